What follows belongs to an exercise in optimizing a design on an open flow for small area, a short achievable clock period and few clock cycles; a production flow would make more cautious choices.
Where RTL was checked, it was by simulation tests only, not by an equivalence proof against the original.
Order is by start time. A run may have started before the one above it ended, and the first run may already hold edits.
Not every run is shown, and edits may drop behaviour that the tests do not exercise.
No functional check of the RTL was part of runs 7 to 11, 14 to 17 and 25.

File: flow/design.v
`timescale 1ns/100ps
`default_nettype none
module sw_pe (
    input  wire                clk,
    input  wire                rst,
    input  wire                i_clear,
    input  wire                i_ref_valid,
    input  wire [1:0]          i_ref_base,
    input  wire [3:0]          i_ref_col,
    input  wire [1:0]          i_read_base,
    input  wire signed [9:0]   i_top_h,
    input  wire signed [9:0]   i_top_f,
    output wire                o_ref_valid,
    output wire [1:0]          o_ref_base,
    output wire [3:0]          o_ref_col,
    output wire                o_valid,
    output wire signed [9:0]   o_h,
    output wire signed [9:0]   o_f,
    output wire [3:0]          o_col
);
    localparam signed [9:0] MATCH_SCORE    = 10'sd1;
    localparam signed [9:0] MISMATCH_SCORE = -10'sd4;
    localparam signed [9:0] GAP_OPEN       = -10'sd6;
    localparam signed [9:0] GAP_EXTEND     = -10'sd1;
    reg                ref_valid_q;
    reg  [1:0]         ref_base_q;
    reg  [3:0]         ref_col_q;
    reg                valid_q;
    reg  signed [9:0]  h_q;
    reg  signed [9:0]  e_q;
    reg  signed [9:0]  f_q;
    reg  [3:0]         col_q;
    reg  signed [9:0]  diag_q;      
    wire signed [9:0]  sub_score;
    wire signed [9:0]  e_open;
    wire signed [9:0]  e_ext;
    wire signed [9:0]  e_gap;
    wire signed [9:0]  e_new;
    wire signed [9:0]  f_open;
    wire signed [9:0]  f_ext;
    wire signed [9:0]  f_gap;
    wire signed [9:0]  f_new;
    wire signed [9:0]  d_new;
    wire signed [9:0]  d_pos;
    wire signed [9:0]  ef_max;
    wire signed [9:0]  h_new;
    assign sub_score = (i_ref_base == i_read_base) ? MATCH_SCORE : MISMATCH_SCORE;
    assign e_open = h_q + GAP_OPEN;
    assign e_ext  = e_q + GAP_EXTEND;
    assign e_gap  = (e_open > e_ext) ? e_open : e_ext;
    assign e_new  = (e_gap > 10'sd0) ? e_gap : 10'sd0;
    assign f_open = i_top_h + GAP_OPEN;
    assign f_ext  = i_top_f + GAP_EXTEND;
    assign f_gap  = (f_open > f_ext) ? f_open : f_ext;
    assign f_new  = (f_gap > 10'sd0) ? f_gap : 10'sd0;
    assign d_new  = diag_q + sub_score;
    assign d_pos  = (10'sd0 > d_new) ? 10'sd0 : d_new;
    assign ef_max = (e_new > f_new) ? e_new : f_new;
    assign h_new  = (d_pos > ef_max) ? d_pos : ef_max;
    always @(posedge clk or posedge rst) begin
        if (rst) begin
            ref_valid_q <= 1'b0;
            ref_base_q  <= 2'd0;
            ref_col_q   <= 4'd0;
            valid_q     <= 1'b0;
            h_q         <= 10'sd0;
            e_q         <= 10'sd0;
            f_q         <= 10'sd0;
            col_q       <= 4'd0;
            diag_q      <= 10'sd0;
        end else if (i_clear) begin
            ref_valid_q <= 1'b0;     
            ref_base_q  <= 2'd0;
            ref_col_q   <= 4'd0;
            valid_q     <= 1'b0;
            h_q         <= 10'sd0;
            e_q         <= 10'sd0;
            f_q         <= 10'sd0;
            col_q       <= 4'd0;
            diag_q      <= 10'sd0;
        end else begin
            ref_valid_q <= i_ref_valid;
            ref_base_q  <= i_ref_base;
            ref_col_q   <= i_ref_col;
            valid_q     <= i_ref_valid;     
            if (i_ref_valid) begin
                h_q   <= h_new;
                e_q   <= e_new;
                f_q   <= f_new;
                col_q <= i_ref_col;
            end
            diag_q <= i_top_h;
        end
    end
    assign o_ref_valid = ref_valid_q;
    assign o_ref_base  = ref_base_q;
    assign o_ref_col   = ref_col_q;
    assign o_valid     = valid_q;
    assign o_h         = h_q;
    assign o_f         = f_q;
    assign o_col       = col_q;
endmodule
`default_nettype wire
`timescale 1ns/100ps
`default_nettype none
module sw_pe_array (
    input  wire              clk,
    input  wire              rst,
    input  wire              i_clear,
    input  wire              i_ref_valid,
    input  wire [1:0]        i_ref_base,
    input  wire [3:0]        i_ref_col,
    input  wire [31:0]       i_read_bases,    
    output wire [15:0]       o_valid,         
    output wire [159:0]      o_h,             
    output wire [63:0]       o_col            
);
    wire [15:0]  link_valid;
    wire [31:0]  link_base;
    wire [63:0]  link_col;
    wire [159:0] f_link;
    genvar r;
    generate
        for (r = 0; r < 16; r = r + 1) begin : g_row
            wire              ref_valid_in;
            wire [1:0]        ref_base_in;
            wire [3:0]        ref_col_in;
            wire signed [9:0] top_h_in;
            wire signed [9:0] top_f_in;
            if (r == 0) begin : g_first
                assign ref_valid_in = i_ref_valid;
                assign ref_base_in  = i_ref_base;
                assign ref_col_in   = i_ref_col;
                assign top_h_in     = 10'sd0;      
                assign top_f_in     = 10'sd0;
            end else begin : g_chain
                assign ref_valid_in = link_valid[r-1];
                assign ref_base_in  = link_base[2*r-1:2*r-2];
                assign ref_col_in   = link_col[4*r-1:4*r-4];
                assign top_h_in     = o_h[10*r-1:10*r-10];
                assign top_f_in     = f_link[10*r-1:10*r-10];
            end
            sw_pe sw_pe_i (
                .clk         (clk),
                .rst         (rst),
                .i_clear     (i_clear),
                .i_ref_valid (ref_valid_in),
                .i_ref_base  (ref_base_in),
                .i_ref_col   (ref_col_in),
                .i_read_base (i_read_bases[2*r+1:2*r]),
                .i_top_h     (top_h_in),
                .i_top_f     (top_f_in),
                .o_ref_valid (link_valid[r]),
                .o_ref_base  (link_base[2*r+1:2*r]),
                .o_ref_col   (link_col[4*r+3:4*r]),
                .o_valid     (o_valid[r]),
                .o_h         (o_h[10*r+9:10*r]),
                .o_f         (f_link[10*r+9:10*r]),
                .o_col       (o_col[4*r+3:4*r])
            );
        end
    endgenerate
endmodule
`default_nettype wire
`timescale 1ns/100ps
`default_nettype none
module sw_max_tracker (
    input  wire          clk,
    input  wire          rst,
    input  wire          i_clear,
    input  wire [15:0]   i_valid,
    input  wire [159:0]  i_h,
    input  wire [63:0]   i_col,
    input  wire          i_scan,
    input  wire [4:0]    i_read_len,
    output wire          o_scan_done,
    output wire [17:0]   o_best           
);
    reg  [159:0]       row_h_q;
    reg  [159:0]       row_h_d;
    reg  [63:0]        row_col_q;
    reg  [63:0]        row_col_d;
    reg  [3:0]         scan_row;
    wire [4:0]         scan_last;
    reg  signed [9:0]  best_score;
    reg  [3:0]         best_row;
    reg  [3:0]         best_col;
    wire signed [9:0]  scan_h;
    wire [3:0]         scan_col;
    integer r;
    always @(*) begin
        row_h_d = row_h_q;
        row_col_d = row_col_q;
        for (r = 0; r < 16; r = r + 1) begin
            if (i_valid[r] && ($signed(i_h[10*r +: 10]) > $signed(row_h_q[10*r +: 10]))) begin
                row_h_d[10*r +: 10] = i_h[10*r +: 10];
                row_col_d[4*r +: 4] = i_col[4*r +: 4];
            end
        end
    end
    always @(posedge clk) begin
        if (i_clear) begin
            row_h_q <= 160'd0;
            row_col_q <= 64'd0;
        end else begin
            row_h_q <= row_h_d;
            row_col_q <= row_col_d;
        end
    end
    assign scan_last = i_read_len - 1'b1;
    assign o_scan_done = i_scan && ({1'b0, scan_row} == scan_last);
    assign scan_h = row_h_d[10*scan_row +: 10];
    assign scan_col = row_col_d[4*scan_row +: 4];
    always @(posedge clk or posedge rst) begin
        if (rst) begin
            best_score <= 10'sd0;
            best_row <= 4'd0;
            best_col <= 4'd0;
            scan_row <= 4'd0;
        end else if (i_clear) begin
            best_score <= 10'sd0;    
            best_row <= 4'd0;
            best_col <= 4'd0;
            scan_row <= 4'd0;
        end else if (i_scan) begin
            if (scan_h > best_score) begin     
                best_score <= scan_h;
                best_row <= scan_row;
                best_col <= scan_col;
            end
            scan_row <= o_scan_done ? 4'd0 : scan_row + 1'b1;
        end
    end
    assign o_best = {best_score, best_row, best_col};
endmodule
`default_nettype wire
`timescale 1ns/100ps
`default_nettype none
module sw_controller (
    input  wire          clk,
    input  wire          rst,
    input  wire          i_valid,
    input  wire [73:0]   i_job,
    input  wire          i_ready,
    input  wire          i_scan_done,
    output wire          o_ready,
    output wire          o_clear,
    output wire          o_ref_valid,
    output wire [1:0]    o_ref_base,
    output wire [3:0]    o_ref_col,
    output wire [31:0]   o_read_bases,    
    output wire [4:0]    o_read_len,
    output wire          o_scan,
    output wire          o_valid
);
    localparam [2:0] ST_IDLE    = 3'd0;
    localparam [2:0] ST_LOAD    = 3'd1;
    localparam [2:0] ST_COMPUTE = 3'd2;
    localparam [2:0] ST_SCAN    = 3'd3;
    localparam [2:0] ST_DONE    = 3'd4;
    reg  [2:0]   state_q;
    reg  [5:0]   step_q;      
    wire [5:0]   last_step;
    reg  [31:0]  ref_shift;
    reg  [31:0]  read_q;
    reg  [4:0]   ref_len_q;
    reg  [4:0]   read_len_q;
    wire         accept;
    assign accept = (state_q == ST_IDLE) && i_valid;
    assign last_step = {1'b0, ref_len_q} + {1'b0, read_len_q} - 6'd2;
    always @(posedge clk or posedge rst) begin
        if (rst) begin
            state_q <= ST_IDLE;
            step_q <= 6'd0;
        end else begin
            case (state_q)
                ST_IDLE: begin
                    if (accept)
                        state_q <= ST_LOAD;
                end
                ST_LOAD: begin
                    step_q <= 6'd0;
                    state_q <= ST_COMPUTE;
                end
                ST_COMPUTE: begin
                    step_q <= step_q + 1'b1;
                    if (step_q == last_step)
                        state_q <= ST_SCAN;
                end
                ST_SCAN: begin
                    if (i_scan_done)
                        state_q <= ST_DONE;
                end
                ST_DONE: begin
                    if (i_ready)
                        state_q <= ST_IDLE;
                end
                default: state_q <= ST_IDLE;
            endcase
        end
    end
    integer r;
    always @(posedge clk) begin
        if (accept) begin
            ref_shift <= i_job[73:42];
            ref_len_q <= i_job[9:5];
            read_len_q <= i_job[4:0];
            for (r = 0; r < 16; r = r + 1)
                read_q[2*r +: 2] <= i_job[10 + 2*(15-r) +: 2];
        end else if (state_q == ST_COMPUTE) begin
            ref_shift <= {ref_shift[29:0], 2'b00};
        end
    end
    assign o_ref_valid = (state_q == ST_COMPUTE) && (step_q < {1'b0, ref_len_q});
    assign o_ref_base = ref_shift[31:30];
    assign o_ref_col = step_q[3:0];
    assign o_ready = (state_q == ST_IDLE);
    assign o_clear = (state_q == ST_LOAD);
    assign o_scan = (state_q == ST_SCAN);
    assign o_valid = (state_q == ST_DONE);
    assign o_read_bases = read_q;
    assign o_read_len = read_len_q;
endmodule
`default_nettype wire
`timescale 1ns/100ps
`default_nettype none
module sw_top (
    input  wire          clk,
    input  wire          rst,
    input  wire          i_valid,
    input  wire [73:0]   i_job,
    input  wire          i_ready,
    output wire          o_ready,
    output wire          o_valid,
    output wire [17:0]   o_result
);
    wire          clear;
    wire          ref_valid;
    wire [1:0]    ref_base;
    wire [3:0]    ref_col;
    wire [31:0]   read_bases;
    wire [4:0]    read_len;
    wire          scan;
    wire          scan_done;
    wire [15:0]   cell_valid;
    wire [159:0]  cell_h;
    wire [63:0]   cell_col;
    sw_controller sw_controller_i (
        .clk          (clk),
        .rst          (rst),
        .i_valid      (i_valid),
        .i_job        (i_job),
        .i_ready      (i_ready),
        .i_scan_done  (scan_done),
        .o_ready      (o_ready),
        .o_clear      (clear),
        .o_ref_valid  (ref_valid),
        .o_ref_base   (ref_base),
        .o_ref_col    (ref_col),
        .o_read_bases (read_bases),
        .o_read_len   (read_len),
        .o_scan       (scan),
        .o_valid      (o_valid)
    );
    sw_pe_array sw_pe_array_i (
        .clk          (clk),
        .rst          (rst),
        .i_clear      (clear),
        .i_ref_valid  (ref_valid),
        .i_ref_base   (ref_base),
        .i_ref_col    (ref_col),
        .i_read_bases (read_bases),
        .o_valid      (cell_valid),
        .o_h          (cell_h),
        .o_col        (cell_col)
    );
    sw_max_tracker sw_max_tracker_i (
        .clk          (clk),
        .rst          (rst),
        .i_clear      (clear),
        .i_valid      (cell_valid),
        .i_h          (cell_h),
        .i_col        (cell_col),
        .i_scan       (scan),
        .i_read_len   (read_len),
        .o_scan_done  (scan_done),
        .o_best       (o_result)     
    );
endmodule
`default_nettype wire
File: flow/run.sh
#!/bin/bash
# synth_recipe.tcl (not shown) runs the flow's synth.tcl, then flattens the netlist and writes it again
# the make line also repeats each setting of config.mk as NAME=value (left out here)
make -C /OpenROAD-flow-scripts/flow DESIGN_CONFIG=/design/flow/config.mk WORK_HOME=/design/flow/orfs CLKGATE_MAP_FILE= SYNTH_SCRIPT=/design/flow/synth_recipe.tcl finish
File: flow/config.mk
export PLATFORM = sky130hd
export DESIGN_NAME = sw_top
export DESIGN_NICKNAME = sw_top
export VERILOG_FILES = /design/flow/design.v
export SDC_FILE = /design/flow/constraint.sdc
export NUM_CORES = 4
export LEC_CHECK = 0
export CAP_MARGIN = 20
export CORE_MARGIN = 2
export CORE_UTILIZATION = 40
export SLEW_MARGIN = 20
File: flow/constraint.sdc
create_clock -name core_clock -period 10.0 [get_ports {clk}]
set_input_delay 2.0000 -clock core_clock [delete_from_list [all_inputs] [get_ports {clk}]]
set_output_delay 2.0000 -clock core_clock [all_outputs]
set_load 0.01 [all_outputs]
==> results of run 1 <==
[path summary, 6_finish.rpt]
check / start / end / slack, ps / depth (start not counted)
max: sw_pe_array_i.g_row[13].sw_pe_i.h_q[5] / sw_pe_array_i.g_row[14].sw_pe_i.h_q[8] / 1680 / 31
min: sw_pe_array_i.g_row[4].sw_pe_i.ref_col_q[1] / sw_pe_array_i.g_row[5].sw_pe_i.ref_col_q[1] / 450 / 1
max reg2reg: sw_pe_array_i.g_row[13].sw_pe_i.h_q[5] / sw_pe_array_i.g_row[14].sw_pe_i.h_q[8] / 1680 / 31
min reg2reg: sw_pe_array_i.g_row[4].sw_pe_i.ref_col_q[1] / sw_pe_array_i.g_row[5].sw_pe_i.ref_col_q[1] / 450 / 1
max in group asynchronous: rst / sw_pe_array_i.g_row[3].sw_pe_i.diag_q[4] / 6280 / 4
min in group asynchronous: rst / sw_pe_array_i.g_row[9].sw_pe_i.e_q[8] / 1580 / 2
[critical path, delay by kind of cell, from the launching register on]
family	cells	cell delay (ps)
fa+ha+maj	3	1040
simple gates	10	2560
flops	1	510
buf+inv	3	560
mux	1	470
compound gates	13	2690
xor+xnor	1	290
[placed cells by master, fill, tap and decap left out, drive strengths merged, types with 278 or more instances in the layout]
cell type / n
nor2: 1053
o21ai: 363
inv: 624
ha: 939
nor3: 278
xnor2: 303
mux2i: 390
a21oi: 454
nand2: 551
and2: 302
dfrtp: 811
[sequential cells by signal (all words and copies together) (netlist names), 6 cells and up]
register and flops:
sw_pe_array_i.g_row.sw_pe_i.valid_q 16, sw_controller_i.read_q 32, sw_max_tracker_i.best_score 10, sw_pe_array_i.g_row.sw_pe_i.ref_base_q 30
sw_pe_array_i.g_row.sw_pe_i.e_q 160, sw_pe_array_i.g_row.sw_pe_i.col_q 64, sw_pe_array_i.g_row.sw_pe_i.f_q 140, sw_max_tracker_i.row_col_q 64
sw_max_tracker_i.row_h_q 160, sw_pe_array_i.g_row.sw_pe_i.ref_col_q 60, sw_pe_array_i.g_row.sw_pe_i.diag_q 150, sw_pe_array_i.g_row.sw_pe_i.h_q 160
sw_controller_i.ref_shift 32, sw_controller_i.step_q 6
[final cells by class]
class	count	area share, %
Multi-Input combinational cell	7038	56.17
Clock buffer	185	4.310
Clock inverter	65	0.9283
Sequential cell	1109	30.31
Tap cell	2656	3.730
Inverter	622	2.625
Timing Repair Buffer	187	1.932
[through the flow]
step | hold slack (ps) | cells | setup slack, ps | area [µm²] | setup TNS, ps
floorplan | 446.6 | 9090 | -3135 | 80540 | -2542160
global placement | 459.1 | 11610 | 2011 | 84370 | 0
detailed placement | 468.9 | 11610 | 1844 | 84370 | 0
CTS | 446.7 | 11860 | 1745 | 89040 | 0
global route | 487.7 | 11860 | 1021 | 89100 | 0
finish | 451.1 | 11860 | 1678 | 89100 | 0
[metal layers]
layer | vias to the layer above | GRT usage (%) | wire length [µm]
met1 | 33480 | 31.68 | 109900
li1 | 32710 | - | -
met3 | 422 | 2.946 | 12630
met5 | - | 0 | 0
met4 | 0 | 9.021 | 9608
met2 | 1997 | 38.50 | 113700
[logic make-up (layout without fill, tap and decap cells)]
kind of cell    Yosys count  after routing  share of synthesized area, %
mux                     461            461                         5.900
compound gates         1962           1962                         16.32
buf+inv                 943           1059                         4.517
xor+xnor                525            525                         5.768
flops                  1109           1109                         33.57
fa+ha+maj               949            949                         14.75
other cells               2             30                      0.009337
simple gates           3111           3111                         19.17
==> summary.txt, run 1 <==
status no timing/DRC/antenna violations; Final ANT Viol Nets 0; largest net degree at the start of global routing 160; Worst-path clk slew 60 ps; worst slew pin tran 1206 ps; total of max-cap violations 0; Top FF cell, synth dfrtp_1; RSZ-0062 raised after global routing no; first-pass GRT wire length 387.2 mm; Die Height 452.4 µm; top cells by area, synth dfrtp_1, ha_1, dfxtp_1; Avg Inst Size Synth 8.876 µm²; # diodes 0; endpoint type of the worst setup path flip-flop; worst-path fanout max 12; hold_buf cts 0; GRT overflow 0; storage element area 27000 µm²; Post-CTS Setup Inserts 0; final-report hold violation count 0; area of the multi-input gates 50040 µm²; Synth area leader dfrtp_1; Seq/Total Area, Yosys 33.57%; initial antenna violation count 1; Worst Path Class, Setup reg -> reg; mapped cell area 80430 µm²; Max Buffers Root-to-Sink 3; crit-path max cell delay 610 ps; via count 68600; Final GP Congestion 0.9299; # DRC 0; WL final 245.9 mm; num ports 98; Buffers on Ports 97; Worst Path Arrival 8950 ps; Core Rows 164; Routed wire per std cell 20.73 µm; Crit path required time 10630 ps; drt initial violations 5004; synth warn 3; DR pass1 iterations 9; DP HPWL 185.0 mm; global-route usage over all layers 23.55%; final period utilization 83.22%; Slew Viols, Final 0; Area Overhead vs Synth 10.77%; Worst slew margin 19.60%; core outline area 199900 µm²; via/cell ratio 5.784; async set-reset flop share out of synthesis 73.13%; CTS tree done; Final Setup Violations 0; most common cell in the netlist nor2_1; number of synthesized flops with an enable pin 74; total CTS buffers 135; # fillers 19360; nets 10110; flops & latches, synth 1109; Die Span X 452.4 µm; hold crit path type reg -> reg; slowest CP cell or4_4; Synth Instances 9062; die footprint 204700 µm²; clock skew 42.93 ps; Clock Tree Root clkbuf_16; Synth top cells by count nor2_1, ha_1, dfrtp_1; fin crit period 8322 ps; H-tree depth 4; CP startpoint kind flip-flop; share of layout cells above drive strength 1 5.659%; Worst path most repeated cell o21ai_0; Skew-Pair Late Insertion Delay 790 ps; fmax 0.1202 GHz; Yosys top cell area share 25.23%; Initial Util 40.25%; clock sinks 1109; post-CTS sizing 0; final core utilization 44.58%; vias in the first global route 67540; count of different cell masters after synthesis 124
Testbench counts, summed over its fixed seeds: cycles 51,438.
Power of run 1 is not shown: default switching activity piles up to over one toggle a cycle in this logic, so the estimate is an artifact.
==> run 2, diff against run 1 <==
==> flow/design.v (replaced) <==
`timescale 1ns/100ps
`default_nettype none
module sw_pe #(
    parameter [3:0] ROW = 4'd0
) (
    input  wire        clk,
    input  wire        rst,
    input  wire [1:0]  i_nx_base,
    input  wire        i_nx_first,
    input  wire        i_nx_last,
    input  wire        i_nx_buf,
    input  wire        i_rb_ld,
    input  wire [1:0]  i_rb,
    input  wire        i_en_ld,
    input  wire        i_en,
    input  wire [4:0]  i_h,         
    input  wire [3:0]  i_f,         
    input  wire [4:0]  i_c_score,
    input  wire [3:0]  i_c_row,
    output reg  [1:0]  o_base,
    output reg         o_first,
    output reg         o_last,
    output reg         o_buf,
    output wire [4:0]  o_h,
    output wire [3:0]  o_f,
    output reg  [4:0]  o_c_score,
    output reg  [3:0]  o_c_row
);
    reg  [1:0]  rb_q;
    reg         en_q;
    reg  [4:0]  d_q;
    reg  [3:0]  e_q;
    reg  [3:0]  f_q;
    reg  [4:0]  h_q;
    always @(posedge clk or posedge rst) begin
        if (rst) begin
            o_first <= 1'b0;
            o_last  <= 1'b0;
        end else begin
            o_first <= i_nx_first;
            o_last  <= i_nx_last;
        end
    end
    always @(posedge clk) begin
        o_base <= i_nx_base;
        o_buf  <= i_nx_buf;
        if (i_rb_ld)
            rb_q <= i_rb;
        if (i_en_ld)
            en_q <= i_en;
    end
    wire [4:0] diag  = i_nx_first ? 5'd0 : i_h;
    wire       match = (i_nx_base == rb_q);
    wire [5:0] dsum  = {1'b0, diag} + (match ? 6'd1 : 6'h3c);
    wire [4:0] d_new = match ? dsum[4:0] : (dsum[5] ? 5'd0 : dsum[4:0]);
    wire [4:0] de  = (d_q > {1'b0, e_q}) ? d_q : {1'b0, e_q};
    wire [4:0] df  = (d_q > {1'b0, i_f}) ? d_q : {1'b0, i_f};
    wire [4:0] h   = (de > {1'b0, i_f}) ? de : {1'b0, i_f};
    wire [3:0] em1 = (e_q == 4'd0) ? 4'd0 : e_q - 4'd1;
    wire [3:0] fm1 = (i_f == 4'd0) ? 4'd0 : i_f - 4'd1;
    wire [3:0] dfm6 = (df > 5'd6) ? df[3:0] - 4'd6 : 4'd0;
    wire [3:0] dem6 = (de > 5'd6) ? de[3:0] - 4'd6 : 4'd0;
    wire [3:0] e_new = (dfm6 > em1) ? dfm6 : em1;
    wire [3:0] f_new = (dem6 > fm1) ? dem6 : fm1;
    always @(posedge clk) begin
        d_q <= d_new;
        e_q <= i_nx_first ? 4'd0 : e_new;
        f_q <= f_new;
        h_q <= en_q ? h : 5'd0;
        if (h_q > i_c_score) begin     
            o_c_score <= h_q;
            o_c_row   <= ROW;
        end else begin
            o_c_score <= i_c_score;
            o_c_row   <= i_c_row;
        end
    end
    assign o_h = h_q;
    assign o_f = f_q;
endmodule
`default_nettype wire
`timescale 1ns/100ps
`default_nettype none
module sw_pe_array (
    input  wire          clk,
    input  wire          rst,
    input  wire [1:0]    i_base,
    input  wire          i_first,
    input  wire          i_last,
    input  wire          i_buf,
    input  wire          i_rb0_ld,
    input  wire [1:0]    i_rb0,
    input  wire [31:0]   i_read_a,
    input  wire [31:0]   i_read_b,
    input  wire [15:0]   i_en_a,
    input  wire [15:0]   i_en_b,
    output wire          o_st14_first,
    output wire          o_st14_buf,
    output wire          o_first,
    output wire          o_last,
    output wire [4:0]    o_c_score,
    output wire [3:0]    o_c_row
);
    wire [1:0]  st_base  [0:16];
    wire        st_first [0:16];
    wire        st_last  [0:16];
    wire        st_buf   [0:16];
    wire [4:0]  h        [0:16];
    wire [3:0]  f        [0:16];
    wire [4:0]  c_score  [0:16];
    wire [3:0]  c_row    [0:16];
    assign st_base[0]  = i_base;
    assign st_first[0] = i_first;
    assign st_last[0]  = i_last;
    assign st_buf[0]   = i_buf;
    assign h[0]        = 5'd0;       
    assign f[0]        = 4'd0;
    assign c_score[0]  = 5'd0;
    assign c_row[0]    = 4'd0;
    genvar r;
    generate
        for (r = 0; r < 16; r = r + 1) begin : g_row
            wire       rb_ld;
            wire [1:0] rb;
            wire       en_ld;
            wire       en;
            if (r == 0) begin : g_first
                assign rb_ld = i_rb0_ld;
                assign rb    = i_rb0;
                assign en_ld = 1'b1;
                assign en    = 1'b1;
            end else begin : g_rest
                assign rb_ld = st_first[r-1];
                assign rb    = st_buf[r-1] ? i_read_b[2*r +: 2] : i_read_a[2*r +: 2];
                assign en_ld = st_first[r];
                assign en    = st_buf[r] ? i_en_b[r] : i_en_a[r];
            end
            sw_pe #(.ROW(r)) sw_pe_i (
                .clk        (clk),
                .rst        (rst),
                .i_nx_base  (st_base[r]),
                .i_nx_first (st_first[r]),
                .i_nx_last  (st_last[r]),
                .i_nx_buf   (st_buf[r]),
                .i_rb_ld    (rb_ld),
                .i_rb       (rb),
                .i_en_ld    (en_ld),
                .i_en       (en),
                .i_h        (h[r]),
                .i_f        (f[r]),
                .i_c_score  (c_score[r]),
                .i_c_row    (c_row[r]),
                .o_base     (st_base[r+1]),
                .o_first    (st_first[r+1]),
                .o_last     (st_last[r+1]),
                .o_buf      (st_buf[r+1]),
                .o_h        (h[r+1]),
                .o_f        (f[r+1]),
                .o_c_score  (c_score[r+1]),
                .o_c_row    (c_row[r+1])
            );
        end
    endgenerate
    assign o_st14_first = st_first[14];
    assign o_st14_buf   = st_buf[14];
    assign o_first      = st_first[16];
    assign o_last       = st_last[16];
    assign o_c_score    = c_score[16];
    assign o_c_row      = c_row[16];
endmodule
`default_nettype wire
`timescale 1ns/100ps
`default_nettype none
module sw_max_tracker #(
    parameter DEPTH = 4
) (
    input  wire          clk,
    input  wire          rst,
    input  wire          i_first,         
    input  wire          i_last,
    input  wire [4:0]    i_c_score,       
    input  wire [3:0]    i_c_row,
    input  wire          i_ready,
    output wire          o_valid,
    output wire [17:0]   o_result,
    output wire          o_take
);
    reg          first_q [0:1];
    reg          last_q  [0:2];
    reg  [4:0]   best_score;
    reg  [3:0]   best_row;
    reg  [3:0]   best_col;
    reg  [3:0]   col_q;
    always @(posedge clk or posedge rst) begin
        if (rst) begin
            first_q[0] <= 1'b0;
            first_q[1] <= 1'b0;
            last_q[0]  <= 1'b0;
            last_q[1]  <= 1'b0;
            last_q[2]  <= 1'b0;
        end else begin
            first_q[0] <= i_first;
            first_q[1] <= first_q[0];
            last_q[0]  <= i_last;
            last_q[1]  <= last_q[0];
            last_q[2]  <= last_q[1];
        end
    end
    wire better = (i_c_score > best_score) ||
                  ((i_c_score == best_score) && (i_c_row < best_row));
    always @(posedge clk) begin
        if (first_q[1]) begin
            best_score <= i_c_score;
            best_row   <= i_c_row;
            best_col   <= 4'd0;
            col_q      <= 4'd1;
        end else begin
            if (better) begin
                best_score <= i_c_score;
                best_row   <= i_c_row;
                best_col   <= col_q;
            end
            col_q <= col_q + 4'd1;
        end
    end
    wire        push = last_q[2];
    wire [12:0] pd   = {best_score, best_row, best_col};
    reg  [12:0] q [0:DEPTH-1];
    reg  [DEPTH-1:0] v;
    wire        take = v[0] & i_ready;
    integer j;
    always @(posedge clk or posedge rst) begin
        if (rst) begin
            v <= {DEPTH{1'b0}};
        end else begin
            for (j = 0; j < DEPTH; j = j + 1) begin
                if (take)
                    v[j] <= ((j + 1 < DEPTH) ? v[(j+1) % DEPTH] : 1'b0) | (push & v[j]);
                else
                    v[j] <= v[j] | (push & ((j == 0) ? 1'b1 : v[(j+DEPTH-1) % DEPTH]));
            end
        end
    end
    always @(posedge clk) begin
        for (j = 0; j < DEPTH; j = j + 1) begin
            if (take) begin
                if ((j + 1 < DEPTH) && v[(j+1) % DEPTH])
                    q[j] <= q[(j+1) % DEPTH];
                else if (push && v[j])
                    q[j] <= pd;
            end else begin
                if (push && !v[j] && ((j == 0) || v[(j+DEPTH-1) % DEPTH]))
                    q[j] <= pd;
            end
        end
    end
    assign o_valid  = v[0];
    assign o_result = {5'd0, q[0]};
    assign o_take   = take;
endmodule
`default_nettype wire
`timescale 1ns/100ps
`default_nettype none
module sw_controller #(
    parameter DEPTH = 4
) (
    input  wire          clk,
    input  wire          rst,
    input  wire          i_valid,
    input  wire [73:0]   i_job,
    input  wire          i_take,          
    input  wire          i_rel_first,     
    input  wire          i_rel_buf,
    output wire          o_ready,
    output wire [1:0]    o_base,
    output wire          o_first,
    output wire          o_last,
    output wire          o_buf,
    output wire          o_rb0_ld,
    output wire [1:0]    o_rb0,
    output wire [31:0]   o_read_a,
    output wire [31:0]   o_read_b,
    output wire [15:0]   o_en_a,
    output wire [15:0]   o_en_b
);
    localparam CW = 3;       
    reg           ready_q;
    reg           act_q;       
    reg           first_q;
    reg  [4:0]    cnt_q;       
    reg           nxt_q;       
    reg  [1:0]    busy_q;
    reg  [CW-1:0] jobs_q;      
    reg  [31:0]   ref_q;
    reg  [31:0]   read_a_q;
    reg  [31:0]   read_b_q;
    reg  [4:0]    len_a_q;
    reg  [4:0]    len_b_q;
    wire accept = ready_q & i_valid;
    wire last   = act_q & (cnt_q == 5'd1);
    wire [1:0] rel = {i_rel_first & i_rel_buf, i_rel_first & ~i_rel_buf};
    wire can_start = (~act_q | (cnt_q == 5'd1) | (cnt_q == 5'd2))
                   & (nxt_q ? (~busy_q[1] | rel[1]) : (~busy_q[0] | rel[0]))
                   & ((jobs_q != DEPTH[CW-1:0]) | i_take);
    always @(posedge clk or posedge rst) begin
        if (rst) begin
            ready_q <= 1'b1;
            act_q   <= 1'b0;
            first_q <= 1'b0;
            nxt_q   <= 1'b0;
            busy_q  <= 2'b00;
            jobs_q  <= {CW{1'b0}};
        end else begin
            ready_q <= ~accept & can_start;
            act_q   <= ready_q ? i_valid : (act_q & ~last);
            first_q <= accept;
            nxt_q   <= nxt_q ^ accept;
            busy_q[0] <= (accept & ~nxt_q) | (busy_q[0] & ~rel[0]);
            busy_q[1] <= (accept &  nxt_q) | (busy_q[1] & ~rel[1]);
            jobs_q  <= jobs_q + {{(CW-1){1'b0}}, accept} - {{(CW-1){1'b0}}, i_take};
        end
    end
    integer r;
    always @(posedge clk) begin
        cnt_q <= ready_q ? i_job[9:5] : cnt_q - 5'd1;
        ref_q <= ready_q ? i_job[73:42] : {ref_q[29:0], 2'b00};
        if (ready_q & ~nxt_q) begin
            len_a_q <= i_job[4:0];
            for (r = 0; r < 16; r = r + 1)
                read_a_q[2*r +: 2] <= i_job[10 + 2*(15-r) +: 2];
        end
        if (ready_q & nxt_q) begin
            len_b_q <= i_job[4:0];
            for (r = 0; r < 16; r = r + 1)
                read_b_q[2*r +: 2] <= i_job[10 + 2*(15-r) +: 2];
        end
    end
    genvar k;
    generate
        for (k = 0; k < 16; k = k + 1) begin : g_en
            assign o_en_a[k] = (len_a_q > k);
            assign o_en_b[k] = (len_b_q > k);
        end
    endgenerate
    assign o_ready  = ready_q;
    assign o_base   = ref_q[31:30];
    assign o_first  = first_q;
    assign o_last   = last;
    assign o_buf    = ~nxt_q;
    assign o_rb0_ld = ready_q;
    assign o_rb0    = i_job[10 + 30 +: 2];
    assign o_read_a = read_a_q;
    assign o_read_b = read_b_q;
endmodule
`default_nettype wire
`timescale 1ns/100ps
`default_nettype none
module sw_top (
    input  wire          clk,
    input  wire          rst,
    input  wire          i_valid,
    input  wire [73:0]   i_job,
    input  wire          i_ready,
    output wire          o_ready,
    output wire          o_valid,
    output wire [17:0]   o_result
);
    localparam DEPTH = 4;
    wire          take;
    wire          rel_first;
    wire          rel_buf;
    wire [1:0]    base;
    wire          first;
    wire          last;
    wire          buf_sel;
    wire          rb0_ld;
    wire [1:0]    rb0;
    wire [31:0]   read_a;
    wire [31:0]   read_b;
    wire [15:0]   en_a;
    wire [15:0]   en_b;
    wire          out_first;
    wire          out_last;
    wire [4:0]    c_score;
    wire [3:0]    c_row;
    sw_controller #(.DEPTH(DEPTH)) sw_controller_i (
        .clk         (clk),
        .rst         (rst),
        .i_valid     (i_valid),
        .i_job       (i_job),
        .i_take      (take),
        .i_rel_first (rel_first),
        .i_rel_buf   (rel_buf),
        .o_ready     (o_ready),
        .o_base      (base),
        .o_first     (first),
        .o_last      (last),
        .o_buf       (buf_sel),
        .o_rb0_ld    (rb0_ld),
        .o_rb0       (rb0),
        .o_read_a    (read_a),
        .o_read_b    (read_b),
        .o_en_a      (en_a),
        .o_en_b      (en_b)
    );
    sw_pe_array sw_pe_array_i (
        .clk          (clk),
        .rst          (rst),
        .i_base       (base),
        .i_first      (first),
        .i_last       (last),
        .i_buf        (buf_sel),
        .i_rb0_ld     (rb0_ld),
        .i_rb0        (rb0),
        .i_read_a     (read_a),
        .i_read_b     (read_b),
        .i_en_a       (en_a),
        .i_en_b       (en_b),
        .o_st14_first (rel_first),
        .o_st14_buf   (rel_buf),
        .o_first      (out_first),
        .o_last       (out_last),
        .o_c_score    (c_score),
        .o_c_row      (c_row)
    );
    sw_max_tracker #(.DEPTH(DEPTH)) sw_max_tracker_i (
        .clk       (clk),
        .rst       (rst),
        .i_first   (out_first),
        .i_last    (out_last),
        .i_c_score (c_score),
        .i_c_row   (c_row),
        .i_ready   (i_ready),
        .o_valid   (o_valid),
        .o_result  (o_result),
        .o_take    (take)
    );
endmodule
`default_nettype wire
==> run 2 against run 1 <==
Effect of this change:
- routed wire length decreased by 64%
- synthesized cell count down 54%
- cell area shrank 48%
- via count down 56%
- first-iteration DRC count decreased by 71%
- critical path depth is 12 lower
- clock-buffer cell count shrank 78
==> summary.txt, run 2 <==
Top Layer Used met5; fin crit period 4759 ps (-3563 ps); final-report hold violation count 0 (unchanged); worst-path fanout max 9 (-3); RSZ-0062 raised after global routing no; top cells by area, synth dfxtp_1, ha_1, edfxtp_1; Synth Instances 4134 (-54%); largest net degree at the start of global routing 51 (-68%); Final ANT Viol Nets 0 (unchanged); CP top delay family compound AO/OA/AOI/OAI gates; Slew Viols, Final 0 (unchanged); CTS tree done; final setup TNS 0 ps (unchanged); Routed wire per std cell 15.45 µm (-25%); Crit path buffers/inverters 2 (-1); r2r worst-path depth 19 (-39%); crit-path max cell delay 500 ps (-110 ps); final period utilization 47.59% (-36 points); Synth top cells by count dfxtp_1, ha_1, inv_1; hold_buf cts 0 (unchanged); Synth area leader dfxtp_1; routed length on met2 40.42 mm (-64%); Worst path most repeated cell ha_1; Setup crit end sw_pe_array_i.g_row[2].sw_pe_i.e_q[2]; Worst slew margin 36.30% (+17 points); Largest regs sw_pe_array_i.g_row.sw_pe_i.h_q x80, sw_pe_array_i.g_row.sw_pe_i.o_c_score x80, sw_pe_array_i.g_row.sw_pe_i.d_q x77; Post-CTS Setup Inserts 0 (unchanged); Crit path required time 10560 ps (-70 ps); Worst-path clk slew 60 ps (about the same); die footprint 105800 µm² (-48%); # DRC 0 (unchanged); async set-reset flop share out of synthesis 6.868% (-66 points); Reg2Reg Setup Slack 5240 ps (+3560 ps); Reg-to-Reg Start sw_pe_array_i.g_row[1].sw_pe_i.f_q[1]; Seq/Total Area, Yosys 40.23% (+6.7 points); mapped cell area 41280 µm² (-49%); fmax 0.2101 GHz (+75%); first-pass GRT wire length 145.8 mm (-62%); Core Rows 117 (-29%); WL final 87.75 mm (-64%); drt initial violations 1438 (-71%); total of max-cap violations 0 (unchanged); number of synthesized flops with an enable pin 178 (+140%); Yosys top cell area share 24.25% (-0.98 points); initial antenna violation count 10 (+9); Final Setup Violations 0 (unchanged); share of layout cells above drive strength 1 12.41% (+6.8 points); num ports 98 (unchanged); count of different cell masters after synthesis 99 (-20%); via/cell ratio 5.265 (-9.0%); synth warn 22 (+19); Clock Tree Root clkbuf_16; endpoint type of the worst setup path flip-flop; clock skew 30.18 ps (-12.74 ps); Die Height 325.3 µm (-28%); CP startpoint kind flip-flop; DR pass1 iterations 5 (-4); Avg Inst Size Synth 9.986 µm² (+13%); Area Overhead vs Synth 12.86%; flops & latches, synth 728 (-34%); total CTS buffers 84 (-38%); hold crit path type reg -> reg; crit-path cells inv_1 -> ha_1 -> nor2b_1 -> o21a_1 -> o31a_1 -> nor2_1 -> mux2_2 -> ha_1 -> nor3_1 -> nor2_1 -> mux2i_1 -> inv_1 -> ha_1 -> nor2b_1 -> o211ai_1 -> a21oi_1 -> and3_1 -> o311ai_0 -> a31oi_1; slowest CP cell a21oi_1; Final GP Congestion 0.8525 (-8.3%); Buffers on Ports 92 (-5.2%); Initial Util 40.46% (+0.21 points); Die Span X 325.3 µm (-28%); DP HPWL 66.50 mm (-64%); GRT overflow 0 (unchanged); M1 wire length 41.45 mm (-62%); met3 WL 3.885 mm (-69%); Worst R2R End sw_pe_array_i.g_row[2].sw_pe_i.e_q[2]; Worst Path Class, Setup reg -> reg; worst slew pin tran 951.9 ps (-254.0 ps); Max Buffers Root-to-Sink 3 (unchanged); vias in the first global route 29190 (-57%); global-route usage over all layers 16.43% (-7.1 points); status no timing/DRC/antenna violations; clock sinks 728 (-34%); core outline area 102000 µm² (-49%); post-CTS sizing 0 (unchanged); commonest non-fill, non-tap cells in the layout ha_1, dfxtp_1, inv_1; Top FF cell, synth dfxtp_1; H-tree depth 3 (-1); Worst Setup SP sw_pe_array_i.g_row[1].sw_pe_i.f_q[1]; nets 4820 (-52%); Worst Path Arrival 5320 ps (-3630 ps); via count 29900 (-56%); WP depth 19 (-39%); Skew-Pair Late Insertion Delay 650 ps (-140 ps)
==> run 2: changes by cell type after synthesis, sizes merged, moves of 283 or more <==
cell	delta
mux2i	-318
nand2	-397
dfrtp	-762
and2	-283
nor2	-782
ha	-439
==> run 2: worst register-to-register path, cell delays in order (launching register included) <==
cell and delay (ps):
dfxtp_1 460, inv_1 130, ha_1 300, nor2b_1 140, o21a_1 170, o31a_1 290
nor2_1 360, mux2_2 390, ha_1 270, nor3_1 210, nor2_1 70, mux2i_1 230
inv_1 80, ha_1 290, nor2b_1 140, o211ai_1 90, a21oi_1 500, and3_1 230
o311ai_0 120, a31oi_1 210
==> run 2: worst min path at each step <==
stage	from	to	slack (ps)	depth (start not counted)
after floorplan	sw_pe_array_i.g_row[15].sw_pe_i.o_first	sw_max_tracker_i.first_q[0]	330	0
after global placement	sw_pe_array_i.g_row[8].sw_pe_i.o_last	sw_pe_array_i.g_row[9].sw_pe_i.o_last	330	0
after detailed placement	sw_pe_array_i.g_row[9].sw_pe_i.o_last	sw_pe_array_i.g_row[10].sw_pe_i.o_last	330	0
after CTS	sw_pe_array_i.g_row[9].sw_pe_i.o_last	sw_pe_array_i.g_row[10].sw_pe_i.o_last	340	0
after global routing	sw_pe_array_i.g_row[9].sw_pe_i.o_last	sw_pe_array_i.g_row[10].sw_pe_i.o_last	350	0
final	sw_pe_array_i.g_row[9].sw_pe_i.o_last	sw_pe_array_i.g_row[10].sw_pe_i.o_last	340	0
==> run 2: stage by stage <==
| step | area, µm² | worst slack (ps) | util [%] | hold WS [ps] | cells |
|---|---|---|---|---|---|
| 6_report | 46590 | 5241 | 45.66 | 342.2 | 5680 |
| 5_1_grt | 46590 | 4915 | 45.66 | 350.0 | 5679 |
| 4_1_cts | 46590 | 5313 | 45.66 | 342.6 | 5679 |
| 3_5_place_dp | 43670 | 5357 | 42.80 | 334.7 | 5523 |
| 3_3_place_gp | 43670 | 5479 | 42.80 | 331.7 | 5523 |
| 2_1_floorplan | 41300 | 5841 | - | 331.2 | 4139 |
==> run 2: metal layers <==
metal / global-route usage, % / up-vias
met2: 27.53 / 397
met3: 3.464 / 132
met1: 21.34 / 14060
met4: 4.529 / 16
li1: - / 15290
met5: 0 / -
==> run 2: cell type report <==
cell class | count | area [µm²]
clock inverter | 49 | 621.8
inverter | 358 | 1345
antenna | 1 | 2.502
fill | 9599 | 55440
multi-input combinational | 2969 | 23020
clock buffer | 107 | 2300
timing repair buffer | 100 | 980.9
tap | 1368 | 1712
sequential | 728 | 16610
==> run 2: cells by family after synthesis <==
group           after synthesis  synth area share [%]
simple gates               1031                 12.97
fa+ha+maj                   501                 15.20
compound gates             1016                 16.88
flops                       728                 40.23
mux                         330                 8.820
xor+xnor                     85                 1.803
buf+inv                     442                 4.083
other cells                   1              0.009084
Testbench counts for the RTL of run 2, summed over its fixed seeds: cycles 16,691.
Power of run 2 is left out for the same reason.
==> run 3, diff against run 2 <==
--- a/flow/design.v
+++ b/flow/design.v
@@ -53,15 +53,38 @@
     wire       match = (i_nx_base == rb_q);
     wire [5:0] dsum  = {1'b0, diag} + (match ? 6'd1 : 6'h3c);
     wire [4:0] d_new = match ? dsum[4:0] : (dsum[5] ? 5'd0 : dsum[4:0]);
-    wire [4:0] de  = (d_q > {1'b0, e_q}) ? d_q : {1'b0, e_q};
-    wire [4:0] df  = (d_q > {1'b0, i_f}) ? d_q : {1'b0, i_f};
-    wire [4:0] h   = (de > {1'b0, i_f}) ? de : {1'b0, i_f};
-    wire [3:0] em1 = (e_q == 4'd0) ? 4'd0 : e_q - 4'd1;
-    wire [3:0] fm1 = (i_f == 4'd0) ? 4'd0 : i_f - 4'd1;
-    wire [3:0] dfm6 = (df > 5'd6) ? df[3:0] - 4'd6 : 4'd0;
-    wire [3:0] dem6 = (de > 5'd6) ? de[3:0] - 4'd6 : 4'd0;
-    wire [3:0] e_new = (dfm6 > em1) ? dfm6 : em1;
-    wire [3:0] f_new = (dem6 > fm1) ? dem6 : fm1;
+    function automatic ge5(input [4:0] a, input [4:0] b);
+        integer k;
+        reg r;
+        begin
+            r = 1'b1;
+            for (k = 0; k < 5; k = k + 1)
+                r = (a[k] & ~b[k]) | ((a[k] | ~b[k]) & r);
+            ge5 = r;
+        end
+    endfunction
+    function automatic [3:0] sat6(input [4:0] x);
+        sat6 = (x == 5'd7)  ? 4'd1 :
+               (x == 5'd8)  ? 4'd2 :
+               (x == 5'd9)  ? 4'd3 :
+               (x == 5'd10) ? 4'd4 :
+               (x == 5'd11) ? 4'd5 :
+               (x == 5'd12) ? 4'd6 :
+               (x == 5'd13) ? 4'd7 :
+               (x == 5'd14) ? 4'd8 :
+               (x == 5'd15) ? 4'd9 :
+               (x == 5'd16) ? 4'd10 : 4'd0;
+    endfunction
+    function automatic [3:0] sat1(input [3:0] x);
+        sat1 = (x == 4'd0) ? 4'd0 : x - 4'd1;
+    endfunction
+    wire [4:0] e5 = {1'b0, e_q};
+    wire [4:0] f5 = {1'b0, i_f};
+    wire [4:0] m  = ge5(d_q, f5) ? d_q : f5;
+    wire [4:0] n  = ge5(d_q, e5) ? d_q : e5;
+    wire [4:0] h  = ge5(m, e5) ? m : e5;
+    wire [3:0] e_new = ge5(m, e5 + 5'd6) ? m[3:0] - 4'd6 : sat1(e_q);
+    wire [3:0] f_new = ge5(n, f5 + 5'd6) ? n[3:0] - 4'd6 : sat1(i_f);
     always @(posedge clk) begin
         d_q <= d_new;
         e_q <= i_nx_first ? 4'd0 : e_new;
@@ -223,39 +246,54 @@
             col_q <= col_q + 4'd1;
         end
     end
-    wire        push = last_q[2];
-    wire [12:0] pd   = {best_score, best_row, best_col};
-    reg  [12:0] q [0:DEPTH-1];
-    reg  [DEPTH-1:0] v;
-    wire        take = v[0] & i_ready;
+    localparam FD = DEPTH - 1;
+    wire          push = last_q[2];
+    wire [12:0]   pd   = {best_score, best_row, best_col};
+    reg  [12:0]   out_q;
+    reg           out_v;
+    reg  [12:0]   f [0:FD-1];
+    reg  [FD-1:0] wp;         
+    reg  [FD-1:0] rp;         
+    reg  [FD-1:0] fc;         
+    wire          take   = out_v & i_ready;
+    wire          out_ld = ~out_v | i_ready;       
+    wire          pop    = out_ld & fc[0];
+    wire          wr     = push & ~(out_ld & ~fc[0]);
+    reg  [12:0]   f_rd;
     integer j;
+    always @(*) begin
+        f_rd = 13'd0;
+        for (j = 0; j < FD; j = j + 1)
+            f_rd = f_rd | ({13{rp[j]}} & f[j]);
+    end
     always @(posedge clk or posedge rst) begin
         if (rst) begin
-            v <= {DEPTH{1'b0}};
+            out_v <= 1'b0;
+            wp    <= {{(FD-1){1'b0}}, 1'b1};
+            rp    <= {{(FD-1){1'b0}}, 1'b1};
+            fc    <= {FD{1'b0}};
         end else begin
-            for (j = 0; j < DEPTH; j = j + 1) begin
-                if (take)
-                    v[j] <= ((j + 1 < DEPTH) ? v[(j+1) % DEPTH] : 1'b0) | (push & v[j]);
-                else
-                    v[j] <= v[j] | (push & ((j == 0) ? 1'b1 : v[(j+DEPTH-1) % DEPTH]));
-            end
+            if (out_ld)
+                out_v <= fc[0] | push;
+            if (wr)
+                wp <= {wp[FD-2:0], wp[FD-1]};
+            if (pop)
+                rp <= {rp[FD-2:0], rp[FD-1]};
+            if (wr & ~pop)
+                fc <= {fc[FD-2:0], 1'b1};
+            else if (pop & ~wr)
+                fc <= {1'b0, fc[FD-1:1]};
         end
     end
     always @(posedge clk) begin
-        for (j = 0; j < DEPTH; j = j + 1) begin
-            if (take) begin
-                if ((j + 1 < DEPTH) && v[(j+1) % DEPTH])
-                    q[j] <= q[(j+1) % DEPTH];
-                else if (push && v[j])
-                    q[j] <= pd;
-            end else begin
-                if (push && !v[j] && ((j == 0) || v[(j+DEPTH-1) % DEPTH]))
-                    q[j] <= pd;
-            end
-        end
+        if (out_ld)
+            out_q <= fc[0] ? f_rd : pd;
+        for (j = 0; j < FD; j = j + 1)
+            if (push && wp[j])
+                f[j] <= pd;
     end
-    assign o_valid  = v[0];
-    assign o_result = {5'd0, q[0]};
+    assign o_valid  = out_v;
+    assign o_result = {5'd0, out_q};
     assign o_take   = take;
 endmodule
 `default_nettype wire
@@ -283,14 +321,13 @@
     output wire [15:0]   o_en_a,
     output wire [15:0]   o_en_b
 );
-    localparam CW = 3;       
     reg           ready_q;
     reg           act_q;       
     reg           first_q;
     reg  [4:0]    cnt_q;       
     reg           nxt_q;       
     reg  [1:0]    busy_q;
-    reg  [CW-1:0] jobs_q;      
+    reg  [DEPTH-1:0] jobs_q;   
     reg  [31:0]   ref_q;
     reg  [31:0]   read_a_q;
     reg  [31:0]   read_b_q;
@@ -301,7 +338,7 @@
     wire [1:0] rel = {i_rel_first & i_rel_buf, i_rel_first & ~i_rel_buf};
     wire can_start = (~act_q | (cnt_q == 5'd1) | (cnt_q == 5'd2))
                    & (nxt_q ? (~busy_q[1] | rel[1]) : (~busy_q[0] | rel[0]))
-                   & ((jobs_q != DEPTH[CW-1:0]) | i_take);
+                   & (~jobs_q[DEPTH-1] | i_take);
     always @(posedge clk or posedge rst) begin
         if (rst) begin
             ready_q <= 1'b1;
@@ -309,7 +346,7 @@
             first_q <= 1'b0;
             nxt_q   <= 1'b0;
             busy_q  <= 2'b00;
-            jobs_q  <= {CW{1'b0}};
+            jobs_q  <= {DEPTH{1'b0}};
         end else begin
             ready_q <= ~accept & can_start;
             act_q   <= ready_q ? i_valid : (act_q & ~last);
@@ -317,7 +354,10 @@
             nxt_q   <= nxt_q ^ accept;
             busy_q[0] <= (accept & ~nxt_q) | (busy_q[0] & ~rel[0]);
             busy_q[1] <= (accept &  nxt_q) | (busy_q[1] & ~rel[1]);
-            jobs_q  <= jobs_q + {{(CW-1){1'b0}}, accept} - {{(CW-1){1'b0}}, i_take};
+            if (accept & ~i_take)
+                jobs_q <= {jobs_q[DEPTH-2:0], 1'b1};
+            else if (i_take & ~accept)
+                jobs_q <= {1'b0, jobs_q[DEPTH-1:1]};
         end
     end
     integer r;
--- a/flow/config.mk
+++ b/flow/config.mk
@@ -5,6 +5,7 @@
 export SDC_FILE = /design/flow/constraint.sdc
 export NUM_CORES = 4
 export LEC_CHECK = 0
+export ABC_AREA = 1
 export CAP_MARGIN = 20
 export CORE_MARGIN = 2
 export CORE_UTILIZATION = 40
==> run 3 against run 2 <==
Effect of this change:
- final cell count increased by 14%
- register-to-register slack improved by 1900 ps
- critical endpoint is now o_ready
- still clean
- fmax increased by 13%
==> summary.txt, run 3 <==
most common cell in the netlist nand2_1; Final ANT Viol Nets 0 (unchanged); flops & latches, synth 735 (+0.96%); area of the multi-input gates 18670 µm² (-19%); DP HPWL 66.64 mm (+0.21%); total CTS buffers 83 (-1.2%); final period utilization 42.09% (-5.5 points); final worst slack 5791 ps (+549.6 ps); Synth area leader dfxtp_1; Die Span X 314.5 µm (-3.3%); H-tree depth 3 (unchanged); number of synthesized flops with an enable pin 178 (unchanged); Largest regs sw_pe_array_i.g_row.sw_pe_i.h_q x80, sw_pe_array_i.g_row.sw_pe_i.o_c_score x80, sw_pe_array_i.g_row.sw_pe_i.d_q x77; final-report hold violation count 0 (unchanged); Worst slew margin 43.33% (+7.0 points); core outline area 95290 µm² (-6.6%); first-pass GRT wire length 145.5 mm (-0.24%); commonest non-fill, non-tap cells in the layout nand2_1, inv_1, dfxtp_1; num ports 98 (unchanged); count of different cell masters after synthesis 52 (-47%); hold_buf cts 0 (unchanged); Yosys top cell area share 25.96% (+1.7 points); CTS tree done; crit-path max cell delay 630 ps (+130 ps); Worst Path Arrival 2210 ps (-3110 ps); total of max-cap violations 0 (unchanged); mapped cell area 38560 µm² (-6.6%); Core Rows 113 (-3.4%); Worst-path clk slew 60 ps (about the same); storage element area 16780 µm² (+1.1%); Clock Tree Root clkbuf_16; Routed wire per std cell 13.59 µm (-12%); hold crit path type reg -> reg; most common cell after layout, fill and taps aside nand2_1; Max Buffers Root-to-Sink 3 (unchanged); Worst Path Class, Setup reg -> out; final setup TNS 0 ps (unchanged); endpoint type of the worst setup path output port; pre-CTS setup slack 5868 ps (+510.9 ps); crit-path cells buf_4 -> clkdlybuf4s50_1; post-CTS sizing 0 (unchanged); Buffers on Ports 92 (unchanged); fin crit period 4209 ps (-549.6 ps); Final GP Congestion 0.8682 (+1.8%); async set-reset flop share out of synthesis 7.755% (+0.89 points); DR pass1 iterations 5 (unchanged); Synth Instances 5045 (+22%); Hold Startpoint sw_pe_array_i.g_row[5].sw_pe_i.o_last; GRT overflow 0 (unchanged); Post-CTS Setup Inserts 0 (unchanged); largest net degree at the start of global routing 58 (+14%); clock skew 18.43 ps (-11.76 ps); Skew-Pair Late Insertion Delay 640 ps (about the same); synth warn 22 (unchanged); share of layout cells above drive strength 1 8.343% (-4.1 points); nets 5493 (+14%); Reg-to-Reg Start sw_controller_i.ready_q; global-route usage over all layers 17.88% (+1.4 points); r2r worst-path depth 5 (-14); top cells by area, synth dfxtp_1, edfxtp_1, nand2_1; Initial Util 40.47% (about the same); Crit path buffers/inverters 2 (unchanged); Slew Viols, Final 0 (unchanged); Crit path required time 8000 ps (-2560 ps); initial antenna violation count 3 (-7); WP depth 2 (-17); Avg Inst Size Synth 7.644 µm² (-23%); die footprint 98910 µm² (-6.5%); Area Overhead vs Synth 13.01%; worst-path fanout max 49 (+40); worst slew pin tran 850.1 ps (-101.8 ps); Worst Setup SP sw_controller_i.ready_q; final core utilization 45.74% (+0.072 points); CP startpoint kind flip-flop; Final Setup Violations 0 (unchanged); drt initial violations 1832 (+27%); Top FF cell, synth dfxtp_1; Placed Cells 6336 (+15%); # DRC 0 (unchanged); fmax 0.2376 GHz (+13%); Die Height 314.5 µm (-3.3%); # fillers 9495 (-1.1%); via count 31220 (+4.4%); status no timing/DRC/antenna violations; Synth top cells by count nand2_1, inv_1, dfxtp_1; vias in the first global route 29520 (+1.2%); CP top delay family buffers and inverters; via/cell ratio 4.809 (-8.7%); RSZ-0062 raised after global routing no; clock sinks 735 (+0.96%); Final Non-Filler Cells 6493 (+14%); WL final 88.26 mm (+0.58%); hold depth 0 (unchanged); slowest CP cell clkdlybuf4s50_1; Seq/Total Area, Yosys 43.52% (+3.3 points)
==> run 3: cell count changes in the layout (fill, tap and decap cells not counted), sizes merged, moves of 178 or more <==
cell   change
nand2   +1342
inv      +369
nand3    +317
ha       -243
mux2     -241
nor2b    -178
==> run 3: cell type report <==
| class | instances | area share, % |
|---|---|---|
| timing repair buffer | 99 | 2.256 |
| inverter | 743 | 6.402 |
| clock buffer | 116 | 5.503 |
| tap | 1265 | 3.632 |
| antenna | 2 | 0.01148 |
| multi-input combinational | 3496 | 42.83 |
| sequential | 735 | 38.51 |
| clock inverter | 37 | 0.8555 |
==> run 3: path summary, 6_finish.rpt <==
path,slack [ps],end
worst max-delay path,5790,o_ready
worst min-delay path,340,sw_pe_array_i.g_row[6].sw_pe_i.o_last
worst max register to register,7180,sw_controller_i.read_a_q[29]
worst min register to register,340,sw_pe_array_i.g_row[6].sw_pe_i.o_last
max in group asynchronous,7490,sw_pe_array_i.g_row[7].sw_pe_i.o_first
min in group asynchronous,1910,sw_max_tracker_i.out_v
==> run 3: stage by stage <==
| stage | hold slack (ps) | area, µm² |
|---|---|---|
| floorplan | 331.2 | 38580 |
| global placement | 335.0 | 40780 |
| detailed placement | 334.7 | 40780 |
| CTS | 344.5 | 43550 |
| global route | 348.0 | 43580 |
| finish | 343.2 | 43580 |
==> run 3: metal layers <==
layer,GRT usage [%],up-vias,part of all wire (%)
li1,-,16550,-
met1,23.55,14050,47
met2,30.42,508,47
met3,3.043,113,4.2
met4,4.329,4,1.8
met5,0,-,0.031
==> run 3: worst reg2reg max path: cells and delay by family (launching register included) <==
kind                   cells  cell delay (ps)
buffers and inverters      4             1520
DFF                        1              510
and+or+nand+nor            1              370
==> run 3: cells by family after synthesis <==
logic type / after synthesis / synth area share, %
muxes: 17 / 0.4964
xor gates and xnor gates: 113 / 2.566
other: 1 / 0.009724
DFF: 735 / 43.52
and+or+nand+nor: 2373 / 25.88
buffers and inverters: 819 / 8.144
adders and majority gates: 257 / 8.338
AOI/OAI and AO/OA: 730 / 11.04
Testbench counts for the RTL of run 3, summed over its fixed seeds: cycles 16,691.
Power of run 3 is not shown: the default activity estimate is doubtful for this run.
==> run 4, diff against run 3 <==
--- a/flow/config.mk
+++ b/flow/config.mk
@@ -5,7 +5,6 @@
 export SDC_FILE = /design/flow/constraint.sdc
 export NUM_CORES = 4
 export LEC_CHECK = 0
-export ABC_AREA = 1
 export CAP_MARGIN = 20
 export CORE_MARGIN = 2
 export CORE_UTILIZATION = 40
==> run 4 against run 3 <==
Effect of this change:
- first-iteration DRC count is 32% higher
- fmax is 1.1% lower
- via count is 0.64% higher
- flip-flop and latch count stayed put
- still clean on timing, DRC and antenna
- worst hold slack worse by 12 ps
- non-clock buffer count is 1 lower
- worst setup slack worse by 49 ps
- routed wire length is 6.6% higher
==> summary.txt, run 4 <==
status no timing/DRC/antenna violations; # DRC 0 (unchanged); total of max-cap violations 0 (unchanged); flops & latches, synth 735 (unchanged); DP HPWL 68.58 mm (+2.9%); Post-CTS Setup Inserts 0 (unchanged); Worst Path Arrival 2260 ps (+50 ps); Clock Tree Root clkbuf_16; Slew Viols, Final 0 (unchanged); Worst Path Class, Setup reg -> out; final-report hold violation count 0 (unchanged); vias in the first global route 29840 (+1.1%); Area Overhead vs Synth 11.93%; most common cell in the netlist dfxtp_1; Max Buffers Root-to-Sink 3 (unchanged); slowest CP cell clkdlybuf4s50_1; Seq/Total Area, Yosys 42.26% (-1.3 points); commonest non-fill, non-tap cells in the layout dfxtp_1, nand2_1, o21ai_0; synth warn 22 (unchanged); Avg Inst Size Synth 9.095 µm² (+19%); Worst-path clk slew 60 ps (about the same); crit-path cells buf_4 -> clkdlybuf4s50_1; Buffers on Ports 92 (unchanged); number of synthesized flops with an enable pin 178 (unchanged); initial antenna violation count 5 (+2); most common cell after layout, fill and taps aside dfxtp_1; Final GP Congestion 0.8791 (+1.3%); Routed wire per std cell 16.41 µm (+21%); Final Setup Violations 0 (unchanged); hold_buf cts 0 (unchanged); post-CTS sizing 0 (unchanged); count of different cell masters after synthesis 105 (+100%); final instance area 44460 µm² (+2.0%); Synth top cells by count dfxtp_1, nand2_1, o21ai_0; share of layout cells above drive strength 1 7.556% (-0.79 points); fmax 0.2349 GHz (-1.1%); RSZ-0062 raised after global routing no; Synth Instances 4367 (-13%); Largest regs sw_pe_array_i.g_row.sw_pe_i.h_q x80, sw_pe_array_i.g_row.sw_pe_i.o_c_score x80, sw_pe_array_i.g_row.sw_pe_i.d_q x77; Die Span X 319.1 µm (+1.5%); Core Rows 115 (+1.8%); nets 4712 (-14%); H-tree depth 3 (unchanged); CP startpoint kind flip-flop; Crit path required time 8000 ps (about the same); fin crit period 4258 ps (+48.79 ps); CTS tree done; async set-reset flop share out of synthesis 7.755% (unchanged); crit-path max cell delay 640 ps (about the same); worst-path fanout max 45 (-8.2%); Worst slew margin 39.17% (-4.2 points); final setup TNS 0 ps (unchanged); die footprint 101800 µm² (+3.0%); final period utilization 42.58% (+0.49 points); GRT overflow 0 (unchanged); mapped cell area 39720 µm² (+3.0%); # fillers 9490 (-0.053%); core outline area 98420 µm² (+3.3%); Crit path buffers/inverters 2 (unchanged); WL final 94.12 mm (+6.6%); Yosys top cell area share 25.20% (-0.75 points); endpoint type of the worst setup path output port; Area after DPL 41590 µm² (+2.0%); CP top delay family buffers and inverters; first-pass GRT wire length 153.9 mm (+5.8%); largest net degree at the start of global routing 58 (unchanged); hold crit path type reg -> reg; Initial Util 40.36% (-0.11 points); worst slew pin tran 908.3 ps (+58.16 ps); global-route usage over all layers 18.20% (+0.33 points); DR pass1 iterations 6 (+1); Skew-Pair Late Insertion Delay 670 ps (+30 ps); Die Height 319.1 µm (+1.5%); total CTS buffers 82 (-1.2%); clock skew 41.33 ps (+22.90 ps); Top FF cell, synth dfxtp_1; clock sinks 735 (unchanged); top cells by area, synth dfxtp_1, edfxtp_1, ha_1; Synth area leader dfxtp_1; drt initial violations 2411 (+32%); num ports 98 (unchanged); via count 31420 (+0.64%); Final ANT Viol Nets 0 (unchanged); via/cell ratio 5.479 (+14%)
-- run 4: cell count changes in the layout (fill, tap and decap cells not counted), moves of 72 or more --
cell      change
mux2i_1      +83
inv_1       -358
nor2b_1     +208
nand3_1     -288
nand2b_1     +94
o21ai_0      +91
nand2_2      -78
mux2_2       +93
nand2_1    -1023
inv_2       -110
nor3_1       +72
-- run 4: kinds of logic after synthesis --
logic type | share of synthesized area [%]
buf+inv | 4.382
mux | 5.579
fa+ha+maj | 8.631
xor+xnor | 2.404
compound gates | 19.40
other cells | 0.009441
simple gates | 17.34
flops | 42.26
-- run 4: cell type report --
| cell class | instances | area [µm²] | area share, % |
|---|---|---|---|
| Clock buffer | 117 | 2375 | 5.342 |
| Antenna cell | 1 | 2.502 | 0.005629 |
| Tap cell | 1287 | 1610 | 3.622 |
| Multi-Input combinational cell | 3192 | 21230 | 47.75 |
| Clock inverter | 37 | 485.5 | 1.092 |
| Sequential cell | 735 | 16780 | 37.76 |
| Timing Repair Buffer | 98 | 963.4 | 2.167 |
| Inverter | 268 | 1007 | 2.266 |
-- run 4: worst paths after layout --
kind                                                  startpoint                                     end  slack (ps)  cells after the start
hold reg to reg            sw_pe_array_i.g_row[9].sw_pe_i.o_last  sw_pe_array_i.g_row[10].sw_pe_i.o_last         330                      0
min in group asynchronous                                    rst  sw_pe_array_i.g_row[15].sw_pe_i.o_last        1920                      3
setup / recovery                         sw_controller_i.ready_q                                 o_ready        5740                      2
setup reg to reg           sw_pe_array_i.g_row[5].sw_pe_i.e_q[0]   sw_pe_array_i.g_row[5].sw_pe_i.f_q[0]        6640                      9
max in group asynchronous                                    rst  sw_pe_array_i.g_row[7].sw_pe_i.o_first        7490                      3
hold / removal             sw_pe_array_i.g_row[9].sw_pe_i.o_last  sw_pe_array_i.g_row[10].sw_pe_i.o_last         330                      0
-- run 4: worst reg2reg max path, stage by stage, from the launching register on --
cell and delay (ps):
dfxtp_1 590, or3b_1 430, a222oi_1 220, o22ai_1 160, a21oi_2 250, mux2_2 390, o221a_2 280, maj3_1 350
o21a_1 240, mux2_1 340
-- run 4: metrics by stage --
step                      hold slack, ps  setup slack [ps]  utilization (%)  instances
after global placement             330.7              6129            42.26       5579
final                              330.8              5742            45.17       5735
after detailed placement           333.8              6067            42.26       5579
after CTS                          324.1              5662            45.16       5733
after global routing               336.8              5598            45.17       5734
after floorplan                    331.2              6605                -       4372
-- run 4: per-layer routing --
layer  vias to the layer above  GRT usage (%)  share of wire, %
li1                      15750              -                 -
met1                     14780          24.29                47
met2                       727          30.25                46
met3                       165          2.826               4.7
met4                         6          5.597               2.4
met5                         -              0             0.041
Power of run 4 is not shown: the default activity estimate is doubtful for this run.
==> run 5, diff against run 4 <==
--- a/flow/design.v
+++ b/flow/design.v
@@ -7,8 +7,7 @@
     input  wire        rst,
     input  wire [1:0]  i_nx_base,
     input  wire        i_nx_first,
-    input  wire        i_nx_last,
-    input  wire        i_nx_buf,
+    input  wire        i_nx_x,        
     input  wire        i_rb_ld,
     input  wire [1:0]  i_rb,
     input  wire        i_en_ld,
@@ -19,40 +18,58 @@
     input  wire [3:0]  i_c_row,
     output reg  [1:0]  o_base,
     output reg         o_first,
-    output reg         o_last,
-    output reg         o_buf,
+    output reg         o_x,
     output wire [4:0]  o_h,
     output wire [3:0]  o_f,
-    output reg  [4:0]  o_c_score,
-    output reg  [3:0]  o_c_row
+    output wire [4:0]  o_c_score,
+    output wire [3:0]  o_c_row
 );
-    reg  [1:0]  rb_q;
-    reg         en_q;
-    reg  [4:0]  d_q;
-    reg  [3:0]  e_q;
-    reg  [3:0]  f_q;
-    reg  [4:0]  h_q;
+    function automatic integer nbits(input integer v);
+        integer w;
+        begin
+            nbits = 0;
+            for (w = 0; w < 6; w = w + 1)
+                if (v >= (1 << w))
+                    nbits = w + 1;
+        end
+    endfunction
+    localparam integer WH  = nbits(ROW + 1);                  
+    localparam integer WE  = (ROW > 5) ? nbits(ROW - 5) : 0;  
+    localparam integer WF  = (ROW > 6) ? nbits(ROW - 6) : 0;  
+    localparam integer WR  = nbits(ROW);                      
+    localparam integer WER = (WE > 0) ? WE : 1;
+    localparam integer WRR = (WR > 0) ? WR : 1;
+    reg  [1:0]     rb_q;
+    reg            en_q;
+    reg  [WH-1:0]  d_q;
+    reg  [WER-1:0] e_q;
+    reg  [WER-1:0] f_q;
+    reg  [WH-1:0]  h_q;
+    reg  [WH-1:0]  c_score_q;
+    reg  [WRR-1:0] c_row_q;
+    wire [4:0] d5  = d_q;
+    wire [4:0] e5  = (WE > 0) ? e_q : 5'd0;
+    wire [4:0] f5  = (WF > 0) ? i_f : 5'd0;
+    wire [4:0] h5  = h_q;
+    wire [4:0] ih5 = (ROW > 0) ? i_h : 5'd0;
+    wire [4:0] cs5 = (ROW > 0) ? i_c_score : 5'd0;
+    wire [3:0] cr4 = (ROW > 0) ? i_c_row : 4'd0;
     always @(posedge clk or posedge rst) begin
         if (rst) begin
             o_first <= 1'b0;
-            o_last  <= 1'b0;
+            o_x     <= 1'b0;
         end else begin
             o_first <= i_nx_first;
-            o_last  <= i_nx_last;
+            o_x     <= i_nx_x;
         end
     end
     always @(posedge clk) begin
         o_base <= i_nx_base;
-        o_buf  <= i_nx_buf;
         if (i_rb_ld)
             rb_q <= i_rb;
         if (i_en_ld)
             en_q <= i_en;
     end
-    wire [4:0] diag  = i_nx_first ? 5'd0 : i_h;
-    wire       match = (i_nx_base == rb_q);
-    wire [5:0] dsum  = {1'b0, diag} + (match ? 6'd1 : 6'h3c);
-    wire [4:0] d_new = match ? dsum[4:0] : (dsum[5] ? 5'd0 : dsum[4:0]);
     function automatic ge5(input [4:0] a, input [4:0] b);
         integer k;
         reg r;
@@ -63,43 +80,40 @@
             ge5 = r;
         end
     endfunction
-    function automatic [3:0] sat6(input [4:0] x);
-        sat6 = (x == 5'd7)  ? 4'd1 :
-               (x == 5'd8)  ? 4'd2 :
-               (x == 5'd9)  ? 4'd3 :
-               (x == 5'd10) ? 4'd4 :
-               (x == 5'd11) ? 4'd5 :
-               (x == 5'd12) ? 4'd6 :
-               (x == 5'd13) ? 4'd7 :
-               (x == 5'd14) ? 4'd8 :
-               (x == 5'd15) ? 4'd9 :
-               (x == 5'd16) ? 4'd10 : 4'd0;
-    endfunction
-    function automatic [3:0] sat1(input [3:0] x);
-        sat1 = (x == 4'd0) ? 4'd0 : x - 4'd1;
+    function automatic [4:0] tab_add(input [4:0] x, input integer k, input integer lo);
+        integer v;
+        begin
+            tab_add = 5'd0;
+            for (v = 0; v < 32; v = v + 1)
+                if (x == v)
+                    tab_add = (v + k < lo) ? lo : v + k;
+        end
     endfunction
-    wire [4:0] e5 = {1'b0, e_q};
-    wire [4:0] f5 = {1'b0, i_f};
-    wire [4:0] m  = ge5(d_q, f5) ? d_q : f5;
-    wire [4:0] n  = ge5(d_q, e5) ? d_q : e5;
-    wire [4:0] h  = ge5(m, e5) ? m : e5;
-    wire [3:0] e_new = ge5(m, e5 + 5'd6) ? m[3:0] - 4'd6 : sat1(e_q);
-    wire [3:0] f_new = ge5(n, f5 + 5'd6) ? n[3:0] - 4'd6 : sat1(i_f);
+    wire [4:0] diag  = i_nx_first ? 5'd0 : ih5;
+    wire       match = (i_nx_base == rb_q);
+    wire [4:0] d_new = match ? tab_add(diag, 1, 0) : tab_add(diag, -4, 0);
+    wire [4:0] m     = ge5(d5, f5) ? d5 : f5;
+    wire [4:0] n     = ge5(d5, e5) ? d5 : e5;
+    wire [4:0] h     = ge5(m, e5) ? m : e5;
+    wire [4:0] e_new = ge5(m, e5 + 5'd6) ? m - 5'd6 : tab_add(e5, -1, 0);
+    wire [4:0] f_new = ge5(n, f5 + 5'd6) ? n - 5'd6 : tab_add(f5, -1, 0);
     always @(posedge clk) begin
-        d_q <= d_new;
-        e_q <= i_nx_first ? 4'd0 : e_new;
-        f_q <= f_new;
-        h_q <= en_q ? h : 5'd0;
-        if (h_q > i_c_score) begin     
-            o_c_score <= h_q;
-            o_c_row   <= ROW;
+        d_q <= d_new[WH-1:0];
+        e_q <= i_nx_first ? {WER{1'b0}} : e_new[WER-1:0];
+        f_q <= f_new[WER-1:0];
+        h_q <= en_q ? h[WH-1:0] : {WH{1'b0}};
+        if (!ge5(cs5, h5)) begin     
+            c_score_q <= h_q;
+            c_row_q   <= ROW;
         end else begin
-            o_c_score <= i_c_score;
-            o_c_row   <= i_c_row;
+            c_score_q <= cs5[WH-1:0];
+            c_row_q   <= cr4[WRR-1:0];
         end
     end
-    assign o_h = h_q;
-    assign o_f = f_q;
+    assign o_h       = h5;
+    assign o_f       = (WE > 0) ? f_q : 4'd0;
+    assign o_c_score = c_score_q;
+    assign o_c_row   = (WR > 0) ? c_row_q : 4'd0;
 endmodule
 `default_nettype wire
 `timescale 1ns/100ps
@@ -109,8 +123,7 @@
     input  wire          rst,
     input  wire [1:0]    i_base,
     input  wire          i_first,
-    input  wire          i_last,
-    input  wire          i_buf,
+    input  wire          i_x,             
     input  wire          i_rb0_ld,
     input  wire [1:0]    i_rb0,
     input  wire [31:0]   i_read_a,
@@ -120,22 +133,20 @@
     output wire          o_st14_first,
     output wire          o_st14_buf,
     output wire          o_first,
-    output wire          o_last,
+    output wire          o_x,
     output wire [4:0]    o_c_score,
     output wire [3:0]    o_c_row
 );
     wire [1:0]  st_base  [0:16];
     wire        st_first [0:16];
-    wire        st_last  [0:16];
-    wire        st_buf   [0:16];
+    wire        st_x     [0:16];
     wire [4:0]  h        [0:16];
     wire [3:0]  f        [0:16];
     wire [4:0]  c_score  [0:16];
     wire [3:0]  c_row    [0:16];
     assign st_base[0]  = i_base;
     assign st_first[0] = i_first;
-    assign st_last[0]  = i_last;
-    assign st_buf[0]   = i_buf;
+    assign st_x[0]     = i_x;
     assign h[0]        = 5'd0;       
     assign f[0]        = 4'd0;
     assign c_score[0]  = 5'd0;
@@ -154,17 +165,16 @@
                 assign en    = 1'b1;
             end else begin : g_rest
                 assign rb_ld = st_first[r-1];
-                assign rb    = st_buf[r-1] ? i_read_b[2*r +: 2] : i_read_a[2*r +: 2];
+                assign rb    = st_x[r-1] ? i_read_b[2*r +: 2] : i_read_a[2*r +: 2];
                 assign en_ld = st_first[r];
-                assign en    = st_buf[r] ? i_en_b[r] : i_en_a[r];
+                assign en    = st_x[r] ? i_en_b[r] : i_en_a[r];
             end
             sw_pe #(.ROW(r)) sw_pe_i (
                 .clk        (clk),
                 .rst        (rst),
                 .i_nx_base  (st_base[r]),
                 .i_nx_first (st_first[r]),
-                .i_nx_last  (st_last[r]),
-                .i_nx_buf   (st_buf[r]),
+                .i_nx_x     (st_x[r]),
                 .i_rb_ld    (rb_ld),
                 .i_rb       (rb),
                 .i_en_ld    (en_ld),
@@ -175,8 +185,7 @@
                 .i_c_row    (c_row[r]),
                 .o_base     (st_base[r+1]),
                 .o_first    (st_first[r+1]),
-                .o_last     (st_last[r+1]),
-                .o_buf      (st_buf[r+1]),
+                .o_x        (st_x[r+1]),
                 .o_h        (h[r+1]),
                 .o_f        (f[r+1]),
                 .o_c_score  (c_score[r+1]),
@@ -185,9 +194,9 @@
         end
     endgenerate
     assign o_st14_first = st_first[14];
-    assign o_st14_buf   = st_buf[14];
+    assign o_st14_buf   = st_x[14];
     assign o_first      = st_first[16];
-    assign o_last       = st_last[16];
+    assign o_x          = st_x[16];
     assign o_c_score    = c_score[16];
     assign o_c_row      = c_row[16];
 endmodule
@@ -200,7 +209,7 @@
     input  wire          clk,
     input  wire          rst,
     input  wire          i_first,         
-    input  wire          i_last,
+    input  wire          i_x,
     input  wire [4:0]    i_c_score,       
     input  wire [3:0]    i_c_row,
     input  wire          i_ready,
@@ -209,7 +218,8 @@
     output wire          o_take
 );
     reg          first_q [0:1];
-    reg          last_q  [0:2];
+    reg          x_q     [0:1];
+    reg          push;
     reg  [4:0]   best_score;
     reg  [3:0]   best_row;
     reg  [3:0]   best_col;
@@ -218,15 +228,15 @@
         if (rst) begin
             first_q[0] <= 1'b0;
             first_q[1] <= 1'b0;
-            last_q[0]  <= 1'b0;
-            last_q[1]  <= 1'b0;
-            last_q[2]  <= 1'b0;
+            x_q[0]     <= 1'b0;
+            x_q[1]     <= 1'b0;
+            push       <= 1'b0;
         end else begin
             first_q[0] <= i_first;
             first_q[1] <= first_q[0];
-            last_q[0]  <= i_last;
-            last_q[1]  <= last_q[0];
-            last_q[2]  <= last_q[1];
+            x_q[0]     <= i_x;
+            x_q[1]     <= x_q[0];
+            push       <= (first_q[1] | x_q[1]) & (first_q[0] | ~x_q[0]);
         end
     end
     wire better = (i_c_score > best_score) ||
@@ -247,7 +257,6 @@
         end
     end
     localparam FD = DEPTH - 1;
-    wire          push = last_q[2];
     wire [12:0]   pd   = {best_score, best_row, best_col};
     reg  [12:0]   out_q;
     reg           out_v;
@@ -312,8 +321,7 @@
     output wire          o_ready,
     output wire [1:0]    o_base,
     output wire          o_first,
-    output wire          o_last,
-    output wire          o_buf,
+    output wire          o_x,             
     output wire          o_rb0_ld,
     output wire [1:0]    o_rb0,
     output wire [31:0]   o_read_a,
@@ -335,6 +343,7 @@
     reg  [4:0]    len_b_q;
     wire accept = ready_q & i_valid;
     wire last   = act_q & (cnt_q == 5'd1);
+    wire sfree  = ~act_q | (cnt_q == 5'd1);
     wire [1:0] rel = {i_rel_first & i_rel_buf, i_rel_first & ~i_rel_buf};
     wire can_start = (~act_q | (cnt_q == 5'd1) | (cnt_q == 5'd2))
                    & (nxt_q ? (~busy_q[1] | rel[1]) : (~busy_q[0] | rel[0]))
@@ -362,14 +371,14 @@
     end
     integer r;
     always @(posedge clk) begin
-        cnt_q <= ready_q ? i_job[9:5] : cnt_q - 5'd1;
-        ref_q <= ready_q ? i_job[73:42] : {ref_q[29:0], 2'b00};
-        if (ready_q & ~nxt_q) begin
+        cnt_q <= sfree ? i_job[9:5] : cnt_q - 5'd1;
+        ref_q <= sfree ? i_job[73:42] : {ref_q[29:0], 2'b00};
+        if (~busy_q[0] & ~nxt_q) begin
             len_a_q <= i_job[4:0];
             for (r = 0; r < 16; r = r + 1)
                 read_a_q[2*r +: 2] <= i_job[10 + 2*(15-r) +: 2];
         end
-        if (ready_q & nxt_q) begin
+        if (~busy_q[1] & nxt_q) begin
             len_b_q <= i_job[4:0];
             for (r = 0; r < 16; r = r + 1)
                 read_b_q[2*r +: 2] <= i_job[10 + 2*(15-r) +: 2];
@@ -385,9 +394,8 @@
     assign o_ready  = ready_q;
     assign o_base   = ref_q[31:30];
     assign o_first  = first_q;
-    assign o_last   = last;
-    assign o_buf    = ~nxt_q;
-    assign o_rb0_ld = ready_q;
+    assign o_x      = first_q ? ~nxt_q : act_q;
+    assign o_rb0_ld = sfree;
     assign o_rb0    = i_job[10 + 30 +: 2];
     assign o_read_a = read_a_q;
     assign o_read_b = read_b_q;
@@ -411,8 +419,7 @@
     wire          rel_buf;
     wire [1:0]    base;
     wire          first;
-    wire          last;
-    wire          buf_sel;
+    wire          x;
     wire          rb0_ld;
     wire [1:0]    rb0;
     wire [31:0]   read_a;
@@ -420,7 +427,7 @@
     wire [15:0]   en_a;
     wire [15:0]   en_b;
     wire          out_first;
-    wire          out_last;
+    wire          out_x;
     wire [4:0]    c_score;
     wire [3:0]    c_row;
     sw_controller #(.DEPTH(DEPTH)) sw_controller_i (
@@ -434,8 +441,7 @@
         .o_ready     (o_ready),
         .o_base      (base),
         .o_first     (first),
-        .o_last      (last),
-        .o_buf       (buf_sel),
+        .o_x         (x),
         .o_rb0_ld    (rb0_ld),
         .o_rb0       (rb0),
         .o_read_a    (read_a),
@@ -448,8 +454,7 @@
         .rst          (rst),
         .i_base       (base),
         .i_first      (first),
-        .i_last       (last),
-        .i_buf        (buf_sel),
+        .i_x          (x),
         .i_rb0_ld     (rb0_ld),
         .i_rb0        (rb0),
         .i_read_a     (read_a),
@@ -459,7 +464,7 @@
         .o_st14_first (rel_first),
         .o_st14_buf   (rel_buf),
         .o_first      (out_first),
-        .o_last       (out_last),
+        .o_x          (out_x),
         .o_c_score    (c_score),
         .o_c_row      (c_row)
     );
@@ -467,7 +472,7 @@
         .clk       (clk),
         .rst       (rst),
         .i_first   (out_first),
-        .i_last    (out_last),
+        .i_x       (out_x),
         .i_c_score (c_score),
         .i_c_row   (c_row),
         .i_ready   (i_ready),
--- a/flow/config.mk
+++ b/flow/config.mk
@@ -5,6 +5,7 @@
 export SDC_FILE = /design/flow/constraint.sdc
 export NUM_CORES = 4
 export LEC_CHECK = 0
+export ABC_AREA = 1
 export CAP_MARGIN = 20
 export CORE_MARGIN = 2
 export CORE_UTILIZATION = 40
==> run 5 against run 4 <==
Effect of this change:
- still clean
- worst setup slack better by 500 ps
- first-iteration DRC count is 56% lower
- utilization grew 1.9 points
- clock-buffer cell count is 43 lower
- worst hold slack got worse by 3.4 ps
- critical path depth fell by 1
- via count decreased by 42%
- cell area shrank 36%
- highest routed layer is now met4
==> summary.txt, run 5 <==
Reg-to-Reg Start sw_max_tracker_i.fc[0]; top cells by area, synth dfxtp_1, edfxtp_1, nand2_1; Largest regs sw_pe_array_i.g_row.sw_pe_i.c_score_q x54, sw_pe_array_i.g_row.sw_pe_i.d_q x54, sw_pe_array_i.g_row.sw_pe_i.h_q x54; most common cell in the netlist nand2_1; Area Overhead vs Synth 16.19%; Routed wire per std cell 13.12 µm (-20%); final period utilization 37.53% (-5.0 points); core outline area 60470 µm² (-39%); GRT overflow 0 (unchanged); commonest non-fill, non-tap cells in the layout nand2_1, inv_1, dfxtp_1; num ports 98 (unchanged); clock sinks 575 (-22%); Min-Delay Endpoint sw_pe_array_i.g_row[0].sw_pe_i.h_q; Max Buffers Root-to-Sink 3 (unchanged); vias in the first global route 17800 (-40%); Top FF cell, synth dfxtp_1; grt met2 use 26.90% (-3.3 points); crit-path max cell delay 570 ps (-70 ps); Worst Path Arrival 1750 ps (-510 ps); Worst-path clk slew 70 ps (about the same); Slew Viols, Final 0 (unchanged); first-pass GRT wire length 82.73 mm (-46%); # DRC 0 (unchanged); Crit path required time 8000 ps (about the same); CP top delay family flip-flops; simple-gate portion of the synthesized area 19.83% (+2.5 points); fmax 0.2664 GHz (+13%); busiest layer in global routing met2; DP HPWL 35.72 mm (-48%); r2r worst-path depth 6 (-3); die footprint 63210 µm² (-38%); Clock Tree Root clkbuf_16; Crit path buffers/inverters 1 (-1); drt initial violations 1067 (-56%); CTS tree done; status no timing/DRC/antenna violations; Hold Startpoint sw_pe_array_i.g_row[0].sw_pe_i.d_q; DR pass1 iterations 7 (+1); worst-path fanout max 3 (-93%); routing usage on met3 2.156% (-0.67 points); Reg2Reg Setup Slack 7830 ps (+1190 ps); global-route usage over all layers 15.56% (-2.6 points); Initial Util 40.49% (+0.14 points); Synth top cells by count nand2_1, inv_1, dfxtp_1; post-CTS sizing 0 (unchanged); # fillers 5591 (-41%); adder and majority gate portion of the synthesized area 3.751% (-4.9 points); Hold Worst Slack 327.5 ps (-3.357 ps); flops & latches, synth 575 (-22%); final-report hold violation count 0 (unchanged); Worst R2R End sw_max_tracker_i.fc[0]; Synth area leader dfxtp_1; Final ANT Viol Nets 0 (unchanged); CP startpoint kind flip-flop; endpoint type of the worst setup path output port; H-tree depth 2 (-1); Buffers on Ports 92 (unchanged); number of synthesized flops with an enable pin 178 (unchanged); slowest CP cell dfstp_2; Core Rows 90 (-22%); total of max-cap violations 0 (unchanged); via/cell ratio 4.876 (-11%); count of different cell masters after synthesis 69 (-34%); synth warn 22 (unchanged); post-synthesis xor/xnor area fraction 1.681% (-0.72 points); Worst slew margin 36.40% (-2.8 points); most common cell after layout, fill and taps aside nand2_1; Die Span X 251.4 µm (-21%); final setup TNS 0 ps (unchanged); post-synthesis compound-gate area fraction 11.63% (-7.8 points); Die Height 251.4 µm (-21%); Avg Inst Size Synth 8.802 µm² (-3.2%); pre-CTS setup slack 5903 ps (-163.9 ps); final worst slack 6247 ps (+504.9 ps); crit-path cells clkdlybuf4s50_1; fin crit period 3753 ps (-504.9 ps); combinational family with the most area after synthesis simple AND/OR/NAND/NOR gates; # diodes 0 (-1); via count 18280 (-42%); Skew-Pair Late Insertion Delay 640 ps (-30 ps); post-synthesis mux area share 0.9198% (-4.7 points); clock skew 57.06 ps (+15.73 ps); RSZ-0062 raised after global routing no; Seq/Total Area, Yosys 55.47% (+13 points); worst slew pin tran 951.0 ps (+42.77 ps); Worst Path Class, Setup reg -> out; mapped cell area 24490 µm² (-38%); async set-reset flop share out of synthesis 9.913% (+2.2 points); Final GP Congestion 0.8736 (-0.63%); hold crit path type reg -> reg; WL final 49.17 mm (-48%); hold depth 0 (unchanged); total CTS buffers 61 (-26%); met1 usage 20.19% (-4.1 points); largest net degree at the start of global routing 58 (unchanged); Post-CTS Setup Inserts 0 (unchanged); hold_buf cts 0 (unchanged); Final Setup Violations 0 (unchanged); initial antenna violation count 0 (-5); nets 3062 (-35%); share of layout cells above drive strength 1 8.597% (+1.0 points); Yosys top cell area share 27.80% (+2.6 points); Synth Instances 2782 (-36%)
run 5: changes by cell type in the layout (fill, tap and decap cells not counted), sizes merged, moves of 103 or more:
cell / before / now
inv: 270 / 398
o21ai: 359 / 207
ha: 257 / 71
nor2: 344 / 239
dfxtp: 500 / 340
mux2: 123 / 20
nor2b: 208 / 0
a21oi: 256 / 128
nand2: 377 / 699
run 5: cell families after synthesis:
logic type / count (synthesis)
simple gates: 1160
flops: 575
compound gates: 477
buf+inv: 428
fa+ha+maj: 74
xor+xnor: 47
mux: 20
other cells: 1
run 5: metrics by stage:
| step | instance area [µm²] | std cells | util [%] |
|---|---|---|---|
| final | 28450 | 3748 | 47.05 |
| after global routing | 28450 | 3748 | 47.05 |
| after CTS | 28390 | 3746 | 46.95 |
| after detailed placement | 26280 | 3630 | 43.45 |
| after global placement | 26280 | 3630 | 43.45 |
| after floorplan | 24500 | 2786 | - |
run 5: final cells by class:
cell class	instances	area, µm²	share of cell area (%)
clock buffer	74	1635	5.748
clock inverter	42	481.7	1.693
inverter	396	1489	5.234
multi-input combinational	1783	9293	32.66
sequential	575	13580	47.74
tap	782	978.4	3.439
timing repair buffer	96	991.0	3.483
run 5: how the worst max path moves through the flow:
stage	from	cells after the start	to
3_5_place_dp	i_ready	8	sw_max_tracker_i.fc[0]
3_3_place_gp	i_ready	8	sw_max_tracker_i.fc[0]
5_1_grt	sw_controller_i.ready_q	1	o_ready
4_1_cts	sw_controller_i.ready_q	1	o_ready
6_report	sw_controller_i.ready_q	1	o_ready
2_1_floorplan	rst	1	sw_controller_i.act_q
run 5: routing by layer:
metal,vias up,routed length (µm),part of all wire [%]
met5,-,0,0
met1,8445,22970,47
li1,9383,-,-
met3,80,1906,3.9
met4,0,1162,2.4
met2,368,23140,47
Testbench counts for the RTL of run 5, summed over its fixed seeds: cycles 16,691.
Power of run 5 is not shown: the default activity estimate is doubtful for this run.
==> run 6, diff against run 5 <==
==> flow/flow/run.sh (new file) <==
#!/bin/bash
# The standard layout, with the port buffers made from plain buf_2 cells instead of the delay
# buffer that buffer_ports picks on its own. Every make step's output goes to make.log here;
# ORFS keeps each tool's full log under orfs/logs/.
set -euo pipefail
bash standard.sh "BUFFER_PORTS_ARGS=-buffer_cell sky130_fd_sc_hd__buf_2" finish > make.log 2>&1
==> flow/standard.sh (new file) <==
#!/bin/bash
# synth_recipe.tcl (not shown) runs the flow's synth.tcl, then flattens the netlist and writes it again
# the make line also repeats each setting of config.mk as NAME=value (left out here)
make -C /OpenROAD-flow-scripts/flow DESIGN_CONFIG=/design/flow/config.mk WORK_HOME=/design/flow/orfs CLKGATE_MAP_FILE= SYNTH_SCRIPT=/design/flow/synth_recipe.tcl "${@:-finish}"
removed: flow/run.sh
==> run 6 against run 5 <==
Effect of this change:
- cell area shrank 2.3%
- synthesized area is the same
- critical path depth is the same
- clock skew shrank 18 ps
- die area is the same
- fmax grew 13%
- flip-flop and latch count is the same
- worst hold slack lost 0.82 ps
==> summary.txt, run 6 <==
area of the multi-input gates 9293 µm² (unchanged); initial antenna violation count 2 (+2); Max Buffers Root-to-Sink 3 (unchanged); synth warn 22 (unchanged); clock skew 39.53 ps (-17.53 ps); via/cell ratio 4.867 (-0.18%); Worst Path Class, Setup reg -> out; simple-gate portion of the synthesized area 19.83% (unchanged); Seq/Total Area, Yosys 55.47% (unchanged); H-tree depth 2 (unchanged); Synth area leader dfxtp_1; Final ANT Viol Nets 0 (unchanged); Synth top cells by count nand2_1, inv_1, dfxtp_1; status no timing/DRC/antenna violations; RSZ-0062 raised after global routing no; Final GP Congestion 0.8761 (+0.29%); worst slew pin tran 991.2 ps (+40.13 ps); hold crit path type reg -> reg; drt initial violations 1275 (+19%); final-report hold violation count 0 (unchanged); adder and majority gate portion of the synthesized area 3.751% (unchanged); crit-path max cell delay 570 ps (about the same); Avg Inst Size Synth 8.802 µm² (unchanged); Die Height 251.4 µm (unchanged); largest net degree at the start of global routing 58 (unchanged); most common cell after layout, fill and taps aside nand2_1; Post-CTS Setup Inserts 0 (unchanged); DP HPWL 35.87 mm (+0.42%); # DRC 0 (unchanged); Die Span X 251.4 µm (unchanged); nets 3057 (-0.16%); total of max-cap violations 0 (unchanged); Buffers on Ports 92 (unchanged); crit-path cells buf_2; global-route usage over all layers 15.61% (+0.048 points); Worst Path Arrival 1330 ps (-420 ps); Routed wire per std cell 13.30 µm (+1.4%); most common cell in the netlist nand2_1; Final Setup Violations 0 (unchanged); Top FF cell, synth dfxtp_1; post-synthesis mux area share 0.9198% (unchanged); worst-path fanout max 3 (unchanged); vias in the first global route 17710 (-0.51%); fmax 0.3007 GHz (+13%); core outline area 60470 µm² (unchanged); DR pass1 iterations 5 (-2); top cells by area, synth dfxtp_1, edfxtp_1, nand2_1; final period utilization 33.25% (-4.3 points); endpoint type of the worst setup path output port; Core Rows 90 (unchanged); final setup TNS 0 ps (unchanged); mapped cell area 24490 µm² (unchanged); first-pass GRT wire length 82.57 mm (-0.20%); Skew-Pair Late Insertion Delay 620 ps (-20 ps); slowest CP cell dfstp_2; CTS tree done; fin crit period 3325 ps (-427.7 ps); WL final 49.75 mm (+1.2%); Largest regs sw_pe_array_i.g_row.sw_pe_i.c_score_q x54, sw_pe_array_i.g_row.sw_pe_i.d_q x54, sw_pe_array_i.g_row.sw_pe_i.h_q x54; share of layout cells above drive strength 1 11.30% (+2.7 points); Crit path buffers/inverters 1 (unchanged); total CTS buffers 57 (-6.6%); Area Overhead vs Synth 13.51%; post-synthesis xor/xnor area fraction 1.681% (unchanged); Slew Viols, Final 0 (unchanged); hold_buf cts 0 (unchanged); flops & latches, synth 575 (unchanged); via count 18200 (-0.39%); clock sinks 575 (unchanged); Initial Util 40.49% (unchanged); commonest non-fill, non-tap cells in the layout nand2_1, inv_1, dfxtp_1; Clock Tree Root clkbuf_16; post-CTS sizing 0 (unchanged); Yosys top cell area share 27.80% (unchanged); post-synthesis compound-gate area fraction 11.63% (unchanged); number of synthesized flops with an enable pin 178 (unchanged); Worst slew margin 33.72% (-2.7 points); CP top delay family flip-flops; Crit path required time 8000 ps (about the same); GRT overflow 0 (unchanged); Synth Instances 2782 (unchanged); # fillers 5590 (-0.018%); die footprint 63210 µm² (unchanged); count of different cell masters after synthesis 69 (unchanged); combinational family with the most area after synthesis simple AND/OR/NAND/NOR gates; async set-reset flop share out of synthesis 9.913% (unchanged); num ports 98 (unchanged); CP startpoint kind flip-flop; storage element area 13580 µm² (unchanged); Worst-path clk slew 60 ps (about the same)
==> run 6: cell counts after synthesis <==
Identical to the previous run, type by type.
==> run 6: path summary, 6_finish.rpt <==
| path | startpoint | endpoint | slack [ps] | depth (start not counted) |
|---|---|---|---|---|
| worst min register to register | sw_pe_array_i.g_row[0].sw_pe_i.d_q | sw_pe_array_i.g_row[0].sw_pe_i.h_q | 330 | 0 |
| worst min-delay path | sw_pe_array_i.g_row[0].sw_pe_i.d_q | sw_pe_array_i.g_row[0].sw_pe_i.h_q | 330 | 0 |
| min in group asynchronous | rst | sw_controller_i.first_q | 1660 | 3 |
| max in group asynchronous | rst | sw_max_tracker_i.fc[2] | 7760 | 3 |
| worst max register to register | sw_max_tracker_i.fc[0] | sw_max_tracker_i.fc[0] | 7730 | 6 |
| worst max-delay path | sw_controller_i.ready_q | o_ready | 6670 | 1 |
==> run 6: metal layers <==
| metal | wire length [µm] | part of all wire [%] | up-vias | GRT usage, % |
|---|---|---|---|---|
| li1 | - | - | 9372 | - |
| met1 | 22740 | 46 | 8397 | 19.96 |
| met2 | 23980 | 48 | 356 | 27.16 |
| met3 | 1921 | 3.9 | 79 | 2.393 |
| met4 | 1112 | 2.2 | 0 | 4.898 |
| met5 | 0 | 0 | - | 0 |
==> run 6: through the flow <==
step / util [%] / cells / hold WS, ps / area (µm²) / worst slack, ps
5_1_grt: 45.96 / 3740 / 331.3 / 27790 / 6626
4_1_cts: 45.87 / 3737 / 329.3 / 27740 / 6471
3_5_place_dp: 42.68 / 3629 / 314.3 / 25810 / 6186
3_3_place_gp: 42.68 / 3629 / 315.5 / 25810 / 6368
2_1_floorplan: - / 2786 / 309.6 / 24500 / 6605
6_report: 45.96 / 3740 / 326.7 / 27790 / 6675
==> run 6: final cells by class <==
| type | count | area share [%] |
|---|---|---|
| Sequential cell | 575 | 48.87 |
| Multi-Input combinational cell | 1783 | 33.43 |
| Clock buffer | 83 | 5.938 |
| Inverter | 396 | 5.357 |
| Tap cell | 782 | 3.520 |
| Timing Repair Buffer | 95 | 1.882 |
| Clock inverter | 25 | 0.9949 |
| Antenna cell | 1 | 0.009003 |
==> run 6: logic make-up (layout without fill, tap and decap cells) <==
kind of cell	Yosys count	in the layout
flops	575	575
simple gates	1160	1160
mux	20	20
buf+inv	428	599
other cells	1	6
xor+xnor	47	47
fa+ha+maj	74	74
compound gates	477	477
Power of run 6 is not shown: the default activity estimate is doubtful for this run.
==> run 7, diff against run 6 <==
--- a/flow/design.v
+++ b/flow/design.v
@@ -266,8 +266,6 @@
     reg  [FD-1:0] fc;         
     wire          take   = out_v & i_ready;
     wire          out_ld = ~out_v | i_ready;       
-    wire          pop    = out_ld & fc[0];
-    wire          wr     = push & ~(out_ld & ~fc[0]);
     reg  [12:0]   f_rd;
     integer j;
     always @(*) begin
@@ -275,6 +273,22 @@
         for (j = 0; j < FD; j = j + 1)
             f_rd = f_rd | ({13{rp[j]}} & f[j]);
     end
+    wire          pop0 = ~out_v & fc[0];
+    wire          wr0  = push & (out_v | fc[0]);
+    wire          pop1 = fc[0];
+    wire          wr1  = push & fc[0];
+    wire [FD-1:0] wp_r = {wp[FD-2:0], wp[FD-1]};
+    wire [FD-1:0] rp_r = {rp[FD-2:0], rp[FD-1]};
+    wire [FD-1:0] fc_u = {fc[FD-2:0], 1'b1};
+    wire [FD-1:0] fc_d = {1'b0, fc[FD-1:1]};
+    wire [FD-1:0] wp0  = wr0 ? wp_r : wp;
+    wire [FD-1:0] wp1  = wr1 ? wp_r : wp;
+    wire [FD-1:0] rp0  = pop0 ? rp_r : rp;
+    wire [FD-1:0] rp1  = pop1 ? rp_r : rp;
+    wire [FD-1:0] fc0  = (wr0 & ~pop0) ? fc_u : ((pop0 & ~wr0) ? fc_d : fc);
+    wire [FD-1:0] fc1  = (wr1 & ~pop1) ? fc_u : ((pop1 & ~wr1) ? fc_d : fc);
+    wire          ov0  = out_v | fc[0] | push;
+    wire          ov1  = fc[0] | push;
     always @(posedge clk or posedge rst) begin
         if (rst) begin
             out_v <= 1'b0;
@@ -282,16 +296,10 @@
             rp    <= {{(FD-1){1'b0}}, 1'b1};
             fc    <= {FD{1'b0}};
         end else begin
-            if (out_ld)
-                out_v <= fc[0] | push;
-            if (wr)
-                wp <= {wp[FD-2:0], wp[FD-1]};
-            if (pop)
-                rp <= {rp[FD-2:0], rp[FD-1]};
-            if (wr & ~pop)
-                fc <= {fc[FD-2:0], 1'b1};
-            else if (pop & ~wr)
-                fc <= {1'b0, fc[FD-1:1]};
+            out_v <= i_ready ? ov1 : ov0;
+            wp    <= i_ready ? wp1 : wp0;
+            rp    <= i_ready ? rp1 : rp0;
+            fc    <= i_ready ? fc1 : fc0;
         end
     end
     always @(posedge clk) begin
@@ -350,7 +358,7 @@
                    & (~jobs_q[DEPTH-1] | i_take);
     always @(posedge clk or posedge rst) begin
         if (rst) begin
-            ready_q <= 1'b1;
+            ready_q <= 1'b0;
             act_q   <= 1'b0;
             first_q <= 1'b0;
             nxt_q   <= 1'b0;
==> run 7 against run 6 <==
Effect of this change:
- still clean
- synthesized area about the same
- synthesized cell count rose by 1.5%
- fmax up 4.3%
- die area barely moved
- critical path depth unchanged
- non-clock buffer count up 2
==> summary.txt, run 7 <==
CTS tree done; mapped cell area 24470 µm² (about the same); Setup crit end o_ready; Worst Path Arrival 1190 ps (-140 ps); CP startpoint kind flip-flop; DR pass1 iterations 6 (+1); via/cell ratio 4.884 (+0.35%); worst slew pin tran 953.6 ps (-37.58 ps); RSZ-0062 raised after global routing no; most common cell in the netlist nand2_1; final core utilization 46.33% (+0.37 points); CP top delay family flip-flops; flops & latches, synth 575 (unchanged); Yosys top cell area share 27.81% (about the same); top cells by area, synth dfxtp_1, edfxtp_1, nand2_1; crit-path max cell delay 420 ps (-150 ps); Die Height 251.4 µm (about the same); Final ANT Viol Nets 0 (unchanged); # DRC 0 (unchanged); worst-path fanout max 3 (unchanged); Worst-path clk slew 60 ps (about the same); Reg2Reg Setup Slack 7870 ps (+140 ps); endpoint type of the worst setup path output port; Crit path buffers/inverters 1 (unchanged); num ports 98 (unchanged); M1 wire length 22.51 mm (-0.98%); total of max-cap violations 0 (unchanged); Slew Viols, Final 0 (unchanged); routed length on met2 23.76 mm (-0.93%); first-pass GRT wire length 81.66 mm (-1.1%); final period utilization 31.88% (-1.4 points); Buffers on Ports 92 (unchanged); initial antenna violation count 2 (unchanged); core outline area 60470 µm² (unchanged); via count 18520 (+1.7%); Die Span X 251.4 µm (about the same); Skew-Pair Late Insertion Delay 620 ps (about the same); Crit path required time 8000 ps (about the same); total CTS buffers 60 (+5.3%); Worst R2R End sw_controller_i.ready_q; Worst Path Class, Setup reg -> out; H-tree depth 2 (unchanged); fin crit period 3188 ps (-137.6 ps); global-route usage over all layers 15.45% (-0.16 points); r2r worst-path depth 8 (+2); most common cell after layout, fill and taps aside nand2_1; fmax 0.3137 GHz (+4.3%); GRT overflow 0 (unchanged); Synth top cells by count nand2_1, inv_1, dfxtp_1; Max Buffers Root-to-Sink 3 (unchanged); Largest regs sw_pe_array_i.g_row.sw_pe_i.c_score_q x54, sw_pe_array_i.g_row.sw_pe_i.d_q x54, sw_pe_array_i.g_row.sw_pe_i.h_q x54; crit-path cells buf_2; largest net degree at the start of global routing 58 (unchanged); # diodes 0 (-1); Routed wire per std cell 12.98 µm (-2.4%); number of synthesized flops with an enable pin 178 (unchanged); hold crit path type reg -> reg; Synth Instances 2825 (+1.5%); clock skew 14.81 ps (-24.72 ps); Final GP Congestion 0.8656 (-1.2%); synth warn 22 (unchanged); Reg-to-Reg Start sw_controller_i.cnt_q[1]; hold_buf cts 0 (unchanged); drt initial violations 1113 (-13%); Top Layer Used met4; WL final 49.22 mm (-1.1%); nets 3106 (+1.6%); Post-CTS Setup Inserts 0 (unchanged); Clock Tree Root clkbuf_16; Area Overhead vs Synth 14.48%; met3 WL 1.963 mm (+2.2%); Worst Setup SP sw_controller_i.ready_q; slowest CP cell dfrtp_1; die footprint 63180 µm² (about the same); Top FF cell, synth dfxtp_1; Avg Inst Size Synth 8.663 µm² (-1.6%); count of different cell masters after synthesis 58 (-16%); Core Rows 90 (unchanged); status no timing/DRC/antenna violations; DP HPWL 36.02 mm (+0.41%); clock sinks 575 (unchanged); Synth area leader dfxtp_1; Seq/Total Area, Yosys 55.49% (about the same); final setup TNS 0 ps (unchanged); Worst slew margin 36.23% (+2.5 points); Hold Worst Slack 327.9 ps (+1.235 ps); vias in the first global route 17770 (+0.33%); post-CTS sizing 0 (unchanged); async set-reset flop share out of synthesis 9.913% (unchanged); commonest non-fill, non-tap cells in the layout nand2_1, inv_1, dfxtp_1; final-report hold violation count 0 (unchanged); Final Setup Violations 0 (unchanged); share of layout cells above drive strength 1 10.27% (-1.0 points); WP depth 1 (unchanged); Initial Util 40.47% (about the same)
run 7: metal layers:
metal  vias up  GRT usage [%]
li1       9489              -
met1      8609          19.15
met2       349          27.53
met3        74          2.754
met4         0          4.286
met5         -              0
run 7: cells by family (layout without fill, tap and decap cells):
group,Yosys count,in the layout,synth area share [%]
other cells,1,5,0.01532
flops,575,575,55.49
mux,18,18,0.8282
simple gates,1191,1191,20.16
xor+xnor,49,49,1.754
fa+ha+maj,74,74,3.742
buf+inv,438,619,6.846
compound gates,479,479,11.16
run 7: how the worst min path moves through the flow:
stage                                       startpoint                                 end  slack (ps)  cells past startpoint
floorplan           sw_pe_array_i.g_row[0].sw_pe_i.d_q  sw_pe_array_i.g_row[0].sw_pe_i.h_q         310                      0
global placement    sw_pe_array_i.g_row[0].sw_pe_i.d_q  sw_pe_array_i.g_row[0].sw_pe_i.h_q         310                      0
detailed placement  sw_pe_array_i.g_row[0].sw_pe_i.d_q  sw_pe_array_i.g_row[0].sw_pe_i.h_q         320                      0
CTS                 sw_pe_array_i.g_row[0].sw_pe_i.d_q  sw_pe_array_i.g_row[0].sw_pe_i.h_q         330                      0
global route        sw_pe_array_i.g_row[0].sw_pe_i.d_q  sw_pe_array_i.g_row[0].sw_pe_i.h_q         330                      0
finish              sw_pe_array_i.g_row[0].sw_pe_i.d_q  sw_pe_array_i.g_row[0].sw_pe_i.h_q         330                      0
run 7: cell type report:
class / instances / area, µm²
inverters: 408 / 1534
well taps: 782 / 978.4
fillers: 5674 / 32450
repair buffers: 97 / 538.0
multi-input cells: 1816 / 9254
clock buffers: 75 / 1630
clock inverters: 39 / 503.0
flip-flops and latches: 575 / 13580
run 7: through the flow:
step,setup WS [ps],instance area [µm²],cells
after floorplan,6604,24490,2829
after global placement,6654,25830,3676
after detailed placement,6597,25830,3676
after CTS,6780,27960,3790
after global routing,6761,28020,3792
final,6812,28020,3792
Power of run 7 is not shown: the default activity estimate is doubtful for this run.
==> run 8, diff against run 7 <==
==> flow/flow/run.sh (replaced) <==
#!/bin/bash
# The standard layout, with the port buffers made from plain buf_2 cells instead of the delay
# buffer that buffer_ports picks on its own. Every make step's output goes to make.log here;
# ORFS keeps each tool's full log under orfs/logs/.
set -euo pipefail
bash standard.sh "BUFFER_PORTS_ARGS=-buffer_cell sky130_fd_sc_hd__buf_2" SETUP_SLACK_MARGIN=7 finish > make.log 2>&1
==> run 8 against run 7 <==
Effect of this change:
- sequential share of layout area about the same
- worst hold slack better by 4.1 ps
- critical path type unchanged
- fmax down 0.93%
- via count about the same
- synthesized area unchanged
- utilization about the same
- clock skew up 50 ps
- flip-flop and latch count unchanged
- first-iteration DRC count down 5.4%
- routed wire length up 0.12%
- register-to-register slack worse by 170 ps
- cell area about the same
==> summary.txt, run 8 <==
Synth area leader dfxtp_1; post-CTS sizing 0 (unchanged); drt initial violations 1053 (-5.4%); top cells by area, synth dfxtp_1, edfxtp_1, nand2_1; met3 WL 2.192 mm (+12%); Clock Tree Root clkbuf_16; DP HPWL 36.15 mm (+0.37%); via/cell ratio 4.880 (about the same); worst-path fanout max 3 (unchanged); H-tree depth 2 (unchanged); Yosys top cell area share 27.81% (unchanged); Synth top cells by count nand2_1, inv_1, dfxtp_1; flops & latches, synth 575 (unchanged); # diodes 0 (unchanged); final period utilization 32.18% (+0.30 points); most common cell in the netlist nand2_1; RSZ-0062 raised after global routing yes; Avg Inst Size Synth 8.663 µm² (unchanged); CP top delay family flip-flops; endpoint type of the worst setup path output port; Final ANT Viol Nets 0 (unchanged); worst slew pin tran 957.0 ps (+3.459 ps); fmax 0.3108 GHz (-0.93%); CTS tree done; count of different cell masters after synthesis 58 (unchanged); global-route usage over all layers 15.58% (+0.13 points); largest net degree at the start of global routing 58 (unchanged); Worst-path clk slew 60 ps (about the same); number of synthesized flops with an enable pin 178 (unchanged); Top FF cell, synth dfxtp_1; nets 3106 (unchanged); hold crit path type reg -> reg; Area Overhead vs Synth 14.51% (about the same); GRT overflow 0 (unchanged); mapped cell area 24470 µm² (unchanged); Crit path buffers/inverters 1 (unchanged); first-pass GRT wire length 82.15 mm (+0.60%); status no timing/DRC/antenna violations; routed length on met2 23.43 mm (-1.4%); Worst Path Arrival 1220 ps (+30 ps); async set-reset flop share out of synthesis 9.913% (unchanged); Final Setup Violations 0 (unchanged); commonest non-fill, non-tap cells in the layout nand2_1, inv_1, dfxtp_1; fin crit period 3218 ps (+29.93 ps); Area after DPL 25860 µm² (+0.12%); clock skew 64.69 ps (+49.88 ps); final instance area 28020 µm² (about the same); CP startpoint kind flip-flop; core outline area 60470 µm² (unchanged); slowest CP cell dfrtp_1; Initial Util 40.47% (unchanged); Core Rows 90 (unchanged); clock sinks 575 (unchanged); Buffers on Ports 92 (unchanged); final-report hold violation count 0 (unchanged); synth warn 22 (unchanged); Die Span X 251.4 µm (unchanged); # DRC 0 (unchanged); Seq/Total Area, Yosys 55.49% (unchanged); die footprint 63180 µm² (unchanged); num ports 98 (unchanged); Largest regs sw_pe_array_i.g_row.sw_pe_i.c_score_q x54, sw_pe_array_i.g_row.sw_pe_i.d_q x54, sw_pe_array_i.g_row.sw_pe_i.h_q x54; via count 18500 (-0.092%); Post-CTS Setup Inserts 0 (unchanged); total CTS buffers 60 (unchanged); Slew Viols, Final 0 (unchanged); Top Layer Used met4; Worst Path Class, Setup reg -> out; Crit path required time 8000 ps (about the same); Die Height 251.4 µm (unchanged); vias in the first global route 17740 (-0.14%); M1 wire length 22.57 mm (+0.25%); Synth Instances 2825 (unchanged); most common cell after layout, fill and taps aside nand2_1; Final GP Congestion 0.8656 (unchanged); share of layout cells above drive strength 1 10.17% (-0.10 points); WL final 49.28 mm (+0.12%); total of max-cap violations 0 (unchanged); crit-path max cell delay 430 ps (about the same); crit-path cells buf_2; hold_buf cts 0 (unchanged); Worst slew margin 36.00% (-0.23 points); final setup TNS 0 ps (unchanged); Skew-Pair Late Insertion Delay 630 ps (about the same); Routed wire per std cell 13.00 µm (+0.12%); DR pass1 iterations 5 (-1); initial antenna violation count 1 (-1); Max Buffers Root-to-Sink 3 (unchanged)
==> run 8: worst paths after layout <==
path | start | to | slack (ps) | cells past startpoint
setup reg to reg | sw_controller_i.cnt_q[1] | sw_controller_i.ready_q | 7700 | 8
setup / recovery | sw_controller_i.ready_q | o_ready | 6780 | 1
hold / removal | sw_pe_array_i.g_row[0].sw_pe_i.d_q | sw_pe_array_i.g_row[0].sw_pe_i.h_q | 330 | 0
hold reg to reg | sw_pe_array_i.g_row[0].sw_pe_i.d_q | sw_pe_array_i.g_row[0].sw_pe_i.h_q | 330 | 0
min in group asynchronous | rst | sw_pe_array_i.g_row[1].sw_pe_i.o_first | 1670 | 3
max in group asynchronous | rst | sw_max_tracker_i.x_q[1] | 7720 | 3
==> run 8: metal layers <==
layer	up-vias	global-route usage, %
li1	9508	-
met1	8522	20.04
met2	399	27.05
met3	75	2.278
met4	0	4.813
met5	-	0
==> run 8: cell type report <==
class / count / area, µm²
well taps: 782 / 978.4
inverters: 408 / 1538
fillers: 5566 / 32450
clock buffers: 81 / 1682
repair buffers: 97 / 530.5
flip-flops and latches: 575 / 13580
multi-input cells: 1816 / 9254
clock inverters: 33 / 461.7
==> run 8: kinds of logic (layout without fill, tap and decap cells) <==
| kind of cell | Yosys count | in the layout | share of synthesized area (%) |
|---|---|---|---|
| xor+xnor | 49 | 49 | 1.754 |
| fa+ha+maj | 74 | 74 | 3.742 |
| buf+inv | 438 | 619 | 6.846 |
| compound gates | 479 | 479 | 11.16 |
| flops | 575 | 575 | 55.49 |
| simple gates | 1191 | 1191 | 20.16 |
| mux | 18 | 18 | 0.8282 |
| other cells | 1 | 5 | 0.01532 |
==> run 8: stage by stage <==
step / setup slack (ps) / hold WS [ps] / util [%] / instances
6_report: 6782 / 332.0 / 46.34 / 3792
4_1_cts: 6718 / 333.7 / 46.31 / 3791
3_5_place_dp: 6735 / 319.1 / 42.77 / 3677
5_1_grt: 6723 / 342.0 / 46.34 / 3792
2_1_floorplan: 7004 / 309.6 / - / 2829
3_3_place_gp: 6763 / 313.1 / 42.72 / 3676
==> run 8: timing repair <==
| action | 4_1_cts | 5_1_grt |
|---|---|---|
| endpoints found under the setup margin | 15 | 15 |
| endpoints found under the hold margin | 0 | 0 |
| pin swaps | 0 | 0 |
Power of run 8 is not shown: the default activity estimate is doubtful for this run.
==> run 9, diff against run 8 <==
==> flow/flow/run.sh (replaced) <==
#!/bin/bash
# The standard layout, with the port buffers made from plain buf_2 cells instead of the delay
# buffer that buffer_ports picks on its own. Every make step's output goes to make.log here;
# ORFS keeps each tool's full log under orfs/logs/.
set -euo pipefail
bash standard.sh "BUFFER_PORTS_ARGS=-buffer_cell sky130_fd_sc_hd__buf_2" CTS_CLUSTER_SIZE=24 CTS_CLUSTER_DIAMETER=100 finish > make.log 2>&1
==> run 9 against run 8 <==
Effect of this change:
- largest cell class unchanged
- synthesized cell count unchanged
- clock-buffer cell count is 33 lower
- still clean
- critical endpoint unchanged
- worst hold slack better by 3.4 ps
==> summary.txt, run 9 <==
routed length on met2 23.31 mm (-0.53%); crit-path max cell delay 430 ps (about the same); Initial Util 40.47% (unchanged); Hold Worst Slack 335.4 ps (+3.438 ps); Worst-path clk slew 90 ps (+30 ps); most common cell after layout, fill and taps aside nand2_1; Core Rows 90 (unchanged); Synth top cells by count nand2_1, inv_1, dfxtp_1; worst-path fanout max 3 (unchanged); final period utilization 32.08% (-0.093 points); hold_buf cts 0 (unchanged); top cells by area, synth dfxtp_1, edfxtp_1, nand2_1; largest net degree at the start of global routing 58 (unchanged); via count 18270 (-1.3%); initial antenna violation count 2 (+1); WL final 48.15 mm (-2.3%); most common cell in the netlist nand2_1; endpoint type of the worst setup path output port; crit-path cells buf_2; Clock Tree Root clkbuf_16; total of max-cap violations 0 (unchanged); via/cell ratio 4.898 (+0.37%); Largest regs sw_pe_array_i.g_row.sw_pe_i.c_score_q x54, sw_pe_array_i.g_row.sw_pe_i.d_q x54, sw_pe_array_i.g_row.sw_pe_i.h_q x54; DR pass1 iterations 6 (+1); DP HPWL 36.02 mm (-0.37%); CP top delay family flip-flops; Post-CTS Setup Inserts 0 (unchanged); Avg Inst Size Synth 8.663 µm² (unchanged); met3 WL 1.577 mm (-28%); worst slew pin tran 942.4 ps (-14.66 ps); Worst slew margin 36.98% (+0.98 points); mapped cell area 24470 µm² (unchanged); final setup TNS 0 ps (unchanged); Slew Viols, Final 0 (unchanged); Worst Path Arrival 1210 ps (about the same); post-CTS sizing 0 (unchanged); Crit path buffers/inverters 1 (unchanged); number of synthesized flops with an enable pin 178 (unchanged); clock sinks 575 (unchanged); Final ANT Viol Nets 0 (unchanged); Die Span X 251.4 µm (unchanged); total CTS buffers 28 (-53%); Top FF cell, synth dfxtp_1; Crit path required time 8000 ps (about the same); Final Setup Violations 0 (unchanged); global-route usage over all layers 14.99% (-0.59 points); CP startpoint kind flip-flop; # diodes 0 (unchanged); area of the multi-input gates 9254 µm² (unchanged); count of different cell masters after synthesis 58 (unchanged); first-pass GRT wire length 80.17 mm (-2.4%); status no timing/DRC/antenna violations; H-tree depth 1 (-1); Die Height 251.4 µm (unchanged); Routed wire per std cell 12.91 µm (-0.66%); Area after DPL 25830 µm² (-0.12%); Placed Cells 3676 (-0.027%); Max Buffers Root-to-Sink 3 (unchanged); die footprint 63180 µm² (unchanged); Synth Instances 2825 (unchanged); slowest CP cell dfrtp_1; final instance area 26730 µm² (-4.6%); hold crit path type reg -> reg; flops & latches, synth 575 (unchanged); Seq/Total Area, Yosys 55.49% (unchanged); share of layout cells above drive strength 1 8.277% (-1.9 points); Skew-Pair Late Insertion Delay 610 ps (-20 ps); fmax 0.3117 GHz (+0.29%); # fillers 5760 (+3.5%); async set-reset flop share out of synthesis 9.913% (unchanged); Final GP Congestion 0.8656 (unchanged); synth warn 22 (unchanged); RSZ-0062 raised after global routing no; vias in the first global route 17390 (-2.0%); final-report hold violation count 0 (unchanged); CTS tree done; Synth area leader dfxtp_1; Top Layer Used met4; clock skew 32.08 ps (-32.61 ps); core outline area 60470 µm² (unchanged); # DRC 0 (unchanged); GRT overflow 0 (unchanged); M1 wire length 22.33 mm (-1.1%); drt initial violations 1103 (+4.7%); num ports 98 (unchanged); fin crit period 3208 ps (-9.300 ps); commonest non-fill, non-tap cells in the layout nand2_1, inv_1, dfxtp_1; Area Overhead vs Synth 9.213%; Buffers on Ports 92 (unchanged); storage element area 13580 µm² (unchanged); Worst Path Class, Setup reg -> out; Final Non-Filler Cells 3730 (-1.6%); nets 3074 (-1.0%); Yosys top cell area share 27.81% (unchanged)
==> run 9: cell counts after synthesis <==
Identical to the previous run, type by type.
==> run 9: final cells by class <==
cell class                 instances  share of cell area (%)
sequential                       575                   50.81
multi-input combinational       1816                   34.62
inverter                         408                   5.739
tap                              782                   3.661
clock buffer                      48                   2.940
timing repair buffer              97                   2.013
clock inverter                     4                  0.2153
==> run 9: per-layer routing <==
metal,up-vias,global-route usage (%)
met5,-,0
met4,0,3.044
met3,65,1.739
met2,313,27.16
met1,8496,19.24
li1,9395,-
==> run 9: cell families after synthesis <==
group	share of synthesized area (%)
flops	55.49
xor+xnor	1.754
simple gates	20.16
mux	0.8282
other cells	0.01532
fa+ha+maj	3.742
buf+inv	6.846
compound gates	11.16
==> run 9: path summary, 6_finish.rpt <==
kind	from	to	slack, ps	depth (start not counted)
max	sw_controller_i.ready_q	o_ready	6790	1
min	sw_pe_array_i.g_row[0].sw_pe_i.d_q	sw_pe_array_i.g_row[0].sw_pe_i.h_q	340	0
max reg2reg	sw_max_tracker_i.best_row[1]	sw_max_tracker_i.best_row[2]	7820	8
min reg2reg	sw_pe_array_i.g_row[0].sw_pe_i.d_q	sw_pe_array_i.g_row[0].sw_pe_i.h_q	340	0
max in group asynchronous	rst	sw_max_tracker_i.wp[1]	7790	3
min in group asynchronous	rst	sw_controller_i.jobs_q[1]	1590	3
==> run 9: metrics by stage <==
| step | worst slack (ps) | util, % |
|---|---|---|
| final | 6792 | 44.20 |
| after detailed placement | 6597 | 42.71 |
| after floorplan | 6604 | - |
| after global routing | 6746 | 44.20 |
| after CTS | 6758 | 44.11 |
| after global placement | 6654 | 42.71 |
Power of run 9 is not shown: the default activity estimate is doubtful for this run.
==> run 10, diff against run 9 <==
--- a/flow/config.mk
+++ b/flow/config.mk
@@ -8,5 +8,6 @@
 export ABC_AREA = 1
 export CAP_MARGIN = 20
 export CORE_MARGIN = 2
-export CORE_UTILIZATION = 40
+export CORE_UTILIZATION = 60
+export PLACE_DENSITY = 0.7
 export SLEW_MARGIN = 20
==> run 10 against run 9 <==
Effect of this change:
- still clean
- die area decreased by 33%
- non-clock buffer count shrank 1
- routed wire length is 1.4% lower
- utilization grew 22 points
- largest cell class unchanged
- via count about the same
- global-route usage grew 7.7 points
==> summary.txt, run 10 <==
H-tree depth 1 (unchanged); global-route usage over all layers 22.65% (+7.7 points); core outline area 40010 µm² (-34%); Post-CTS Setup Inserts 0 (unchanged); Final ANT Viol Nets 0 (unchanged); Skew-Pair Late Insertion Delay 590 ps (-20 ps); Synth Instances 2825 (unchanged); via/cell ratio 5.270 (+7.6%); Worst-path clk slew 90 ps (about the same); final setup TNS 0 ps (unchanged); worst-path fanout max 3 (unchanged); async set-reset flop share out of synthesis 9.913% (unchanged); final period utilization 31.73% (-0.35 points); mapped cell area 24470 µm² (unchanged); largest net degree at the start of global routing 58 (unchanged); Worst slew margin 32.96% (-4.0 points); worst slew pin tran 1003 ps (+60.14 ps); count of different cell masters after synthesis 58 (unchanged); hold_buf cts 0 (unchanged); Yosys top cell area share 27.81% (unchanged); slowest CP cell dfrtp_1; Worst Path Arrival 1170 ps (-40 ps); via count 18280 (+0.077%); most common cell after layout, fill and taps aside nand2_1; Synth top cells by count nand2_1, inv_1, dfxtp_1; number of synthesized flops with an enable pin 178 (unchanged); initial antenna violation count 3 (+1); flops & latches, synth 575 (unchanged); top cells by area, synth dfxtp_1, edfxtp_1, nand2_1; total CTS buffers 27 (-3.6%); Crit path required time 8000 ps (about the same); GRT overflow 0 (unchanged); Crit path buffers/inverters 1 (unchanged); Clock Tree Root clkbuf_16; die footprint 42420 µm² (-33%); clock sinks 575 (unchanged); Top FF cell, synth dfxtp_1; status no timing/DRC/antenna violations; num ports 98 (unchanged); most common cell in the netlist nand2_1; CP top delay family flip-flops; # DRC 0 (unchanged); drt initial violations 1308 (+19%); Routed wire per std cell 13.68 µm (+6.0%); Largest regs sw_pe_array_i.g_row.sw_pe_i.c_score_q x54, sw_pe_array_i.g_row.sw_pe_i.d_q x54, sw_pe_array_i.g_row.sw_pe_i.h_q x54; endpoint type of the worst setup path output port; final worst slack 6827 ps (+35.44 ps); fmax 0.3152 GHz (+1.1%); crit-path cells buf_2; vias in the first global route 17360 (-0.17%); commonest non-fill, non-tap cells in the layout nand2_1, inv_1, dfxtp_1; Die Span X 206.0 µm (-18%); Area Overhead vs Synth 7.510%; fin crit period 3173 ps (-35.44 ps); WL final 47.46 mm (-1.4%); synth warn 22 (unchanged); CTS tree done; Max Buffers Root-to-Sink 3 (unchanged); first-pass GRT wire length 79.31 mm (-1.1%); Buffers on Ports 92 (unchanged); share of layout cells above drive strength 1 8.090% (-0.19 points); DP HPWL 34.78 mm (-3.4%); Synth area leader dfxtp_1; nets 3072 (-0.065%); Final GP Congestion 0.8654 (about the same); Core Rows 73 (-19%); total of max-cap violations 0 (unchanged); RSZ-0062 raised after global routing no; Initial Util 61.17% (+21 points); DR pass1 iterations 6 (unchanged); final-report hold violation count 0 (unchanged); Slew Viols, Final 0 (unchanged); crit-path max cell delay 430 ps (about the same); clock skew 22.59 ps (-9.491 ps); Worst Path Class, Setup reg -> out; Hold Startpoint sw_pe_array_i.g_row[0].sw_pe_i.d_q; Seq/Total Area, Yosys 55.49% (unchanged); Worst Setup SP sw_max_tracker_i.out_v; Die Height 206.0 µm (-18%); CP startpoint kind flip-flop; pre-CTS setup slack 6511 ps (-85.57 ps); Avg Inst Size Synth 8.663 µm² (unchanged); Final Setup Violations 0 (unchanged); post-CTS sizing 0 (unchanged); Reg-to-Reg Start sw_max_tracker_i.best_row[1]; hold crit path type reg -> reg
## run 10: cells by family (layout without fill, tap and decap cells)
family / count (synthesis) / after routing / share of synthesized area, %
other: 1 / 7 / 0.01532
AO/OA/AOI/OAI: 479 / 479 / 11.16
XOR/XNOR: 49 / 49 / 1.754
AND/OR/NAND/NOR: 1191 / 1191 / 20.16
adder cells (fa/ha/maj): 74 / 74 / 3.742
flip-flops: 575 / 575 / 55.49
multiplexers: 18 / 18 / 0.8282
buffers and inverters: 438 / 551 / 6.846
## run 10: cell type report
class	count	area, µm²
tap	525	656.9
fill	3278	13690
sequential	575	13580
multi-input combinational	1816	9254
antenna	2	5.005
clock buffer	47	750.7
inverter	408	1534
timing repair buffer	96	530.5
## run 10: final timing paths
path                                                               end  slack [ps]  depth (start not counted)
min in group asynchronous       sw_pe_array_i.g_row[7].sw_pe_i.o_first        1670                          3
worst max register to register          sw_max_tracker_i.best_score[2]        7790                          8
worst max-delay path                                           o_valid        6830                          1
worst min register to register      sw_pe_array_i.g_row[0].sw_pe_i.h_q         340                          0
worst min-delay path                sw_pe_array_i.g_row[0].sw_pe_i.h_q         340                          0
max in group asynchronous       sw_pe_array_i.g_row[3].sw_pe_i.o_first        7770                          3
## run 10: routing by layer
metal	wire, µm	vias up	GRT usage, %	part of all wire, %
li1	-	9403	-	-
met1	22380	8413	30.75	47
met2	22260	415	38.81	47
met3	1999	52	2.507	4.2
met4	816	0	5.867	1.7
met5	0	-	0	0
## run 10: metrics by stage
stage | hold WS [ps] | instance area [µm²] | utilization (%) | std cells
CTS | 341.1 | 26250 | 65.62 | 3465
global placement | 314.1 | 25500 | 63.74 | 3418
detailed placement | 318.6 | 25500 | 63.74 | 3418
global route | 352.7 | 26310 | 65.77 | 3469
finish | 342.7 | 26310 | 65.77 | 3469
floorplan | 309.6 | 24490 | - | 2829
Power of run 10 is not shown: the default activity estimate is doubtful for this run.
==> run 11, diff against run 10 <==
==> flow/flow/run.sh (replaced) <==
#!/bin/bash
# The standard layout, with the port buffers made from plain buf_2 cells instead of the delay
# buffer that buffer_ports picks on its own. Every make step's output goes to make.log here;
# ORFS keeps each tool's full log under orfs/logs/.
set -euo pipefail
bash standard.sh "BUFFER_PORTS_ARGS=-buffer_cell sky130_fd_sc_hd__buf_2" CTS_CLUSTER_SIZE=32 CTS_CLUSTER_DIAMETER=80 finish > make.log 2>&1
--- a/flow/config.mk
+++ b/flow/config.mk
@@ -8,6 +8,5 @@
 export ABC_AREA = 1
 export CAP_MARGIN = 20
 export CORE_MARGIN = 2
-export CORE_UTILIZATION = 60
-export PLACE_DENSITY = 0.7
+export CORE_UTILIZATION = 40
 export SLEW_MARGIN = 20
==> run 11 against run 10 <==
Effect of this change:
- still clean on timing, DRC and antenna
- cell area rose by 2.1%
- clock-buffer cell count fell by 15
- first-iteration DRC count fell by 14%
- critical path type unchanged
- largest cell class unchanged
- worst hold slack barely moved
- die area rose by 49%
- global-route usage fell by 7.7 points
==> summary.txt, run 11 <==
status no timing/DRC/antenna violations; die footprint 63180 µm² (+49%); final instance area 26850 µm² (+2.1%); Clock Tree Root clkbuf_16; post-CTS sizing 0 (unchanged); num ports 98 (unchanged); Synth area leader dfxtp_1; Max Buffers Root-to-Sink 3 (unchanged); Initial Util 40.47% (-21 points); clock skew 41.34 ps (+18.75 ps); # diodes 0 (-2); first-pass GRT wire length 80.07 mm (+0.97%); Avg Inst Size Synth 8.663 µm² (unchanged); worst-path fanout max 3 (unchanged); Synth top cells by count nand2_1, inv_1, dfxtp_1; DP HPWL 36.02 mm (+3.6%); CP startpoint kind flip-flop; hold_buf cts 0 (unchanged); global-route usage over all layers 15.00% (-7.7 points); nets 3073 (+0.033%); Worst slew margin 37.11% (+4.1 points); Final Setup Violations 0 (unchanged); CTS tree done; async set-reset flop share out of synthesis 9.913% (unchanged); crit-path max cell delay 440 ps (about the same); synth warn 22 (unchanged); Seq/Total Area, Yosys 55.49% (unchanged); clock sinks 575 (unchanged); drt initial violations 1125 (-14%); Die Span X 251.4 µm (+22%); via/cell ratio 4.905 (-6.9%); worst slew pin tran 940.5 ps (-62.03 ps); Worst Path Class, Setup reg -> out; most common cell after layout, fill and taps aside nand2_1; hold crit path type reg -> reg; total CTS buffers 27 (unchanged); final-report hold violation count 0 (unchanged); Slew Viols, Final 0 (unchanged); # fillers 5757 (+76%); largest net degree at the start of global routing 58 (unchanged); WL final 48.14 mm (+1.4%); core outline area 60470 µm² (+51%); fin crit period 3226 ps (+52.55 ps); Core Rows 90 (+23%); Die Height 251.4 µm (+22%); vias in the first global route 17350 (-0.075%); # DRC 0 (unchanged); GRT overflow 0 (unchanged); H-tree depth 1 (unchanged); RSZ-0062 raised after global routing no; count of different cell masters after synthesis 58 (unchanged); Routed wire per std cell 12.91 µm (-5.6%); final period utilization 32.26% (+0.53 points); share of layout cells above drive strength 1 8.690% (+0.60 points); Largest regs sw_pe_array_i.g_row.sw_pe_i.c_score_q x54, sw_pe_array_i.g_row.sw_pe_i.d_q x54, sw_pe_array_i.g_row.sw_pe_i.h_q x54; Yosys top cell area share 27.81% (unchanged); slowest CP cell dfrtp_1; Top FF cell, synth dfxtp_1; initial antenna violation count 2 (-1); Crit path required time 8000 ps (about the same); Crit path buffers/inverters 1 (unchanged); fmax 0.3100 GHz (-1.6%); number of synthesized flops with an enable pin 178 (unchanged); Worst-path clk slew 110 ps (+20 ps); Area Overhead vs Synth 9.724%; mapped cell area 24470 µm² (unchanged); most common cell in the netlist nand2_1; total of max-cap violations 0 (unchanged); Post-CTS Setup Inserts 0 (unchanged); flops & latches, synth 575 (unchanged); endpoint type of the worst setup path output port; final setup TNS 0 ps (unchanged); DR pass1 iterations 6 (unchanged); Buffers on Ports 92 (unchanged); commonest non-fill, non-tap cells in the layout nand2_1, inv_1, dfxtp_1; Synth Instances 2825 (unchanged); Area after DPL 25830 µm² (+1.3%); via count 18290 (+0.016%); CP top delay family flip-flops; top cells by area, synth dfxtp_1, edfxtp_1, nand2_1; final core utilization 44.41% (-21 points); Worst Path Arrival 1230 ps (+60 ps); Skew-Pair Late Insertion Delay 620 ps (+30 ps); Final ANT Viol Nets 0 (unchanged); Final GP Congestion 0.8656 (about the same); crit-path cells buf_2
## run 11: cell counts after synthesis
Identical to the previous run, type by type.
## run 11: cells by family after synthesis
logic type / synth area share [%]
AND/OR/NAND/NOR: 20.16
other: 0.01532
adder cells (fa/ha/maj): 3.742
buffers and inverters: 6.846
AO/OA/AOI/OAI: 11.16
XOR/XNOR: 1.754
flip-flops: 55.49
multiplexers: 0.8282
## run 11: cell type report
cell class	instances	area [µm²]	share of cell area (%)
Clock inverter	18	274.0	1.020
Clock buffer	32	694.4	2.586
Timing Repair Buffer	97	538.0	2.004
Inverter	408	1534	5.712
Tap cell	782	978.4	3.644
Multi-Input combinational cell	1816	9254	34.46
Sequential cell	575	13580	50.57
## run 11: metal layers
layer	share of wire [%]	vias up	track usage, %
met4	2.0	0	3.265
met5	0	-	0
li1	-	9400	-
met3	3.7	69	1.781
met1	46	8472	19.24
met2	48	345	27.06
## run 11: stage by stage
step,hold slack (ps),instances,worst slack (ps)
3_3_place_gp,314.4,3676,6654
4_1_cts,343.9,3726,6737
3_5_place_dp,316.1,3676,6597
2_1_floorplan,309.6,2829,6604
5_1_grt,346.4,3728,6721
6_report,343.1,3728,6774
## run 11: final timing paths
kind / from / endpoint / slack, ps / cells after the start
worst min register to register: sw_pe_array_i.g_row[0].sw_pe_i.d_q / sw_pe_array_i.g_row[0].sw_pe_i.h_q / 340 / 0
max in group asynchronous: rst / sw_max_tracker_i.out_v / 7800 / 3
worst min-delay path: sw_pe_array_i.g_row[0].sw_pe_i.d_q / sw_pe_array_i.g_row[0].sw_pe_i.h_q / 340 / 0
worst max register to register: sw_max_tracker_i.best_row[1] / sw_max_tracker_i.best_score[2] / 7800 / 8
worst max-delay path: sw_controller_i.ready_q / o_ready / 6770 / 1
min in group asynchronous: rst / sw_controller_i.jobs_q[0] / 1580 / 3
Power of run 11 is not shown: the default activity estimate is doubtful for this run.
==> run 12, diff against run 11 <==
--- a/flow/design.v
+++ b/flow/design.v
@@ -358,14 +358,12 @@
                    & (~jobs_q[DEPTH-1] | i_take);
     always @(posedge clk or posedge rst) begin
         if (rst) begin
-            ready_q <= 1'b0;
             act_q   <= 1'b0;
             first_q <= 1'b0;
             nxt_q   <= 1'b0;
             busy_q  <= 2'b00;
             jobs_q  <= {DEPTH{1'b0}};
         end else begin
-            ready_q <= ~accept & can_start;
             act_q   <= ready_q ? i_valid : (act_q & ~last);
             first_q <= accept;
             nxt_q   <= nxt_q ^ accept;
@@ -377,6 +375,8 @@
                 jobs_q <= {1'b0, jobs_q[DEPTH-1:1]};
         end
     end
+    always @(posedge clk)
+        ready_q <= ~accept & can_start;
     integer r;
     always @(posedge clk) begin
         cnt_q <= sfree ? i_job[9:5] : cnt_q - 5'd1;
==> flow/flow/run.sh (replaced) <==
#!/bin/bash
# The standard layout, with the port buffers made from plain buf_2 cells instead of the delay
# buffer that buffer_ports picks on its own. Every make step's output goes to make.log here;
# ORFS keeps each tool's full log under orfs/logs/.
set -euo pipefail
bash standard.sh "BUFFER_PORTS_ARGS=-buffer_cell sky130_fd_sc_hd__buf_2" CTS_CLUSTER_SIZE=24 CTS_CLUSTER_DIAMETER=100 finish > make.log 2>&1
--- a/flow/config.mk
+++ b/flow/config.mk
@@ -8,5 +8,6 @@
 export ABC_AREA = 1
 export CAP_MARGIN = 20
 export CORE_MARGIN = 2
-export CORE_UTILIZATION = 40
+export CORE_UTILIZATION = 60
+export PLACE_DENSITY = 0.7
 export SLEW_MARGIN = 20
==> run 12 against run 11 <==
Effect of this change:
- synthesized area is essentially flat
- synthesized cell count is the same
- fmax grew 1.7%
- worst hold slack gained 6.0 ps
- cell area shrank 1.9%
==> summary.txt, run 12 <==
Routed wire per std cell 13.53 µm (+4.8%); Worst-path clk slew 100 ps (about the same); post-synthesis compound-gate area fraction 11.16% (about the same); Placed Cells 3418 (-7.0%); Slew Viols, Final 0 (unchanged); Synth top cells by count nand2_1, inv_1, dfxtp_1; WL final 46.97 mm (-2.4%); worst-path fanout max 3 (unchanged); post-synthesis mux area share 0.8284% (about the same); most common cell in the netlist nand2_1; Yosys top cell area share 27.90% (+0.088 points); Top FF cell, synth dfxtp_1; Skew-Pair Late Insertion Delay 600 ps (-20 ps); Final Setup Violations 0 (unchanged); Die Span X 205.9 µm (-18%); Clock Tree Root clkbuf_16; clock skew 29.88 ps (-11.46 ps); DP HPWL 34.49 mm (-4.2%); Area Overhead vs Synth 7.650%; via/cell ratio 5.228 (+6.6%); core outline area 40010 µm² (-34%); Synth area leader dfxtp_1; Largest regs sw_pe_array_i.g_row.sw_pe_i.c_score_q x54, sw_pe_array_i.g_row.sw_pe_i.d_q x54, sw_pe_array_i.g_row.sw_pe_i.h_q x54; status no timing/DRC/antenna violations; Max Buffers Root-to-Sink 3 (unchanged); drt initial violations 1328 (+18%); RSZ-0062 raised after global routing no; Core Rows 73 (-19%); Worst Path Arrival 1170 ps (-60 ps); die footprint 42410 µm² (-33%); post-CTS sizing 0 (unchanged); count of different cell masters after synthesis 58 (unchanged); global-route usage over all layers 22.43% (+7.4 points); vias in the first global route 17100 (-1.4%); share of layout cells above drive strength 1 8.189% (-0.50 points); worst slew pin tran 823.8 ps (-116.7 ps); flops & latches, synth 575 (unchanged); post-synthesis xor/xnor area fraction 1.754% (about the same); Crit path buffers/inverters 1 (unchanged); CTS tree done; final-report hold violation count 0 (unchanged); Final GP Congestion 0.8996 (+3.9%); final setup TNS 0 ps (unchanged); endpoint type of the worst setup path output port; initial antenna violation count 5 (+3); Reg2Reg Setup Slack 7800 ps (about the same); total CTS buffers 27 (unchanged); Final ANT Viol Nets 0 (unchanged); Final Non-Filler Cells 3472 (-6.9%); Buffers on Ports 92 (unchanged); Synth Instances 2825 (unchanged); final period utilization 31.71% (-0.54 points); H-tree depth 1 (unchanged); adder and majority gate portion of the synthesized area 3.743% (about the same); CP startpoint kind flip-flop; hold crit path type reg -> reg; fin crit period 3171 ps (-54.06 ps); async set-reset flop share out of synthesis 9.739% (-0.17 points); Die Height 205.9 µm (-18%); first-pass GRT wire length 78.92 mm (-1.4%); most common cell after layout, fill and taps aside nand2_1; Worst slew margin 45.08% (+8.0 points); CP top delay family flip-flops; largest net degree at the start of global routing 57 (-1.7%); Avg Inst Size Synth 8.661 µm² (about the same); Seq/Total Area, Yosys 55.48% (about the same); crit-path cells buf_2; Worst Path Class, Setup reg -> out; mapped cell area 24470 µm² (about the same); hold_buf cts 0 (unchanged); num ports 98 (unchanged); fmax 0.3153 GHz (+1.7%); crit-path max cell delay 430 ps (about the same); nets 3072 (-0.033%); combinational family with the most area after synthesis simple AND/OR/NAND/NOR gates; total of max-cap violations 0 (unchanged); simple-gate portion of the synthesized area 20.17% (about the same); Crit path required time 8000 ps (about the same); number of synthesized flops with an enable pin 178 (unchanged); DR pass1 iterations 5 (-1); clock sinks 575 (unchanged); GRT overflow 0 (unchanged); via count 18150 (-0.74%); Post-CTS Setup Inserts 0 (unchanged); final core utilization 65.84% (+21 points); top cells by area, synth dfxtp_1, edfxtp_1, nand2_1; slowest CP cell dfrtp_1; commonest non-fill, non-tap cells in the layout nand2_1, inv_1, dfxtp_1; synth warn 22 (unchanged); # DRC 0 (unchanged); Initial Util 61.16% (+21 points)
[run 12: cell count changes after synthesis, sizes merged]
| cell | delta |
|---|---|
| dfrtp | -1 |
| dfxtp | +1 |
[run 12: final timing paths]
| kind | from | end | cells after the start |
|---|---|---|---|
| setup / recovery | sw_max_tracker_i.out_v | o_valid | 1 |
| hold / removal | sw_pe_array_i.g_row[0].sw_pe_i.d_q | sw_pe_array_i.g_row[0].sw_pe_i.h_q | 0 |
| setup reg to reg | sw_max_tracker_i.best_row[1] | sw_max_tracker_i.best_score[4] | 8 |
| hold reg to reg | sw_pe_array_i.g_row[0].sw_pe_i.d_q | sw_pe_array_i.g_row[0].sw_pe_i.h_q | 0 |
| max in group asynchronous | rst | sw_max_tracker_i.wp[2] | 3 |
| min in group asynchronous | rst | sw_pe_array_i.g_row[8].sw_pe_i.o_first | 3 |
[run 12: layout make-up]
cell class	count	area (µm²)
antenna	4	10.01
clock buffer	47	752.0
clock inverter	1	20.02
fill	3282	13670
inverter	408	1534
multi-input combinational	1816	9261
sequential	575	13580
tap	525	656.9
timing repair buffer	96	530.5
[run 12: cell families after synthesis]
kind of cell,Yosys count
and+or+nand+nor,1191
DFF,575
AOI/OAI and AO/OA,479
buffers and inverters,438
adders and majority gates,74
xor gates and xnor gates,49
muxes,18
other,1
[run 12: through the flow]
stage	instance area, µm²	hold WS (ps)	setup WS, ps
final	26340	349.1	6829
after global routing	26340	358.7	6770
after CTS	26270	341.0	6801
after detailed placement	25500	318.4	6491
after global placement	25500	315.3	6593
after floorplan	24480	309.6	6632
[run 12: per-layer routing]
layer | track usage, % | part of all wire, % | routed length (µm)
met4 | 4.949 | 1.7 | 816
met2 | 38.35 | 47 | 21870
met3 | 2.239 | 3.4 | 1603
met5 | 0 | 0 | 0
met1 | 31.02 | 48 | 22680
Testbench counts for the RTL of run 12, summed over its fixed seeds: cycles 16,691.
Power of run 12 is not shown: the default activity estimate is doubtful for this run.
==> run 13, diff against run 12 <==
--- a/flow/config.mk
+++ b/flow/config.mk
@@ -8,6 +8,6 @@
 export ABC_AREA = 1
 export CAP_MARGIN = 20
 export CORE_MARGIN = 2
-export CORE_UTILIZATION = 60
-export PLACE_DENSITY = 0.7
+export CORE_UTILIZATION = 70
+export PLACE_DENSITY = 0.8
 export SLEW_MARGIN = 20
==> run 13 against run 12 <==
Effect of this change:
- register-to-register slack gained 90 ps
- via count grew 2.8%
- critical endpoint is now o_result[9]
- critical path depth is the same
- utilization increased by 10 points
- still clean on timing, DRC and antenna
- worst setup slack improved by 69 ps
- flip-flop and latch count stayed put
- die area shrank 14%
- non-clock buffer count stayed put
- synthesized area unchanged
==> summary.txt, run 13 <==
worst slew pin tran 973.2 ps (+149.4 ps); Routed wire per std cell 14.19 µm (+4.9%); final period utilization 31.02% (-0.69 points); DR pass1 iterations 6 (+1); Synth area leader dfxtp_1; final setup TNS 0 ps (unchanged); hold_buf cts 0 (unchanged); WL final 48.26 mm (+2.7%); top cells by area, synth dfxtp_1, edfxtp_1, nand2_1; num ports 98 (unchanged); slowest CP cell edfxtp_1; Die Height 191.0 µm (-7.3%); via/cell ratio 5.488 (+5.0%); GRT overflow 0 (unchanged); fin crit period 3102 ps (-69.25 ps); Clock Tree Root clkbuf_16; DP HPWL 34.87 mm (+1.1%); Slew Viols, Final 0 (unchanged); Seq/Total Area, Yosys 55.48% (unchanged); most common cell in the netlist nand2_1; Core Rows 68 (-6.8%); Buffers on Ports 92 (unchanged); Crit path buffers/inverters 1 (unchanged); H-tree depth 1 (unchanged); CP top delay family flip-flops; crit-path max cell delay 390 ps (-40 ps); Crit path required time 8000 ps (about the same); hold crit path type reg -> reg; CTS tree done; synth warn 22 (unchanged); clock skew 17.43 ps (-12.45 ps); Initial Util 71.01% (+9.8 points); nets 3072 (unchanged); Avg Inst Size Synth 8.661 µm² (unchanged); Final Setup Violations 0 (unchanged); Area Overhead vs Synth 7.184%; vias in the first global route 17980 (+5.1%); number of synthesized flops with an enable pin 178 (unchanged); Post-CTS Setup Inserts 0 (unchanged); total of max-cap violations 0 (unchanged); share of layout cells above drive strength 1 8.084% (-0.10 points); mapped cell area 24470 µm² (unchanged); total CTS buffers 27 (unchanged); worst-path fanout max 1 (-2); Final Non-Filler Cells 3401 (-2.0%); drt initial violations 1234 (-7.1%); Die Span X 191.0 µm (-7.3%); status no timing/DRC/antenna violations; endpoint type of the worst setup path output port; Top FF cell, synth dfxtp_1; Skew-Pair Late Insertion Delay 570 ps (-30 ps); global-route usage over all layers 26.77% (+4.3 points); # DRC 0 (unchanged); fmax 0.3224 GHz (+2.2%); post-CTS sizing 0 (unchanged); crit-path cells buf_2; Synth Instances 2825 (unchanged); via count 18660 (+2.8%); Worst-path clk slew 90 ps (about the same); die footprint 36470 µm² (-14%); Largest regs sw_pe_array_i.g_row.sw_pe_i.c_score_q x54, sw_pe_array_i.g_row.sw_pe_i.d_q x54, sw_pe_array_i.g_row.sw_pe_i.h_q x54; Worst slew margin 34.92% (-10 points); final-report hold violation count 0 (unchanged); Final GP Congestion 0.8729 (-3.0%); commonest non-fill, non-tap cells in the layout nand2_1, inv_1, dfxtp_1; Worst Path Arrival 1100 ps (-70 ps); core outline area 34460 µm² (-14%); Placed Cells 3348 (-2.0%); CP startpoint kind flip-flop; initial antenna violation count 2 (-3); clock sinks 575 (unchanged); Hold Worst Slack 336.3 ps (-12.83 ps); flops & latches, synth 575 (unchanged); first-pass GRT wire length 80.87 mm (+2.5%); Max Buffers Root-to-Sink 3 (unchanged); async set-reset flop share out of synthesis 9.739% (unchanged); most common cell after layout, fill and taps aside nand2_1; Yosys top cell area share 27.90% (unchanged); count of different cell masters after synthesis 58 (unchanged); largest net degree at the start of global routing 57 (unchanged); Final ANT Viol Nets 0 (unchanged); Synth top cells by count nand2_1, inv_1, dfxtp_1; RSZ-0062 raised after global routing no; Worst Path Class, Setup reg -> out
## run 13: cell type report
cell class | instances | area [µm²]
sequential | 575 | 13580
multi-input combinational | 1816 | 9254
fill | 2407 | 8232
inverter | 408 | 1534
clock buffer | 49 | 758.2
tap | 455 | 569.3
timing repair buffer | 96 | 530.5
antenna | 2 | 5.005
## run 13: path summary, 6_finish.rpt
kind / start / to / slack, ps / cells past startpoint
hold / removal: sw_pe_array_i.g_row[0].sw_pe_i.d_q / sw_pe_array_i.g_row[0].sw_pe_i.h_q / 340 / 0
max in group asynchronous: rst / sw_max_tracker_i.out_v / 7780 / 3
min in group asynchronous: rst / sw_pe_array_i.g_row[4].sw_pe_i.o_first / 1680 / 3
hold reg to reg: sw_pe_array_i.g_row[0].sw_pe_i.d_q / sw_pe_array_i.g_row[0].sw_pe_i.h_q / 340 / 0
setup reg to reg: sw_max_tracker_i.best_score[2] / sw_max_tracker_i.best_score[4] / 7890 / 8
setup / recovery: sw_max_tracker_i.out_q[9] / o_result[9] / 6900 / 1
## run 13: per-stage QoR
| step | util [%] | setup slack, ps | area (µm²) |
|---|---|---|---|
| floorplan | - | 6632 | 24480 |
| global placement | 73.74 | 6675 | 25410 |
| detailed placement | 73.74 | 6511 | 25410 |
| CTS | 75.94 | 6873 | 26170 |
| global route | 76.11 | 6847 | 26230 |
| finish | 76.11 | 6898 | 26230 |
## run 13: cells by family (layout without fill, tap and decap cells)
group | count (synthesis) | after routing | share of synthesized area [%]
simple gates | 1191 | 1191 | 20.17
flops | 575 | 575 | 55.48
compound gates | 479 | 479 | 11.16
buf+inv | 438 | 553 | 6.847
fa+ha+maj | 74 | 74 | 3.743
xor+xnor | 49 | 49 | 1.754
mux | 18 | 18 | 0.8284
other cells | 1 | 7 | 0.01533
## run 13: layer usage
layer | up-vias | wire length [µm] | global-route usage [%] | part of all wire (%)
li1 | 9388 | - | - | -
met1 | 8690 | 21200 | 34.54 | 44
met2 | 511 | 23900 | 48.19 | 50
met3 | 75 | 2248 | 2.625 | 4.7
met4 | 0 | 909 | 7.245 | 1.9
met5 | - | 0 | 0 | 0
Power of run 13 is not shown: the default activity estimate is doubtful for this run.
==> run 14, diff against run 13 <==
==> flow/design.v (replaced) <==
`timescale 1ns/100ps
`default_nettype none
module sw_pe #(
    parameter [3:0] ROW = 4'd0
) (
    input  wire        clk,
    input  wire        rst,
    input  wire [1:0]  i_nx_base_a,
    input  wire [1:0]  i_nx_base_b,
    input  wire        i_nx_first,
    input  wire        i_nx_x,        
    input  wire        i_nx_y,        
    input  wire        i_nx_vb,       
    input  wire        i_rb_ld,
    input  wire [1:0]  i_rb,
    input  wire        i_en_ld,
    input  wire        i_en,
    input  wire [4:0]  i_ha,          
    input  wire [4:0]  i_hb,          
    input  wire [3:0]  i_fa,          
    input  wire [3:0]  i_fb,          
    input  wire [4:0]  i_ca_score,
    input  wire [3:0]  i_ca_row,
    input  wire [4:0]  i_cb_score,
    input  wire [3:0]  i_cb_row,
    output reg  [1:0]  o_base_a,
    output reg  [1:0]  o_base_b,
    output reg         o_first,
    output reg         o_x,
    output reg         o_y,
    output reg         o_vb,
    output wire [4:0]  o_ha,
    output wire [4:0]  o_hb,
    output wire [3:0]  o_fa,
    output wire [3:0]  o_fb,
    output wire [4:0]  o_ca_score,
    output wire [3:0]  o_ca_row,
    output wire [4:0]  o_cb_score,
    output wire [3:0]  o_cb_row
);
    function automatic integer nbits(input integer v);
        integer w;
        begin
            nbits = 0;
            for (w = 0; w < 6; w = w + 1)
                if (v >= (1 << w))
                    nbits = w + 1;
        end
    endfunction
    localparam integer WH  = nbits(ROW + 1);                  
    localparam integer WE  = (ROW > 5) ? nbits(ROW - 5) : 0;  
    localparam integer WF  = (ROW > 6) ? nbits(ROW - 6) : 0;  
    localparam integer WR  = nbits(ROW);                      
    localparam integer WER = (WE > 0) ? WE : 1;
    localparam integer WRR = (WR > 0) ? WR : 1;
    function automatic ge5(input [4:0] a, input [4:0] b);
        integer k;
        reg r;
        begin
            r = 1'b1;
            for (k = 0; k < 5; k = k + 1)
                r = (a[k] & ~b[k]) | ((a[k] | ~b[k]) & r);
            ge5 = r;
        end
    endfunction
    function automatic [4:0] tab_add(input [4:0] x, input integer k, input integer lo);
        integer v;
        begin
            tab_add = 5'd0;
            for (v = 0; v < 32; v = v + 1)
                if (x == v)
                    tab_add = (v + k < lo) ? lo : v + k;
        end
    endfunction
    reg  [1:0]     rb_q;
    reg            en_q;
    reg  [WH-1:0]  da_q;
    reg  [WER-1:0] e_q;
    reg  [WER-1:0] fa_q;
    reg  [WER-1:0] fb_q;
    reg  [WH-1:0]  ha_q;
    reg  [WH-1:0]  hb_q;
    reg  [WH-1:0]  ca_score_q;
    reg  [WRR-1:0] ca_row_q;
    reg  [WH-1:0]  cb_score_q;
    reg  [WRR-1:0] cb_row_q;
    wire [4:0] da5  = da_q;
    wire [4:0] e5   = (WE > 0) ? e_q : 5'd0;
    wire [4:0] fa5  = (WF > 0) ? i_fa : 5'd0;
    wire [4:0] fb5  = (WF > 0) ? i_fb : 5'd0;
    wire [4:0] iha  = (ROW > 0) ? i_ha : 5'd0;
    wire [4:0] ihb  = (ROW > 0) ? i_hb : 5'd0;
    wire [4:0] ha5  = ha_q;
    wire [4:0] hb5  = hb_q;
    wire [4:0] cas5 = (ROW > 0) ? i_ca_score : 5'd0;
    wire [3:0] car4 = (ROW > 0) ? i_ca_row : 4'd0;
    wire [4:0] cbs5 = (ROW > 0) ? i_cb_score : 5'd0;
    wire [3:0] cbr4 = (ROW > 0) ? i_cb_row : 4'd0;
    always @(posedge clk or posedge rst) begin
        if (rst) begin
            o_first <= 1'b0;
            o_x     <= 1'b0;
        end else begin
            o_first <= i_nx_first;
            o_x     <= i_nx_x;
        end
    end
    always @(posedge clk) begin
        o_base_a <= i_nx_base_a;
        o_base_b <= i_nx_base_b;
        o_y      <= i_nx_y;
        o_vb     <= i_nx_vb;
        if (i_rb_ld)
            rb_q <= i_rb;
        if (i_en_ld)
            en_q <= i_en;
    end
    wire [4:0] diag_a  = i_nx_first ? 5'd0 : ihb;
    wire [1:0] rb_a    = i_nx_first ? i_rb : rb_q;
    wire       match_a = (i_nx_base_a == rb_a);
    wire [4:0] da_new  = match_a ? tab_add(diag_a, 1, 0) : tab_add(diag_a, -4, 0);
    wire       match_b = (o_base_b == rb_q);
    wire [4:0] db5     = match_b ? tab_add(iha, 1, 0) : tab_add(iha, -4, 0);
    wire [4:0] ma   = ge5(da5, fa5) ? da5 : fa5;
    wire [4:0] na   = ge5(da5, e5) ? da5 : e5;
    wire [4:0] ha   = ge5(ma, e5) ? ma : e5;
    wire [4:0] eb5  = ge5(ma, tab_add(e5, 6, 0)) ? tab_add(ma, -6, 0) : tab_add(e5, -1, 0);
    wire [4:0] foa  = ge5(na, tab_add(fa5, 6, 0)) ? tab_add(na, -6, 0) : tab_add(fa5, -1, 0);
    wire [4:0] mb   = ge5(db5, fb5) ? db5 : fb5;
    wire [4:0] nb   = ge5(db5, eb5) ? db5 : eb5;
    wire [4:0] hb   = ge5(mb, eb5) ? mb : eb5;
    wire [4:0] en5  = ge5(mb, tab_add(eb5, 6, 0)) ? tab_add(mb, -6, 0) : tab_add(eb5, -1, 0);
    wire [4:0] fob  = ge5(nb, tab_add(fb5, 6, 0)) ? tab_add(nb, -6, 0) : tab_add(fb5, -1, 0);
    always @(posedge clk) begin
        da_q <= da_new[WH-1:0];
        e_q  <= i_nx_first ? {WER{1'b0}} : en5[WER-1:0];
        fa_q <= foa[WER-1:0];
        fb_q <= fob[WER-1:0];
        ha_q <= en_q ? ha[WH-1:0] : {WH{1'b0}};
        hb_q <= en_q ? hb[WH-1:0] : {WH{1'b0}};
        if (!ge5(cas5, ha5)) begin
            ca_score_q <= ha_q;
            ca_row_q   <= ROW;
        end else begin
            ca_score_q <= cas5[WH-1:0];
            ca_row_q   <= car4[WRR-1:0];
        end
        if (!ge5(cbs5, hb5)) begin
            cb_score_q <= hb_q;
            cb_row_q   <= ROW;
        end else begin
            cb_score_q <= cbs5[WH-1:0];
            cb_row_q   <= cbr4[WRR-1:0];
        end
    end
    assign o_ha       = ha5;
    assign o_hb       = hb5;
    assign o_fa       = (WE > 0) ? fa_q : 4'd0;
    assign o_fb       = (WE > 0) ? fb_q : 4'd0;
    assign o_ca_score = ca_score_q;
    assign o_ca_row   = (WR > 0) ? ca_row_q : 4'd0;
    assign o_cb_score = cb_score_q;
    assign o_cb_row   = (WR > 0) ? cb_row_q : 4'd0;
endmodule
`default_nettype wire
`timescale 1ns/100ps
`default_nettype none
module sw_pe_array (
    input  wire          clk,
    input  wire          rst,
    input  wire [1:0]    i_base_a,
    input  wire [1:0]    i_base_b,
    input  wire          i_first,
    input  wire          i_x,             
    input  wire          i_y,             
    input  wire          i_vb,            
    input  wire [31:0]   i_read_0,
    input  wire [31:0]   i_read_1,
    input  wire [31:0]   i_read_2,
    input  wire [15:0]   i_en_0,
    input  wire [15:0]   i_en_1,
    input  wire [15:0]   i_en_2,
    output wire          o_st14_first,
    output wire [1:0]    o_st14_buf,
    output wire          o_first,
    output wire          o_x,
    output wire          o_vb,
    output wire [4:0]    o_ca_score,
    output wire [3:0]    o_ca_row,
    output wire [4:0]    o_cb_score,
    output wire [3:0]    o_cb_row
);
    wire [1:0]  st_base_a [0:16];
    wire [1:0]  st_base_b [0:16];
    wire        st_first  [0:16];
    wire        st_x      [0:16];
    wire        st_y      [0:16];
    wire        st_vb     [0:16];
    wire [4:0]  ha        [0:16];
    wire [4:0]  hb        [0:16];
    wire [3:0]  fa        [0:16];
    wire [3:0]  fb        [0:16];
    wire [4:0]  ca_score  [0:16];
    wire [3:0]  ca_row    [0:16];
    wire [4:0]  cb_score  [0:16];
    wire [3:0]  cb_row    [0:16];
    assign st_base_a[0] = i_base_a;
    assign st_base_b[0] = i_base_b;
    assign st_first[0]  = i_first;
    assign st_x[0]      = i_x;
    assign st_y[0]      = i_y;
    assign st_vb[0]     = i_vb;
    assign ha[0]        = 5'd0;       
    assign hb[0]        = 5'd0;
    assign fa[0]        = 4'd0;
    assign fb[0]        = 4'd0;
    assign ca_score[0]  = 5'd0;
    assign ca_row[0]    = 4'd0;
    assign cb_score[0]  = 5'd0;
    assign cb_row[0]    = 4'd0;
    genvar r;
    generate
        for (r = 0; r < 16; r = r + 1) begin : g_row
            wire       rb_ld;
            wire [1:0] rb;
            wire       en_ld;
            wire       en;
            if (r == 0) begin : g_first
                assign rb_ld = st_first[0];
                assign rb    = st_y[0] ? i_read_2[1:0] : st_x[0] ? i_read_1[1:0] : i_read_0[1:0];
                assign en_ld = 1'b1;
                assign en    = 1'b1;
            end else begin : g_rest
                assign rb_ld = st_first[r];
                assign rb    = st_y[r] ? i_read_2[2*r +: 2] :
                               st_x[r] ? i_read_1[2*r +: 2] : i_read_0[2*r +: 2];
                assign en_ld = st_first[r];
                assign en    = st_y[r] ? i_en_2[r] : st_x[r] ? i_en_1[r] : i_en_0[r];
            end
            sw_pe #(.ROW(r)) sw_pe_i (
                .clk         (clk),
                .rst         (rst),
                .i_nx_base_a (st_base_a[r]),
                .i_nx_base_b (st_base_b[r]),
                .i_nx_first  (st_first[r]),
                .i_nx_x      (st_x[r]),
                .i_nx_y      (st_y[r]),
                .i_nx_vb     (st_vb[r]),
                .i_rb_ld     (rb_ld),
                .i_rb        (rb),
                .i_en_ld     (en_ld),
                .i_en        (en),
                .i_ha        (ha[r]),
                .i_hb        (hb[r]),
                .i_fa        (fa[r]),
                .i_fb        (fb[r]),
                .i_ca_score  (ca_score[r]),
                .i_ca_row    (ca_row[r]),
                .i_cb_score  (cb_score[r]),
                .i_cb_row    (cb_row[r]),
                .o_base_a    (st_base_a[r+1]),
                .o_base_b    (st_base_b[r+1]),
                .o_first     (st_first[r+1]),
                .o_x         (st_x[r+1]),
                .o_y         (st_y[r+1]),
                .o_vb        (st_vb[r+1]),
                .o_ha        (ha[r+1]),
                .o_hb        (hb[r+1]),
                .o_fa        (fa[r+1]),
                .o_fb        (fb[r+1]),
                .o_ca_score  (ca_score[r+1]),
                .o_ca_row    (ca_row[r+1]),
                .o_cb_score  (cb_score[r+1]),
                .o_cb_row    (cb_row[r+1])
            );
        end
    endgenerate
    assign o_st14_first = st_first[14];
    assign o_st14_buf   = {st_y[14], st_x[14]};
    assign o_first      = st_first[16];
    assign o_x          = st_x[16];
    assign o_vb         = st_vb[16];
    assign o_ca_score   = ca_score[16];
    assign o_ca_row     = ca_row[16];
    assign o_cb_score   = cb_score[16];
    assign o_cb_row     = cb_row[16];
endmodule
`default_nettype wire
`timescale 1ns/100ps
`default_nettype none
module sw_max_tracker #(
    parameter DEPTH = 4
) (
    input  wire          clk,
    input  wire          rst,
    input  wire          i_first,         
    input  wire          i_x,
    input  wire          i_vb,
    input  wire [4:0]    i_ca_score,      
    input  wire [3:0]    i_ca_row,
    input  wire [4:0]    i_cb_score,
    input  wire [3:0]    i_cb_row,
    input  wire          i_ready,
    output wire          o_valid,
    output wire [17:0]   o_result,
    output wire          o_take
);
    reg          first_q [0:1];
    reg          x_q     [0:1];
    reg          vb_q    [0:1];
    reg          push;
    reg  [4:0]   best_score;
    reg  [3:0]   best_row;
    reg  [3:0]   best_col;
    reg  [2:0]   pair_q;
    always @(posedge clk or posedge rst) begin
        if (rst) begin
            first_q[0] <= 1'b0;
            first_q[1] <= 1'b0;
            x_q[0]     <= 1'b0;
            x_q[1]     <= 1'b0;
            push       <= 1'b0;
        end else begin
            first_q[0] <= i_first;
            first_q[1] <= first_q[0];
            x_q[0]     <= i_x;
            x_q[1]     <= x_q[0];
            push       <= (first_q[1] | x_q[1]) & (first_q[0] | ~x_q[0]);
        end
    end
    always @(posedge clk) begin
        vb_q[0] <= i_vb;
        vb_q[1] <= vb_q[0];
    end
    function automatic gt9(input [8:0] a, input [8:0] b);
        integer k;
        reg r;
        begin
            r = 1'b0;
            for (k = 0; k < 9; k = k + 1)
                r = (a[k] & ~b[k]) | ((a[k] | ~b[k]) & r);
            gt9 = r;
        end
    endfunction
    wire [8:0] key_a  = {i_ca_score, ~i_ca_row};
    wire [8:0] key_b  = {i_cb_score, ~i_cb_row};
    wire [8:0] key_s  = {best_score, ~best_row};
    wire [2:0] pair   = first_q[1] ? 3'd0 : pair_q;
    wire       a_best = first_q[1] | gt9(key_a, key_s);
    wire       b_best = first_q[1] | gt9(key_b, key_s);
    wire       take_b = vb_q[1] & b_best & gt9(key_b, key_a);
    wire       take_a = ~take_b & a_best;
    always @(posedge clk) begin
        if (take_b) begin
            best_score <= i_cb_score;
            best_row   <= i_cb_row;
            best_col   <= {pair, 1'b1};
        end else if (take_a) begin
            best_score <= i_ca_score;
            best_row   <= i_ca_row;
            best_col   <= {pair, 1'b0};
        end
        pair_q     <= pair + 3'd1;
    end
    localparam FD = DEPTH - 1;
    wire [12:0]   pd   = {best_score, best_row, best_col};
    reg  [12:0]   out_q;
    reg           out_v;
    reg  [12:0]   f [0:FD-1];
    reg  [FD-1:0] wp;         
    reg  [FD-1:0] rp;         
    reg  [FD-1:0] fc;         
    wire          take   = out_v & i_ready;
    wire          out_ld = ~out_v | i_ready;       
    reg  [12:0]   f_rd;
    integer j;
    always @(*) begin
        f_rd = 13'd0;
        for (j = 0; j < FD; j = j + 1)
            f_rd = f_rd | ({13{rp[j]}} & f[j]);
    end
    wire          pop0 = ~out_v & fc[0];
    wire          wr0  = push & (out_v | fc[0]);
    wire          pop1 = fc[0];
    wire          wr1  = push & fc[0];
    wire [FD-1:0] wp_r = {wp[FD-2:0], wp[FD-1]};
    wire [FD-1:0] rp_r = {rp[FD-2:0], rp[FD-1]};
    wire [FD-1:0] fc_u = {fc[FD-2:0], 1'b1};
    wire [FD-1:0] fc_d = {1'b0, fc[FD-1:1]};
    wire [FD-1:0] wp0  = wr0 ? wp_r : wp;
    wire [FD-1:0] wp1  = wr1 ? wp_r : wp;
    wire [FD-1:0] rp0  = pop0 ? rp_r : rp;
    wire [FD-1:0] rp1  = pop1 ? rp_r : rp;
    wire [FD-1:0] fc0  = (wr0 & ~pop0) ? fc_u : ((pop0 & ~wr0) ? fc_d : fc);
    wire [FD-1:0] fc1  = (wr1 & ~pop1) ? fc_u : ((pop1 & ~wr1) ? fc_d : fc);
    wire          ov0  = out_v | fc[0] | push;
    wire          ov1  = fc[0] | push;
    always @(posedge clk or posedge rst) begin
        if (rst) begin
            out_v <= 1'b0;
            wp    <= {{(FD-1){1'b0}}, 1'b1};
            rp    <= {{(FD-1){1'b0}}, 1'b1};
            fc    <= {FD{1'b0}};
        end else begin
            out_v <= i_ready ? ov1 : ov0;
            wp    <= i_ready ? wp1 : wp0;
            rp    <= i_ready ? rp1 : rp0;
            fc    <= i_ready ? fc1 : fc0;
        end
    end
    always @(posedge clk) begin
        if (out_ld)
            out_q <= fc[0] ? f_rd : pd;
        for (j = 0; j < FD; j = j + 1)
            if (push && wp[j])
                f[j] <= pd;
    end
    assign o_valid  = out_v;
    assign o_result = {5'd0, out_q};
    assign o_take   = take;
endmodule
`default_nettype wire
`timescale 1ns/100ps
`default_nettype none
module sw_controller #(
    parameter DEPTH = 6
) (
    input  wire          clk,
    input  wire          rst,
    input  wire          i_valid,
    input  wire [73:0]   i_job,
    input  wire          i_take,          
    input  wire          i_rel_first,     
    input  wire [1:0]    i_rel_buf,
    output wire          o_ready,
    output wire [1:0]    o_base_a,
    output wire [1:0]    o_base_b,
    output wire          o_first,
    output wire          o_x,             
    output wire          o_y,             
    output wire          o_vb,            
    output wire [31:0]   o_read_0,
    output wire [31:0]   o_read_1,
    output wire [31:0]   o_read_2,
    output wire [15:0]   o_en_0,
    output wire [15:0]   o_en_1,
    output wire [15:0]   o_en_2
);
    reg              ready_q;
    reg              act_q;       
    reg              first_q;
    reg  [4:0]       cnt_q;       
    reg  [1:0]       nxt_q;       
    reg  [1:0]       cur_q;       
    reg  [2:0]       busy_q;
    reg  [DEPTH-1:0] jobs_q;      
    reg  [31:0]      ref_q;
    reg  [31:0]      read_0_q, read_1_q, read_2_q;
    reg  [4:0]       len_0_q, len_1_q, len_2_q;
    reg  [31:0]      read_in;
    wire accept = ready_q & i_valid;
    wire cnt_le2 = (cnt_q == 5'd1) | (cnt_q == 5'd2);
    wire cnt_le4 = cnt_le2 | (cnt_q == 5'd3) | (cnt_q == 5'd4);
    wire last   = act_q & cnt_le2;
    wire sfree  = ~act_q | cnt_le2;
    wire [2:0] rel = {i_rel_first & (i_rel_buf == 2'd2),
                      i_rel_first & (i_rel_buf == 2'd1),
                      i_rel_first & (i_rel_buf == 2'd0)};
    wire [1:0] nxt_inc = (nxt_q == 2'd2) ? 2'd0 : nxt_q + 2'd1;
    wire can_start = (~act_q | cnt_le4)
                   & (~busy_q[nxt_q] | rel[nxt_q])
                   & (~jobs_q[DEPTH-1] | i_take);
    always @(posedge clk or posedge rst) begin
        if (rst) begin
            act_q   <= 1'b0;
            first_q <= 1'b0;
            nxt_q   <= 2'd0;
            busy_q  <= 3'b000;
            jobs_q  <= {DEPTH{1'b0}};
        end else begin
            act_q   <= ready_q ? i_valid : (act_q & ~last);
            first_q <= accept;
            if (accept)
                nxt_q <= nxt_inc;
            busy_q[0] <= (accept & (nxt_q == 2'd0)) | (busy_q[0] & ~rel[0]);
            busy_q[1] <= (accept & (nxt_q == 2'd1)) | (busy_q[1] & ~rel[1]);
            busy_q[2] <= (accept & (nxt_q == 2'd2)) | (busy_q[2] & ~rel[2]);
            if (accept & ~i_take)
                jobs_q <= {jobs_q[DEPTH-2:0], 1'b1};
            else if (i_take & ~accept)
                jobs_q <= {1'b0, jobs_q[DEPTH-1:1]};
        end
    end
    always @(posedge clk)
        ready_q <= ~accept & can_start;
    integer r;
    always @(*)
        for (r = 0; r < 16; r = r + 1)
            read_in[2*r +: 2] = i_job[10 + 2*(15-r) +: 2];
    always @(posedge clk) begin
        cnt_q <= sfree ? i_job[9:5] : cnt_q - 5'd2;
        ref_q <= sfree ? i_job[73:42] : {ref_q[27:0], 4'b0000};
        if (accept)
            cur_q <= nxt_q;
        if (~busy_q[0] & (nxt_q == 2'd0)) begin
            len_0_q  <= i_job[4:0];
            read_0_q <= read_in;
        end
        if (~busy_q[1] & (nxt_q == 2'd1)) begin
            len_1_q  <= i_job[4:0];
            read_1_q <= read_in;
        end
        if (~busy_q[2] & (nxt_q == 2'd2)) begin
            len_2_q  <= i_job[4:0];
            read_2_q <= read_in;
        end
    end
    genvar k;
    generate
        for (k = 0; k < 16; k = k + 1) begin : g_en
            assign o_en_0[k] = (len_0_q > k);
            assign o_en_1[k] = (len_1_q > k);
            assign o_en_2[k] = (len_2_q > k);
        end
    endgenerate
    assign o_ready  = ready_q;
    assign o_base_a = ref_q[31:30];
    assign o_base_b = ref_q[29:28];
    assign o_first  = first_q;
    assign o_x      = first_q ? cur_q[0] : act_q;
    assign o_y      = first_q & cur_q[1];
    assign o_vb     = act_q & ~(cnt_q == 5'd1);
    assign o_read_0 = read_0_q;
    assign o_read_1 = read_1_q;
    assign o_read_2 = read_2_q;
endmodule
`default_nettype wire
`timescale 1ns/100ps
`default_nettype none
module sw_top (
    input  wire          clk,
    input  wire          rst,
    input  wire          i_valid,
    input  wire [73:0]   i_job,
    input  wire          i_ready,
    output wire          o_ready,
    output wire          o_valid,
    output wire [17:0]   o_result
);
    localparam DEPTH = 5;
    wire          take;
    wire          rel_first;
    wire [1:0]    rel_buf;
    wire [1:0]    base_a;
    wire [1:0]    base_b;
    wire          first;
    wire          x;
    wire          y;
    wire          vb;
    wire [31:0]   read_0;
    wire [31:0]   read_1;
    wire [31:0]   read_2;
    wire [15:0]   en_0;
    wire [15:0]   en_1;
    wire [15:0]   en_2;
    wire          out_first;
    wire          out_x;
    wire          out_vb;
    wire [4:0]    ca_score;
    wire [3:0]    ca_row;
    wire [4:0]    cb_score;
    wire [3:0]    cb_row;
    sw_controller #(.DEPTH(DEPTH)) sw_controller_i (
        .clk         (clk),
        .rst         (rst),
        .i_valid     (i_valid),
        .i_job       (i_job),
        .i_take      (take),
        .i_rel_first (rel_first),
        .i_rel_buf   (rel_buf),
        .o_ready     (o_ready),
        .o_base_a    (base_a),
        .o_base_b    (base_b),
        .o_first     (first),
        .o_x         (x),
        .o_y         (y),
        .o_vb        (vb),
        .o_read_0    (read_0),
        .o_read_1    (read_1),
        .o_read_2    (read_2),
        .o_en_0      (en_0),
        .o_en_1      (en_1),
        .o_en_2      (en_2)
    );
    sw_pe_array sw_pe_array_i (
        .clk          (clk),
        .rst          (rst),
        .i_base_a     (base_a),
        .i_base_b     (base_b),
        .i_first      (first),
        .i_x          (x),
        .i_y          (y),
        .i_vb         (vb),
        .i_read_0     (read_0),
        .i_read_1     (read_1),
        .i_read_2     (read_2),
        .i_en_0       (en_0),
        .i_en_1       (en_1),
        .i_en_2       (en_2),
        .o_st14_first (rel_first),
        .o_st14_buf   (rel_buf),
        .o_first      (out_first),
        .o_x          (out_x),
        .o_vb         (out_vb),
        .o_ca_score   (ca_score),
        .o_ca_row     (ca_row),
        .o_cb_score   (cb_score),
        .o_cb_row     (cb_row)
    );
    sw_max_tracker #(.DEPTH(DEPTH)) sw_max_tracker_i (
        .clk        (clk),
        .rst        (rst),
        .i_first    (out_first),
        .i_x        (out_x),
        .i_vb       (out_vb),
        .i_ca_score (ca_score),
        .i_ca_row   (ca_row),
        .i_cb_score (cb_score),
        .i_cb_row   (cb_row),
        .i_ready    (i_ready),
        .o_valid    (o_valid),
        .o_result   (o_result),
        .o_take     (take)
    );
endmodule
`default_nettype wire
==> run 14 against run 13 <==
Effect of this change:
- still clean on timing, DRC and antenna
- sequential share of layout area fell by 6.3 points
- via count rose by 87%
- global-route usage rose by 4.1 points
- routed wire length rose by 99%
- critical path depth rose by 21
- final cell count rose by 83%
- worst hold slack got worse by 11 ps
- utilization fell by 1.1 points
- synthesized cell count rose by 88%
- flip-flop and latch count rose by 308
- clock-buffer cell count rose by 23
- non-clock buffer count rose by 1
- critical endpoint is now sw_pe_array_i.g_row[15].sw_pe_i.e_q[0]
- largest cell class unchanged
==> summary.txt, run 14 <==
Worst Path Arrival 4280 ps (+3180 ps); routed length on met2 46.60 mm (+95%); commonest non-fill, non-tap cells in the layout nand2_1, inv_1, dfxtp_1; most common cell after layout, fill and taps aside nand2_1; status no timing/DRC/antenna violations; most common cell in the netlist nand2_1; CTS tree done; flops & latches, synth 883 (+54%); synth warn 23 (+4.5%); Final GP Congestion 0.9478 (+8.6%); Max Buffers Root-to-Sink 3 (unchanged); Skew-Pair Late Insertion Delay 620 ps (+50 ps); crit-path cells inv_2 -> a21oi_1 -> o21ai_0 -> o21ai_1 -> inv_2 -> nand2_2 -> nand2_4 -> nand2_4 -> nand2_2 -> nand2_4 -> nor2_2 -> nand3_2 -> nand2_1 -> nor2_1 -> nand4_1 -> nand2_1 -> nand2_1 -> nand2_2 -> nand3_4 -> nand2_2 -> nand2_1 -> a21oi_1; # fillers 4557 (+89%); slowest CP cell a21oi_1; simple-gate portion of the synthesized area 23.27% (+3.1 points); vias in the first global route 31850 (+77%); # DRC 0 (unchanged); hold_buf cts 0 (unchanged); core outline area 58800 µm² (+71%); final-report hold violation count 0 (unchanged); largest net degree at the start of global routing 45 (-21%); area of the multi-input gates 17990 µm² (+94%); via/cell ratio 5.621 (+2.4%); endpoint type of the worst setup path flip-flop; initial antenna violation count 6 (+4); r2r worst-path depth 22 (+14); die footprint 61230 µm² (+68%); DR pass1 iterations 6 (unchanged); RSZ-0062 raised after global routing no; Synth top cells by count nand2_1, inv_1, dfxtp_1; total CTS buffers 44 (+63%); Worst R2R End sw_pe_array_i.g_row[15].sw_pe_i.e_q[0]; post-synthesis xor/xnor area fraction 1.583% (-0.17 points); final period utilization 37.27% (+6.3 points); Die Span X 247.4 µm (+30%); share of layout cells above drive strength 1 7.371% (-0.71 points); crit-path max cell delay 850 ps (+460 ps); hold crit path type reg -> reg; Final Setup Violations 0 (unchanged); drt initial violations 2727 (+120%); fmax 0.2683 GHz (-17%); Die Height 247.4 µm (+30%); clock sinks 883 (+54%); Synth area leader dfxtp_1; M1 wire length 41.28 mm (+95%); Slew Viols, Final 0 (unchanged); Routed wire per std cell 15.44 µm (+8.8%); top cells by area, synth dfxtp_1, edfxtp_1, nand2_1; storage element area 20050 µm² (+48%); Final ANT Viol Nets 0 (unchanged); async set-reset flop share out of synthesis 7.022% (-2.7 points); global-route usage over all layers 30.88% (+4.1 points); Clock Tree Root clkbuf_16; met3 WL 4.915 mm (+120%); WL final 96.00 mm (+99%); H-tree depth 2 (+1); mapped cell area 41480 µm² (+70%); Yosys top cell area share 29.68% (+1.8 points); DP HPWL 71.65 mm (+110%); post-CTS sizing 0 (unchanged); final setup TNS 0 ps (unchanged); Reg-to-Reg Start sw_pe_array_i.g_row[15].sw_pe_i.da_q[4]; Worst Setup SP sw_pe_array_i.g_row[15].sw_pe_i.da_q[4]; Seq/Total Area, Yosys 48.34% (-7.1 points); Core Rows 89 (+31%); total of max-cap violations 0 (unchanged); nets 5553 (+81%); fin crit period 3727 ps (+625.2 ps); Post-CTS Setup Inserts 0 (unchanged); Worst-path clk slew 100 ps (about the same); Setup crit end sw_pe_array_i.g_row[15].sw_pe_i.e_q[0]; Reg2Reg Setup Slack 6270 ps (-1620 ps); clock skew 24.78 ps (+7.354 ps); hold depth 0 (unchanged); combinational family with the most area after synthesis simple AND/OR/NAND/NOR gates; first-pass GRT wire length 154.4 mm (+91%); Buffers on Ports 92 (unchanged); worst-path fanout max 12 (+11); Worst Path Class, Setup reg -> reg; Synth Instances 5314 (+88%); CP startpoint kind flip-flop; count of different cell masters after synthesis 78 (+34%); Avg Inst Size Synth 7.807 µm² (-9.9%); post-synthesis mux area share 0.1086% (-0.72 points); worst slew pin tran 1055 ps (+81.49 ps); via count 34940 (+87%); Top Layer Used met5; number of synthesized flops with an enable pin 206 (+16%); GRT overflow 0 (unchanged); adder and majority gate portion of the synthesized area 2.220% (-1.5 points); num ports 98 (unchanged); Worst slew margin 29.69% (-5.2 points); Top FF cell, synth dfxtp_1; Initial Util 70.56% (-0.45 points); Hold Startpoint sw_pe_array_i.g_row[11].sw_pe_i.o_vb; Area Overhead vs Synth 6.243%; Crit path required time 10550 ps (+2550 ps); post-synthesis compound-gate area fraction 16.08% (+4.9 points)
## run 14: changes by cell type in the layout (fill, tap and decap cells not counted), moves of 26 or more
cell	change
a21oi_1	+136
inv_1	+426
nand2_2	+42
o31ai_1	+26
nor2_1	+236
dfxtp_1	+274
o22ai_1	+40
nand4_1	+29
o221ai_1	+42
nand3_1	+136
o21ai_0	+272
nand2_1	+500
o211ai_1	+33
edfxtp_1	+28
## run 14: kinds of logic after synthesis
kind of cell | Yosys count
other cells | 1
buf+inv | 913
mux | 4
simple gates | 2234
xor+xnor | 75
compound gates | 1129
fa+ha+maj | 75
flops | 883
## run 14: layout make-up
class | count | area share [%]
antenna | 3 | 0.01703
clock buffer | 72 | 2.737
clock inverter | 7 | 0.2896
inverter | 859 | 7.330
multi-input combinational | 3522 | 40.81
sequential | 883 | 45.49
tap | 773 | 2.194
timing repair buffer | 97 | 1.130
## run 14: worst min-delay path by stage
| stage | to |
|---|---|
| CTS | sw_pe_array_i.g_row[12].sw_pe_i.o_vb |
| global route | sw_pe_array_i.g_row[0].sw_pe_i.o_base_b[0] |
| floorplan | sw_max_tracker_i.vb_q[0] |
| finish | sw_pe_array_i.g_row[12].sw_pe_i.o_vb |
| detailed placement | sw_pe_array_i.g_row[15].sw_pe_i.o_vb |
| global placement | sw_pe_array_i.g_row[6].sw_pe_i.o_vb |
## run 14: layer usage
metal | up-vias | track usage [%]
li1 | 17650 | -
met1 | 16030 | 39.74
met2 | 1052 | 53.97
met3 | 202 | 3.536
met4 | 6 | 10.83
met5 | - | 0
## run 14: through the flow
stage               util (%)  setup slack [ps]  cell area, µm²  std cells  hold WS [ps]
global route           74.96              5851           44070       6216         337.9
finish                 74.96              6273           44070       6216         325.7
floorplan                  -              6462           41500       5318         309.6
CTS                    74.95              6335           44070       6213         330.3
global placement       72.68              6421           42730       6134         310.8
detailed placement     72.68              6363           42730       6134         312.8
## run 14: worst max-delay path: cells and delay by family, from the launching register on
| kind | cells | cell delay [ps] |
|---|---|---|
| simple gates | 16 | 1500 |
| compound gates | 4 | 1340 |
| flops | 1 | 590 |
| buf+inv | 2 | 250 |
Power of run 14 is not shown: the default activity estimate is doubtful for this run.
==> run 15, diff against run 14 <==
--- a/flow/design.v
+++ b/flow/design.v
@@ -54,15 +54,30 @@
     localparam integer WER = (WE > 0) ? WE : 1;
     localparam integer WRR = (WR > 0) ? WR : 1;
     function automatic ge5(input [4:0] a, input [4:0] b);
-        integer k;
-        reg r;
+        integer k, j;
+        reg r, t;
         begin
             r = 1'b1;
-            for (k = 0; k < 5; k = k + 1)
-                r = (a[k] & ~b[k]) | ((a[k] | ~b[k]) & r);
+            for (j = 0; j < 5; j = j + 1)
+                r = r & (a[j] | ~b[j]);
+            for (k = 0; k < 5; k = k + 1) begin
+                t = a[k] & ~b[k];
+                for (j = k + 1; j < 5; j = j + 1)
+                    t = t & (a[j] | ~b[j]);
+                r = r | t;
+            end
             ge5 = r;
         end
     endfunction
+    function automatic [4:0] max3(input [4:0] x, input [4:0] y, input [4:0] z);
+        reg xy, xz, yz;
+        begin
+            xy = ge5(x, y);
+            xz = ge5(x, z);
+            yz = ge5(y, z);
+            max3 = (xy & xz) ? x : (yz ? y : z);
+        end
+    endfunction
     function automatic [4:0] tab_add(input [4:0] x, input integer k, input integer lo);
         integer v;
         begin
@@ -124,12 +139,13 @@
     wire [4:0] ma   = ge5(da5, fa5) ? da5 : fa5;
     wire [4:0] na   = ge5(da5, e5) ? da5 : e5;
     wire [4:0] ha   = ge5(ma, e5) ? ma : e5;
-    wire [4:0] eb5  = ge5(ma, tab_add(e5, 6, 0)) ? tab_add(ma, -6, 0) : tab_add(e5, -1, 0);
     wire [4:0] foa  = ge5(na, tab_add(fa5, 6, 0)) ? tab_add(na, -6, 0) : tab_add(fa5, -1, 0);
+    wire [4:0] ma6  = tab_add(ma, -6, 0);
+    wire [4:0] em1  = tab_add(e5, -1, 0);
     wire [4:0] mb   = ge5(db5, fb5) ? db5 : fb5;
-    wire [4:0] nb   = ge5(db5, eb5) ? db5 : eb5;
-    wire [4:0] hb   = ge5(mb, eb5) ? mb : eb5;
-    wire [4:0] en5  = ge5(mb, tab_add(eb5, 6, 0)) ? tab_add(mb, -6, 0) : tab_add(eb5, -1, 0);
+    wire [4:0] hb   = max3(mb, ma6, em1);
+    wire [4:0] nb   = max3(db5, ma6, em1);
+    wire [4:0] en5  = max3(tab_add(mb, -6, 0), tab_add(ma, -7, 0), tab_add(e5, -2, 0));
     wire [4:0] fob  = ge5(nb, tab_add(fb5, 6, 0)) ? tab_add(nb, -6, 0) : tab_add(fb5, -1, 0);
     always @(posedge clk) begin
         da_q <= da_new[WH-1:0];
@@ -333,12 +349,16 @@
         vb_q[1] <= vb_q[0];
     end
     function automatic gt9(input [8:0] a, input [8:0] b);
-        integer k;
-        reg r;
+        integer k, j;
+        reg r, t;
         begin
             r = 1'b0;
-            for (k = 0; k < 9; k = k + 1)
-                r = (a[k] & ~b[k]) | ((a[k] | ~b[k]) & r);
+            for (k = 0; k < 9; k = k + 1) begin
+                t = a[k] & ~b[k];
+                for (j = k + 1; j < 9; j = j + 1)
+                    t = t & (a[j] | ~b[j]);
+                r = r | t;
+            end
             gt9 = r;
         end
     endfunction
==> run 15 against run 14 <==
Effect of this change:
- clock-buffer cell count grew 1
- first-iteration DRC count grew 18%
- critical endpoint is now sw_pe_array_i.g_row[15].sw_pe_i.hb_q[1]
- global-route usage grew 0.33 points
- largest cell class unchanged
- highest routed layer unchanged
- flip-flop and latch count is the same
- cell area grew 2.6%
- synthesized area grew 3.0%
- routed wire length grew 4.7%
==> summary.txt, run 15 <==
hold_buf cts 0 (unchanged); Reg2Reg Setup Slack 6640 ps (+370 ps); DR pass1 iterations 7 (+1); hold crit path type reg -> reg; vias in the first global route 33700 (+5.8%); fmax 0.2980 GHz (+11%); fin crit period 3356 ps (-371.2 ps); Buffers on Ports 92 (unchanged); initial antenna violation count 11 (+5); number of synthesized flops with an enable pin 206 (unchanged); clock sinks 883 (unchanged); core outline area 60360 µm² (+2.7%); first-pass GRT wire length 162.6 mm (+5.4%); via/cell ratio 5.672 (+0.90%); total of max-cap violations 0 (unchanged); nets 5857 (+5.5%); Skew-Pair Late Insertion Delay 630 ps (about the same); Post-CTS Setup Inserts 0 (unchanged); die footprint 63060 µm² (+3.0%); RSZ-0062 raised after global routing no; Crit path required time 10500 ps (-50 ps); Avg Inst Size Synth 7.589 µm² (-2.8%); Routed wire per std cell 15.38 µm (-0.39%); worst-path fanout max 11 (-1); Yosys top cell area share 28.80% (-0.88 points); most common cell in the netlist nand2_1; Slew Viols, Final 0 (unchanged); via count 37060 (+6.0%); Synth Instances 5633 (+6.0%); num ports 98 (unchanged); CTS tree done; CP startpoint kind flip-flop; Max Buffers Root-to-Sink 3 (unchanged); Top FF cell, synth dfxtp_1; endpoint type of the worst setup path flip-flop; Top Layer Used met5; Reg-to-Reg Start sw_pe_array_i.g_row[15].sw_pe_i.da_q[4]; # DRC 0 (unchanged); routed length on met2 46.68 mm (+0.17%); top cells by area, synth dfxtp_1, edfxtp_1, nand2_1; status no timing/DRC/antenna violations; Clock Tree Root clkbuf_16; total CTS buffers 43 (-2.3%); final period utilization 33.56% (-3.7 points); Worst Path Class, Setup reg -> reg; drt initial violations 3208 (+18%); Die Height 251.1 µm (+1.5%); commonest non-fill, non-tap cells in the layout nand2_1, inv_1, dfxtp_1; WL final 100.5 mm (+4.7%); Hold Startpoint sw_pe_array_i.g_row[9].sw_pe_i.o_vb; DP HPWL 76.33 mm (+6.5%); Synth top cells by count nand2_1, inv_1, dfxtp_1; Seq/Total Area, Yosys 46.91% (-1.4 points); Die Span X 251.1 µm (+1.5%); mapped cell area 42750 µm² (+3.0%); async set-reset flop share out of synthesis 7.022% (unchanged); Synth area leader dfxtp_1; most common cell after layout, fill and taps aside nand2_1; clock skew 35.70 ps (+10.92 ps); final-report hold violation count 0 (unchanged); Worst-path clk slew 100 ps (about the same); Worst Path Arrival 3850 ps (-430 ps); final setup TNS 0 ps (unchanged); Initial Util 70.82% (+0.27 points); H-tree depth 2 (unchanged); synth warn 23 (unchanged); Worst Setup SP sw_pe_array_i.g_row[15].sw_pe_i.da_q[4]; Final ANT Viol Nets 0 (unchanged); share of layout cells above drive strength 1 7.205% (-0.17 points); flops & latches, synth 883 (unchanged); met3 WL 7.038 mm (+43%); Final Setup Violations 0 (unchanged); largest net degree at the start of global routing 63 (+40%); Final GP Congestion 0.9640 (+1.7%); Worst slew margin 23.77% (-5.9 points); post-CTS sizing 0 (unchanged); GRT overflow 0 (unchanged); count of different cell masters after synthesis 83 (+6.4%); Area Overhead vs Synth 5.801%; global-route usage over all layers 31.21% (+0.33 points); worst slew pin tran 1132 ps (+76.87 ps); M1 wire length 43.53 mm (+5.5%); Core Rows 90 (+1.1%)
[run 15: cell count changes after synthesis, sizes merged, moves of 7 or more]
cell / change
nor2: +124
clkbuf: +8
a211oi: +17
a31oi: +8
o211ai: +14
o221ai: -8
o22ai: -7
inv: -11
o21a: +9
nor3: +15
o21ai: +15
nand2: +148
[run 15: logic make-up (layout without fill, tap and decap cells)]
family                     Yosys count  count (layout)  share of synthesized area [%]
DFF                                883             883                          46.91
buffers and inverters              914            1023                          8.225
xor gates and xnor gates            73              73                          1.496
adders and majority gates           68              68                          1.979
other                                1              10                       0.008772
and+or+nand+nor                   2515            2515                          24.91
AOI/OAI and AO/OA                 1177            1177                          16.43
muxes                                2               2                        0.04683
[run 15: area by class of cell]
class                      instances  area, µm²
sequential                       883      20050
multi-input combinational       3840      19210
tap                              782      978.4
antenna                            5      12.51
clock buffer                      73       1204
fill                            4791      15130
timing repair buffer              97      498.0
clock inverter                     5      76.32
inverter                         848       3192
[run 15: metrics by stage]
stage	utilization, %	area [µm²]	setup WS, ps	hold slack (ps)	instances
floorplan	-	42760	6462	309.6	5637
global placement	72.79	43930	6585	309.9	6450
detailed placement	72.79	43930	6507	312.1	6450
CTS	74.91	45210	6743	331.6	6528
global route	74.92	45220	6216	340.6	6530
finish	74.93	45230	6644	333.9	6533
[run 15: worst paths after layout]
check	end	depth (start not counted)
min in group asynchronous	sw_pe_array_i.g_row[0].sw_pe_i.o_x	3
worst max register to register	sw_pe_array_i.g_row[15].sw_pe_i.hb_q[1]	15
worst max-delay path	sw_pe_array_i.g_row[15].sw_pe_i.hb_q[1]	15
max in group asynchronous	sw_max_tracker_i.x_q[1]	3
worst min register to register	sw_pe_array_i.g_row[10].sw_pe_i.o_vb	0
worst min-delay path	sw_pe_array_i.g_row[10].sw_pe_i.o_vb	0
[run 15: per-layer routing]
layer | vias up | GRT usage (%)
met1 | 16940 | 42.04
li1 | 18600 | -
met3 | 209 | 3.955
met2 | 1299 | 52.47
met5 | - | 0
met4 | 8 | 10.26
[run 15: worst max-delay path, stage by stage (launching register included)]
cell	delay, ps
dfxtp_1	540
inv_1	180
a21oi_1	390
nor2_1	180
nand2_1	170
nand3_1	140
inv_2	80
nand2_1	50
nor2_1	570
nand2_1	220
a21oi_1	170
nand2_1	70
nand2_1	130
nand2_2	110
o21ai_0	180
nor2_1	70
Power of run 15 is not shown: the default activity estimate is doubtful for this run.
==> run 16, diff against run 15 <==
--- a/flow/config.mk
+++ b/flow/config.mk
@@ -5,7 +5,6 @@
 export SDC_FILE = /design/flow/constraint.sdc
 export NUM_CORES = 4
 export LEC_CHECK = 0
-export ABC_AREA = 1
 export CAP_MARGIN = 20
 export CORE_MARGIN = 2
 export CORE_UTILIZATION = 70
==> run 16 against run 15 <==
Effect of this change:
- clock-buffer cell count is 5 lower
- clock skew is 12 ps lower
- cell area is 0.75% lower
- still clean on timing, DRC and antenna
- critical path type unchanged
==> summary.txt, run 16 <==
Worst-path clk slew 90 ps (about the same); Synth top cells by count dfxtp_1, nand2_1, o21ai_0; met1 usage 43.15% (+1.1 points); H-tree depth 2 (unchanged); fin crit period 4361 ps (+1005 ps); Crit path buffers/inverters 0 (-2); initial antenna violation count 10 (-1); Worst Path Arrival 4830 ps (+980 ps); global-route usage over all layers 31.17% (-0.048 points); CP startpoint kind flip-flop; async set-reset flop share out of synthesis 7.022% (unchanged); r2r worst-path depth 13 (-2); RSZ-0062 raised after global routing no; # DRC 0 (unchanged); total of max-cap violations 0 (unchanged); Worst Path Class, Setup reg -> reg; worst-path fanout max 9 (-2); DR pass1 iterations 6 (-1); total CTS buffers 43 (unchanged); slowest CP cell a222oi_1; Area Overhead vs Synth 4.950%; WL final 100.3 mm (-0.24%); Worst path most repeated cell nor2_1; count of different cell masters after synthesis 99 (+19%); Slew Viols, Final 0 (unchanged); Routed wire per std cell 18.58 µm (+21%); Die Span X 251.2 µm (about the same); nets 4720 (-19%); via/cell ratio 6.223 (+9.7%); Initial Util 70.86% (about the same); Skew-Pair Late Insertion Delay 620 ps (about the same); synth warn 23 (unchanged); hold crit path type reg -> reg; GRT overflow 0 (unchanged); top cells by area, synth dfxtp_1, edfxtp_1, o21ai_0; Crit path required time 10470 ps (-30 ps); vias in the first global route 31130 (-7.6%); fmax 0.2293 GHz (-23%); Die Height 251.2 µm (about the same); flops & latches, synth 883 (unchanged); final core utilization 74.37% (-0.56 points); clock sinks 883 (unchanged); routing usage on met3 3.438% (-0.52 points); first-pass GRT wire length 161.4 mm (-0.77%); clock skew 23.58 ps (-12.12 ps); final setup TNS 0 ps (unchanged); Final Setup Violations 0 (unchanged); busiest layer in global routing met2; Synth area leader dfxtp_1; die footprint 63090 µm² (about the same); Seq/Total Area, Yosys 46.88% (about the same); Max Buffers Root-to-Sink 3 (unchanged); hold depth 0 (unchanged); num ports 98 (unchanged); Hold Worst Slack 331.3 ps (-2.606 ps); Avg Inst Size Synth 9.270 µm² (+22%); post-CTS sizing 0 (unchanged); core outline area 60360 µm² (unchanged); hold_buf cts 0 (unchanged); crit-path cells xor2_1 -> nor2_1 -> mux2i_4 -> o31ai_1 -> nand3_1 -> a222oi_1 -> or2_2 -> maj3_1 -> o22ai_1 -> o41ai_1 -> a21o_1 -> mux2i_1 -> nor2_1; grt met2 use 52.52% (about the same); most common cell after layout, fill and taps aside dfxtp_1; final period utilization 43.61% (+10 points); Synth Instances 4614 (-18%); largest net degree at the start of global routing 63 (unchanged); share of layout cells above drive strength 1 7.991% (+0.79 points); Buffers on Ports 92 (unchanged); Final ANT Viol Nets 0 (unchanged); number of synthesized flops with an enable pin 206 (unchanged); Reg2Reg Setup Slack 5640 ps (-1010 ps); Worst slew margin 33.89% (+10 points); crit-path max cell delay 840 ps (+270 ps); Top FF cell, synth dfxtp_1; WP depth 13 (-2); via count 33570 (-9.4%); Yosys top cell area share 28.79% (about the same); DP HPWL 72.83 mm (-4.6%); endpoint type of the worst setup path flip-flop; CTS tree done; final-report hold violation count 0 (unchanged); mapped cell area 42770 µm² (about the same); Clock Tree Root clkbuf_16; worst slew pin tran 991.7 ps (-139.8 ps); commonest non-fill, non-tap cells in the layout dfxtp_1, nand2_1, o21ai_0; Core Rows 90 (unchanged); CP top delay family compound AO/OA/AOI/OAI gates; drt initial violations 3262 (+1.7%); most common cell in the netlist dfxtp_1; Post-CTS Setup Inserts 0 (unchanged); status no timing/DRC/antenna violations; Final GP Congestion 0.9562 (-0.81%)
## run 16: cells by family (layout without fill, tap and decap cells)
kind of cell / Yosys count / in the layout / synth area share [%]
multiplexers: 244 / 244 / 6.099
other: 1 / 13 / 0.008768
AO/OA/AOI/OAI: 1314 / 1314 / 19.53
AND/OR/NAND/NOR: 1413 / 1413 / 15.93
buffers and inverters: 437 / 424 / 3.943
flip-flops: 883 / 883 / 46.88
adder cells (fa/ha/maj): 196 / 196 / 5.005
XOR/XNOR: 126 / 126 / 2.598
## run 16: path summary, 6_finish.rpt
path                                                         start                                       to
max                        sw_pe_array_i.g_row[13].sw_pe_i.rb_q[0]   sw_pe_array_i.g_row[13].sw_pe_i.e_q[1]
min                            sw_pe_array_i.g_row[3].sw_pe_i.o_vb      sw_pe_array_i.g_row[4].sw_pe_i.o_vb
max reg2reg                sw_pe_array_i.g_row[13].sw_pe_i.rb_q[0]   sw_pe_array_i.g_row[13].sw_pe_i.e_q[1]
min reg2reg                    sw_pe_array_i.g_row[3].sw_pe_i.o_vb      sw_pe_array_i.g_row[4].sw_pe_i.o_vb
max in group asynchronous                                      rst  sw_pe_array_i.g_row[10].sw_pe_i.o_first
min in group asynchronous                                      rst                   sw_max_tracker_i.out_v
## run 16: layout make-up
| cell class | instances | area, µm² |
|---|---|---|
| well taps | 782 | 978.4 |
| clock inverters | 6 | 91.34 |
| inverters | 247 | 928.4 |
| fillers | 4429 | 15470 |
| multi-input cells | 3298 | 21080 |
| diodes | 8 | 20.02 |
| clock buffers | 68 | 1170 |
| repair buffers | 103 | 563.0 |
| flip-flops and latches | 883 | 20050 |
## run 16: worst register-to-register path, delay by kind of cell (launching register included)
kind	cells	cell delay, ps
xor gates and xnor gates	1	530
DFF	1	390
adders and majority gates	1	160
muxes	2	490
and+or+nand+nor	4	700
AOI/OAI and AO/OA	5	1950
## run 16: routing by layer
metal	wire (µm)	up-vias	share of wire (%)
met5	68	-	0.068
met4	2382	10	2.4
met3	6058	180	6.0
met2	47790	1095	48
met1	43970	15850	44
li1	-	16440	-
## run 16: through the flow
step	cell area (µm²)	setup slack [ps]	cells
2_1_floorplan	42780	5890	4618
3_3_place_gp	43570	5779	5312
3_5_place_dp	43570	5706	5312
4_1_cts	44830	5682	5386
5_1_grt	44870	5350	5390
6_report	44890	5639	5395
Power of run 16 is not shown: the default activity estimate is doubtful for this run.
==> run 17, diff against run 16 <==
--- a/flow/design.v
+++ b/flow/design.v
@@ -19,6 +19,8 @@
     input  wire [4:0]  i_hb,          
     input  wire [3:0]  i_fa,          
     input  wire [3:0]  i_fb,          
+    input  wire [4:0]  i_db,          
+    input  wire        i_match_dn,
     input  wire [4:0]  i_ca_score,
     input  wire [3:0]  i_ca_row,
     input  wire [4:0]  i_cb_score,
@@ -33,6 +35,8 @@
     output wire [4:0]  o_hb,
     output wire [3:0]  o_fa,
     output wire [3:0]  o_fb,
+    output wire [4:0]  o_db,          
+    output wire        o_match_nb,    
     output wire [4:0]  o_ca_score,
     output wire [3:0]  o_ca_row,
     output wire [4:0]  o_cb_score,
@@ -53,6 +57,7 @@
     localparam integer WR  = nbits(ROW);                      
     localparam integer WER = (WE > 0) ? WE : 1;
     localparam integer WRR = (WR > 0) ? WR : 1;
+    localparam integer WD  = nbits(ROW + 2);                  
     function automatic ge5(input [4:0] a, input [4:0] b);
         integer k, j;
         reg r, t;
@@ -95,6 +100,7 @@
     reg  [WER-1:0] fb_q;
     reg  [WH-1:0]  ha_q;
     reg  [WH-1:0]  hb_q;
+    reg  [WD-1:0]  db_q;
     reg  [WH-1:0]  ca_score_q;
     reg  [WRR-1:0] ca_row_q;
     reg  [WH-1:0]  cb_score_q;
@@ -134,8 +140,8 @@
     wire [1:0] rb_a    = i_nx_first ? i_rb : rb_q;
     wire       match_a = (i_nx_base_a == rb_a);
     wire [4:0] da_new  = match_a ? tab_add(diag_a, 1, 0) : tab_add(diag_a, -4, 0);
-    wire       match_b = (o_base_b == rb_q);
-    wire [4:0] db5     = match_b ? tab_add(iha, 1, 0) : tab_add(iha, -4, 0);
+    assign o_match_nb = (i_nx_base_b == rb_a);
+    wire [4:0] db5 = i_db;
     wire [4:0] ma   = ge5(da5, fa5) ? da5 : fa5;
     wire [4:0] na   = ge5(da5, e5) ? da5 : e5;
     wire [4:0] ha   = ge5(ma, e5) ? ma : e5;
@@ -147,7 +153,9 @@
     wire [4:0] nb   = max3(db5, ma6, em1);
     wire [4:0] en5  = max3(tab_add(mb, -6, 0), tab_add(ma, -7, 0), tab_add(e5, -2, 0));
     wire [4:0] fob  = ge5(nb, tab_add(fb5, 6, 0)) ? tab_add(nb, -6, 0) : tab_add(fb5, -1, 0);
+    wire [4:0] db_dn = i_match_dn ? tab_add(ha, 1, 0) : tab_add(ha, -4, 0);
     always @(posedge clk) begin
+        db_q <= db_dn[WD-1:0];
         da_q <= da_new[WH-1:0];
         e_q  <= i_nx_first ? {WER{1'b0}} : en5[WER-1:0];
         fa_q <= foa[WER-1:0];
@@ -171,6 +179,7 @@
     end
     assign o_ha       = ha5;
     assign o_hb       = hb5;
+    assign o_db       = db_q;
     assign o_fa       = (WE > 0) ? fa_q : 4'd0;
     assign o_fb       = (WE > 0) ? fb_q : 4'd0;
     assign o_ca_score = ca_score_q;
@@ -216,6 +225,9 @@
     wire [4:0]  hb        [0:16];
     wire [3:0]  fa        [0:16];
     wire [3:0]  fb        [0:16];
+    wire [4:0]  db        [0:16];
+    wire        match_nb  [0:16];
+    reg         db0_q;
     wire [4:0]  ca_score  [0:16];
     wire [3:0]  ca_row    [0:16];
     wire [4:0]  cb_score  [0:16];
@@ -230,6 +242,10 @@
     assign hb[0]        = 5'd0;
     assign fa[0]        = 4'd0;
     assign fb[0]        = 4'd0;
+    assign match_nb[16] = 1'b0;
+    always @(posedge clk)
+        db0_q <= match_nb[0];
+    assign db[0] = {4'd0, db0_q};
     assign ca_score[0]  = 5'd0;
     assign ca_row[0]    = 4'd0;
     assign cb_score[0]  = 5'd0;
@@ -270,6 +286,8 @@
                 .i_hb        (hb[r]),
                 .i_fa        (fa[r]),
                 .i_fb        (fb[r]),
+                .i_db        (db[r]),
+                .i_match_dn  (match_nb[r+1]),
                 .i_ca_score  (ca_score[r]),
                 .i_ca_row    (ca_row[r]),
                 .i_cb_score  (cb_score[r]),
@@ -284,6 +302,8 @@
                 .o_hb        (hb[r+1]),
                 .o_fa        (fa[r+1]),
                 .o_fb        (fb[r+1]),
+                .o_db        (db[r+1]),
+                .o_match_nb  (match_nb[r]),
                 .o_ca_score  (ca_score[r+1]),
                 .o_ca_row    (ca_row[r+1]),
                 .o_cb_score  (cb_score[r+1]),
--- a/flow/config.mk
+++ b/flow/config.mk
@@ -5,6 +5,7 @@
 export SDC_FILE = /design/flow/constraint.sdc
 export NUM_CORES = 4
 export LEC_CHECK = 0
+export ABC_AREA = 1
 export CAP_MARGIN = 20
 export CORE_MARGIN = 2
 export CORE_UTILIZATION = 70
==> run 17 against run 16 <==
Effect of this change:
- still clean on timing, DRC and antenna
- cell area up 1.1%
- register-to-register slack improved by 1000 ps
- worst hold slack worse by 2.1 ps
- global-route usage fell by 0.39 points
- utilization rose by 0.71 points
- worst setup slack improved by 1000 ps
- fmax is 30% higher
- first-iteration DRC count decreased by 2.2%
- flip-flop and latch count increased by 52
- critical path type is now reg -> out
- largest cell class is now sequential cells
==> summary.txt, run 17 <==
async set-reset flop share out of synthesis 6.631% (-0.39 points); nets 5729 (+21%); CTS tree done; Worst-path clk slew 90 ps (about the same); fin crit period 3345 ps (-1017 ps); count of different cell masters after synthesis 75 (-24%); Routed wire per std cell 15.45 µm (-17%); synth warn 23 (unchanged); most common cell after layout, fill and taps aside nand2_1; flops & latches, synth 935 (+5.9%); Worst Path Class, Setup reg -> out; Final Setup Violations 0 (unchanged); number of synthesized flops with an enable pin 206 (unchanged); status no timing/DRC/antenna violations; via/cell ratio 5.667 (-8.9%); Post-CTS Setup Inserts 0 (unchanged); Crit path required time 8000 ps (-2470 ps); Max Buffers Root-to-Sink 3 (unchanged); Reg-to-Reg Start sw_pe_array_i.g_row[9].sw_pe_i.fa_q[1]; first-pass GRT wire length 160.1 mm (-0.78%); Buffers on Ports 92 (unchanged); drt initial violations 3190 (-2.2%); Crit path buffers/inverters 1 (+1); core outline area 60470 µm² (+0.19%); CP top delay family flip-flops; total of max-cap violations 0 (unchanged); crit-path max cell delay 530 ps (-310 ps); Yosys top cell area share 31.18% (+2.4 points); Worst Path Arrival 1340 ps (-3490 ps); worst slew pin tran 1032 ps (+40.18 ps); top cells by area, synth dfxtp_1, edfxtp_1, nand2_1; clock skew 24.15 ps (+0.5742 ps); Synth area leader dfxtp_1; fmax 0.2990 GHz (+30%); Worst R2R End sw_pe_array_i.g_row[10].sw_pe_i.db_q[0]; Synth Instances 5500 (+19%); RSZ-0062 raised after global routing no; Placed Cells 6322 (+19%); worst-path fanout max 4 (-5); Worst slew margin 31.21% (-2.7 points); share of layout cells above drive strength 1 5.427% (-2.6 points); Top FF cell, synth dfxtp_1; slowest CP cell dfrtp_1; Min-Delay Endpoint sw_pe_array_i.g_row[0].sw_pe_i.hb_q; mapped cell area 42830 µm² (+0.14%); clock sinks 935 (+5.9%); Synth top cells by count nand2_1, inv_1, dfxtp_1; r2r worst-path depth 17 (+4); Hold Startpoint sw_pe_array_i.db0_q; # diodes 0 (-8); hold_buf cts 0 (unchanged); Die Span X 251.4 µm (about the same); H-tree depth 2 (unchanged); num ports 98 (unchanged); GRT overflow 0 (unchanged); Reg2Reg Setup Slack 6660 ps (+1020 ps); most common cell in the netlist nand2_1; Core Rows 90 (unchanged); final period utilization 33.45% (-10 points); Area Overhead vs Synth 5.998%; commonest non-fill, non-tap cells in the layout nand2_1, inv_1, dfxtp_1; # DRC 0 (unchanged); global-route usage over all layers 30.78% (-0.39 points); Avg Inst Size Synth 7.787 µm² (-16%); Clock Tree Root clkbuf_16; endpoint type of the worst setup path output port; Slew Viols, Final 0 (unchanged); via count 36280 (+8.1%); hold crit path type reg -> reg; Final GP Congestion 0.9614 (+0.54%); hold depth 0 (unchanged); DR pass1 iterations 7 (+1); CP startpoint kind flip-flop; Initial Util 70.83% (about the same); Seq/Total Area, Yosys 49.25% (+2.4 points); final-report hold violation count 0 (unchanged); Die Height 251.4 µm (about the same); Final ANT Viol Nets 0 (unchanged); largest net degree at the start of global routing 63 (unchanged); DP HPWL 74.44 mm (+2.2%); final setup TNS 0 ps (unchanged); Final Non-Filler Cells 6402 (+19%); Skew-Pair Late Insertion Delay 630 ps (about the same); WL final 98.90 mm (-1.4%); initial antenna violation count 8 (-2); total CTS buffers 45 (+4.7%); die footprint 63180 µm² (+0.14%); post-CTS sizing 0 (unchanged); vias in the first global route 33130 (+6.4%); crit-path cells buf_2
[run 17: cells by family after synthesis]
group,Yosys count,share of synthesized area (%)
other,1,0.008756
AO/OA/AOI/OAI,1257,17.42
flip-flops,935,49.25
AND/OR/NAND/NOR,2206,21.31
adder cells (fa/ha/maj),69,1.987
buffers and inverters,958,8.513
multiplexers,1,0.02337
XOR/XNOR,73,1.493
[run 17: layout make-up]
cell class                 instances  area, µm²
clock buffer                      76       1264
clock inverter                     4      71.32
fill                            4569      15070
timing repair buffer              97      498.0
tap                              782      978.4
multi-input combinational       3611      18120
sequential                       935      21090
inverter                         897       3368
[run 17: how the worst max path moves through the flow]
stage                                           startpoint                                      end  depth (start not counted)
finish                              sw_max_tracker_i.out_v                                  o_valid                          1
global route        sw_pe_array_i.g_row[9].sw_pe_i.fa_q[1]  sw_pe_array_i.g_row[10].sw_pe_i.db_q[2]                         16
CTS                                 sw_max_tracker_i.out_v                                  o_valid                          1
detailed placement                                 i_ready                   sw_max_tracker_i.fc[1]                          9
global placement                                   i_ready                   sw_max_tracker_i.fc[1]                          9
floorplan                                              rst                    sw_controller_i.act_q                          1
[run 17: per-stage QoR]
| stage | worst slack [ps] | utilization [%] | hold WS [ps] | area [µm²] |
|---|---|---|---|---|
| after CTS | 6610 | 75.07 | 333.3 | 45400 |
| after global routing | 6283 | 75.07 | 339.4 | 45400 |
| after floorplan | 6462 | - | 309.6 | 42840 |
| final | 6655 | 75.07 | 329.2 | 45400 |
| after global placement | 6499 | 72.87 | 309.8 | 44060 |
| after detailed placement | 6425 | 72.87 | 313.5 | 44060 |
[run 17: per-layer routing]
layer	GRT usage (%)	up-vias	part of all wire (%)
met5	0	-	0.092
met2	52.55	1169	47
met4	7.585	14	2.1
met1	41.85	16650	44
li1	-	18280	-
met3	3.790	159	6.3
[run 17: worst reg2reg max path: cells and delay by family (launching register included)]
family / cells / cell delay, ps
and+or+nand+nor: 2 / 220
adders and majority gates: 1 / 230
buffers and inverters: 4 / 420
DFF: 1 / 430
AOI/OAI and AO/OA: 10 / 1900
Power of run 17 is not shown: the default activity estimate is doubtful for this run.
==> run 18, diff against run 17 <==
==> flow/design.v: back to that of run 12 <==
==> flow/flow/run.sh (replaced) <==
#!/bin/bash
# The standard layout, with the port buffers made from plain buf_2 cells instead of the delay
# buffer that buffer_ports picks on its own. Every make step's output goes to make.log here;
# ORFS keeps each tool's full log under orfs/logs/.
set -euo pipefail
bash standard.sh "BUFFER_PORTS_ARGS=-buffer_cell sky130_fd_sc_hd__buf_2" CTS_CLUSTER_SIZE=30 CTS_CLUSTER_DIAMETER=60 finish > make.log 2>&1
==> run 18 against run 17 <==
Effect of this change:
- still clean on timing, DRC and antenna
- worst setup slack better by 270 ps
- non-clock buffer count down 1
- synthesized area down 43%
- register-to-register slack better by 1200 ps
- synthesized cell count down 49%
- global-route usage down 3.7 points
- final cell count down 47%
- flip-flop and latch count down 360
- critical endpoint is now o_ready
- largest cell class unchanged
==> summary.txt, run 18 <==
pre-CTS setup slack 6511 ps (+85.83 ps); status no timing/DRC/antenna violations; storage element area 13580 µm² (-36%); num ports 98 (unchanged); DP HPWL 34.87 mm (-53%); CTS tree done; number of synthesized flops with an enable pin 178 (-14%); Routed wire per std cell 14.18 µm (-8.2%); Synth area leader dfxtp_1; first-pass GRT wire length 81.56 mm (-49%); WL final 48.40 mm (-51%); routing usage on met3 3.048% (-0.74 points); Die Height 191.0 µm (-24%); synth warn 22 (-4.3%); met1 usage 34.69% (-7.2 points); GRT overflow 0 (unchanged); Final GP Congestion 0.8729 (-9.2%); initial antenna violation count 2 (-6); Top FF cell, synth dfxtp_1; async set-reset flop share out of synthesis 9.739% (+3.1 points); Core Rows 68 (-24%); Reg2Reg Setup Slack 7880 ps (+1220 ps); fmax 0.3249 GHz (+8.7%); Crit path required time 8000 ps (about the same); Slew Viols, Final 0 (unchanged); crit-path cells buf_2; drt initial violations 1195 (-63%); die footprint 36470 µm² (-42%); Yosys top cell area share 27.90% (-3.3 points); post-CTS sizing 0 (unchanged); # DRC 0 (unchanged); via count 18760 (-48%); Initial Util 71.01% (+0.18 points); clock sinks 575 (-39%); final setup TNS 0 ps (unchanged); fin crit period 3078 ps (-266.9 ps); final period utilization 30.78% (-2.7 points); nets 3080 (-46%); Synth top cells by count nand2_1, inv_1, dfxtp_1; # fillers 2343 (-49%); share of layout cells above drive strength 1 9.165% (+3.7 points); crit-path max cell delay 380 ps (-150 ps); most common cell in the netlist nand2_1; slowest CP cell dfxtp_1; Worst Path Arrival 1080 ps (-260 ps); Max Buffers Root-to-Sink 3 (unchanged); hold_buf cts 0 (unchanged); Buffers on Ports 92 (unchanged); endpoint type of the worst setup path output port; Worst slew margin 44.20% (+13 points); Final Setup Violations 0 (unchanged); total of max-cap violations 0 (unchanged); hold crit path type reg -> reg; Worst-path clk slew 90 ps (about the same); area of the multi-input gates 9261 µm² (-49%); total CTS buffers 35 (-22%); flops & latches, synth 575 (-39%); busiest layer in global routing met2; Avg Inst Size Synth 8.661 µm² (+11%); DR pass1 iterations 7 (unchanged); global-route usage over all layers 27.11% (-3.7 points); Largest regs sw_pe_array_i.g_row.sw_pe_i.c_score_q x54, sw_pe_array_i.g_row.sw_pe_i.d_q x54, sw_pe_array_i.g_row.sw_pe_i.h_q x54; count of different cell masters after synthesis 58 (-23%); H-tree depth 2 (unchanged); core outline area 34460 µm² (-43%); grt met2 use 48.83% (-3.7 points); Clock Tree Root clkbuf_16; Area Overhead vs Synth 8.918%; Worst Path Class, Setup reg -> out; vias in the first global route 18110 (-45%); Crit path buffers/inverters 1 (unchanged); Skew-Pair Late Insertion Delay 540 ps (-90 ps); clock skew 24.86 ps (+0.7015 ps); most common cell after layout, fill and taps aside nand2_1; worst-path fanout max 3 (-1); final-report hold violation count 0 (unchanged); via/cell ratio 5.494 (-3.0%); Die Span X 191.0 µm (-24%); largest net degree at the start of global routing 57 (-9.5%); top cells by area, synth dfxtp_1, edfxtp_1, nand2_1; Seq/Total Area, Yosys 55.48% (+6.2 points); commonest non-fill, non-tap cells in the layout nand2_1, inv_1, dfxtp_1; Synth Instances 2825 (-49%); CP top delay family flip-flops; Final ANT Viol Nets 0 (unchanged); worst slew pin tran 837.0 ps (-194.9 ps); final worst slack 6922 ps (+266.9 ps); Post-CTS Setup Inserts 0 (unchanged); CP startpoint kind flip-flop; mapped cell area 24470 µm² (-43%); RSZ-0062 raised after global routing no
run 18: cells by family after synthesis:
family	Yosys count	synth area share [%]
XOR/XNOR	49	1.754
flip-flops	575	55.48
AO/OA/AOI/OAI	479	11.16
multiplexers	18	0.8284
buffers and inverters	438	6.847
other	1	0.01533
adder cells (fa/ha/maj)	74	3.743
AND/OR/NAND/NOR	1191	20.17
run 18: cell type report:
type                       instances  area share (%)
antenna                            2         0.01878
clock buffer                      40           3.516
clock inverter                    22          0.8920
inverter                         408           5.756
multi-input combinational       1816           34.75
sequential                       575           50.94
tap                              455           2.136
timing repair buffer              96           1.991
run 18: per-layer routing:
metal	part of all wire (%)	wire (µm)
met5	0	0
met4	2.2	1061
met3	4.9	2362
met2	49	23920
met1	44	21060
run 18: worst paths after layout:
kind,start,endpoint,depth (start not counted)
max,sw_controller_i.ready_q,o_ready,1
min,sw_pe_array_i.g_row[0].sw_pe_i.d_q,sw_pe_array_i.g_row[0].sw_pe_i.h_q,0
max reg2reg,sw_pe_array_i.g_row[11].sw_pe_i.o_first,sw_pe_array_i.g_row[12].sw_pe_i.d_q[2],9
min reg2reg,sw_pe_array_i.g_row[0].sw_pe_i.d_q,sw_pe_array_i.g_row[0].sw_pe_i.h_q,0
max in group asynchronous,rst,sw_max_tracker_i.fc[2],3
min in group asynchronous,rst,sw_pe_array_i.g_row[3].sw_pe_i.o_first,3
run 18: metrics by stage:
| step | instance area (µm²) | std cells | hold WS [ps] | utilization, % |
|---|---|---|---|---|
| 2_1_floorplan | 24480 | 2829 | 309.6 | - |
| 3_3_place_gp | 25410 | 3348 | 314.4 | 73.74 |
| 3_5_place_dp | 25410 | 3348 | 318.4 | 73.74 |
| 4_1_cts | 26580 | 3410 | 340.2 | 77.15 |
| 5_1_grt | 26650 | 3414 | 349.0 | 77.34 |
| 6_report | 26650 | 3414 | 338.7 | 77.34 |
Testbench counts for the RTL of run 18, summed over its fixed seeds: cycles 16,691.
Power of run 18 is not shown: the default activity estimate is doubtful for this run.
==> run 19, diff against run 18 <==
==> flow/design.v (replaced) <==
`timescale 1ns/100ps
`default_nettype none
module sw_pe #(
    parameter [3:0] ROW = 4'd0
) (
    input  wire        clk,
    input  wire        rst,
    input  wire [1:0]  i_nx_base_a,
    input  wire [1:0]  i_nx_base_b,
    input  wire        i_nx_first,
    input  wire        i_nx_x,        
    input  wire        i_nx_y,        
    input  wire        i_nx_vb,       
    input  wire        i_rb_ld,
    input  wire [1:0]  i_rb,
    input  wire        i_en_ld,
    input  wire        i_en,
    input  wire [4:0]  i_ha,          
    input  wire [4:0]  i_hb,          
    input  wire [3:0]  i_fa,          
    input  wire [3:0]  i_fb,          
    input  wire [4:0]  i_db,          
    input  wire        i_match_dn,
    input  wire [4:0]  i_c_score,
    input  wire [3:0]  i_c_row,
    input  wire        i_c_col,
    output reg  [1:0]  o_base_a,
    output reg  [1:0]  o_base_b,
    output reg         o_first,
    output reg         o_x,
    output reg         o_y,
    output reg         o_vb,
    output wire [4:0]  o_ha,
    output wire [4:0]  o_hb,
    output wire [3:0]  o_fa,
    output wire [3:0]  o_fb,
    output wire [4:0]  o_db,          
    output wire        o_match_nb,    
    output wire [4:0]  o_c_score,
    output wire [3:0]  o_c_row,
    output wire        o_c_col
);
    function automatic integer nbits(input integer v);
        integer w;
        begin
            nbits = 0;
            for (w = 0; w < 6; w = w + 1)
                if (v >= (1 << w))
                    nbits = w + 1;
        end
    endfunction
    localparam integer WH  = nbits(ROW + 1);                  
    localparam integer WE  = (ROW > 5) ? nbits(ROW - 5) : 0;  
    localparam integer WF  = (ROW > 6) ? nbits(ROW - 6) : 0;  
    localparam integer WR  = nbits(ROW);                      
    localparam integer WER = (WE > 0) ? WE : 1;
    localparam integer WRR = (WR > 0) ? WR : 1;
    localparam integer WD  = nbits(ROW + 2);                  
    function automatic ge5(input [4:0] a, input [4:0] b);
        integer k, j;
        reg r, t;
        begin
            r = 1'b1;
            for (j = 0; j < 5; j = j + 1)
                r = r & (a[j] | ~b[j]);
            for (k = 0; k < 5; k = k + 1) begin
                t = a[k] & ~b[k];
                for (j = k + 1; j < 5; j = j + 1)
                    t = t & (a[j] | ~b[j]);
                r = r | t;
            end
            ge5 = r;
        end
    endfunction
    function automatic [4:0] max3(input [4:0] x, input [4:0] y, input [4:0] z);
        reg xy, xz, yz;
        begin
            xy = ge5(x, y);
            xz = ge5(x, z);
            yz = ge5(y, z);
            max3 = (xy & xz) ? x : (yz ? y : z);
        end
    endfunction
    function automatic [4:0] tab_add(input [4:0] x, input integer k, input integer lo);
        integer v;
        begin
            tab_add = 5'd0;
            for (v = 0; v < 32; v = v + 1)
                if (x == v)
                    tab_add = (v + k < lo) ? lo : v + k;
        end
    endfunction
    reg  [1:0]     rb_q;
    reg            en_q;
    reg  [WH-1:0]  da_q;
    reg  [WER-1:0] e_q;
    reg  [WER-1:0] fa_q;
    reg  [WER-1:0] fb_q;
    reg  [WH-1:0]  ha_q;
    reg  [WH-1:0]  hb_q;
    reg  [WD-1:0]  db_q;
    reg  [WH-1:0]  c_score_q;
    reg  [WRR-1:0] c_row_q;
    reg            c_col_q;
    wire [4:0] da5  = da_q;
    wire [4:0] e5   = (WE > 0) ? e_q : 5'd0;
    wire [4:0] fa5  = (WF > 0) ? i_fa : 5'd0;
    wire [4:0] fb5  = (WF > 0) ? i_fb : 5'd0;
    wire [4:0] iha  = (ROW > 0) ? i_ha : 5'd0;
    wire [4:0] ihb  = (ROW > 0) ? i_hb : 5'd0;
    wire [4:0] ha5  = ha_q;
    wire [4:0] hb5  = hb_q;
    wire [4:0] cs5  = (ROW > 0) ? i_c_score : 5'd0;
    wire [3:0] cr4  = (ROW > 0) ? i_c_row : 4'd0;
    wire       cc1  = (ROW > 0) ? i_c_col : 1'b0;
    always @(posedge clk or posedge rst) begin
        if (rst) begin
            o_first <= 1'b0;
            o_x     <= 1'b0;
        end else begin
            o_first <= i_nx_first;
            o_x     <= i_nx_x;
        end
    end
    always @(posedge clk) begin
        o_base_a <= i_nx_base_a;
        o_base_b <= i_nx_base_b;
        o_y      <= i_nx_y;
        o_vb     <= i_nx_vb;
        if (i_rb_ld)
            rb_q <= i_rb;
        if (i_en_ld)
            en_q <= i_en;
    end
    wire [4:0] diag_a  = i_nx_first ? 5'd0 : ihb;
    wire [1:0] rb_a    = i_nx_first ? i_rb : rb_q;
    wire       match_a = (i_nx_base_a == rb_a);
    wire [4:0] da_new  = match_a ? tab_add(diag_a, 1, 0) : tab_add(diag_a, -4, 0);
    assign o_match_nb = (i_nx_base_b == rb_a);
    wire [4:0] db5 = i_db;
    wire [4:0] ma   = ge5(da5, fa5) ? da5 : fa5;
    wire [4:0] na   = ge5(da5, e5) ? da5 : e5;
    wire [4:0] ha   = ge5(ma, e5) ? ma : e5;
    wire [4:0] foa  = ge5(na, tab_add(fa5, 6, 0)) ? tab_add(na, -6, 0) : tab_add(fa5, -1, 0);
    wire [4:0] ma6  = tab_add(ma, -6, 0);
    wire [4:0] em1  = tab_add(e5, -1, 0);
    wire [4:0] mb   = ge5(db5, fb5) ? db5 : fb5;
    wire [4:0] hb   = max3(mb, ma6, em1);
    wire [4:0] nb   = max3(db5, ma6, em1);
    wire [4:0] en5  = max3(tab_add(mb, -6, 0), tab_add(ma, -7, 0), tab_add(e5, -2, 0));
    wire [4:0] fob  = ge5(nb, tab_add(fb5, 6, 0)) ? tab_add(nb, -6, 0) : tab_add(fb5, -1, 0);
    wire take_b = !ge5(cs5, hb5) & !ge5(ha5, hb5);
    wire take_a = !take_b & !ge5(cs5, ha5);
    wire [4:0] db_dn = i_match_dn ? tab_add(ha, 1, 0) : tab_add(ha, -4, 0);
    always @(posedge clk) begin
        db_q <= db_dn[WD-1:0];
        da_q <= da_new[WH-1:0];
        e_q  <= i_nx_first ? {WER{1'b0}} : en5[WER-1:0];
        fa_q <= foa[WER-1:0];
        fb_q <= fob[WER-1:0];
        ha_q <= en_q ? ha[WH-1:0] : {WH{1'b0}};
        hb_q <= (en_q & o_vb) ? hb[WH-1:0] : {WH{1'b0}};    
        if (take_b) begin
            c_score_q <= hb_q;
            c_row_q   <= ROW;
            c_col_q   <= 1'b1;
        end else if (take_a) begin
            c_score_q <= ha_q;
            c_row_q   <= ROW;
            c_col_q   <= 1'b0;
        end else begin
            c_score_q <= cs5[WH-1:0];
            c_row_q   <= cr4[WRR-1:0];
            c_col_q   <= cc1;
        end
    end
    assign o_ha       = ha5;
    assign o_hb       = hb5;
    assign o_db       = db_q;
    assign o_fa       = (WE > 0) ? fa_q : 4'd0;
    assign o_fb       = (WE > 0) ? fb_q : 4'd0;
    assign o_c_score  = c_score_q;
    assign o_c_row    = (WR > 0) ? c_row_q : 4'd0;
    assign o_c_col    = c_col_q;
endmodule
`default_nettype wire
`timescale 1ns/100ps
`default_nettype none
module sw_pe_array (
    input  wire          clk,
    input  wire          rst,
    input  wire [1:0]    i_base_a,
    input  wire [1:0]    i_base_b,
    input  wire          i_first,
    input  wire          i_x,             
    input  wire          i_y,             
    input  wire          i_vb,            
    input  wire [31:0]   i_read_0,
    input  wire [31:0]   i_read_1,
    input  wire [31:0]   i_read_2,
    input  wire [15:0]   i_en_0,
    input  wire [15:0]   i_en_1,
    input  wire [15:0]   i_en_2,
    output wire          o_st14_first,
    output wire [1:0]    o_st14_buf,
    output wire          o_first,
    output wire          o_x,
    output wire [4:0]    o_c_score,
    output wire [3:0]    o_c_row,
    output wire          o_c_col
);
    wire [1:0]  st_base_a [0:16];
    wire [1:0]  st_base_b [0:16];
    wire        st_first  [0:16];
    wire        st_x      [0:16];
    wire        st_y      [0:16];
    wire        st_vb     [0:16];
    wire [4:0]  ha        [0:16];
    wire [4:0]  hb        [0:16];
    wire [3:0]  fa        [0:16];
    wire [3:0]  fb        [0:16];
    wire [4:0]  db        [0:16];
    wire        match_nb  [0:16];
    reg         db0_q;
    wire [4:0]  c_score   [0:16];
    wire [3:0]  c_row     [0:16];
    wire        c_col     [0:16];
    assign st_base_a[0] = i_base_a;
    assign st_base_b[0] = i_base_b;
    assign st_first[0]  = i_first;
    assign st_x[0]      = i_x;
    assign st_y[0]      = i_y;
    assign st_vb[0]     = i_vb;
    assign ha[0]        = 5'd0;       
    assign hb[0]        = 5'd0;
    assign fa[0]        = 4'd0;
    assign fb[0]        = 4'd0;
    assign match_nb[16] = 1'b0;
    always @(posedge clk)
        db0_q <= match_nb[0];
    assign db[0] = {4'd0, db0_q};
    assign c_score[0]   = 5'd0;
    assign c_row[0]     = 4'd0;
    assign c_col[0]     = 1'b0;
    genvar r;
    generate
        for (r = 0; r < 16; r = r + 1) begin : g_row
            wire       rb_ld;
            wire [1:0] rb;
            wire       en_ld;
            wire       en;
            if (r == 0) begin : g_first
                assign rb_ld = st_first[0];
                assign rb    = st_y[0] ? i_read_2[1:0] : st_x[0] ? i_read_1[1:0] : i_read_0[1:0];
                assign en_ld = 1'b1;
                assign en    = 1'b1;
            end else begin : g_rest
                assign rb_ld = st_first[r];
                assign rb    = st_y[r] ? i_read_2[2*r +: 2] :
                               st_x[r] ? i_read_1[2*r +: 2] : i_read_0[2*r +: 2];
                assign en_ld = st_first[r];
                assign en    = st_y[r] ? i_en_2[r] : st_x[r] ? i_en_1[r] : i_en_0[r];
            end
            sw_pe #(.ROW(r)) sw_pe_i (
                .clk         (clk),
                .rst         (rst),
                .i_nx_base_a (st_base_a[r]),
                .i_nx_base_b (st_base_b[r]),
                .i_nx_first  (st_first[r]),
                .i_nx_x      (st_x[r]),
                .i_nx_y      (st_y[r]),
                .i_nx_vb     (st_vb[r]),
                .i_rb_ld     (rb_ld),
                .i_rb        (rb),
                .i_en_ld     (en_ld),
                .i_en        (en),
                .i_ha        (ha[r]),
                .i_hb        (hb[r]),
                .i_fa        (fa[r]),
                .i_fb        (fb[r]),
                .i_db        (db[r]),
                .i_match_dn  (match_nb[r+1]),
                .i_c_score   (c_score[r]),
                .i_c_row     (c_row[r]),
                .i_c_col     (c_col[r]),
                .o_base_a    (st_base_a[r+1]),
                .o_base_b    (st_base_b[r+1]),
                .o_first     (st_first[r+1]),
                .o_x         (st_x[r+1]),
                .o_y         (st_y[r+1]),
                .o_vb        (st_vb[r+1]),
                .o_ha        (ha[r+1]),
                .o_hb        (hb[r+1]),
                .o_fa        (fa[r+1]),
                .o_fb        (fb[r+1]),
                .o_db        (db[r+1]),
                .o_match_nb  (match_nb[r]),
                .o_c_score   (c_score[r+1]),
                .o_c_row     (c_row[r+1]),
                .o_c_col     (c_col[r+1])
            );
        end
    endgenerate
    assign o_st14_first = st_first[14];
    assign o_st14_buf   = {st_y[14], st_x[14]};
    assign o_first      = st_first[16];
    assign o_x          = st_x[16];
    assign o_c_score    = c_score[16];
    assign o_c_row      = c_row[16];
    assign o_c_col      = c_col[16];
endmodule
`default_nettype wire
`timescale 1ns/100ps
`default_nettype none
module sw_max_tracker #(
    parameter DEPTH = 4
) (
    input  wire          clk,
    input  wire          rst,
    input  wire          i_first,         
    input  wire          i_x,
    input  wire [4:0]    i_c_score,       
    input  wire [3:0]    i_c_row,
    input  wire          i_c_col,
    input  wire          i_ready,
    output wire          o_valid,
    output wire [17:0]   o_result,
    output wire          o_take
);
    reg          first_q [0:1];
    reg          x_q     [0:1];
    reg          push;
    reg  [4:0]   best_score;
    reg  [3:0]   best_row;
    reg  [3:0]   best_col;
    reg  [2:0]   pair_q;
    always @(posedge clk or posedge rst) begin
        if (rst) begin
            first_q[0] <= 1'b0;
            first_q[1] <= 1'b0;
            x_q[0]     <= 1'b0;
            x_q[1]     <= 1'b0;
            push       <= 1'b0;
        end else begin
            first_q[0] <= i_first;
            first_q[1] <= first_q[0];
            x_q[0]     <= i_x;
            x_q[1]     <= x_q[0];
            push       <= (first_q[1] | x_q[1]) & (first_q[0] | ~x_q[0]);
        end
    end
    function automatic gt9(input [8:0] a, input [8:0] b);
        integer k, j;
        reg r, t;
        begin
            r = 1'b0;
            for (k = 0; k < 9; k = k + 1) begin
                t = a[k] & ~b[k];
                for (j = k + 1; j < 9; j = j + 1)
                    t = t & (a[j] | ~b[j]);
                r = r | t;
            end
            gt9 = r;
        end
    endfunction
    wire [2:0] pair   = first_q[1] ? 3'd0 : pair_q;
    wire       take_c = first_q[1] | gt9({i_c_score, ~i_c_row}, {best_score, ~best_row});
    always @(posedge clk) begin
        if (take_c) begin
            best_score <= i_c_score;
            best_row   <= i_c_row;
            best_col   <= {pair, i_c_col};
        end
        pair_q <= pair + 3'd1;
    end
    localparam FD = DEPTH - 1;
    wire [12:0]   pd   = {best_score, best_row, best_col};
    reg  [12:0]   out_q;
    reg           out_v;
    reg  [12:0]   f [0:FD-1];
    reg  [FD-1:0] wp;         
    reg  [FD-1:0] rp;         
    reg  [FD-1:0] fc;         
    wire          take   = out_v & i_ready;
    wire          out_ld = ~out_v | i_ready;       
    reg  [12:0]   f_rd;
    integer j;
    always @(*) begin
        f_rd = 13'd0;
        for (j = 0; j < FD; j = j + 1)
            f_rd = f_rd | ({13{rp[j]}} & f[j]);
    end
    wire          pop0 = ~out_v & fc[0];
    wire          wr0  = push & (out_v | fc[0]);
    wire          pop1 = fc[0];
    wire          wr1  = push & fc[0];
    wire [FD-1:0] wp_r = {wp[FD-2:0], wp[FD-1]};
    wire [FD-1:0] rp_r = {rp[FD-2:0], rp[FD-1]};
    wire [FD-1:0] fc_u = {fc[FD-2:0], 1'b1};
    wire [FD-1:0] fc_d = {1'b0, fc[FD-1:1]};
    wire [FD-1:0] wp0  = wr0 ? wp_r : wp;
    wire [FD-1:0] wp1  = wr1 ? wp_r : wp;
    wire [FD-1:0] rp0  = pop0 ? rp_r : rp;
    wire [FD-1:0] rp1  = pop1 ? rp_r : rp;
    wire [FD-1:0] fc0  = (wr0 & ~pop0) ? fc_u : ((pop0 & ~wr0) ? fc_d : fc);
    wire [FD-1:0] fc1  = (wr1 & ~pop1) ? fc_u : ((pop1 & ~wr1) ? fc_d : fc);
    wire          ov0  = out_v | fc[0] | push;
    wire          ov1  = fc[0] | push;
    always @(posedge clk or posedge rst) begin
        if (rst) begin
            out_v <= 1'b0;
            wp    <= {{(FD-1){1'b0}}, 1'b1};
            rp    <= {{(FD-1){1'b0}}, 1'b1};
            fc    <= {FD{1'b0}};
        end else begin
            out_v <= i_ready ? ov1 : ov0;
            wp    <= i_ready ? wp1 : wp0;
            rp    <= i_ready ? rp1 : rp0;
            fc    <= i_ready ? fc1 : fc0;
        end
    end
    always @(posedge clk) begin
        if (out_ld)
            out_q <= fc[0] ? f_rd : pd;
        for (j = 0; j < FD; j = j + 1)
            if (push && wp[j])
                f[j] <= pd;
    end
    assign o_valid  = out_v;
    assign o_result = {5'd0, out_q};
    assign o_take   = take;
endmodule
`default_nettype wire
`timescale 1ns/100ps
`default_nettype none
module sw_controller #(
    parameter DEPTH = 6
) (
    input  wire          clk,
    input  wire          rst,
    input  wire          i_valid,
    input  wire [73:0]   i_job,
    input  wire          i_take,          
    input  wire          i_rel_first,     
    input  wire [1:0]    i_rel_buf,
    output wire          o_ready,
    output wire [1:0]    o_base_a,
    output wire [1:0]    o_base_b,
    output wire          o_first,
    output wire          o_x,             
    output wire          o_y,             
    output wire          o_vb,            
    output wire [31:0]   o_read_0,
    output wire [31:0]   o_read_1,
    output wire [31:0]   o_read_2,
    output wire [15:0]   o_en_0,
    output wire [15:0]   o_en_1,
    output wire [15:0]   o_en_2
);
    reg              ready_q;
    reg              act_q;       
    reg              first_q;
    reg  [4:0]       cnt_q;       
    reg  [1:0]       nxt_q;       
    reg  [1:0]       cur_q;       
    reg  [2:0]       busy_q;
    reg  [DEPTH-1:0] jobs_q;      
    reg  [31:0]      ref_q;
    reg  [31:0]      read_0_q, read_1_q, read_2_q;
    reg  [4:0]       len_0_q, len_1_q, len_2_q;
    reg  [31:0]      read_in;
    wire accept = ready_q & i_valid;
    wire cnt_le2 = (cnt_q == 5'd1) | (cnt_q == 5'd2);
    wire cnt_le4 = cnt_le2 | (cnt_q == 5'd3) | (cnt_q == 5'd4);
    wire last   = act_q & cnt_le2;
    wire sfree  = ~act_q | cnt_le2;
    wire [2:0] rel = {i_rel_first & (i_rel_buf == 2'd2),
                      i_rel_first & (i_rel_buf == 2'd1),
                      i_rel_first & (i_rel_buf == 2'd0)};
    wire [1:0] nxt_inc = (nxt_q == 2'd2) ? 2'd0 : nxt_q + 2'd1;
    wire can_start = (~act_q | cnt_le4)
                   & (~busy_q[nxt_q] | rel[nxt_q])
                   & (~jobs_q[DEPTH-1] | i_take);
    always @(posedge clk or posedge rst) begin
        if (rst) begin
            act_q   <= 1'b0;
            first_q <= 1'b0;
            nxt_q   <= 2'd0;
            busy_q  <= 3'b000;
            jobs_q  <= {DEPTH{1'b0}};
        end else begin
            act_q   <= ready_q ? i_valid : (act_q & ~last);
            first_q <= accept;
            if (accept)
                nxt_q <= nxt_inc;
            busy_q[0] <= (accept & (nxt_q == 2'd0)) | (busy_q[0] & ~rel[0]);
            busy_q[1] <= (accept & (nxt_q == 2'd1)) | (busy_q[1] & ~rel[1]);
            busy_q[2] <= (accept & (nxt_q == 2'd2)) | (busy_q[2] & ~rel[2]);
            if (accept & ~i_take)
                jobs_q <= {jobs_q[DEPTH-2:0], 1'b1};
            else if (i_take & ~accept)
                jobs_q <= {1'b0, jobs_q[DEPTH-1:1]};
        end
    end
    always @(posedge clk)
        ready_q <= ~accept & can_start;
    integer r;
    always @(*)
        for (r = 0; r < 16; r = r + 1)
            read_in[2*r +: 2] = i_job[10 + 2*(15-r) +: 2];
    always @(posedge clk) begin
        cnt_q <= sfree ? i_job[9:5] : cnt_q - 5'd2;
        ref_q <= sfree ? i_job[73:42] : {ref_q[27:0], 4'b0000};
        if (accept)
            cur_q <= nxt_q;
        if (~busy_q[0] & (nxt_q == 2'd0)) begin
            len_0_q  <= i_job[4:0];
            read_0_q <= read_in;
        end
        if (~busy_q[1] & (nxt_q == 2'd1)) begin
            len_1_q  <= i_job[4:0];
            read_1_q <= read_in;
        end
        if (~busy_q[2] & (nxt_q == 2'd2)) begin
            len_2_q  <= i_job[4:0];
            read_2_q <= read_in;
        end
    end
    genvar k;
    generate
        for (k = 0; k < 16; k = k + 1) begin : g_en
            assign o_en_0[k] = (len_0_q > k);
            assign o_en_1[k] = (len_1_q > k);
            assign o_en_2[k] = (len_2_q > k);
        end
    endgenerate
    assign o_ready  = ready_q;
    assign o_base_a = ref_q[31:30];
    assign o_base_b = ref_q[29:28];
    assign o_first  = first_q;
    assign o_x      = first_q ? cur_q[0] : act_q;
    assign o_y      = first_q & cur_q[1];
    assign o_vb     = act_q & ~(cnt_q == 5'd1);
    assign o_read_0 = read_0_q;
    assign o_read_1 = read_1_q;
    assign o_read_2 = read_2_q;
endmodule
`default_nettype wire
`timescale 1ns/100ps
`default_nettype none
module sw_top (
    input  wire          clk,
    input  wire          rst,
    input  wire          i_valid,
    input  wire [73:0]   i_job,
    input  wire          i_ready,
    output wire          o_ready,
    output wire          o_valid,
    output wire [17:0]   o_result
);
    localparam DEPTH = 5;
    wire          take;
    wire          rel_first;
    wire [1:0]    rel_buf;
    wire [1:0]    base_a;
    wire [1:0]    base_b;
    wire          first;
    wire          x;
    wire          y;
    wire          vb;
    wire [31:0]   read_0;
    wire [31:0]   read_1;
    wire [31:0]   read_2;
    wire [15:0]   en_0;
    wire [15:0]   en_1;
    wire [15:0]   en_2;
    wire          out_first;
    wire          out_x;
    wire [4:0]    c_score;
    wire [3:0]    c_row;
    wire          c_col;
    sw_controller #(.DEPTH(DEPTH)) sw_controller_i (
        .clk         (clk),
        .rst         (rst),
        .i_valid     (i_valid),
        .i_job       (i_job),
        .i_take      (take),
        .i_rel_first (rel_first),
        .i_rel_buf   (rel_buf),
        .o_ready     (o_ready),
        .o_base_a    (base_a),
        .o_base_b    (base_b),
        .o_first     (first),
        .o_x         (x),
        .o_y         (y),
        .o_vb        (vb),
        .o_read_0    (read_0),
        .o_read_1    (read_1),
        .o_read_2    (read_2),
        .o_en_0      (en_0),
        .o_en_1      (en_1),
        .o_en_2      (en_2)
    );
    sw_pe_array sw_pe_array_i (
        .clk          (clk),
        .rst          (rst),
        .i_base_a     (base_a),
        .i_base_b     (base_b),
        .i_first      (first),
        .i_x          (x),
        .i_y          (y),
        .i_vb         (vb),
        .i_read_0     (read_0),
        .i_read_1     (read_1),
        .i_read_2     (read_2),
        .i_en_0       (en_0),
        .i_en_1       (en_1),
        .i_en_2       (en_2),
        .o_st14_first (rel_first),
        .o_st14_buf   (rel_buf),
        .o_first      (out_first),
        .o_x          (out_x),
        .o_c_score    (c_score),
        .o_c_row      (c_row),
        .o_c_col      (c_col)
    );
    sw_max_tracker #(.DEPTH(DEPTH)) sw_max_tracker_i (
        .clk        (clk),
        .rst        (rst),
        .i_first    (out_first),
        .i_x        (out_x),
        .i_c_score  (c_score),
        .i_c_row    (c_row),
        .i_c_col    (c_col),
        .i_ready    (i_ready),
        .o_valid    (o_valid),
        .o_result   (o_result),
        .o_take     (take)
    );
endmodule
`default_nettype wire
==> flow/flow/run.sh (replaced) <==
#!/bin/bash
# The standard layout, with the port buffers made from plain buf_2 cells instead of the delay
# buffer that buffer_ports picks on its own. Every make step's output goes to make.log here;
# ORFS keeps each tool's full log under orfs/logs/.
set -euo pipefail
bash standard.sh "BUFFER_PORTS_ARGS=-buffer_cell sky130_fd_sc_hd__buf_2" CTS_CLUSTER_SIZE=24 CTS_CLUSTER_DIAMETER=100 finish > make.log 2>&1
==> run 19 against run 18 <==
Effect of this change:
- still clean on timing, DRC and antenna
- non-clock buffer count is 2 higher
- fmax is 6.5% lower
- cell area is 65% higher
- synthesized area is 69% higher
- worst hold slack better by 18 ps
- worst setup slack worse by 220 ps
- flip-flop and latch count is 271 higher
- via count is 90% higher
- clock-buffer cell count is 28 higher
- routed wire length is 95% higher
- sequential share of layout area is 7.0 points lower
- critical endpoint is now sw_pe_array_i.g_row[12].sw_pe_i.db_q[2]
- highest routed layer is now met5
==> summary.txt, run 19 <==
CP top delay family compound AO/OA/AOI/OAI gates; Die Span X 247.2 µm (+29%); Clock Tree Root clkbuf_16; met3 WL 5.205 mm (+120%); crit-path cells clkinv_1 -> nand2_1 -> nand2_1 -> o22ai_1 -> o21ai_0 -> o21a_1 -> inv_1 -> ha_1 -> inv_1 -> nor3_1 -> nor2_1 -> a21boi_0 -> o31ai_1; Crit path required time 10520 ps (+2520 ps); H-tree depth 2 (unchanged); post-synthesis mux area share 0.1873% (-0.64 points); Worst R2R End sw_pe_array_i.g_row[12].sw_pe_i.db_q[2]; most common cell in the netlist nand2_1; Final ANT Viol Nets 0 (unchanged); CP startpoint kind flip-flop; total of max-cap violations 0 (unchanged); Initial Util 70.44% (-0.57 points); CTS tree done; die footprint 61130 µm² (+68%); Reg2Reg Setup Slack 6710 ps (-1170 ps); post-synthesis compound-gate area fraction 18.08% (+6.9 points); Hold Startpoint sw_pe_array_i.g_row[13].sw_pe_i.o_base_a[0]; Post-CTS Setup Inserts 0 (unchanged); Seq/Total Area, Yosys 46.65% (-8.8 points); Worst slew margin 42.99% (-1.2 points); Synth top cells by count nand2_1, inv_1, dfxtp_1; worst-path fanout max 16 (+13); clock skew 37.41 ps (+12.55 ps); simple-gate portion of the synthesized area 22.27% (+2.1 points); largest net degree at the start of global routing 58 (+1.8%); via count 35700 (+90%); vias in the first global route 32620 (+80%); initial antenna violation count 19 (+17); Yosys top cell area share 27.89% (about the same); # fillers 4578 (+95%); share of layout cells above drive strength 1 6.368% (-2.8 points); RSZ-0062 raised after global routing no; Worst Path Class, Setup reg -> reg; top cells by area, synth dfxtp_1, edfxtp_1, nand2_1; fin crit period 3293 ps (+215.3 ps); crit-path max cell delay 680 ps (+300 ps); Skew-Pair Late Insertion Delay 630 ps (+90 ps); fmax 0.3037 GHz (-6.5%); WL final 94.55 mm (+95%); Worst Path Arrival 3810 ps (+2730 ps); total CTS buffers 42 (+20%); final-report hold violation count 0 (unchanged); final period utilization 32.93% (+2.2 points); Area Overhead vs Synth 6.178%; drt initial violations 2902 (+140%); DP HPWL 71.74 mm (+110%); mapped cell area 41420 µm² (+69%); via/cell ratio 5.662 (+3.1%); Final Setup Violations 0 (unchanged); Worst-path clk slew 100 ps (about the same); global-route usage over all layers 30.43% (+3.3 points); WP depth 13 (+12); Slew Viols, Final 0 (unchanged); Setup crit end sw_pe_array_i.g_row[12].sw_pe_i.db_q[2]; adder and majority gate portion of the synthesized area 2.254% (-1.5 points); Final GP Congestion 0.9505 (+8.9%); Crit path buffers/inverters 3 (+2); Reg-to-Reg Start sw_pe_array_i.g_row[12].sw_pe_i.da_q[3]; Synth area leader dfxtp_1; Die Height 247.2 µm (+29%); Max Buffers Root-to-Sink 3 (unchanged); flops & latches, synth 846 (+47%); Routed wire per std cell 15.00 µm (+5.8%); # DRC 0 (unchanged); first-pass GRT wire length 153.8 mm (+89%); Top Layer Used met5; most common cell after layout, fill and taps aside nand2_1; Worst Setup SP sw_pe_array_i.g_row[12].sw_pe_i.da_q[3]; num ports 98 (unchanged); hold crit path type reg -> reg; DR pass1 iterations 10 (+3); slowest CP cell dfxtp_1; GRT overflow 0 (unchanged); r2r worst-path depth 13 (+4); core outline area 58800 µm² (+71%); number of synthesized flops with an enable pin 207 (+16%); final setup TNS 0 ps (unchanged); commonest non-fill, non-tap cells in the layout nand2_1, inv_1, dfxtp_1; clock sinks 846 (+47%); post-synthesis xor/xnor area fraction 1.501% (-0.25 points); Core Rows 89 (+31%); Synth Instances 5401 (+91%); synth warn 22 (unchanged); routed length on met2 44.61 mm (+87%); endpoint type of the worst setup path flip-flop; hold_buf cts 0 (unchanged); combinational family with the most area after synthesis simple AND/OR/NAND/NOR gates; Top FF cell, synth dfxtp_1; nets 5639 (+83%); Avg Inst Size Synth 7.668 µm² (-11%); status no timing/DRC/antenna violations; async set-reset flop share out of synthesis 7.329% (-2.4 points); count of different cell masters after synthesis 79 (+36%); post-CTS sizing 0 (unchanged); Buffers on Ports 92 (unchanged); M1 wire length 42.24 mm (+100%); worst slew pin tran 855.2 ps (+18.12 ps)
-- run 19: changes by cell type after synthesis, sizes merged, moves of 74 or more --
cell	previous run	this run
inv	404	927
nand2	712	1219
nor2	242	556
o21ai	224	515
dfxtp	341	577
nand3	141	258
a21oi	125	221
o221ai	7	81
-- run 19: how the worst min path moves through the flow --
stage	endpoint	depth (start not counted)
after floorplan	sw_pe_array_i.g_row[10].sw_pe_i.o_vb	0
after global placement	sw_max_tracker_i.first_q[0]	0
after detailed placement	sw_max_tracker_i.first_q[0]	0
after CTS	sw_pe_array_i.g_row[9].sw_pe_i.o_vb	0
after global routing	sw_pe_array_i.g_row[14].sw_pe_i.o_base_a[1]	0
final	sw_pe_array_i.g_row[14].sw_pe_i.o_base_a[0]	0
-- run 19: kinds of logic (layout without fill, tap and decap cells) --
family,count (synthesis),in the layout
simple gates,2196,2196
buf+inv,981,1104
other cells,1,9
mux,7,7
xor+xnor,71,71
fa+ha+maj,77,77
compound gates,1222,1222
flops,846,846
-- run 19: final cells by class --
type | count | area (µm²) | area share, %
clock buffer | 68 | 1170 | 2.660
multi-input combinational | 3578 | 18380 | 41.80
sequential | 846 | 19320 | 43.94
tap | 773 | 967.2 | 2.199
inverter | 930 | 3492 | 7.941
timing repair buffer | 98 | 505.5 | 1.149
clock inverter | 8 | 126.4 | 0.2874
antenna | 4 | 10.01 | 0.02276
-- run 19: stage by stage --
stage,worst slack [ps],cell area (µm²),util [%],hold WS [ps],cells
floorplan,6462,41430,-,330.6,5405
global placement,6517,42670,72.57,333.9,6225
detailed placement,6378,42670,72.57,337.9,6225
CTS,6767,43960,74.77,358.4,6301
global route,6318,43970,74.78,364.8,6303
finish,6707,43970,74.79,357.1,6305
-- run 19: layer usage --
| metal | global-route usage (%) | vias to the layer above |
|---|---|---|
| met4 | 8.260 | 22 |
| met2 | 52.10 | 960 |
| met1 | 40.63 | 16450 |
| li1 | - | 18090 |
| met3 | 4.026 | 181 |
| met5 | 0 | - |
-- run 19: worst reg2reg max path, stage by stage, from the launching register on --
cell      delay [ps]
dfxtp_1          680
clkinv_1         400
nand2_1          190
nand2_1          140
o22ai_1          170
o21ai_0          180
o21a_1           280
inv_1            100
ha_1             190
inv_1             90
nor3_1           330
nor2_1           110
a21boi_0         150
o31ai_1          210
Testbench counts for the RTL of run 19, summed over its fixed seeds: cycles 8,786.
Power of run 19 is not shown: the default activity estimate is doubtful for this run.
==> run 20, diff against run 19 <==
==> flow/flow/run.sh (replaced) <==
#!/bin/bash
# The standard layout, with the port buffers made from plain buf_2 cells instead of the delay
# buffer that buffer_ports picks on its own. Every make step's output goes to make.log here;
# ORFS keeps each tool's full log under orfs/logs/.
set -euo pipefail
bash standard.sh "BUFFER_PORTS_ARGS=-buffer_cell sky130_fd_sc_hd__buf_2" CTS_CLUSTER_SIZE=24 CTS_CLUSTER_DIAMETER=100 SETUP_SLACK_MARGIN=6.85 finish > make.log 2>&1
==> run 20 against run 19 <==
Effect of this change:
- routed wire length up 3.9%
- critical endpoint is now o_result[2]
- clock skew is 19 ps lower
- non-clock buffer count rose by 5
- via count grew 0.94%
- worst hold slack got worse by 0.93 ps
- die area unchanged
- synthesized area unchanged
- largest cell class unchanged
- critical path depth is 12 lower
- first-iteration DRC count rose by 3.8%
- final cell count grew 0.11%
- clock-buffer cell count unchanged
==> summary.txt, run 20 <==
status no timing/DRC/antenna violations; share of layout cells above drive strength 1 7.413% (+1.0 points); CP top delay family flip-flops; Seq/Total Area, Yosys 46.65% (unchanged); largest net degree at the start of global routing 63 (+8.6%); die footprint 61130 µm² (unchanged); r2r worst-path depth 19 (+6); synth warn 22 (unchanged); grt met2 use 52.20% (+0.099 points); Worst-path clk slew 90 ps (about the same); flops & latches, synth 846 (unchanged); simple-gate portion of the synthesized area 22.27% (unchanged); Synth top cells by count nand2_1, inv_1, dfxtp_1; drt initial violations 3011 (+3.8%); via count 36040 (+0.94%); top cells by area, synth dfxtp_1, edfxtp_1, nand2_1; Die Height 247.2 µm (unchanged); Max Buffers Root-to-Sink 3 (unchanged); count of different cell masters after synthesis 79 (unchanged); mapped cell area 41420 µm² (unchanged); num ports 98 (unchanged); async set-reset flop share out of synthesis 7.329% (unchanged); most common cell in the netlist nand2_1; H-tree depth 2 (unchanged); post-synthesis xor/xnor area fraction 1.501% (unchanged); fin crit period 3190 ps (-102.8 ps); Initial Util 70.44% (unchanged); clock skew 18.52 ps (-18.89 ps); Worst slew margin 37.58% (-5.4 points); post-synthesis mux area share 0.1873% (unchanged); Slew Viols, Final 0 (unchanged); post-synthesis compound-gate area fraction 18.08% (unchanged); initial antenna violation count 17 (-2); Synth Instances 5401 (unchanged); slowest CP cell edfxtp_1; Buffers on Ports 92 (unchanged); crit-path cells buf_2; worst-path fanout max 1 (-15); final period utilization 31.90% (-1.0 points); Core Rows 89 (unchanged); endpoint type of the worst setup path output port; vias in the first global route 32520 (-0.30%); hold depth 0 (unchanged); Crit path buffers/inverters 1 (-2); Worst Path Arrival 1190 ps (-2620 ps); GRT overflow 0 (unchanged); Final ANT Viol Nets 0 (unchanged); CTS tree done; Area Overhead vs Synth 6.698%; most common cell after layout, fill and taps aside nand2_1; Final GP Congestion 0.9728 (+2.3%); adder and majority gate portion of the synthesized area 2.254% (unchanged); Skew-Pair Late Insertion Delay 630 ps (about the same); Synth area leader dfxtp_1; worst slew pin tran 936.2 ps (+81.09 ps); WL final 98.26 mm (+3.9%); Worst Path Class, Setup reg -> out; crit-path max cell delay 410 ps (-270 ps); clock sinks 846 (unchanged); Die Span X 247.2 µm (unchanged); total CTS buffers 42 (unchanged); # DRC 0 (unchanged); DP HPWL 73.44 mm (+2.4%); Final Setup Violations 0 (unchanged); Avg Inst Size Synth 7.668 µm² (unchanged); total of max-cap violations 0 (unchanged); first-pass GRT wire length 158.4 mm (+3.0%); global-route usage over all layers 31.61% (+1.2 points); Yosys top cell area share 27.89% (unchanged); RSZ-0062 raised after global routing yes; Clock Tree Root clkbuf_16; via/cell ratio 5.709 (+0.83%); met1 usage 43.45% (+2.8 points); routing usage on met3 4.602% (+0.58 points); Routed wire per std cell 15.57 µm (+3.8%); WP depth 1 (-12); nets 5644 (+0.089%); Top FF cell, synth dfxtp_1; # fillers 4518 (-1.3%); busiest layer in global routing met2; fmax 0.3135 GHz (+3.2%); commonest non-fill, non-tap cells in the layout nand2_1, inv_1, dfxtp_1; hold crit path type reg -> reg; number of synthesized flops with an enable pin 207 (unchanged); Crit path required time 8000 ps (-2520 ps); DR pass1 iterations 6 (-4); final-report hold violation count 0 (unchanged); combinational family with the most area after synthesis simple AND/OR/NAND/NOR gates; CP startpoint kind flip-flop; final setup TNS 0 ps (unchanged); core outline area 58800 µm² (unchanged)
[run 20: timing repair]
action / 4_1_cts / 5_1_grt
hold buffers: 0 / 0
endpoints found under the hold margin: 0 / 0
pin swaps: 0 / 5
setup buffers: 1 / 5
resized for setup: 2 / 78
endpoints found under the setup margin: 11 / 61
[run 20: routing by layer]
layer | vias to the layer above | wire length [µm]
li1 | 18120 | -
met1 | 16620 | 43970
met2 | 1117 | 45550
met3 | 167 | 6382
met4 | 18 | 2233
met5 | - | 121
[run 20: final timing paths]
path                                                          from                                      end  slack, ps
hold / removal                 sw_pe_array_i.g_row[8].sw_pe_i.o_vb      sw_pe_array_i.g_row[9].sw_pe_i.o_vb        360
setup / recovery                         sw_max_tracker_i.out_q[2]                              o_result[2]       6810
min in group asynchronous                                      rst       sw_pe_array_i.g_row[1].sw_pe_i.o_x       1690
setup reg to reg           sw_pe_array_i.g_row[15].sw_pe_i.da_q[4]  sw_pe_array_i.g_row[15].sw_pe_i.hb_q[2]       7030
max in group asynchronous                                      rst  sw_pe_array_i.g_row[13].sw_pe_i.o_first       7710
hold reg to reg                sw_pe_array_i.g_row[8].sw_pe_i.o_vb      sw_pe_array_i.g_row[9].sw_pe_i.o_vb        360
[run 20: cells by family (layout without fill, tap and decap cells)]
family | after synthesis | in the layout
flops | 846 | 846
mux | 7 | 7
xor+xnor | 71 | 71
buf+inv | 981 | 1107
fa+ha+maj | 77 | 77
compound gates | 1222 | 1222
simple gates | 2196 | 2196
other cells | 1 | 13
[run 20: stage by stage]
stage | util [%] | setup slack [ps] | cells | instance area [µm²] | hold WS (ps)
2_1_floorplan | - | 6877 | 5405 | 41440 | 330.6
3_3_place_gp | 72.57 | 6502 | 6224 | 42670 | 338.5
3_5_place_dp | 72.57 | 6427 | 6224 | 42670 | 339.5
4_1_cts | 74.72 | 6803 | 6299 | 43930 | 353.1
5_1_grt | 75.14 | 6766 | 6307 | 44180 | 371.7
6_report | 75.16 | 6810 | 6312 | 44190 | 356.1
[run 20: final cells by class]
| type | instances | area [µm²] | area share [%] |
|---|---|---|---|
| multi-input combinational | 3578 | 18540 | 41.95 |
| inverter | 930 | 3506 | 7.934 |
| sequential | 846 | 19360 | 43.81 |
| antenna | 8 | 20.02 | 0.04530 |
| clock inverter | 6 | 86.33 | 0.1954 |
| clock buffer | 68 | 1159 | 2.622 |
| tap | 773 | 967.2 | 2.189 |
| timing repair buffer | 103 | 555.5 | 1.257 |
Power of run 20 is not shown: the default activity estimate is doubtful for this run.
==> run 21, diff against run 20 <==
--- a/flow/design.v
+++ b/flow/design.v
@@ -140,7 +140,7 @@
     wire [4:0] db5 = i_db;
     wire [4:0] ma   = ge5(da5, fa5) ? da5 : fa5;
     wire [4:0] na   = ge5(da5, e5) ? da5 : e5;
-    wire [4:0] ha   = ge5(ma, e5) ? ma : e5;
+    wire [4:0] ha   = max3(da5, fa5, e5);
     wire [4:0] foa  = ge5(na, tab_add(fa5, 6, 0)) ? tab_add(na, -6, 0) : tab_add(fa5, -1, 0);
     wire [4:0] ma6  = tab_add(ma, -6, 0);
     wire [4:0] em1  = tab_add(e5, -1, 0);
==> run 21 against run 20 <==
Effect of this change:
- still clean on timing, DRC and antenna
- die area is 1.0% lower
- clock-buffer cell count is 2 higher
- clock skew is 2.0 ps higher
- largest cell class unchanged
==> summary.txt, run 21 <==
Final ANT Viol Nets 0 (unchanged); commonest non-fill, non-tap cells in the layout nand2_1, inv_1, nor2_1; fin crit period 3144 ps (-46.34 ps); Worst-path clk slew 90 ps (about the same); worst slew pin tran 947.3 ps (+11.04 ps); Worst Path Class, Setup reg -> out; fmax 0.3181 GHz (+1.5%); Core Rows 88 (-1.1%); number of synthesized flops with an enable pin 207 (unchanged); Final Setup Violations 0 (unchanged); Worst R2R End sw_pe_array_i.g_row[15].sw_pe_i.e_q[2]; Reg-to-Reg Start sw_pe_array_i.g_row[14].sw_pe_i.fa_q[3]; share of layout cells above drive strength 1 7.388% (-0.024 points); initial antenna violation count 10 (-7); status no timing/DRC/antenna violations; crit-path max cell delay 390 ps (-20 ps); # DRC 0 (unchanged); Seq/Total Area, Yosys 47.13% (+0.48 points); GRT overflow 0 (unchanged); count of different cell masters after synthesis 81 (+2.5%); Worst slew margin 36.85% (-0.74 points); worst-path fanout max 1 (unchanged); hold crit path type reg -> reg; Area Overhead vs Synth 6.709% (about the same); Routed wire per std cell 15.44 µm (-0.80%); Hold Startpoint sw_pe_array_i.g_row[15].sw_pe_i.o_first; Die Height 246.0 µm (-0.50%); Slew Viols, Final 0 (unchanged); Synth top cells by count nand2_1, inv_1, dfxtp_1; Clock Tree Root clkbuf_16; total of max-cap violations 0 (unchanged); Reg2Reg Setup Slack 7040 ps (about the same); vias in the first global route 32540 (+0.068%); first-pass GRT wire length 155.9 mm (-1.6%); Final GP Congestion 0.9959 (+2.4%); Die Span X 246.0 µm (-0.50%); mapped cell area 40990 µm² (-1.0%); pre-CTS setup slack 6515 ps (+88.85 ps); most common cell after layout, fill and taps aside nand2_1; Skew-Pair Late Insertion Delay 620 ps (about the same); nets 5543 (-1.8%); top cells by area, synth dfxtp_1, edfxtp_1, nand2_1; hold depth 0 (unchanged); via/cell ratio 5.715 (about the same); global-route usage over all layers 31.21% (-0.40 points); Placed Cells 6121 (-1.7%); final worst slack 6856 ps (+46.34 ps); core outline area 57810 µm² (-1.7%); final period utilization 31.44% (-0.46 points); Synth Instances 5303 (-1.8%); Final Non-Filler Cells 6207 (-1.7%); # fillers 4437 (-1.8%); Hold Worst Slack 355.1 ps (-1.002 ps); H-tree depth 2 (unchanged); final-report hold violation count 0 (unchanged); slowest CP cell edfxtp_1; RSZ-0062 raised after global routing yes; synth warn 22 (unchanged); r2r worst-path depth 21 (+2); Worst Path Arrival 1140 ps (-50 ps); endpoint type of the worst setup path output port; Min-Delay Endpoint sw_max_tracker_i.first_q[0]; Worst Setup SP sw_max_tracker_i.out_q[1]; Synth area leader dfxtp_1; via count 35470 (-1.6%); most common cell in the netlist nand2_1; num ports 98 (unchanged); async set-reset flop share out of synthesis 7.329% (unchanged); final setup TNS 0 ps (unchanged); Max Buffers Root-to-Sink 3 (unchanged); total CTS buffers 43 (+2.4%); die footprint 60510 µm² (-1.0%); CP top delay family flip-flops; Yosys top cell area share 28.18% (+0.29 points); Initial Util 70.92% (+0.48 points); DP HPWL 71.88 mm (-2.1%); drt initial violations 3160 (+4.9%); Top FF cell, synth dfxtp_1; DR pass1 iterations 6 (unchanged); largest net degree at the start of global routing 63 (unchanged); clock skew 20.55 ps (+2.028 ps); Avg Inst Size Synth 7.730 µm² (+0.81%); clock sinks 846 (unchanged); WL final 95.84 mm (-2.5%); Buffers on Ports 92 (unchanged); Crit path buffers/inverters 1 (unchanged); CP startpoint kind flip-flop; flops & latches, synth 846 (unchanged); Crit path required time 8000 ps (about the same); CTS tree done; crit-path cells buf_2
-- run 21: logic make-up after synthesis --
group / Yosys count / share of synthesized area, %
muxes: 6 / 0.1587
other: 1 / 0.009148
and+or+nand+nor: 2131 / 21.62
buffers and inverters: 937 / 8.742
DFF: 846 / 47.13
AOI/OAI and AO/OA: 1227 / 18.41
adders and majority gates: 82 / 2.365
xor gates and xnor gates: 73 / 1.560
-- run 21: layout make-up --
class	instances	area, µm²	area share (%)
inverter	888	3342	7.640
tap	765	957.2	2.188
antenna	1	2.502	0.005721
multi-input combinational	3524	18200	41.60
sequential	846	19360	44.26
clock buffer	70	1199	2.740
clock inverter	10	138.9	0.3175
timing repair buffer	103	549.3	1.256
-- run 21: what timing repair did --
action | CTS | global route
setup buffers | 1 | 4
endpoints found under the setup margin | 10 | 47
pin swaps | 0 | 7
hold buffers | 0 | 0
gates resized for setup | 1 | 51
-- run 21: per-stage QoR --
stage | area (µm²) | utilization, %
4_1_cts | 43600 | 75.42
2_1_floorplan | 41010 | -
6_report | 43740 | 75.67
3_5_place_dp | 42250 | 73.09
5_1_grt | 43740 | 75.67
3_3_place_gp | 42250 | 73.09
-- run 21: how the worst max path moves through the flow --
stage | to | slack [ps] | cells past startpoint
finish | o_result[1] | 6860 | 1
global route | sw_pe_array_i.g_row[15].sw_pe_i.e_q[2] | 6810 | 21
CTS | o_result[1] | 6830 | 1
detailed placement | sw_max_tracker_i.fc[3] | 6520 | 8
global placement | sw_max_tracker_i.fc[3] | 6570 | 8
floorplan | sw_max_tracker_i.fc[3] | 6900 | 7
-- run 21: per-layer routing --
| metal | GRT usage (%) | routed length (µm) | vias to the layer above |
|---|---|---|---|
| met4 | 10.00 | 2856 | 16 |
| met1 | 40.96 | 41390 | 16230 |
| met5 | 0 | 92 | - |
| met2 | 54.00 | 45940 | 1179 |
| li1 | - | - | 17820 |
| met3 | 3.486 | 5568 | 218 |
Testbench counts for the RTL of run 21, summed over its fixed seeds: cycles 8,786.
Power of run 21 is not shown: the default activity estimate is doubtful for this run.
==> run 22, diff against run 21 <==
--- a/flow/design.v
+++ b/flow/design.v
@@ -140,7 +140,7 @@
     wire [4:0] db5 = i_db;
     wire [4:0] ma   = ge5(da5, fa5) ? da5 : fa5;
     wire [4:0] na   = ge5(da5, e5) ? da5 : e5;
-    wire [4:0] ha   = max3(da5, fa5, e5);
+    wire [4:0] ha   = ge5(ma, e5) ? ma : e5;
     wire [4:0] foa  = ge5(na, tab_add(fa5, 6, 0)) ? tab_add(na, -6, 0) : tab_add(fa5, -1, 0);
     wire [4:0] ma6  = tab_add(ma, -6, 0);
     wire [4:0] em1  = tab_add(e5, -1, 0);
==> flow/flow/run.sh (replaced) <==
#!/bin/bash
set -euo pipefail
bash standard.sh "BUFFER_PORTS_ARGS=-buffer_cell sky130_fd_sc_hd__buf_2" CTS_CLUSTER_SIZE=24 CTS_CLUSTER_DIAMETER=100 SETUP_SLACK_MARGIN=6.85 finish > make.log 2>&1
==> run 22 against run 21 <==
Effect of this change:
- worst setup slack lost 46 ps
- first-iteration DRC count is 4.7% lower
- worst hold slack better by 1.0 ps
- via count increased by 1.6%
- largest cell class unchanged
- sequential share of layout area fell by 0.45 points
- critical path type unchanged
- non-clock buffer count unchanged
- utilization is 0.52 points lower
- global-route usage rose by 0.40 points
- register-to-register slack is essentially flat
- synthesized area grew 1.0%
- synthesized cell count increased by 1.8%
- cell area increased by 1.0%
==> summary.txt, run 22 <==
status no timing/DRC/antenna violations; DP HPWL 73.44 mm (+2.2%); async set-reset flop share out of synthesis 7.329% (unchanged); Worst Path Class, Setup reg -> out; crit-path cells buf_2; simple-gate portion of the synthesized area 22.27% (+0.64 points); initial antenna violation count 17 (+7); area of the multi-input gates 18540 µm² (+1.9%); via count 36040 (+1.6%); endpoint type of the worst setup path output port; crit-path max cell delay 410 ps (+20 ps); WL final 98.26 mm (+2.5%); storage element area 19360 µm² (unchanged); Crit path buffers/inverters 1 (unchanged); DR pass1 iterations 6 (unchanged); Die Height 247.2 µm (+0.51%); worst-path fanout max 1 (unchanged); Slew Viols, Final 0 (unchanged); Final ANT Viol Nets 0 (unchanged); hold crit path type reg -> reg; fin crit period 3190 ps (+46.34 ps); combinational family with the most area after synthesis simple AND/OR/NAND/NOR gates; Final Setup Violations 0 (unchanged); adder and majority gate portion of the synthesized area 2.254% (-0.11 points); # fillers 4518 (+1.8%); Clock Tree Root clkbuf_16; most common cell after layout, fill and taps aside nand2_1; Routed wire per std cell 15.57 µm (+0.81%); via/cell ratio 5.709 (about the same); post-synthesis xor/xnor area fraction 1.501% (-0.058 points); share of layout cells above drive strength 1 7.413% (+0.024 points); Top FF cell, synth dfxtp_1; post-synthesis compound-gate area fraction 18.08% (-0.32 points); flops & latches, synth 846 (unchanged); post-synthesis mux area share 0.1873% (+0.029 points); nets 5644 (+1.8%); most common cell in the netlist nand2_1; Initial Util 70.44% (-0.48 points); # DRC 0 (unchanged); mapped cell area 41420 µm² (+1.0%); RSZ-0062 raised after global routing yes; Synth Instances 5401 (+1.8%); worst slew pin tran 936.2 ps (-11.04 ps); Die Span X 247.2 µm (+0.51%); CTS tree done; top cells by area, synth dfxtp_1, edfxtp_1, nand2_1; total of max-cap violations 0 (unchanged); final period utilization 31.90% (+0.46 points); vias in the first global route 32520 (-0.068%); final setup TNS 0 ps (unchanged); Final GP Congestion 0.9728 (-2.3%); Skew-Pair Late Insertion Delay 630 ps (about the same); count of different cell masters after synthesis 79 (-2.5%); clock skew 18.52 ps (-2.028 ps); number of synthesized flops with an enable pin 207 (unchanged); GRT overflow 0 (unchanged); die footprint 61130 µm² (+1.0%); commonest non-fill, non-tap cells in the layout nand2_1, inv_1, dfxtp_1; Buffers on Ports 92 (unchanged); total CTS buffers 42 (-2.3%); Worst Path Arrival 1190 ps (+50 ps); drt initial violations 3011 (-4.7%); Avg Inst Size Synth 7.668 µm² (-0.80%); fmax 0.3135 GHz (-1.5%); CP top delay family flip-flops; H-tree depth 2 (unchanged); Area Overhead vs Synth 6.698% (about the same); Worst slew margin 37.58% (+0.74 points); CP startpoint kind flip-flop; final-report hold violation count 0 (unchanged); largest net degree at the start of global routing 63 (unchanged); num ports 98 (unchanged); synth warn 22 (unchanged); clock sinks 846 (unchanged); hold_buf cts 0 (unchanged); core outline area 58800 µm² (+1.7%); Synth top cells by count nand2_1, inv_1, dfxtp_1; Yosys top cell area share 27.89% (-0.29 points); first-pass GRT wire length 158.4 mm (+1.6%); Crit path required time 8000 ps (about the same); Synth area leader dfxtp_1; Max Buffers Root-to-Sink 3 (unchanged); Core Rows 89 (+1.1%); global-route usage over all layers 31.61% (+0.40 points); Seq/Total Area, Yosys 46.65% (-0.48 points); slowest CP cell edfxtp_1; Worst-path clk slew 90 ps (about the same)
==> run 22: cell count changes in the layout (fill, tap and decap cells not counted), moves of 10 or more <==
cell and delta:
a21oi_1 -11, inv_1 +45, maj3_1 -10, nand2_1 +20, nand2_2 +24, nand3_1 +52, nor2_1 -18, o211ai_1 -14
o21a_1 +11, o21ai_0 +14
==> run 22: cells by family (layout without fill, tap and decap cells) <==
| group | after synthesis | in the layout |
|---|---|---|
| other cells | 1 | 13 |
| compound gates | 1222 | 1222 |
| mux | 7 | 7 |
| fa+ha+maj | 77 | 77 |
| buf+inv | 981 | 1107 |
| xor+xnor | 71 | 71 |
| flops | 846 | 846 |
| simple gates | 2196 | 2196 |
==> run 22: cell type report <==
type / count / share of cell area [%]
flip-flops and latches: 846 / 43.81
multi-input cells: 3578 / 41.95
inverters: 930 / 7.934
clock buffers: 68 / 2.622
well taps: 773 / 2.189
repair buffers: 103 / 1.257
clock inverters: 6 / 0.1954
diodes: 8 / 0.04530
==> run 22: routing by layer <==
| layer | global-route usage, % | vias to the layer above | part of all wire (%) |
|---|---|---|---|
| met2 | 52.20 | 1117 | 46 |
| met3 | 4.602 | 167 | 6.5 |
| li1 | - | 18120 | - |
| met5 | 0 | - | 0.12 |
| met4 | 8.947 | 18 | 2.3 |
| met1 | 43.45 | 16620 | 45 |
==> run 22: through the flow <==
stage	worst slack [ps]	std cells	hold WS (ps)	area (µm²)	utilization, %
floorplan	6877	5405	330.6	41440	-
global placement	6502	6224	338.5	42670	72.57
detailed placement	6427	6224	339.5	42670	72.57
CTS	6803	6299	353.1	43930	74.72
global route	6766	6307	371.7	44180	75.14
finish	6810	6312	356.1	44190	75.16
==> run 22: final timing paths <==
| kind | startpoint | end | slack [ps] | cells past startpoint |
|---|---|---|---|---|
| setup / recovery | sw_max_tracker_i.out_q[2] | o_result[2] | 6810 | 1 |
| hold / removal | sw_pe_array_i.g_row[8].sw_pe_i.o_vb | sw_pe_array_i.g_row[9].sw_pe_i.o_vb | 360 | 0 |
| setup reg to reg | sw_pe_array_i.g_row[15].sw_pe_i.da_q[4] | sw_pe_array_i.g_row[15].sw_pe_i.hb_q[2] | 7030 | 19 |
| hold reg to reg | sw_pe_array_i.g_row[8].sw_pe_i.o_vb | sw_pe_array_i.g_row[9].sw_pe_i.o_vb | 360 | 0 |
| max in group asynchronous | rst | sw_pe_array_i.g_row[13].sw_pe_i.o_first | 7710 | 3 |
| min in group asynchronous | rst | sw_pe_array_i.g_row[1].sw_pe_i.o_x | 1690 | 3 |
==> run 22: repair_timing <==
item,CTS,global route
pin swaps,0,5
setup buffers,1,5
endpoints found under the setup margin,11,61
resized for setup,2,78
Testbench counts for the RTL of run 22, summed over its fixed seeds: cycles 8,786.
Power of run 22 is not shown: the default activity estimate is doubtful for this run.
==> run 23, diff against run 22 <==
--- a/flow/design.v
+++ b/flow/design.v
@@ -140,7 +140,7 @@
     wire [4:0] db5 = i_db;
     wire [4:0] ma   = ge5(da5, fa5) ? da5 : fa5;
     wire [4:0] na   = ge5(da5, e5) ? da5 : e5;
-    wire [4:0] ha   = ge5(ma, e5) ? ma : e5;
+    wire [4:0] ha   = max3(da5, fa5, e5);
     wire [4:0] foa  = ge5(na, tab_add(fa5, 6, 0)) ? tab_add(na, -6, 0) : tab_add(fa5, -1, 0);
     wire [4:0] ma6  = tab_add(ma, -6, 0);
     wire [4:0] em1  = tab_add(e5, -1, 0);
==> run 23 against run 22 <==
Effect of this change:
- still clean
- first-iteration DRC count grew 4.9%
- critical path depth did not move
- die area fell by 1.0%
- clock skew increased by 2.0 ps
- synthesized area decreased by 1.0%
- routed wire length decreased by 2.5%
- via count is 1.6% lower
- worst setup slack improved by 46 ps
- register-to-register slack barely moved
- synthesized cell count shrank 1.8%
- critical path type unchanged
- critical endpoint is now o_result[1]
- largest cell class unchanged
- highest routed layer unchanged
==> summary.txt, run 23 <==
clock sinks 846 (unchanged); crit-path max cell delay 390 ps (-20 ps); Worst slew margin 36.85% (-0.74 points); Worst Setup SP sw_max_tracker_i.out_q[1]; final instance area 43740 µm² (-1.0%); final setup TNS 0 ps (unchanged); Worst Path Arrival 1140 ps (-50 ps); commonest non-fill, non-tap cells in the layout nand2_1, inv_1, nor2_1; GRT overflow 0 (unchanged); Crit path buffers/inverters 1 (unchanged); fmax 0.3181 GHz (+1.5%); global-route usage over all layers 31.21% (-0.40 points); nets 5543 (-1.8%); Slew Viols, Final 0 (unchanged); share of layout cells above drive strength 1 7.388% (-0.024 points); Synth area leader dfxtp_1; # fillers 4437 (-1.8%); total CTS buffers 43 (+2.4%); WL final 95.84 mm (-2.5%); DP HPWL 71.88 mm (-2.1%); flops & latches, synth 846 (unchanged); hold depth 0 (unchanged); Reg2Reg Setup Slack 7040 ps (about the same); first-pass GRT wire length 155.9 mm (-1.6%); endpoint type of the worst setup path output port; Yosys top cell area share 28.18% (+0.29 points); met1 usage 40.96% (-2.5 points); CP top delay family flip-flops; Final GP Congestion 0.9959 (+2.4%); fin crit period 3144 ps (-46.34 ps); via count 35470 (-1.6%); number of synthesized flops with an enable pin 207 (unchanged); Buffers on Ports 92 (unchanged); # DRC 0 (unchanged); final-report hold violation count 0 (unchanged); most common cell in the netlist nand2_1; drt initial violations 3160 (+4.9%); Top FF cell, synth dfxtp_1; most common cell after layout, fill and taps aside nand2_1; H-tree depth 2 (unchanged); Routed wire per std cell 15.44 µm (-0.80%); grt met2 use 54.00% (+1.8 points); CP startpoint kind flip-flop; Reg-to-Reg Start sw_pe_array_i.g_row[14].sw_pe_i.fa_q[3]; total of max-cap violations 0 (unchanged); Worst R2R End sw_pe_array_i.g_row[15].sw_pe_i.e_q[2]; Final ANT Viol Nets 0 (unchanged); Initial Util 70.92% (+0.48 points); clock skew 20.55 ps (+2.028 ps); via/cell ratio 5.715 (about the same); Final Non-Filler Cells 6207 (-1.7%); RSZ-0062 raised after global routing yes; vias in the first global route 32540 (+0.068%); Die Span X 246.0 µm (-0.50%); Crit path required time 8000 ps (about the same); core outline area 57810 µm² (-1.7%); count of different cell masters after synthesis 81 (+2.5%); Placed Cells 6121 (-1.7%); Avg Inst Size Synth 7.730 µm² (+0.81%); synth warn 22 (unchanged); Setup crit end o_result[1]; DR pass1 iterations 6 (unchanged); Synth top cells by count nand2_1, inv_1, dfxtp_1; Hold Startpoint sw_pe_array_i.g_row[15].sw_pe_i.o_first; final period utilization 31.44% (-0.46 points); Clock Tree Root clkbuf_16; initial antenna violation count 10 (-7); Area Overhead vs Synth 6.709% (about the same); Worst-path clk slew 90 ps (about the same); WP depth 1 (unchanged); hold crit path type reg -> reg; num ports 98 (unchanged); crit-path cells buf_2; Skew-Pair Late Insertion Delay 620 ps (about the same); r2r worst-path depth 21 (+2); async set-reset flop share out of synthesis 7.329% (unchanged); slowest CP cell edfxtp_1; worst-path fanout max 1 (unchanged); worst slew pin tran 947.3 ps (+11.04 ps); top cells by area, synth dfxtp_1, edfxtp_1, nand2_1; Synth Instances 5303 (-1.8%); Max Buffers Root-to-Sink 3 (unchanged); Final Setup Violations 0 (unchanged); busiest layer in global routing met2; Area after DPL 42250 µm² (-0.98%); die footprint 60510 µm² (-1.0%); routing usage on met3 3.486% (-1.1 points); largest net degree at the start of global routing 63 (unchanged); Core Rows 88 (-1.1%); final core utilization 75.67% (+0.52 points); Die Height 246.0 µm (-0.50%); mapped cell area 40990 µm² (-1.0%); status no timing/DRC/antenna violations; Seq/Total Area, Yosys 47.13% (+0.48 points); CTS tree done; Worst Path Class, Setup reg -> out
-- run 23: changes by cell type after synthesis, sizes merged, moves of 8 or more --
cell / previous run / this run
or2: 45 / 55
o211ai: 60 / 74
nand2: 1219 / 1174
a211oi: 44 / 52
a21oi: 221 / 234
maj3: 12 / 23
o21ai: 515 / 499
nand3: 258 / 200
inv: 927 / 885
o21a: 21 / 6
nor2: 556 / 582
a22oi: 23 / 31
-- run 23: layout make-up --
cell class | instances | area, µm² | share of cell area, %
multi-input cells | 3524 | 18200 | 41.60
clock inverters | 10 | 138.9 | 0.3175
diodes | 1 | 2.502 | 0.005721
flip-flops and latches | 846 | 19360 | 44.26
well taps | 765 | 957.2 | 2.188
inverters | 888 | 3342 | 7.640
repair buffers | 103 | 549.3 | 1.256
clock buffers | 70 | 1199 | 2.740
-- run 23: worst min-delay path by stage --
stage	end	slack, ps
after global placement	sw_max_tracker_i.first_q[0]	340
after detailed placement	sw_max_tracker_i.first_q[0]	330
after floorplan	sw_pe_array_i.g_row[10].sw_pe_i.o_vb	330
after CTS	sw_max_tracker_i.first_q[0]	360
after global routing	sw_max_tracker_i.first_q[0]	370
final	sw_max_tracker_i.first_q[0]	360
-- run 23: metal layers --
| layer | up-vias | wire length [µm] |
|---|---|---|
| met5 | - | 92 |
| met4 | 16 | 2856 |
| met3 | 218 | 5568 |
| met2 | 1179 | 45940 |
| met1 | 16230 | 41390 |
| li1 | 17820 | - |
-- run 23: kinds of logic (layout without fill, tap and decap cells) --
kind of cell	Yosys count	count (layout)	share of synthesized area, %
buffers and inverters	937	1071	8.742
and+or+nand+nor	2131	2131	21.62
adders and majority gates	82	82	2.365
xor gates and xnor gates	73	73	1.560
other	1	6	0.009148
muxes	6	6	0.1587
DFF	846	846	47.13
AOI/OAI and AO/OA	1227	1227	18.41
-- run 23: stage by stage --
step	hold slack (ps)	worst slack, ps
2_1_floorplan	330.6	6902
4_1_cts	356.1	6826
3_5_place_dp	334.7	6515
3_3_place_gp	339.0	6573
6_report	355.1	6856
5_1_grt	365.5	6808
-- run 23: worst register-to-register path, cell delays in order, from the launching register on --
cell,delay [ps]
dfxtp_1,440
inv_1,120
a21oi_2,250
nand2_2,120
nand2_1,110
nand2_4,100
inv_2,90
nor2_2,50
nand2_1,110
inv_1,80
nand2_1,70
nand2_1,60
a211oi_1,270
nand3_1,200
o22ai_1,190
inv_1,50
nand2_1,120
nand2_1,100
nand2_1,80
nand2_1,60
a21oi_1,120
nor2_1,60
-- run 23: repair_timing --
action                                  CTS  global route
hold endpoints to repair                  0             0
endpoints found under the setup margin   10            47
cloned                                    0             0
pin swaps                                 0             7
hold buffers                              0             0
gates resized for setup                   1            51
setup buffers                             1             4
Testbench counts for the RTL of run 23, summed over its fixed seeds: cycles 8,786.
Power of run 23 is not shown: the default activity estimate is doubtful for this run.
==> run 24, diff against run 23 <==
--- a/flow/config.mk
+++ b/flow/config.mk
@@ -8,6 +8,6 @@
 export ABC_AREA = 1
 export CAP_MARGIN = 20
 export CORE_MARGIN = 2
-export CORE_UTILIZATION = 70
-export PLACE_DENSITY = 0.8
+export CORE_UTILIZATION = 80
+export PLACE_DENSITY = 0.88
 export SLEW_MARGIN = 20
==> run 24 against run 23 <==
Effect of this change:
- highest routed layer unchanged
- via count increased by 10%
- worst hold slack got worse by 2.6 ps
- utilization grew 11 points
- synthesized area is the same
- still clean on timing, DRC and antenna
- critical path depth stayed put
==> summary.txt, run 24 <==
status no timing/DRC/antenna violations; via count 39140 (+10%); worst slew pin tran 994.0 ps (+46.76 ps); first-pass GRT wire length 186.5 mm (+20%); CP top delay family flip-flops; Yosys top cell area share 28.18% (unchanged); Seq/Total Area, Yosys 47.13% (unchanged); Final ANT Viol Nets 0 (unchanged); worst-path fanout max 2 (+1); count of different cell masters after synthesis 81 (unchanged); total of max-cap violations 0 (unchanged); share of layout cells above drive strength 1 7.542% (+0.15 points); global-route usage over all layers 43.22% (+12 points); Core Rows 82 (-6.8%); initial antenna violation count 8 (-2); most common cell after layout, fill and taps aside nand2_1; Routed wire per std cell 19.12 µm (+24%); nets 5542 (-0.018%); endpoint type of the worst setup path output port; Area Overhead vs Synth 6.373%; most common cell in the netlist nand2_1; final-report hold violation count 0 (unchanged); Initial Util 81.37% (+10 points); DP HPWL 80.24 mm (+12%); GRT overflow 0 (unchanged); CTS tree done; H-tree depth 2 (unchanged); Hold Startpoint sw_pe_array_i.g_row[10].sw_pe_i.o_vb; Worst Path Class, Setup reg -> out; Top FF cell, synth dfxtp_1; flops & latches, synth 846 (unchanged); Buffers on Ports 92 (unchanged); synth warn 22 (unchanged); Die Span X 230.4 µm (-6.4%); Worst slew margin 33.73% (-3.1 points); Hold Worst Slack 352.5 ps (-2.594 ps); Worst Path Arrival 1170 ps (+30 ps); Worst-path clk slew 100 ps (about the same); # fillers 2735 (-38%); slowest CP cell dfrtp_1; Final GP Congestion 0.9986 (+0.27%); Min-Delay Endpoint sw_pe_array_i.g_row[11].sw_pe_i.o_vb; DR pass1 iterations 11 (+5); largest net degree at the start of global routing 63 (unchanged); crit-path max cell delay 410 ps (+20 ps); final setup TNS 0 ps (unchanged); Max Buffers Root-to-Sink 3 (unchanged); hold crit path type reg -> reg; Synth top cells by count nand2_1, inv_1, dfxtp_1; Synth area leader dfxtp_1; vias in the first global route 37400 (+15%); Crit path buffers/inverters 1 (unchanged); mapped cell area 40990 µm² (unchanged); clock sinks 846 (unchanged); # DRC 0 (unchanged); crit-path cells buf_2; drt initial violations 5266 (+67%); final period utilization 31.73% (+0.29 points); fin crit period 3173 ps (+28.78 ps); clock skew 30.30 ps (+9.753 ps); Reg2Reg Setup Slack 7070 ps (+30 ps); Slew Viols, Final 0 (unchanged); Avg Inst Size Synth 7.730 µm² (unchanged); Worst R2R End sw_pe_array_i.g_row[11].sw_pe_i.fb_q[2]; Crit path required time 8000 ps (about the same); top cells by area, synth dfxtp_1, edfxtp_1, nand2_1; Synth Instances 5303 (unchanged); commonest non-fill, non-tap cells in the layout nand2_1, inv_1, nor2_1; Skew-Pair Late Insertion Delay 650 ps (+30 ps); async set-reset flop share out of synthesis 7.329% (unchanged); number of synthesized flops with an enable pin 207 (unchanged); total CTS buffers 41 (-4.7%); WL final 116.8 mm (+22%); RSZ-0062 raised after global routing yes; via/cell ratio 6.405 (+12%); core outline area 50380 µm² (-13%); die footprint 53070 µm² (-12%); num ports 98 (unchanged); Area after DPL 42140 µm² (-0.28%); r2r worst-path depth 19 (-9.5%); fmax 0.3152 GHz (-0.91%); Reg-to-Reg Start sw_pe_array_i.g_row[11].sw_pe_i.e_q[1]; Die Height 230.4 µm (-6.4%); hold depth 0 (unchanged); Final Setup Violations 0 (unchanged); CP startpoint kind flip-flop; final instance area 43610 µm² (-0.31%); Clock Tree Root clkbuf_16
run 24: through the flow:
stage | util (%) | setup WS [ps] | instances
detailed placement | 83.64 | 6426 | 6028
CTS | 86.11 | 6802 | 6103
floorplan | - | 6902 | 5307
global placement | 83.64 | 6579 | 6028
finish | 86.56 | 6827 | 6111
global route | 86.56 | 6791 | 6111
run 24: kinds of logic (layout without fill, tap and decap cells):
family	after synthesis	after routing	synth area share [%]
other	1	8	0.009148
AOI/OAI and AO/OA	1227	1227	18.41
xor gates and xnor gates	73	73	1.560
buffers and inverters	937	1066	8.742
muxes	6	6	0.1587
and+or+nand+nor	2131	2131	21.62
DFF	846	846	47.13
adders and majority gates	82	82	2.365
run 24: metal layers:
layer | wire, µm | track usage, % | up-vias
li1 | - | - | 17820
met1 | 41290 | 50.40 | 17700
met2 | 56030 | 74.12 | 2836
met3 | 11600 | 8.325 | 775
met4 | 7837 | 26.01 | 8
met5 | 65 | 0 | -
run 24: timing repair:
| action | in CTS | in global routing |
|---|---|---|
| setup buffers | 1 | 5 |
| setup endpoints to repair | 11 | 60 |
| pin swaps | 0 | 6 |
| resized for setup | 1 | 72 |
| hold buffers | 0 | 0 |
| gates cloned | 0 | 0 |
run 24: final cells by class:
class | instances | area [µm²] | area share [%]
timing repair buffer | 104 | 550.5 | 1.263
clock inverter | 5 | 83.83 | 0.1922
inverter | 888 | 3342 | 7.664
antenna | 3 | 7.507 | 0.01722
tap | 672 | 840.8 | 1.928
sequential | 846 | 19370 | 44.41
clock buffer | 69 | 1152 | 2.643
multi-input combinational | 3524 | 18260 | 41.88
run 24: worst max path at each step:
stage / startpoint / to / cells after the start
after CTS: sw_max_tracker_i.out_v / o_valid / 1
after global placement: i_ready / sw_max_tracker_i.fc[3] / 8
after floorplan: i_ready / sw_max_tracker_i.fc[3] / 7
after global routing: sw_max_tracker_i.out_v / o_valid / 1
after detailed placement: i_ready / sw_max_tracker_i.fc[2] / 9
final: sw_max_tracker_i.out_v / o_valid / 1
Power of run 24 is not shown: the default activity estimate is doubtful for this run.
==> run 25, diff against run 24 <==
--- a/flow/design.v
+++ b/flow/design.v
@@ -19,8 +19,6 @@
     input  wire [4:0]  i_hb,          
     input  wire [3:0]  i_fa,          
     input  wire [3:0]  i_fb,          
-    input  wire [4:0]  i_db,          
-    input  wire        i_match_dn,
     input  wire [4:0]  i_c_score,
     input  wire [3:0]  i_c_row,
     input  wire        i_c_col,
@@ -34,8 +32,6 @@
     output wire [4:0]  o_hb,
     output wire [3:0]  o_fa,
     output wire [3:0]  o_fb,
-    output wire [4:0]  o_db,          
-    output wire        o_match_nb,    
     output wire [4:0]  o_c_score,
     output wire [3:0]  o_c_row,
     output wire        o_c_col
@@ -55,7 +51,6 @@
     localparam integer WR  = nbits(ROW);                      
     localparam integer WER = (WE > 0) ? WE : 1;
     localparam integer WRR = (WR > 0) ? WR : 1;
-    localparam integer WD  = nbits(ROW + 2);                  
     function automatic ge5(input [4:0] a, input [4:0] b);
         integer k, j;
         reg r, t;
@@ -98,7 +93,6 @@
     reg  [WER-1:0] fb_q;
     reg  [WH-1:0]  ha_q;
     reg  [WH-1:0]  hb_q;
-    reg  [WD-1:0]  db_q;
     reg  [WH-1:0]  c_score_q;
     reg  [WRR-1:0] c_row_q;
     reg            c_col_q;
@@ -136,8 +130,8 @@
     wire [1:0] rb_a    = i_nx_first ? i_rb : rb_q;
     wire       match_a = (i_nx_base_a == rb_a);
     wire [4:0] da_new  = match_a ? tab_add(diag_a, 1, 0) : tab_add(diag_a, -4, 0);
-    assign o_match_nb = (i_nx_base_b == rb_a);
-    wire [4:0] db5 = i_db;
+    wire       match_b = (o_base_b == rb_q);
+    wire [4:0] db5     = match_b ? tab_add(iha, 1, 0) : tab_add(iha, -4, 0);
     wire [4:0] ma   = ge5(da5, fa5) ? da5 : fa5;
     wire [4:0] na   = ge5(da5, e5) ? da5 : e5;
     wire [4:0] ha   = max3(da5, fa5, e5);
@@ -151,9 +145,7 @@
     wire [4:0] fob  = ge5(nb, tab_add(fb5, 6, 0)) ? tab_add(nb, -6, 0) : tab_add(fb5, -1, 0);
     wire take_b = !ge5(cs5, hb5) & !ge5(ha5, hb5);
     wire take_a = !take_b & !ge5(cs5, ha5);
-    wire [4:0] db_dn = i_match_dn ? tab_add(ha, 1, 0) : tab_add(ha, -4, 0);
     always @(posedge clk) begin
-        db_q <= db_dn[WD-1:0];
         da_q <= da_new[WH-1:0];
         e_q  <= i_nx_first ? {WER{1'b0}} : en5[WER-1:0];
         fa_q <= foa[WER-1:0];
@@ -176,7 +168,6 @@
     end
     assign o_ha       = ha5;
     assign o_hb       = hb5;
-    assign o_db       = db_q;
     assign o_fa       = (WE > 0) ? fa_q : 4'd0;
     assign o_fb       = (WE > 0) ? fb_q : 4'd0;
     assign o_c_score  = c_score_q;
@@ -219,9 +210,6 @@
     wire [4:0]  hb        [0:16];
     wire [3:0]  fa        [0:16];
     wire [3:0]  fb        [0:16];
-    wire [4:0]  db        [0:16];
-    wire        match_nb  [0:16];
-    reg         db0_q;
     wire [4:0]  c_score   [0:16];
     wire [3:0]  c_row     [0:16];
     wire        c_col     [0:16];
@@ -235,10 +223,6 @@
     assign hb[0]        = 5'd0;
     assign fa[0]        = 4'd0;
     assign fb[0]        = 4'd0;
-    assign match_nb[16] = 1'b0;
-    always @(posedge clk)
-        db0_q <= match_nb[0];
-    assign db[0] = {4'd0, db0_q};
     assign c_score[0]   = 5'd0;
     assign c_row[0]     = 4'd0;
     assign c_col[0]     = 1'b0;
@@ -278,8 +262,6 @@
                 .i_hb        (hb[r]),
                 .i_fa        (fa[r]),
                 .i_fb        (fb[r]),
-                .i_db        (db[r]),
-                .i_match_dn  (match_nb[r+1]),
                 .i_c_score   (c_score[r]),
                 .i_c_row     (c_row[r]),
                 .i_c_col     (c_col[r]),
@@ -293,8 +275,6 @@
                 .o_hb        (hb[r+1]),
                 .o_fa        (fa[r+1]),
                 .o_fb        (fb[r+1]),
-                .o_db        (db[r+1]),
-                .o_match_nb  (match_nb[r]),
                 .o_c_score   (c_score[r+1]),
                 .o_c_row     (c_row[r+1]),
                 .o_c_col     (c_col[r+1])
--- a/flow/config.mk
+++ b/flow/config.mk
@@ -8,6 +8,6 @@
 export ABC_AREA = 1
 export CAP_MARGIN = 20
 export CORE_MARGIN = 2
-export CORE_UTILIZATION = 80
-export PLACE_DENSITY = 0.88
+export CORE_UTILIZATION = 70
+export PLACE_DENSITY = 0.8
 export SLEW_MARGIN = 20
==> run 25 against run 24 <==
Effect of this change:
- still clean on timing, DRC and antenna
- worst hold slack worse by 17 ps
- via count down 5.6%
- final cell count rose by 5.5%
- non-clock buffer count increased by 7
- critical path depth did not move
- first-iteration DRC count is 40% lower
- sequential share of layout area is 2.7 points lower
- largest cell class is now multi-input gates
- highest routed layer unchanged
==> summary.txt, run 25 <==
status no timing/DRC/antenna violations; final-report hold violation count 0 (unchanged); drt initial violations 3149 (-40%); Area after DPL 42250 µm² (+0.26%); DR pass1 iterations 6 (-5); via count 36940 (-5.6%); Worst-path clk slew 90 ps (about the same); most common cell after layout, fill and taps aside nand2_1; share of layout cells above drive strength 1 8.272% (+0.73 points); Worst Path Arrival 1150 ps (-20 ps); endpoint type of the worst setup path output port; nets 5795 (+4.6%); worst slew pin tran 957.5 ps (-36.55 ps); Skew-Pair Late Insertion Delay 630 ps (-20 ps); global-route usage over all layers 32.14% (-11 points); first-pass GRT wire length 161.0 mm (-14%); WL final 100.4 mm (-14%); number of synthesized flops with an enable pin 207 (unchanged); commonest non-fill, non-tap cells in the layout nand2_1, inv_1, nor2_1; Slew Viols, Final 0 (unchanged); H-tree depth 2 (unchanged); r2r worst-path depth 24 (+5); # DRC 0 (unchanged); clock skew 43.66 ps (+13.36 ps); total of max-cap violations 0 (unchanged); Yosys top cell area share 25.60% (-2.6 points); Die Height 246.2 µm (+6.9%); initial antenna violation count 11 (+3); die footprint 60610 µm² (+14%); via/cell ratio 5.728 (-11%); Synth Instances 5561 (+4.9%); num ports 98 (unchanged); hold_buf cts 0 (unchanged); hold depth 0 (unchanged); CP top delay family flip-flops; GRT overflow 0 (unchanged); Clock Tree Root clkbuf_16; crit-path cells buf_2; Avg Inst Size Synth 7.384 µm² (-4.5%); Final Setup Violations 0 (unchanged); Seq/Total Area, Yosys 44.52% (-2.6 points); fin crit period 3152 ps (-20.74 ps); Die Span X 246.2 µm (+6.9%); largest net degree at the start of global routing 63 (unchanged); Synth area leader dfxtp_1; final period utilization 31.52% (-0.21 points); total CTS buffers 39 (-4.9%); count of different cell masters after synthesis 78 (-3.7%); CTS tree done; RSZ-0062 raised after global routing yes; Crit path buffers/inverters 1 (unchanged); CP startpoint kind flip-flop; Worst Path Class, Setup reg -> out; hold crit path type reg -> reg; Final ANT Viol Nets 0 (unchanged); synth warn 22 (unchanged); slowest CP cell edfxtp_1; final setup TNS 0 ps (unchanged); worst-path fanout max 1 (-1); Initial Util 71.03% (-10 points); Final GP Congestion 0.9581 (-4.1%); flops & latches, synth 794 (-6.1%); async set-reset flop share out of synthesis 7.809% (+0.48 points); Worst slew margin 36.17% (+2.4 points); vias in the first global route 33560 (-10%); Crit path required time 8000 ps (about the same); top cells by area, synth dfxtp_1, edfxtp_1, nand2_1; final instance area 44010 µm² (+0.92%); Buffers on Ports 92 (unchanged); crit-path max cell delay 380 ps (-30 ps); Top FF cell, synth dfxtp_1; clock sinks 794 (-6.1%); WP depth 1 (unchanged); mapped cell area 41060 µm² (+0.16%); Core Rows 88 (+7.3%); fmax 0.3173 GHz (+0.66%); DP HPWL 75.22 mm (-6.3%); final core utilization 76.13% (-10 points); Synth top cells by count nand2_1, inv_1, nor2_1; Routed wire per std cell 15.57 µm (-19%); core outline area 57810 µm² (+15%); Max Buffers Root-to-Sink 3 (unchanged); most common cell in the netlist nand2_1; Area Overhead vs Synth 7.176%
## run 25: metal layers
metal | wire length (µm) | up-vias | global-route usage (%)
met5 | 127 | - | 0
met4 | 3228 | 20 | 11.34
met3 | 6478 | 231 | 4.227
met2 | 48070 | 1290 | 55.41
met1 | 42490 | 16850 | 41.46
li1 | - | 18540 | -
## run 25: worst paths after layout
| check | from | end | slack (ps) |
|---|---|---|---|
| min in group asynchronous | rst | sw_pe_array_i.g_row[2].sw_pe_i.o_x | 1650 |
| setup / recovery | sw_max_tracker_i.out_q[11] | o_result[11] | 6850 |
| hold reg to reg | sw_controller_i.ref_q[29] | sw_pe_array_i.g_row[0].sw_pe_i.o_base_b[1] | 340 |
| hold / removal | sw_controller_i.ref_q[29] | sw_pe_array_i.g_row[0].sw_pe_i.o_base_b[1] | 340 |
| max in group asynchronous | rst | sw_max_tracker_i.rp[3] | 7670 |
| setup reg to reg | sw_pe_array_i.g_row[9].sw_pe_i.ha_q[1] | sw_pe_array_i.g_row[10].sw_pe_i.e_q[1] | 7010 |
## run 25: cells by family after synthesis
| group | after synthesis | synth area share [%] |
|---|---|---|
| DFF | 794 | 44.52 |
| muxes | 4 | 0.1097 |
| and+or+nand+nor | 2538 | 25.88 |
| other | 1 | 0.009133 |
| buffers and inverters | 944 | 8.797 |
| xor gates and xnor gates | 73 | 1.557 |
| adders and majority gates | 75 | 2.231 |
| AOI/OAI and AO/OA | 1132 | 16.90 |
## run 25: layout make-up
type                    instances  area [µm²]
repair buffers                111       603.1
fillers                      4389       13800
inverters                     878        3304
clock inverters                 7       118.9
flip-flops and latches        794       18340
diodes                          1       2.502
well taps                     765       957.2
multi-input cells            3827       19580
clock buffers                  65        1094
## run 25: repair_timing
action,CTS,global route
pin swaps,0,19
resized for setup,2,150
setup buffers,1,13
endpoints found under the setup margin,14,76
## run 25: through the flow
| step | hold WS [ps] | std cells | setup WS (ps) |
|---|---|---|---|
| after global routing | 344.1 | 6448 | 6759 |
| after detailed placement | 319.3 | 6361 | 6511 |
| final | 335.9 | 6448 | 6848 |
| after floorplan | 309.6 | 5565 | 6902 |
| after global placement | 311.5 | 6361 | 6539 |
| after CTS | 335.6 | 6434 | 6813 |
Power of run 25 is not shown: the default activity estimate is doubtful for this run.
==> run 26, diff against run 25 <==
==> flow/design.v: back to that of run 21 <==
==> flow/flow/run.sh (replaced) <==
#!/bin/bash
set -euo pipefail
bash standard.sh "BUFFER_PORTS_ARGS=-buffer_cell sky130_fd_sc_hd__buf_2" CTS_CLUSTER_SIZE=30 CTS_CLUSTER_DIAMETER=60 SETUP_SLACK_MARGIN=6.85 finish > make.log 2>&1
==> run 26 against run 25 <==
Effect of this change:
- still clean
- sequential share of layout area increased by 2.0 points
- routed wire length decreased by 4.0%
- register-to-register slack improved by 20 ps
- critical path depth unchanged
- clock skew decreased by 12 ps
- worst hold slack improved by 19 ps
- utilization increased by 0.55 points
- final cell count decreased by 3.5%
- global-route usage decreased by 0.88 points
- synthesized area decreased by 0.16%
- non-clock buffer count decreased by 5
- highest routed layer unchanged
==> summary.txt, run 26 <==
commonest non-fill, non-tap cells in the layout nand2_1, inv_1, nor2_1; Synth top cells by count nand2_1, inv_1, dfxtp_1; die footprint 60510 µm² (-0.16%); global-route usage over all layers 31.26% (-0.88 points); post-synthesis mux area share 0.1587% (+0.049 points); via count 35730 (-3.3%); post-synthesis compound-gate area fraction 18.41% (+1.5 points); Worst Setup SP sw_max_tracker_i.out_v; share of layout cells above drive strength 1 8.284% (+0.013 points); H-tree depth 2 (unchanged); via/cell ratio 5.741 (+0.22%); status no timing/DRC/antenna violations; Final GP Congestion 0.9959 (+3.9%); Clock Tree Root clkbuf_16; count of different cell masters after synthesis 81 (+3.8%); total of max-cap violations 0 (unchanged); nets 5552 (-4.2%); CTS tree done; post-synthesis xor/xnor area fraction 1.560% (+0.0026 points); Worst slew margin 36.50% (+0.33 points); GRT overflow 0 (unchanged); Final Setup Violations 0 (unchanged); final-report hold violation count 0 (unchanged); clock sinks 846 (+6.5%); top cells by area, synth dfxtp_1, edfxtp_1, nand2_1; Die Span X 246.0 µm (about the same); Final ANT Viol Nets 0 (unchanged); clock skew 31.72 ps (-11.94 ps); Worst-path clk slew 100 ps (about the same); Initial Util 70.92% (-0.12 points); vias in the first global route 32610 (-2.8%); Buffers on Ports 92 (unchanged); synth warn 22 (unchanged); slowest CP cell dfrtp_1; combinational family with the most area after synthesis simple AND/OR/NAND/NOR gates; Max Buffers Root-to-Sink 3 (unchanged); Seq/Total Area, Yosys 47.13% (+2.6 points); first-pass GRT wire length 156.0 mm (-3.1%); Routed wire per std cell 15.48 µm (-0.56%); total CTS buffers 49 (+26%); num ports 98 (unchanged); Avg Inst Size Synth 7.730 µm² (+4.7%); most common cell after layout, fill and taps aside nand2_1; DP HPWL 71.88 mm (-4.4%); worst-path fanout max 2 (+1); pre-CTS setup slack 6515 ps (+4.200 ps); Top FF cell, synth dfxtp_1; Area Overhead vs Synth 8.122%; most common cell in the netlist nand2_1; hold crit path type reg -> reg; number of synthesized flops with an enable pin 207 (unchanged); final worst slack 6821 ps (-27.19 ps); crit-path cells buf_2; RSZ-0062 raised after global routing yes; Synth area leader dfxtp_1; Slew Viols, Final 0 (unchanged); fmax 0.3146 GHz (-0.86%); Crit path buffers/inverters 1 (unchanged); Die Height 246.0 µm (about the same); WP depth 1 (unchanged); core outline area 57810 µm² (unchanged); async set-reset flop share out of synthesis 7.329% (-0.48 points); Reg-to-Reg Start sw_pe_array_i.g_row[8].sw_pe_i.da_q[3]; initial antenna violation count 8 (-3); Hold Worst Slack 354.9 ps (+19.00 ps); Reg2Reg Setup Slack 7030 ps (+20 ps); Setup crit end o_valid; DR pass1 iterations 8 (+2); CP top delay family flip-flops; WL final 96.35 mm (-4.0%); Core Rows 88 (unchanged); flops & latches, synth 846 (+6.5%); crit-path max cell delay 400 ps (+20 ps); Yosys top cell area share 28.18% (+2.6 points); Skew-Pair Late Insertion Delay 650 ps (+20 ps); simple-gate portion of the synthesized area 21.63% (-4.3 points); worst slew pin tran 952.5 ps (-5.000 ps); final setup TNS 0 ps (unchanged); Worst R2R End sw_pe_array_i.g_row[8].sw_pe_i.fb_q[0]; final period utilization 31.79% (+0.27 points); Synth Instances 5303 (-4.6%); mapped cell area 40990 µm² (-0.16%); Crit path required time 8000 ps (about the same); endpoint type of the worst setup path output port; CP startpoint kind flip-flop; Worst Path Class, Setup reg -> out; Worst Path Arrival 1180 ps (+30 ps); largest net degree at the start of global routing 63 (unchanged); fin crit period 3179 ps (+27.19 ps); hold_buf cts 0 (unchanged); r2r worst-path depth 11 (-54%); # DRC 0 (unchanged); drt initial violations 3118 (-0.98%); adder and majority gate portion of the synthesized area 2.365% (+0.13 points)
run 26: changes by cell type in the layout (fill, tap and decap cells not counted), sizes merged, moves of 26 or more:
cell,previous run,this run
o22ai,73,99
nand2,1444,1174
nand3,315,200
o21ai,441,499
xor2,35,64
nand4,63,35
xnor2,38,9
dfxtp,525,577
run 26: metal layers:
layer / track usage (%) / routed length (µm) / part of all wire [%]
met1: 40.71 / 40990 / 43
met3: 4.107 / 6031 / 6.3
met5: 0 / 89 / 0.092
met2: 53.75 / 46390 / 48
met4: 10.52 / 2846 / 3.0
run 26: logic make-up after synthesis:
logic type / count (synthesis)
fa+ha+maj: 82
flops: 846
compound gates: 1227
simple gates: 2131
mux: 6
buf+inv: 937
other cells: 1
xor+xnor: 73
run 26: final cells by class:
type / count / area [µm²]
antenna: 2 / 5.005
clock buffer: 57 / 1287
clock inverter: 35 / 550.5
fill: 4378 / 13480
inverter: 888 / 3342
multi-input combinational: 3524 / 18240
sequential: 846 / 19370
tap: 765 / 957.2
timing repair buffer: 106 / 571.8
run 26: how the worst min path moves through the flow:
stage	start	cells after the start	end
floorplan	sw_pe_array_i.g_row[9].sw_pe_i.o_vb	0	sw_pe_array_i.g_row[10].sw_pe_i.o_vb
global placement	sw_pe_array_i.g_row[15].sw_pe_i.o_first	0	sw_max_tracker_i.first_q[0]
detailed placement	sw_pe_array_i.g_row[15].sw_pe_i.o_first	0	sw_max_tracker_i.first_q[0]
CTS	sw_pe_array_i.g_row[15].sw_pe_i.o_first	0	sw_max_tracker_i.first_q[0]
global route	sw_pe_array_i.g_row[12].sw_pe_i.o_base_a[0]	0	sw_pe_array_i.g_row[13].sw_pe_i.o_base_a[0]
finish	sw_pe_array_i.g_row[15].sw_pe_i.o_first	0	sw_max_tracker_i.first_q[0]
run 26: stage by stage:
stage,cell area (µm²),cells,utilization [%]
after floorplan,41010,5307,-
after global placement,42250,6121,73.09
after detailed placement,42250,6121,73.09
after CTS,44100,6214,76.29
after global routing,44320,6222,76.67
final,44320,6223,76.68
run 26: timing repair:
action | 4_1_cts | 5_1_grt
gates resized for setup | 1 | 68
setup buffers | 1 | 7
endpoints found under the hold margin | 0 | 0
pin swaps | 0 | 10
endpoints found under the setup margin | 15 | 53
Testbench counts for the RTL of run 26, summed over its fixed seeds: cycles 8,786.
Power of run 26 is not shown: the default activity estimate is doubtful for this run.
==> run 27, diff against run 26 <==
==> flow/flow/run.sh (replaced) <==
#!/bin/bash
set -euo pipefail
bash standard.sh "BUFFER_PORTS_ARGS=-buffer_cell sky130_fd_sc_hd__buf_2" CTS_CLUSTER_SIZE=20 CTS_CLUSTER_DIAMETER=80 SETUP_SLACK_MARGIN=6.85 finish > make.log 2>&1
==> run 27 against run 26 <==
Effect of this change:
- non-clock buffer count increased by 3
- routed wire length down 0.11%
- first-iteration DRC count decreased by 2.9%
- sequential share of layout area up 0.26 points
- flip-flop and latch count unchanged
- worst setup slack improved by 16 ps
- highest routed layer unchanged
- still clean on timing, DRC and antenna
==> summary.txt, run 27 <==
final core utilization 76.21% (-0.46 points); Slew Viols, Final 0 (unchanged); total CTS buffers 50 (+2.0%); top cells by area, synth dfxtp_1, edfxtp_1, nand2_1; Die Span X 246.0 µm (unchanged); storage element area 19370 µm² (unchanged); crit-path max cell delay 390 ps (about the same); Reg-to-Reg Start sw_pe_array_i.g_row[13].sw_pe_i.da_q[0]; Worst Setup SP sw_max_tracker_i.out_v; Synth area leader dfxtp_1; DR pass1 iterations 6 (-2); fmax 0.3162 GHz (+0.52%); Yosys top cell area share 28.18% (unchanged); Die Height 246.0 µm (unchanged); Skew-Pair Late Insertion Delay 650 ps (about the same); crit-path cells buf_2; share of layout cells above drive strength 1 7.859% (-0.43 points); # DRC 0 (unchanged); grt met2 use 53.59% (-0.16 points); Setup crit end o_valid; busiest layer in global routing met2; # fillers 4413 (+0.80%); drt initial violations 3029 (-2.9%); fin crit period 3163 ps (-16.33 ps); nets 5556 (+0.072%); die footprint 60510 µm² (unchanged); core outline area 57810 µm² (unchanged); Hold Worst Slack 352.5 ps (-2.415 ps); Avg Inst Size Synth 7.730 µm² (unchanged); number of synthesized flops with an enable pin 207 (unchanged); global-route usage over all layers 31.24% (about the same); Area Overhead vs Synth 7.472%; endpoint type of the worst setup path output port; Synth top cells by count nand2_1, inv_1, dfxtp_1; Worst slew margin 35.77% (-0.73 points); Final ANT Viol Nets 0 (unchanged); Worst R2R End sw_pe_array_i.g_row[13].sw_pe_i.fb_q[2]; CTS tree done; Top FF cell, synth dfxtp_1; final setup TNS 0 ps (unchanged); clock skew 66.36 ps (+34.64 ps); initial antenna violation count 8 (unchanged); largest net degree at the start of global routing 63 (unchanged); Core Rows 88 (unchanged); Crit path buffers/inverters 1 (unchanged); worst-path fanout max 2 (unchanged); WL final 96.25 mm (-0.11%); Synth Instances 5303 (unchanged); vias in the first global route 32600 (-0.012%); mapped cell area 40990 µm² (unchanged); Worst Path Class, Setup reg -> out; num ports 98 (unchanged); worst slew pin tran 963.4 ps (+10.94 ps); via/cell ratio 5.716 (-0.43%); Worst-path clk slew 80 ps (-20 ps); WP depth 1 (unchanged); Routed wire per std cell 15.46 µm (-0.14%); synth warn 22 (unchanged); routing usage on met3 3.584% (-0.52 points); count of different cell masters after synthesis 81 (unchanged); RSZ-0062 raised after global routing yes; async set-reset flop share out of synthesis 7.329% (unchanged); r2r worst-path depth 23 (+12); GRT overflow 0 (unchanged); Max Buffers Root-to-Sink 3 (unchanged); area of the multi-input gates 18270 µm² (+0.14%); Reg2Reg Setup Slack 7020 ps (about the same); hold crit path type reg -> reg; most common cell in the netlist nand2_1; CP top delay family flip-flops; Final Setup Violations 0 (unchanged); met1 usage 41.21% (+0.51 points); clock sinks 846 (unchanged); DP HPWL 71.88 mm (unchanged); Final GP Congestion 0.9959 (unchanged); H-tree depth 2 (unchanged); commonest non-fill, non-tap cells in the layout nand2_1, inv_1, nor2_1; via count 35580 (-0.40%); first-pass GRT wire length 156.0 mm (about the same); final period utilization 31.63% (-0.16 points); Initial Util 70.92% (unchanged); Clock Tree Root clkbuf_16; flops & latches, synth 846 (unchanged); slowest CP cell dfrtp_1; Worst Path Arrival 1160 ps (-20 ps); status no timing/DRC/antenna violations; CP startpoint kind flip-flop; Buffers on Ports 92 (unchanged); total of max-cap violations 0 (unchanged); final-report hold violation count 0 (unchanged); most common cell after layout, fill and taps aside nand2_1; Seq/Total Area, Yosys 47.13% (unchanged); Crit path required time 8000 ps (about the same)
[run 27: cell counts after synthesis]
Identical to the previous run, type by type.
[run 27: kinds of logic (layout without fill, tap and decap cells)]
| logic type | Yosys count | count (layout) | synth area share, % |
|---|---|---|---|
| simple gates | 2131 | 2131 | 21.62 |
| flops | 846 | 846 | 47.13 |
| fa+ha+maj | 82 | 82 | 2.365 |
| buf+inv | 937 | 1089 | 8.742 |
| mux | 6 | 6 | 0.1587 |
| xor+xnor | 73 | 73 | 1.560 |
| other cells | 1 | 6 | 0.009148 |
| compound gates | 1227 | 1227 | 18.41 |
[run 27: routing by layer]
layer | wire length [µm] | vias to the layer above
met5 | 84 | -
met4 | 2937 | 14
met3 | 5459 | 208
met2 | 46230 | 1129
met1 | 41540 | 16370
li1 | - | 17870
[run 27: layout make-up]
class | count | area share, %
sequential | 846 | 43.96
multi-input combinational | 3524 | 41.46
inverter | 888 | 7.586
clock buffer | 82 | 3.161
tap | 765 | 2.173
timing repair buffer | 109 | 1.349
clock inverter | 10 | 0.3039
antenna | 1 | 0.005680
[run 27: worst min-delay path by stage]
stage	startpoint	endpoint	slack, ps	depth (start not counted)
final	sw_pe_array_i.g_row[15].sw_pe_i.o_first	sw_max_tracker_i.first_q[0]	350	0
after detailed placement	sw_pe_array_i.g_row[15].sw_pe_i.o_first	sw_max_tracker_i.first_q[0]	330	0
after CTS	sw_pe_array_i.g_row[15].sw_pe_i.o_first	sw_max_tracker_i.first_q[0]	350	0
after global routing	sw_pe_array_i.g_row[15].sw_pe_i.o_first	sw_max_tracker_i.first_q[0]	360	0
after floorplan	sw_pe_array_i.g_row[9].sw_pe_i.o_vb	sw_pe_array_i.g_row[10].sw_pe_i.o_vb	330	0
after global placement	sw_pe_array_i.g_row[15].sw_pe_i.o_first	sw_max_tracker_i.first_q[0]	340	0
[run 27: repair_timing]
action	CTS	global route
pin swaps	0	14
setup endpoints to repair	14	54
setup buffers	1	10
cloned	0	0
hold buffers	0	0
resized for setup	1	72
[run 27: per-stage QoR]
step                      setup slack [ps]  std cells  cell area [µm²]
after floorplan                       6902       5307            41010
after detailed placement              6515       6121            42250
after global routing                  6750       6225            44060
after CTS                             6815       6214            43790
after global placement                6573       6121            42250
final                                 6837       6225            44060
Power of run 27 is not shown: the default activity estimate is doubtful for this run.

## static timing again, ports no longer ideal
How much do the figures lean on ideal ports? The routed layouts below were timed once more, with nothing changed but the port constraints.
Step 1: set_driving_cell puts a clkbuf_16 on clk and a buf_2 on each other input, an assumption about the parent block.
Step 2 times the ports against the registers' clock, not the clock port: input delays grow and output delays shrink by t, the midpoint of the rising clock arrivals with the driver on.
Three values: ideal ports, drivers, drivers and shift; two values: the first two.
run | shift t [ns] | setup slack, ns | worst register clock-pin slew, ns | worst data-port slew with drivers (ns)
run 1 | 0.860 | 1.678 / 1.678 / 1.678 | 0.07 / 0.07 | 0.07
run 2 | 0.704 | 5.241 / 5.241 / 5.241 | 0.07 / 0.07 | 0.16
run 3 | 0.700 | 5.791 / 5.721 / 5.846 | 0.06 / 0.06 | 0.09
run 4 | 0.716 | 5.742 / 5.673 / 6.110 | 0.06 / 0.06 | 0.16
run 5 | 0.669 | 6.247 / 6.191 / 5.926 | 0.07 / 0.07 | 0.05
run 6 | 0.661 | 6.675 / 6.617 / 6.185 | 0.07 / 0.07 | 0.09
run 7 | 0.671 | 6.812 / 6.754 / 6.599 | 0.06 / 0.06 | 0.09
run 8 | 0.659 | 6.782 / 6.723 / 6.757 | 0.06 / 0.06 | 0.08
run 9 | 0.655 | 6.792 / 6.733 / 6.601 | 0.09 / 0.09 | 0.08
run 10 | 0.634 | 6.827 / 6.770 / 6.529 | 0.10 / 0.10 | 0.09
run 11 | 0.661 | 6.774 / 6.716 / 6.608 | 0.11 / 0.11 | 0.09
run 12 | 0.642 | 6.829 / 6.772 / 6.504 | 0.10 / 0.10 | 0.09
run 13 | 0.618 | 6.898 / 6.843 / 6.516 | 0.11 / 0.11 | 0.09
run 14 | 0.675 | 6.273 / 6.273 / 6.273 | 0.11 / 0.11 | 0.10
run 15 | 0.676 | 6.644 / 6.644 / 6.510 | 0.10 / 0.10 | 0.12
run 16 | 0.668 | 5.639 / 5.639 / 5.639 | 0.10 / 0.10 | 0.14
run 17 | 0.684 | 6.655 / 6.590 / 6.427 | 0.10 / 0.10 | 0.11
run 18 | 0.587 | 6.922 / 6.868 / 6.460 | 0.10 / 0.10 | 0.08
run 19 | 0.679 | 6.707 / 6.707 / 6.344 | 0.10 / 0.10 | 0.12
run 20 | 0.678 | 6.810 / 6.748 / 6.649 | 0.10 / 0.10 | 0.14
run 21 | 0.675 | 6.856 / 6.792 / 6.491 | 0.10 / 0.10 | 0.11
run 22 | 0.678 | 6.810 / 6.748 / 6.649 | 0.10 / 0.10 | 0.14
run 23 | 0.675 | 6.856 / 6.792 / 6.491 | 0.10 / 0.10 | 0.11
run 24 | 0.697 | 6.827 / 6.761 / 6.374 | 0.10 / 0.10 | 0.14
run 25 | 0.677 | 6.848 / 6.784 / 6.408 | 0.10 / 0.10 | 0.12
run 26 | 0.699 | 6.821 / 6.757 / 6.511 | 0.11 / 0.11 | 0.11
run 27 | 0.685 | 6.837 / 6.771 / 6.486 | 0.10 / 0.10 | 0.10
After both steps setup and hold are still met in every run listed. For run 6, which loses most, drivers alone change the setup slack by -0.058 ns; drivers and shift together by -0.490 ns.
